What follows belongs to an exercise in optimizing a design on an open flow for small area, a short achievable clock period and few clock cycles; a production flow would make more cautious choices.
Where RTL was checked, it was by simulation tests only, not by an equivalence proof against the original.
Runs are listed by start time; runs that overlapped did not see each other's results, and the first one shown may already differ from the original design.
Not every run is shown, and edits may drop behaviour that the tests do not exercise.
Only the layout flow was run in runs 5, 7, 9 to 12, 14, 15, 20 and 25; the RTL was not checked for function there.
Power is estimated from default activity; no workload was simulated.

--- run.sh ---
#!/bin/bash
# synth_recipe.tcl (not shown) runs the flow's synth.tcl, then flattens the netlist and writes it again
# the make line also repeats each setting of config.mk as NAME=value (left out here)
make -C /OpenROAD-flow-scripts/flow DESIGN_CONFIG=/design/flow/config.mk WORK_HOME=/design/flow/orfs CLKGATE_MAP_FILE= SYNTH_SCRIPT=/design/flow/synth_recipe.tcl finish
--- config.mk ---
export PLATFORM = sky130hd
export DESIGN_NAME = delta_list_sleep_queue
export DESIGN_NICKNAME = delta_list_sleep_queue
export VERILOG_FILES = /design/flow/design.v
export SDC_FILE = /design/flow/constraint.sdc
export NUM_CORES = 4
export LEC_CHECK = 0
export CAP_MARGIN = 20
export CORE_MARGIN = 2
export CORE_UTILIZATION = 40
export SLEW_MARGIN = 20
--- constraint.sdc ---
create_clock -name core_clock -period 7.0 [get_ports {i_clk}]
set_input_delay 1.4000 -clock core_clock [delete_from_list [all_inputs] [get_ports {i_clk}]]
set_output_delay 1.4000 -clock core_clock [all_outputs]
set_load 0.01 [all_outputs]
--- design.v ---
package dls_pkg;
    localparam int MAX_TASKS_DEF   = 16;
    localparam int DELAY_WIDTH_DEF = 16;
    localparam int ID_W       = 4;
    localparam int NUM_IDS    = 16;
    localparam int KIND_W     = 2;
    localparam int DELAY_IN_W = 16;
    localparam int STATUS_W   = 2;
    localparam int S_DATA_W   = 24;
    localparam int M_DATA_W   = 8;
    localparam logic [KIND_W-1:0] KIND_ADD    = 2'd0;
    localparam logic [KIND_W-1:0] KIND_REMOVE = 2'd1;
    localparam logic [KIND_W-1:0] KIND_TICK   = 2'd2;
    localparam logic [STATUS_W-1:0] ST_DONE      = 2'd0;
    localparam logic [STATUS_W-1:0] ST_ZERO      = 2'd1;
    localparam logic [STATUS_W-1:0] ST_NOT_FOUND = 2'd2;
    localparam logic [STATUS_W-1:0] ST_WAITING   = 2'd3;
    typedef enum logic [2:0] {
        CMD_HOLD      = 3'd0,
        CMD_NEW       = 3'd1,
        CMD_LEFT      = 3'd2,
        CMD_LEFT_SUB  = 3'd3,
        CMD_RIGHT     = 3'd4,
        CMD_RIGHT_ADD = 3'd5,
        CMD_DEC       = 3'd6
    } t_cell_cmd;
endpackage
module dls_cell #(
    parameter int DELAY_WIDTH = dls_pkg::DELAY_WIDTH_DEF
) (
    input  logic                      i_clk,
    input  logic                      i_rst_n,
    input  dls_pkg::t_cell_cmd        i_cmd,
    input  logic [dls_pkg::ID_W-1:0]  i_new_id,
    input  logic [DELAY_WIDTH-1:0]    i_new_delta,
    input  logic                      i_left_valid,
    input  logic [dls_pkg::ID_W-1:0]  i_left_id,
    input  logic [DELAY_WIDTH-1:0]    i_left_delta,
    input  logic                      i_right_valid,
    input  logic [dls_pkg::ID_W-1:0]  i_right_id,
    input  logic [DELAY_WIDTH-1:0]    i_right_delta,
    output logic                      o_valid,
    output logic [dls_pkg::ID_W-1:0]  o_id,
    output logic [DELAY_WIDTH-1:0]    o_delta
);
    logic                     r_valid, n_valid;
    logic [dls_pkg::ID_W-1:0] r_id, n_id;
    logic [DELAY_WIDTH-1:0]   r_delta, n_delta;
    always_comb begin
        n_valid = r_valid;
        n_id    = r_id;
        n_delta = r_delta;
        case (i_cmd)
            dls_pkg::CMD_NEW: begin
                n_valid = 1'b1;
                n_id    = i_new_id;
                n_delta = i_new_delta;
            end
            dls_pkg::CMD_LEFT: begin
                n_valid = i_left_valid;
                n_id    = i_left_id;
                n_delta = i_left_delta;
            end
            dls_pkg::CMD_LEFT_SUB: begin
                n_valid = i_left_valid;
                n_id    = i_left_id;
                n_delta = i_left_delta - i_new_delta;
            end
            dls_pkg::CMD_RIGHT: begin
                n_valid = i_right_valid;
                n_id    = i_right_id;
                n_delta = i_right_delta;
            end
            dls_pkg::CMD_RIGHT_ADD: begin
                n_valid = i_right_valid;
                n_id    = i_right_id;
                n_delta = i_right_delta + r_delta;
            end
            dls_pkg::CMD_DEC: begin
                n_delta = r_delta - DELAY_WIDTH'(1);
            end
            default: begin
                n_valid = r_valid;
            end
        endcase
    end
    always_ff @(posedge i_clk) begin
        if (!i_rst_n) begin
            r_valid <= 1'b0;
        end else begin
            r_valid <= n_valid;
        end
        r_id    <= n_id;
        r_delta <= n_delta;
    end
    assign o_valid = r_valid;
    assign o_id    = r_id;
    assign o_delta = r_delta;
endmodule
module dls_ctrl #(
    parameter int MAX_TASKS   = dls_pkg::MAX_TASKS_DEF,
    parameter int DELAY_WIDTH = dls_pkg::DELAY_WIDTH_DEF
) (
    input  logic                                       i_clk,
    input  logic                                       i_rst_n,
    input  logic                                       i_in_valid,
    output logic                                       o_in_ready,
    input  logic [dls_pkg::KIND_W-1:0]                 i_in_kind,
    input  logic [dls_pkg::ID_W-1:0]                   i_in_id,
    input  logic [dls_pkg::DELAY_IN_W-1:0]             i_in_delay,
    output logic                                       o_out_valid,
    input  logic                                       i_out_ready,
    output logic [dls_pkg::STATUS_W-1:0]               o_out_status,
    output logic                                       o_out_released,
    output logic [dls_pkg::ID_W-1:0]                   o_out_task,
    output logic                                       o_out_resched,
    output logic                                       o_out_last,
    input  logic [MAX_TASKS-1:0]                       i_cell_valid,
    input  logic [MAX_TASKS-1:0][dls_pkg::ID_W-1:0]    i_cell_id,
    input  logic [MAX_TASKS-1:0][DELAY_WIDTH-1:0]      i_cell_delta,
    output dls_pkg::t_cell_cmd [MAX_TASKS-1:0]         o_cmd,
    output logic [dls_pkg::ID_W-1:0]                   o_new_id,
    output logic [DELAY_WIDTH-1:0]                     o_new_delta
);
    localparam int KW = $clog2(MAX_TASKS);
    localparam int EW = DELAY_WIDTH + dls_pkg::DELAY_IN_W;
    typedef enum logic [4:0] {
        S_IDLE = 5'b00001,
        S_ADD  = 5'b00010,
        S_REM  = 5'b00100,
        S_TICK = 5'b01000,
        S_RESP = 5'b10000
    } t_state;
    t_state                        r_state, n_state;
    logic [KW-1:0]                 r_k, n_k;
    logic [DELAY_WIDTH-1:0]        r_tm, n_tm;
    logic [dls_pkg::ID_W-1:0]      r_t, n_t;
    logic [dls_pkg::STATUS_W-1:0]  r_status, n_status;
    logic [dls_pkg::NUM_IDS-1:0]   r_wait, n_wait;
    logic                          r_out_valid, n_out_valid;
    logic [dls_pkg::STATUS_W-1:0]  r_out_status, n_out_status;
    logic                          r_out_rel, n_out_rel;
    logic [dls_pkg::ID_W-1:0]      r_out_task, n_out_task;
    logic                          r_out_resched, n_out_resched;
    logic                          r_out_last, n_out_last;
    logic                          accept, out_free;
    logic [EW-1:0]                 dly_ext;
    logic [DELAY_WIDTH-1:0]        dly_sat;
    logic                          in_range;
    logic                          cur_valid;
    logic [dls_pkg::ID_W-1:0]      cur_id;
    logic [DELAY_WIDTH-1:0]        cur_delta;
    logic                          cur_after;
    logic                          head_expired, next_expired;
    logic                          do_insert, do_unlink, do_dec, do_shift;
    assign accept   = i_in_valid && (r_state == S_IDLE);
    assign out_free = !r_out_valid || i_out_ready;
    assign dly_ext  = EW'(i_in_delay);
    assign dly_sat  = (dly_ext > EW'({DELAY_WIDTH{1'b1}})) ? '1 : dly_ext[DELAY_WIDTH-1:0];
    assign in_range = int'(i_in_id) < MAX_TASKS;
    assign cur_valid = i_cell_valid[r_k];
    assign cur_id    = i_cell_id[r_k];
    assign cur_delta = i_cell_delta[r_k];
    assign cur_after = !cur_valid || (cur_delta > r_tm) || (cur_delta == r_tm && cur_id > r_t);
    assign head_expired = i_cell_valid[0] && (i_cell_delta[0] == '0);
    assign next_expired = i_cell_valid[1] && (i_cell_delta[1] == '0);
    always_comb begin
        n_state       = r_state;
        n_k           = r_k;
        n_tm          = r_tm;
        n_t           = r_t;
        n_status      = r_status;
        n_wait        = r_wait;
        n_out_valid   = r_out_valid && !i_out_ready;
        n_out_status  = r_out_status;
        n_out_rel     = r_out_rel;
        n_out_task    = r_out_task;
        n_out_resched = r_out_resched;
        n_out_last    = r_out_last;
        do_insert     = 1'b0;
        do_unlink     = 1'b0;
        do_dec        = 1'b0;
        do_shift      = 1'b0;
        case (r_state)
            S_IDLE: begin
                if (accept) begin
                    n_k  = '0;
                    n_t  = i_in_id;
                    n_tm = dly_sat;
                    case (i_in_kind)
                        dls_pkg::KIND_ADD: begin
                            n_state = S_RESP;
                            if (i_in_delay == '0) begin
                                n_status = dls_pkg::ST_ZERO;
                            end else if (!in_range) begin
                                n_status = dls_pkg::ST_NOT_FOUND;
                            end else if (r_wait[i_in_id]) begin
                                n_status = dls_pkg::ST_WAITING;
                            end else begin
                                n_state = S_ADD;
                            end
                        end
                        dls_pkg::KIND_REMOVE: begin
                            if (!in_range || !r_wait[i_in_id]) begin
                                n_status = dls_pkg::ST_NOT_FOUND;
                                n_state  = S_RESP;
                            end else begin
                                n_state = S_REM;
                            end
                        end
                        dls_pkg::KIND_TICK: begin
                            if (i_cell_valid[0]) begin
                                do_dec  = 1'b1;
                                n_state = S_TICK;
                            end else begin
                                n_status = dls_pkg::ST_DONE;
                                n_state  = S_RESP;
                            end
                        end
                        default: begin
                            n_state = S_IDLE;
                        end
                    endcase
                end
            end
            S_ADD: begin
                if (cur_after) begin
                    do_insert   = 1'b1;
                    n_wait[r_t] = 1'b1;
                    n_status    = dls_pkg::ST_DONE;
                    n_state     = S_RESP;
                end else begin
                    n_tm = r_tm - cur_delta;
                    n_k  = r_k + KW'(1);
                end
            end
            S_REM: begin
                if (cur_valid && cur_id == r_t) begin
                    do_unlink   = 1'b1;
                    n_wait[r_t] = 1'b0;
                    n_status    = dls_pkg::ST_DONE;
                    n_state     = S_RESP;
                end else begin
                    n_k = r_k + KW'(1);
                end
            end
            S_TICK: begin
                if (out_free) begin
                    n_out_valid  = 1'b1;
                    n_out_status = dls_pkg::ST_DONE;
                    if (head_expired) begin
                        do_shift             = 1'b1;
                        n_wait[i_cell_id[0]] = 1'b0;
                        n_out_rel            = 1'b1;
                        n_out_task           = i_cell_id[0];
                        n_out_resched        = !next_expired;
                        n_out_last           = !next_expired;
                        if (!next_expired) begin
                            n_state = S_IDLE;
                        end
                    end else begin
                        n_out_rel     = 1'b0;
                        n_out_task    = '0;
                        n_out_resched = 1'b0;
                        n_out_last    = 1'b1;
                        n_state       = S_IDLE;
                    end
                end
            end
            S_RESP: begin
                if (out_free) begin
                    n_out_valid   = 1'b1;
                    n_out_status  = r_status;
                    n_out_rel     = 1'b0;
                    n_out_task    = '0;
                    n_out_resched = 1'b0;
                    n_out_last    = 1'b1;
                    n_state       = S_IDLE;
                end
            end
            default: begin
                n_state = S_IDLE;
            end
        endcase
    end
    always_comb begin
        for (int i = 0; i < MAX_TASKS; i++) begin
            o_cmd[i] = dls_pkg::CMD_HOLD;
            if (do_shift) begin
                o_cmd[i] = dls_pkg::CMD_RIGHT;
            end
            if (do_dec && i == 0) begin
                o_cmd[i] = dls_pkg::CMD_DEC;
            end
            if (do_insert) begin
                if (KW'(i) == r_k) begin
                    o_cmd[i] = dls_pkg::CMD_NEW;
                end else if (i > 0 && KW'(i - 1) == r_k) begin
                    o_cmd[i] = dls_pkg::CMD_LEFT_SUB;
                end else if (KW'(i) > r_k) begin
                    o_cmd[i] = dls_pkg::CMD_LEFT;
                end
            end
            if (do_unlink) begin
                if (KW'(i) == r_k) begin
                    o_cmd[i] = dls_pkg::CMD_RIGHT_ADD;
                end else if (KW'(i) > r_k) begin
                    o_cmd[i] = dls_pkg::CMD_RIGHT;
                end
            end
        end
    end
    assign o_new_id    = r_t;
    assign o_new_delta = r_tm;
    always_ff @(posedge i_clk) begin
        if (!i_rst_n) begin
            r_state     <= S_IDLE;
            r_wait      <= '0;
            r_out_valid <= 1'b0;
        end else begin
            r_state     <= n_state;
            r_wait      <= n_wait;
            r_out_valid <= n_out_valid;
        end
        r_k           <= n_k;
        r_tm          <= n_tm;
        r_t           <= n_t;
        r_status      <= n_status;
        r_out_status  <= n_out_status;
        r_out_rel     <= n_out_rel;
        r_out_task    <= n_out_task;
        r_out_resched <= n_out_resched;
        r_out_last    <= n_out_last;
    end
    assign o_in_ready     = (r_state == S_IDLE);
    assign o_out_valid    = r_out_valid;
    assign o_out_status   = r_out_status;
    assign o_out_released = r_out_rel;
    assign o_out_task     = r_out_task;
    assign o_out_resched  = r_out_resched;
    assign o_out_last     = r_out_last;
endmodule
module delta_list_sleep_queue #(
    parameter int MAX_TASKS   = dls_pkg::MAX_TASKS_DEF,
    parameter int DELAY_WIDTH = dls_pkg::DELAY_WIDTH_DEF
) (
    input  logic                            i_clk,
    input  logic                            i_rst_n,
    input  logic                            s_tvalid,
    output logic                            s_tready,
    input  logic [dls_pkg::S_DATA_W-1:0]    s_tdata,    
    input  logic [dls_pkg::KIND_W-1:0]      s_tuser,    
    output logic                            m_tvalid,
    input  logic                            m_tready,
    output logic [dls_pkg::M_DATA_W-1:0]    m_tdata,    
    output logic                            m_tlast
);
    logic [MAX_TASKS-1:0]                      cell_valid;
    logic [MAX_TASKS-1:0][dls_pkg::ID_W-1:0]   cell_id;
    logic [MAX_TASKS-1:0][DELAY_WIDTH-1:0]     cell_delta;
    dls_pkg::t_cell_cmd [MAX_TASKS-1:0]        cmd;
    logic [dls_pkg::ID_W-1:0]                  new_id;
    logic [DELAY_WIDTH-1:0]                    new_delta;
    logic [dls_pkg::STATUS_W-1:0]              out_status;
    logic                                      out_rel;
    logic [dls_pkg::ID_W-1:0]                  out_task;
    logic                                      out_resched;
    dls_ctrl #(
        .MAX_TASKS   (MAX_TASKS),
        .DELAY_WIDTH (DELAY_WIDTH)
    ) u_ctrl (
        .i_clk          (i_clk),
        .i_rst_n        (i_rst_n),
        .i_in_valid     (s_tvalid),
        .o_in_ready     (s_tready),
        .i_in_kind      (s_tuser),
        .i_in_id        (s_tdata[3:0]),
        .i_in_delay     (s_tdata[19:4]),
        .o_out_valid    (m_tvalid),
        .i_out_ready    (m_tready),
        .o_out_status   (out_status),
        .o_out_released (out_rel),
        .o_out_task     (out_task),
        .o_out_resched  (out_resched),
        .o_out_last     (m_tlast),
        .i_cell_valid   (cell_valid),
        .i_cell_id      (cell_id),
        .i_cell_delta   (cell_delta),
        .o_cmd          (cmd),
        .o_new_id       (new_id),
        .o_new_delta    (new_delta)
    );
    assign m_tdata = {out_resched, out_task, out_rel, out_status};
    for (genvar g = 0; g < MAX_TASKS; g++) begin : g_cell
        logic                     left_valid, right_valid;
        logic [dls_pkg::ID_W-1:0] left_id, right_id;
        logic [DELAY_WIDTH-1:0]   left_delta, right_delta;
        if (g == 0) begin : g_first
            assign left_valid = 1'b0;
            assign left_id    = '0;
            assign left_delta = '0;
        end else begin : g_mid_l
            assign left_valid = cell_valid[g-1];
            assign left_id    = cell_id[g-1];
            assign left_delta = cell_delta[g-1];
        end
        if (g == MAX_TASKS - 1) begin : g_last
            assign right_valid = 1'b0;
            assign right_id    = '0;
            assign right_delta = '0;
        end else begin : g_mid_r
            assign right_valid = cell_valid[g+1];
            assign right_id    = cell_id[g+1];
            assign right_delta = cell_delta[g+1];
        end
        dls_cell #(
            .DELAY_WIDTH (DELAY_WIDTH)
        ) u_cell (
            .i_clk         (i_clk),
            .i_rst_n       (i_rst_n),
            .i_cmd         (cmd[g]),
            .i_new_id      (new_id),
            .i_new_delta   (new_delta),
            .i_left_valid  (left_valid),
            .i_left_id     (left_id),
            .i_left_delta  (left_delta),
            .i_right_valid (right_valid),
            .i_right_id    (right_id),
            .i_right_delta (right_delta),
            .o_valid       (cell_valid[g]),
            .o_id          (cell_id[g]),
            .o_delta       (cell_delta[g])
        );
    end
endmodule
==> results by group, run 1 <==
Status
  • Outcome: no timing/DRC/antenna violations

Placed design
  • Placed cells: 7589
  • Count of buffers inserted at the top-level ports: 36
  • Sum of net half-perimeters after detailed placement: 162000 um
  • Post-Place Worst Slack: between 0.7 and 0.8 ns
  • Global placement routability congestion: between 1 and 1.5

Clock network
  • Post-CTS setup buffer count: 0
  • Post-CTS Hold Buffers: 0
  • Number of buffers between clock root and the deepest sink: 3
  • CTS buffer count: 53
  • Total number of H-tree levels: 2
  • Root Driver: clkbuf_16
  • Clock sink count: 393
  • Number of gates given a new drive strength after cts: 0
  • Clock slew at reported path FFs: 0.06 ns
  • TritonCTS clock tree: built
  • Worst skew pair latency: 0.70 ns

STA
  • Minimum hold slack: 0.489 ns
  • RSZ-0062 raised after global routing: no
  • Worst Clk Skew: around 0.022 ns
  • Final setup violation count: 0
  • Sum Neg Setup Slack: 0 ns
  • Fin. Hold Viols: 0
  • Share of the clock period used by the worst path: 0.934
  • Max frequency: ~150 MHz
  • Post-layout minimum cycle time: 6.54 ns
  • Max-slew violation count: 0
  • Worst slew pin tran: 1.25 ns
  • Tightest slew margin relative to the limit: 0.169
  • Worst path setup slack after routing: 0.460 ns

Worst setup path
  • Longest individual stage delay on the worst path: 0.73 ns
  • Data required time of the critical path: 7.38 ns
  • Highest net fanout along the worst path: 57
  • Cell seen most often among critical-path stages: nand2_1
  • Element type at the critical path end: flop
  • Kind of start point of the critical path: flop
  • Arrival time worst endpoint: 6.92 ns
  • List of cells traversed by the critical path: buf_4, and2_1, a21oi_1, o21ai_0, o22ai_1, nor2_1, ha_1, fa_1, nand2b_1, a211oi_1, a211oi_1, o211ai_2, a31o_4, nand2_1, buf_4, nand2_1, nand2_1, a31oi_1
  • Cell type of the slowest stage on the worst timing path: buf_4
  • Type of the setup path with the least slack: flop to flop

Global route
  • Wire length of the first global-routing pass: approximately 310000 um
  • Overall Global Routing Usage: 0.326
  • Total congestion overflow: 0
  • Largest net degree at the start of global routing: 70
  • Vias in the first global route: roughly 46000
  • Initial antenna violation count: 3

Yosys
  • Number of flops mapped to enable cells by yosys: 355
  • Combinational family with the most area after synthesis: compound AO/OA/AOI/OAI gates
  • Most frequently used flop master after synthesis: edfxtp_1
  • Number of distinct library cells after synthesis: 96
  • Syn Nets: 6626
  • FF+latch count, synth: 393
  • Most instantiated library cell after synthesis: nand2_1
  • Commonest cells post-synth: 577 x nand2_1, 548 x nor2_1, 528 x ha_1, 499 x a21oi_1, 383 x o21ai_0
  • Post-synthesis compound-gate area fraction: 0.260
  • Proportion of netlist area held by the largest area contributor: 0.214
  • Cell accounting for the most synthesized area: edfxtp_1
  • Synthesized cell area: around 50000 sq um
  • Share of synthesized flip-flops with an asynchronous set or reset: 0
  • Synthesized-area fraction occupied by xor and xnor cells: 0.103
  • Adder-cell share of the synthesized area: 0.145
  • Number of instances in the synthesized netlist: 6037
  • Post-synthesis area per instance: just over 8 sq um
  • Cell types with the largest area share after synthesis: edfxtp_1 21%, ha_1 13%, xnor2_1 5.9%
  • Mux share of post-synthesis cell area: 0.0454
  • Sequential-to-total area share from yosys stat: 0.230
  • Number of warning messages in the yosys log: 2
  • Simple-gate portion of the synthesized area: 0.180

Power and ir drop
  • Total power divided by cell area: 168 nW/um^2
  • P_int: 0.00552 W
  • Maximum ir drop on the vdd rail: roughly 0.00019 V
  • Leakage component of the power: 20.7 nW
  • Power spent charging and discharging nets: 0.00359 W
  • Part of the power in combinational logic: 0.380
  • Portion of total power attributed to the clock network: 0.317
  • Fraction of power spent switching nets: 0.394
  • Fraction of power consumed by sequential logic: 0.303

Cells and area
  • Layout net count: 6596
  • Area Overhead vs Synth: 8.86%
  • Final non-filler cell total: 7692
  • Layout cell share with drive strength beyond 1: 0.0636

Detailed routing
  • Pre-Repair DR Iteration Count: 8
  • DR vias: about 50000
  • Total routed wire length on the met1 layer: 88800 um
  • Routed Antenna Nets: 0
  • Met2 layer wire length in the routed design: 88300 um
  • Initial DRC count: slightly below 7000
  • Met3 routed WL: 25100 um
  • Total routed wirelength: roughly 220000 um
  • Post-detailed-route via-to-cell ratio: 6.55
  • Highest metal layer used by the detailed router: met4
  • Remaining routing DRC violations: 0
  • Routed wire per std cell: between 20 and 30 um

Floorplan
  • I/O pins: 41
  • Die Wd: around 360 um
  • Die boundary height: 357 um
  • Initial core utilization: 0.403
  • Full die area: 127000 sq um
  • Floorplan row count: 129
  • Standard cell core area: 123000 sq um

Min path
  • Hold/Removal Path Class: flop to flop

Flow run
  • Max_cap viols: 0
[placed cells by master, fill, tap and decap left out, drive strengths merged, types with 42 or more instances in the layout]
cell type,n
a211oi,69
a21o,100
a21oi,499
a221oi,70
a222oi,48
a22oi,99
a31oi,106
and3,62
buf,161
clkbuf,71
edfxtp,355
ha,528
inv,193
mux2i,113
mux4,47
nand2,577
nand2b,52
nand3,133
nor2,551
nor2b,51
nor3,206
nor4,57
o211ai,42
o21a,62
o21ai,403
o221ai,76
or3,84
xnor2,337
xor2,246
[power groups by stage]
stage | logic [W] | clock network, W | registers [W]
global route | 0.00367 | 0.00297 | 0.00276
detailed placement | 0.00333 | 0 | 0.00281
global placement | 0.00329 | 0 | 0.00281
CTS | 0.00334 | 0.00290 | 0.00276
finish | 0.00347 | 0.00289 | 0.00276
floorplan | 0.00227 | 0 | 0.00275
[registers in the layout (all words and copies together), names as in the netlist, named ones only]
signal and cells:
g_cell.u_cell.r_delta 256, g_cell.u_cell.r_id 64, g_cell.u_cell.r_valid 16, u_ctrl.r_k 4, u_ctrl.r_out_last 1, u_ctrl.r_out_rel 1, u_ctrl.r_out_resched 1, u_ctrl.r_out_status 2
u_ctrl.r_out_task 4, u_ctrl.r_out_valid 1, u_ctrl.r_state 5, u_ctrl.r_status 2, u_ctrl.r_t 4, u_ctrl.r_tm 16
[per-layer routing]
layer / track usage / up-vias
met1: 0.451 / 23986
li1: - / 22889
met4: 0.170 / 0
met2: 0.474 / 2950
met3: 0.0709 / 540
met5: 0 / -
[layout make-up]
cell class	instances	area (sq um)
Fill cell	12211	69400
Multi-Input combinational cell	5167	36500
Sequential cell	393	11400
Tap cell	1637	2050
Timing Repair Buffer	196	1610
Clock buffer	71	1420
Inverter	196	736
Clock inverter	29	333
Antenna cell	3	7.51
[final timing paths]
check | to | slack [ns] | cells past startpoint | start
setup / recovery | g_cell[8].u_cell.r_delta[12] | 0.46 | 18 | u_ctrl.r_k[1]
hold / removal | flop | 0.49 | 2 | flop
setup reg to reg | g_cell[8].u_cell.r_delta[12] | 0.46 | 18 | u_ctrl.r_k[1]
hold reg to reg | flop | 0.49 | 2 | flop
[metrics by stage]
stage,total power (W),area (sq um),utilization
after global routing,0.00940,54100,0.438
after CTS,0.00900,54100,0.438
after floorplan,0.00501,49700,-
after global placement,0.00610,52300,0.424
final,0.00912,54100,0.438
after detailed placement,0.00613,52300,0.424
[cell families (layout without fill, tap and decap cells)]
family	Yosys count	after routing
xor gates and xnor gates	583	583
buffers and inverters	477	492
DFF	393	393
other	0	3
AOI/OAI and AO/OA	1942	1942
adders and majority gates	559	559
and+or+nand+nor	1917	1917
muxes	166	166
[critical path, delay by kind of cell (launching register included)]
kind,cells,cell delay (ns)
AOI/OAI and AO/OA,8,1.90
adders and majority gates,2,0.47
buffers and inverters,2,1.07
DFF,1,0.47
and+or+nand+nor,6,2.27
Testbench counts, summed over its fixed seeds: cycles 26,263.
==> inputs of run 2 (changes only) <==
==> design.v (replaced) <==
package dls_pkg;
    localparam int MAX_TASKS_DEF   = 16;
    localparam int DELAY_WIDTH_DEF = 16;
    localparam int ID_W       = 4;
    localparam int NUM_IDS    = 16;
    localparam int KIND_W     = 2;
    localparam int DELAY_IN_W = 16;
    localparam int STATUS_W   = 2;
    localparam int S_DATA_W   = 24;
    localparam int M_DATA_W   = 8;
    localparam logic [KIND_W-1:0] KIND_ADD    = 2'd0;
    localparam logic [KIND_W-1:0] KIND_REMOVE = 2'd1;
    localparam logic [KIND_W-1:0] KIND_TICK   = 2'd2;
    localparam logic [KIND_W-1:0] KIND_NOP    = 2'd3;
    localparam logic [STATUS_W-1:0] ST_DONE      = 2'd0;
    localparam logic [STATUS_W-1:0] ST_ZERO      = 2'd1;
    localparam logic [STATUS_W-1:0] ST_NOT_FOUND = 2'd2;
    localparam logic [STATUS_W-1:0] ST_WAITING   = 2'd3;
endpackage
module dls_cell #(
    parameter int DELAY_WIDTH = dls_pkg::DELAY_WIDTH_DEF
) (
    input  logic                   i_clk,
    input  logic                   i_we,
    input  logic [DELAY_WIDTH-1:0] i_due,
    input  logic [DELAY_WIDTH-1:0] i_now,
    output logic                   o_hit
);
    logic [DELAY_WIDTH-1:0] r_due;
    always_ff @(posedge i_clk) begin
        if (i_we) begin
            r_due <= i_due;
        end
    end
    assign o_hit = (r_due == i_now);
endmodule
module dls_ctrl (
    input  logic                               i_clk,
    input  logic                               i_rst_n,
    input  logic                               s_tvalid,
    output logic                               s_tready,
    input  logic [dls_pkg::KIND_W-1:0]         s_kind,
    input  logic [dls_pkg::ID_W-1:0]           s_id,
    input  logic [dls_pkg::DELAY_IN_W-1:0]     s_delay,
    output logic                               o_w_valid,
    output logic [dls_pkg::KIND_W-1:0]         o_w_kind,
    output logic [dls_pkg::ID_W-1:0]           o_w_id,
    output logic [dls_pkg::DELAY_IN_W-1:0]     o_w_delay,
    input  logic                               i_w_take,
    input  logic                               i_busy_next,
    input  logic                               i_push,
    input  logic [dls_pkg::M_DATA_W:0]         i_push_word,    
    output logic                               o_room,
    output logic                               m_tvalid,
    input  logic                               m_tready,
    output logic [dls_pkg::M_DATA_W:0]         m_word
);
    logic                           r_ready;
    logic                           r_w_valid;
    logic [dls_pkg::KIND_W-1:0]     r_w_kind;
    logic [dls_pkg::ID_W-1:0]       r_w_id;
    logic [dls_pkg::DELAY_IN_W-1:0] r_w_delay;
    logic                           r_v0, r_v1;
    logic [dls_pkg::M_DATA_W:0]     r_q0, r_q1;
    logic                           pop, w_valid_n, v0_n, v1_n;
    assign w_valid_n = (r_w_valid && !i_w_take) || (s_tvalid && r_ready);
    always_ff @(posedge i_clk) begin
        if (!i_rst_n) begin
            r_w_valid <= 1'b0;
            r_ready   <= 1'b1;
        end else begin
            r_w_valid <= w_valid_n;
            r_ready   <= !w_valid_n || !(i_busy_next || v1_n);
        end
        if (r_ready) begin
            r_w_kind  <= s_kind;
            r_w_id    <= s_id;
            r_w_delay <= s_delay;
        end
    end
    assign s_tready  = r_ready;
    assign o_w_valid = r_w_valid;
    assign o_w_kind  = r_w_kind;
    assign o_w_id    = r_w_id;
    assign o_w_delay = r_w_delay;
    assign pop    = r_v0 && m_tready;
    assign o_room = !r_v1;
    always_comb begin
        v0_n = r_v0;
        v1_n = r_v1;
        if (pop) begin
            v0_n = r_v1 || i_push;
            v1_n = 1'b0;
        end else if (i_push) begin
            v0_n = 1'b1;
            v1_n = r_v0;
        end
    end
    always_ff @(posedge i_clk) begin
        if (!i_rst_n) begin
            r_v0 <= 1'b0;
            r_v1 <= 1'b0;
        end else begin
            r_v0 <= v0_n;
            r_v1 <= v1_n;
        end
        if (pop) begin
            r_q0 <= r_v1 ? r_q1 : i_push_word;
        end else if (!r_v0) begin
            r_q0 <= i_push_word;
        end
        if (i_push && r_v0 && !pop) begin
            r_q1 <= i_push_word;
        end
    end
    assign m_tvalid = r_v0;
    assign m_word   = r_q0;
endmodule
module delta_list_sleep_queue #(
    parameter int MAX_TASKS   = dls_pkg::MAX_TASKS_DEF,
    parameter int DELAY_WIDTH = dls_pkg::DELAY_WIDTH_DEF
) (
    input  logic                            i_clk,
    input  logic                            i_rst_n,
    input  logic                            s_tvalid,
    output logic                            s_tready,
    input  logic [dls_pkg::S_DATA_W-1:0]    s_tdata,    
    input  logic [dls_pkg::KIND_W-1:0]      s_tuser,    
    output logic                            m_tvalid,
    input  logic                            m_tready,
    output logic [dls_pkg::M_DATA_W-1:0]    m_tdata,    
    output logic                            m_tlast
);
    localparam int IW = dls_pkg::ID_W;
    logic                           w_valid;
    logic [dls_pkg::KIND_W-1:0]     w_kind;
    logic [IW-1:0]                  w_id;
    logic [DELAY_WIDTH-1:0]         w_delay;
    logic                           room;
    logic                           push;
    logic [dls_pkg::M_DATA_W:0]     push_word;
    logic [dls_pkg::M_DATA_W:0]     m_word;
    logic                           r_rel;        
    logic [MAX_TASKS-1:0]           r_wait;       
    logic [DELAY_WIDTH-1:0]         r_now;        
    logic [MAX_TASKS-1:0]           hit, due, rest, first, set, clr, we;
    logic [DELAY_WIDTH-1:0]         new_due;
    logic                           take, act, is_add, is_rem, is_tick;
    logic                           add_ok, rem_ok, releasing, last, rel_n;
    logic [IW-1:0]                  rel_id;
    logic [dls_pkg::STATUS_W-1:0]   status;
    dls_ctrl u_ctrl (
        .i_clk       (i_clk),
        .i_rst_n     (i_rst_n),
        .s_tvalid    (s_tvalid),
        .s_tready    (s_tready),
        .s_kind      (s_tuser),
        .s_id        (s_tdata[3:0]),
        .s_delay     (s_tdata[19:4]),
        .o_w_valid   (w_valid),
        .o_w_kind    (w_kind),
        .o_w_id      (w_id),
        .o_w_delay   (w_delay),
        .i_w_take    (take),
        .i_busy_next (rel_n),
        .i_push      (push),
        .i_push_word (push_word),
        .o_room      (room),
        .m_tvalid    (m_tvalid),
        .m_tready    (m_tready),
        .m_word      (m_word)
    );
    assign {m_tdata, m_tlast} = m_word;
    assign new_due = r_now + w_delay - DELAY_WIDTH'(1);
    for (genvar g = 0; g < MAX_TASKS; g++) begin : g_slot
        dls_cell #(
            .DELAY_WIDTH (DELAY_WIDTH)
        ) u_cell (
            .i_clk (i_clk),
            .i_we  (we[g]),
            .i_due (new_due),
            .i_now (r_now),
            .o_hit (hit[g])
        );
    end
    assign act     = room && !r_rel;                  
    assign take    = act && w_valid;
    assign is_add  = take && (w_kind == dls_pkg::KIND_ADD);
    assign is_rem  = take && (w_kind == dls_pkg::KIND_REMOVE);
    assign is_tick = take && (w_kind == dls_pkg::KIND_TICK);
    assign add_ok  = (w_delay != '0) && !r_wait[w_id];
    assign rem_ok  = r_wait[w_id];
    assign due = r_wait & hit;
    always_comb begin
        logic below;
        below = 1'b0;
        for (int i = 0; i < MAX_TASKS; i++) begin
            first[i] = due[i] && !below;
            rest[i]  = due[i] && below;
            below    = below || due[i];
        end
    end
    always_comb begin
        rel_id = '0;
        for (int i = 0; i < MAX_TASKS; i++) begin
            if (first[i]) rel_id = rel_id | IW'(i);
        end
    end
    assign releasing = room && (r_rel || (is_tick && (due != '0)));
    assign last      = (rest == '0);
    assign rel_n     = releasing ? !last : r_rel;
    always_comb begin
        for (int i = 0; i < MAX_TASKS; i++) begin
            set[i] = is_add && add_ok && (w_id == IW'(i));
            clr[i] = (is_rem && (w_id == IW'(i))) || (releasing && first[i]);
        end
    end
    assign we = set;
    always_comb begin
        if (w_kind == dls_pkg::KIND_ADD) begin
            status = (w_delay == '0) ? dls_pkg::ST_ZERO :
                     r_wait[w_id]    ? dls_pkg::ST_WAITING : dls_pkg::ST_DONE;
        end else if (w_kind == dls_pkg::KIND_REMOVE) begin
            status = rem_ok ? dls_pkg::ST_DONE : dls_pkg::ST_NOT_FOUND;
        end else begin
            status = dls_pkg::ST_DONE;
        end
    end
    assign push = releasing || (take && (w_kind != dls_pkg::KIND_NOP));
    assign push_word = releasing ? {last, rel_id, 1'b1, dls_pkg::ST_DONE, last}
                                 : {1'b0, {IW{1'b0}}, 1'b0, status, 1'b1};
    always_ff @(posedge i_clk) begin
        if (!i_rst_n) begin
            r_rel  <= 1'b0;
            r_wait <= '0;
            r_now  <= '0;
        end else begin
            r_rel  <= rel_n;
            r_wait <= (r_wait & ~clr) | set;
            if ((is_tick && (due == '0)) || (releasing && last)) begin
                r_now <= r_now + DELAY_WIDTH'(1);
            end
        end
    end
endmodule
==> run 2 against run 1 <==
Compared with the run above: via count fell by 77%; non-clock buffer count fell by 114; hold slack improved by 0.030 ns; first-iteration DRC count fell by 82%; cell count fell by 74%; clock power fell by 26%; power fell by 46%; global-route usage fell by 9.5 points; synthesized cell count fell by 77%; critical path depth fell by 2; register-to-register slack improved by 1.7 ns; utilization rose by 3.3 points; critical endpoint is now g_slot[13].u_cell.r_due[14]; largest cell class is now registers; largest power group is now sequential cells.
==> results by group, run 2 <==
Power and ir drop
  • Total power draw: 0.00489 W (-46%)
  • Leakage component of the power: 6.83 nW (-67%)
  • Total power divided by cell area: 252 nW/um^2 (+50%)
  • Maximum ir drop on the vdd rail: 0.000142 V (-26%)

Yosys
  • FF+latch count, synth: 333 (-15%)
  • Syn Nets: 1459 (-78%)
  • Proportion of netlist area held by the largest area contributor: 0.531 (+0.316)
  • Commonest cells post-synth: 296 x edfxtp_1, 144 x xor2_1, 124 x xnor2_1, 113 x nand2_1, 92 x nor4_1
  • Most instantiated library cell after synthesis: edfxtp_1
  • Cell types with the largest area share after synthesis: edfxtp_1 53%, xor2_1 7.5%, xnor2_1 6.5%
  • Number of flops mapped to enable cells by yosys: 296 (-17%)
  • Share of synthesized flip-flops with an asynchronous set or reset: 0 (unchanged)
  • Synthesized cell area: 16800 sq um (-66%)
  • Number of instances in the synthesized netlist: 1398 (-77%)
  • Sequential-to-total area share from yosys stat: 0.575 (+0.345)
  • Number of warning messages in the yosys log: 3 (+1)
  • Post-synthesis area per instance: 12.0 sq um (+46%)
  • Most frequently used flop master after synthesis: edfxtp_1
  • Cell accounting for the most synthesized area: edfxtp_1
  • Number of distinct library cells after synthesis: 71 (-26%)

Floorplan
  • Standard cell core area: 41100 sq um (-67%)
  • Floorplan row count: 74 (-43%)
  • Die Wd: 209 um (-41%)
  • Die boundary height: 209 um (-41%)
  • Initial core utilization: 0.408 (+0.00493)
  • I/O pins: 41 (unchanged)
  • Full die area: 43500 sq um (-66%)

Detailed routing
  • Post-detailed-route via-to-cell ratio: 5.72 (-13%)
  • Routed Antenna Nets: 0 (unchanged)
  • Initial DRC count: 1226 (-82%)
  • Routed wire per std cell: 24.6 um (-12%)
  • Pre-Repair DR Iteration Count: 5 (-3)
  • DR vias: 11628 (-77%)
  • Total routed wirelength: 50000 um (-77%)
  • Remaining routing DRC violations: 0 (unchanged)

Min path
  • Hold/Removal Path Class: flop to flop

Global route
  • Initial antenna violation count: 2 (-1)
  • Overall Global Routing Usage: 0.231 (-0.0954)
  • Wire length of the first global-routing pass: 73200 um (-76%)
  • Total congestion overflow: 0 (unchanged)
  • Largest net degree at the start of global routing: 44 (-37%)
  • Vias in the first global route: 11430 (-75%)

STA
  • Worst slew pin tran: 1.13 ns (-0.113 ns)
  • Sum Neg Setup Slack: 0 ns (unchanged)
  • RSZ-0062 raised after global routing: no
  • Max-slew violation count: 0 (unchanged)
  • Final setup violation count: 0 (unchanged)
  • Post-layout minimum cycle time: 4.85 ns (-1.69 ns)
  • Share of the clock period used by the worst path: 0.692 (-0.242)
  • Tightest slew margin relative to the limit: 0.244 (+0.0754)
  • Max frequency: 206 MHz (+35%)
  • Worst Clk Skew: 0.0253 ns (+0.00334 ns)
  • Fin. Hold Viols: 0 (unchanged)

Worst setup path
  • Kind of start point of the critical path: flop
  • Arrival time worst endpoint: 5.21 ns (-1.71 ns)
  • Data required time of the critical path: 7.37 ns (about the same)
  • Element type at the critical path end: flop
  • Type of the setup path with the least slack: flop to flop
  • Highest net fanout along the worst path: 20 (-65%)

Flow run
  • Max_cap viols: 0 (unchanged)

Cells and area
  • Area Overhead vs Synth: 15.6%
  • Most frequent standard cell in the layout excluding fill and tap cells: edfxtp_1
  • Register with the highest flop count: g_slot.u_cell.r_due
  • Count of antenna diodes in the layout: 0 (-3)
  • Layout net count: 1531 (-77%)
  • Most frequent cells in the layout: 296 x edfxtp_1, 143 x xor2_1, 115 x xnor2_1
  • Flip-flop count of the largest register after layout: 256 (unchanged)
  • Layout cell share with drive strength beyond 1: 0.104 (+0.0404)
  • FILL cells: 3690 (-70%)

Clock network
  • Worst skew pair latency: 0.57 ns (-0.13 ns)
  • Total number of H-tree levels: 2 (unchanged)
  • Root Driver: clkbuf_16
  • TritonCTS clock tree: built
  • Number of gates given a new drive strength after cts: 0 (unchanged)
  • Number of buffers between clock root and the deepest sink: 3 (unchanged)
  • Post-CTS setup buffer count: 0 (unchanged)
  • CTS buffer count: 39 (-26%)
  • Clock slew at reported path FFs: 0.06 ns (about the same)
  • Clock sink count: 333 (-15%)
  • Post-CTS Hold Buffers: 0 (unchanged)

Placed design
  • Count of buffers inserted at the top-level ports: 36 (unchanged)
  • Global placement routability congestion: 0.924 (-10%)
  • Sum of net half-perimeters after detailed placement: 31500 um (-81%)

Status
  • Outcome: no timing/DRC/antenna violations
[run 2: final cells by class]
cell class	count	area, sq um	share of cell area
sequential	333	9630	0.497
multi-input combinational	938	6710	0.347
clock buffer	50	1060	0.0546
timing repair buffer	82	726	0.0375
tap	532	666	0.0344
clock inverter	21	289	0.0149
inverter	76	285	0.0147
[run 2: metal layers]
metal  wire length, um  up-vias  global-route usage  share of wire
li1                  -     5263                   -              -
met4              1950        0              0.0985          0.039
met1             21200     5698               0.315           0.42
met2             22500      554               0.358           0.45
met5                 0        -                   0              0
met3              4420      113              0.0478          0.088
[run 2: critical path, stage by stage, from the launching register on]
cell and delay, ns:
dfxtp_1 0.31, buf_4 0.45, inv_1 0.27, ha_1 0.37, inv_1 0.05, ha_1 0.27
a21o_1 0.18, a21oi_1 0.37, o21ai_0 0.16, a21oi_1 0.30, o21ai_0 0.12, a21oi_1 0.48
o211ai_1 0.22, a31o_2 0.27, a21oi_1 0.22, xnor2_2 0.24, buf_4 0.37
[run 2: path summary, 6_finish.rpt]
| check | startpoint | end | slack [ns] | cells after the start |
|---|---|---|---|---|
| setup reg to reg | r_now[2] | g_slot[13].u_cell.r_due[14] | 2.15 | 16 |
| hold reg to reg | u_ctrl.r_q1[4] | u_ctrl.r_q0[4] | 0.52 | 1 |
| setup / recovery | r_now[2] | g_slot[13].u_cell.r_due[14] | 2.15 | 16 |
| hold / removal | u_ctrl.r_q1[4] | u_ctrl.r_q0[4] | 0.52 | 1 |
[run 2: kinds of logic after synthesis]
logic type      synth area share
compound gates            0.0461
xor+xnor                   0.140
fa+ha+maj                 0.0242
buf+inv                   0.0343
flops                      0.575
mux                       0.0158
simple gates               0.165
[run 2: metrics by stage]
step / worst slack (ns) / hold WS [ns] / utilization / area (sq um) / std cells
global route: 1.83 / 0.550 / 0.471 / 19400 / 2032
finish: 2.15 / 0.518 / 0.471 / 19400 / 2032
CTS: 2.19 / 0.524 / 0.471 / 19400 / 2032
detailed placement: 2.23 / 0.509 / 0.438 / 18000 / 1961
global placement: 2.27 / 0.505 / 0.438 / 18000 / 1960
floorplan: 3.18 / 0.492 / - / 16800 / 1398
[run 2: power by group]
part / total (W) / leakage, nW / switching (W) / internal (W)
Combinational: 0.000455 / 3.16 / 0.000340 / 0.000115
Sequential: 0.00229 / 3.02 / 0.0000150 / 0.00227
Clock: 0.00214 / 0.653 / 0.000847 / 0.00130
Total: 0.00489 / 6.83 / 0.00120 / 0.00369
Testbench counts for the RTL of run 2, summed over its fixed seeds: cycles 5,063.
==> inputs of run 3 (changes only) <==
--- a/config.mk
+++ b/config.mk
@@ -5,7 +5,9 @@
 export SDC_FILE = /design/flow/constraint.sdc
 export NUM_CORES = 4
 export LEC_CHECK = 0
+export ABC_AREA = 1
 export CAP_MARGIN = 20
 export CORE_MARGIN = 2
-export CORE_UTILIZATION = 40
+export CORE_UTILIZATION = 55
+export SETUP_SLACK_MARGIN = 3.0
 export SLEW_MARGIN = 20
==> run 3 against run 2 <==
Compared with the run above: power fell by 8.8%; cell count rose by 2.2%; non-clock buffer count rose by 15; count of clock-buffer cells in the layout fell by 1; area after synthesis fell by 3.4%; design area fell by 4.9%; still clean on timing, DRC and antenna.
==> results by group, run 3 <==
Flow run
  • Max_cap viols: 0 (unchanged)

Clock network
  • TritonCTS clock tree: built
  • Worst skew pair latency: 0.53 ns (-0.04 ns)
  • Clock sink count: 333 (unchanged)
  • Total number of H-tree levels: 2 (unchanged)
  • Root Driver: clkbuf_16
  • CTS buffer count: 37 (-5.1%)
  • Number of buffers between clock root and the deepest sink: 3 (unchanged)
  • Clock slew at reported path FFs: 0.06 ns (about the same)

Detailed routing
  • Initial DRC count: 1328 (+8.3%)
  • Post-detailed-route via-to-cell ratio: 5.72 (about the same)
  • Routed Antenna Nets: 0 (unchanged)
  • DR vias: 11885 (+2.2%)
  • Total routed wirelength: 47500 um (-5.0%)
  • Remaining routing DRC violations: 0 (unchanged)
  • Routed wire per std cell: 22.9 um (-7.0%)
  • Pre-Repair DR Iteration Count: 6 (+1)

STA
  • Fin. Hold Viols: 0 (unchanged)
  • Post-layout minimum cycle time: 3.76 ns (-1.09 ns)
  • Tightest slew margin relative to the limit: 0.272 (+0.0277)
  • Max frequency: 266 MHz (+29%)
  • Final setup violation count: 0 (unchanged)
  • Worst Clk Skew: 0.0172 ns (-0.00808 ns)
  • Worst slew pin tran: 1.09 ns (-0.0415 ns)
  • RSZ-0062 raised after global routing: no
  • Sum Neg Setup Slack: 0 ns (unchanged)
  • Max-slew violation count: 0 (unchanged)
  • Share of the clock period used by the worst path: 0.537 (-0.155)

Floorplan
  • Floorplan row count: 62 (-16%)
  • Full die area: 30800 sq um (-29%)
  • Die Wd: 176 um (-16%)
  • Standard cell core area: 28900 sq um (-30%)
  • I/O pins: 41 (unchanged)
  • Initial core utilization: 0.561 (+0.153)
  • Die boundary height: 176 um (-16%)

Worst setup path
  • Type of the setup path with the least slack: flop to flop
  • Arrival time worst endpoint: 4.12 ns (-1.09 ns)
  • Element type at the critical path end: flop
  • Longest individual stage delay on the worst path: 0.42 ns (-0.06 ns)
  • Highest net fanout along the worst path: 19 (-5.0%)
  • List of cells traversed by the critical path: inv_6, ha_1, inv_1, ha_1, inv_1, fa_2, nand3b_1, and2_1, nor2_1, o21ai_0, nand2_1, nand2_1, nand2_1, a21oi_1, nor2_1, nor2_1, o21bai_1, a21oi_1, nor2_1, nor2_1, xor2_2, buf_6
  • Kind of start point of the critical path: flop
  • Cell type of the slowest stage on the worst timing path: fa_2
  • Data required time of the critical path: 7.36 ns (about the same)
  • Cell seen most often among critical-path stages: nor2_1

Cells and area
  • Register with the highest flop count: g_slot.u_cell.r_due
  • FILL cells: 2435 (-34%)
  • Count of antenna diodes in the layout: 0 (unchanged)
  • Area Overhead vs Synth: 13.8%
  • Flip-flop count of the largest register after layout: 256 (unchanged)
  • Layout cell share with drive strength beyond 1: 0.110 (+0.00586)
  • Layout net count: 1728 (+13%)
  • Final cell utilization of the core: 0.638 (+0.167)
  • Most frequent standard cell in the layout excluding fill and tap cells: nand2_1
  • Most frequent cells in the layout: 323 x nand2_1, 296 x edfxtp_1, 175 x nor2_1
  • Final non-filler cell total: 2077 (+2.2%)

Global route
  • Initial antenna violation count: 0 (-2)
  • Vias in the first global route: 10903 (-4.6%)
  • Wire length of the first global-routing pass: 69100 um (-5.6%)
  • Total congestion overflow: 0 (unchanged)
  • Largest net degree at the start of global routing: 31 (-30%)
  • Overall Global Routing Usage: 0.311 (+0.0801)

Placed design
  • Count of buffers inserted at the top-level ports: 36 (unchanged)
  • Placed cells: 1997 (+1.8%)
  • Sum of net half-perimeters after detailed placement: 29000 um (-7.8%)
  • Global placement routability congestion: 0.927 (+0.23%)

Status
  • Outcome: no timing/DRC/antenna violations

Yosys
  • Number of instances in the synthesized netlist: 1584 (+13%)
  • Most frequently used flop master after synthesis: edfxtp_1
  • Share of synthesized flip-flops with an asynchronous set or reset: 0 (unchanged)
  • Most instantiated library cell after synthesis: nand2_1
  • Number of distinct library cells after synthesis: 59 (-17%)
  • Commonest cells post-synth: 324 x nand2_1, 296 x edfxtp_1, 176 x nor2_1, 173 x inv_1, 75 x o21ai_0
  • Synthesized cell area: 16200 sq um (-3.4%)
  • Cell types with the largest area share after synthesis: edfxtp_1 55%, nand2_1 7.5%, dfxtp_1 4.6%
  • Proportion of netlist area held by the largest area contributor: 0.549 (+0.0189)
  • Post-synthesis area per instance: 10.2 sq um (-15%)
  • Number of flops mapped to enable cells by yosys: 296 (unchanged)
  • Number of warning messages in the yosys log: 3 (unchanged)
  • Sequential-to-total area share from yosys stat: 0.595 (+0.0205)
  • FF+latch count, synth: 333 (unchanged)
  • Cell accounting for the most synthesized area: edfxtp_1
  • Syn Nets: 1645 (+13%)

Power and ir drop
  • Leakage component of the power: 7.33 nW (+7.2%)
  • Total power divided by cell area: 242 nW/um^2 (-4.1%)
  • Maximum ir drop on the vdd rail: 0.000187 V (+31%)

Min path
  • Hold/Removal Path Class: flop to flop
## run 3: kinds of logic after synthesis
kind of cell             after synthesis  synth area share
AND/OR/NAND/NOR                      642             0.173
flip-flops                           333             0.595
AO/OA/AOI/OAI                        244            0.0927
buffers and inverters                241            0.0647
XOR/XNOR                              93            0.0504
adder cells (fa/ha/maj)               31            0.0244
## run 3: power breakdown
group	leakage [nW]	switching (W)	internal [W]	total, W
Combinational	3.75	0.000282	0.0000933	0.000375
Clock	0.554	0.000767	0.00105	0.00181
Sequential	3.02	0.00000943	0.00226	0.00227
## run 3: routing by layer
metal	GRT usage	vias up	wire length (um)
li1	-	5544	-
met1	0.444	5652	19900
met2	0.496	599	21600
met3	0.0446	90	4520
met4	0.0975	0	1490
met5	0	-	0
## run 3: worst max-delay path: cells and delay by family (launching register included)
family,cells,cell delay (ns)
AND/OR/NAND/NOR,10,1.00
adder cells (fa/ha/maj),3,0.85
buffers and inverters,4,0.59
AO/OA/AOI/OAI,4,0.46
flip-flops,1,0.35
XOR/XNOR,1,0.35
## run 3: cell type report
type                            count  area, sq um  share of cell area
Inverter                          188          739              0.0402
Timing Repair Buffer               97          857              0.0466
Clock buffer                       49         1000              0.0544
Tap cell                          384          480              0.0261
Clock inverter                     16          129             0.00700
Sequential cell                   333         9630               0.523
Multi-Input combinational cell   1010         5570               0.303
## run 3: final timing paths
path | startpoint | endpoint | slack [ns] | depth (start not counted)
setup / recovery | r_now[1] | g_slot[14].u_cell.r_due[13] | 3.24 | 22
hold / removal | u_ctrl.r_w_valid | u_ctrl.r_w_valid | 0.52 | 2
setup reg to reg | r_now[1] | g_slot[14].u_cell.r_due[13] | 3.24 | 22
hold reg to reg | u_ctrl.r_w_valid | u_ctrl.r_w_valid | 0.52 | 2
## run 3: per-stage QoR
step	total power (W)	hold WS [ns]	setup WS, ns	instance area [sq um]
after CTS	0.00446	0.521	3.02	18200
after floorplan	0.00244	0.463	3.41	16200
final	0.00446	0.519	3.24	18400
after global placement	0.00265	0.491	2.65	17100
after global routing	0.00458	0.543	2.99	18400
after detailed placement	0.00266	0.508	2.56	17100
## run 3: timing repair
action	CTS	global route
cloned	0	1
pin swaps	1	4
hold buffers	0	0
setup endpoints to repair	42	64
resized for setup	9	23
hold endpoints to repair	0	0
setup buffers	3	9
==> inputs of run 4 (changes only) <==
--- a/config.mk
+++ b/config.mk
@@ -5,7 +5,6 @@
 export SDC_FILE = /design/flow/constraint.sdc
 export NUM_CORES = 4
 export LEC_CHECK = 0
-export ABC_AREA = 1
 export CAP_MARGIN = 20
 export CORE_MARGIN = 2
 export CORE_UTILIZATION = 55
==> run 4 against run 3 <==
Compared with the run above: synthesized cell count fell by 12%; cell count fell by 8.5%; sequential power barely moved; wire length rose by 3.2%; clock skew barely moved; critical path depth fell by 11.
==> results by group, run 4 <==
Yosys
  • Cell types with the largest area share after synthesis: edfxtp_1 53%, xor2_1 7.5%, xnor2_1 6.5%
  • Adder-cell share of the synthesized area: 0.0242 (-0.000244)
  • Mux share of post-synthesis cell area: 0.0158 (+0.0158)
  • Number of distinct library cells after synthesis: 71 (+20%)
  • Simple-gate portion of the synthesized area: 0.165 (-0.00781)
  • Synthesized-area fraction occupied by xor and xnor cells: 0.140 (+0.0898)
  • Synthesized cell area: 16800 sq um (+3.6%)
  • FF+latch count, synth: 333 (unchanged)
  • Number of flops mapped to enable cells by yosys: 296 (unchanged)
  • Proportion of netlist area held by the largest area contributor: 0.531 (-0.0189)
  • Combinational family with the most area after synthesis: simple AND/OR/NAND/NOR gates
  • Number of warning messages in the yosys log: 3 (unchanged)
  • Most instantiated library cell after synthesis: edfxtp_1
  • Sequential-to-total area share from yosys stat: 0.575 (-0.0205)
  • Post-synthesis area per instance: 12.0 sq um (+17%)
  • Share of synthesized flip-flops with an asynchronous set or reset: 0 (unchanged)
  • Commonest cells post-synth: 296 x edfxtp_1, 144 x xor2_1, 124 x xnor2_1, 113 x nand2_1, 92 x nor4_1
  • Cell accounting for the most synthesized area: edfxtp_1
  • Number of instances in the synthesized netlist: 1398 (-12%)
  • Syn Nets: 1459 (-11%)
  • Post-synthesis compound-gate area fraction: 0.0461 (-0.0466)
  • Most frequently used flop master after synthesis: edfxtp_1

Global route
  • Initial antenna violation count: 0 (unchanged)
  • Largest net degree at the start of global routing: 44 (+42%)
  • Total congestion overflow: 0 (unchanged)
  • Vias in the first global route: 10981 (+0.72%)
  • Overall Global Routing Usage: 0.314 (+0.00344)
  • Wire length of the first global-routing pass: 70500 um (+2.1%)

Floorplan
  • Standard cell core area: 29800 sq um (+3.3%)
  • Full die area: 31900 sq um (+3.5%)
  • Die boundary height: 179 um (+1.7%)
  • Floorplan row count: 63 (+1.6%)
  • I/O pins: 41 (unchanged)
  • Initial core utilization: 0.562 (+0.00170)
  • Die Wd: 179 um (+1.7%)

Worst setup path
  • Start of the worst register-to-register path: r_now[14]
  • Data required time of the critical path: 7.28 ns (-0.08 ns)
  • Capture instance of the worst register-to-register path: u_ctrl.r_q0[5]
  • List of cells traversed by the critical path: buf_4, xor2_1, nor4_1, nand2_1, nor4_1, nor2_1, nand2_1, nor3_1, or4_1, o21a_1, a21o_1
  • Type of the setup path with the least slack: flop to flop
  • Highest net fanout along the worst path: 11 (-8)
  • Number of buffer and inverter instances along the worst setup path: 1 (-3)
  • Depth of the critical timing path with buffers and inverters included: 11 (-50%)
  • Depth of the worst register-to-register path: 11 (-50%)
  • Kind of start point of the critical path: flop
  • Launching element of the worst setup path: r_now[14]
  • Timing endpoint of the critical path: u_ctrl.r_q0[5]
  • Kind of cell adding the most delay to the critical path: simple AND/OR/NAND/NOR gates
  • Arrival time worst endpoint: 4.16 ns (+0.04 ns)
  • Longest individual stage delay on the worst path: 0.66 ns (+0.24 ns)
  • Cell type of the slowest stage on the worst timing path: nor4_1
  • Setup slack on the worst flop-to-flop path: 3.11 ns (-0.13 ns)
  • Element type at the critical path end: flop

Clock network
  • CTS buffer count: 36 (-2.7%)
  • Worst skew pair latency: 0.52 ns (about the same)
  • Clock slew at reported path FFs: 0.06 ns (about the same)
  • TritonCTS clock tree: built
  • Root Driver: clkbuf_16
  • Clock sink count: 333 (unchanged)
  • Total number of H-tree levels: 2 (unchanged)
  • Number of buffers between clock root and the deepest sink: 3 (unchanged)

Power and ir drop
  • Power spent charging and discharging nets: 0.00111 W (+5.1%)
  • Maximum ir drop on the vdd rail: 0.000209 V (+12%)
  • Fraction of power consumed by sequential logic: 0.496 (-0.013)
  • P_int: 0.00351 W (+3.3%)
  • Part of the power in combinational logic: 0.102 (+0.018)
  • Fraction of power spent switching nets: 0.241 (+0.00317)
  • Total power divided by cell area: 238 nW/um^2 (-1.5%)
  • Leakage component of the power: 6.96 nW (-5.0%)
  • Portion of total power attributed to the clock network: 0.402 (-0.005)

Detailed routing
  • DR vias: 11588 (-2.5%)
  • Pre-Repair DR Iteration Count: 7 (+1)
  • Total routed wirelength: 49100 um (+3.2%)
  • Initial DRC count: 1251 (-5.8%)
  • Post-detailed-route via-to-cell ratio: 6.10 (+6.6%)
  • Total routed wire length on the met1 layer: 21600 um (+8.4%)
  • Highest metal layer used by the detailed router: met4
  • Routed wire per std cell: 25.8 um (+13%)
  • Routed Antenna Nets: 0 (unchanged)
  • Remaining routing DRC violations: 0 (unchanged)
  • Met2 layer wire length in the routed design: 22100 um (+2.2%)
  • Met3 routed WL: 3700 um (-18%)

Placed design
  • Sum of net half-perimeters after detailed placement: 31900 um (+10%)
  • Post-Place Worst Slack: 1.95 ns (-0.613 ns)
  • Count of buffers inserted at the top-level ports: 36 (unchanged)
  • Global placement routability congestion: 0.988 (+6.6%)
  • Post-placement cell area: 17800 sq um (+4.5%)

Cells and area
  • Flip-flop count of the largest register after layout: 256 (unchanged)
  • Register with the highest flop count: g_slot.u_cell.r_due
  • Layout cell share with drive strength beyond 1: 0.125 (+0.0146)
  • Final Cell Area: 19400 sq um (+5.3%)
  • Storage element area: 9670 sq um (+0.35%)
  • Footprint of the multi-input gates: 6910 sq um (+24%)
  • Most frequent cells in the layout: 296 x edfxtp_1, 143 x xor2_1, 115 x xnor2_1
  • Area Overhead vs Synth: 15.7%
  • Layout net count: 1544 (-11%)
  • Count of antenna diodes in the layout: 0 (unchanged)
  • Most frequent standard cell in the layout excluding fill and tap cells: edfxtp_1
  • FILL cells: 2283 (-6.2%)

STA
  • Max frequency: 257 MHz (-3.3%)
  • Fin. Hold Viols: 0 (unchanged)
  • Sum Neg Setup Slack: 0 ns (unchanged)
  • Tightest slew margin relative to the limit: 0.196 (-0.0759)
  • Worst Clk Skew: 0.0168 ns (-0.000401 ns)
  • Worst path setup slack after routing: 3.11 ns (-0.129 ns)
  • Max-slew violation count: 0 (unchanged)
  • Worst slew pin tran: 1.20 ns (+0.112 ns)
  • RSZ-0062 raised after global routing: no
  • Minimum hold slack: 0.521 ns (+0.00141 ns)
  • Final setup violation count: 0 (unchanged)
  • Post-layout minimum cycle time: 3.89 ns (+0.129 ns)
  • Share of the clock period used by the worst path: 0.556 (+0.0185)

Status
  • Outcome: no timing/DRC/antenna violations

Min path
  • Min-Delay Path Depth: 1 (-1)
  • Hold/Removal Path Class: flop to flop

Flow run
  • Max_cap viols: 0 (unchanged)
[run 4: per-layer routing]
metal / up-vias / global-route usage
li1: 5303 / -
met1: 5710 / 0.448
met2: 489 / 0.481
met3: 86 / 0.0575
met4: 0 / 0.119
met5: - / 0
[run 4: kinds of logic after synthesis]
family | Yosys count
AOI/OAI and AO/OA | 120
xor gates and xnor gates | 268
adders and majority gates | 32
buffers and inverters | 127
DFF | 333
muxes | 20
and+or+nand+nor | 498
[run 4: timing repair]
item,CTS,global route
hold buffers,0,0
pin swaps,5,3
setup buffers,8,7
setup endpoints to repair,163,268
gates resized for setup,35,26
[run 4: how the worst min path moves through the flow]
stage / to / slack, ns / startpoint
after floorplan: u_ctrl.r_q0[3] / 0.49 / u_ctrl.r_q1[3]
after global placement: u_ctrl.r_q0[6] / 0.50 / u_ctrl.r_q1[6]
after detailed placement: u_ctrl.r_q0[4] / 0.51 / u_ctrl.r_q1[4]
after global routing: u_ctrl.r_q0[8] / 0.55 / u_ctrl.r_q1[8]
final: u_ctrl.r_q0[4] / 0.52 / u_ctrl.r_q1[4]
after CTS: u_ctrl.r_q0[4] / 0.52 / u_ctrl.r_q1[4]
[run 4: area by class of cell]
type / instances / area share
multi-input combinational: 938 / 0.357
clock inverter: 8 / 0.00503
tap: 390 / 0.0252
timing repair buffer: 98 / 0.0458
sequential: 333 / 0.498
clock buffer: 57 / 0.0543
inverter: 76 / 0.0147
[run 4: power groups by stage]
stage                     clock network [W]  logic (W)  registers [W]
after floorplan                           0   0.000172        0.00232
after global placement                    0   0.000432        0.00234
after detailed placement                  0   0.000435        0.00234
after CTS                           0.00188   0.000455        0.00229
after global routing                0.00195   0.000497        0.00229
final                               0.00186   0.000471        0.00229
[run 4: per-stage QoR]
step                       util  cells  total power [W]
after floorplan               -   1398          0.00249
after global placement    0.598   1820          0.00277
after detailed placement  0.598   1820          0.00277
after CTS                 0.645   1893          0.00463
after global routing      0.651   1900          0.00474
final                     0.651   1900          0.00462
==> inputs of run 5 (changes only) <==
==> design.v (replaced) <==
package dls_pkg;
    localparam int MAX_TASKS_DEF   = 16;
    localparam int DELAY_WIDTH_DEF = 16;
    localparam int ID_W       = 4;
    localparam int NUM_IDS    = 16;
    localparam int KIND_W     = 2;
    localparam int DELAY_IN_W = 16;
    localparam int STATUS_W   = 2;
    localparam int S_DATA_W   = 24;
    localparam int M_DATA_W   = 8;
    localparam logic [KIND_W-1:0] KIND_ADD    = 2'd0;
    localparam logic [KIND_W-1:0] KIND_REMOVE = 2'd1;
    localparam logic [KIND_W-1:0] KIND_TICK   = 2'd2;
    localparam logic [KIND_W-1:0] KIND_NOP    = 2'd3;
    localparam logic [STATUS_W-1:0] ST_DONE      = 2'd0;
    localparam logic [STATUS_W-1:0] ST_ZERO      = 2'd1;
    localparam logic [STATUS_W-1:0] ST_NOT_FOUND = 2'd2;
    localparam logic [STATUS_W-1:0] ST_WAITING   = 2'd3;
endpackage
module dls_cell #(
    parameter int DELAY_WIDTH = dls_pkg::DELAY_WIDTH_DEF
) (
    input  logic                   i_clk,
    input  logic                   i_add,
    input  logic                   i_one,
    input  logic                   i_we,
    input  logic [DELAY_WIDTH-1:0] i_due,
    input  logic                   i_two,
    input  logic                   i_move,
    input  logic [DELAY_WIDTH-1:0] i_now,
    output logic                   o_hit
);
    logic [DELAY_WIDTH-1:0] r_due;
    logic                   r_hit;
    always_ff @(posedge i_clk) begin
        if (i_we) begin
            r_due <= i_due;
        end
        if (i_add) begin
            r_hit <= i_one;
        end else if (i_move) begin
            r_hit <= i_we ? i_two : (r_due == i_now);
        end
    end
    assign o_hit = r_hit;
endmodule
module dls_ctrl (
    input  logic                               i_clk,
    input  logic                               i_rst_n,
    output logic                               s_tready,
    input  logic                               i_busy_next,    
    input  logic                               i_push,
    input  logic [dls_pkg::M_DATA_W:0]         i_push_word,    
    output logic                               o_room,
    output logic                               m_tvalid,
    input  logic                               m_tready,
    output logic [dls_pkg::M_DATA_W:0]         m_word
);
    logic                           r_ready;
    logic                           r_v0, r_v1;
    logic [dls_pkg::M_DATA_W:0]     r_q0, r_q1;
    logic                           pop, v0_n, v1_n;
    assign pop    = r_v0 && m_tready;
    assign o_room = !r_v1;
    always_comb begin
        v0_n = r_v0;
        v1_n = r_v1;
        if (pop) begin
            v0_n = r_v1 || i_push;
            v1_n = 1'b0;
        end else if (i_push) begin
            v0_n = 1'b1;
            v1_n = r_v0;
        end
    end
    always_ff @(posedge i_clk) begin
        if (!i_rst_n) begin
            r_v0    <= 1'b0;
            r_v1    <= 1'b0;
            r_ready <= 1'b1;
        end else begin
            r_v0    <= v0_n;
            r_v1    <= v1_n;
            r_ready <= !v1_n && !i_busy_next;
        end
        if (pop) begin
            r_q0 <= r_v1 ? r_q1 : i_push_word;
        end else if (!r_v0) begin
            r_q0 <= i_push_word;
        end
        if (i_push && r_v0 && !pop) begin
            r_q1 <= i_push_word;
        end
    end
    assign s_tready = r_ready;
    assign m_tvalid = r_v0;
    assign m_word   = r_q0;
endmodule
module delta_list_sleep_queue #(
    parameter int MAX_TASKS   = dls_pkg::MAX_TASKS_DEF,
    parameter int DELAY_WIDTH = dls_pkg::DELAY_WIDTH_DEF
) (
    input  logic                            i_clk,
    input  logic                            i_rst_n,
    input  logic                            s_tvalid,
    output logic                            s_tready,
    input  logic [dls_pkg::S_DATA_W-1:0]    s_tdata,    
    input  logic [dls_pkg::KIND_W-1:0]      s_tuser,    
    output logic                            m_tvalid,
    input  logic                            m_tready,
    output logic [dls_pkg::M_DATA_W-1:0]    m_tdata,    
    output logic                            m_tlast
);
    localparam int IW = dls_pkg::ID_W;
    logic [dls_pkg::KIND_W-1:0]     in_kind;
    logic [IW-1:0]                  in_id;
    logic [DELAY_WIDTH-1:0]         in_delay;
    logic                           room;
    logic                           push;
    logic [dls_pkg::M_DATA_W:0]     push_word;
    logic [dls_pkg::M_DATA_W:0]     m_word;
    logic                           r_rel;        
    logic [MAX_TASKS-1:0]           r_wait;       
    logic [DELAY_WIDTH-1:0]         r_now;        
    logic                           r_st_valid;
    logic [IW-1:0]                  r_st_id;
    logic [DELAY_WIDTH-1:0]         r_st_delay;
    logic [MAX_TASKS-1:0]           hit, due, rest, first, set, clr;
    logic [DELAY_WIDTH-1:0]         new_due;
    logic                           take, is_add, is_rem, is_tick;
    logic                           add_ok, rem_ok, releasing, last, rel_n, moved;
    logic [IW-1:0]                  rel_id;
    logic [dls_pkg::STATUS_W-1:0]   status;
    assign in_kind  = s_tuser;
    assign in_id    = s_tdata[3:0];
    assign in_delay = s_tdata[19:4];
    dls_ctrl u_ctrl (
        .i_clk       (i_clk),
        .i_rst_n     (i_rst_n),
        .s_tready    (s_tready),
        .i_busy_next (rel_n),
        .i_push      (push),
        .i_push_word (push_word),
        .o_room      (room),
        .m_tvalid    (m_tvalid),
        .m_tready    (m_tready),
        .m_word      (m_word)
    );
    assign {m_tdata, m_tlast} = m_word;
    assign new_due = r_now + r_st_delay - DELAY_WIDTH'(2);
    for (genvar g = 0; g < MAX_TASKS; g++) begin : g_slot
        dls_cell #(
            .DELAY_WIDTH (DELAY_WIDTH)
        ) u_cell (
            .i_clk  (i_clk),
            .i_add  (set[g]),
            .i_one  (in_delay == DELAY_WIDTH'(1)),
            .i_we   (r_st_valid && (r_st_id == IW'(g))),
            .i_due  (new_due),
            .i_two  (r_st_delay == DELAY_WIDTH'(2)),
            .i_move (moved),
            .i_now  (r_now),
            .o_hit  (hit[g])
        );
    end
    assign take    = s_tvalid && s_tready;
    assign is_add  = take && (in_kind == dls_pkg::KIND_ADD);
    assign is_rem  = take && (in_kind == dls_pkg::KIND_REMOVE);
    assign is_tick = take && (in_kind == dls_pkg::KIND_TICK);
    assign add_ok  = (in_delay != '0) && !r_wait[in_id];
    assign rem_ok  = r_wait[in_id];
    assign due = r_wait & hit;
    always_comb begin
        logic below;
        below = 1'b0;
        for (int i = 0; i < MAX_TASKS; i++) begin
            first[i] = due[i] && !below;
            rest[i]  = due[i] && below;
            below    = below || due[i];
        end
    end
    always_comb begin
        rel_id = '0;
        for (int i = 0; i < MAX_TASKS; i++) begin
            if (first[i]) rel_id = rel_id | IW'(i);
        end
    end
    assign releasing = (r_rel && room) || (is_tick && (due != '0));
    assign last      = (rest == '0);
    assign moved     = (is_tick && (due == '0)) || (releasing && last);
    assign rel_n     = releasing ? !last : r_rel;
    always_comb begin
        for (int i = 0; i < MAX_TASKS; i++) begin
            set[i] = is_add && add_ok && (in_id == IW'(i));
            clr[i] = (is_rem && (in_id == IW'(i))) || (releasing && first[i]);
        end
    end
    always_comb begin
        if (in_kind == dls_pkg::KIND_ADD) begin
            status = (in_delay == '0) ? dls_pkg::ST_ZERO :
                     r_wait[in_id]    ? dls_pkg::ST_WAITING : dls_pkg::ST_DONE;
        end else if (in_kind == dls_pkg::KIND_REMOVE) begin
            status = rem_ok ? dls_pkg::ST_DONE : dls_pkg::ST_NOT_FOUND;
        end else begin
            status = dls_pkg::ST_DONE;
        end
    end
    assign push = releasing || (take && (in_kind != dls_pkg::KIND_NOP));
    assign push_word = releasing ? {last, rel_id, 1'b1, dls_pkg::ST_DONE, last}
                                 : {1'b0, {IW{1'b0}}, 1'b0, status, 1'b1};
    always_ff @(posedge i_clk) begin
        if (!i_rst_n) begin
            r_rel      <= 1'b0;
            r_wait     <= '0;
            r_now      <= '0;
            r_st_valid <= 1'b0;
        end else begin
            r_rel      <= rel_n;
            r_wait     <= (r_wait & ~clr) | set;
            r_st_valid <= is_add && add_ok;
            if (moved) begin
                r_now <= r_now + DELAY_WIDTH'(1);
            end
        end
        r_st_id    <= in_id;
        r_st_delay <= in_delay;
    end
endmodule
--- a/config.mk
+++ b/config.mk
@@ -5,8 +5,9 @@
 export SDC_FILE = /design/flow/constraint.sdc
 export NUM_CORES = 4
 export LEC_CHECK = 0
+export ABC_AREA = 1
 export CAP_MARGIN = 20
 export CORE_MARGIN = 2
 export CORE_UTILIZATION = 55
-export SETUP_SLACK_MARGIN = 3.0
+export SETUP_SLACK_MARGIN = 4.5
 export SLEW_MARGIN = 20
==> run 5 against run 4 <==
Compared with the run above: die area rose by 0.10%; first-iteration DRC count fell by 26%; via count is 3.0% higher; largest cell class unchanged; largest power group unchanged.
==> results by group, run 5 <==
Status
  • Outcome: no timing/DRC/antenna violations

Yosys
  • Syn Nets: 1628 (+12%)
  • Proportion of netlist area held by the largest area contributor: 0.519 (-0.0113)
  • Cell accounting for the most synthesized area: edfxtp_1
  • Number of flops mapped to enable cells by yosys: 290 (-2.0%)
  • Cell types with the largest area share after synthesis: edfxtp_1 52%, dfxtp_1 6.8%, xnor2_1 5.7%
  • Most instantiated library cell after synthesis: edfxtp_1
  • Share of synthesized flip-flops with an asynchronous set or reset: 0 (unchanged)
  • Number of instances in the synthesized netlist: 1567 (+12%)
  • Synthesized cell area: 16800 sq um (+0.10%)
  • Number of warning messages in the yosys log: 3 (unchanged)
  • Sequential-to-total area share from yosys stat: 0.587 (+0.0125)
  • FF+latch count, synth: 347 (+4.2%)
  • Commonest cells post-synth: 290 x edfxtp_1, 227 x nand2_1, 135 x inv_1, 130 x nor2_1, 113 x nand3_1
  • Number of distinct library cells after synthesis: 46 (-35%)
  • Post-synthesis area per instance: 10.7 sq um (-11%)
  • Most frequently used flop master after synthesis: edfxtp_1

Cells and area
  • Final non-filler cell total: 2150 (+13%)
  • Layout net count: 1793 (+16%)
  • Register with the highest flop count: g_slot.u_cell.r_due
  • Most frequent standard cell in the layout excluding fill and tap cells: edfxtp_1
  • Flip-flop count of the largest register after layout: 256 (unchanged)
  • Final Cell Area: 21400 sq um (+10%)
  • Layout cell share with drive strength beyond 1: 0.282 (+0.157)
  • Final cell utilization of the core: 0.719 (+0.0681)
  • Area Overhead vs Synth: 27.7%
  • Most frequent cells in the layout: 290 x edfxtp_1, 195 x nand2_1, 108 x inv_1

Clock network
  • Clock sink count: 347 (+4.2%)
  • Clock slew at reported path FFs: 0.06 ns (about the same)
  • CTS buffer count: 37 (+2.8%)
  • Root Driver: clkbuf_16
  • Total number of H-tree levels: 2 (unchanged)
  • TritonCTS clock tree: built
  • Worst skew pair latency: 0.53 ns (about the same)
  • Number of buffers between clock root and the deepest sink: 3 (unchanged)

Worst setup path
  • Highest net fanout along the worst path: 8 (-3)
  • Setup slack on the worst flop-to-flop path: 4.27 ns (+1.16 ns)
  • Timing endpoint of the critical path: g_slot[9].u_cell.r_due[15]
  • Element type at the critical path end: flop
  • Arrival time worst endpoint: 3.11 ns (-1.05 ns)
  • Kind of start point of the critical path: flop
  • Start of the worst register-to-register path: r_now[8]
  • Launching element of the worst setup path: r_now[8]
  • Type of the setup path with the least slack: flop to flop
  • Capture instance of the worst register-to-register path: g_slot[9].u_cell.r_due[15]
  • Depth of the worst register-to-register path: 13 (+2)
  • Data required time of the critical path: 7.38 ns (+0.10 ns)

Floorplan
  • Standard cell core area: 29800 sq um (unchanged)
  • I/O pins: 41 (unchanged)
  • Initial core utilization: 0.563 (+0.000588)
  • Die boundary height: 179 um (about the same)
  • Die Wd: 179 um (about the same)
  • Floorplan row count: 63 (unchanged)
  • Full die area: 31900 sq um (+0.10%)

Flow run
  • Max_cap viols: 0 (unchanged)

Detailed routing
  • Pre-Repair DR Iteration Count: 5 (-2)
  • Remaining routing DRC violations: 0 (unchanged)
  • Total routed wirelength: 45900 um (-6.5%)
  • Routed Antenna Nets: 0 (unchanged)
  • Initial DRC count: 924 (-26%)
  • DR vias: 11941 (+3.0%)
  • Post-detailed-route via-to-cell ratio: 5.55 (-8.9%)
  • Routed wire per std cell: 21.3 um (-17%)

STA
  • Max frequency: 366 MHz (+42%)
  • Fin. Hold Viols: 0 (unchanged)
  • Worst Clk Skew: 0.0243 ns (+0.00750 ns)
  • RSZ-0062 raised after global routing: yes
  • Share of the clock period used by the worst path: 0.390 (-0.166)
  • Sum Neg Setup Slack: 0 ns (unchanged)
  • Max-slew violation count: 0 (unchanged)
  • Post-layout minimum cycle time: 2.73 ns (-1.16 ns)
  • Final setup violation count: 0 (unchanged)
  • Worst slew pin tran: 0.958 ns (-0.246 ns)
  • Minimum hold slack: 0.490 ns (-0.0309 ns)
  • Tightest slew margin relative to the limit: 0.358 (+0.162)

Power and ir drop
  • Part of the power in combinational logic: 0.112 (+0.010)
  • Leakage component of the power: 8.07 nW (+16%)
  • Maximum ir drop on the vdd rail: 0.000241 V (+15%)
  • Fraction of power consumed by sequential logic: 0.489 (-0.007)
  • Total power divided by cell area: 223 nW/um^2 (-6.4%)
  • P_int: 0.00369 W (+5.0%)
  • Portion of total power attributed to the clock network: 0.398 (-0.004)
  • Power spent charging and discharging nets: 0.00110 W (-1.6%)
  • Fraction of power spent switching nets: 0.229 (-0.0116)

Placed design
  • Global placement routability congestion: 0.930 (-5.8%)
  • Placed cells: 1967 (+8.1%)
  • Count of buffers inserted at the top-level ports: 36 (unchanged)
  • Post-placement cell area: 18000 sq um (+1.2%)
  • Sum of net half-perimeters after detailed placement: 28500 um (-11%)

Global route
  • Largest net degree at the start of global routing: 26 (-41%)
  • Overall Global Routing Usage: 0.290 (-0.0247)
  • Total congestion overflow: 0 (unchanged)
  • Vias in the first global route: 11337 (+3.2%)
  • Wire length of the first global-routing pass: 67300 um (-4.7%)
  • Initial antenna violation count: 1 (+1)

Min path
  • Hold/Removal Path Class: flop to flop
  • Min-Delay Path Depth: 2 (+1)
run 5: cell count changes after synthesis, moves of 20 or more:
cell,change
inv_1,+59
or2_2,+44
dfxtp_1,+20
nand3_1,+74
xor2_1,-38
nand2_1,+114
nor4_1,-56
nor2_1,+39
run 5: layer usage:
layer,part of all wire,vias up,GRT usage
met4,0.037,0,0.0986
met3,0.060,88,0.0330
met2,0.48,407,0.481
li1,-,5703,-
met5,0,-,0
met1,0.43,5743,0.398
run 5: final cells by class:
| type | instances | area [sq um] |
|---|---|---|
| Antenna cell | 1 | 2.50 |
| Fill cell | 2060 | 8380 |
| Timing Repair Buffer | 179 | 1920 |
| Tap cell | 390 | 488 |
| Clock inverter | 17 | 165 |
| Multi-Input combinational cell | 1024 | 7330 |
| Inverter | 141 | 606 |
| Clock buffer | 49 | 1010 |
| Sequential cell | 347 | 9880 |
| Timing Repair inverter | 2 | 16.3 |
run 5: critical path, cell delays in order (launching register included):
cell	delay [ns]
dfxtp_4	0.38
clkinvlp_4	0.12
ha_1	0.30
inv_2	0.04
ha_4	0.26
a21oi_4	0.18
o21ai_1	0.09
nand2_1	0.14
o2111ai_4	0.16
a21oi_2	0.16
nor2_1	0.06
nor2_2	0.19
xor2_4	0.32
buf_12	0.17
run 5: power by group through the flow:
stage / registers [W] / logic [W] / clock network [W]
final: 0.00234 / 0.000537 / 0.00190
after detailed placement: 0.00239 / 0.000320 / 0
after CTS: 0.00234 / 0.000477 / 0.00193
after global placement: 0.00239 / 0.000319 / 0
after floorplan: 0.00238 / 0.000181 / 0
after global routing: 0.00234 / 0.000569 / 0.00200
run 5: worst min path at each step:
stage	from	to	slack [ns]
after floorplan	r_rel	r_rel	0.46
after global placement	r_rel	r_rel	0.49
after detailed placement	r_rel	r_rel	0.49
after CTS	r_rel	r_rel	0.50
after global routing	r_rel	r_rel	0.53
final	r_rel	r_rel	0.49
run 5: logic make-up after synthesis:
logic type / after synthesis / synth area share
and+or+nand+nor: 667 / 0.190
DFF: 347 / 0.587
xor gates and xnor gates: 216 / 0.113
buffers and inverters: 196 / 0.0461
AOI/OAI and AO/OA: 110 / 0.0402
adders and majority gates: 31 / 0.0236
run 5: stage by stage:
step           setup WS [ns]  power [W]
6_report                4.27    0.00478
2_1_floorplan           4.10    0.00257
3_3_place_gp            2.72    0.00271
4_1_cts                 4.26    0.00475
5_1_grt                 4.18    0.00491
3_5_place_dp            2.72    0.00271
run 5: repair_timing:
item	CTS	global route
cloned	9	1
pin swaps	55	61
gates resized for setup	259	93
setup buffers	79	27
setup endpoints to repair	326	246
hold buffers	0	0
==> inputs of run 6 (changes only) <==
==> design.v (replaced) <==
package dls_pkg;
    localparam int MAX_TASKS_DEF   = 16;
    localparam int DELAY_WIDTH_DEF = 16;
    localparam int ID_W       = 4;
    localparam int NUM_IDS    = 16;
    localparam int KIND_W     = 2;
    localparam int DELAY_IN_W = 16;
    localparam int STATUS_W   = 2;
    localparam int S_DATA_W   = 24;
    localparam int M_DATA_W   = 8;
    localparam logic [KIND_W-1:0] KIND_ADD    = 2'd0;
    localparam logic [KIND_W-1:0] KIND_REMOVE = 2'd1;
    localparam logic [KIND_W-1:0] KIND_TICK   = 2'd2;
    localparam logic [KIND_W-1:0] KIND_NOP    = 2'd3;
    localparam logic [STATUS_W-1:0] ST_DONE      = 2'd0;
    localparam logic [STATUS_W-1:0] ST_ZERO      = 2'd1;
    localparam logic [STATUS_W-1:0] ST_NOT_FOUND = 2'd2;
    localparam logic [STATUS_W-1:0] ST_WAITING   = 2'd3;
endpackage
module dls_cell #(
    parameter int DELAY_WIDTH = dls_pkg::DELAY_WIDTH_DEF
) (
    input  logic                   i_clk,
    input  logic                   i_we,
    input  logic [DELAY_WIDTH-1:0] i_due,
    input  logic                   i_one,
    input  logic                   i_move,
    input  logic [DELAY_WIDTH-1:0] i_now,
    output logic                   o_hit
);
    logic [DELAY_WIDTH-1:0] r_due;
    logic                   r_hit;
    always_ff @(posedge i_clk) begin
        if (i_we) begin
            r_due <= i_due;
            r_hit <= i_one;
        end else if (i_move) begin
            r_hit <= (r_due == i_now);
        end
    end
    assign o_hit = r_hit;
endmodule
module dls_ctrl (
    input  logic                               i_clk,
    input  logic                               i_rst_n,
    input  logic                               s_tvalid,
    output logic                               s_tready,
    input  logic [dls_pkg::KIND_W-1:0]         s_kind,
    input  logic [dls_pkg::ID_W-1:0]           s_id,
    input  logic [dls_pkg::DELAY_IN_W-1:0]     s_delay,
    output logic                               o_w_valid,
    output logic [dls_pkg::KIND_W-1:0]         o_w_kind,
    output logic [dls_pkg::ID_W-1:0]           o_w_id,
    output logic [dls_pkg::DELAY_IN_W-1:0]     o_w_delay,
    input  logic                               i_w_take,
    input  logic                               i_busy_next,
    input  logic                               i_push,
    input  logic [dls_pkg::M_DATA_W:0]         i_push_word,    
    output logic                               o_room,
    output logic                               m_tvalid,
    input  logic                               m_tready,
    output logic [dls_pkg::M_DATA_W:0]         m_word
);
    logic                           r_ready;
    logic                           r_w_valid;
    logic [dls_pkg::KIND_W-1:0]     r_w_kind;
    logic [dls_pkg::ID_W-1:0]       r_w_id;
    logic [dls_pkg::DELAY_IN_W-1:0] r_w_delay;
    logic                           r_v0, r_v1;
    logic [dls_pkg::M_DATA_W:0]     r_q0, r_q1;
    logic                           pop, w_valid_n, v0_n, v1_n;
    assign w_valid_n = (r_w_valid && !i_w_take) || (s_tvalid && r_ready);
    always_ff @(posedge i_clk) begin
        if (!i_rst_n) begin
            r_w_valid <= 1'b0;
            r_ready   <= 1'b1;
        end else begin
            r_w_valid <= w_valid_n;
            r_ready   <= !w_valid_n || !(i_busy_next || v1_n);
        end
        if (r_ready) begin
            r_w_kind  <= s_kind;
            r_w_id    <= s_id;
            r_w_delay <= s_delay;
        end
    end
    assign s_tready  = r_ready;
    assign o_w_valid = r_w_valid;
    assign o_w_kind  = r_w_kind;
    assign o_w_id    = r_w_id;
    assign o_w_delay = r_w_delay;
    assign pop    = r_v0 && m_tready;
    assign o_room = !r_v1;
    always_comb begin
        v0_n = r_v0;
        v1_n = r_v1;
        if (pop) begin
            v0_n = r_v1 || i_push;
            v1_n = 1'b0;
        end else if (i_push) begin
            v0_n = 1'b1;
            v1_n = r_v0;
        end
    end
    always_ff @(posedge i_clk) begin
        if (!i_rst_n) begin
            r_v0 <= 1'b0;
            r_v1 <= 1'b0;
        end else begin
            r_v0 <= v0_n;
            r_v1 <= v1_n;
        end
        if (pop) begin
            r_q0 <= r_v1 ? r_q1 : i_push_word;
        end else if (!r_v0) begin
            r_q0 <= i_push_word;
        end
        if (i_push && r_v0 && !pop) begin
            r_q1 <= i_push_word;
        end
    end
    assign m_tvalid = r_v0;
    assign m_word   = r_q0;
endmodule
module delta_list_sleep_queue #(
    parameter int MAX_TASKS   = dls_pkg::MAX_TASKS_DEF,
    parameter int DELAY_WIDTH = dls_pkg::DELAY_WIDTH_DEF
) (
    input  logic                            i_clk,
    input  logic                            i_rst_n,
    input  logic                            s_tvalid,
    output logic                            s_tready,
    input  logic [dls_pkg::S_DATA_W-1:0]    s_tdata,    
    input  logic [dls_pkg::KIND_W-1:0]      s_tuser,    
    output logic                            m_tvalid,
    input  logic                            m_tready,
    output logic [dls_pkg::M_DATA_W-1:0]    m_tdata,    
    output logic                            m_tlast
);
    localparam int IW = dls_pkg::ID_W;
    logic                           w_valid;
    logic [dls_pkg::KIND_W-1:0]     w_kind;
    logic [IW-1:0]                  w_id;
    logic [DELAY_WIDTH-1:0]         w_delay;
    logic                           room;
    logic                           push;
    logic [dls_pkg::M_DATA_W:0]     push_word;
    logic [dls_pkg::M_DATA_W:0]     m_word;
    logic                           r_rel;        
    logic [MAX_TASKS-1:0]           r_wait;       
    logic [DELAY_WIDTH-1:0]         r_now;        
    logic [MAX_TASKS-1:0]           hit, due, rest, first, set, clr, we;
    logic [DELAY_WIDTH-1:0]         new_due;
    logic                           take, act, is_add, is_rem, is_tick;
    logic                           add_ok, rem_ok, releasing, last, rel_n, moved;
    logic [IW-1:0]                  rel_id;
    logic [dls_pkg::STATUS_W-1:0]   status;
    dls_ctrl u_ctrl (
        .i_clk       (i_clk),
        .i_rst_n     (i_rst_n),
        .s_tvalid    (s_tvalid),
        .s_tready    (s_tready),
        .s_kind      (s_tuser),
        .s_id        (s_tdata[3:0]),
        .s_delay     (s_tdata[19:4]),
        .o_w_valid   (w_valid),
        .o_w_kind    (w_kind),
        .o_w_id      (w_id),
        .o_w_delay   (w_delay),
        .i_w_take    (take),
        .i_busy_next (rel_n),
        .i_push      (push),
        .i_push_word (push_word),
        .o_room      (room),
        .m_tvalid    (m_tvalid),
        .m_tready    (m_tready),
        .m_word      (m_word)
    );
    assign {m_tdata, m_tlast} = m_word;
    assign new_due = r_now + w_delay - DELAY_WIDTH'(2);
    for (genvar g = 0; g < MAX_TASKS; g++) begin : g_slot
        dls_cell #(
            .DELAY_WIDTH (DELAY_WIDTH)
        ) u_cell (
            .i_clk (i_clk),
            .i_we    (we[g]),
            .i_due   (new_due),
            .i_one   (w_delay == DELAY_WIDTH'(1)),
            .i_move  (moved),
            .i_now   (r_now),
            .o_hit   (hit[g])
        );
    end
    assign act     = room && !r_rel;                  
    assign take    = act && w_valid;
    assign is_add  = take && (w_kind == dls_pkg::KIND_ADD);
    assign is_rem  = take && (w_kind == dls_pkg::KIND_REMOVE);
    assign is_tick = take && (w_kind == dls_pkg::KIND_TICK);
    assign add_ok  = (w_delay != '0) && !r_wait[w_id];
    assign rem_ok  = r_wait[w_id];
    assign due = r_wait & hit;
    always_comb begin
        logic below;
        below = 1'b0;
        for (int i = 0; i < MAX_TASKS; i++) begin
            first[i] = due[i] && !below;
            rest[i]  = due[i] && below;
            below    = below || due[i];
        end
    end
    always_comb begin
        rel_id = '0;
        for (int i = 0; i < MAX_TASKS; i++) begin
            if (first[i]) rel_id = rel_id | IW'(i);
        end
    end
    assign releasing = room && (r_rel || (is_tick && (due != '0)));
    assign moved     = (is_tick && (due == '0)) || (releasing && last);
    assign last      = (rest == '0);
    assign rel_n     = releasing ? !last : r_rel;
    always_comb begin
        for (int i = 0; i < MAX_TASKS; i++) begin
            set[i] = is_add && add_ok && (w_id == IW'(i));
            clr[i] = (is_rem && (w_id == IW'(i))) || (releasing && first[i]);
        end
    end
    assign we = set;
    always_comb begin
        if (w_kind == dls_pkg::KIND_ADD) begin
            status = (w_delay == '0) ? dls_pkg::ST_ZERO :
                     r_wait[w_id]    ? dls_pkg::ST_WAITING : dls_pkg::ST_DONE;
        end else if (w_kind == dls_pkg::KIND_REMOVE) begin
            status = rem_ok ? dls_pkg::ST_DONE : dls_pkg::ST_NOT_FOUND;
        end else begin
            status = dls_pkg::ST_DONE;
        end
    end
    assign push = releasing || (take && (w_kind != dls_pkg::KIND_NOP));
    assign push_word = releasing ? {last, rel_id, 1'b1, dls_pkg::ST_DONE, last}
                                 : {1'b0, {IW{1'b0}}, 1'b0, status, 1'b1};
    always_ff @(posedge i_clk) begin
        if (!i_rst_n) begin
            r_rel  <= 1'b0;
            r_wait <= '0;
            r_now  <= '0;
        end else begin
            r_rel  <= rel_n;
            r_wait <= (r_wait & ~clr) | set;
            if (moved) begin
                r_now <= r_now + DELAY_WIDTH'(1);
            end
        end
    end
endmodule
--- a/config.mk
+++ b/config.mk
@@ -8,6 +8,7 @@
 export ABC_AREA = 1
 export CAP_MARGIN = 20
 export CORE_MARGIN = 2
-export CORE_UTILIZATION = 55
-export SETUP_SLACK_MARGIN = 4.5
+export CORE_UTILIZATION = 70
+export CTS_BUF_LIST = sky130_fd_sc_hd__clkbuf_8
+export SETUP_SLACK_MARGIN = 4.0
 export SLEW_MARGIN = 20
==> run 6 against run 5 <==
Compared with the run above: critical path depth fell by 12; combinational power fell by 24%; power fell by 7.5%; clock power fell by 14%; sequential share of layout area rose by 7.5 points; flip-flop and latch count rose by 2; synthesized cell count fell by 9.1%; utilization rose by 8.8 points; area after synthesis fell by 0.99%; clock skew barely moved; still clean; die area fell by 22%; first-iteration DRC count rose by 49%; critical path type is now flop to output pin.
==> results by group, run 6 <==
Cells and area
  • Footprint of the multi-input gates: 5960 sq um (-19%)
  • FILL cells: 1377 (-33%)
  • Storage element area: 10100 sq um (+2.5%)
  • Layout net count: 1574 (-12%)
  • Count of antenna diodes in the layout: 0 (-1)
  • Register with the highest flop count: g_slot.u_cell.r_due
  • Most frequent standard cell in the layout excluding fill and tap cells: edfxtp_1
  • Most frequent cells in the layout: 312 x edfxtp_1, 220 x nand2_1, 207 x xnor2_1
  • Flip-flop count of the largest register after layout: 256 (unchanged)
  • Final cell utilization of the core: 0.807 (+0.0880)
  • Final Cell Area: 18900 sq um (-12%)
  • Area Overhead vs Synth: 13.7%
  • Layout cell share with drive strength beyond 1: 0.152 (-0.130)

Global route
  • Total congestion overflow: 0 (unchanged)
  • Largest net degree at the start of global routing: 34 (+31%)
  • Vias in the first global route: 11089 (-2.2%)
  • Wire length of the first global-routing pass: 63000 um (-6.3%)
  • Initial antenna violation count: 0 (-1)
  • Overall Global Routing Usage: 0.350 (+0.0605)

Yosys
  • Synthesized cell area: 16600 sq um (-0.99%)
  • Combinational family with the most area after synthesis: simple AND/OR/NAND/NOR gates
  • Number of warning messages in the yosys log: 3 (unchanged)
  • Adder-cell share of the synthesized area: 0.0238 (+0.000236)
  • Cell types with the largest area share after synthesis: edfxtp_1 56%, xnor2_1 11%, nand2_1 5.0%
  • Post-synthesis compound-gate area fraction: 0.0485 (+0.00824)
  • Number of distinct library cells after synthesis: 50 (+8.7%)
  • Number of flops mapped to enable cells by yosys: 312 (+7.6%)
  • Most frequently used flop master after synthesis: edfxtp_1
  • Sequential-to-total area share from yosys stat: 0.609 (+0.0216)
  • Proportion of netlist area held by the largest area contributor: 0.564 (+0.0450)
  • Simple-gate portion of the synthesized area: 0.148 (-0.0417)
  • Syn Nets: 1486 (-8.7%)
  • Mux share of post-synthesis cell area: 0 (unchanged)
  • Share of synthesized flip-flops with an asynchronous set or reset: 0 (unchanged)
  • Cell accounting for the most synthesized area: edfxtp_1
  • Commonest cells post-synth: 312 x edfxtp_1, 222 x nand2_1, 212 x xnor2_1, 126 x inv_1
  • Number of instances in the synthesized netlist: 1425 (-9.1%)
  • Synthesized-area fraction occupied by xor and xnor cells: 0.125 (+0.0122)
  • Post-synthesis area per instance: 11.7 sq um (+8.9%)
  • Most instantiated library cell after synthesis: edfxtp_1
  • FF+latch count, synth: 349 (+0.58%)

Worst setup path
  • Cell type of the slowest stage on the worst timing path: clkdlybuf4s50_1
  • Arrival time worst endpoint: 1.55 ns (-1.56 ns)
  • Data required time of the critical path: 5.60 ns (-1.78 ns)
  • Kind of cell adding the most delay to the critical path: buffers and inverters
  • Number of buffer and inverter instances along the worst setup path: 1 (-2)
  • List of cells traversed by the critical path: clkdlybuf4s50_1
  • Highest net fanout along the worst path: 4 (-4)
  • Element type at the critical path end: output pin
  • Kind of start point of the critical path: flop
  • Longest individual stage delay on the worst path: 0.56 ns (+0.18 ns)
  • Type of the setup path with the least slack: flop to output pin

Power and ir drop
  • Total power draw: 0.00442 W (-7.5%)
  • Total power divided by cell area: 234 nW/um^2 (+4.9%)
  • Maximum ir drop on the vdd rail: 0.000297 V (+23%)
  • Part of the power in combinational logic: 0.092 (-0.020)
  • Portion of total power attributed to the clock network: 0.370 (-0.028)
  • Leakage component of the power: 6.67 nW (-17%)
  • Power spent charging and discharging nets: 0.00108 W (-1.8%)
  • Fraction of power consumed by sequential logic: 0.537 (+0.048)
  • P_int: 0.00335 W (-9.2%)
  • Fraction of power spent switching nets: 0.243 (+0.0143)

Detailed routing
  • DR vias: 11395 (-4.6%)
  • Initial DRC count: 1373 (+49%)
  • Routed Antenna Nets: 0 (unchanged)
  • Remaining routing DRC violations: 0 (unchanged)
  • Total routed wirelength: 43100 um (-6.1%)
  • Pre-Repair DR Iteration Count: 6 (+1)
  • Routed wire per std cell: 23.1 um (+8.2%)
  • Post-detailed-route via-to-cell ratio: 6.11 (+10%)

Clock network
  • CTS buffer count: 52 (+41%)
  • Clock slew at reported path FFs: 0.06 ns (about the same)
  • Number of buffers between clock root and the deepest sink: 3 (unchanged)
  • TritonCTS clock tree: built
  • Worst skew pair latency: 0.61 ns (+0.08 ns)
  • Clock sink count: 349 (+0.58%)
  • Root Driver: clkbuf_8
  • Total number of H-tree levels: 2 (unchanged)

STA
  • Worst Clk Skew: 0.0247 ns (+0.000465 ns)
  • Final setup violation count: 0 (unchanged)
  • Post-layout minimum cycle time: 2.95 ns (+0.215 ns)
  • Share of the clock period used by the worst path: 0.421 (+0.0308)
  • Sum Neg Setup Slack: 0 ns (unchanged)
  • RSZ-0062 raised after global routing: no
  • Fin. Hold Viols: 0 (unchanged)
  • Max frequency: 340 MHz (-7.3%)
  • Tightest slew margin relative to the limit: 0.336 (-0.0220)
  • Worst slew pin tran: 0.996 ns (+0.0378 ns)
  • Worst path setup slack after routing: 4.05 ns (-0.215 ns)
  • Max-slew violation count: 0 (unchanged)

Placed design
  • Sum of net half-perimeters after detailed placement: 25200 um (-12%)
  • Global placement routability congestion: 0.904 (-2.9%)
  • Post-Place Worst Slack: 2.24 ns (-0.481 ns)
  • Post-placement cell area: 17300 sq um (-3.8%)
  • Count of buffers inserted at the top-level ports: 36 (unchanged)

Floorplan
  • Initial core utilization: 0.710 (+0.147)
  • I/O pins: 41 (unchanged)
  • Full die area: 25000 sq um (-22%)
  • Die Wd: 158 um (-12%)
  • Standard cell core area: 23400 sq um (-21%)
  • Floorplan row count: 56 (-11%)
  • Die boundary height: 158 um (-12%)

Flow run
  • Max_cap viols: 0 (unchanged)

Min path
  • Hold/Removal Path Class: flop to flop

Status
  • Outcome: no timing/DRC/antenna violations
run 6: logic make-up (layout without fill, tap and decap cells):
group                    Yosys count  in the layout
XOR/XNOR                         237            237
AND/OR/NAND/NOR                  500            502
adder cells (fa/ha/maj)           31             31
flip-flops                       349            349
buffers and inverters            182            301
AO/OA/AOI/OAI                    126            126
run 6: worst paths after layout:
check / start / endpoint / slack [ns] / cells past startpoint
max: u_ctrl.r_v0 / m_tvalid / 4.05 / 1
min: r_wait[10] / r_wait[10] / 0.50 / 2
max reg2reg: r_now[4] / g_slot[4].u_cell.r_due[13] / 4.08 / 13
min reg2reg: r_wait[10] / r_wait[10] / 0.50 / 2
run 6: power by group through the flow:
stage | logic [W] | registers, W | clock network [W]
after floorplan | 0.000154 | 0.00242 | 0
after global placement | 0.000331 | 0.00242 | 0
after detailed placement | 0.000342 | 0.00242 | 0
after CTS | 0.000391 | 0.00238 | 0.00165
after global routing | 0.000424 | 0.00238 | 0.00173
final | 0.000408 | 0.00238 | 0.00164
run 6: layer usage:
layer / track usage / wire length [um] / vias to the layer above
met2: 0.583 / 20400 / 612
li1: - / - / 5126
met3: 0.0567 / 3870 / 175
met4: 0.196 / 2670 / 0
met1: 0.440 / 16200 / 5482
met5: 0 / 0 / -
run 6: through the flow:
step                instances  hold slack, ns
floorplan                1425           0.474
global placement         1755           0.492
detailed placement       1755           0.498
CTS                      1859           0.508
global route             1865           0.526
finish                   1865           0.505
run 6: timing repair:
item / 4_1_cts / 5_1_grt
setup endpoints to repair: 458 / 295
hold buffers: 0 / 0
gates cloned: 2 / 2
pin swaps: 8 / 5
setup buffers: 15 / 4
resized for setup: 42 / 28
run 6: final cells by class:
| type | instances | area share |
|---|---|---|
| Inverter | 134 | 0.0304 |
| Tap cell | 319 | 0.0211 |
| Timing Repair inverter | 1 | 0.000265 |
| Clock buffer | 53 | 0.0386 |
| Multi-Input combinational cell | 896 | 0.315 |
| Timing Repair Buffer | 79 | 0.0433 |
| Clock inverter | 34 | 0.0144 |
| Sequential cell | 349 | 0.536 |
run 6: worst min-delay path, delay by kind of cell (launching register included):
family,cells,cell delay [ns]
simple gates,1,0.08
compound gates,1,0.06
flops,1,0.32
Testbench counts for the RTL of run 6, summed over its fixed seeds: cycles 5,063.
==> inputs of run 7 (changes only) <==
==> design.v (replaced) <==
package dls_pkg;
    localparam int MAX_TASKS_DEF   = 16;
    localparam int DELAY_WIDTH_DEF = 16;
    localparam int ID_W       = 4;
    localparam int NUM_IDS    = 16;
    localparam int KIND_W     = 2;
    localparam int DELAY_IN_W = 16;
    localparam int STATUS_W   = 2;
    localparam int S_DATA_W   = 24;
    localparam int M_DATA_W   = 8;
    localparam logic [KIND_W-1:0] KIND_ADD    = 2'd0;
    localparam logic [KIND_W-1:0] KIND_REMOVE = 2'd1;
    localparam logic [KIND_W-1:0] KIND_TICK   = 2'd2;
    localparam logic [KIND_W-1:0] KIND_NOP    = 2'd3;
    localparam logic [STATUS_W-1:0] ST_DONE      = 2'd0;
    localparam logic [STATUS_W-1:0] ST_ZERO      = 2'd1;
    localparam logic [STATUS_W-1:0] ST_NOT_FOUND = 2'd2;
    localparam logic [STATUS_W-1:0] ST_WAITING   = 2'd3;
endpackage
module dls_cell #(
    parameter int DELAY_WIDTH = dls_pkg::DELAY_WIDTH_DEF
) (
    input  logic                   i_clk,
    input  logic                   i_add,
    input  logic                   i_one,
    input  logic                   i_we,
    input  logic [DELAY_WIDTH-1:0] i_due,
    input  logic                   i_two,
    input  logic                   i_move,
    input  logic [DELAY_WIDTH-1:0] i_now,
    output logic                   o_hit
);
    logic [DELAY_WIDTH-1:0] r_due;
    logic                   r_hit;
    always_ff @(posedge i_clk) begin
        if (i_we) begin
            r_due <= i_due;
        end
        if (i_add) begin
            r_hit <= i_one;
        end else if (i_move) begin
            r_hit <= i_we ? i_two : (r_due == i_now);
        end
    end
    assign o_hit = r_hit;
endmodule
module dls_ctrl (
    input  logic                               i_clk,
    input  logic                               i_rst_n,
    output logic                               s_tready,
    input  logic                               i_busy_next,    
    input  logic                               i_push,
    input  logic [dls_pkg::M_DATA_W:0]         i_push_word,    
    output logic                               o_room,
    output logic                               m_tvalid,
    input  logic                               m_tready,
    output logic [dls_pkg::M_DATA_W:0]         m_word
);
    logic                           r_ready;
    logic                           r_v0, r_v1;
    logic [dls_pkg::M_DATA_W:0]     r_q0, r_q1;
    logic                           pop, v0_n, v1_n;
    assign pop    = r_v0 && m_tready;
    assign o_room = !r_v1;
    always_comb begin
        v0_n = r_v0;
        v1_n = r_v1;
        if (pop) begin
            v0_n = r_v1 || i_push;
            v1_n = 1'b0;
        end else if (i_push) begin
            v0_n = 1'b1;
            v1_n = r_v0;
        end
    end
    always_ff @(posedge i_clk) begin
        if (!i_rst_n) begin
            r_v0    <= 1'b0;
            r_v1    <= 1'b0;
            r_ready <= 1'b1;
        end else begin
            r_v0    <= v0_n;
            r_v1    <= v1_n;
            r_ready <= !v1_n && !i_busy_next;
        end
        if (pop) begin
            r_q0 <= r_v1 ? r_q1 : i_push_word;
        end else if (!r_v0) begin
            r_q0 <= i_push_word;
        end
        if (i_push && r_v0 && !pop) begin
            r_q1 <= i_push_word;
        end
    end
    assign s_tready = r_ready;
    assign m_tvalid = r_v0;
    assign m_word   = r_q0;
endmodule
module delta_list_sleep_queue #(
    parameter int MAX_TASKS   = dls_pkg::MAX_TASKS_DEF,
    parameter int DELAY_WIDTH = dls_pkg::DELAY_WIDTH_DEF
) (
    input  logic                            i_clk,
    input  logic                            i_rst_n,
    input  logic                            s_tvalid,
    output logic                            s_tready,
    input  logic [dls_pkg::S_DATA_W-1:0]    s_tdata,    
    input  logic [dls_pkg::KIND_W-1:0]      s_tuser,    
    output logic                            m_tvalid,
    input  logic                            m_tready,
    output logic [dls_pkg::M_DATA_W-1:0]    m_tdata,    
    output logic                            m_tlast
);
    localparam int IW = dls_pkg::ID_W;
    logic [dls_pkg::KIND_W-1:0]     in_kind;
    logic [IW-1:0]                  in_id;
    logic [DELAY_WIDTH-1:0]         in_delay;
    logic                           room;
    logic                           push;
    logic [dls_pkg::M_DATA_W:0]     push_word;
    logic [dls_pkg::M_DATA_W:0]     m_word;
    logic                           r_rel;        
    logic [MAX_TASKS-1:0]           r_wait;       
    logic [DELAY_WIDTH-1:0]         r_now;        
    localparam int LO_W = DELAY_WIDTH / 2;
    localparam int HI_W = DELAY_WIDTH - LO_W;
    logic                           r_st_valid;
    logic [IW-1:0]                  r_st_id;
    logic [LO_W-1:0]                r_st_lo;      
    logic                           r_st_carry;   
    logic [HI_W-1:0]                r_st_dhi;     
    logic                           r_st_dtop;    
    logic                           r_st_two;     
    logic [DELAY_WIDTH-1:0]         cs_s, cs_c;
    logic [LO_W-1:0]                due_lo;
    logic                           lo_carry;
    logic [HI_W-1:0]                due_hi, hi_s, hi_c;
    logic [MAX_TASKS-1:0]           hit, due, rest, first, set, clr;
    logic [DELAY_WIDTH-1:0]         new_due;
    logic                           take, is_add, is_rem, is_tick;
    logic                           add_ok, rem_ok, releasing, last, rel_n, moved;
    logic [IW-1:0]                  rel_id;
    logic [dls_pkg::STATUS_W-1:0]   status;
    assign in_kind  = s_tuser;
    assign in_id    = s_tdata[3:0];
    assign in_delay = s_tdata[19:4];
    dls_ctrl u_ctrl (
        .i_clk       (i_clk),
        .i_rst_n     (i_rst_n),
        .s_tready    (s_tready),
        .i_busy_next (rel_n),
        .i_push      (push),
        .i_push_word (push_word),
        .o_room      (room),
        .m_tvalid    (m_tvalid),
        .m_tready    (m_tready),
        .m_word      (m_word)
    );
    assign {m_tdata, m_tlast} = m_word;
    assign cs_s = ~(r_now ^ in_delay) ^ DELAY_WIDTH'(1);
    assign cs_c = {(r_now[DELAY_WIDTH-1:1] | in_delay[DELAY_WIDTH-1:1]),
                   (r_now[0] & in_delay[0])};
    assign {lo_carry, due_lo} = {1'b0, cs_s[LO_W-1:0]} + {1'b0, cs_c[LO_W-2:0], 1'b0};
    assign hi_s    = ~(r_now[DELAY_WIDTH-1:LO_W] ^ r_st_dhi);
    assign hi_c    = {(r_now[DELAY_WIDTH-2:LO_W] | r_st_dhi[HI_W-2:0]),
                      (r_now[LO_W-1] | r_st_dtop)};
    assign due_hi  = hi_s + hi_c + HI_W'(r_st_carry);
    assign new_due = {due_hi, r_st_lo};
    for (genvar g = 0; g < MAX_TASKS; g++) begin : g_slot
        dls_cell #(
            .DELAY_WIDTH (DELAY_WIDTH)
        ) u_cell (
            .i_clk  (i_clk),
            .i_add  (set[g]),
            .i_one  (in_delay == DELAY_WIDTH'(1)),
            .i_we   (r_st_valid && (r_st_id == IW'(g))),
            .i_due  (new_due),
            .i_two  (r_st_two),
            .i_move (moved),
            .i_now  (r_now),
            .o_hit  (hit[g])
        );
    end
    assign take    = s_tvalid && s_tready;
    assign is_add  = take && (in_kind == dls_pkg::KIND_ADD);
    assign is_rem  = take && (in_kind == dls_pkg::KIND_REMOVE);
    assign is_tick = take && (in_kind == dls_pkg::KIND_TICK);
    assign add_ok  = (in_delay != '0) && !r_wait[in_id];
    assign rem_ok  = r_wait[in_id];
    assign due = r_wait & hit;
    always_comb begin
        logic below;
        below = 1'b0;
        for (int i = 0; i < MAX_TASKS; i++) begin
            first[i] = due[i] && !below;
            rest[i]  = due[i] && below;
            below    = below || due[i];
        end
    end
    always_comb begin
        rel_id = '0;
        for (int i = 0; i < MAX_TASKS; i++) begin
            if (first[i]) rel_id = rel_id | IW'(i);
        end
    end
    assign releasing = (r_rel && room) || (is_tick && (due != '0));
    assign last      = (rest == '0);
    assign moved     = (is_tick && (due == '0)) || (releasing && last);
    assign rel_n     = releasing ? !last : r_rel;
    always_comb begin
        for (int i = 0; i < MAX_TASKS; i++) begin
            set[i] = is_add && add_ok && (in_id == IW'(i));
            clr[i] = (is_rem && (in_id == IW'(i))) || (releasing && first[i]);
        end
    end
    always_comb begin
        if (in_kind == dls_pkg::KIND_ADD) begin
            status = (in_delay == '0) ? dls_pkg::ST_ZERO :
                     r_wait[in_id]    ? dls_pkg::ST_WAITING : dls_pkg::ST_DONE;
        end else if (in_kind == dls_pkg::KIND_REMOVE) begin
            status = rem_ok ? dls_pkg::ST_DONE : dls_pkg::ST_NOT_FOUND;
        end else begin
            status = dls_pkg::ST_DONE;
        end
    end
    assign push = releasing || (take && (in_kind != dls_pkg::KIND_NOP));
    assign push_word = releasing ? {last, rel_id, 1'b1, dls_pkg::ST_DONE, last}
                                 : {1'b0, {IW{1'b0}}, 1'b0, status, 1'b1};
    always_ff @(posedge i_clk) begin
        if (!i_rst_n) begin
            r_rel      <= 1'b0;
            r_wait     <= '0;
            r_now      <= '0;
            r_st_valid <= 1'b0;
        end else begin
            r_rel      <= rel_n;
            r_wait     <= (r_wait & ~clr) | set;
            r_st_valid <= is_add && add_ok;
            if (moved) begin
                r_now <= r_now + DELAY_WIDTH'(1);
            end
        end
        r_st_id    <= in_id;
        r_st_lo    <= due_lo;
        r_st_carry <= lo_carry;
        r_st_dhi   <= in_delay[DELAY_WIDTH-1:LO_W];
        r_st_dtop  <= in_delay[LO_W-1];
        r_st_two   <= (in_delay == DELAY_WIDTH'(2));
    end
endmodule
--- a/config.mk
+++ b/config.mk
@@ -8,7 +8,6 @@
 export ABC_AREA = 1
 export CAP_MARGIN = 20
 export CORE_MARGIN = 2
-export CORE_UTILIZATION = 70
-export CTS_BUF_LIST = sky130_fd_sc_hd__clkbuf_8
-export SETUP_SLACK_MARGIN = 4.0
+export CORE_UTILIZATION = 55
+export SETUP_SLACK_MARGIN = 4.4
 export SLEW_MARGIN = 20
==> run 7 against run 6 <==
Compared with the run above: global-route usage decreased by 5.8 points; power increased by 6.8%; utilization is 13 points lower; synthesized cell count increased by 11%; die area increased by 28%; maximum frequency up 8.1%; clock power is about 20% higher; via count up 4.3%; sequential power is 2% higher; sequential share of layout area fell by 5.6 points; largest power group unchanged.
==> results by group, run 7 <==
Status
  • Outcome: no timing/DRC/antenna violations

Global route
  • Vias in the first global route: 11347 (+2.3%)
  • Total congestion overflow: 0 (unchanged)
  • Wire length of the first global-routing pass: 67800 um (+7.6%)
  • Overall Global Routing Usage: 0.292 (-0.0583)
  • Largest net degree at the start of global routing: 32 (-5.9%)
  • Initial antenna violation count: 0 (unchanged)

STA
  • Fin. Hold Viols: 0 (unchanged)
  • Final setup violation count: 0 (unchanged)
  • Tightest slew margin relative to the limit: 0.329 (-0.00664)
  • Worst path setup slack after routing: 4.28 ns (+0.221 ns)
  • Sum Neg Setup Slack: 0 ns (unchanged)
  • Max-slew violation count: 0 (unchanged)
  • Max frequency: 367 MHz (+8.1%)
  • Worst slew pin tran: 1.00 ns (+0.00887 ns)
  • RSZ-0062 raised after global routing: yes
  • Share of the clock period used by the worst path: 0.389 (-0.0316)
  • Post-layout minimum cycle time: 2.72 ns (-0.221 ns)
  • Worst Clk Skew: 0.0194 ns (-0.00531 ns)

Placed design
  • Sum of net half-perimeters after detailed placement: 28400 um (+13%)
  • Placed cells: 1976 (+13%)
  • Global placement routability congestion: 0.864 (-4.4%)
  • Count of buffers inserted at the top-level ports: 36 (unchanged)
  • Post-Place Worst Slack: 2.65 ns (+0.414 ns)

Yosys
  • Most frequently used flop master after synthesis: edfxtp_1
  • FF+latch count, synth: 350 (+0.29%)
  • Sequential-to-total area share from yosys stat: 0.588 (-0.0206)
  • Cell accounting for the most synthesized area: edfxtp_1
  • Number of distinct library cells after synthesis: 46 (-8.0%)
  • Synthesized cell area: 16800 sq um (+1.4%)
  • Number of flops mapped to enable cells by yosys: 290 (-7.1%)
  • Syn Nets: 1637 (+10%)
  • Most instantiated library cell after synthesis: edfxtp_1
  • Cell types with the largest area share after synthesis: edfxtp_1 52%, dfxtp_1 7.1%, xor2_1 5.9%
  • Post-synthesis area per instance: 10.7 sq um (-8.3%)
  • Number of instances in the synthesized netlist: 1576 (+11%)
  • Commonest cells post-synth: 290 x edfxtp_1, 242 x nand2_1, 128 x inv_1, 126 x nor2_1, 113 x xor2_1
  • Proportion of netlist area held by the largest area contributor: 0.517 (-0.0473)
  • Share of synthesized flip-flops with an asynchronous set or reset: 0 (unchanged)
  • Number of warning messages in the yosys log: 3 (unchanged)

Cells and area
  • Most frequent cells in the layout: 290 x edfxtp_1, 216 x nand2_1, 114 x nor2_1
  • Area Overhead vs Synth: 22.5%
  • Layout net count: 1754 (+11%)
  • Final non-filler cell total: 2119 (+14%)
  • Layout cell share with drive strength beyond 1: 0.256 (+0.104)
  • Count of antenna diodes in the layout: 0 (unchanged)
  • Most frequent standard cell in the layout excluding fill and tap cells: edfxtp_1
  • Flip-flop count of the largest register after layout: 256 (unchanged)
  • Register with the highest flop count: g_slot.u_cell.r_due

Clock network
  • TritonCTS clock tree: built
  • Clock slew at reported path FFs: 0.06 ns (about the same)
  • Clock sink count: 350 (+0.29%)
  • Root Driver: clkbuf_16
  • Worst skew pair latency: 0.53 ns (-0.08 ns)
  • CTS buffer count: 38 (-27%)
  • Number of buffers between clock root and the deepest sink: 3 (unchanged)
  • Total number of H-tree levels: 2 (unchanged)

Floorplan
  • Initial core utilization: 0.555 (-0.154)
  • Floorplan row count: 64 (+14%)
  • Standard cell core area: 30300 sq um (+30%)
  • Full die area: 32000 sq um (+28%)
  • Die boundary height: 179 um (+13%)
  • Die Wd: 179 um (+13%)
  • I/O pins: 41 (unchanged)

Detailed routing
  • Total routed wirelength: 45700 um (+6.1%)
  • Routed wire per std cell: 21.6 um (-6.6%)
  • Remaining routing DRC violations: 0 (unchanged)
  • Pre-Repair DR Iteration Count: 5 (-1)
  • DR vias: 11880 (+4.3%)
  • Routed Antenna Nets: 0 (unchanged)
  • Initial DRC count: 966 (-30%)
  • Post-detailed-route via-to-cell ratio: 5.61 (-8.2%)

Worst setup path
  • Highest net fanout along the worst path: 8 (+4)
  • Kind of start point of the critical path: flop
  • Type of the setup path with the least slack: flop to flop
  • Data required time of the critical path: 7.28 ns (+1.68 ns)
  • Element type at the critical path end: flop
  • Arrival time worst endpoint: 3.00 ns (+1.45 ns)

Power and ir drop
  • Total power divided by cell area: 229 nW/um^2 (-2.3%)
  • Maximum ir drop on the vdd rail: 0.000214 V (-28%)
  • Leakage component of the power: 7.82 nW (+17%)

Flow run
  • Max_cap viols: 0 (unchanged)

Min path
  • Hold/Removal Path Class: flop to flop
-- run 7: cell families (layout without fill, tap and decap cells) --
logic type / count (synthesis) / after routing / share of synthesized area
DFF: 350 / 350 / 0.588
and+or+nand+nor: 689 / 691 / 0.195
adders and majority gates: 31 / 31 / 0.0244
xor gates and xnor gates: 198 / 198 / 0.103
AOI/OAI and AO/OA: 112 / 112 / 0.0390
buffers and inverters: 196 / 341 / 0.0499
-- run 7: per-layer routing --
layer  up-vias  global-route usage  wire length [um]
li1       5612                   -                 -
met1      5841               0.373             19100
met2       335               0.513             23000
met3        92              0.0350              2020
met4         0               0.101              1600
met5         -                   0                 0
-- run 7: critical path, cell delays in order, from the launching register on --
cell and delay, ns:
dfxtp_1 0.38, clkinvlp_4 0.27, ha_1 0.36, inv_1 0.06
ha_2 0.31, a21o_1 0.23, a21oi_4 0.17, o21ai_2 0.07
a21oi_2 0.23, xor2_4 0.12, buf_6 0.15, buf_16 0.13
-- run 7: per-stage QoR --
stage	hold slack (ns)	power (W)	instance area [sq um]	utilization
after detailed placement	0.493	0.00271	18000	0.592
after CTS	0.501	0.00473	20200	0.667
final	0.506	0.00472	20600	0.680
after global placement	0.490	0.00271	18000	0.591
after floorplan	0.469	0.00257	17300	-
after global routing	0.530	0.00486	20600	0.680
-- run 7: what timing repair did --
action	in CTS	in global routing
setup endpoints to repair	226	118
cloned	5	0
gates resized for setup	186	95
hold buffers	0	0
pin swaps	30	52
setup buffers	56	10
-- run 7: final cells by class --
type                    instances  area, sq um
multi-input cells            1032         7020
fillers                      2341         9710
repair buffers                137         1400
clock inverters                17          104
flip-flops and latches        350         9920
repair inverters                1         7.51
well taps                     396          495
inverters                     133          573
clock buffers                  53         1120
-- run 7: report_power, final --
group	switching [W]	internal (W)	total, W
clock	0.000805	0.00115	0.00196
sequential	0.0000645	0.00235	0.00242
combinational	0.000207	0.000138	0.000345
total	0.00108	0.00365	0.00472
-- run 7: path summary, 6_finish.rpt --
check        startpoint                     endpoint  slack (ns)  depth (start not counted)
max           r_now[11]  g_slot[10].u_cell.r_due[15]        4.28                         11
min reg2reg   r_wait[9]                    r_wait[9]        0.51                          2
max reg2reg   r_now[11]  g_slot[10].u_cell.r_due[15]        4.28                         11
min           r_wait[9]                    r_wait[9]        0.51                          2
==> inputs of run 8 (changes only) <==
==> design.v: back to that of run 6 <==
--- a/config.mk
+++ b/config.mk
@@ -9,5 +9,5 @@
 export CAP_MARGIN = 20
 export CORE_MARGIN = 2
 export CORE_UTILIZATION = 55
-export SETUP_SLACK_MARGIN = 4.4
+export SETUP_SLACK_MARGIN = 4.0
 export SLEW_MARGIN = 20
==> run 8 against run 7 <==
Compared with the run above: still clean on timing, DRC and antenna; cell count shrank 9.5%; synthesized cell count shrank 9.6%; clock power grew 3%; clock skew grew 0.0012 ns; power grew 1.3%; combinational power grew 16%; critical path depth grew 2; worst setup slack lost 0.16 ns.
==> results by group, run 8 <==
Status
  • Outcome: no timing/DRC/antenna violations

Power and ir drop
  • Total power divided by cell area: 250 nW/um^2 (+9.2%)
  • Maximum ir drop on the vdd rail: 0.000239 V (+12%)
  • Total power draw: 0.00479 W (+1.3%)
  • Leakage component of the power: 6.71 nW (-14%)

Floorplan
  • Die boundary height: 178 um (-0.70%)
  • Standard cell core area: 29700 sq um (-2.1%)
  • I/O pins: 41 (unchanged)
  • Full die area: 31600 sq um (-1.4%)
  • Floorplan row count: 63 (-1.6%)
  • Die Wd: 178 um (-0.70%)
  • Initial core utilization: 0.559 (+0.00372)

STA
  • RSZ-0062 raised after global routing: no
  • Max-slew violation count: 0 (unchanged)
  • Worst slew pin tran: 1.00 ns (-0.000608 ns)
  • Max frequency: 346 MHz (-5.7%)
  • Final setup violation count: 0 (unchanged)
  • Share of the clock period used by the worst path: 0.412 (+0.0234)
  • Tightest slew margin relative to the limit: 0.330 (+0.000389)
  • Post-layout minimum cycle time: 2.89 ns (+0.163 ns)
  • Worst Clk Skew: 0.0207 ns (+0.00124 ns)
  • Fin. Hold Viols: 0 (unchanged)
  • Sum Neg Setup Slack: 0 ns (unchanged)

Clock network
  • TritonCTS clock tree: built
  • Worst skew pair latency: 0.53 ns (about the same)
  • Number of buffers between clock root and the deepest sink: 3 (unchanged)
  • Clock sink count: 349 (-0.29%)
  • Total number of H-tree levels: 2 (unchanged)
  • Root Driver: clkbuf_16
  • CTS buffer count: 38 (unchanged)
  • Post-CTS Hold Buffers: 0 (unchanged)
  • Clock slew at reported path FFs: 0.06 ns (about the same)

Global route
  • Total congestion overflow: 0 (unchanged)
  • Vias in the first global route: 10392 (-8.4%)
  • Largest net degree at the start of global routing: 31 (-3.1%)
  • Wire length of the first global-routing pass: 64300 um (-5.3%)
  • Initial antenna violation count: 0 (unchanged)
  • Overall Global Routing Usage: 0.283 (-0.00888)

Worst setup path
  • Element type at the critical path end: flop
  • Longest individual stage delay on the worst path: 0.48 ns (+0.10 ns)
  • Arrival time worst endpoint: 3.15 ns (+0.15 ns)
  • Kind of start point of the critical path: flop
  • Highest net fanout along the worst path: 24 (+16)
  • List of cells traversed by the critical path: inv_1, buf_12, ha_1, inv_1, ha_2, nand4_1, o21ai_4, a21boi_4, o21ai_2, nand2_1, nand3b_1, buf_4, nand2_4
  • Capture instance of the worst register-to-register path: g_slot[2].u_cell.r_due[15]
  • Type of the setup path with the least slack: flop to flop
  • Setup slack on the worst flop-to-flop path: 4.11 ns (-0.16 ns)
  • Depth of the worst register-to-register path: 13 (+2)
  • Cell type of the slowest stage on the worst timing path: dfxtp_4
  • Data required time of the critical path: 7.26 ns (-0.02 ns)
  • Start of the worst register-to-register path: r_now[5]
  • Cell seen most often among critical-path stages: inv_1

Detailed routing
  • DR vias: 10963 (-7.7%)
  • Post-detailed-route via-to-cell ratio: 5.72 (+2.0%)
  • Routed Antenna Nets: 0 (unchanged)
  • Total routed wirelength: 43800 um (-4.2%)
  • Initial DRC count: 987 (+2.2%)
  • Pre-Repair DR Iteration Count: 5 (unchanged)
  • Routed wire per std cell: 22.8 um (+5.9%)
  • Remaining routing DRC violations: 0 (unchanged)

Yosys
  • Proportion of netlist area held by the largest area contributor: 0.564 (+0.0473)
  • Number of distinct library cells after synthesis: 50 (+8.7%)
  • FF+latch count, synth: 349 (-0.29%)
  • Sequential-to-total area share from yosys stat: 0.609 (+0.0206)
  • Synthesized cell area: 16600 sq um (-1.4%)
  • Number of instances in the synthesized netlist: 1425 (-9.6%)
  • Most instantiated library cell after synthesis: edfxtp_1
  • Cell types with the largest area share after synthesis: edfxtp_1 56%, xnor2_1 11%, nand2_1 5.0%
  • Number of flops mapped to enable cells by yosys: 312 (+7.6%)
  • Most frequently used flop master after synthesis: edfxtp_1
  • Commonest cells post-synth: 312 x edfxtp_1, 222 x nand2_1, 212 x xnor2_1, 126 x inv_1
  • Syn Nets: 1486 (-9.2%)
  • Number of warning messages in the yosys log: 3 (unchanged)
  • Post-synthesis area per instance: 11.7 sq um (+9.0%)
  • Cell accounting for the most synthesized area: edfxtp_1
  • Share of synthesized flip-flops with an asynchronous set or reset: 0 (unchanged)

Placed design
  • Post-placement cell area: 17500 sq um (-2.6%)
  • Sum of net half-perimeters after detailed placement: 26200 um (-7.6%)
  • Global placement routability congestion: 0.916 (+6.0%)
  • Count of buffers inserted at the top-level ports: 36 (unchanged)

Cells and area
  • Area Overhead vs Synth: 15.3%
  • Final Cell Area: 19100 sq um (-7.2%)
  • Most frequent standard cell in the layout excluding fill and tap cells: edfxtp_1
  • Layout cell share with drive strength beyond 1: 0.145 (-0.111)
  • Count of antenna diodes in the layout: 0 (unchanged)
  • Flip-flop count of the largest register after layout: 256 (unchanged)
  • FILL cells: 2284 (-2.4%)
  • Register with the highest flop count: g_slot.u_cell.r_due
  • Layout net count: 1559 (-11%)
  • Most frequent cells in the layout: 312 x edfxtp_1, 220 x nand2_1, 206 x xnor2_1

Min path
  • Min-Delay Path Depth: 2 (unchanged)
  • Worst hold start: r_wait[10]
  • Hold/Removal Path Class: flop to flop
  • Endpoint of the worst hold path: r_wait[10]

Flow run
  • Max_cap viols: 0 (unchanged)
run 8: cell count changes after synthesis, moves of 22 or more:
cell / before / now
edfxtp_1: 290 / 312
dfxtp_1: 60 / 37
xnor2_1: 85 / 212
nand3_1: 106 / 52
or2_2: 68 / 28
nor2_1: 126 / 60
xor2_1: 113 / 25
run 8: where the power goes:
group,total (W),internal [W],switching [W]
Sequential,0.00238,0.00237,0.00000999
Clock,0.00201,0.00120,0.000814
Combinational,0.000400,0.000113,0.000288
run 8: worst max path at each step:
stage	depth (start not counted)	endpoint	from
floorplan	15	g_slot[0].u_cell.r_due[15]	r_now[1]
global placement	13	g_slot[5].u_cell.r_due[15]	r_now[3]
detailed placement	13	g_slot[5].u_cell.r_due[15]	r_now[3]
CTS	14	g_slot[14].u_cell.r_due[15]	u_ctrl.r_w_delay[1]
global route	14	g_slot[1].u_cell.r_due[13]	r_now[5]
finish	13	g_slot[2].u_cell.r_due[15]	r_now[5]
run 8: logic make-up (layout without fill, tap and decap cells):
kind of cell,after synthesis,in the layout,synth area share
XOR/XNOR,237,237,0.125
buffers and inverters,182,282,0.0456
adder cells (fa/ha/maj),31,31,0.0238
AND/OR/NAND/NOR,500,502,0.148
AO/OA/AOI/OAI,126,126,0.0485
flip-flops,349,349,0.609
run 8: what timing repair did:
| action | CTS | global route |
|---|---|---|
| gates cloned | 3 | 1 |
| setup buffers | 9 | 5 |
| resized for setup | 39 | 22 |
| hold endpoints to repair | 0 | 0 |
| pin swaps | 5 | 4 |
| setup endpoints to repair | 455 | 205 |
run 8: worst max-delay path, delay by kind of cell, from the launching register on:
| family | cells | cell delay, ns |
|---|---|---|
| and+or+nand+nor | 4 | 0.51 |
| AOI/OAI and AO/OA | 3 | 0.46 |
| DFF | 1 | 0.48 |
| buffers and inverters | 4 | 0.50 |
| adders and majority gates | 2 | 0.67 |
run 8: layout make-up:
type                            count  area [sq um]  share of cell area
Clock inverter                     19           216              0.0113
Timing Repair inverter              1          5.00            0.000261
Sequential cell                   349         10100               0.529
Timing Repair Buffer               78           791              0.0413
Clock buffer                       50          1040              0.0542
Inverter                          134           554              0.0290
Multi-Input combinational cell    896          5930               0.310
Tap cell                          390           488              0.0255
run 8: metal layers:
metal | track usage | share of wire | wire length [um] | up-vias
li1 | - | - | - | 5099
met2 | 0.458 | 0.46 | 20400 | 381
met1 | 0.381 | 0.43 | 18800 | 5373
met3 | 0.0405 | 0.062 | 2720 | 110
met4 | 0.124 | 0.043 | 1900 | 0
met5 | 0 | 0 | 0 | -
run 8: stage by stage:
stage	utilization	worst slack, ns	hold slack [ns]	instances
floorplan	-	4.04	0.474	1425
global placement	0.588	2.46	0.489	1830
detailed placement	0.588	2.49	0.500	1830
CTS	0.640	3.96	0.508	1911
global route	0.644	3.99	0.532	1917
finish	0.644	4.11	0.516	1917
Testbench counts for the RTL of run 8, summed over its fixed seeds: cycles 5,063.
==> inputs of run 9 (changes only) <==
==> design.v: back to that of run 7 <==
--- a/config.mk
+++ b/config.mk
@@ -8,6 +8,7 @@
 export ABC_AREA = 1
 export CAP_MARGIN = 20
 export CORE_MARGIN = 2
-export CORE_UTILIZATION = 55
+export CORE_UTILIZATION = 60
+export CTS_BUF_LIST = sky130_fd_sc_hd__clkbuf_8
 export SETUP_SLACK_MARGIN = 4.0
 export SLEW_MARGIN = 20
==> run 9 against run 8 <==
Compared with the run above: maximum frequency down 0.87%; area after synthesis rose by 1.4%; cell count rose by 9.2%; critical endpoint is now u_ctrl.r_q0[2]; largest cell class unchanged.
==> results by group, run 9 <==
Min path
  • Worst hold start: r_wait[9]
  • Hold/Removal Path Class: flop to flop
  • Endpoint of the worst hold path: r_wait[9]
  • Min-Delay Path Depth: 2 (unchanged)

Floorplan
  • Standard cell core area: 27700 sq um (-6.8%)
  • I/O pins: 41 (unchanged)
  • Floorplan row count: 61 (-3.2%)
  • Die Wd: 172 um (-3.5%)
  • Die boundary height: 172 um (-3.5%)
  • Full die area: 29400 sq um (-6.9%)
  • Initial core utilization: 0.608 (+0.0492)

Placed design
  • Post-Place Worst Slack: 2.59 ns (+0.0972 ns)
  • Count of buffers inserted at the top-level ports: 36 (unchanged)
  • Global placement routability congestion: 0.941 (+2.7%)
  • Sum of net half-perimeters after detailed placement: 27900 um (+6.5%)

Detailed routing
  • Total routed wirelength: 43200 um (-1.3%)
  • Remaining routing DRC violations: 0 (unchanged)
  • DR vias: 11919 (+8.7%)
  • Initial DRC count: 993 (+0.61%)
  • Routed wire per std cell: 20.6 um (-9.6%)
  • Post-detailed-route via-to-cell ratio: 5.69 (-0.42%)
  • Routed Antenna Nets: 0 (unchanged)
  • Pre-Repair DR Iteration Count: 8 (+3)

Worst setup path
  • Cell type of the slowest stage on the worst timing path: clkdlybuf4s50_1
  • Longest individual stage delay on the worst path: 0.54 ns (+0.06 ns)
  • Cell seen most often among critical-path stages: nand2_1
  • Kind of start point of the critical path: input pin
  • Type of the setup path with the least slack: input pin to flop
  • Capture instance of the worst register-to-register path: g_slot[12].u_cell.r_hit
  • Setup slack on the worst flop-to-flop path: 4.12 ns (about the same)
  • List of cells traversed by the critical path: clkdlybuf4s50_1, inv_1, nand2_1, a31oi_1, or2_2, nor2_4, buf_4, nand2_1, nand3_1, a21oi_1
  • Depth of the worst register-to-register path: 8 (-5)
  • Highest net fanout along the worst path: 5 (-79%)
  • Start of the worst register-to-register path: r_now[15]
  • Arrival time worst endpoint: 3.23 ns (+0.08 ns)
  • Data required time of the critical path: 7.32 ns (+0.06 ns)
  • Element type at the critical path end: flop

STA
  • Worst Clk Skew: 0.0318 ns (+0.0111 ns)
  • Post-layout minimum cycle time: 2.91 ns (+0.0254 ns)
  • Share of the clock period used by the worst path: 0.416 (+0.00363)
  • Worst slew pin tran: 1.05 ns (+0.0493 ns)
  • Sum Neg Setup Slack: 0 ns (unchanged)
  • RSZ-0062 raised after global routing: no
  • Worst path setup slack after routing: 4.09 ns (-0.0254 ns)
  • Fin. Hold Viols: 0 (unchanged)
  • Minimum hold slack: 0.500 ns (-0.0157 ns)
  • Max-slew violation count: 0 (unchanged)
  • Tightest slew margin relative to the limit: 0.294 (-0.0356)
  • Max frequency: 343 MHz (-0.87%)
  • Final setup violation count: 0 (unchanged)

Yosys
  • FF+latch count, synth: 350 (+0.29%)
  • Number of instances in the synthesized netlist: 1576 (+11%)
  • Number of distinct library cells after synthesis: 46 (-8.0%)
  • Post-synthesis area per instance: 10.7 sq um (-8.3%)
  • Synthesized cell area: 16800 sq um (+1.4%)
  • Proportion of netlist area held by the largest area contributor: 0.517 (-0.0473)
  • Number of warning messages in the yosys log: 3 (unchanged)
  • Sequential-to-total area share from yosys stat: 0.588 (-0.0206)
  • Share of synthesized flip-flops with an asynchronous set or reset: 0 (unchanged)
  • Commonest cells post-synth: 290 x edfxtp_1, 242 x nand2_1, 128 x inv_1, 126 x nor2_1, 113 x xor2_1
  • Number of flops mapped to enable cells by yosys: 290 (-7.1%)
  • Cell accounting for the most synthesized area: edfxtp_1
  • Most instantiated library cell after synthesis: edfxtp_1
  • Syn Nets: 1637 (+10%)
  • Cell types with the largest area share after synthesis: edfxtp_1 52%, dfxtp_1 7.1%, xor2_1 5.9%
  • Most frequently used flop master after synthesis: edfxtp_1

Global route
  • Vias in the first global route: 11377 (+9.5%)
  • Largest net degree at the start of global routing: 32 (+3.2%)
  • Initial antenna violation count: 0 (unchanged)
  • Total congestion overflow: 0 (unchanged)
  • Wire length of the first global-routing pass: 63800 um (-0.71%)
  • Overall Global Routing Usage: 0.295 (+0.0126)

Clock network
  • Total number of H-tree levels: 2 (unchanged)
  • Clock sink count: 350 (+0.29%)
  • Clock slew at reported path FFs: 0.06 ns (about the same)
  • Root Driver: clkbuf_8
  • Worst skew pair latency: 0.61 ns (+0.08 ns)
  • Post-CTS Hold Buffers: 0 (unchanged)
  • TritonCTS clock tree: built
  • CTS buffer count: 56 (+47%)
  • Number of buffers between clock root and the deepest sink: 3 (unchanged)

Cells and area
  • Count of antenna diodes in the layout: 0 (unchanged)
  • Flip-flop count of the largest register after layout: 256 (unchanged)
  • Layout net count: 1730 (+11%)
  • Final cell utilization of the core: 0.698 (+0.0537)
  • FILL cells: 2110 (-7.6%)
  • Area Overhead vs Synth: 14.8%
  • Most frequent standard cell in the layout excluding fill and tap cells: edfxtp_1
  • Most frequent cells in the layout: 290 x edfxtp_1, 240 x nand2_1, 138 x inv_1
  • Register with the highest flop count: g_slot.u_cell.r_due
  • Layout cell share with drive strength beyond 1: 0.183 (+0.0377)

Power and ir drop
  • P_int: 0.00334 W (-9.2%)
  • Fraction of power spent switching nets: 0.235 (+0.00270)
  • Part of the power in combinational logic: 0.060 (-0.024)
  • Leakage component of the power: 7.49 nW (+12%)
  • Fraction of power consumed by sequential logic: 0.554 (+0.058)
  • Power spent charging and discharging nets: 0.00102 W (-7.8%)
  • Total power divided by cell area: 226 nW/um^2 (-9.8%)
  • Maximum ir drop on the vdd rail: 0.000152 V (-36%)
  • Portion of total power attributed to the clock network: 0.386 (-0.034)

Flow run
  • Max_cap viols: 0 (unchanged)

Status
  • Outcome: no timing/DRC/antenna violations
## run 9: cell count changes after synthesis, moves of 20 or more
cell      before  now
xor2_1        25  113
nor2_1        60  126
edfxtp_1     312  290
or2_2         28   68
xnor2_1      212   85
nand2_1      222  242
nand3_1       52  106
dfxtp_1       37   60
## run 9: layout make-up
class,count,area [sq um],share of cell area
clock inverter,34,141,0.00731
inverter,133,532,0.0275
timing repair buffer,94,882,0.0456
multi-input combinational,1032,6420,0.332
clock buffer,70,963,0.0498
tap,378,473,0.0245
sequential,350,9910,0.513
timing repair inverter,2,10.0,0.000518
## run 9: cells by family (layout without fill, tap and decap cells)
logic type / Yosys count / in the layout / share of synthesized area
adders and majority gates: 31 / 31 / 0.0244
AOI/OAI and AO/OA: 112 / 112 / 0.0390
buffers and inverters: 196 / 333 / 0.0499
DFF: 350 / 350 / 0.588
xor gates and xnor gates: 198 / 198 / 0.103
and+or+nand+nor: 689 / 691 / 0.195
## run 9: worst max-delay path: cells and delay by family
| kind | cells | cell delay (ns) |
|---|---|---|
| AO/OA/AOI/OAI | 2 | 0.16 |
| buffers and inverters | 3 | 0.78 |
| AND/OR/NAND/NOR | 5 | 0.88 |
## run 9: how the worst max path moves through the flow
| stage | startpoint | end | slack (ns) |
|---|---|---|---|
| global route | s_tdata[14] | g_slot[8].u_cell.r_hit | 3.99 |
| global placement | s_tdata[1] | g_slot[0].u_cell.r_hit | 2.58 |
| finish | s_tdata[2] | u_ctrl.r_q0[2] | 4.09 |
| detailed placement | s_tdata[1] | g_slot[0].u_cell.r_hit | 2.59 |
| floorplan | s_tdata[0] | g_slot[3].u_cell.r_hit | 3.99 |
| CTS | s_tdata[5] | r_st_lo[7] | 4.00 |
## run 9: metrics by stage
stage / power (W) / cell area, sq um / cells
4_1_cts: 0.00438 / 19100 / 2079
2_1_floorplan: 0.00255 / 16900 / 1576
3_5_place_dp: 0.00269 / 17600 / 1954
6_report: 0.00436 / 19300 / 2093
3_3_place_gp: 0.00268 / 17600 / 1954
5_1_grt: 0.00450 / 19300 / 2093
## run 9: what timing repair did
action,CTS,global route
gates cloned,3,3
setup buffers,18,11
setup endpoints to repair,176,128
pin swaps,9,10
resized for setup,37,51
## run 9: power groups by stage
stage / sequential, W / clock [W] / combinational [W]
final: 0.00241 / 0.00168 / 0.000263
after global routing: 0.00242 / 0.00180 / 0.000285
after CTS: 0.00241 / 0.00171 / 0.000253
after detailed placement: 0.00246 / 0 / 0.000229
after global placement: 0.00246 / 0 / 0.000224
after floorplan: 0.00243 / 0 / 0.000125
## run 9: routing by layer
| layer | GRT usage | up-vias | part of all wire |
|---|---|---|---|
| met5 | 0 | - | 0 |
| met2 | 0.518 | 452 | 0.50 |
| li1 | - | 5565 | - |
| met3 | 0.0352 | 103 | 0.063 |
| met1 | 0.375 | 5799 | 0.40 |
| met4 | 0.115 | 0 | 0.036 |
==> inputs of run 10 (changes only) <==
--- a/design.v
+++ b/design.v
@@ -135,7 +135,9 @@
     logic [LO_W-1:0]                due_lo;
     logic                           lo_carry;
     logic [HI_W-1:0]                due_hi, hi_s, hi_c;
-    logic [MAX_TASKS-1:0]           hit, due, rest, first, set, clr;
+    logic [HI_W:0]                  hi_sum;
+    logic [MAX_TASKS-1:0]           hit, due, rest, first, set, clr, id_hit;
+    logic                           id_wait;
     logic [DELAY_WIDTH-1:0]         new_due;
     logic                           take, is_add, is_rem, is_tick;
     logic                           add_ok, rem_ok, releasing, last, rel_n, moved;
@@ -164,7 +166,8 @@
     assign hi_s    = ~(r_now[DELAY_WIDTH-1:LO_W] ^ r_st_dhi);
     assign hi_c    = {(r_now[DELAY_WIDTH-2:LO_W] | r_st_dhi[HI_W-2:0]),
                       (r_now[LO_W-1] | r_st_dtop)};
-    assign due_hi  = hi_s + hi_c + HI_W'(r_st_carry);
+    assign due_hi  = hi_sum[HI_W:1];
+    assign hi_sum  = {hi_s, 1'b1} + {hi_c, r_st_carry};
     assign new_due = {due_hi, r_st_lo};
     for (genvar g = 0; g < MAX_TASKS; g++) begin : g_slot
         dls_cell #(
@@ -185,8 +188,10 @@
     assign is_add  = take && (in_kind == dls_pkg::KIND_ADD);
     assign is_rem  = take && (in_kind == dls_pkg::KIND_REMOVE);
     assign is_tick = take && (in_kind == dls_pkg::KIND_TICK);
-    assign add_ok  = (in_delay != '0) && !r_wait[in_id];
-    assign rem_ok  = r_wait[in_id];
+    assign id_hit   = MAX_TASKS'(1) << in_id;
+    assign id_wait  = |(id_hit & r_wait);
+    assign add_ok   = (in_delay != '0) && !id_wait;
+    assign rem_ok   = id_wait;
     assign due = r_wait & hit;
     always_comb begin
         logic below;
@@ -209,14 +214,14 @@
     assign rel_n     = releasing ? !last : r_rel;
     always_comb begin
         for (int i = 0; i < MAX_TASKS; i++) begin
-            set[i] = is_add && add_ok && (in_id == IW'(i));
-            clr[i] = (is_rem && (in_id == IW'(i))) || (releasing && first[i]);
+            set[i] = is_add && (in_delay != '0) && id_hit[i] && !r_wait[i];
+            clr[i] = (is_rem && id_hit[i]) || (releasing && first[i]);
         end
     end
     always_comb begin
         if (in_kind == dls_pkg::KIND_ADD) begin
             status = (in_delay == '0) ? dls_pkg::ST_ZERO :
-                     r_wait[in_id]    ? dls_pkg::ST_WAITING : dls_pkg::ST_DONE;
+                     id_wait          ? dls_pkg::ST_WAITING : dls_pkg::ST_DONE;
         end else if (in_kind == dls_pkg::KIND_REMOVE) begin
             status = rem_ok ? dls_pkg::ST_DONE : dls_pkg::ST_NOT_FOUND;
         end else begin
@@ -235,7 +240,7 @@
         end else begin
             r_rel      <= rel_n;
             r_wait     <= (r_wait & ~clr) | set;
-            r_st_valid <= is_add && add_ok;
+            r_st_valid <= |set;
             if (moved) begin
                 r_now <= r_now + DELAY_WIDTH'(1);
             end
--- a/config.mk
+++ b/config.mk
@@ -5,10 +5,9 @@
 export SDC_FILE = /design/flow/constraint.sdc
 export NUM_CORES = 4
 export LEC_CHECK = 0
-export ABC_AREA = 1
 export CAP_MARGIN = 20
 export CORE_MARGIN = 2
 export CORE_UTILIZATION = 60
 export CTS_BUF_LIST = sky130_fd_sc_hd__clkbuf_8
-export SETUP_SLACK_MARGIN = 4.0
+export SETUP_SLACK_MARGIN = 4.3
 export SLEW_MARGIN = 20
==> run 10 against run 9 <==
Compared with the run above: still clean; combinational power rose by about 30%; via count fell by 7.7%; non-clock buffer count is 59 higher; cell count down 13%; critical endpoint is now r_now[11]; largest power group unchanged; highest routed layer unchanged.
==> results by group, run 10 <==
Floorplan
  • Floorplan row count: 59 (-3.3%)
  • I/O pins: 41 (unchanged)
  • Full die area: 28100 sq um (-4.4%)
  • Die Wd: 168 um (-2.2%)
  • Standard cell core area: 26200 sq um (-5.4%)
  • Initial core utilization: 0.614 (+0.00570)
  • Die boundary height: 168 um (-2.2%)

STA
  • RSZ-0062 raised after global routing: yes
  • Final setup violation count: 0 (unchanged)
  • Share of the clock period used by the worst path: 0.421 (+0.00469)
  • Sum Neg Setup Slack: 0 ns (unchanged)
  • Max frequency: 339 MHz (-1.1%)
  • Worst path setup slack after routing: 4.05 ns (-0.0328 ns)
  • Fin. Hold Viols: 0 (unchanged)
  • Worst Clk Skew: 0.0342 ns (+0.00234 ns)
  • Worst slew pin tran: 1.06 ns (+0.00206 ns)
  • Max-slew violation count: 0 (unchanged)
  • Tightest slew margin relative to the limit: 0.295 (+0.00112)
  • Post-layout minimum cycle time: 2.95 ns (+0.0328 ns)

Global route
  • Overall Global Routing Usage: 0.310 (+0.0141)
  • Largest net degree at the start of global routing: 34 (+6.3%)
  • Highest-utilization routing layer at the global route stage: met2
  • GR met2 Demand/Resource: 0.509 (-0.00985)
  • Vias in the first global route: 10685 (-6.1%)
  • Routing usage on met3: 0.0529 (+0.0177)
  • Wire length of the first global-routing pass: 64300 um (+0.82%)
  • Initial antenna violation count: 0 (unchanged)
  • Total congestion overflow: 0 (unchanged)
  • Met1 usage in global routing: 0.418 (+0.0427)

Yosys
  • Number of flops mapped to enable cells by yosys: 290 (unchanged)
  • Synthesized cell area: 16100 sq um (-4.5%)
  • Number of instances in the synthesized netlist: 1274 (-19%)
  • Sequential-to-total area share from yosys stat: 0.616 (+0.0279)
  • Syn Nets: 1335 (-18%)
  • Most frequently used flop master after synthesis: edfxtp_1
  • Share of synthesized flip-flops with an asynchronous set or reset: 0 (unchanged)
  • FF+latch count, synth: 350 (unchanged)
  • Post-synthesis area per instance: 12.6 sq um (+18%)
  • Cell types with the largest area share after synthesis: edfxtp_1 54%, xor2_1 14%, dfxtp_1 7.5%
  • Commonest cells post-synth: 290 x edfxtp_1, 259 x xor2_1, 74 x nor2_1, 74 x nor4_1, 62 x inv_1
  • Most instantiated library cell after synthesis: edfxtp_1
  • Number of distinct library cells after synthesis: 59 (+28%)
  • Proportion of netlist area held by the largest area contributor: 0.541 (+0.0245)
  • Number of warning messages in the yosys log: 3 (unchanged)
  • Cell accounting for the most synthesized area: edfxtp_1

Worst setup path
  • Type of the setup path with the least slack: flop to flop
  • List of cells traversed by the critical path: a222oi_1, buf_4, nand4_4, nor4_4, nand3_2, nor3b_4, buf_12, buf_8, nor2_4, buf_12, nor4_4, mux2i_1
  • Cell type of the slowest stage on the worst timing path: edfxtp_1
  • Longest individual stage delay on the worst path: 0.43 ns (-0.11 ns)
  • Number of buffer and inverter instances along the worst setup path: 4 (+1)
  • Depth of the worst register-to-register path: 12 (+4)
  • Arrival time worst endpoint: 3.47 ns (+0.24 ns)
  • Kind of cell adding the most delay to the critical path: simple AND/OR/NAND/NOR gates
  • Depth of the critical timing path with buffers and inverters included: 12 (+2)
  • Element type at the critical path end: flop
  • Data required time of the critical path: 7.52 ns (+0.20 ns)
  • Highest net fanout along the worst path: 7 (+2)
  • Kind of start point of the critical path: flop

Power and ir drop
  • Total power divided by cell area: 230 nW/um^2 (+2.0%)
  • Leakage component of the power: 7.94 nW (+6.0%)
  • Maximum ir drop on the vdd rail: 0.000251 V (+65%)

Min path
  • Hold/Removal Path Class: flop to flop
  • Min-Delay Path Depth: 2 (unchanged)

Cells and area
  • Final cell utilization of the core: 0.754 (+0.0565)
  • Flip-flop count of the largest register after layout: 256 (unchanged)
  • Layout cell share with drive strength beyond 1: 0.244 (+0.0605)
  • Count of antenna diodes in the layout: 0 (unchanged)
  • Most frequent cells in the layout: 290 x edfxtp_1, 259 x xor2_1, 92 x buf_4
  • Most frequent standard cell in the layout excluding fill and tap cells: edfxtp_1
  • Final Cell Area: 19800 sq um (+2.2%)
  • Area Overhead vs Synth: 22.9%
  • Register with the highest flop count: g_slot.u_cell.r_due
  • Layout net count: 1492 (-14%)
  • FILL cells: 1686 (-20%)

Clock network
  • Number of buffers between clock root and the deepest sink: 3 (unchanged)
  • Total number of H-tree levels: 2 (unchanged)
  • TritonCTS clock tree: built
  • Worst skew pair latency: 0.60 ns (about the same)
  • Clock slew at reported path FFs: 0.07 ns (about the same)
  • Post-CTS Hold Buffers: 0 (unchanged)
  • Clock sink count: 350 (unchanged)
  • Root Driver: clkbuf_8
  • CTS buffer count: 55 (-1.8%)

Flow run
  • Max_cap viols: 0 (unchanged)

Detailed routing
  • DR vias: 11004 (-7.7%)
  • Routed wire per std cell: 23.8 um (+15%)
  • Post-detailed-route via-to-cell ratio: 6.07 (+6.6%)
  • Remaining routing DRC violations: 0 (unchanged)
  • Initial DRC count: 1140 (+15%)
  • Total routed wirelength: 43200 um (about the same)
  • Routed Antenna Nets: 0 (unchanged)
  • Pre-Repair DR Iteration Count: 5 (-3)

Status
  • Outcome: no timing/DRC/antenna violations

Placed design
  • Post-placement cell area: 17300 sq um (-1.7%)
  • Count of buffers inserted at the top-level ports: 36 (unchanged)
  • Sum of net half-perimeters after detailed placement: 24400 um (-13%)
  • Global placement routability congestion: 0.917 (-2.5%)
  • Post-Place Worst Slack: 2.52 ns (-0.0722 ns)
## run 10: changes by cell type after synthesis, sizes merged, moves of 15 or more
| cell | change |
|---|---|
| mux2i | +18 |
| inv | -69 |
| buf | -15 |
| or2 | -68 |
| xor2 | +146 |
| o21ai | -16 |
| nand2 | -202 |
| xnor2 | -72 |
| nand4 | -24 |
| nand3 | -93 |
| nor4 | +42 |
| nand2b | +16 |
| nor2 | -56 |
## run 10: through the flow
stage	hold WS [ns]	instances	power (W)
6_report	0.540	1813	0.00455
5_1_grt	0.558	1813	0.00469
4_1_cts	0.531	1796	0.00454
3_5_place_dp	0.523	1626	0.00274
3_3_place_gp	0.502	1626	0.00273
2_1_floorplan	0.477	1274	0.00256
## run 10: kinds of logic after synthesis
kind of cell | Yosys count | synth area share
multiplexers | 28 | 0.0189
XOR/XNOR | 272 | 0.148
adder cells (fa/ha/maj) | 31 | 0.0251
AND/OR/NAND/NOR | 326 | 0.106
buffers and inverters | 121 | 0.0293
AO/OA/AOI/OAI | 146 | 0.0563
flip-flops | 350 | 0.616
## run 10: power by group
part / total, W / internal (W) / switching [W]
Combinational: 0.000342 / 0.000129 / 0.000212
Sequential: 0.00243 / 0.00235 / 0.0000765
Clock: 0.00178 / 0.000974 / 0.000805
Total: 0.00455 / 0.00346 / 0.00109
## run 10: cell type report
type	count	area (sq um)	area share
Sequential cell	350	9920	0.502
Multi-Input combinational cell	808	6560	0.332
Timing Repair Buffer	153	1470	0.0742
Clock buffer	63	867	0.0439
Tap cell	335	419	0.0212
Clock inverter	41	282	0.0142
Inverter	63	264	0.0134
## run 10: metal layers
| metal | vias to the layer above | wire, um |
|---|---|---|
| met4 | 0 | 1530 |
| met1 | 5405 | 17500 |
| met3 | 115 | 3490 |
| met5 | - | 0 |
| met2 | 533 | 20700 |
| li1 | 4951 | - |
## run 10: final timing paths
kind,start,end,slack [ns]
hold reg to reg,u_ctrl.r_v1,u_ctrl.r_v1,0.54
setup reg to reg,g_slot[0].u_cell.r_hit,r_now[11],4.05
setup / recovery,g_slot[0].u_cell.r_hit,r_now[11],4.05
hold / removal,u_ctrl.r_v1,u_ctrl.r_v1,0.54
## run 10: timing repair
action	4_1_cts	5_1_grt
gates resized for setup	213	43
pin swaps	46	32
setup buffers	59	17
cloned	7	0
endpoints found under the hold margin	0	0
endpoints found under the setup margin	178	124
## run 10: tightest hold or removal path, cell delays in order (launching register included)
cell and delay (ns):
dfxtp_1 0.33, nand2_1 0.07, a221oi_1 0.08
==> inputs of run 11 (changes only) <==
--- a/config.mk
+++ b/config.mk
@@ -9,5 +9,5 @@
 export CORE_MARGIN = 2
 export CORE_UTILIZATION = 60
 export CTS_BUF_LIST = sky130_fd_sc_hd__clkbuf_8
-export SETUP_SLACK_MARGIN = 4.3
+export SETUP_SLACK_MARGIN = 4.0
 export SLEW_MARGIN = 20
==> run 11 against run 10 <==
Compared with the run above: via count decreased by 3.9%; worst setup slack worse by 0.095 ns; clock power shrank 12%; critical endpoint is now r_now[10]; hold slack worse by 0.024 ns.
==> results by group, run 11 <==
Detailed routing
  • Total routed wirelength: 42000 um (-2.8%)
  • Routed Antenna Nets: 0 (unchanged)
  • Initial DRC count: 1059 (-7.1%)
  • Pre-Repair DR Iteration Count: 5 (unchanged)
  • Remaining routing DRC violations: 0 (unchanged)
  • Routed wire per std cell: 23.7 um (-0.62%)
  • Post-detailed-route via-to-cell ratio: 5.96 (-1.8%)
  • DR vias: 10576 (-3.9%)

Worst setup path
  • Capture instance of the worst register-to-register path: r_now[10]
  • Start of the worst register-to-register path: g_slot[0].u_cell.r_hit
  • Longest individual stage delay on the worst path: 0.53 ns (+0.10 ns)
  • List of cells traversed by the critical path: clkdlybuf4s15_2, nand4b_1, a21oi_2, a21oi_1, buf_4, nor4_4, nor2_4, buf_12, or4_4, a21oi_2
  • Data required time of the critical path: 7.52 ns (about the same)
  • Timing endpoint of the critical path: r_now[10]
  • Type of the setup path with the least slack: input pin to flop
  • Launching element of the worst setup path: s_tuser[1]
  • Arrival time worst endpoint: 3.56 ns (+0.09 ns)
  • Depth of the worst register-to-register path: 10 (-2)
  • Setup slack on the worst flop-to-flop path: 3.99 ns (-0.06 ns)
  • Cell type of the slowest stage on the worst timing path: or4_4
  • Cell seen most often among critical-path stages: a21oi_2
  • Highest net fanout along the worst path: 6 (-1)
  • Kind of start point of the critical path: input pin
  • Element type at the critical path end: flop

Cells and area
  • Layout cell share with drive strength beyond 1: 0.184 (-0.0594)
  • Final cell utilization of the core: 0.723 (-0.0314)
  • Register with the highest flop count: g_slot.u_cell.r_due
  • Layout net count: 1454 (-2.5%)
  • Most frequent cells in the layout: 290 x edfxtp_1, 258 x xor2_1, 80 x inv_1
  • Flip-flop count of the largest register after layout: 256 (unchanged)
  • Most frequent standard cell in the layout excluding fill and tap cells: edfxtp_1
  • Count of antenna diodes in the layout: 0 (unchanged)
  • Area Overhead vs Synth: 17.8%

Yosys
  • Number of flops mapped to enable cells by yosys: 290 (unchanged)
  • Cell types with the largest area share after synthesis: edfxtp_1 54%, xor2_1 14%, dfxtp_1 7.5%
  • Number of distinct library cells after synthesis: 59 (unchanged)
  • FF+latch count, synth: 350 (unchanged)
  • Proportion of netlist area held by the largest area contributor: 0.541 (unchanged)
  • Most frequently used flop master after synthesis: edfxtp_1
  • Post-synthesis area per instance: 12.6 sq um (unchanged)
  • Number of warning messages in the yosys log: 3 (unchanged)
  • Most instantiated library cell after synthesis: edfxtp_1
  • Syn Nets: 1335 (unchanged)
  • Number of instances in the synthesized netlist: 1274 (unchanged)
  • Share of synthesized flip-flops with an asynchronous set or reset: 0 (unchanged)
  • Sequential-to-total area share from yosys stat: 0.616 (unchanged)
  • Commonest cells post-synth: 290 x edfxtp_1, 259 x xor2_1, 74 x nor2_1, 74 x nor4_1, 62 x inv_1
  • Synthesized cell area: 16100 sq um (unchanged)
  • Cell accounting for the most synthesized area: edfxtp_1

STA
  • Share of the clock period used by the worst path: 0.434 (+0.0135)
  • Worst path setup slack after routing: 3.96 ns (-0.0945 ns)
  • Tightest slew margin relative to the limit: 0.284 (-0.0111)
  • Minimum hold slack: 0.516 ns (-0.0239 ns)
  • Final setup violation count: 0 (unchanged)
  • Sum Neg Setup Slack: 0 ns (unchanged)
  • Max frequency: 329 MHz (-3.1%)
  • Post-layout minimum cycle time: 3.04 ns (+0.0945 ns)
  • Worst Clk Skew: 0.0323 ns (-0.00183 ns)
  • Fin. Hold Viols: 0 (unchanged)
  • Worst slew pin tran: 1.07 ns (+0.0166 ns)
  • RSZ-0062 raised after global routing: yes
  • Max-slew violation count: 0 (unchanged)

Status
  • Outcome: no timing/DRC/antenna violations

Global route
  • Total congestion overflow: 0 (unchanged)
  • Initial antenna violation count: 0 (unchanged)
  • Overall Global Routing Usage: 0.301 (-0.00906)
  • Wire length of the first global-routing pass: 62300 um (-3.1%)
  • Largest net degree at the start of global routing: 23 (-32%)
  • Vias in the first global route: 10324 (-3.4%)

Power and ir drop
  • Portion of total power attributed to the clock network: 0.365 (-0.026)
  • Maximum ir drop on the vdd rail: 0.000177 V (-30%)
  • Total power divided by cell area: 227 nW/um^2 (-1.1%)
  • Leakage component of the power: 7.64 nW (-3.8%)
  • Fraction of power spent switching nets: 0.246 (+0.00560)
  • Part of the power in combinational logic: 0.071 (-0.004)
  • Fraction of power consumed by sequential logic: 0.564 (+0.030)
  • P_int: 0.00325 W (-6.0%)
  • Power spent charging and discharging nets: 0.00106 W (-3.0%)

Placed design
  • Post-Place Worst Slack: 2.82 ns (+0.300 ns)
  • Count of buffers inserted at the top-level ports: 36 (unchanged)
  • Global placement routability congestion: 0.949 (+3.5%)
  • Sum of net half-perimeters after detailed placement: 24600 um (+0.92%)

Clock network
  • Worst skew pair latency: 0.59 ns (about the same)
  • Total number of H-tree levels: 2 (unchanged)
  • Clock slew at reported path FFs: 0.06 ns (about the same)
  • CTS buffer count: 55 (unchanged)
  • Number of buffers between clock root and the deepest sink: 3 (unchanged)
  • Clock sink count: 350 (unchanged)
  • Root Driver: clkbuf_8
  • TritonCTS clock tree: built

Floorplan
  • Initial core utilization: 0.614 (unchanged)
  • Floorplan row count: 59 (unchanged)
  • Full die area: 28100 sq um (unchanged)
  • I/O pins: 41 (unchanged)
  • Standard cell core area: 26200 sq um (unchanged)
  • Die Wd: 168 um (unchanged)
  • Die boundary height: 168 um (unchanged)

Min path
  • Min-Delay Path Depth: 2 (unchanged)
  • Hold/Removal Path Class: flop to flop

Flow run
  • Max_cap viols: 0 (unchanged)
-- run 11: final cells by class --
class / count / area [sq um]
clock buffers: 60 / 826
clock inverters: 43 / 191
fillers: 1801 / 7260
inverters: 63 / 239
multi-input cells: 803 / 6250
flip-flops and latches: 350 / 9910
well taps: 335 / 419
repair buffers: 120 / 1110
-- run 11: cells by family (layout without fill, tap and decap cells) --
kind of cell,count (synthesis),count (layout),synth area share
AND/OR/NAND/NOR,326,326,0.106
adder cells (fa/ha/maj),31,31,0.0251
multiplexers,28,28,0.0189
buffers and inverters,121,286,0.0293
flip-flops,350,350,0.616
XOR/XNOR,272,272,0.148
AO/OA/AOI/OAI,146,146,0.0563
-- run 11: routing by layer --
metal	wire (um)	part of all wire	track usage
met1	17200	0.41	0.408
met2	20300	0.48	0.492
met3	3310	0.079	0.0548
met4	1200	0.029	0.107
met5	0	0	0
-- run 11: repair_timing --
action,CTS,global route
pin swaps,21,41
hold buffers,0,0
setup buffers,22,15
setup endpoints to repair,129,95
cloned,3,1
resized for setup,94,66
-- run 11: worst min-delay path by stage --
stage / from / to / slack [ns]
floorplan: u_ctrl.r_v1 / u_ctrl.r_v1 / 0.48
detailed placement: u_ctrl.r_v1 / u_ctrl.r_v1 / 0.51
CTS: u_ctrl.r_v1 / u_ctrl.r_v1 / 0.52
finish: u_ctrl.r_v1 / u_ctrl.r_v1 / 0.52
global route: u_ctrl.r_v1 / u_ctrl.r_v1 / 0.54
global placement: u_ctrl.r_v1 / u_ctrl.r_v1 / 0.50
-- run 11: critical path: cells and delay by family --
kind,cells,cell delay [ns]
simple gates,4,1.23
buf+inv,3,0.57
compound gates,3,0.36
-- run 11: metrics by stage --
| step | instances | power (W) | area (sq um) |
|---|---|---|---|
| 2_1_floorplan | 1274 | 0.00255 | 16200 |
| 3_3_place_gp | 1629 | 0.00273 | 17100 |
| 3_5_place_dp | 1630 | 0.00274 | 17100 |
| 4_1_cts | 1758 | 0.00432 | 18600 |
| 5_1_grt | 1774 | 0.00445 | 18900 |
| 6_report | 1774 | 0.00431 | 18900 |
-- run 11: power groups by stage --
stage	registers (W)	logic, W	clock network (W)
finish	0.00243	0.000304	0.00157
global route	0.00244	0.000321	0.00169
CTS	0.00243	0.000287	0.00160
detailed placement	0.00248	0.000263	0
global placement	0.00248	0.000256	0
floorplan	0.00242	0.000123	0
==> inputs of run 12 (changes only) <==
==> design.v (replaced) <==
package dls_pkg;
    localparam int MAX_TASKS_DEF   = 16;
    localparam int DELAY_WIDTH_DEF = 16;
    localparam int ID_W       = 4;
    localparam int NUM_IDS    = 16;
    localparam int KIND_W     = 2;
    localparam int DELAY_IN_W = 16;
    localparam int STATUS_W   = 2;
    localparam int S_DATA_W   = 24;
    localparam int M_DATA_W   = 8;
    localparam logic [KIND_W-1:0] KIND_ADD    = 2'd0;
    localparam logic [KIND_W-1:0] KIND_REMOVE = 2'd1;
    localparam logic [KIND_W-1:0] KIND_TICK   = 2'd2;
    localparam logic [KIND_W-1:0] KIND_NOP    = 2'd3;
    localparam logic [STATUS_W-1:0] ST_DONE      = 2'd0;
    localparam logic [STATUS_W-1:0] ST_ZERO      = 2'd1;
    localparam logic [STATUS_W-1:0] ST_NOT_FOUND = 2'd2;
    localparam logic [STATUS_W-1:0] ST_WAITING   = 2'd3;
endpackage
module dls_cell #(
    parameter int DELAY_WIDTH = dls_pkg::DELAY_WIDTH_DEF
) (
    input  logic                   i_clk,
    input  logic                   i_we,
    input  logic [DELAY_WIDTH-1:0] i_due,
    input  logic                   i_one,
    input  logic                   i_move,
    input  logic [DELAY_WIDTH-1:0] i_now,
    output logic                   o_hit
);
    logic [DELAY_WIDTH-1:0] r_due;
    logic                   r_hit;
    always_ff @(posedge i_clk) begin
        if (i_we) begin
            r_due <= i_due;
            r_hit <= i_one;
        end else if (i_move) begin
            r_hit <= (r_due == i_now);
        end
    end
    assign o_hit = r_hit;
endmodule
module dls_ctrl (
    input  logic                               i_clk,
    input  logic                               i_rst_n,
    input  logic                               s_tvalid,
    output logic                               s_tready,
    input  logic [dls_pkg::KIND_W-1:0]         s_kind,
    input  logic [dls_pkg::ID_W-1:0]           s_id,
    input  logic [dls_pkg::DELAY_IN_W-1:0]     s_delay,
    output logic                               o_w_valid,
    output logic [dls_pkg::KIND_W-1:0]         o_w_kind,
    output logic [dls_pkg::ID_W-1:0]           o_w_id,
    output logic [dls_pkg::DELAY_IN_W-1:0]     o_w_delay,
    input  logic                               i_w_take,
    input  logic                               i_busy_next,
    input  logic                               i_push,
    input  logic [dls_pkg::M_DATA_W:0]         i_push_word,    
    output logic                               o_room,
    output logic                               m_tvalid,
    input  logic                               m_tready,
    output logic [dls_pkg::M_DATA_W:0]         m_word
);
    logic                           r_ready;
    logic                           r_w_valid;
    logic [dls_pkg::KIND_W-1:0]     r_w_kind;
    logic [dls_pkg::ID_W-1:0]       r_w_id;
    logic [dls_pkg::DELAY_IN_W-1:0] r_w_delay;
    logic                           r_v0, r_v1;
    logic [dls_pkg::M_DATA_W:0]     r_q0, r_q1;
    logic                           pop, w_valid_n, v0_n, v1_n;
    assign w_valid_n = (r_w_valid && !i_w_take) || (s_tvalid && r_ready);
    always_ff @(posedge i_clk) begin
        if (!i_rst_n) begin
            r_w_valid <= 1'b0;
            r_ready   <= 1'b1;
        end else begin
            r_w_valid <= w_valid_n;
            r_ready   <= !w_valid_n || !(i_busy_next || v1_n);
        end
        if (r_ready) begin
            r_w_kind  <= s_kind;
            r_w_id    <= s_id;
            r_w_delay <= s_delay;
        end
    end
    assign s_tready  = r_ready;
    assign o_w_valid = r_w_valid;
    assign o_w_kind  = r_w_kind;
    assign o_w_id    = r_w_id;
    assign o_w_delay = r_w_delay;
    assign pop    = r_v0 && m_tready;
    assign o_room = !r_v1;
    always_comb begin
        v0_n = r_v0;
        v1_n = r_v1;
        if (pop) begin
            v0_n = r_v1 || i_push;
            v1_n = 1'b0;
        end else if (i_push) begin
            v0_n = 1'b1;
            v1_n = r_v0;
        end
    end
    always_ff @(posedge i_clk) begin
        if (!i_rst_n) begin
            r_v0 <= 1'b0;
            r_v1 <= 1'b0;
        end else begin
            r_v0 <= v0_n;
            r_v1 <= v1_n;
        end
        if (pop) begin
            r_q0 <= r_v1 ? r_q1 : i_push_word;
        end else if (!r_v0) begin
            r_q0 <= i_push_word;
        end
        if (i_push && r_v0 && !pop) begin
            r_q1 <= i_push_word;
        end
    end
    assign m_tvalid = r_v0;
    assign m_word   = r_q0;
endmodule
module delta_list_sleep_queue #(
    parameter int MAX_TASKS   = dls_pkg::MAX_TASKS_DEF,
    parameter int DELAY_WIDTH = dls_pkg::DELAY_WIDTH_DEF
) (
    input  logic                            i_clk,
    input  logic                            i_rst_n,
    input  logic                            s_tvalid,
    output logic                            s_tready,
    input  logic [dls_pkg::S_DATA_W-1:0]    s_tdata,    
    input  logic [dls_pkg::KIND_W-1:0]      s_tuser,    
    output logic                            m_tvalid,
    input  logic                            m_tready,
    output logic [dls_pkg::M_DATA_W-1:0]    m_tdata,    
    output logic                            m_tlast
);
    localparam int IW = dls_pkg::ID_W;
    logic                           w_valid;
    logic [dls_pkg::KIND_W-1:0]     w_kind;
    logic [IW-1:0]                  w_id;
    logic [DELAY_WIDTH-1:0]         w_delay;
    logic                           room;
    logic                           push;
    logic [dls_pkg::M_DATA_W:0]     push_word;
    logic [dls_pkg::M_DATA_W:0]     m_word;
    logic                           r_rel;        
    logic [MAX_TASKS-1:0]           r_pend;       
    logic [MAX_TASKS-1:0]           r_wait;       
    logic [DELAY_WIDTH-1:0]         r_now;        
    logic [MAX_TASKS-1:0]           hit, due, cand, rest, first, set, clr, we;
    logic [DELAY_WIDTH-1:0]         new_due;
    logic                           take, act, is_add, is_rem, is_tick;
    logic                           add_ok, rem_ok, releasing, last, rel_n, moved;
    logic [IW-1:0]                  rel_id;
    logic [dls_pkg::STATUS_W-1:0]   status;
    dls_ctrl u_ctrl (
        .i_clk       (i_clk),
        .i_rst_n     (i_rst_n),
        .s_tvalid    (s_tvalid),
        .s_tready    (s_tready),
        .s_kind      (s_tuser),
        .s_id        (s_tdata[3:0]),
        .s_delay     (s_tdata[19:4]),
        .o_w_valid   (w_valid),
        .o_w_kind    (w_kind),
        .o_w_id      (w_id),
        .o_w_delay   (w_delay),
        .i_w_take    (take),
        .i_busy_next (rel_n),
        .i_push      (push),
        .i_push_word (push_word),
        .o_room      (room),
        .m_tvalid    (m_tvalid),
        .m_tready    (m_tready),
        .m_word      (m_word)
    );
    assign {m_tdata, m_tlast} = m_word;
    logic [DELAY_WIDTH-1:0] cs_s, cs_c;
    assign cs_s    = ~(r_now ^ w_delay) ^ DELAY_WIDTH'(1);
    assign cs_c    = {(r_now[DELAY_WIDTH-2:1] | w_delay[DELAY_WIDTH-2:1]),
                      (r_now[0] & w_delay[0]), 1'b0};
    assign new_due = cs_s + cs_c;
    for (genvar g = 0; g < MAX_TASKS; g++) begin : g_slot
        dls_cell #(
            .DELAY_WIDTH (DELAY_WIDTH)
        ) u_cell (
            .i_clk (i_clk),
            .i_we    (we[g]),
            .i_due   (new_due),
            .i_one   (w_delay == DELAY_WIDTH'(1)),
            .i_move  (moved),
            .i_now   (r_now),
            .o_hit   (hit[g])
        );
    end
    assign act     = room && !r_rel;                  
    assign take    = act && w_valid;
    assign is_add  = take && (w_kind == dls_pkg::KIND_ADD);
    assign is_rem  = take && (w_kind == dls_pkg::KIND_REMOVE);
    assign is_tick = take && (w_kind == dls_pkg::KIND_TICK);
    assign add_ok  = (w_delay != '0) && !r_wait[w_id];
    assign rem_ok  = r_wait[w_id];
    assign due  = r_wait & hit;
    assign cand = r_rel ? r_pend : due;
    always_comb begin
        logic below;
        below = 1'b0;
        for (int i = 0; i < MAX_TASKS; i++) begin
            first[i] = cand[i] && !below;
            rest[i]  = cand[i] && below;
            below    = below || cand[i];
        end
    end
    always_comb begin
        rel_id = '0;
        for (int i = 0; i < MAX_TASKS; i++) begin
            if (first[i]) rel_id = rel_id | IW'(i);
        end
    end
    assign releasing = room && (r_rel || (is_tick && (due != '0)));
    assign moved     = is_tick;
    assign last      = (rest == '0);
    assign rel_n     = releasing ? !last : r_rel;
    always_comb begin
        for (int i = 0; i < MAX_TASKS; i++) begin
            set[i] = is_add && add_ok && (w_id == IW'(i));
            clr[i] = (is_rem && (w_id == IW'(i))) || (is_tick && due[i]);
        end
    end
    assign we = set;
    always_comb begin
        if (w_kind == dls_pkg::KIND_ADD) begin
            status = (w_delay == '0) ? dls_pkg::ST_ZERO :
                     r_wait[w_id]    ? dls_pkg::ST_WAITING : dls_pkg::ST_DONE;
        end else if (w_kind == dls_pkg::KIND_REMOVE) begin
            status = rem_ok ? dls_pkg::ST_DONE : dls_pkg::ST_NOT_FOUND;
        end else begin
            status = dls_pkg::ST_DONE;
        end
    end
    assign push = releasing || (take && (w_kind != dls_pkg::KIND_NOP));
    assign push_word = releasing ? {last, rel_id, 1'b1, dls_pkg::ST_DONE, last}
                                 : {1'b0, {IW{1'b0}}, 1'b0, status, 1'b1};
    always_ff @(posedge i_clk) begin
        if (!i_rst_n) begin
            r_rel  <= 1'b0;
            r_pend <= '0;
            r_wait <= '0;
            r_now  <= '0;
        end else begin
            r_rel  <= rel_n;
            if (releasing) begin
                r_pend <= rest;
            end
            r_wait <= (r_wait & ~clr) | set;
            if (moved) begin
                r_now <= r_now + DELAY_WIDTH'(1);
            end
        end
    end
endmodule
--- a/config.mk
+++ b/config.mk
@@ -9,5 +9,5 @@
 export CORE_MARGIN = 2
 export CORE_UTILIZATION = 60
 export CTS_BUF_LIST = sky130_fd_sc_hd__clkbuf_8
-export SETUP_SLACK_MARGIN = 4.0
+export SETUP_SLACK_MARGIN = 4.2
 export SLEW_MARGIN = 20
==> run 12 against run 11 <==
Compared with the run above: still clean on timing, DRC and antenna; wire length rose by 9.8%; die area rose by 5.1%; cell count increased by 7.0%; area after synthesis is 5.2% higher; combinational power grew 55%; count of clock-buffer cells in the layout is 2 higher; largest power group unchanged; highest routed layer is now met5.
==> results by group, run 12 <==
Min path
  • Worst hold start: r_pend[14]
  • Hold/Removal Path Class: flop to flop

Yosys
  • Sequential-to-total area share from yosys stat: 0.615 (-0.00113)
  • Number of warning messages in the yosys log: 3 (unchanged)
  • Syn Nets: 1391 (+4.2%)
  • Proportion of netlist area held by the largest area contributor: 0.554 (+0.0121)
  • Most frequently used flop master after synthesis: edfxtp_1
  • Share of synthesized flip-flops with an asynchronous set or reset: 0 (unchanged)
  • Number of flops mapped to enable cells by yosys: 312 (+7.6%)
  • Most instantiated library cell after synthesis: edfxtp_1
  • Synthesized cell area: 16900 sq um (+5.2%)
  • Cell types with the largest area share after synthesis: edfxtp_1 55%, xnor2_1 12%, dfxtp_1 6.2%
  • Number of distinct library cells after synthesis: 63 (+6.8%)
  • Commonest cells post-synth: 312 x edfxtp_1, 227 x xnor2_1, 115 x nand2_1, 81 x inv_1, 63 x nand4_1
  • Post-synthesis area per instance: 12.7 sq um (+0.81%)
  • Cell accounting for the most synthesized area: edfxtp_1
  • FF+latch count, synth: 364 (+4.0%)
  • Number of instances in the synthesized netlist: 1330 (+4.4%)

STA
  • Worst Clk Skew: 0.0274 ns (-0.00487 ns)
  • Share of the clock period used by the worst path: 0.427 (-0.00722)
  • RSZ-0062 raised after global routing: yes
  • Fin. Hold Viols: 0 (unchanged)
  • Worst slew pin tran: 1.14 ns (+0.0643 ns)
  • Max frequency: 334 MHz (+1.7%)
  • Worst path setup slack after routing: 4.01 ns (+0.0505 ns)
  • Sum Neg Setup Slack: 0 ns (unchanged)
  • Post-layout minimum cycle time: 2.99 ns (-0.0505 ns)
  • Tightest slew margin relative to the limit: 0.242 (-0.0419)
  • Max-slew violation count: 0 (unchanged)
  • Final setup violation count: 0 (unchanged)

Global route
  • Initial antenna violation count: 3 (+3)
  • Wire length of the first global-routing pass: 66500 um (+6.8%)
  • Total congestion overflow: 0 (unchanged)
  • Overall Global Routing Usage: 0.314 (+0.0131)
  • Largest net degree at the start of global routing: 53 (+130%)
  • Vias in the first global route: 10839 (+5.0%)

Cells and area
  • Area Overhead vs Synth: 21.4%
  • Flip-flop count of the largest register after layout: 256 (unchanged)
  • Most frequent standard cell in the layout excluding fill and tap cells: edfxtp_1
  • Layout net count: 1538 (+5.8%)
  • Final cell utilization of the core: 0.740 (+0.0167)
  • Register with the highest flop count: g_slot.u_cell.r_due
  • Count of antenna diodes in the layout: 0 (unchanged)
  • Layout cell share with drive strength beyond 1: 0.183 (-0.000724)
  • Most frequent cells in the layout: 312 x edfxtp_1, 221 x xnor2_1, 105 x nand2_1

Clock network
  • Number of buffers between clock root and the deepest sink: 3 (unchanged)
  • Clock slew at reported path FFs: 0.06 ns (about the same)
  • TritonCTS clock tree: built
  • Worst skew pair latency: 0.61 ns (+0.02 ns)
  • Total number of H-tree levels: 2 (unchanged)
  • CTS buffer count: 59 (+7.3%)
  • Clock sink count: 364 (+4.0%)
  • Root Driver: clkbuf_8

Detailed routing
  • Remaining routing DRC violations: 0 (unchanged)
  • Pre-Repair DR Iteration Count: 5 (unchanged)
  • DR vias: 11312 (+7.0%)
  • Total routed wirelength: 46100 um (+9.8%)
  • Routed wire per std cell: 24.3 um (+2.5%)
  • Initial DRC count: 1197 (+13%)
  • Routed Antenna Nets: 0 (unchanged)
  • Post-detailed-route via-to-cell ratio: 5.96 (about the same)

Placed design
  • Global placement routability congestion: 0.932 (-1.8%)
  • Sum of net half-perimeters after detailed placement: 25100 um (+2.2%)
  • Count of buffers inserted at the top-level ports: 36 (unchanged)
  • Post-Place Worst Slack: 3.47 ns (+0.653 ns)

Worst setup path
  • Data required time of the critical path: 7.31 ns (-0.21 ns)
  • List of cells traversed by the critical path: buf_6, mux4_2, mux4_2, a41oi_4, buf_6, buf_8, buf_6, nand3_4, clkinvlp_4, buf_12
  • Highest net fanout along the worst path: 16 (+10)
  • Kind of cell adding the most delay to the critical path: multiplexers
  • Element type at the critical path end: flop
  • Type of the setup path with the least slack: flop to flop
  • Cell type of the slowest stage on the worst timing path: mux4_2
  • Number of buffer and inverter instances along the worst setup path: 6 (+3)
  • Longest individual stage delay on the worst path: 0.56 ns (+0.03 ns)
  • Arrival time worst endpoint: 3.30 ns (-0.26 ns)
  • Kind of start point of the critical path: flop
  • Start of the worst register-to-register path: u_ctrl.r_w_id[0]
  • Cell seen most often among critical-path stages: buf_6
  • Launching element of the worst setup path: u_ctrl.r_w_id[0]

Floorplan
  • Die boundary height: 172 um (+2.5%)
  • Initial core utilization: 0.609 (-0.00444)
  • Full die area: 29600 sq um (+5.1%)
  • Floorplan row count: 61 (+3.4%)
  • I/O pins: 41 (unchanged)
  • Standard cell core area: 27800 sq um (+6.0%)
  • Die Wd: 172 um (+2.5%)

Power and ir drop
  • Maximum ir drop on the vdd rail: 0.000185 V (+4.9%)
  • Fraction of power spent switching nets: 0.244 (-0.00161)
  • Portion of total power attributed to the clock network: 0.373 (+0.008)
  • Fraction of power consumed by sequential logic: 0.527 (-0.037)
  • Part of the power in combinational logic: 0.101 (+0.030)
  • P_int: 0.00353 W (+8.7%)
  • Power spent charging and discharging nets: 0.00114 W (+7.8%)
  • Total power divided by cell area: 228 nW/um^2 (about the same)
  • Leakage component of the power: 6.97 nW (-8.8%)

Flow run
  • Max_cap viols: 0 (unchanged)

Status
  • Outcome: no timing/DRC/antenna violations
[run 12: cell type report]
class                      instances  area (sq um)
inverter                          81           373
timing repair inverter             1          7.51
sequential                       364         10400
timing repair buffer             138          1660
clock inverter                    43           268
fill                            1907          7230
tap                              378           473
clock buffer                      62           853
multi-input combinational        832          6500
[run 12: timing repair]
item | CTS | global route
gates resized for setup | 93 | 54
hold buffers | 0 | 0
setup endpoints to repair | 520 | 431
gates cloned | 6 | 5
pin swaps | 4 | 15
setup buffers | 40 | 20
[run 12: kinds of logic (layout without fill, tap and decap cells)]
| kind of cell | Yosys count | count (layout) | share of synthesized area |
|---|---|---|---|
| mux | 11 | 11 | 0.0105 |
| xor+xnor | 281 | 281 | 0.145 |
| buf+inv | 135 | 325 | 0.0305 |
| simple gates | 346 | 346 | 0.107 |
| fa+ha+maj | 31 | 31 | 0.0234 |
| flops | 364 | 364 | 0.615 |
| compound gates | 162 | 163 | 0.0679 |
[run 12: final timing paths]
kind                           endpoint  slack, ns  cells after the start
max          g_slot[11].u_cell.r_due[6]       4.01                     10
min                          r_pend[14]       0.46                      2
max reg2reg  g_slot[11].u_cell.r_due[6]       4.01                     10
min reg2reg                  r_pend[14]       0.46                      2
[run 12: worst min-delay path, stage by stage, from the launching register on]
cell and delay (ns):
dfxtp_1 0.31, nand2_1 0.05, a21boi_0 0.06
[run 12: metal layers]
metal | wire [um] | track usage | up-vias
met5 | 8 | 0 | -
met4 | 1790 | 0.123 | 2
met3 | 3640 | 0.0561 | 126
met2 | 21600 | 0.501 | 477
met1 | 19000 | 0.431 | 5587
li1 | - | - | 5120
[run 12: power by group through the flow]
stage                     combinational, W  sequential [W]  clock (W)
after floorplan                   0.000159         0.00251          0
after global placement            0.000373         0.00251          0
after detailed placement          0.000378         0.00251          0
after CTS                         0.000407         0.00246    0.00178
after global routing              0.000485         0.00246    0.00187
final                             0.000470         0.00246    0.00174
[run 12: metrics by stage]
step	area, sq um	hold WS, ns	instances	power [W]
2_1_floorplan	17100	0.441	1330	0.00266
3_3_place_gp	18000	0.449	1723	0.00288
3_5_place_dp	18000	0.456	1723	0.00289
4_1_cts	20100	0.465	1874	0.00465
5_1_grt	20600	0.488	1899	0.00482
6_report	20600	0.463	1899	0.00468
==> inputs of run 13 (changes only) <==
==> design.v: back to that of run 6 <==
==> flow/run.sh (new file) <==
#!/bin/bash
# The standard layout, with plain buffers (buf_2) on the ports in place of
# the slow delay buffers buffer_ports picks by default.
set -euo pipefail
export BUFFER_PORTS_ARGS="-buffer_cell sky130_fd_sc_hd__buf_2"
bash standard.sh > standard_flow.log 2>&1
==> standard.sh (new file) <==
#!/bin/bash
# synth_recipe.tcl (not shown) runs the flow's synth.tcl, then flattens the netlist and writes it again
# the make line also repeats each setting of config.mk as NAME=value (left out here)
make -C /OpenROAD-flow-scripts/flow DESIGN_CONFIG=/design/flow/config.mk WORK_HOME=/design/flow/orfs CLKGATE_MAP_FILE= SYNTH_SCRIPT=/design/flow/synth_recipe.tcl "${@:-finish}"
==> config.mk (replaced) <==
export PLATFORM = sky130hd
export DESIGN_NAME = delta_list_sleep_queue
export DESIGN_NICKNAME = delta_list_sleep_queue
export VERILOG_FILES = /design/flow/design.v
export SDC_FILE = /design/flow/constraint.sdc
export NUM_CORES = 4
export LEC_CHECK = 0
export ABC_AREA = 1
export CAP_MARGIN = 20
export CORE_MARGIN = 2
export CORE_UTILIZATION = 55
export SETUP_SLACK_MARGIN = 4.0
export SLEW_MARGIN = 20
removed: run.sh
==> run 13 against run 12 <==
Compared with the run above: still clean on timing, DRC and antenna; power is 1.2% higher; utilization is 10 points lower; cell count is 1.1% higher; maximum frequency is 2.2% higher; sequential share of layout area is 2.5 points higher; wire length is 4.0% lower; via count is 2.9% lower; critical endpoint is now g_slot[5].u_cell.r_due[13].
==> results by group, run 13 <==
STA
  • Max frequency: 342 MHz (+2.2%)
  • Worst Clk Skew: 0.0223 ns (-0.00518 ns)
  • Worst slew pin tran: 1.07 ns (-0.0628 ns)
  • RSZ-0062 raised after global routing: no
  • Sum Neg Setup Slack: 0 ns (unchanged)
  • Share of the clock period used by the worst path: 0.418 (-0.00932)
  • Worst path setup slack after routing: 4.08 ns (+0.0652 ns)
  • Post-layout minimum cycle time: 2.92 ns (-0.0652 ns)
  • Final setup violation count: 0 (unchanged)
  • Max-slew violation count: 0 (unchanged)
  • Minimum hold slack: 0.514 ns (+0.0515 ns)
  • Tightest slew margin relative to the limit: 0.283 (+0.0411)
  • Fin. Hold Viols: 0 (unchanged)

Detailed routing
  • Initial DRC count: 1026 (-14%)
  • Routed wire per std cell: 23.1 um (-5.0%)
  • Routed Antenna Nets: 0 (unchanged)
  • Post-detailed-route via-to-cell ratio: 5.73 (-3.9%)
  • Remaining routing DRC violations: 0 (unchanged)
  • DR vias: 10988 (-2.9%)
  • Total routed wirelength: 44200 um (-4.0%)
  • Pre-Repair DR Iteration Count: 6 (+1)

Yosys
  • Cell types with the largest area share after synthesis: edfxtp_1 56%, xnor2_1 11%, nand2_1 5.0%
  • Cell accounting for the most synthesized area: edfxtp_1
  • Sequential-to-total area share from yosys stat: 0.609 (-0.00617)
  • Synthesized cell area: 16600 sq um (-1.9%)
  • Proportion of netlist area held by the largest area contributor: 0.564 (+0.0107)
  • Most frequently used flop master after synthesis: edfxtp_1
  • Syn Nets: 1486 (+6.8%)
  • Number of instances in the synthesized netlist: 1425 (+7.1%)
  • Most instantiated library cell after synthesis: edfxtp_1
  • FF+latch count, synth: 349 (-4.1%)
  • Commonest cells post-synth: 312 x edfxtp_1, 222 x nand2_1, 212 x xnor2_1, 126 x inv_1
  • Post-synthesis area per instance: 11.7 sq um (-8.4%)
  • Number of warning messages in the yosys log: 3 (unchanged)
  • Share of synthesized flip-flops with an asynchronous set or reset: 0 (unchanged)
  • Number of flops mapped to enable cells by yosys: 312 (unchanged)
  • Number of distinct library cells after synthesis: 50 (-21%)

Cells and area
  • Footprint of the multi-input gates: 5990 sq um (-7.8%)
  • Storage element area: 10100 sq um (-2.8%)
  • Final Cell Area: 19000 sq um (-7.4%)
  • Final cell utilization of the core: 0.640 (-0.0997)
  • Area Overhead vs Synth: 14.6%
  • Count of antenna diodes in the layout: 0 (unchanged)
  • Flip-flop count of the largest register after layout: 256 (unchanged)
  • Layout net count: 1564 (+1.7%)
  • Most frequent standard cell in the layout excluding fill and tap cells: edfxtp_1
  • Layout cell share with drive strength beyond 1: 0.172 (-0.0114)
  • FILL cells: 2350 (+23%)
  • Most frequent cells in the layout: 312 x edfxtp_1, 218 x nand2_1, 206 x xnor2_1
  • Register with the highest flop count: g_slot.u_cell.r_due

Floorplan
  • Floorplan row count: 63 (+3.3%)
  • Die Wd: 178 um (+3.4%)
  • Full die area: 31600 sq um (+6.9%)
  • I/O pins: 41 (unchanged)
  • Die boundary height: 178 um (+3.4%)
  • Standard cell core area: 29700 sq um (+7.0%)
  • Initial core utilization: 0.559 (-0.0505)

Worst setup path
  • Kind of start point of the critical path: flop
  • Arrival time worst endpoint: 3.18 ns (-0.12 ns)
  • Start of the worst register-to-register path: r_now[6]
  • Data required time of the critical path: 7.26 ns (-0.05 ns)
  • Setup slack on the worst flop-to-flop path: 4.08 ns (+0.07 ns)
  • Capture instance of the worst register-to-register path: g_slot[5].u_cell.r_due[13]
  • Element type at the critical path end: flop
  • Highest net fanout along the worst path: 16 (unchanged)
  • Depth of the worst register-to-register path: 15 (+5)
  • Type of the setup path with the least slack: flop to flop

Clock network
  • TritonCTS clock tree: built
  • CTS buffer count: 38 (-36%)
  • Clock slew at reported path FFs: 0.06 ns (about the same)
  • Post-CTS Hold Buffers: 0 (unchanged)
  • Clock sink count: 349 (-4.1%)
  • Root Driver: clkbuf_16
  • Worst skew pair latency: 0.53 ns (-0.08 ns)
  • Total number of H-tree levels: 2 (unchanged)
  • Number of buffers between clock root and the deepest sink: 3 (unchanged)

Flow run
  • Max_cap viols: 0 (unchanged)

Placed design
  • Sum of net half-perimeters after detailed placement: 26500 um (+5.6%)
  • Post-Place Worst Slack: 2.48 ns (-0.994 ns)
  • Count of buffers inserted at the top-level ports: 36 (unchanged)
  • Global placement routability congestion: 0.933 (+0.18%)
  • Post-placement cell area: 17300 sq um (-3.8%)

Global route
  • Overall Global Routing Usage: 0.285 (-0.0282)
  • Initial antenna violation count: 1 (-2)
  • Vias in the first global route: 10497 (-3.2%)
  • Wire length of the first global-routing pass: 65100 um (-2.2%)
  • Largest net degree at the start of global routing: 26 (-51%)
  • Total congestion overflow: 0 (unchanged)

Power and ir drop
  • Leakage component of the power: 6.71 nW (-3.7%)
  • Maximum ir drop on the vdd rail: 0.000206 V (+11%)
  • Total power divided by cell area: 249 nW/um^2 (+9.4%)

Min path
  • Min-Delay Path Depth: 2 (unchanged)
  • Worst hold start: r_wait[2]
  • Endpoint of the worst hold path: r_wait[2]
  • Hold/Removal Path Class: flop to flop

Status
  • Outcome: no timing/DRC/antenna violations
run 13: worst max-delay path, cell delays in order (launching register included):
cell and delay [ns]:
dfxtp_2 0.34, buf_12 0.10, clkinvlp_4 0.12, ha_1 0.29, inv_1 0.10, ha_4 0.22
nand2_1 0.06, a21oi_1 0.08, a211oi_2 0.25, o21ai_2 0.10, buf_4 0.15, a21boi_4 0.25
o21ai_4 0.09, buf_4 0.16, xor2_4 0.15, buf_12 0.17
run 13: layout make-up:
class,count,share of cell area
clock inverters,16,0.00888
repair inverters,1,0.000263
flip-flops and latches,349,0.532
repair buffers,83,0.0350
clock buffers,50,0.0535
inverters,134,0.0298
well taps,390,0.0257
multi-input cells,896,0.315
run 13: worst max-delay path by stage:
| stage | start | slack, ns | to | depth (start not counted) |
|---|---|---|---|---|
| CTS | r_now[8] | 3.97 | g_slot[7].u_cell.r_due[13] | 15 |
| global route | r_now[1] | 3.99 | g_slot[5].u_cell.r_due[15] | 17 |
| global placement | r_now[3] | 2.55 | g_slot[12].u_cell.r_due[13] | 11 |
| detailed placement | r_now[3] | 2.48 | g_slot[7].u_cell.r_due[13] | 11 |
| floorplan | r_now[1] | 4.04 | g_slot[0].u_cell.r_due[15] | 15 |
| finish | r_now[6] | 4.08 | g_slot[5].u_cell.r_due[13] | 15 |
run 13: kinds of logic (layout without fill, tap and decap cells):
| logic type | count (synthesis) | in the layout | share of synthesized area |
|---|---|---|---|
| and+or+nand+nor | 500 | 502 | 0.148 |
| xor gates and xnor gates | 237 | 237 | 0.125 |
| AOI/OAI and AO/OA | 126 | 126 | 0.0485 |
| adders and majority gates | 31 | 31 | 0.0238 |
| DFF | 349 | 349 | 0.609 |
| buffers and inverters | 182 | 284 | 0.0456 |
run 13: metal layers:
layer  global-route usage  wire (um)
met3               0.0413       2810
met4                0.113       1680
met2                0.457      20400
met5                    0          0
met1                0.394      19300
run 13: per-stage QoR:
stage,cells,total power (W)
after floorplan,1425,0.00257
after global placement,1829,0.00277
after detailed placement,1829,0.00278
after CTS,1909,0.00475
after global routing,1919,0.00487
final,1919,0.00473
run 13: power by group:
| group | switching, W | internal, W |
|---|---|---|
| registers | 0.0000106 | 0.00237 |
| clock network | 0.000803 | 0.00114 |
| logic | 0.000300 | 0.000117 |
run 13: timing repair:
item	4_1_cts	5_1_grt
setup endpoints to repair	445	301
cloned	2	2
endpoints found under the hold margin	0	0
gates resized for setup	41	35
pin swaps	5	6
setup buffers	12	8
Testbench counts for the RTL of run 13, summed over its fixed seeds: cycles 5,063.
==> inputs of run 14 (changes only) <==
--- a/design.v
+++ b/design.v
@@ -147,9 +147,11 @@
     logic [dls_pkg::M_DATA_W:0]     push_word;
     logic [dls_pkg::M_DATA_W:0]     m_word;
     logic                           r_rel;        
+    logic [MAX_TASKS-1:0]           r_pend;       
     logic [MAX_TASKS-1:0]           r_wait;       
     logic [DELAY_WIDTH-1:0]         r_now;        
-    logic [MAX_TASKS-1:0]           hit, due, rest, first, set, clr, we;
+    logic [MAX_TASKS-1:0]           hit, due, cand, rest, first, set, clr, we, id_hit;
+    logic                           id_wait;
     logic [DELAY_WIDTH-1:0]         new_due;
     logic                           take, act, is_add, is_rem, is_tick;
     logic                           add_ok, rem_ok, releasing, last, rel_n, moved;
@@ -177,7 +179,11 @@
         .m_word      (m_word)
     );
     assign {m_tdata, m_tlast} = m_word;
-    assign new_due = r_now + w_delay - DELAY_WIDTH'(2);
+    logic [DELAY_WIDTH-1:0] cs_s, cs_c;
+    assign cs_s    = ~(r_now ^ w_delay) ^ DELAY_WIDTH'(1);
+    assign cs_c    = {(r_now[DELAY_WIDTH-2:1] | w_delay[DELAY_WIDTH-2:1]),
+                      (r_now[0] & w_delay[0]), 1'b0};
+    assign new_due = cs_s + cs_c;
     for (genvar g = 0; g < MAX_TASKS; g++) begin : g_slot
         dls_cell #(
             .DELAY_WIDTH (DELAY_WIDTH)
@@ -196,16 +202,19 @@
     assign is_add  = take && (w_kind == dls_pkg::KIND_ADD);
     assign is_rem  = take && (w_kind == dls_pkg::KIND_REMOVE);
     assign is_tick = take && (w_kind == dls_pkg::KIND_TICK);
-    assign add_ok  = (w_delay != '0) && !r_wait[w_id];
-    assign rem_ok  = r_wait[w_id];
-    assign due = r_wait & hit;
+    assign id_hit  = MAX_TASKS'(1) << w_id;
+    assign id_wait = |(id_hit & r_wait);
+    assign add_ok  = (w_delay != '0) && !id_wait;
+    assign rem_ok  = id_wait;
+    assign due  = r_wait & hit;
+    assign cand = r_rel ? r_pend : due;
     always_comb begin
         logic below;
         below = 1'b0;
         for (int i = 0; i < MAX_TASKS; i++) begin
-            first[i] = due[i] && !below;
-            rest[i]  = due[i] && below;
-            below    = below || due[i];
+            first[i] = cand[i] && !below;
+            rest[i]  = cand[i] && below;
+            below    = below || cand[i];
         end
     end
     always_comb begin
@@ -215,20 +224,20 @@
         end
     end
     assign releasing = room && (r_rel || (is_tick && (due != '0)));
-    assign moved     = (is_tick && (due == '0)) || (releasing && last);
+    assign moved     = is_tick;
     assign last      = (rest == '0);
     assign rel_n     = releasing ? !last : r_rel;
     always_comb begin
         for (int i = 0; i < MAX_TASKS; i++) begin
-            set[i] = is_add && add_ok && (w_id == IW'(i));
-            clr[i] = (is_rem && (w_id == IW'(i))) || (releasing && first[i]);
+            set[i] = is_add && (w_delay != '0) && id_hit[i] && !r_wait[i];
+            clr[i] = (is_rem && id_hit[i]) || (is_tick && due[i]);
         end
     end
     assign we = set;
     always_comb begin
         if (w_kind == dls_pkg::KIND_ADD) begin
             status = (w_delay == '0) ? dls_pkg::ST_ZERO :
-                     r_wait[w_id]    ? dls_pkg::ST_WAITING : dls_pkg::ST_DONE;
+                     id_wait         ? dls_pkg::ST_WAITING : dls_pkg::ST_DONE;
         end else if (w_kind == dls_pkg::KIND_REMOVE) begin
             status = rem_ok ? dls_pkg::ST_DONE : dls_pkg::ST_NOT_FOUND;
         end else begin
@@ -241,10 +250,14 @@
     always_ff @(posedge i_clk) begin
         if (!i_rst_n) begin
             r_rel  <= 1'b0;
+            r_pend <= '0;
             r_wait <= '0;
             r_now  <= '0;
         end else begin
             r_rel  <= rel_n;
+            if (releasing) begin
+                r_pend <= rest;
+            end
             r_wait <= (r_wait & ~clr) | set;
             if (moved) begin
                 r_now <= r_now + DELAY_WIDTH'(1);
==> run.sh (new file) <==
#!/bin/bash
# synth_recipe.tcl (not shown) runs the flow's synth.tcl, then flattens the netlist and writes it again
# the make line also repeats each setting of config.mk as NAME=value (left out here)
make -C /OpenROAD-flow-scripts/flow DESIGN_CONFIG=/design/flow/config.mk WORK_HOME=/design/flow/orfs CLKGATE_MAP_FILE= SYNTH_SCRIPT=/design/flow/synth_recipe.tcl finish
--- a/config.mk
+++ b/config.mk
@@ -5,9 +5,10 @@
 export SDC_FILE = /design/flow/constraint.sdc
 export NUM_CORES = 4
 export LEC_CHECK = 0
-export ABC_AREA = 1
+export ABC_AREA = 0
 export CAP_MARGIN = 20
 export CORE_MARGIN = 2
-export CORE_UTILIZATION = 55
-export SETUP_SLACK_MARGIN = 4.0
+export CORE_UTILIZATION = 60
+export CTS_BUF_LIST = sky130_fd_sc_hd__clkbuf_8
+export SETUP_SLACK_MARGIN = 4.2
 export SLEW_MARGIN = 20
removed: flow/run.sh
removed: standard.sh
==> run 14 against run 13 <==
Compared with the run above: global-route usage is 2.2 points higher; critical path depth decreased by 5; critical path type unchanged; combinational power is 13% higher; worst setup slack lost 0.32 ns; wire length is 3.5% higher; clock power is 11% lower; hold slack got worse by 0.058 ns; cell count fell by 2.5%; largest power group unchanged; flip-flop and latch count increased by 15; via count up 1.5%; design area grew 6.7%; sequential power grew 4%.
==> results by group, run 14 <==
Status
  • Outcome: no timing/DRC/antenna violations

STA
  • RSZ-0062 raised after global routing: yes
  • Sum Neg Setup Slack: 0 ns (unchanged)
  • Worst slew pin tran: 0.859 ns (-0.214 ns)
  • Share of the clock period used by the worst path: 0.463 (+0.0454)
  • Fin. Hold Viols: 0 (unchanged)
  • Post-layout minimum cycle time: 3.24 ns (+0.317 ns)
  • Final setup violation count: 0 (unchanged)
  • Max-slew violation count: 0 (unchanged)
  • Worst Clk Skew: 0.0278 ns (+0.00556 ns)
  • Tightest slew margin relative to the limit: 0.427 (+0.144)
  • Max frequency: 308 MHz (-9.8%)

Power and ir drop
  • Total power divided by cell area: 230 nW/um^2 (-7.6%)
  • Leakage component of the power: 8.14 nW (+21%)
  • Maximum ir drop on the vdd rail: 0.000243 V (+18%)
  • Total power draw: 0.00467 W (-1.4%)

Yosys
  • Number of distinct library cells after synthesis: 74 (+48%)
  • Most instantiated library cell after synthesis: edfxtp_1
  • Number of flops mapped to enable cells by yosys: 312 (unchanged)
  • Syn Nets: 1388 (-6.6%)
  • Commonest cells post-synth: 312 x edfxtp_1, 261 x xor2_1, 101 x nand2_1, 75 x inv_1, 68 x nor4_1
  • Cell types with the largest area share after synthesis: edfxtp_1 55%, xor2_1 13%, dfxtp_1 6.1%
  • Synthesized cell area: 17100 sq um (+2.8%)
  • FF+latch count, synth: 364 (+4.3%)
  • Most frequently used flop master after synthesis: edfxtp_1
  • Number of warning messages in the yosys log: 3 (unchanged)
  • Post-synthesis area per instance: 12.9 sq um (+10%)
  • Share of synthesized flip-flops with an asynchronous set or reset: 0 (unchanged)
  • Number of instances in the synthesized netlist: 1327 (-6.9%)
  • Sequential-to-total area share from yosys stat: 0.610 (+0.00126)
  • Cell accounting for the most synthesized area: edfxtp_1
  • Proportion of netlist area held by the largest area contributor: 0.549 (-0.0151)

Global route
  • Largest net degree at the start of global routing: 52 (+100%)
  • Total congestion overflow: 0 (unchanged)
  • Met1 usage in global routing: 0.419 (+0.0244)
  • GR met2 Demand/Resource: 0.490 (+0.0329)
  • Overall Global Routing Usage: 0.307 (+0.0216)
  • Initial antenna violation count: 2 (+1)
  • Vias in the first global route: 10728 (+2.2%)
  • Highest-utilization routing layer at the global route stage: met2
  • Wire length of the first global-routing pass: 67200 um (+3.3%)
  • Routing usage on met3: 0.0556 (+0.0143)

Floorplan
  • Initial core utilization: 0.612 (+0.0537)
  • I/O pins: 41 (unchanged)
  • Floorplan row count: 61 (-3.2%)
  • Standard cell core area: 27900 sq um (-6.3%)
  • Full die area: 29800 sq um (-5.7%)
  • Die Wd: 173 um (-2.9%)
  • Die boundary height: 173 um (-2.9%)

Flow run
  • Max_cap viols: 0 (unchanged)

Detailed routing
  • Routed wire per std cell: 24.5 um (+6.1%)
  • Initial DRC count: 1130 (+10%)
  • Pre-Repair DR Iteration Count: 5 (-1)
  • Post-detailed-route via-to-cell ratio: 5.96 (+4.1%)
  • DR vias: 11149 (+1.5%)
  • Total routed wirelength: 45800 um (+3.5%)
  • Remaining routing DRC violations: 0 (unchanged)
  • Routed Antenna Nets: 0 (unchanged)

Cells and area
  • Layout net count: 1506 (-3.7%)
  • Most frequent standard cell in the layout excluding fill and tap cells: edfxtp_1
  • Most frequent cells in the layout: 312 x edfxtp_1, 258 x xor2_1, 101 x nand2_1
  • FILL cells: 1898 (-19%)
  • Count of antenna diodes in the layout: 0 (unchanged)
  • Register with the highest flop count: g_slot.u_cell.r_due
  • Area Overhead vs Synth: 19.0%
  • Layout cell share with drive strength beyond 1: 0.164 (-0.00791)
  • Flip-flop count of the largest register after layout: 256 (unchanged)

Clock network
  • CTS buffer count: 58 (+53%)
  • Post-CTS Hold Buffers: 0 (unchanged)
  • Number of buffers between clock root and the deepest sink: 3 (unchanged)
  • TritonCTS clock tree: built
  • Clock slew at reported path FFs: 0.06 ns (about the same)
  • Clock sink count: 364 (+4.3%)
  • Worst skew pair latency: 0.63 ns (+0.10 ns)
  • Root Driver: clkbuf_8
  • Total number of H-tree levels: 2 (unchanged)

Worst setup path
  • Cell type of the slowest stage on the worst timing path: edfxtp_1
  • Longest individual stage delay on the worst path: 0.47 ns (+0.13 ns)
  • Kind of start point of the critical path: flop
  • Data required time of the critical path: 7.47 ns (+0.21 ns)
  • Type of the setup path with the least slack: flop to flop
  • List of cells traversed by the critical path: ha_2, ha_4, fa_2, a211o_1, a2111oi_4, o31ai_2, o41a_1, or4_4, nand3_4, buf_12
  • Highest net fanout along the worst path: 12 (-4)
  • Number of buffer and inverter instances along the worst setup path: 1 (-5)
  • Kind of cell adding the most delay to the critical path: compound AO/OA/AOI/OAI gates
  • Arrival time worst endpoint: 3.71 ns (+0.53 ns)
  • Element type at the critical path end: flop

Placed design
  • Sum of net half-perimeters after detailed placement: 24600 um (-7.1%)
  • Global placement routability congestion: 0.903 (-3.2%)
  • Count of buffers inserted at the top-level ports: 36 (unchanged)

Min path
  • Hold/Removal Path Class: flop to flop
[run 14: changes by cell type after synthesis, sizes merged, moves of 37 or more]
cell / delta
nand4: -37
nand2: -133
inv: -56
xnor2: -190
nand3: -38
nor2: -49
xor2: +236
nor4: +48
[run 14: per-stage QoR]
step / worst slack, ns / hold slack, ns / area (sq um) / util / std cells
floorplan: 3.63 / 0.431 / 17200 / - / 1327
global placement: 2.98 / 0.438 / 18100 / 0.648 / 1712
detailed placement: 2.96 / 0.445 / 18100 / 0.648 / 1713
CTS: 3.83 / 0.454 / 20100 / 0.722 / 1863
global route: 3.66 / 0.479 / 20300 / 0.729 / 1871
finish: 3.76 / 0.456 / 20300 / 0.729 / 1871
[run 14: layout make-up]
class                      count  area, sq um  share of cell area
clock inverter                46          255              0.0126
sequential                   364        10400               0.514
timing repair buffer         117         1460              0.0720
clock buffer                  62          853              0.0420
inverter                      76          330              0.0163
multi-input combinational    828         6500               0.320
tap                          378          473              0.0233
[run 14: metal layers]
metal / routed length (um) / part of all wire
met4: 2000 / 0.044
met5: 31 / 0.00068
met1: 18800 / 0.41
met3: 3800 / 0.083
met2: 21200 / 0.46
[run 14: timing repair]
item	CTS	global route
cloned	9	1
setup endpoints to repair	467	400
pin swaps	12	6
setup buffers	33	7
gates resized for setup	98	25
endpoints found under the hold margin	0	0
[run 14: cell families after synthesis]
family | Yosys count | share of synthesized area
multiplexers | 25 | 0.0155
AO/OA/AOI/OAI | 150 | 0.0662
XOR/XNOR | 283 | 0.145
flip-flops | 364 | 0.610
buffers and inverters | 136 | 0.0310
adder cells (fa/ha/maj) | 32 | 0.0238
AND/OR/NAND/NOR | 337 | 0.108
[run 14: tightest hold or removal path: stages, from the launching register on]
cell	delay (ns)
dfxtp_1	0.31
nand2_1	0.05
a21boi_1	0.05
[run 14: report_power, final]
group / total, W / switching (W) / internal [W] / leakage (nW)
Clock: 0.00173 / 0.000835 / 0.000893 / 0.648
Sequential: 0.00247 / 0.0000187 / 0.00245 / 3.29
Combinational: 0.000472 / 0.000296 / 0.000176 / 4.20
[run 14: final timing paths]
check                                    startpoint                          end  slack (ns)  depth (start not counted)
worst max-delay path            u_ctrl.r_w_delay[0]  g_slot[12].u_cell.r_due[15]        3.76                         10
worst min-delay path                      r_pend[2]                    r_pend[2]        0.46                          2
worst max register to register  u_ctrl.r_w_delay[0]  g_slot[12].u_cell.r_due[15]        3.76                         10
worst min register to register            r_pend[2]                    r_pend[2]        0.46                          2
==> inputs of run 15 (changes only) <==
--- a/config.mk
+++ b/config.mk
@@ -5,7 +5,7 @@
 export SDC_FILE = /design/flow/constraint.sdc
 export NUM_CORES = 4
 export LEC_CHECK = 0
-export ABC_AREA = 0
+export ABC_AREA = 1
 export CAP_MARGIN = 20
 export CORE_MARGIN = 2
 export CORE_UTILIZATION = 60
==> run 15 against run 14 <==
Compared with the run above: still clean; first-iteration DRC count up 21%; utilization is 1.8 points lower; wire length grew 4.0%; non-clock buffer count rose by 3; clock power up 8%; sequential share of layout area barely moved; synthesized cell count rose by 21%; design area grew 0.19%; critical path depth up 4; clock skew shrank 0.0066 ns; maximum frequency increased by 18%; sequential power hardly changed; critical path type unchanged; largest cell class unchanged; largest power group unchanged.
==> results by group, run 15 <==
Status
  • Outcome: no timing/DRC/antenna violations

Yosys
  • Number of flops mapped to enable cells by yosys: 312 (unchanged)
  • Synthesized cell area: 17400 sq um (+2.1%)
  • Share of synthesized flip-flops with an asynchronous set or reset: 0 (unchanged)
  • FF+latch count, synth: 364 (unchanged)
  • Number of warning messages in the yosys log: 3 (unchanged)
  • Sequential-to-total area share from yosys stat: 0.598 (-0.0125)
  • Proportion of netlist area held by the largest area contributor: 0.538 (-0.0113)
  • Most instantiated library cell after synthesis: edfxtp_1
  • Syn Nets: 1668 (+20%)
  • Number of distinct library cells after synthesis: 58 (-22%)
  • Post-synthesis area per instance: 10.8 sq um (-16%)
  • Cell types with the largest area share after synthesis: edfxtp_1 54%, nand2_1 6.2%, dfxtp_1 6.0%
  • Number of instances in the synthesized netlist: 1607 (+21%)
  • Cell accounting for the most synthesized area: edfxtp_1
  • Commonest cells post-synth: 312 x edfxtp_1, 286 x nand2_1, 143 x inv_1, 111 x xnor2_1, 80 x or2_2
  • Most frequently used flop master after synthesis: edfxtp_1

Worst setup path
  • Setup slack on the worst flop-to-flop path: 4.26 ns (+0.50 ns)
  • Timing endpoint of the critical path: g_slot[9].u_cell.r_due[12]
  • Number of buffer and inverter instances along the worst setup path: 3 (+2)
  • Depth of the critical timing path with buffers and inverters included: 14 (+4)
  • Kind of cell adding the most delay to the critical path: adder cells
  • Cell type of the slowest stage on the worst timing path: dfxtp_1
  • List of cells traversed by the critical path: clkinvlp_4, ha_1, inv_1, ha_2, nand2_1, nor2_1, a21oi_2, nor2_1, nor2_2, o21bai_4, nand3_1, nand2_2, xor2_4, buf_12
  • Element type at the critical path end: flop
  • Arrival time worst endpoint: 3.19 ns (-0.52 ns)
  • Launching element of the worst setup path: r_now[7]
  • Longest individual stage delay on the worst path: 0.39 ns (-0.08 ns)
  • Depth of the worst register-to-register path: 14 (+4)
  • Kind of start point of the critical path: flop
  • Highest net fanout along the worst path: 16 (+4)
  • Type of the setup path with the least slack: flop to flop
  • Data required time of the critical path: 7.45 ns (-0.02 ns)
  • Cell seen most often among critical-path stages: nor2_1
  • Start of the worst register-to-register path: r_now[7]
  • Capture instance of the worst register-to-register path: g_slot[9].u_cell.r_due[12]

Clock network
  • Number of buffers between clock root and the deepest sink: 3 (unchanged)
  • Total number of H-tree levels: 2 (unchanged)
  • Clock slew at reported path FFs: 0.06 ns (about the same)
  • Post-CTS Hold Buffers: 0 (unchanged)
  • CTS buffer count: 58 (unchanged)
  • TritonCTS clock tree: built
  • Clock sink count: 364 (unchanged)
  • Root Driver: clkbuf_8
  • Worst skew pair latency: 0.62 ns (about the same)

Cells and area
  • Register with the highest flop count: g_slot.u_cell.r_due
  • FILL cells: 2082 (+9.7%)
  • Layout net count: 1783 (+18%)
  • Storage element area: 10400 sq um (about the same)
  • Final cell utilization of the core: 0.711 (-0.0182)
  • Most frequent standard cell in the layout excluding fill and tap cells: edfxtp_1
  • Most frequent cells in the layout: 312 x edfxtp_1, 280 x nand2_1, 149 x inv_1
  • Flip-flop count of the largest register after layout: 256 (unchanged)
  • Area Overhead vs Synth: 16.8%
  • Layout cell share with drive strength beyond 1: 0.208 (+0.0443)
  • Footprint of the multi-input gates: 6490 sq um (about the same)

STA
  • RSZ-0062 raised after global routing: yes
  • Max frequency: 365 MHz (+18%)
  • Minimum hold slack: 0.466 ns (+0.00974 ns)
  • Post-layout minimum cycle time: 2.74 ns (-0.502 ns)
  • Sum Neg Setup Slack: 0 ns (unchanged)
  • Worst slew pin tran: 1.04 ns (+0.180 ns)
  • Share of the clock period used by the worst path: 0.391 (-0.0717)
  • Final setup violation count: 0 (unchanged)
  • Fin. Hold Viols: 0 (unchanged)
  • Tightest slew margin relative to the limit: 0.307 (-0.120)
  • Worst path setup slack after routing: 4.26 ns (+0.502 ns)
  • Worst Clk Skew: 0.0212 ns (-0.00659 ns)
  • Max-slew violation count: 0 (unchanged)

Power and ir drop
  • Leakage component of the power: 7.68 nW (-5.6%)
  • Maximum ir drop on the vdd rail: 0.000167 V (-31%)
  • Power spent charging and discharging nets: 0.00118 W (+2.9%)
  • P_int: 0.00357 W (+1.6%)
  • Total power divided by cell area: 234 nW/um^2 (+1.7%)
  • Part of the power in combinational logic: 0.089 (-0.012)
  • Portion of total power attributed to the clock network: 0.393 (+0.023)
  • Total power draw: 0.00476 W (+1.9%)
  • Fraction of power spent switching nets: 0.249 (+0.00241)
  • Fraction of power consumed by sequential logic: 0.518 (-0.011)

Detailed routing
  • Post-detailed-route via-to-cell ratio: 5.86 (-1.6%)
  • Routed Antenna Nets: 0 (unchanged)
  • Pre-Repair DR Iteration Count: 5 (unchanged)
  • Total routed wirelength: 47600 um (+4.0%)
  • Routed wire per std cell: 22.1 um (-9.8%)
  • Remaining routing DRC violations: 0 (unchanged)
  • Initial DRC count: 1370 (+21%)
  • DR vias: 12636 (+13%)

Min path
  • Hold/Removal Path Class: flop to flop
  • Worst hold start: r_pend[1]

Floorplan
  • Floorplan row count: 62 (+1.6%)
  • Standard cell core area: 28600 sq um (+2.8%)
  • Die boundary height: 174 um (+1.0%)
  • Die Wd: 174 um (+1.0%)
  • Full die area: 30400 sq um (+2.0%)
  • Initial core utilization: 0.609 (-0.00391)
  • I/O pins: 41 (unchanged)

Global route
  • Overall Global Routing Usage: 0.316 (+0.00909)
  • Largest net degree at the start of global routing: 41 (-21%)
  • Vias in the first global route: 12076 (+13%)
  • Total congestion overflow: 0 (unchanged)
  • Wire length of the first global-routing pass: 71600 um (+6.5%)
  • Initial antenna violation count: 0 (-2)

Placed design
  • Sum of net half-perimeters after detailed placement: 29500 um (+20%)
  • Post-Place Worst Slack: 2.95 ns (-0.00792 ns)
  • Global placement routability congestion: 0.892 (-1.3%)
  • Count of buffers inserted at the top-level ports: 36 (unchanged)

Flow run
  • Max_cap viols: 0 (unchanged)
[run 15: worst min path at each step]
stage | depth (start not counted) | slack (ns) | end
floorplan | 2 | 0.43 | r_pend[1]
CTS | 2 | 0.46 | r_pend[1]
global placement | 2 | 0.44 | r_pend[1]
detailed placement | 2 | 0.45 | r_pend[1]
global route | 2 | 0.49 | r_pend[8]
finish | 2 | 0.47 | r_pend[1]
[run 15: per-stage QoR]
step / std cells / area (sq um)
floorplan: 1607 / 17500
global placement: 2008 / 18500
detailed placement: 2008 / 18500
CTS: 2132 / 20000
global route: 2155 / 20300
finish: 2156 / 20300
[run 15: worst register-to-register path, cell delays in order (launching register included)]
cell and delay, ns:
dfxtp_1 0.39, clkinvlp_4 0.17, ha_1 0.30, inv_1 0.04, ha_2 0.39, nand2_1 0.10, nor2_1 0.12, a21oi_2 0.07
nor2_1 0.14, nor2_2 0.08, o21bai_4 0.19, nand3_1 0.11, nand2_2 0.12, xor2_4 0.17, buf_12 0.19
[run 15: routing by layer]
layer | up-vias | GRT usage | part of all wire
met5 | - | 0 | 0
met4 | 0 | 0.111 | 0.035
met3 | 120 | 0.0540 | 0.083
li1 | 5869 | - | -
met1 | 6109 | 0.435 | 0.41
met2 | 538 | 0.511 | 0.47
[run 15: cell type report]
| class | count | share of cell area |
|---|---|---|
| Clock inverter | 45 | 0.0157 |
| Timing Repair inverter | 1 | 0.000369 |
| Multi-Input combinational cell | 1026 | 0.319 |
| Antenna cell | 1 | 0.000123 |
| Tap cell | 384 | 0.0236 |
| Inverter | 151 | 0.0292 |
| Clock buffer | 64 | 0.0433 |
| Timing Repair Buffer | 120 | 0.0552 |
| Sequential cell | 364 | 0.513 |
[run 15: power by group through the flow]
stage / Clock, W / Sequential (W) / Combinational (W)
floorplan: 0 / 0.00250 / 0.000158
global placement: 0 / 0.00251 / 0.000358
detailed placement: 0 / 0.00251 / 0.000364
CTS: 0.00189 / 0.00246 / 0.000403
global route: 0.00198 / 0.00246 / 0.000441
finish: 0.00187 / 0.00246 / 0.000424
[run 15: kinds of logic after synthesis]
family | count (synthesis) | synth area share
simple gates | 650 | 0.185
flops | 364 | 0.598
buf+inv | 217 | 0.0501
compound gates | 196 | 0.0696
xor+xnor | 149 | 0.0749
fa+ha+maj | 31 | 0.0227
[run 15: repair_timing]
item,CTS,global route
setup endpoints to repair,209,77
gates resized for setup,57,35
setup buffers,13,23
pin swaps,4,11
cloned,2,0
==> inputs of run 16 (changes only) <==
==> design.v: back to that of run 6 <==
--- a/config.mk
+++ b/config.mk
@@ -10,5 +10,5 @@
 export CORE_MARGIN = 2
 export CORE_UTILIZATION = 60
 export CTS_BUF_LIST = sky130_fd_sc_hd__clkbuf_8
-export SETUP_SLACK_MARGIN = 4.2
+export SETUP_SLACK_MARGIN = 4.15
 export SLEW_MARGIN = 20
==> run 16 against run 15 <==
Compared with the run above: still clean; design area is 5.5% lower; first-iteration DRC count is 25% lower; maximum frequency is 3.2% lower; wire length is 8.9% lower; sequential power is 3% lower; sequential share of layout area is 1.4 points higher; worst setup slack worse by 0.090 ns; clock power is 9% lower; largest power group unchanged.
==> results by group, run 16 <==
Placed design
  • Count of buffers inserted at the top-level ports: 36 (unchanged)
  • Sum of net half-perimeters after detailed placement: 25700 um (-13%)
  • Placed cells: 1778 (-11%)
  • Post-Place Worst Slack: 2.26 ns (-0.691 ns)
  • Global placement routability congestion: 0.921 (+3.2%)

Yosys
  • Proportion of netlist area held by the largest area contributor: 0.564 (+0.0264)
  • Synthesized cell area: 16600 sq um (-4.7%)
  • Post-synthesis area per instance: 11.7 sq um (+7.5%)
  • Commonest cells post-synth: 312 x edfxtp_1, 222 x nand2_1, 212 x xnor2_1, 126 x inv_1
  • Share of synthesized flip-flops with an asynchronous set or reset: 0 (unchanged)
  • Most frequently used flop master after synthesis: edfxtp_1
  • FF+latch count, synth: 349 (-4.1%)
  • Cell accounting for the most synthesized area: edfxtp_1
  • Cell types with the largest area share after synthesis: edfxtp_1 56%, xnor2_1 11%, nand2_1 5.0%
  • Number of flops mapped to enable cells by yosys: 312 (unchanged)
  • Most instantiated library cell after synthesis: edfxtp_1
  • Syn Nets: 1486 (-11%)
  • Number of distinct library cells after synthesis: 50 (-14%)
  • Number of instances in the synthesized netlist: 1425 (-11%)
  • Sequential-to-total area share from yosys stat: 0.609 (+0.0113)
  • Number of warning messages in the yosys log: 3 (unchanged)

Worst setup path
  • Highest net fanout along the worst path: 8 (-8)
  • Data required time of the critical path: 7.33 ns (-0.12 ns)
  • Kind of start point of the critical path: flop
  • Arrival time worst endpoint: 3.16 ns (-0.03 ns)
  • Type of the setup path with the least slack: flop to flop
  • Element type at the critical path end: flop

Global route
  • Largest net degree at the start of global routing: 34 (-17%)
  • Met1 usage in global routing: 0.423 (-0.0120)
  • Wire length of the first global-routing pass: 63600 um (-11%)
  • Overall Global Routing Usage: 0.304 (-0.0122)
  • Highest-utilization routing layer at the global route stage: met2
  • GR met2 Demand/Resource: 0.490 (-0.0208)
  • Total congestion overflow: 0 (unchanged)
  • Vias in the first global route: 10496 (-13%)
  • Routing usage on met3: 0.0412 (-0.0129)
  • Initial antenna violation count: 0 (unchanged)

STA
  • RSZ-0062 raised after global routing: yes
  • Worst path setup slack after routing: 4.17 ns (-0.0905 ns)
  • Fin. Hold Viols: 0 (unchanged)
  • Sum Neg Setup Slack: 0 ns (unchanged)
  • Tightest slew margin relative to the limit: 0.298 (-0.00963)
  • Max frequency: 353 MHz (-3.2%)
  • Final setup violation count: 0 (unchanged)
  • Worst Clk Skew: 0.0323 ns (+0.0111 ns)
  • Post-layout minimum cycle time: 2.83 ns (+0.0905 ns)
  • Share of the clock period used by the worst path: 0.404 (+0.0129)
  • Worst slew pin tran: 1.05 ns (+0.0133 ns)
  • Max-slew violation count: 0 (unchanged)

Flow run
  • Max_cap viols: 0 (unchanged)

Detailed routing
  • Total routed wirelength: 43400 um (-8.9%)
  • Initial DRC count: 1031 (-25%)
  • DR vias: 11062 (-12%)
  • Pre-Repair DR Iteration Count: 5 (unchanged)
  • Routed Antenna Nets: 0 (unchanged)
  • Remaining routing DRC violations: 0 (unchanged)
  • Post-detailed-route via-to-cell ratio: 5.78 (-1.4%)
  • Routed wire per std cell: 22.7 um (+2.6%)

Cells and area
  • Final non-filler cell total: 1914 (-11%)
  • Layout net count: 1591 (-11%)
  • Register with the highest flop count: g_slot.u_cell.r_due
  • Count of antenna diodes in the layout: 0 (-1)
  • Storage element area: 10100 sq um (-2.9%)
  • Most frequent cells in the layout: 312 x edfxtp_1, 220 x nand2_1, 206 x xnor2_1
  • Footprint of the multi-input gates: 6000 sq um (-7.6%)
  • Flip-flop count of the largest register after layout: 256 (unchanged)
  • Area Overhead vs Synth: 15.7%
  • Most frequent standard cell in the layout excluding fill and tap cells: edfxtp_1
  • FILL cells: 1962 (-5.8%)
  • Layout cell share with drive strength beyond 1: 0.170 (-0.0380)

Power and ir drop
  • Total power divided by cell area: 235 nW/um^2 (+0.40%)
  • Portion of total power attributed to the clock network: 0.378 (-0.015)
  • Fraction of power consumed by sequential logic: 0.527 (+0.009)
  • Fraction of power spent switching nets: 0.245 (-0.00342)
  • Power spent charging and discharging nets: 0.00111 W (-6.4%)
  • Leakage component of the power: 6.77 nW (-12%)
  • P_int: 0.00340 W (-4.7%)
  • Maximum ir drop on the vdd rail: 0.000165 V (-1.0%)
  • Part of the power in combinational logic: 0.096 (+0.007)

Clock network
  • Number of buffers between clock root and the deepest sink: 3 (unchanged)
  • Clock sink count: 349 (-4.1%)
  • Total number of H-tree levels: 2 (unchanged)
  • Post-CTS Hold Buffers: 0 (unchanged)
  • CTS buffer count: 56 (-3.4%)
  • Clock slew at reported path FFs: 0.07 ns (about the same)
  • Worst skew pair latency: 0.61 ns (about the same)
  • TritonCTS clock tree: built
  • Root Driver: clkbuf_8

Floorplan
  • Full die area: 29000 sq um (-4.6%)
  • Die Wd: 170 um (-2.3%)
  • Initial core utilization: 0.614 (+0.00582)
  • Floorplan row count: 60 (-3.2%)
  • I/O pins: 41 (unchanged)
  • Die boundary height: 170 um (-2.3%)
  • Standard cell core area: 27000 sq um (-5.6%)

Status
  • Outcome: no timing/DRC/antenna violations

Min path
  • Hold/Removal Path Class: flop to flop
==> run 16: changes by cell type after synthesis, moves of 21 or more <==
cell,delta
xnor2_1,+101
nand2_1,-64
o2111ai_1,-22
o21ai_0,-33
or2_2,-52
clkbuf_1,-29
a21oi_1,-29
nor3_1,-21
==> run 16: final timing paths <==
path              from                         end  slack, ns  cells past startpoint
min          r_wait[3]                   r_wait[3]       0.50                      2
max           r_now[1]  g_slot[5].u_cell.r_due[13]       4.17                     16
min reg2reg  r_wait[3]                   r_wait[3]       0.50                      2
max reg2reg   r_now[1]  g_slot[5].u_cell.r_due[13]       4.17                     16
==> run 16: metal layers <==
| layer | vias up | share of wire |
|---|---|---|
| met5 | - | 0 |
| met4 | 0 | 0.037 |
| met3 | 96 | 0.076 |
| met2 | 445 | 0.47 |
| met1 | 5367 | 0.42 |
| li1 | 5154 | - |
==> run 16: final cells by class <==
cell class / instances / area share
clock inverter: 45 / 0.0167
clock buffer: 56 / 0.0401
sequential: 349 / 0.527
tap: 341 / 0.0222
inverter: 134 / 0.0307
multi-input combinational: 895 / 0.312
timing repair inverter: 2 / 0.000521
timing repair buffer: 92 / 0.0506
==> run 16: critical path, cell delays in order (launching register included) <==
cell,delay [ns]
dfxtp_2,0.35
buf_12,0.10
clkinvlp_4,0.11
ha_4,0.23
inv_2,0.06
ha_4,0.12
inv_2,0.04
fa_2,0.40
inv_2,0.08
a31oi_4,0.10
o21ai_2,0.19
a21boi_2,0.09
o21ai_2,0.18
buf_6,0.13
xor2_4,0.06
buf_4,0.15
buf_12,0.14
==> run 16: kinds of logic (layout without fill, tap and decap cells) <==
kind of cell             after synthesis  in the layout  share of synthesized area
buffers and inverters                182            329                     0.0456
flip-flops                           349            349                      0.609
AND/OR/NAND/NOR                      500            501                      0.148
XOR/XNOR                             237            237                      0.125
adder cells (fa/ha/maj)               31             31                     0.0238
AO/OA/AOI/OAI                        126            126                     0.0485
==> run 16: power by group through the flow <==
stage / Clock (W) / Sequential, W / Combinational [W]
3_3_place_gp: 0 / 0.00242 / 0.000352
4_1_cts: 0.00173 / 0.00238 / 0.000410
6_report: 0.00170 / 0.00238 / 0.000432
5_1_grt: 0.00182 / 0.00238 / 0.000450
3_5_place_dp: 0 / 0.00242 / 0.000358
2_1_floorplan: 0 / 0.00242 / 0.000158
==> run 16: what timing repair did <==
item                       in CTS  in global routing
setup endpoints to repair     500                282
resized for setup              70                 34
cloned                          5                  0
setup buffers                  22                  8
pin swaps                       9                  7
==> run 16: metrics by stage <==
| stage | instance area [sq um] | utilization | total power [W] | hold WS, ns |
|---|---|---|---|---|
| 2_1_floorplan | 16700 | - | 0.00258 | 0.474 |
| 3_3_place_gp | 17400 | 0.644 | 0.00277 | 0.488 |
| 3_5_place_dp | 17400 | 0.644 | 0.00278 | 0.499 |
| 4_1_cts | 19000 | 0.703 | 0.00452 | 0.507 |
| 5_1_grt | 19200 | 0.711 | 0.00465 | 0.536 |
| 6_report | 19200 | 0.711 | 0.00451 | 0.504 |
Testbench counts for the RTL of run 16, summed over its fixed seeds: cycles 5,063.
==> inputs of run 17 (changes only) <==
--- a/config.mk
+++ b/config.mk
@@ -9,6 +9,8 @@
 export CAP_MARGIN = 20
 export CORE_MARGIN = 2
 export CORE_UTILIZATION = 60
-export CTS_BUF_LIST = sky130_fd_sc_hd__clkbuf_8
+export CTS_BUF_LIST = sky130_fd_sc_hd__clkbuf_16
+export CTS_CLUSTER_DIAMETER = 80
+export CTS_CLUSTER_SIZE = 25
 export SETUP_SLACK_MARGIN = 4.15
 export SLEW_MARGIN = 20
==> run 17 against run 16 <==
Compared with the run above: still clean on timing, DRC and antenna; count of clock-buffer cells in the layout down 36; utilization fell by 1.6 points; clock power down 32%; hold slack gained 0.0094 ns; maximum frequency decreased by 0.18%.
==> results by group, run 17 <==
Power and ir drop
  • Portion of total power attributed to the clock network: 0.290 (-0.088)
  • Fraction of power consumed by sequential logic: 0.595 (+0.068)
  • Maximum ir drop on the vdd rail: 0.000210 V (+27%)
  • Part of the power in combinational logic: 0.115 (+0.019)
  • P_int: 0.00303 W (-11%)
  • Fraction of power spent switching nets: 0.239 (-0.00635)
  • Leakage component of the power: 6.47 nW (-4.5%)
  • Power spent charging and discharging nets: 0.000952 W (-14%)
  • Total power divided by cell area: 212 nW/um^2 (-9.7%)
  • Total power draw: 0.00398 W (-12%)

STA
  • Final setup violation count: 0 (unchanged)
  • RSZ-0062 raised after global routing: yes
  • Fin. Hold Viols: 0 (unchanged)
  • Sum Neg Setup Slack: 0 ns (unchanged)
  • Post-layout minimum cycle time: 2.84 ns (+0.00513 ns)
  • Share of the clock period used by the worst path: 0.405 (+0.000733)
  • Worst slew pin tran: 1.04 ns (-0.0106 ns)
  • Tightest slew margin relative to the limit: 0.305 (+0.00708)
  • Max-slew violation count: 0 (unchanged)
  • Max frequency: 353 MHz (-0.18%)
  • Worst Clk Skew: 0.0122 ns (-0.0201 ns)

Floorplan
  • Initial core utilization: 0.614 (unchanged)
  • Full die area: 29000 sq um (unchanged)
  • I/O pins: 41 (unchanged)
  • Standard cell core area: 27000 sq um (unchanged)
  • Die boundary height: 170 um (unchanged)
  • Die Wd: 170 um (unchanged)
  • Floorplan row count: 60 (unchanged)

Yosys
  • Number of flops mapped to enable cells by yosys: 312 (unchanged)
  • FF+latch count, synth: 349 (unchanged)
  • Sequential-to-total area share from yosys stat: 0.609 (unchanged)
  • Syn Nets: 1486 (unchanged)
  • Most frequently used flop master after synthesis: edfxtp_1
  • Commonest cells post-synth: 312 x edfxtp_1, 222 x nand2_1, 212 x xnor2_1, 126 x inv_1
  • Post-synthesis area per instance: 11.7 sq um (unchanged)
  • Cell types with the largest area share after synthesis: edfxtp_1 56%, xnor2_1 11%, nand2_1 5.0%
  • Cell accounting for the most synthesized area: edfxtp_1
  • Synthesized cell area: 16600 sq um (unchanged)
  • Most instantiated library cell after synthesis: edfxtp_1
  • Share of synthesized flip-flops with an asynchronous set or reset: 0 (unchanged)
  • Proportion of netlist area held by the largest area contributor: 0.564 (unchanged)
  • Number of instances in the synthesized netlist: 1425 (unchanged)
  • Number of distinct library cells after synthesis: 50 (unchanged)
  • Number of warning messages in the yosys log: 3 (unchanged)

Cells and area
  • Most frequent standard cell in the layout excluding fill and tap cells: edfxtp_1
  • Count of antenna diodes in the layout: 0 (unchanged)
  • Most frequent cells in the layout: 312 x edfxtp_1, 219 x nand2_1, 206 x xnor2_1
  • Flip-flop count of the largest register after layout: 256 (unchanged)
  • Area Overhead vs Synth: 13.2%
  • Register with the highest flop count: g_slot.u_cell.r_due
  • FILL cells: 1950 (-0.61%)
  • Layout net count: 1559 (-2.0%)
  • Layout cell share with drive strength beyond 1: 0.154 (-0.0161)

Worst setup path
  • Highest net fanout along the worst path: 8 (unchanged)
  • Kind of start point of the critical path: flop
  • Data required time of the critical path: 7.24 ns (-0.09 ns)
  • Arrival time worst endpoint: 3.07 ns (-0.09 ns)
  • Element type at the critical path end: flop
  • Type of the setup path with the least slack: flop to flop

Detailed routing
  • Pre-Repair DR Iteration Count: 5 (unchanged)
  • Remaining routing DRC violations: 0 (unchanged)
  • Routed Antenna Nets: 0 (unchanged)
  • Post-detailed-route via-to-cell ratio: 5.95 (+2.9%)
  • Initial DRC count: 1093 (+6.0%)
  • Total routed wirelength: 43600 um (+0.52%)
  • Routed wire per std cell: 23.6 um (+4.3%)
  • DR vias: 10976 (-0.78%)

Global route
  • Overall Global Routing Usage: 0.300 (-0.00420)
  • Largest net degree at the start of global routing: 34 (unchanged)
  • Initial antenna violation count: 1 (+1)
  • Total congestion overflow: 0 (unchanged)
  • Wire length of the first global-routing pass: 62700 um (-1.3%)
  • Vias in the first global route: 10214 (-2.7%)

Status
  • Outcome: no timing/DRC/antenna violations

Placed design
  • Sum of net half-perimeters after detailed placement: 25700 um (unchanged)
  • Count of buffers inserted at the top-level ports: 36 (unchanged)
  • Global placement routability congestion: 0.921 (unchanged)

Clock network
  • TritonCTS clock tree: built
  • Worst skew pair latency: 0.53 ns (-0.08 ns)
  • Post-CTS Hold Buffers: 0 (unchanged)
  • Root Driver: clkbuf_16
  • CTS buffer count: 18 (-68%)
  • Total number of H-tree levels: 1 (-1)
  • Number of buffers between clock root and the deepest sink: 3 (unchanged)
  • Clock slew at reported path FFs: 0.10 ns (+0.03 ns)
  • Clock sink count: 349 (unchanged)

Flow run
  • Max_cap viols: 0 (unchanged)

Min path
  • Hold/Removal Path Class: flop to flop
-- run 17: cell counts after synthesis --
No cell type changed its count.
-- run 17: layout make-up --
cell class,instances,area [sq um],area share
flip-flops and latches,349,10100,0.539
multi-input cells,896,6040,0.321
repair buffers,97,1060,0.0565
inverters,134,591,0.0314
clock buffers,20,500,0.0266
well taps,341,427,0.0227
clock inverters,6,37.5,0.00200
repair inverters,2,10.0,0.000533
-- run 17: final timing paths --
kind / end / cells after the start / start / slack, ns
worst min-delay path: r_wait[3] / 2 / r_wait[3] / 0.51
worst min register to register: r_wait[3] / 2 / r_wait[3] / 0.51
worst max register to register: g_slot[13].u_cell.r_due[15] / 16 / r_now[1] / 4.16
worst max-delay path: g_slot[13].u_cell.r_due[15] / 16 / r_now[1] / 4.16
-- run 17: per-layer routing --
layer / track usage / routed length [um]
met5: 0 / 0
met4: 0.102 / 1540
met3: 0.0379 / 3630
met2: 0.491 / 20500
met1: 0.417 / 18000
-- run 17: power by group through the flow --
stage               sequential [W]  clock, W  combinational (W)
floorplan                  0.00242         0           0.000158
global placement           0.00242         0           0.000352
detailed placement         0.00242         0           0.000358
CTS                        0.00237   0.00118           0.000417
global route               0.00237   0.00124           0.000476
finish                     0.00237   0.00115           0.000457
-- run 17: cell families (layout without fill, tap and decap cells) --
| group | count (synthesis) | after routing | share of synthesized area |
|---|---|---|---|
| adders and majority gates | 31 | 31 | 0.0238 |
| buffers and inverters | 182 | 259 | 0.0456 |
| DFF | 349 | 349 | 0.609 |
| and+or+nand+nor | 500 | 502 | 0.148 |
| AOI/OAI and AO/OA | 126 | 126 | 0.0485 |
| xor gates and xnor gates | 237 | 237 | 0.125 |
-- run 17: critical path, stage by stage, from the launching register on --
cell and delay, ns:
dfxtp_2 0.36, buf_12 0.10, clkinvlp_4 0.12, ha_4 0.26
inv_2 0.06, ha_4 0.12, inv_2 0.04, fa_2 0.40
inv_2 0.08, a31oi_4 0.10, o21ai_2 0.19, a21boi_2 0.09
o21ai_2 0.17, nand2_1 0.09, nand3b_1 0.12, buf_4 0.13
nand2_4 0.11
-- run 17: metrics by stage --
stage | hold WS, ns | cell area (sq um) | setup WS, ns | util | cells
final | 0.514 | 18800 | 4.16 | 0.695 | 1845
after CTS | 0.513 | 18400 | 4.16 | 0.683 | 1831
after floorplan | 0.474 | 16700 | 4.14 | - | 1425
after global placement | 0.488 | 17400 | 2.28 | 0.644 | 1778
after global routing | 0.541 | 18800 | 4.06 | 0.695 | 1845
after detailed placement | 0.499 | 17400 | 2.26 | 0.644 | 1778
-- run 17: what timing repair did --
action	in CTS	in global routing
endpoints found under the setup margin	490	322
pin swaps	9	10
resized for setup	61	45
cloned	5	2
setup buffers	22	12
==> inputs of run 18 (changes only) <==
--- a/config.mk
+++ b/config.mk
@@ -9,8 +9,8 @@
 export CAP_MARGIN = 20
 export CORE_MARGIN = 2
 export CORE_UTILIZATION = 60
-export CTS_BUF_LIST = sky130_fd_sc_hd__clkbuf_16
-export CTS_CLUSTER_DIAMETER = 80
-export CTS_CLUSTER_SIZE = 25
+export CTS_BUF_LIST = sky130_fd_sc_hd__clkbuf_8
+export CTS_CLUSTER_DIAMETER = 60
+export CTS_CLUSTER_SIZE = 16
 export SETUP_SLACK_MARGIN = 4.15
 export SLEW_MARGIN = 20
==> run 18 against run 17 <==
Compared with the run above: cell count is 0.87% higher; utilization is 0.42 points lower; power is 0.26% lower; maximum frequency is 1.1% higher; area after synthesis stayed put; largest cell class unchanged.
==> results by group, run 18 <==
Global route
  • Largest net degree at the start of global routing: 34 (unchanged)
  • Vias in the first global route: 10220 (+0.059%)
  • Overall Global Routing Usage: 0.300 (+0.000368)
  • Initial antenna violation count: 0 (-1)
  • Total congestion overflow: 0 (unchanged)
  • Wire length of the first global-routing pass: 63000 um (+0.36%)

Yosys
  • Syn Nets: 1486 (unchanged)
  • Most instantiated library cell after synthesis: edfxtp_1
  • Most frequently used flop master after synthesis: edfxtp_1
  • Synthesized cell area: 16600 sq um (unchanged)
  • Number of warning messages in the yosys log: 3 (unchanged)
  • Number of instances in the synthesized netlist: 1425 (unchanged)
  • Number of distinct library cells after synthesis: 50 (unchanged)
  • Proportion of netlist area held by the largest area contributor: 0.564 (unchanged)
  • FF+latch count, synth: 349 (unchanged)
  • Commonest cells post-synth: 312 x edfxtp_1, 222 x nand2_1, 212 x xnor2_1, 126 x inv_1
  • Post-synthesis area per instance: 11.7 sq um (unchanged)
  • Share of synthesized flip-flops with an asynchronous set or reset: 0 (unchanged)
  • Cell types with the largest area share after synthesis: edfxtp_1 56%, xnor2_1 11%, nand2_1 5.0%
  • Cell accounting for the most synthesized area: edfxtp_1
  • Sequential-to-total area share from yosys stat: 0.609 (unchanged)
  • Number of flops mapped to enable cells by yosys: 312 (unchanged)

STA
  • Share of the clock period used by the worst path: 0.401 (-0.00434)
  • Max frequency: 356 MHz (+1.1%)
  • Final setup violation count: 0 (unchanged)
  • Post-layout minimum cycle time: 2.81 ns (-0.0304 ns)
  • RSZ-0062 raised after global routing: yes
  • Max-slew violation count: 0 (unchanged)
  • Sum Neg Setup Slack: 0 ns (unchanged)
  • Worst path setup slack after routing: 4.19 ns (+0.0304 ns)
  • Tightest slew margin relative to the limit: 0.298 (-0.00678)
  • Worst Clk Skew: 0.0297 ns (+0.0175 ns)
  • Fin. Hold Viols: 0 (unchanged)
  • Worst slew pin tran: 1.05 ns (+0.0102 ns)

Detailed routing
  • Initial DRC count: 1033 (-5.5%)
  • Post-detailed-route via-to-cell ratio: 5.88 (-1.2%)
  • DR vias: 10939 (-0.34%)
  • Pre-Repair DR Iteration Count: 7 (+2)
  • Remaining routing DRC violations: 0 (unchanged)
  • Routed wire per std cell: 23.1 um (-2.3%)
  • Total routed wirelength: 42900 um (-1.5%)
  • Routed Antenna Nets: 0 (unchanged)

Clock network
  • Number of buffers between clock root and the deepest sink: 3 (unchanged)
  • CTS buffer count: 31 (+13)
  • Worst skew pair latency: 0.62 ns (+0.09 ns)
  • TritonCTS clock tree: built
  • Clock sink count: 349 (unchanged)
  • Clock slew at reported path FFs: 0.10 ns (about the same)
  • Total number of H-tree levels: 1 (unchanged)
  • Root Driver: clkbuf_8

Cells and area
  • FILL cells: 1983 (+1.7%)
  • Flip-flop count of the largest register after layout: 256 (unchanged)
  • Count of antenna diodes in the layout: 0 (unchanged)
  • Register with the highest flop count: g_slot.u_cell.r_due
  • Layout cell share with drive strength beyond 1: 0.157 (+0.00232)
  • Most frequent standard cell in the layout excluding fill and tap cells: edfxtp_1
  • Area Overhead vs Synth: 12.5%
  • Layout net count: 1563 (+0.26%)
  • Most frequent cells in the layout: 312 x edfxtp_1, 219 x nand2_1, 206 x xnor2_1
  • Final non-filler cell total: 1861 (+0.87%)

Worst setup path
  • Cell seen most often among critical-path stages: inv_2
  • Kind of start point of the critical path: flop
  • Arrival time worst endpoint: 3.18 ns (+0.11 ns)
  • Kind of cell adding the most delay to the critical path: buffers and inverters
  • Highest net fanout along the worst path: 8 (unchanged)
  • Number of buffer and inverter instances along the worst setup path: 8 (+2)
  • Cell type of the slowest stage on the worst timing path: fa_2
  • Longest individual stage delay on the worst path: 0.41 ns (about the same)
  • Data required time of the critical path: 7.38 ns (+0.14 ns)
  • Setup slack on the worst flop-to-flop path: 4.19 ns (+0.03 ns)
  • List of cells traversed by the critical path: buf_12, clkinvlp_4, ha_4, inv_2, ha_4, inv_2, fa_2, inv_2, a31oi_4, o21ai_2, a21boi_2, o21ai_2, buf_6, xor2_4, buf_12, buf_16
  • Type of the setup path with the least slack: flop to flop
  • Element type at the critical path end: flop

Power and ir drop
  • Total power draw: 0.00397 W (-0.26%)
  • Total power divided by cell area: 213 nW/um^2 (+0.34%)
  • Leakage component of the power: 6.46 nW (about the same)
  • Maximum ir drop on the vdd rail: 0.000206 V (-2.0%)

Placed design
  • Global placement routability congestion: 0.921 (unchanged)
  • Sum of net half-perimeters after detailed placement: 25700 um (unchanged)
  • Count of buffers inserted at the top-level ports: 36 (unchanged)
  • Post-Place Worst Slack: 2.26 ns (unchanged)
  • Placed cells: 1778 (unchanged)

Flow run
  • Max_cap viols: 0 (unchanged)

Floorplan
  • Initial core utilization: 0.614 (unchanged)
  • Die boundary height: 170 um (unchanged)
  • Floorplan row count: 60 (unchanged)
  • Standard cell core area: 27000 sq um (unchanged)
  • Die Wd: 170 um (unchanged)
  • I/O pins: 41 (unchanged)
  • Full die area: 29000 sq um (unchanged)

Status
  • Outcome: no timing/DRC/antenna violations

Min path
  • Hold/Removal Path Class: flop to flop
[run 18: stage by stage]
step	hold WS, ns	utilization	instance area, sq um
finish	0.514	0.691	18700
CTS	0.513	0.684	18500
detailed placement	0.499	0.644	17400
global placement	0.488	0.644	17400
global route	0.541	0.691	18700
floorplan	0.474	-	16700
[run 18: kinds of logic after synthesis]
kind of cell               after synthesis  share of synthesized area
AOI/OAI and AO/OA                      126                     0.0485
xor gates and xnor gates               237                      0.125
adders and majority gates               31                     0.0238
DFF                                    349                      0.609
buffers and inverters                  182                     0.0456
and+or+nand+nor                        500                      0.148
[run 18: power breakdown]
part / internal [W] / switching [W] / leakage [nW]
combinational: 0.000139 / 0.000296 / 2.98
sequential: 0.00236 / 0.0000105 / 3.18
clock: 0.000466 / 0.000700 / 0.302
total: 0.00297 / 0.00101 / 6.46
[run 18: worst register-to-register path: cells and delay by family, from the launching register on]
family | cells | cell delay [ns]
adders and majority gates | 3 | 0.78
buffers and inverters | 8 | 0.82
DFF | 1 | 0.35
xor gates and xnor gates | 1 | 0.07
AOI/OAI and AO/OA | 4 | 0.56
[run 18: final cells by class]
type	instances	area [sq um]	area share
Multi-Input combinational cell	895	5990	0.321
Clock buffer	31	427	0.0228
Tap cell	341	427	0.0228
Timing Repair inverter	2	10.0	0.000536
Sequential cell	349	10100	0.542
Inverter	134	591	0.0316
Clock inverter	20	160	0.00857
Timing Repair Buffer	89	945	0.0506
[run 18: routing by layer]
metal | track usage | share of wire | up-vias
met5 | 0 | 0 | -
met4 | 0.0914 | 0.031 | 0
met3 | 0.0379 | 0.079 | 79
met2 | 0.497 | 0.47 | 432
met1 | 0.418 | 0.42 | 5338
li1 | - | - | 5090
[run 18: what timing repair did]
item	CTS	global route
gates cloned	5	0
gates resized for setup	71	29
setup buffers	22	5
pin swaps	8	6
hold buffers	0	0
endpoints found under the setup margin	499	268
[run 18: final timing paths]
path                                 from                          end  cells after the start
worst min-delay path            r_wait[3]                    r_wait[3]                      2
worst min register to register  r_wait[3]                    r_wait[3]                      2
worst max-delay path             r_now[1]  g_slot[11].u_cell.r_due[13]                     16
worst max register to register   r_now[1]  g_slot[11].u_cell.r_due[13]                     16
==> inputs of run 19 (changes only) <==
--- a/config.mk
+++ b/config.mk
@@ -12,5 +12,5 @@
 export CTS_BUF_LIST = sky130_fd_sc_hd__clkbuf_8
 export CTS_CLUSTER_DIAMETER = 60
 export CTS_CLUSTER_SIZE = 16
-export SETUP_SLACK_MARGIN = 4.15
+export SETUP_SLACK_MARGIN = 4.3
 export SLEW_MARGIN = 20
==> run 19 against run 18 <==
Compared with the run above: still clean on timing, DRC and antenna; global-route usage increased by 0.70 points; clock skew grew 0.024 ns; register-to-register slack gained 0.08 ns.
==> results by group, run 19 <==
Worst setup path
  • Longest individual stage delay on the worst path: 0.35 ns (-0.06 ns)
  • Element type at the critical path end: flop
  • Data required time of the critical path: 7.38 ns (about the same)
  • Arrival time worst endpoint: 3.10 ns (-0.08 ns)
  • Kind of start point of the critical path: flop
  • Highest net fanout along the worst path: 6 (-2)
  • Cell type of the slowest stage on the worst timing path: dfxtp_2
  • List of cells traversed by the critical path: buf_12, clkinvlp_4, ha_1, inv_2, ha_4, nand2_2, a21oi_2, a211oi_2, o21ai_4, a21boi_4, o21ai_2, buf_6, xor2_4, buf_6, buf_12
  • Type of the setup path with the least slack: flop to flop

Power and ir drop
  • Leakage component of the power: 6.69 nW (+3.6%)
  • Total power draw: 0.00414 W (+4.3%)
  • Maximum ir drop on the vdd rail: 0.000222 V (+7.7%)
  • Total power divided by cell area: 215 nW/um^2 (+1.0%)

Detailed routing
  • Post-detailed-route via-to-cell ratio: 5.89 (+0.24%)
  • Routed Antenna Nets: 0 (unchanged)
  • Routed wire per std cell: 23.4 um (+1.2%)
  • Remaining routing DRC violations: 0 (unchanged)
  • Total routed wirelength: 44000 um (+2.6%)
  • Pre-Repair DR Iteration Count: 5 (-2)
  • Initial DRC count: 1043 (+0.97%)
  • DR vias: 11113 (+1.6%)

Yosys
  • Sequential-to-total area share from yosys stat: 0.609 (unchanged)
  • Number of flops mapped to enable cells by yosys: 312 (unchanged)
  • Proportion of netlist area held by the largest area contributor: 0.564 (unchanged)
  • Number of warning messages in the yosys log: 3 (unchanged)
  • Number of instances in the synthesized netlist: 1425 (unchanged)
  • Cell accounting for the most synthesized area: edfxtp_1
  • Syn Nets: 1486 (unchanged)
  • Commonest cells post-synth: 312 x edfxtp_1, 222 x nand2_1, 212 x xnor2_1, 126 x inv_1
  • Post-synthesis area per instance: 11.7 sq um (unchanged)
  • Cell types with the largest area share after synthesis: edfxtp_1 56%, xnor2_1 11%, nand2_1 5.0%
  • Most instantiated library cell after synthesis: edfxtp_1
  • Number of distinct library cells after synthesis: 50 (unchanged)
  • Share of synthesized flip-flops with an asynchronous set or reset: 0 (unchanged)
  • Synthesized cell area: 16600 sq um (unchanged)
  • FF+latch count, synth: 349 (unchanged)
  • Most frequently used flop master after synthesis: edfxtp_1

STA
  • Max-slew violation count: 0 (unchanged)
  • Post-layout minimum cycle time: 2.72 ns (-0.0822 ns)
  • Worst Clk Skew: 0.0539 ns (+0.0242 ns)
  • Sum Neg Setup Slack: 0 ns (unchanged)
  • Worst slew pin tran: 1.03 ns (-0.0237 ns)
  • Fin. Hold Viols: 0 (unchanged)
  • Final setup violation count: 0 (unchanged)
  • Max frequency: 367 MHz (+3.0%)
  • Share of the clock period used by the worst path: 0.389 (-0.0117)
  • Worst path setup slack after routing: 4.28 ns (+0.0822 ns)
  • RSZ-0062 raised after global routing: yes
  • Tightest slew margin relative to the limit: 0.314 (+0.0158)

Cells and area
  • Layout cell share with drive strength beyond 1: 0.186 (+0.0292)
  • Layout net count: 1586 (+1.5%)
  • Most frequent standard cell in the layout excluding fill and tap cells: edfxtp_1
  • Most frequent cells in the layout: 312 x edfxtp_1, 209 x nand2_1, 206 x xnor2_1
  • Area Overhead vs Synth: 16.2%
  • Register with the highest flop count: g_slot.u_cell.r_due
  • Flip-flop count of the largest register after layout: 256 (unchanged)
  • Final Cell Area: 19300 sq um (+3.3%)
  • FILL cells: 1931 (-2.6%)
  • Count of antenna diodes in the layout: 0 (unchanged)
  • Final non-filler cell total: 1886 (+1.3%)

Floorplan
  • Die Wd: 170 um (unchanged)
  • Standard cell core area: 27000 sq um (unchanged)
  • Initial core utilization: 0.614 (unchanged)
  • Floorplan row count: 60 (unchanged)
  • I/O pins: 41 (unchanged)
  • Full die area: 29000 sq um (unchanged)
  • Die boundary height: 170 um (unchanged)

Clock network
  • Clock slew at reported path FFs: 0.10 ns (about the same)
  • CTS buffer count: 31 (unchanged)
  • Worst skew pair latency: 0.65 ns (+0.03 ns)
  • TritonCTS clock tree: built
  • Number of buffers between clock root and the deepest sink: 3 (unchanged)
  • Clock sink count: 349 (unchanged)
  • Total number of H-tree levels: 1 (unchanged)
  • Root Driver: clkbuf_8
  • Post-CTS Hold Buffers: 0 (unchanged)

Placed design
  • Placed cells: 1776 (-0.11%)
  • Post-placement cell area: 17400 sq um (+0.14%)
  • Post-Place Worst Slack: 2.49 ns (+0.227 ns)
  • Sum of net half-perimeters after detailed placement: 25800 um (about the same)
  • Global placement routability congestion: 0.927 (+0.70%)
  • Count of buffers inserted at the top-level ports: 36 (unchanged)

Min path
  • Hold/Removal Path Class: flop to flop

Flow run
  • Max_cap viols: 0 (unchanged)

Global route
  • Wire length of the first global-routing pass: 64500 um (+2.4%)
  • Initial antenna violation count: 1 (+1)
  • Vias in the first global route: 10538 (+3.1%)
  • Largest net degree at the start of global routing: 31 (-8.8%)
  • Total congestion overflow: 0 (unchanged)
  • Overall Global Routing Usage: 0.307 (+0.00700)

Status
  • Outcome: no timing/DRC/antenna violations
-- run 19: cell counts after synthesis --
Identical to the previous run, type by type.
-- run 19: kinds of logic (layout without fill, tap and decap cells) --
group / count (synthesis) / in the layout / share of synthesized area
flip-flops: 349 / 349 / 0.609
AND/OR/NAND/NOR: 500 / 502 / 0.148
AO/OA/AOI/OAI: 126 / 126 / 0.0485
buffers and inverters: 182 / 300 / 0.0456
adder cells (fa/ha/maj): 31 / 31 / 0.0238
XOR/XNOR: 237 / 237 / 0.125
-- run 19: final timing paths --
kind / start / endpoint / slack [ns] / cells after the start
max: r_now[6] / g_slot[5].u_cell.r_due[13] / 4.28 / 15
min: r_wait[3] / r_wait[3] / 0.51 / 2
max reg2reg: r_now[6] / g_slot[5].u_cell.r_due[13] / 4.28 / 15
min reg2reg: r_wait[3] / r_wait[3] / 0.51 / 2
-- run 19: repair_timing --
action / 4_1_cts / 5_1_grt
gates cloned: 6 / 0
resized for setup: 92 / 46
pin swaps: 12 / 16
endpoints found under the hold margin: 0 / 0
endpoints found under the setup margin: 508 / 377
setup buffers: 23 / 28
-- run 19: through the flow --
stage           util  hold WS, ns
2_1_floorplan      -        0.474
3_3_place_gp   0.644        0.489
3_5_place_dp   0.644        0.496
4_1_cts        0.694        0.511
5_1_grt        0.714        0.535
6_report       0.714        0.508
-- run 19: routing by layer --
layer	GRT usage	share of wire
met5	0	0
met4	0.0858	0.035
met3	0.0451	0.068
met2	0.513	0.48
met1	0.422	0.42
-- run 19: worst max-delay path: cells and delay by family, from the launching register on --
| family | cells | cell delay (ns) |
|---|---|---|
| and+or+nand+nor | 1 | 0.07 |
| adders and majority gates | 2 | 0.50 |
| buffers and inverters | 6 | 0.67 |
| xor gates and xnor gates | 1 | 0.15 |
| AOI/OAI and AO/OA | 5 | 0.76 |
| DFF | 1 | 0.35 |
-- run 19: layout make-up --
cell class / count / area, sq um / area share
tap: 341 / 427 / 0.0221
inverter: 134 / 588 / 0.0305
clock buffer: 31 / 427 / 0.0221
timing repair inverter: 2 / 10.0 / 0.000519
timing repair buffer: 111 / 1290 / 0.0667
clock inverter: 22 / 259 / 0.0134
multi-input combinational: 896 / 6160 / 0.319
sequential: 349 / 10100 / 0.525
-- run 19: where the power goes --
part | internal [W] | total (W) | switching, W
sequential | 0.00236 | 0.00237 | 0.0000108
clock | 0.000586 | 0.00131 | 0.000723
combinational | 0.000154 | 0.000463 | 0.000309
total | 0.00310 | 0.00414 | 0.00104
==> inputs of run 20 (changes only) <==
--- a/design.v
+++ b/design.v
@@ -149,7 +149,8 @@
     logic                           r_rel;        
     logic [MAX_TASKS-1:0]           r_wait;       
     logic [DELAY_WIDTH-1:0]         r_now;        
-    logic [MAX_TASKS-1:0]           hit, due, rest, first, set, clr, we;
+    logic [MAX_TASKS-1:0]           hit, due, rest, first, set, clr, we, id_hit;
+    logic                           id_wait;
     logic [DELAY_WIDTH-1:0]         new_due;
     logic                           take, act, is_add, is_rem, is_tick;
     logic                           add_ok, rem_ok, releasing, last, rel_n, moved;
@@ -196,8 +197,10 @@
     assign is_add  = take && (w_kind == dls_pkg::KIND_ADD);
     assign is_rem  = take && (w_kind == dls_pkg::KIND_REMOVE);
     assign is_tick = take && (w_kind == dls_pkg::KIND_TICK);
-    assign add_ok  = (w_delay != '0) && !r_wait[w_id];
-    assign rem_ok  = r_wait[w_id];
+    assign id_hit  = MAX_TASKS'(1) << w_id;
+    assign id_wait = |(id_hit & r_wait);
+    assign add_ok  = (w_delay != '0) && !id_wait;
+    assign rem_ok  = id_wait;
     assign due = r_wait & hit;
     always_comb begin
         logic below;
@@ -220,15 +223,15 @@
     assign rel_n     = releasing ? !last : r_rel;
     always_comb begin
         for (int i = 0; i < MAX_TASKS; i++) begin
-            set[i] = is_add && add_ok && (w_id == IW'(i));
-            clr[i] = (is_rem && (w_id == IW'(i))) || (releasing && first[i]);
+            set[i] = is_add && (w_delay != '0) && id_hit[i] && !r_wait[i];
+            clr[i] = (is_rem && id_hit[i]) || (releasing && first[i]);
         end
     end
     assign we = set;
     always_comb begin
         if (w_kind == dls_pkg::KIND_ADD) begin
             status = (w_delay == '0) ? dls_pkg::ST_ZERO :
-                     r_wait[w_id]    ? dls_pkg::ST_WAITING : dls_pkg::ST_DONE;
+                     id_wait         ? dls_pkg::ST_WAITING : dls_pkg::ST_DONE;
         end else if (w_kind == dls_pkg::KIND_REMOVE) begin
             status = rem_ok ? dls_pkg::ST_DONE : dls_pkg::ST_NOT_FOUND;
         end else begin
--- a/config.mk
+++ b/config.mk
@@ -12,5 +12,5 @@
 export CTS_BUF_LIST = sky130_fd_sc_hd__clkbuf_8
 export CTS_CLUSTER_DIAMETER = 60
 export CTS_CLUSTER_SIZE = 16
-export SETUP_SLACK_MARGIN = 4.3
+export SETUP_SLACK_MARGIN = 4.15
 export SLEW_MARGIN = 20
==> run 20 against run 19 <==
Compared with the run above: utilization shrank 1.7 points; via count grew 10%; design area grew 0.41%; largest cell class unchanged; hold slack gained 0.022 ns; largest power group unchanged; non-clock buffer count grew 17; critical path type unchanged; synthesized cell count grew 8.4%; wire length grew 8.1%; highest routed layer unchanged; critical path depth shrank 1.
==> results by group, run 20 <==
Status
  • Outcome: no timing/DRC/antenna violations

STA
  • Post-layout minimum cycle time: 2.83 ns (+0.102 ns)
  • Max frequency: 354 MHz (-3.6%)
  • Max-slew violation count: 0 (unchanged)
  • Sum Neg Setup Slack: 0 ns (unchanged)
  • Worst Clk Skew: 0.0216 ns (-0.0323 ns)
  • RSZ-0062 raised after global routing: no
  • Fin. Hold Viols: 0 (unchanged)
  • Share of the clock period used by the worst path: 0.404 (+0.0146)
  • Worst slew pin tran: 0.955 ns (-0.0730 ns)
  • Tightest slew margin relative to the limit: 0.363 (+0.0487)
  • Final setup violation count: 0 (unchanged)

Power and ir drop
  • Maximum ir drop on the vdd rail: 0.000186 V (-16%)
  • Total power draw: 0.00401 W (-3.2%)
  • Total power divided by cell area: 207 nW/um^2 (-3.6%)
  • Leakage component of the power: 7.28 nW (+8.8%)

Clock network
  • Worst skew pair latency: 0.63 ns (-0.02 ns)
  • CTS buffer count: 31 (unchanged)
  • Root Driver: clkbuf_8
  • Total number of H-tree levels: 1 (unchanged)
  • Post-CTS Hold Buffers: 0 (unchanged)
  • Clock sink count: 349 (unchanged)
  • TritonCTS clock tree: built
  • Number of buffers between clock root and the deepest sink: 3 (unchanged)
  • Clock slew at reported path FFs: 0.10 ns (about the same)

Cells and area
  • Area Overhead vs Synth: 14.5%
  • Most frequent standard cell in the layout excluding fill and tap cells: edfxtp_1
  • Count of antenna diodes in the layout: 0 (unchanged)
  • Final Cell Area: 19400 sq um (+0.41%)
  • Layout cell share with drive strength beyond 1: 0.195 (+0.00958)
  • Register with the highest flop count: g_slot.u_cell.r_due
  • Footprint of the multi-input gates: 6280 sq um (+1.9%)
  • Storage element area: 10100 sq um (about the same)
  • Most frequent cells in the layout: 312 x edfxtp_1, 245 x nand2_1, 153 x inv_1
  • FILL cells: 2141 (+11%)
  • Flip-flop count of the largest register after layout: 256 (unchanged)
  • Layout net count: 1711 (+7.9%)

Worst setup path
  • Capture instance of the worst register-to-register path: g_slot[10].u_cell.r_due[13]
  • Data required time of the critical path: 7.35 ns (-0.03 ns)
  • Kind of start point of the critical path: flop
  • Cell type of the slowest stage on the worst timing path: dfxtp_4
  • Highest net fanout along the worst path: 8 (+2)
  • Depth of the worst register-to-register path: 14 (-1)
  • Type of the setup path with the least slack: flop to flop
  • Cell seen most often among critical-path stages: a21oi_2
  • Arrival time worst endpoint: 3.18 ns (+0.08 ns)
  • List of cells traversed by the critical path: clkinvlp_4, buf_12, ha_1, inv_1, ha_2, a21oi_2, o21a_1, o21ai_2, a21o_1, a21oi_2, or2_4, nand2_2, nand2_4, nand2_8
  • Longest individual stage delay on the worst path: 0.38 ns (+0.03 ns)
  • Element type at the critical path end: flop
  • Start of the worst register-to-register path: r_now[8]
  • Setup slack on the worst flop-to-flop path: 4.17 ns (-0.10 ns)

Floorplan
  • Floorplan row count: 61 (+1.7%)
  • Initial core utilization: 0.609 (-0.00527)
  • Die Wd: 172 um (+0.93%)
  • Full die area: 29600 sq um (+1.9%)
  • Die boundary height: 172 um (+0.93%)
  • Standard cell core area: 27800 sq um (+2.8%)
  • I/O pins: 41 (unchanged)

Detailed routing
  • Post-detailed-route via-to-cell ratio: 5.96 (+1.2%)
  • Initial DRC count: 1378 (+32%)
  • Routed Antenna Nets: 0 (unchanged)
  • Routed wire per std cell: 23.2 um (-0.63%)
  • Remaining routing DRC violations: 0 (unchanged)
  • Total routed wirelength: 47600 um (+8.1%)
  • DR vias: 12238 (+10%)
  • Pre-Repair DR Iteration Count: 5 (unchanged)

Yosys
  • Cell types with the largest area share after synthesis: edfxtp_1 55%, nand2_1 5.6%, xnor2_1 4.8%
  • Number of instances in the synthesized netlist: 1545 (+8.4%)
  • FF+latch count, synth: 349 (unchanged)
  • Sequential-to-total area share from yosys stat: 0.597 (-0.0114)
  • Most frequently used flop master after synthesis: edfxtp_1
  • Share of synthesized flip-flops with an asynchronous set or reset: 0 (unchanged)
  • Cell accounting for the most synthesized area: edfxtp_1
  • Number of flops mapped to enable cells by yosys: 312 (unchanged)
  • Number of warning messages in the yosys log: 3 (unchanged)
  • Proportion of netlist area held by the largest area contributor: 0.554 (-0.0106)
  • Most instantiated library cell after synthesis: edfxtp_1
  • Post-synthesis area per instance: 11.0 sq um (-6.0%)
  • Synthesized cell area: 16900 sq um (+1.9%)
  • Number of distinct library cells after synthesis: 52 (+4.0%)
  • Syn Nets: 1606 (+8.1%)
  • Commonest cells post-synth: 312 x edfxtp_1, 251 x nand2_1, 153 x inv_1, 92 x xnor2_1, 82 x nand3_1

Global route
  • Wire length of the first global-routing pass: 67400 um (+4.5%)
  • Largest net degree at the start of global routing: 31 (unchanged)
  • Vias in the first global route: 11244 (+6.7%)
  • Total congestion overflow: 0 (unchanged)
  • Overall Global Routing Usage: 0.315 (+0.00777)
  • Initial antenna violation count: 0 (-1)

Placed design
  • Post-placement cell area: 18000 sq um (+3.1%)
  • Count of buffers inserted at the top-level ports: 36 (unchanged)
  • Sum of net half-perimeters after detailed placement: 28600 um (+11%)
  • Global placement routability congestion: 0.880 (-5.1%)

Min path
  • Endpoint of the worst hold path: u_ctrl.r_q0[4]
  • Min-Delay Path Depth: 2 (unchanged)
  • Worst hold start: u_ctrl.r_q1[4]
  • Hold/Removal Path Class: flop to flop

Flow run
  • Max_cap viols: 0 (unchanged)
[run 20: cell types whose count changed after synthesis, sizes merged, moves of 24 or more]
cell,before,now
nand2,234,269
xor2,25,69
inv,132,156
nand3,60,87
or2,28,69
nor3,17,44
xnor2,212,92
[run 20: metrics by stage]
stage	hold slack, ns	cells	util	setup WS, ns
after floorplan	0.469	1545	-	4.13
after global placement	0.490	1944	0.646	2.96
after detailed placement	0.510	1944	0.647	3.09
after CTS	0.532	2014	0.680	4.01
after global routing	0.556	2052	0.697	4.05
final	0.530	2052	0.697	4.17
[run 20: critical path: cells and delay by family (launching register included)]
family	cells	cell delay [ns]
AOI/OAI and AO/OA	5	0.77
adders and majority gates	2	0.58
buffers and inverters	3	0.34
DFF	1	0.38
and+or+nand+nor	4	0.49
[run 20: worst max-delay path by stage]
stage,end,slack [ns],cells past startpoint,startpoint
4_1_cts,g_slot[7].u_cell.r_due[13],4.01,14,r_now[8]
5_1_grt,g_slot[5].u_cell.r_due[15],4.05,11,r_now[13]
3_5_place_dp,g_slot[3].u_cell.r_due[12],3.09,13,r_now[2]
6_report,g_slot[10].u_cell.r_due[13],4.17,14,r_now[8]
2_1_floorplan,g_slot[12].u_cell.r_due[0],4.13,5,u_ctrl.r_w_kind[0]
3_3_place_gp,g_slot[5].u_cell.r_due[10],2.96,11,r_now[2]
[run 20: kinds of logic after synthesis]
logic type | share of synthesized area
buf+inv | 0.0526
compound gates | 0.0646
simple gates | 0.179
flops | 0.597
fa+ha+maj | 0.0234
xor+xnor | 0.0833
[run 20: final cells by class]
cell class / count / share of cell area
Clock buffer: 34 / 0.0242
Clock inverter: 23 / 0.00820
Inverter: 161 / 0.0338
Multi-Input combinational cell: 977 / 0.324
Sequential cell: 349 / 0.523
Tap cell: 378 / 0.0244
Timing Repair Buffer: 128 / 0.0616
Timing Repair inverter: 2 / 0.000711
[run 20: repair_timing]
| item | CTS | global route |
|---|---|---|
| endpoints found under the setup margin | 222 | 140 |
| setup buffers | 10 | 35 |
| gates resized for setup | 56 | 49 |
| gates cloned | 3 | 3 |
| pin swaps | 8 | 12 |
[run 20: power breakdown]
| part | switching, W | internal, W | total [W] |
|---|---|---|---|
| sequential | 0.0000128 | 0.00236 | 0.00237 |
| clock | 0.000744 | 0.000474 | 0.00122 |
| combinational | 0.000300 | 0.000121 | 0.000421 |
[run 20: per-layer routing]
layer,GRT usage,part of all wire,vias up
met1,0.434,0.40,5992
met3,0.0481,0.092,104
met2,0.518,0.47,545
met4,0.100,0.034,0
met5,0,0,-
li1,-,-,5597
==> inputs of run 21 (changes only) <==
--- a/design.v
+++ b/design.v
@@ -149,8 +149,7 @@
     logic                           r_rel;        
     logic [MAX_TASKS-1:0]           r_wait;       
     logic [DELAY_WIDTH-1:0]         r_now;        
-    logic [MAX_TASKS-1:0]           hit, due, rest, first, set, clr, we, id_hit;
-    logic                           id_wait;
+    logic [MAX_TASKS-1:0]           hit, due, rest, first, set, clr, we;
     logic [DELAY_WIDTH-1:0]         new_due;
     logic                           take, act, is_add, is_rem, is_tick;
     logic                           add_ok, rem_ok, releasing, last, rel_n, moved;
@@ -197,10 +196,8 @@
     assign is_add  = take && (w_kind == dls_pkg::KIND_ADD);
     assign is_rem  = take && (w_kind == dls_pkg::KIND_REMOVE);
     assign is_tick = take && (w_kind == dls_pkg::KIND_TICK);
-    assign id_hit  = MAX_TASKS'(1) << w_id;
-    assign id_wait = |(id_hit & r_wait);
-    assign add_ok  = (w_delay != '0) && !id_wait;
-    assign rem_ok  = id_wait;
+    assign add_ok  = (w_delay != '0) && !r_wait[w_id];
+    assign rem_ok  = r_wait[w_id];
     assign due = r_wait & hit;
     always_comb begin
         logic below;
@@ -223,15 +220,15 @@
     assign rel_n     = releasing ? !last : r_rel;
     always_comb begin
         for (int i = 0; i < MAX_TASKS; i++) begin
-            set[i] = is_add && (w_delay != '0) && id_hit[i] && !r_wait[i];
-            clr[i] = (is_rem && id_hit[i]) || (releasing && first[i]);
+            set[i] = is_add && add_ok && (w_id == IW'(i));
+            clr[i] = (is_rem && (w_id == IW'(i))) || (releasing && first[i]);
         end
     end
     assign we = set;
     always_comb begin
         if (w_kind == dls_pkg::KIND_ADD) begin
             status = (w_delay == '0) ? dls_pkg::ST_ZERO :
-                     id_wait         ? dls_pkg::ST_WAITING : dls_pkg::ST_DONE;
+                     r_wait[w_id]    ? dls_pkg::ST_WAITING : dls_pkg::ST_DONE;
         end else if (w_kind == dls_pkg::KIND_REMOVE) begin
             status = rem_ok ? dls_pkg::ST_DONE : dls_pkg::ST_NOT_FOUND;
         end else begin
--- a/config.mk
+++ b/config.mk
@@ -8,9 +8,9 @@
 export ABC_AREA = 1
 export CAP_MARGIN = 20
 export CORE_MARGIN = 2
-export CORE_UTILIZATION = 60
+export CORE_UTILIZATION = 75
 export CTS_BUF_LIST = sky130_fd_sc_hd__clkbuf_8
 export CTS_CLUSTER_DIAMETER = 60
 export CTS_CLUSTER_SIZE = 16
-export SETUP_SLACK_MARGIN = 4.15
+export SETUP_SLACK_MARGIN = 4.2
 export SLEW_MARGIN = 20
==> run 21 against run 20 <==
Compared with the run above: highest routed layer unchanged; largest power group unchanged; wire length fell by 9.7%; critical path depth fell by 5; register-to-register slack got worse by 0.15 ns; synthesized cell count fell by 7.8%; count of clock-buffer cells in the layout fell by 5; critical endpoint is now g_slot[15].u_cell.r_due[14]; critical path type unchanged; via count fell by 5.7%; clock skew rose by 0.027 ns.
==> results by group, run 21 <==
Status
  • Outcome: no timing/DRC/antenna violations

Worst setup path
  • Start of the worst register-to-register path: r_now[13]
  • Arrival time worst endpoint: 3.35 ns (+0.17 ns)
  • Data required time of the critical path: 7.37 ns (+0.02 ns)
  • Launching element of the worst setup path: r_now[13]
  • Kind of start point of the critical path: flop
  • Longest individual stage delay on the worst path: 0.61 ns (+0.23 ns)
  • Cell type of the slowest stage on the worst timing path: dfxtp_1
  • Type of the setup path with the least slack: flop to flop
  • Number of buffer and inverter instances along the worst setup path: 4 (+1)
  • Element type at the critical path end: flop
  • List of cells traversed by the critical path: inv_1, buf_4, ha_1, inv_1, ha_1, a21o_1, a31oi_2, xnor2_4, buf_12
  • Kind of cell adding the most delay to the critical path: adder cells
  • Highest net fanout along the worst path: 26 (+18)

Clock network
  • Number of buffers between clock root and the deepest sink: 3 (unchanged)
  • Root Driver: clkbuf_8
  • CTS buffer count: 29 (-6.5%)
  • Clock slew at reported path FFs: 0.10 ns (about the same)
  • Clock sink count: 349 (unchanged)
  • Worst skew pair latency: 0.64 ns (about the same)
  • TritonCTS clock tree: built
  • Total number of H-tree levels: 1 (unchanged)

Yosys
  • Synthesized cell area: 16600 sq um (-1.9%)
  • Most frequently used flop master after synthesis: edfxtp_1
  • Proportion of netlist area held by the largest area contributor: 0.564 (+0.0106)
  • Number of instances in the synthesized netlist: 1425 (-7.8%)
  • Number of flops mapped to enable cells by yosys: 312 (unchanged)
  • Commonest cells post-synth: 312 x edfxtp_1, 222 x nand2_1, 212 x xnor2_1, 126 x inv_1
  • Sequential-to-total area share from yosys stat: 0.609 (+0.0114)
  • Most instantiated library cell after synthesis: edfxtp_1
  • FF+latch count, synth: 349 (unchanged)
  • Number of warning messages in the yosys log: 3 (unchanged)
  • Cell types with the largest area share after synthesis: edfxtp_1 56%, xnor2_1 11%, nand2_1 5.0%
  • Syn Nets: 1486 (-7.5%)
  • Number of distinct library cells after synthesis: 50 (-3.8%)
  • Share of synthesized flip-flops with an asynchronous set or reset: 0 (unchanged)
  • Cell accounting for the most synthesized area: edfxtp_1
  • Post-synthesis area per instance: 11.7 sq um (+6.4%)

Cells and area
  • Footprint of the multi-input gates: 6010 sq um (-4.3%)
  • Count of antenna diodes in the layout: 0 (unchanged)
  • Final Cell Area: 18500 sq um (-4.3%)
  • FILL cells: 1111 (-48%)
  • Final non-filler cell total: 1794 (-13%)
  • Flip-flop count of the largest register after layout: 256 (unchanged)
  • Area Overhead vs Synth: 11.6%
  • Layout net count: 1562 (-8.7%)
  • Layout cell share with drive strength beyond 1: 0.153 (-0.0421)
  • Storage element area: 10100 sq um (about the same)
  • Register with the highest flop count: g_slot.u_cell.r_due
  • Most frequent cells in the layout: 312 x edfxtp_1, 218 x nand2_1, 210 x xnor2_1
  • Most frequent standard cell in the layout excluding fill and tap cells: edfxtp_1

STA
  • Worst slew pin tran: 0.945 ns (-0.0102 ns)
  • Fin. Hold Viols: 0 (unchanged)
  • Final setup violation count: 0 (unchanged)
  • Worst Clk Skew: 0.0487 ns (+0.0271 ns)
  • RSZ-0062 raised after global routing: yes
  • Sum Neg Setup Slack: 0 ns (unchanged)
  • Post-layout minimum cycle time: 2.98 ns (+0.150 ns)
  • Tightest slew margin relative to the limit: 0.369 (+0.00684)
  • Max frequency: 336 MHz (-5.0%)
  • Share of the clock period used by the worst path: 0.425 (+0.0214)
  • Max-slew violation count: 0 (unchanged)

Detailed routing
  • Initial DRC count: 1164 (-16%)
  • DR vias: 11539 (-5.7%)
  • Routed wire per std cell: 24.0 um (+3.3%)
  • Remaining routing DRC violations: 0 (unchanged)
  • Routed Antenna Nets: 0 (unchanged)
  • Pre-Repair DR Iteration Count: 6 (+1)
  • Post-detailed-route via-to-cell ratio: 6.43 (+7.8%)
  • Total routed wirelength: 43000 um (-9.7%)

Power and ir drop
  • Maximum ir drop on the vdd rail: 0.000267 V (+44%)
  • Total power draw: 0.00399 W (-0.54%)
  • Total power divided by cell area: 215 nW/um^2 (+4.0%)
  • Leakage component of the power: 6.44 nW (-12%)

Min path
  • Worst hold start: r_wait[8]
  • Hold/Removal Path Class: flop to flop

Global route
  • Initial antenna violation count: 1 (+1)
  • Total congestion overflow: 0 (unchanged)
  • Wire length of the first global-routing pass: 61800 um (-8.3%)
  • Overall Global Routing Usage: 0.355 (+0.0404)
  • Vias in the first global route: 10982 (-2.3%)
  • Largest net degree at the start of global routing: 34 (+9.7%)

Floorplan
  • Initial core utilization: 0.763 (+0.154)
  • Full die area: 23300 sq um (-21%)
  • Die Wd: 153 um (-11%)
  • Standard cell core area: 21800 sq um (-22%)
  • Floorplan row count: 54 (-11%)
  • Die boundary height: 153 um (-11%)
  • I/O pins: 41 (unchanged)

Flow run
  • Max_cap viols: 0 (unchanged)

Placed design
  • Sum of net half-perimeters after detailed placement: 25400 um (-11%)
  • Global placement routability congestion: 0.932 (+5.9%)
  • Placed cells: 1717 (-12%)
  • Count of buffers inserted at the top-level ports: 36 (unchanged)
  • Post-placement cell area: 17300 sq um (-3.8%)
run 21: cells by family (layout without fill, tap and decap cells):
| kind of cell | after synthesis | after routing | synth area share |
|---|---|---|---|
| buffers and inverters | 182 | 269 | 0.0456 |
| flip-flops | 349 | 349 | 0.609 |
| XOR/XNOR | 237 | 237 | 0.125 |
| adder cells (fa/ha/maj) | 31 | 31 | 0.0238 |
| AO/OA/AOI/OAI | 126 | 126 | 0.0485 |
| AND/OR/NAND/NOR | 500 | 502 | 0.148 |
run 21: worst register-to-register path, delay by kind of cell, from the launching register on:
| family | cells | cell delay [ns] |
|---|---|---|
| AO/OA/AOI/OAI | 2 | 0.67 |
| adder cells (fa/ha/maj) | 2 | 0.75 |
| flip-flops | 1 | 0.61 |
| buffers and inverters | 4 | 0.56 |
| XOR/XNOR | 1 | 0.14 |
run 21: per-layer routing:
layer / global-route usage / vias to the layer above / wire length (um)
met1: 0.462 / 5518 / 14800
met3: 0.0523 / 199 / 4970
met2: 0.601 / 737 / 20700
li1: - / 5085 / -
met5: 0 / - / 0
met4: 0.160 / 0 / 2590
run 21: path summary, 6_finish.rpt:
| path | end | slack, ns | cells past startpoint |
|---|---|---|---|
| setup / recovery | g_slot[15].u_cell.r_due[14] | 4.02 | 9 |
| hold / removal | r_wait[8] | 0.51 | 2 |
| setup reg to reg | g_slot[15].u_cell.r_due[14] | 4.02 | 9 |
| hold reg to reg | r_wait[8] | 0.51 | 2 |
run 21: metrics by stage:
step	hold WS [ns]	util	worst slack (ns)
final	0.511	0.852	4.02
after global routing	0.532	0.852	4.02
after CTS	0.512	0.838	4.14
after detailed placement	0.498	0.795	2.50
after global placement	0.491	0.795	2.59
after floorplan	0.474	-	4.18
run 21: cell type report:
cell class                      count  area share
Timing Repair Buffer               90      0.0483
Clock inverter                     15     0.00891
Sequential cell                   349       0.547
Inverter                          134      0.0312
Multi-Input combinational cell    896       0.324
Tap cell                          280      0.0189
Clock buffer                       29      0.0215
Timing Repair inverter              1    0.000270
run 21: report_power, final:
part | switching, W | internal (W)
Combinational | 0.000303 | 0.000152
Sequential | 0.0000101 | 0.00236
Clock | 0.000688 | 0.000474
run 21: repair_timing:
item                                    CTS  global route
resized for setup                        47            41
pin swaps                                10             8
cloned                                    3             1
setup buffers                            17            12
endpoints found under the setup margin  501           319
hold buffers                              0             0
Testbench counts for the RTL of run 21, summed over its fixed seeds: cycles 5,063.
==> inputs of run 22 (changes only) <==
--- a/config.mk
+++ b/config.mk
@@ -6,11 +6,11 @@
 export NUM_CORES = 4
 export LEC_CHECK = 0
 export ABC_AREA = 1
-export CAP_MARGIN = 20
+export CAP_MARGIN = 0
 export CORE_MARGIN = 2
-export CORE_UTILIZATION = 75
+export CORE_UTILIZATION = 60
 export CTS_BUF_LIST = sky130_fd_sc_hd__clkbuf_8
 export CTS_CLUSTER_DIAMETER = 60
 export CTS_CLUSTER_SIZE = 16
-export SETUP_SLACK_MARGIN = 4.2
-export SLEW_MARGIN = 20
+export SETUP_SLACK_MARGIN = 4.15
+export SLEW_MARGIN = 0
==> run 22 against run 21 <==
Compared with the run above: still clean on timing, DRC and antenna; hold slack improved by 0.0033 ns; critical path depth increased by 7; design area increased by 0.80%; worst setup slack improved by 0.17 ns; critical path type unchanged; non-clock buffer count decreased by 1; area after synthesis unchanged; combinational power decreased by 4.8%; critical endpoint is now g_slot[11].u_cell.r_due[13].
==> results by group, run 22 <==
Status
  • Outcome: no timing/DRC/antenna violations

STA
  • Share of the clock period used by the worst path: 0.401 (-0.0244)
  • Fin. Hold Viols: 0 (unchanged)
  • Tightest slew margin relative to the limit: 0.242 (-0.127)
  • Max-slew violation count: 0 (unchanged)
  • Worst Clk Skew: 0.0296 ns (-0.0191 ns)
  • Sum Neg Setup Slack: 0 ns (unchanged)
  • Post-layout minimum cycle time: 2.80 ns (-0.171 ns)
  • Worst slew pin tran: 1.13 ns (+0.188 ns)
  • RSZ-0062 raised after global routing: yes
  • Max frequency: 357 MHz (+6.1%)
  • Final setup violation count: 0 (unchanged)

Power and ir drop
  • Portion of total power attributed to the clock network: 0.294 (+0.003)
  • Power spent charging and discharging nets: 0.00101 W (+0.47%)
  • Part of the power in combinational logic: 0.109 (-0.005)
  • Total power divided by cell area: 213 nW/um^2 (-1.2%)
  • Fraction of power spent switching nets: 0.253 (+0.00224)
  • Maximum ir drop on the vdd rail: 0.000206 V (-23%)
  • Fraction of power consumed by sequential logic: 0.597 (+0.003)
  • Leakage component of the power: 6.46 nW (+0.42%)
  • P_int: 0.00297 W (-0.72%)

Flow run
  • Max_cap viols: 0 (unchanged)

Cells and area
  • Register with the highest flop count: g_slot.u_cell.r_due
  • Layout net count: 1563 (+0.064%)
  • Area Overhead vs Synth: 12.5%
  • Footprint of the multi-input gates: 5990 sq um (-0.35%)
  • Final Cell Area: 18700 sq um (+0.80%)
  • Layout cell share with drive strength beyond 1: 0.156 (+0.00268)
  • Flip-flop count of the largest register after layout: 256 (unchanged)
  • FILL cells: 1984 (+79%)
  • Storage element area: 10100 sq um (about the same)
  • Most frequent cells in the layout: 312 x edfxtp_1, 219 x nand2_1, 206 x xnor2_1
  • Most frequent standard cell in the layout excluding fill and tap cells: edfxtp_1
  • Count of antenna diodes in the layout: 0 (unchanged)

Worst setup path
  • Arrival time worst endpoint: 3.18 ns (-0.17 ns)
  • Element type at the critical path end: flop
  • Highest net fanout along the worst path: 8 (-69%)
  • Setup slack on the worst flop-to-flop path: 4.20 ns (+0.17 ns)
  • Kind of start point of the critical path: flop
  • Start of the worst register-to-register path: r_now[1]
  • Type of the setup path with the least slack: flop to flop
  • Data required time of the critical path: 7.38 ns (about the same)
  • Capture instance of the worst register-to-register path: g_slot[11].u_cell.r_due[13]
  • Depth of the worst register-to-register path: 16 (+7)

Min path
  • Worst hold start: r_wait[3]
  • Hold/Removal Path Class: flop to flop
  • Endpoint of the worst hold path: r_wait[3]
  • Min-Delay Path Depth: 2 (unchanged)

Yosys
  • Number of warning messages in the yosys log: 3 (unchanged)
  • FF+latch count, synth: 349 (unchanged)
  • Cell types with the largest area share after synthesis: edfxtp_1 56%, xnor2_1 11%, nand2_1 5.0%
  • Most instantiated library cell after synthesis: edfxtp_1
  • Syn Nets: 1486 (unchanged)
  • Share of synthesized flip-flops with an asynchronous set or reset: 0 (unchanged)
  • Commonest cells post-synth: 312 x edfxtp_1, 222 x nand2_1, 212 x xnor2_1, 126 x inv_1
  • Cell accounting for the most synthesized area: edfxtp_1
  • Most frequently used flop master after synthesis: edfxtp_1
  • Number of distinct library cells after synthesis: 50 (unchanged)
  • Number of flops mapped to enable cells by yosys: 312 (unchanged)
  • Synthesized cell area: 16600 sq um (unchanged)
  • Post-synthesis area per instance: 11.7 sq um (unchanged)
  • Proportion of netlist area held by the largest area contributor: 0.564 (unchanged)
  • Sequential-to-total area share from yosys stat: 0.609 (unchanged)
  • Number of instances in the synthesized netlist: 1425 (unchanged)

Clock network
  • Post-CTS Hold Buffers: 0 (unchanged)
  • Number of buffers between clock root and the deepest sink: 3 (unchanged)
  • Worst skew pair latency: 0.62 ns (-0.02 ns)
  • CTS buffer count: 31 (+6.9%)
  • Total number of H-tree levels: 1 (unchanged)
  • TritonCTS clock tree: built
  • Clock sink count: 349 (unchanged)
  • Root Driver: clkbuf_8
  • Clock slew at reported path FFs: 0.10 ns (about the same)

Global route
  • Total congestion overflow: 0 (unchanged)
  • Initial antenna violation count: 0 (-1)
  • Wire length of the first global-routing pass: 63000 um (+1.9%)
  • Vias in the first global route: 10220 (-6.9%)
  • Largest net degree at the start of global routing: 34 (unchanged)
  • Overall Global Routing Usage: 0.300 (-0.0552)

Placed design
  • Count of buffers inserted at the top-level ports: 36 (unchanged)
  • Post-placement cell area: 17400 sq um (+0.62%)
  • Sum of net half-perimeters after detailed placement: 25700 um (+1.4%)
  • Global placement routability congestion: 0.921 (-1.2%)

Detailed routing
  • Pre-Repair DR Iteration Count: 7 (+1)
  • Initial DRC count: 1023 (-12%)
  • Remaining routing DRC violations: 0 (unchanged)
  • Post-detailed-route via-to-cell ratio: 5.87 (-8.7%)
  • Routed Antenna Nets: 0 (unchanged)
  • Total routed wirelength: 43000 um (-0.13%)
  • Routed wire per std cell: 23.1 um (-3.7%)
  • DR vias: 10933 (-5.3%)

Floorplan
  • I/O pins: 41 (unchanged)
  • Initial core utilization: 0.614 (-0.149)
  • Floorplan row count: 60 (+11%)
  • Full die area: 29000 sq um (+24%)
  • Die Wd: 170 um (+11%)
  • Die boundary height: 170 um (+11%)
  • Standard cell core area: 27000 sq um (+24%)
-- run 22: cell counts after synthesis --
No cell type changed its count.
-- run 22: through the flow --
stage	std cells	setup slack (ns)	hold slack [ns]	util	total power (W)
final	1861	4.20	0.514	0.691	0.00397
after global routing	1861	4.10	0.541	0.691	0.00408
after CTS	1856	4.16	0.513	0.684	0.00397
after detailed placement	1778	2.26	0.499	0.644	0.00278
after global placement	1778	2.28	0.488	0.644	0.00277
after floorplan	1425	4.14	0.474	-	0.00258
-- run 22: how the worst max path moves through the flow --
| stage | startpoint | endpoint | slack [ns] |
|---|---|---|---|
| after global routing | r_now[1] | g_slot[7].u_cell.r_due[15] | 4.10 |
| after global placement | r_now[3] | g_slot[12].u_cell.r_due[13] | 2.28 |
| after floorplan | r_now[1] | g_slot[0].u_cell.r_due[15] | 4.14 |
| after detailed placement | r_now[3] | g_slot[1].u_cell.r_due[13] | 2.26 |
| after CTS | r_now[1] | g_slot[4].u_cell.r_due[13] | 4.16 |
| final | r_now[1] | g_slot[11].u_cell.r_due[13] | 4.20 |
-- run 22: layout make-up --
class	count	area share
Tap cell	341	0.0228
Clock buffer	31	0.0228
Timing Repair inverter	2	0.000536
Sequential cell	349	0.542
Multi-Input combinational cell	895	0.321
Inverter	134	0.0316
Clock inverter	20	0.00858
Timing Repair Buffer	89	0.0506
-- run 22: metal layers --
layer | GRT usage | wire length (um) | up-vias
met5 | 0 | 0 | -
met4 | 0.0914 | 1340 | 0
met3 | 0.0379 | 3380 | 79
met2 | 0.497 | 20300 | 431
met1 | 0.418 | 18000 | 5335
li1 | - | - | 5088
-- run 22: cell families after synthesis --
| family | share of synthesized area |
|---|---|
| AND/OR/NAND/NOR | 0.148 |
| flip-flops | 0.609 |
| XOR/XNOR | 0.125 |
| buffers and inverters | 0.0456 |
| AO/OA/AOI/OAI | 0.0485 |
| adder cells (fa/ha/maj) | 0.0238 |
-- run 22: power groups by stage --
stage / logic, W / registers (W) / clock network [W]
2_1_floorplan: 0.000158 / 0.00242 / 0
3_3_place_gp: 0.000352 / 0.00242 / 0
3_5_place_dp: 0.000358 / 0.00242 / 0
6_report: 0.000434 / 0.00237 / 0.00117
5_1_grt: 0.000452 / 0.00237 / 0.00125
4_1_cts: 0.000412 / 0.00237 / 0.00118
-- run 22: critical path: stages (launching register included) --
cell	delay, ns
dfxtp_2	0.35
buf_12	0.10
clkinvlp_4	0.10
ha_4	0.23
inv_2	0.06
ha_4	0.14
inv_2	0.05
fa_2	0.41
inv_2	0.08
a31oi_4	0.09
o21ai_2	0.19
a21boi_2	0.09
o21ai_2	0.18
buf_6	0.13
xor2_4	0.07
buf_12	0.15
buf_16	0.14
-- run 22: what timing repair did --
action,in CTS,in global routing
endpoints found under the setup margin,499,268
pin swaps,8,6
gates cloned,5,0
resized for setup,71,29
endpoints found under the hold margin,0,0
setup buffers,22,5
==> inputs of run 23 (changes only) <==
--- a/config.mk
+++ b/config.mk
@@ -6,11 +6,13 @@
 export NUM_CORES = 4
 export LEC_CHECK = 0
 export ABC_AREA = 1
-export CAP_MARGIN = 0
+export CAP_MARGIN = 20
 export CORE_MARGIN = 2
 export CORE_UTILIZATION = 60
 export CTS_BUF_LIST = sky130_fd_sc_hd__clkbuf_8
 export CTS_CLUSTER_DIAMETER = 60
 export CTS_CLUSTER_SIZE = 16
+export GPL_ROUTABILITY_DRIVEN = 0
+export GPL_TIMING_DRIVEN = 1
 export SETUP_SLACK_MARGIN = 4.15
-export SLEW_MARGIN = 0
+export SLEW_MARGIN = 20
==> run 23 against run 22 <==
Compared with the run above: still clean on timing, DRC and antenna; non-clock buffer count is 2 lower; combinational power barely moved; clock skew up 0.024 ns; sequential power about the same; worst setup slack worse by 0.013 ns; die area unchanged; utilization is essentially flat; synthesized cell count unchanged; sequential share of layout area barely moved; cell count decreased by 0.21%; wire length shrank 1.6%; critical endpoint is now g_slot[5].u_cell.r_due[7].
==> results by group, run 23 <==
Status
  • Outcome: no timing/DRC/antenna violations

Floorplan
  • Die boundary height: 170 um (unchanged)
  • Standard cell core area: 27000 sq um (unchanged)
  • Die Wd: 170 um (unchanged)
  • Initial core utilization: 0.614 (unchanged)
  • Full die area: 29000 sq um (unchanged)
  • I/O pins: 41 (unchanged)
  • Floorplan row count: 60 (unchanged)

Yosys
  • Cell accounting for the most synthesized area: edfxtp_1
  • Most frequently used flop master after synthesis: edfxtp_1
  • Share of synthesized flip-flops with an asynchronous set or reset: 0 (unchanged)
  • Number of instances in the synthesized netlist: 1425 (unchanged)
  • Cell types with the largest area share after synthesis: edfxtp_1 56%, xnor2_1 11%, nand2_1 5.0%
  • Most instantiated library cell after synthesis: edfxtp_1
  • Number of flops mapped to enable cells by yosys: 312 (unchanged)
  • Sequential-to-total area share from yosys stat: 0.609 (unchanged)
  • Post-synthesis area per instance: 11.7 sq um (unchanged)
  • Synthesized cell area: 16600 sq um (unchanged)
  • Proportion of netlist area held by the largest area contributor: 0.564 (unchanged)
  • Syn Nets: 1486 (unchanged)
  • Commonest cells post-synth: 312 x edfxtp_1, 222 x nand2_1, 212 x xnor2_1, 126 x inv_1
  • Number of distinct library cells after synthesis: 50 (unchanged)
  • Number of warning messages in the yosys log: 3 (unchanged)
  • FF+latch count, synth: 349 (unchanged)

Worst setup path
  • Element type at the critical path end: flop
  • Highest net fanout along the worst path: 8 (unchanged)
  • Capture instance of the worst register-to-register path: g_slot[5].u_cell.r_due[7]
  • List of cells traversed by the critical path: inv_2, ha_4, inv_2, ha_4, inv_1, fa_2, inv_2, a31oi_4, buf_4, inv_1, a21oi_1, o21ai_0, xor2_1, buf_4, buf_4
  • Cell type of the slowest stage on the worst timing path: edfxtp_1
  • Type of the setup path with the least slack: flop to flop
  • Depth of the worst register-to-register path: 15 (-1)
  • Number of buffer and inverter instances along the worst setup path: 8 (unchanged)
  • Longest individual stage delay on the worst path: 0.43 ns (+0.02 ns)
  • Kind of start point of the critical path: flop
  • Kind of cell adding the most delay to the critical path: buffers and inverters
  • Data required time of the critical path: 7.43 ns (+0.05 ns)
  • Arrival time worst endpoint: 3.25 ns (+0.07 ns)
  • Setup slack on the worst flop-to-flop path: 4.18 ns (about the same)
  • Start of the worst register-to-register path: u_ctrl.r_w_delay[1]

Global route
  • Wire length of the first global-routing pass: 62400 um (-0.83%)
  • Vias in the first global route: 10341 (+1.2%)
  • Overall Global Routing Usage: 0.296 (-0.00366)
  • Total congestion overflow: 0 (unchanged)
  • Largest net degree at the start of global routing: 26 (-24%)
  • Initial antenna violation count: 0 (unchanged)

Detailed routing
  • Routed Antenna Nets: 0 (unchanged)
  • DR vias: 10879 (-0.49%)
  • Initial DRC count: 980 (-4.2%)
  • Total routed wirelength: 42300 um (-1.6%)
  • Remaining routing DRC violations: 0 (unchanged)
  • Pre-Repair DR Iteration Count: 6 (-1)
  • Routed wire per std cell: 22.8 um (-1.4%)
  • Post-detailed-route via-to-cell ratio: 5.86 (-0.28%)

STA
  • Worst path setup slack after routing: 4.18 ns (-0.0126 ns)
  • Sum Neg Setup Slack: 0 ns (unchanged)
  • Max-slew violation count: 0 (unchanged)
  • Final setup violation count: 0 (unchanged)
  • Tightest slew margin relative to the limit: 0.249 (+0.00670)
  • Worst Clk Skew: 0.0538 ns (+0.0242 ns)
  • Minimum hold slack: 0.512 ns (-0.00175 ns)
  • Share of the clock period used by the worst path: 0.402 (+0.00180)
  • Fin. Hold Viols: 0 (unchanged)
  • Post-layout minimum cycle time: 2.82 ns (+0.0126 ns)
  • Worst slew pin tran: 1.12 ns (-0.0100 ns)
  • RSZ-0062 raised after global routing: yes
  • Max frequency: 355 MHz (-0.45%)

Cells and area
  • Final non-filler cell total: 1857 (-0.21%)
  • Flip-flop count of the largest register after layout: 256 (unchanged)
  • Area Overhead vs Synth: 12.5% (about the same)
  • Most frequent cells in the layout: 312 x edfxtp_1, 220 x nand2_1, 206 x xnor2_1
  • Register with the highest flop count: g_slot.u_cell.r_due
  • Layout net count: 1558 (-0.32%)
  • Most frequent standard cell in the layout excluding fill and tap cells: edfxtp_1
  • Layout cell share with drive strength beyond 1: 0.149 (-0.00665)

Placed design
  • Placed cells: 1780 (+0.11%)
  • Sum of net half-perimeters after detailed placement: 25500 um (-1.1%)
  • Post-Place Worst Slack: 2.72 ns (+0.458 ns)
  • Count of buffers inserted at the top-level ports: 36 (unchanged)

Clock network
  • TritonCTS clock tree: built
  • Root Driver: clkbuf_8
  • Clock sink count: 349 (unchanged)
  • CTS buffer count: 30 (-3.2%)
  • Clock slew at reported path FFs: 0.10 ns (about the same)
  • Number of buffers between clock root and the deepest sink: 3 (unchanged)
  • Worst skew pair latency: 0.64 ns (+0.02 ns)
  • Post-CTS Hold Buffers: 0 (unchanged)
  • Total number of H-tree levels: 1 (unchanged)

Power and ir drop
  • Total power divided by cell area: 215 nW/um^2 (+1.1%)
  • Leakage component of the power: 6.49 nW (+0.49%)
  • Maximum ir drop on the vdd rail: 0.000183 V (-11%)

Flow run
  • Max_cap viols: 0 (unchanged)

Min path
  • Worst hold start: r_wait[3]
  • Min-Delay Path Depth: 2 (unchanged)
  • Hold/Removal Path Class: flop to flop
  • Endpoint of the worst hold path: r_wait[3]
==> run 23: cell counts after synthesis <==
No cell type changed its count.
==> run 23: cells by family after synthesis <==
family	share of synthesized area
xor gates and xnor gates	0.125
DFF	0.609
adders and majority gates	0.0238
buffers and inverters	0.0456
AOI/OAI and AO/OA	0.0485
and+or+nand+nor	0.148
==> run 23: worst max-delay path by stage <==
stage / from / to / slack [ns] / depth (start not counted)
after detailed placement: r_now[11] / g_slot[4].u_cell.r_due[12] / 2.72 / 7
after CTS: u_ctrl.r_v1 / g_slot[13].u_cell.r_hit / 4.16 / 11
final: u_ctrl.r_w_delay[1] / g_slot[5].u_cell.r_due[7] / 4.18 / 15
after global routing: u_ctrl.r_w_delay[1] / g_slot[1].u_cell.r_due[15] / 4.07 / 14
after global placement: r_now[11] / g_slot[4].u_cell.r_due[12] / 2.76 / 7
after floorplan: r_now[1] / g_slot[0].u_cell.r_due[15] / 4.14 / 15
==> run 23: tightest hold or removal path: cells and delay by family, from the launching register on <==
family | cells | cell delay (ns)
AO/OA/AOI/OAI | 1 | 0.06
flip-flops | 1 | 0.33
AND/OR/NAND/NOR | 1 | 0.08
==> run 23: layout make-up <==
cell class,count,area [sq um]
Sequential cell,349,10100
Fill cell,1995,8350
Multi-Input combinational cell,895,6020
Timing Repair Buffer,87,913
Inverter,134,574
Clock buffer,31,427
Tap cell,341,427
Clock inverter,18,184
Antenna cell,2,5.00
==> run 23: power by group <==
part	internal (W)	leakage [nW]	switching [W]	total, W
clock	0.000506	0.331	0.000703	0.00121
sequential	0.00236	3.18	0.00000981	0.00237
combinational	0.000140	2.99	0.000295	0.000435
==> run 23: repair_timing <==
action                     in CTS  in global routing
pin swaps                       9                  8
cloned                          2                  1
resized for setup              70                 26
setup buffers                  16                  7
setup endpoints to repair     453                211
==> run 23: metal layers <==
layer / up-vias / track usage / share of wire
met1: 5317 / 0.406 / 0.42
met5: - / 0 / 0
met3: 96 / 0.0367 / 0.069
li1: 5080 / - / -
met2: 386 / 0.493 / 0.47
met4: 0 / 0.104 / 0.036
==> run 23: metrics by stage <==
step | area, sq um | power (W) | utilization
3_3_place_gp | 17400 | 0.00278 | 0.644
4_1_cts | 18500 | 0.00401 | 0.684
3_5_place_dp | 17400 | 0.00278 | 0.644
2_1_floorplan | 16700 | 0.00258 | -
6_report | 18700 | 0.00401 | 0.691
5_1_grt | 18700 | 0.00413 | 0.691
==> inputs of run 24 (changes only) <==
--- a/config.mk
+++ b/config.mk
@@ -8,11 +8,9 @@
 export ABC_AREA = 1
 export CAP_MARGIN = 20
 export CORE_MARGIN = 2
-export CORE_UTILIZATION = 60
+export CORE_UTILIZATION = 50
 export CTS_BUF_LIST = sky130_fd_sc_hd__clkbuf_8
 export CTS_CLUSTER_DIAMETER = 60
 export CTS_CLUSTER_SIZE = 16
-export GPL_ROUTABILITY_DRIVEN = 0
-export GPL_TIMING_DRIVEN = 1
 export SETUP_SLACK_MARGIN = 4.15
 export SLEW_MARGIN = 20
==> run 24 against run 23 <==
Compared with the run above: largest cell class unchanged; cell count rose by 6.0%; die area increased by 20%; global-route usage shrank 3.3 points; utilization shrank 11 points; register-to-register slack gained 0.04 ns.
==> results by group, run 24 <==
Status
  • Outcome: no timing/DRC/antenna violations

Yosys
  • Proportion of netlist area held by the largest area contributor: 0.564 (unchanged)
  • Combinational family with the most area after synthesis: simple AND/OR/NAND/NOR gates
  • Mux share of post-synthesis cell area: 0 (unchanged)
  • Most instantiated library cell after synthesis: edfxtp_1
  • Most frequently used flop master after synthesis: edfxtp_1
  • Post-synthesis area per instance: 11.7 sq um (unchanged)
  • Cell types with the largest area share after synthesis: edfxtp_1 56%, xnor2_1 11%, nand2_1 5.0%
  • Post-synthesis compound-gate area fraction: 0.0485 (unchanged)
  • FF+latch count, synth: 349 (unchanged)
  • Number of distinct library cells after synthesis: 50 (unchanged)
  • Simple-gate portion of the synthesized area: 0.148 (unchanged)
  • Cell accounting for the most synthesized area: edfxtp_1
  • Number of warning messages in the yosys log: 3 (unchanged)
  • Syn Nets: 1486 (unchanged)
  • Number of flops mapped to enable cells by yosys: 312 (unchanged)
  • Synthesized cell area: 16600 sq um (unchanged)
  • Adder-cell share of the synthesized area: 0.0238 (unchanged)
  • Sequential-to-total area share from yosys stat: 0.609 (unchanged)
  • Commonest cells post-synth: 312 x edfxtp_1, 222 x nand2_1, 212 x xnor2_1, 126 x inv_1
  • Share of synthesized flip-flops with an asynchronous set or reset: 0 (unchanged)
  • Synthesized-area fraction occupied by xor and xnor cells: 0.125 (unchanged)
  • Number of instances in the synthesized netlist: 1425 (unchanged)

Clock network
  • Worst skew pair latency: 0.59 ns (-0.05 ns)
  • TritonCTS clock tree: built
  • Number of buffers between clock root and the deepest sink: 3 (unchanged)
  • CTS buffer count: 35 (+17%)
  • Clock slew at reported path FFs: 0.08 ns (-0.02 ns)
  • Total number of H-tree levels: 2 (+1)
  • Root Driver: clkbuf_8
  • Post-CTS Hold Buffers: 0 (unchanged)
  • Clock sink count: 349 (unchanged)

Worst setup path
  • Depth of the worst register-to-register path: 15 (unchanged)
  • List of cells traversed by the critical path: buf_12, clkinvlp_4, ha_1, inv_1, ha_4, nand2_1, a21oi_1, a211oi_2, o21ai_2, a21boi_2, o21ai_2, buf_6, xor2_4, buf_6, buf_12
  • Launching element of the worst setup path: r_now[6]
  • Data required time of the critical path: 7.33 ns (-0.10 ns)
  • Arrival time worst endpoint: 3.11 ns (-0.14 ns)
  • Cell type of the slowest stage on the worst timing path: dfxtp_2
  • Highest net fanout along the worst path: 8 (unchanged)
  • Kind of start point of the critical path: flop
  • Start of the worst register-to-register path: r_now[6]
  • Element type at the critical path end: flop
  • Longest individual stage delay on the worst path: 0.35 ns (-0.08 ns)
  • Type of the setup path with the least slack: flop to flop

STA
  • Fin. Hold Viols: 0 (unchanged)
  • Sum Neg Setup Slack: 0 ns (unchanged)
  • Tightest slew margin relative to the limit: 0.299 (+0.0498)
  • Share of the clock period used by the worst path: 0.397 (-0.00538)
  • Final setup violation count: 0 (unchanged)
  • Max-slew violation count: 0 (unchanged)
  • RSZ-0062 raised after global routing: no
  • Worst slew pin tran: 1.05 ns (-0.0706 ns)
  • Post-layout minimum cycle time: 2.78 ns (-0.0377 ns)
  • Max frequency: 360 MHz (+1.4%)
  • Worst Clk Skew: 0.0322 ns (-0.0215 ns)

Cells and area
  • Final non-filler cell total: 1968 (+6.0%)
  • Layout cell share with drive strength beyond 1: 0.166 (+0.0165)
  • Layout net count: 1567 (+0.58%)
  • Footprint of the multi-input gates: 6000 sq um (-0.37%)
  • Area Overhead vs Synth: 13.6%
  • Most frequent cells in the layout: 312 x edfxtp_1, 221 x nand2_1, 206 x xnor2_1
  • Flip-flop count of the largest register after layout: 256 (unchanged)
  • Count of antenna diodes in the layout: 0 (-2)
  • Storage element area: 10100 sq um (about the same)
  • FILL cells: 2719 (+36%)
  • Most frequent standard cell in the layout excluding fill and tap cells: edfxtp_1
  • Register with the highest flop count: g_slot.u_cell.r_due

Detailed routing
  • DR vias: 10899 (+0.18%)
  • Initial DRC count: 986 (+0.61%)
  • Remaining routing DRC violations: 0 (unchanged)
  • Routed wire per std cell: 22.6 um (-0.92%)
  • Post-detailed-route via-to-cell ratio: 5.54 (-5.5%)
  • Pre-Repair DR Iteration Count: 5 (-1)
  • Total routed wirelength: 44400 um (+5.0%)
  • Routed Antenna Nets: 0 (unchanged)

Power and ir drop
  • Leakage component of the power: 6.51 nW (+0.31%)
  • Maximum ir drop on the vdd rail: 0.000173 V (-5.1%)
  • Total power divided by cell area: 219 nW/um^2 (+2.1%)

Global route
  • Overall Global Routing Usage: 0.263 (-0.0330)
  • Vias in the first global route: 10447 (+1.0%)
  • Wire length of the first global-routing pass: 65400 um (+4.8%)
  • Largest net degree at the start of global routing: 31 (+19%)
  • Total congestion overflow: 0 (unchanged)
  • Initial antenna violation count: 0 (unchanged)

Flow run
  • Max_cap viols: 0 (unchanged)

Floorplan
  • Standard cell core area: 32600 sq um (+21%)
  • Die boundary height: 186 um (+9.3%)
  • Full die area: 34700 sq um (+20%)
  • Initial core utilization: 0.509 (-0.105)
  • Floorplan row count: 66 (+10%)
  • I/O pins: 41 (unchanged)
  • Die Wd: 186 um (+9.3%)

Placed design
  • Count of buffers inserted at the top-level ports: 36 (unchanged)
  • Global placement routability congestion: 0.926
  • Sum of net half-perimeters after detailed placement: 26300 um (+3.3%)
  • Placed cells: 1880 (+5.6%)

Min path
  • Worst hold start: r_wait[3]
  • Hold/Removal Path Class: flop to flop
  • Min-Delay Path Depth: 2 (unchanged)
-- run 24: cell counts after synthesis --
No cell type changed its count.
-- run 24: logic make-up (layout without fill, tap and decap cells) --
| kind of cell | Yosys count | after routing |
|---|---|---|
| AND/OR/NAND/NOR | 500 | 501 |
| flip-flops | 349 | 349 |
| XOR/XNOR | 237 | 237 |
| buffers and inverters | 182 | 282 |
| AO/OA/AOI/OAI | 126 | 126 |
| adder cells (fa/ha/maj) | 31 | 31 |
-- run 24: layout make-up --
class	instances	area share
Clock buffer	35	0.0255
Clock inverter	22	0.0116
Inverter	134	0.0310
Multi-Input combinational cell	895	0.318
Sequential cell	349	0.537
Tap cell	442	0.0293
Timing Repair Buffer	90	0.0470
Timing Repair inverter	1	0.000265
-- run 24: path summary, 6_finish.rpt --
| check | to | slack [ns] |
|---|---|---|
| max | g_slot[8].u_cell.r_due[13] | 4.22 |
| min | r_wait[3] | 0.51 |
| max reg2reg | g_slot[8].u_cell.r_due[13] | 4.22 |
| min reg2reg | r_wait[3] | 0.51 |
-- run 24: critical path, delay by kind of cell, from the launching register on --
family / cells / cell delay (ns)
AND/OR/NAND/NOR: 1 / 0.07
flip-flops: 1 / 0.35
AO/OA/AOI/OAI: 5 / 0.72
XOR/XNOR: 1 / 0.16
adder cells (fa/ha/maj): 2 / 0.51
buffers and inverters: 6 / 0.72
-- run 24: power by group --
group          switching [W]  internal [W]  leakage (nW)
sequential         0.0000107       0.00236          3.18
clock               0.000766      0.000573         0.358
combinational       0.000296      0.000130          2.98
-- run 24: routing by layer --
layer  GRT usage  share of wire
met3      0.0378          0.056
met2       0.435           0.47
met5           0              0
met1       0.354           0.43
met4       0.103          0.039
-- run 24: per-stage QoR --
step	worst slack [ns]	util	power (W)	area (sq um)	hold WS, ns
floorplan	4.14	-	0.00258	16700	0.474
global placement	2.42	0.538	0.00278	17600	0.493
detailed placement	2.34	0.538	0.00279	17600	0.500
CTS	4.15	0.570	0.00414	18600	0.512
global route	4.12	0.578	0.00427	18900	0.533
finish	4.22	0.578	0.00414	18900	0.514
-- run 24: what timing repair did --
item                                   4_1_cts  5_1_grt
cloned                                       3        0
resized for setup                           53       45
setup buffers                               18       10
endpoints found under the hold margin        0        0
setup endpoints to repair                  508      330
pin swaps                                    7        7
==> inputs of run 25 (changes only) <==
--- a/design.v
+++ b/design.v
@@ -18,24 +18,33 @@
     localparam logic [STATUS_W-1:0] ST_WAITING   = 2'd3;
 endpackage
 module dls_cell #(
-    parameter int DELAY_WIDTH = dls_pkg::DELAY_WIDTH_DEF
+    parameter int DELAY_WIDTH = dls_pkg::DELAY_WIDTH_DEF,
+    parameter int LO_W        = DELAY_WIDTH / 2
 ) (
-    input  logic                   i_clk,
-    input  logic                   i_we,
-    input  logic [DELAY_WIDTH-1:0] i_due,
-    input  logic                   i_one,
-    input  logic                   i_move,
-    input  logic [DELAY_WIDTH-1:0] i_now,
-    output logic                   o_hit
+    input  logic                         i_clk,
+    input  logic                         i_we_lo,
+    input  logic [LO_W-1:0]              i_due_lo,
+    input  logic                         i_one,
+    input  logic                         i_we_hi,
+    input  logic [DELAY_WIDTH-LO_W-1:0]  i_due_hi,
+    input  logic                         i_two,
+    input  logic                         i_move,
+    input  logic [DELAY_WIDTH-1:0]       i_now,
+    output logic                         o_hit
 );
     logic [DELAY_WIDTH-1:0] r_due;
     logic                   r_hit;
     always_ff @(posedge i_clk) begin
-        if (i_we) begin
-            r_due <= i_due;
+        if (i_we_lo) begin
+            r_due[LO_W-1:0] <= i_due_lo;
+        end
+        if (i_we_hi) begin
+            r_due[DELAY_WIDTH-1:LO_W] <= i_due_hi;
+        end
+        if (i_we_lo) begin
             r_hit <= i_one;
         end else if (i_move) begin
-            r_hit <= (r_due == i_now);
+            r_hit <= i_we_hi ? i_two : (r_due == i_now);
         end
     end
     assign o_hit = r_hit;
@@ -149,8 +158,8 @@
     logic                           r_rel;        
     logic [MAX_TASKS-1:0]           r_wait;       
     logic [DELAY_WIDTH-1:0]         r_now;        
-    logic [MAX_TASKS-1:0]           hit, due, rest, first, set, clr, we;
-    logic [DELAY_WIDTH-1:0]         new_due;
+    logic [MAX_TASKS-1:0]           hit, due, rest, first, set, clr, id_hit;
+    logic                           id_wait;
     logic                           take, act, is_add, is_rem, is_tick;
     logic                           add_ok, rem_ok, releasing, last, rel_n, moved;
     logic [IW-1:0]                  rel_id;
@@ -177,18 +186,53 @@
         .m_word      (m_word)
     );
     assign {m_tdata, m_tlast} = m_word;
-    assign new_due = r_now + w_delay - DELAY_WIDTH'(2);
+    localparam int LO_W = DELAY_WIDTH / 2;
+    localparam int HI_W = DELAY_WIDTH - LO_W;
+    logic [DELAY_WIDTH-1:0] cs_s, cs_c;
+    logic [LO_W-1:0]        due_lo;
+    logic                   lo_carry;
+    logic [HI_W-1:0]        due_hi, hi_s, hi_c;
+    logic [HI_W:0]          hi_sum;
+    logic                   r_st_valid;               
+    logic [IW-1:0]          r_st_id;
+    logic [HI_W-1:0]        r_st_dhi;
+    logic                   r_st_dtop, r_st_carry, r_st_two;
+    assign cs_s = ~(r_now ^ w_delay) ^ DELAY_WIDTH'(1);
+    assign cs_c = {(r_now[DELAY_WIDTH-1:1] | w_delay[DELAY_WIDTH-1:1]),
+                   (r_now[0] & w_delay[0])};
+    assign {lo_carry, due_lo} = {1'b0, cs_s[LO_W-1:0]} + {1'b0, cs_c[LO_W-2:0], 1'b0};
+    assign hi_s   = ~(r_now[DELAY_WIDTH-1:LO_W] ^ r_st_dhi);
+    assign hi_c   = {(r_now[DELAY_WIDTH-2:LO_W] | r_st_dhi[HI_W-2:0]),
+                     (r_now[LO_W-1] | r_st_dtop)};
+    assign hi_sum = {hi_s, 1'b1} + {hi_c, r_st_carry};
+    assign due_hi = hi_sum[HI_W:1];
+    always_ff @(posedge i_clk) begin
+        if (!i_rst_n) begin
+            r_st_valid <= 1'b0;
+        end else begin
+            r_st_valid <= |set;
+        end
+        r_st_id    <= w_id;
+        r_st_dhi   <= w_delay[DELAY_WIDTH-1:LO_W];
+        r_st_dtop  <= w_delay[LO_W-1];
+        r_st_carry <= lo_carry;
+        r_st_two   <= (w_delay == DELAY_WIDTH'(2));
+    end
     for (genvar g = 0; g < MAX_TASKS; g++) begin : g_slot
         dls_cell #(
-            .DELAY_WIDTH (DELAY_WIDTH)
+            .DELAY_WIDTH (DELAY_WIDTH),
+            .LO_W        (LO_W)
         ) u_cell (
-            .i_clk (i_clk),
-            .i_we    (we[g]),
-            .i_due   (new_due),
-            .i_one   (w_delay == DELAY_WIDTH'(1)),
-            .i_move  (moved),
-            .i_now   (r_now),
-            .o_hit   (hit[g])
+            .i_clk    (i_clk),
+            .i_we_lo  (set[g]),
+            .i_due_lo (due_lo),
+            .i_one    (w_delay == DELAY_WIDTH'(1)),
+            .i_we_hi  (r_st_valid && (r_st_id == IW'(g))),
+            .i_due_hi (due_hi),
+            .i_two    (r_st_two),
+            .i_move   (moved),
+            .i_now    (r_now),
+            .o_hit    (hit[g])
         );
     end
     assign act     = room && !r_rel;                  
@@ -196,8 +240,10 @@
     assign is_add  = take && (w_kind == dls_pkg::KIND_ADD);
     assign is_rem  = take && (w_kind == dls_pkg::KIND_REMOVE);
     assign is_tick = take && (w_kind == dls_pkg::KIND_TICK);
-    assign add_ok  = (w_delay != '0) && !r_wait[w_id];
-    assign rem_ok  = r_wait[w_id];
+    assign id_hit  = MAX_TASKS'(1) << w_id;
+    assign id_wait = |(id_hit & r_wait);
+    assign add_ok  = (w_delay != '0) && !id_wait;
+    assign rem_ok  = id_wait;
     assign due = r_wait & hit;
     always_comb begin
         logic below;
@@ -220,15 +266,14 @@
     assign rel_n     = releasing ? !last : r_rel;
     always_comb begin
         for (int i = 0; i < MAX_TASKS; i++) begin
-            set[i] = is_add && add_ok && (w_id == IW'(i));
-            clr[i] = (is_rem && (w_id == IW'(i))) || (releasing && first[i]);
-        end
-    end
-    assign we = set;
+            set[i] = is_add && (w_delay != '0) && id_hit[i] && !r_wait[i];
+            clr[i] = (is_rem && id_hit[i]) || (releasing && first[i]);
+        end
+    end
     always_comb begin
         if (w_kind == dls_pkg::KIND_ADD) begin
             status = (w_delay == '0) ? dls_pkg::ST_ZERO :
-                     r_wait[w_id]    ? dls_pkg::ST_WAITING : dls_pkg::ST_DONE;
+                     id_wait         ? dls_pkg::ST_WAITING : dls_pkg::ST_DONE;
         end else if (w_kind == dls_pkg::KIND_REMOVE) begin
             status = rem_ok ? dls_pkg::ST_DONE : dls_pkg::ST_NOT_FOUND;
         end else begin
--- a/config.mk
+++ b/config.mk
@@ -8,9 +8,9 @@
 export ABC_AREA = 1
 export CAP_MARGIN = 20
 export CORE_MARGIN = 2
-export CORE_UTILIZATION = 50
+export CORE_UTILIZATION = 60
 export CTS_BUF_LIST = sky130_fd_sc_hd__clkbuf_8
 export CTS_CLUSTER_DIAMETER = 60
 export CTS_CLUSTER_SIZE = 16
-export SETUP_SLACK_MARGIN = 4.15
+export SETUP_SLACK_MARGIN = 4.4
 export SLEW_MARGIN = 20
==> run 25 against run 24 <==
Compared with the run above: still clean; clock power barely moved; non-clock buffer count rose by 32; critical path depth rose by 1; die area fell by 11%; global-route usage rose by 4.6 points; power rose by 0.52%; sequential power rose by 4%; utilization rose by 12 points; synthesized cell count rose by 19%; critical endpoint is now g_slot[5].u_cell.r_due[15].
==> results by group, run 25 <==
Flow run
  • Max_cap viols: 0 (unchanged)

Detailed routing
  • Remaining routing DRC violations: 0 (unchanged)
  • DR vias: 12799 (+17%)
  • Initial DRC count: 1357 (+38%)
  • Routed wire per std cell: 21.4 um (-5.3%)
  • Post-detailed-route via-to-cell ratio: 5.79 (+4.6%)
  • Routed Antenna Nets: 0 (unchanged)
  • Pre-Repair DR Iteration Count: 5 (unchanged)
  • Total routed wirelength: 47200 um (+6.3%)

Yosys
  • Post-synthesis area per instance: 10.4 sq um (-10%)
  • Cell types with the largest area share after synthesis: edfxtp_1 53%, dfxtp_1 6.0%, nand2_1 5.7%
  • Number of instances in the synthesized netlist: 1698 (+19%)
  • Syn Nets: 1759 (+18%)
  • Most frequently used flop master after synthesis: edfxtp_1
  • Synthesized cell area: 17700 sq um (+6.8%)
  • Share of synthesized flip-flops with an asynchronous set or reset: 0 (unchanged)
  • Number of flops mapped to enable cells by yosys: 312 (unchanged)
  • Number of warning messages in the yosys log: 3 (unchanged)
  • FF+latch count, synth: 365 (+4.6%)
  • Commonest cells post-synth: 312 x edfxtp_1, 271 x nand2_1, 181 x inv_1, 164 x nor2_1, 94 x nand3_1
  • Number of distinct library cells after synthesis: 53 (+6.0%)
  • Most instantiated library cell after synthesis: edfxtp_1
  • Cell accounting for the most synthesized area: edfxtp_1
  • Sequential-to-total area share from yosys stat: 0.588 (-0.0205)
  • Proportion of netlist area held by the largest area contributor: 0.528 (-0.0358)

Worst setup path
  • Kind of cell adding the most delay to the critical path: adder cells
  • Element type at the critical path end: flop
  • Cell seen most often among critical-path stages: nor2_1
  • Type of the setup path with the least slack: flop to flop
  • Kind of start point of the critical path: flop
  • Number of buffer and inverter instances along the worst setup path: 5 (-1)
  • Data required time of the critical path: 7.30 ns (-0.03 ns)
  • Highest net fanout along the worst path: 7 (-1)
  • Cell type of the slowest stage on the worst timing path: fa_2
  • Arrival time worst endpoint: 3.01 ns (-0.10 ns)
  • List of cells traversed by the critical path: buf_12, inv_12, ha_4, inv_2, fa_2, nand3_2, nand3_2, a21o_1, a21oi_4, nor2_1, nor2_1, nor2_1, nor2_2, xor2_4, buf_6, buf_12
  • Longest individual stage delay on the worst path: 0.37 ns (+0.02 ns)

Global route
  • Vias in the first global route: 12172 (+17%)
  • Overall Global Routing Usage: 0.310 (+0.0464)
  • Total congestion overflow: 0 (unchanged)
  • Highest-utilization routing layer at the global route stage: met2
  • Routing usage on met3: 0.0368 (-0.000976)
  • Largest net degree at the start of global routing: 24 (-23%)
  • GR met2 Demand/Resource: 0.521 (+0.0868)
  • Initial antenna violation count: 1 (+1)
  • Met1 usage in global routing: 0.414 (+0.0599)
  • Wire length of the first global-routing pass: 70600 um (+7.9%)

Clock network
  • Clock slew at reported path FFs: 0.09 ns (about the same)
  • Clock sink count: 365 (+4.6%)
  • Number of buffers between clock root and the deepest sink: 3 (unchanged)
  • CTS buffer count: 35 (unchanged)
  • TritonCTS clock tree: built
  • Worst skew pair latency: 0.56 ns (-0.03 ns)
  • Total number of H-tree levels: 2 (unchanged)
  • Root Driver: clkbuf_8

Power and ir drop
  • Fraction of power spent switching nets: 0.245 (-0.0139)
  • Maximum ir drop on the vdd rail: 0.000180 V (+3.8%)
  • Power spent charging and discharging nets: 0.00102 W (-4.9%)
  • Fraction of power consumed by sequential logic: 0.594 (+0.021)
  • Part of the power in combinational logic: 0.090 (-0.013)
  • Total power divided by cell area: 206 nW/um^2 (-6.1%)
  • P_int: 0.00314 W (+2.4%)
  • Portion of total power attributed to the clock network: 0.316 (-0.008)
  • Leakage component of the power: 8.05 nW (+24%)

STA
  • Worst Clk Skew: 0.0285 ns (-0.00377 ns)
  • Max-slew violation count: 0 (unchanged)
  • Max frequency: 369 MHz (+2.5%)
  • RSZ-0062 raised after global routing: yes
  • Post-layout minimum cycle time: 2.71 ns (-0.0674 ns)
  • Tightest slew margin relative to the limit: 0.330 (+0.0315)
  • Fin. Hold Viols: 0 (unchanged)
  • Worst slew pin tran: 1.00 ns (-0.0510 ns)
  • Final setup violation count: 0 (unchanged)
  • Sum Neg Setup Slack: 0 ns (unchanged)
  • Share of the clock period used by the worst path: 0.387 (-0.00963)

Cells and area
  • Layout cell share with drive strength beyond 1: 0.180 (+0.0138)
  • Final non-filler cell total: 2210 (+12%)
  • Area Overhead vs Synth: 13.9%
  • Count of antenna diodes in the layout: 0 (unchanged)
  • Most frequent cells in the layout: 312 x edfxtp_1, 270 x nand2_1, 173 x inv_1
  • FILL cells: 2186 (-20%)
  • Most frequent standard cell in the layout excluding fill and tap cells: edfxtp_1
  • Flip-flop count of the largest register after layout: 256 (unchanged)
  • Register with the highest flop count: g_slot.u_cell.r_due
  • Layout net count: 1862 (+19%)

Floorplan
  • Die boundary height: 176 um (-5.6%)
  • Standard cell core area: 28900 sq um (-11%)
  • Floorplan row count: 62 (-6.1%)
  • Die Wd: 176 um (-5.6%)
  • Initial core utilization: 0.613 (+0.104)
  • I/O pins: 41 (unchanged)
  • Full die area: 30900 sq um (-11%)

Status
  • Outcome: no timing/DRC/antenna violations

Placed design
  • Global placement routability congestion: 0.888 (-4.1%)
  • Placed cells: 2089 (+11%)
  • Count of buffers inserted at the top-level ports: 36 (unchanged)
  • Sum of net half-perimeters after detailed placement: 31300 um (+19%)

Min path
  • Hold/Removal Path Class: flop to flop
==> run 25: cell count changes in the layout (fill, tap and decap cells not counted), moves of 10 or more <==
cell,change
inv_1,+68
dlygate4sd2_1,-11
a21oi_1,+11
nand2_1,+49
nor3_1,+27
or2_2,+41
nor2_1,+99
dfxtp_1,+12
buf_4,+32
nand4_1,-13
clkinvlp_4,-10
xnor2_1,-118
xor2_1,+61
nand3_1,+38
==> run 25: power groups by stage <==
| stage | combinational, W | sequential (W) | clock (W) |
|---|---|---|---|
| floorplan | 0.000154 | 0.00252 | 0 |
| global placement | 0.000276 | 0.00252 | 0 |
| detailed placement | 0.000284 | 0.00252 | 0 |
| CTS | 0.000351 | 0.00247 | 0.00133 |
| global route | 0.000401 | 0.00247 | 0.00141 |
| finish | 0.000372 | 0.00247 | 0.00132 |
==> run 25: per-stage QoR <==
step	hold WS, ns	cell area, sq um	setup WS, ns	utilization	power, W
floorplan	0.343	17900	4.34	-	0.00267
finish	0.380	20200	4.29	0.698	0.00416
global placement	0.355	18600	2.89	0.643	0.00280
global route	0.388	20200	4.21	0.698	0.00428
CTS	0.382	19900	4.28	0.687	0.00415
detailed placement	0.361	18600	2.76	0.643	0.00281
==> run 25: cell families after synthesis <==
group / synth area share
simple gates: 0.203
compound gates: 0.0416
buf+inv: 0.0580
flops: 0.588
fa+ha+maj: 0.0227
xor+xnor: 0.0860
==> run 25: cell type report <==
cell class	instances	area [sq um]	share of cell area
Sequential cell	365	10500	0.518
Multi-Input combinational cell	1085	6630	0.328
Timing Repair Buffer	122	1140	0.0563
Inverter	190	787	0.0390
Clock buffer	36	495	0.0245
Tap cell	384	480	0.0238
Clock inverter	26	191	0.00948
Timing Repair inverter	2	12.5	0.000620
==> run 25: metal layers <==
| layer | up-vias | wire (um) |
|---|---|---|
| met5 | - | 0 |
| met4 | 0 | 2040 |
| met3 | 116 | 3460 |
| met2 | 543 | 22600 |
| met1 | 6202 | 19100 |
| li1 | 5938 | - |
==> run 25: worst paths after layout <==
check / slack [ns] / start / end / depth (start not counted)
max reg2reg: 4.29 / r_now[8] / g_slot[5].u_cell.r_due[15] / 16
min reg2reg: 0.38 / u_ctrl.r_w_delay[11] / r_st_dhi[3] / 0
min: 0.38 / u_ctrl.r_w_delay[11] / r_st_dhi[3] / 0
max: 4.29 / r_now[8] / g_slot[5].u_cell.r_due[15] / 16
==> run 25: what timing repair did <==
item / CTS / global route
setup buffers: 31 / 23
gates cloned: 4 / 1
hold buffers: 0 / 0
pin swaps: 9 / 8
resized for setup: 91 / 27
setup endpoints to repair: 346 / 203
==> inputs of run 26 (changes only) <==
==> design.v: back to that of run 6 <==
--- a/config.mk
+++ b/config.mk
@@ -12,5 +12,6 @@
 export CTS_BUF_LIST = sky130_fd_sc_hd__clkbuf_8
 export CTS_CLUSTER_DIAMETER = 60
 export CTS_CLUSTER_SIZE = 16
-export SETUP_SLACK_MARGIN = 4.4
+export SETUP_SLACK_MARGIN = 4.3
 export SLEW_MARGIN = 20
+export TNS_END_PERCENT = 20
==> run 26 against run 25 <==
Compared with the run above: critical endpoint is now g_slot[9].u_cell.r_due[15]; critical path depth shrank 1; still clean; clock skew grew 0.013 ns; hold slack gained 0.13 ns; wire length shrank 7.6%; global-route usage shrank 0.25 points.
==> results by group, run 26 <==
Status
  • Outcome: no timing/DRC/antenna violations

Yosys
  • Mux share of post-synthesis cell area: 0 (unchanged)
  • Number of distinct library cells after synthesis: 50 (-5.7%)
  • FF+latch count, synth: 349 (-4.4%)
  • Adder-cell share of the synthesized area: 0.0238 (+0.00109)
  • Combinational family with the most area after synthesis: simple AND/OR/NAND/NOR gates
  • Sequential-to-total area share from yosys stat: 0.609 (+0.0205)
  • Post-synthesis compound-gate area fraction: 0.0485 (+0.00688)
  • Share of synthesized flip-flops with an asynchronous set or reset: 0 (unchanged)
  • Commonest cells post-synth: 312 x edfxtp_1, 222 x nand2_1, 212 x xnor2_1, 126 x inv_1
  • Synthesized-area fraction occupied by xor and xnor cells: 0.125 (+0.0390)
  • Number of flops mapped to enable cells by yosys: 312 (unchanged)
  • Proportion of netlist area held by the largest area contributor: 0.564 (+0.0358)
  • Cell types with the largest area share after synthesis: edfxtp_1 56%, xnor2_1 11%, nand2_1 5.0%
  • Simple-gate portion of the synthesized area: 0.148 (-0.0551)
  • Cell accounting for the most synthesized area: edfxtp_1
  • Most instantiated library cell after synthesis: edfxtp_1
  • Most frequently used flop master after synthesis: edfxtp_1
  • Number of warning messages in the yosys log: 3 (unchanged)
  • Synthesized cell area: 16600 sq um (-6.3%)
  • Syn Nets: 1486 (-16%)
  • Post-synthesis area per instance: 11.7 sq um (+12%)
  • Number of instances in the synthesized netlist: 1425 (-16%)

Cells and area
  • Layout net count: 1572 (-16%)
  • Layout cell share with drive strength beyond 1: 0.166 (-0.0136)
  • Final non-filler cell total: 1871 (-15%)
  • FILL cells: 1996 (-8.7%)
  • Final Cell Area: 18800 sq um (-6.7%)
  • Most frequent standard cell in the layout excluding fill and tap cells: edfxtp_1
  • Most frequent cells in the layout: 312 x edfxtp_1, 214 x nand2_1, 206 x xnor2_1
  • Final cell utilization of the core: 0.697 (about the same)
  • Area Overhead vs Synth: 13.5%
  • Register with the highest flop count: g_slot.u_cell.r_due
  • Count of antenna diodes in the layout: 0 (unchanged)
  • Flip-flop count of the largest register after layout: 256 (unchanged)

STA
  • Share of the clock period used by the worst path: 0.398 (+0.0106)
  • Worst Clk Skew: 0.0416 ns (+0.0131 ns)
  • Worst slew pin tran: 1.09 ns (+0.0848 ns)
  • Max frequency: 359 MHz (-2.7%)
  • Tightest slew margin relative to the limit: 0.275 (-0.0549)
  • Sum Neg Setup Slack: 0 ns (unchanged)
  • Max-slew violation count: 0 (unchanged)
  • Post-layout minimum cycle time: 2.79 ns (+0.0742 ns)
  • Worst path setup slack after routing: 4.21 ns (-0.0742 ns)
  • RSZ-0062 raised after global routing: yes
  • Fin. Hold Viols: 0 (unchanged)
  • Final setup violation count: 0 (unchanged)

Detailed routing
  • Pre-Repair DR Iteration Count: 7 (+2)
  • Total routed wirelength: 43600 um (-7.6%)
  • Post-detailed-route via-to-cell ratio: 5.88 (+1.5%)
  • DR vias: 10999 (-14%)
  • Routed wire per std cell: 23.3 um (+9.1%)
  • Routed Antenna Nets: 0 (unchanged)
  • Initial DRC count: 1042 (-23%)
  • Remaining routing DRC violations: 0 (unchanged)

Worst setup path
  • Number of buffer and inverter instances along the worst setup path: 5 (unchanged)
  • Element type at the critical path end: flop
  • List of cells traversed by the critical path: inv_2, ha_4, inv_2, ha_4, inv_2, fa_2, inv_2, a31oi_4, o21ai_2, a21boi_4, o21ai_4, nand2_2, nand3b_1, buf_6, nand2_8
  • Type of the setup path with the least slack: flop to flop
  • Kind of cell adding the most delay to the critical path: adder cells
  • Data required time of the critical path: 7.35 ns (+0.05 ns)
  • Kind of start point of the critical path: flop
  • Arrival time worst endpoint: 3.14 ns (+0.13 ns)
  • Cell type of the slowest stage on the worst timing path: edfxtp_1
  • Highest net fanout along the worst path: 8 (+1)
  • Cell seen most often among critical-path stages: inv_2
  • Longest individual stage delay on the worst path: 0.44 ns (+0.07 ns)

Floorplan
  • Floorplan row count: 60 (-3.2%)
  • Die Wd: 170 um (-3.1%)
  • Full die area: 29000 sq um (-6.2%)
  • I/O pins: 41 (unchanged)
  • Initial core utilization: 0.614 (+0.00171)
  • Die boundary height: 170 um (-3.1%)
  • Standard cell core area: 27000 sq um (-6.6%)

Min path
  • Hold/Removal Path Class: flop to flop

Global route
  • Highest-utilization routing layer at the global route stage: met2
  • Wire length of the first global-routing pass: 64500 um (-8.7%)
  • Total congestion overflow: 0 (unchanged)
  • GR met2 Demand/Resource: 0.509 (-0.0121)
  • Initial antenna violation count: 0 (-1)
  • Met1 usage in global routing: 0.424 (+0.0101)
  • Largest net degree at the start of global routing: 34 (+42%)
  • Routing usage on met3: 0.0353 (-0.00145)
  • Overall Global Routing Usage: 0.307 (-0.00250)
  • Vias in the first global route: 10521 (-14%)

Placed design
  • Sum of net half-perimeters after detailed placement: 26000 um (-17%)
  • Placed cells: 1782 (-15%)
  • Post-Place Worst Slack: 2.76 ns (-0.00273 ns)
  • Post-placement cell area: 17400 sq um (-6.3%)
  • Count of buffers inserted at the top-level ports: 36 (unchanged)
  • Global placement routability congestion: 0.906 (+2.0%)

Clock network
  • TritonCTS clock tree: built
  • Total number of H-tree levels: 1 (-1)
  • Worst skew pair latency: 0.63 ns (+0.07 ns)
  • Root Driver: clkbuf_8
  • CTS buffer count: 30 (-14%)
  • Number of buffers between clock root and the deepest sink: 3 (unchanged)
  • Clock slew at reported path FFs: 0.10 ns (about the same)
  • Clock sink count: 349 (-4.4%)

Power and ir drop
  • Maximum ir drop on the vdd rail: 0.000217 V (+20%)
  • Leakage component of the power: 6.61 nW (-18%)
  • Total power divided by cell area: 215 nW/um^2 (+4.4%)

Flow run
  • Max_cap viols: 0 (unchanged)
==> run 26: metrics by stage <==
stage          power [W]  hold slack (ns)
2_1_floorplan    0.00258            0.474
3_3_place_gp     0.00278            0.490
3_5_place_dp     0.00278            0.494
4_1_cts          0.00406            0.505
5_1_grt          0.00417            0.524
6_report         0.00405            0.509
==> run 26: area by class of cell <==
type                       count  area (sq um)  area share
clock inverter                20           205      0.0109
tap                          341           427      0.0226
timing repair buffer          98          1000      0.0532
sequential                   349         10100       0.537
inverter                     134           581      0.0308
timing repair inverter         2          12.5    0.000664
clock buffer                  31           427      0.0226
multi-input combinational    896          6070       0.322
==> run 26: cells by family after synthesis <==
kind of cell | Yosys count
fa+ha+maj | 31
simple gates | 500
buf+inv | 182
compound gates | 126
xor+xnor | 237
flops | 349
==> run 26: layer usage <==
metal  up-vias  routed length, um  part of all wire
met4         0               1490             0.034
met2       448              20700              0.47
li1       5102                  -                 -
met1      5343              18400              0.42
met5         -                  0                 0
met3       106               3030             0.070
==> run 26: what timing repair did <==
action | CTS | global route
setup endpoints to repair | 524 | 398
hold buffers | 0 | 0
resized for setup | 76 | 27
cloned | 5 | 1
setup buffers | 20 | 12
pin swaps | 13 | 1
==> run 26: final timing paths <==
check,start,endpoint,slack (ns),cells after the start
max,u_ctrl.r_w_delay[1],g_slot[9].u_cell.r_due[15],4.21,15
min,r_wait[2],r_wait[2],0.51,2
max reg2reg,u_ctrl.r_w_delay[1],g_slot[9].u_cell.r_due[15],4.21,15
min reg2reg,r_wait[2],r_wait[2],0.51,2
==> run 26: power by group <==
group	switching, W	leakage, nW	internal (W)
Sequential	0.0000112	3.18	0.00236
Clock	0.000710	0.341	0.000541
Combinational	0.000298	3.09	0.000128
Total	0.00102	6.61	0.00303
==> run 26: worst register-to-register path, cell delays in order, from the launching register on <==
cell and delay, ns:
edfxtp_1 0.44, inv_2 0.12, ha_4 0.20, inv_2 0.06, ha_4 0.12, inv_2 0.04, fa_2 0.35, inv_2 0.09
a31oi_4 0.12, o21ai_2 0.22, a21boi_4 0.09, o21ai_4 0.19, nand2_2 0.09, nand3b_1 0.14, buf_6 0.15, nand2_8 0.09
Testbench counts for the RTL of run 26, summed over its fixed seeds: cycles 5,063.

## re-timing with driven ports
The flow's constraints put no driver on any port. The routed layouts listed below were extracted and timed again, unchanged, in two steps. Step 1 sets driving cells, clkbuf_16 on the clock port and buf_2 on the other inputs (assumed; they add their load-dependent delay and slew). Step 2 also shifts input and output timing later by t, the mid clock arrival at the registers, as if the neighbouring blocks saw the same clock. Slacks: no drivers / after step 1 / after step 2; pairs: no drivers / after step 1.
| run | shift t [ns] | setup WS [ns] | worst hold slack (ns) | worst slew at a driven data input, ns | pins driven straight from the clock port |
|---|---|---|---|---|---|
| run 1 | 0.769 | 0.460 / 0.460 / 0.460 | 0.489 / 0.489 / 0.489 | 0.05 | 1 |
| run 2 | 0.609 | 2.153 / 2.153 / 2.153 | 0.518 / 0.518 / 0.518 | 0.05 | 1 |
| run 3 | 0.576 | 3.241 / 3.241 / 3.241 | 0.519 / 0.519 / 0.519 | 0.05 | 1 |
| run 4 | 0.568 | 3.111 / 3.111 / 3.111 | 0.521 / 0.521 / 0.521 | 0.04 | 1 |
| run 5 | 0.570 | 4.270 / 4.270 / 3.875 | 0.490 / 0.490 / 0.490 | 0.07 | 1 |
| run 6 | 0.645 | 4.055 / 4.006 / 3.698 | 0.505 / 0.505 / 0.505 | 0.04 | 1 |
| run 7 | 0.569 | 4.276 / 4.276 / 3.825 | 0.506 / 0.506 / 0.506 | 0.05 | 1 |
| run 8 | 0.577 | 4.113 / 4.102 / 3.663 | 0.515 / 0.515 / 0.515 | 0.06 | 1 |
| run 9 | 0.641 | 4.087 / 4.045 / 3.468 | 0.500 / 0.500 / 0.500 | 0.04 | 1 |
| run 10 | 0.625 | 4.054 / 4.054 / 3.466 | 0.540 / 0.540 / 0.540 | 0.08 | 1 |
| run 11 | 0.619 | 3.960 / 3.980 / 3.362 | 0.516 / 0.516 / 0.516 | 0.05 | 1 |
| run 12 | 0.645 | 4.010 / 4.010 / 3.808 | 0.463 / 0.463 / 0.463 | 0.03 | 1 |
| run 13 | 0.574 | 4.076 / 4.064 / 4.007 | 0.514 / 0.514 / 0.514 | 0.04 | 1 |
| run 14 | 0.665 | 3.758 / 3.758 / 3.758 | 0.456 / 0.456 / 0.456 | 0.03 | 1 |
| run 15 | 0.658 | 4.260 / 4.260 / 3.728 | 0.466 / 0.466 / 0.466 | 0.04 | 1 |
| run 16 | 0.637 | 4.169 / 4.169 / 3.726 | 0.504 / 0.504 / 0.504 | 0.05 | 1 |
| run 17 | 0.573 | 4.164 / 4.160 / 3.970 | 0.514 / 0.514 / 0.514 | 0.04 | 1 |
| run 18 | 0.657 | 4.195 / 4.195 / 3.704 | 0.514 / 0.514 / 0.514 | 0.04 | 1 |
| run 19 | 0.666 | 4.277 / 4.277 / 3.974 | 0.508 / 0.508 / 0.508 | 0.04 | 1 |
| run 20 | 0.662 | 4.175 / 4.150 / 3.780 | 0.530 / 0.530 / 0.530 | 0.04 | 1 |
| run 21 | 0.661 | 4.025 / 4.025 / 3.862 | 0.511 / 0.511 / 0.511 | 0.05 | 1 |
| run 22 | 0.657 | 4.195 / 4.195 / 3.697 | 0.514 / 0.514 / 0.514 | 0.04 | 1 |
| run 23 | 0.665 | 4.183 / 4.183 / 3.718 | 0.512 / 0.512 / 0.512 | 0.05 | 1 |
| run 24 | 0.629 | 4.220 / 4.220 / 3.962 | 0.514 / 0.514 / 0.514 | 0.04 | 1 |
| run 25 | 0.597 | 4.288 / 4.288 / 4.078 | 0.380 / 0.380 / 0.380 | 0.04 | 1 |
| run 26 | 0.655 | 4.214 / 4.214 / 3.730 | 0.509 / 0.509 / 0.509 | 0.04 | 1 |
After both steps setup and hold are still met in every run listed. For run 9, which loses most, drivers alone change the setup slack by -0.042 ns; drivers and shift together by -0.619 ns.
